From an optimization exercise on the open Yosys and OpenROAD flow, aimed at small area, a short achievable clock period and few clock cycles per item; shortcuts taken in it are not production practice.
Function was checked by simulation only, so behaviour that the tests miss may differ from the original.
Runs are listed by start time; runs that overlapped did not see each other's results, and the first one shown may already differ from the original design.
The series may have gaps, and a smaller design here may also do less where the tests do not look.

`flow/design.v`:
```
package salu_pkg;
   localparam int OP_W   = 5;
   localparam int SDST_W = 7;
   localparam int SIMM_W = 16;
   localparam int W32    = 32;
   localparam int W64    = 64;
   typedef enum logic [OP_W-1:0] {
      OP_MOV      = 5'd0,
      OP_NOT      = 5'd1,
      OP_AND      = 5'd2,
      OP_OR       = 5'd3,
      OP_XOR      = 5'd4,
      OP_ADD      = 5'd5,
      OP_SUB      = 5'd6,
      OP_LSHL     = 5'd7,
      OP_LSHR     = 5'd8,
      OP_ASHR     = 5'd9,
      OP_MIN_I    = 5'd10,
      OP_MIN_U    = 5'd11,
      OP_MAX_I    = 5'd12,
      OP_MAX_U    = 5'd13,
      OP_CMP_EQ   = 5'd14,
      OP_CMP_LG   = 5'd15,
      OP_CMP_LT_I = 5'd16,
      OP_CMP_LT_U = 5'd17,
      OP_MOVK     = 5'd18,
      OP_ADDK     = 5'd19,
      OP_MUL_I32  = 5'd20
   } salu_op_e;
   typedef enum logic {
      S_IDLE = 1'b0,
      S_MUL  = 1'b1
   } salu_fsm_e;
endpackage
module salu_mul_iter #(
   parameter int MUL_CYCLES = 4
) (
   input  logic        clock,
   input  logic        reset_n,
   input  logic        start,
   input  logic        ack,
   input  logic [31:0] a,
   input  logic [31:0] b,
   output logic        done,
   output logic [31:0] product
);
   localparam int CH = (32 + MUL_CYCLES - 1) / MUL_CYCLES;
   localparam int CW = $clog2(MUL_CYCLES + 1);
   logic          run;
   logic [CW-1:0] cnt;
   logic [31:0]   mcand, mplier, acc, term;
   assign term    = mcand * 32'(mplier[CH-1:0]);
   assign done    = run && (cnt <= CW'(1));
   assign product = (cnt == '0) ? acc : acc + term;
   always_ff @(posedge clock or negedge reset_n)
      if (!reset_n) begin
         run    <= 1'b0;
         cnt    <= '0;
         mcand  <= '0;
         mplier <= '0;
         acc    <= '0;
      end else if (start) begin
         run    <= 1'b1;
         cnt    <= CW'(MUL_CYCLES);
         mcand  <= a;
         mplier <= b;
         acc    <= '0;
      end else begin
         if (ack)
            run <= 1'b0;
         if (run && cnt != '0) begin
            acc    <= acc + term;
            mcand  <= mcand << CH;
            mplier <= mplier >> CH;
            cnt    <= cnt - CW'(1);
         end
      end
endmodule
module scalar_alu_pipe #(
   parameter int DATA_W     = 64,
   parameter int MUL_CYCLES = 4
) (
   input  logic              clock,
   input  logic              reset_n,
   input  logic              in_valid,
   output logic              in_ready,
   input  logic [salu_pkg::OP_W-1:0] in_op,
   input  logic              in_wide,
   input  logic [DATA_W-1:0] in_src0,
   input  logic [DATA_W-1:0] in_src1,
   input  logic [salu_pkg::SIMM_W-1:0] in_simm,
   input  logic [salu_pkg::SDST_W-1:0] in_sdst,
   input  logic              in_scc,
   output logic              out_valid,
   input  logic              out_ready,
   output logic [DATA_W-1:0] out_data,
   output logic [salu_pkg::SDST_W-1:0] out_sdst,
   output logic              out_wr,
   output logic              out_scc
);
   salu_pkg::salu_fsm_e         fsm, fsm_nx;
   logic              wide, wb_free, is_mul, alu_ld, mul_start, mul_ld, mul_done;
   logic              alu_wr, alu_scc, scc_f, nz;
   logic              carry, borrow, eq, lt_i, gt_i, gt_u;
   logic [salu_pkg::W64-1:0]    a, b, raw, res, ashr64;
   logic [salu_pkg::W32-1:0]    ashr32, simx, addk, mul_prod;
   logic [salu_pkg::W32:0]      add32;
   logic [salu_pkg::W64:0]      add64;
   logic [5:0]        sh;
   logic [salu_pkg::SDST_W-1:0] mul_sdst;
   logic              mul_scc;
   assign a      = 64'(in_src0);
   assign b      = 64'(in_src1);
   assign wide   = (DATA_W == salu_pkg::W64) && in_wide;
   assign sh     = wide ? b[5:0] : {1'b0, b[4:0]};
   assign add32  = {1'b0, a[31:0]} + {1'b0, b[31:0]};
   assign add64  = {1'b0, a} + {1'b0, b};
   assign carry  = wide ? add64[salu_pkg::W64] : add32[salu_pkg::W32];
   assign borrow = wide ? a < b : a[31:0] < b[31:0];
   assign eq     = wide ? a == b : a[31:0] == b[31:0];
   assign gt_u   = wide ? a > b : a[31:0] > b[31:0];
   assign lt_i   = wide ? $signed(a) < $signed(b) : $signed(a[31:0]) < $signed(b[31:0]);
   assign gt_i   = wide ? $signed(a) > $signed(b) : $signed(a[31:0]) > $signed(b[31:0]);
   assign ashr64 = $signed(a) >>> sh;
   assign ashr32 = $signed(a[31:0]) >>> sh[4:0];
   assign simx   = {{16{in_simm[15]}}, in_simm};
   assign addk   = a[31:0] + simx;
   always_comb begin
      raw     = a;
      alu_scc = in_scc;
      alu_wr  = 1'b1;
      nz      = 1'b0;
      case (in_op)
         salu_pkg::OP_MOV:      raw = a;
         salu_pkg::OP_NOT:      begin raw = ~a;     nz = 1'b1; end
         salu_pkg::OP_AND:      begin raw = a & b;  nz = 1'b1; end
         salu_pkg::OP_OR:       begin raw = a | b;  nz = 1'b1; end
         salu_pkg::OP_XOR:      begin raw = a ^ b;  nz = 1'b1; end
         salu_pkg::OP_ADD:      begin raw = wide ? add64[63:0] : {32'b0, add32[31:0]}; alu_scc = carry; end
         salu_pkg::OP_SUB:      begin raw = a - b;  alu_scc = borrow; end
         salu_pkg::OP_LSHL:     begin raw = a << sh; nz = 1'b1; end
         salu_pkg::OP_LSHR:     begin raw = wide ? a >> sh : {32'b0, a[31:0] >> sh[4:0]}; nz = 1'b1; end
         salu_pkg::OP_ASHR:     begin raw = wide ? ashr64 : {32'b0, ashr32}; nz = 1'b1; end
         salu_pkg::OP_MIN_I:    begin raw = lt_i ? a : b;   alu_scc = lt_i; end
         salu_pkg::OP_MIN_U:    begin raw = borrow ? a : b; alu_scc = borrow; end
         salu_pkg::OP_MAX_I:    begin raw = gt_i ? a : b;   alu_scc = gt_i; end
         salu_pkg::OP_MAX_U:    begin raw = gt_u ? a : b;   alu_scc = gt_u; end
         salu_pkg::OP_CMP_EQ:   begin raw = '0; alu_wr = 1'b0; alu_scc = eq; end
         salu_pkg::OP_CMP_LG:   begin raw = '0; alu_wr = 1'b0; alu_scc = ~eq; end
         salu_pkg::OP_CMP_LT_I: begin raw = '0; alu_wr = 1'b0; alu_scc = lt_i; end
         salu_pkg::OP_CMP_LT_U: begin raw = '0; alu_wr = 1'b0; alu_scc = borrow; end
         salu_pkg::OP_MOVK:     raw = {32'b0, simx};
         salu_pkg::OP_ADDK:     begin raw = {32'b0, addk}; alu_scc = (a[31] == simx[31]) && (addk[31] != a[31]); end
         default:     alu_wr = 1'b0;
      endcase
   end
   assign res     = wide ? raw : {32'b0, raw[31:0]};
   assign scc_f   = nz ? (res != '0) : alu_scc;
   assign is_mul  = in_op == salu_pkg::OP_MUL_I32;
   assign wb_free = ~out_valid | out_ready;
   assign alu_ld  = in_valid & in_ready & ~is_mul;
   always_comb begin
      fsm_nx    = fsm;
      mul_start = 1'b0;
      mul_ld    = 1'b0;
      in_ready  = wb_free && (fsm == salu_pkg::S_IDLE);
      case (fsm)
         salu_pkg::S_IDLE:  if (in_valid && in_ready && is_mul) begin fsm_nx = salu_pkg::S_MUL; mul_start = 1'b1; end
         salu_pkg::S_MUL:   if (mul_done && wb_free) begin fsm_nx = salu_pkg::S_IDLE; mul_ld = 1'b1; end
         default: fsm_nx = salu_pkg::S_IDLE;
      endcase
   end
   always_ff @(posedge clock or negedge reset_n)
      if (!reset_n) begin
         fsm      <= salu_pkg::S_IDLE;
         mul_sdst <= '0;
         mul_scc  <= 1'b0;
      end else begin
         fsm <= fsm_nx;
         if (mul_start) begin
            mul_sdst <= in_sdst;
            mul_scc  <= in_scc;
         end
      end
   salu_mul_iter #(.MUL_CYCLES(MUL_CYCLES)) u_mul (
      .clock   (clock),
      .reset_n (reset_n),
      .start   (mul_start),
      .ack     (mul_ld),
      .a       (a[31:0]),
      .b       (b[31:0]),
      .done    (mul_done),
      .product (mul_prod)
   );
   always_ff @(posedge clock or negedge reset_n)
      if (!reset_n) begin
         out_valid <= 1'b0;
         out_data  <= '0;
         out_sdst  <= '0;
         out_wr    <= 1'b0;
         out_scc   <= 1'b0;
      end else if (alu_ld) begin
         out_valid <= 1'b1;
         out_data  <= res[DATA_W-1:0];
         out_sdst  <= in_sdst;
         out_wr    <= alu_wr;
         out_scc   <= scc_f;
      end else if (mul_ld) begin
         out_valid <= 1'b1;
         out_data  <= DATA_W'(mul_prod);
         out_sdst  <= mul_sdst;
         out_wr    <= 1'b1;
         out_scc   <= mul_scc;
      end else if (out_ready)
         out_valid <= 1'b0;
endmodule
```
`flow/run.sh`:
```
#!/bin/bash
# synth_recipe.tcl (not shown) runs the flow's synth.tcl, then flattens the netlist and writes it again
# the make line also repeats each setting of config.mk as NAME=value (left out here)
make -C /OpenROAD-flow-scripts/flow DESIGN_CONFIG=/design/flow/config.mk WORK_HOME=/design/flow/orfs CLKGATE_MAP_FILE= SYNTH_SCRIPT=/design/flow/synth_recipe.tcl finish
```
`flow/config.mk`:
```
export PLATFORM = sky130hd
export DESIGN_NAME = scalar_alu_pipe
export DESIGN_NICKNAME = scalar_alu_pipe
export VERILOG_FILES = /design/flow/design.v
export SDC_FILE = /design/flow/constraint.sdc
export NUM_CORES = 4
export LEC_CHECK = 0
export CAP_MARGIN = 20
export CORE_MARGIN = 2
export CORE_UTILIZATION = 35
export SETUP_SLACK_MARGIN = 0.2
export SLEW_MARGIN = 20
```
`flow/constraint.sdc`:
```
create_clock -name core_clock -period 9.0 [get_ports {clock}]
set_input_delay 1.8000 -clock core_clock [delete_from_list [all_inputs] [get_ports {clock}]]
set_output_delay 1.8000 -clock core_clock [all_outputs]
set_load 0.01 [all_outputs]
```
==> flow_summary.json, run 1 <==
{
  "status": "complete, no violations",
  "path_clk_slew_ns": 0.09,
  "drc_errors": 0,
  "yosysTopAreaCellShare": 0.113,
  "core_um2": 115000,
  "cts_tree": "built",
  "grt_max_degree": 153,
  "vias": 50100,
  "layout_commonest_cell": "nand2_1",
  "numPortBuffers": 236,
  "holdBufCountCts": 0,
  "synth_cell_types": 99,
  "place.gp.congestion": 1.10,
  "die_h_um": 344,
  "end_kind": "register",
  "ys_top_cells_by_area": "dfrtp_1 11%, fa_1 9.3%, ha_1 8.4%",
  "clock_sinks": 183,
  "first_pass_iters": 7,
  "tightest_slew_ns": 1.19,
  "post_cts_buffers": 0,
  "synth_area_per_cell_um2": 7.21,
  "synth.ff_latch_count": 183,
  "yosysTopAreaCell": "dfrtp_1",
  "drt.antenna.violating_nets": 0,
  "slew_headroom": 0.201,
  "layout_setup_ws_ns": 0.309,
  "track_usage": 0.462,
  "instances_no_fill": 7339,
  "synth_warnings": 2,
  "clock_tree.buffer_depth": 2,
  "synth_edf_count": 0,
  "grt_pass1_wl_um": 384000,
  "wirelength_um": 280000,
  "place_inst": 7295,
  "die_w_um": 344,
  "initial_core_util": 0.354,
  "cp.required_ns": 9.38,
  "drt_iter0_drc": 8330,
  "cts_buffers": 17,
  "cp-start-kind": "input pin",
  "syn_inst": 5621,
  "areaGrowthSynthToFinish_pct": 15.8,
  "cts_root_buffer": "clkbuf_16",
  "most-common-layout-cells": "758 x nand2_1, 570 x nor2_1, 458 x a21oi_1, 414 x inv_1, 384 x buf_4",
  "rows": 124,
  "antenna_found_initial": 26,
  "gr-total-overflow": 0,
  "die_area_um2": 119000,
  "cp_max_fo": 12,
  "clock_latency_ns": 0.49,
  "drive_gt1_frac": 0.114,
  "cp.arrival_ns": 9.07,
  "finClkSkew_ns": 0.0191,
  "finish.utilization": 0.409,
  "period_share": 0.966,
  "synthFlopType": "dfrtp_1",
  "cts_resized": 0,
  "wl_per_cell_um": 38.2,
  "timing_worst_setup_path_type": "in -> reg",
  "slew_viol_final": 0,
  "hold_violations": 0,
  "cap_violations": 0,
  "fin_hold_ws_ns": 0.475,
  "holdCritPathClass": "reg -> reg",
  "min_period_ns": 8.69,
  "finalSetupViolCount": 0,
  "ys_async_sr_fraction": 1.00,
  "viasPerCell": 6.82,
  "netlist_area_um2": 40500,
  "rsz0062_at_grt": "no",
  "fmax_ghz": 0.115,
  "io_pins": 237,
  "dp_slack_ns": -0.0789,
  "syn-num-nets": 6245,
  "h-tree-depth": 4,
  "hpwl_um": 220000,
  "yosysSeqAreaShare": 0.113,
  "grt_pass1_vias": 46700,
  "finalNetCount": 6427
}
[critical path: stages]
cell             delay, ns
clkdlybuf4s50_1       0.78
inv_1                 0.16
ha_1                  0.50
nor4_4                0.43
nand4_1               0.28
or3_1                 0.43
or4b_4                0.56
o21ai_2               0.22
or3_2                 0.18
o22ai_4               0.13
or2_2                 0.42
a2111o_1              0.52
a221oi_1              0.33
a21oi_1               0.12
o21ai_0               0.53
nor4bb_4              0.70
nand4_1               0.43
nor4_1                0.42
nor2_1                0.09
[registers in the layout (all words and copies together), names as in the netlist]
register	cells
out_data	64
u_mul.acc	32
u_mul.mcand	32
u_mul.mplier	32
mul_sdst	7
out_sdst	7
u_mul.cnt	3
fsm	1
mul_scc	1
out_scc	1
out_valid	1
out_wr	1
u_mul.run	1
[layout make-up]
type / instances / area (um2)
diodes: 11 / 27.5
clock buffers: 18 / 439
clock inverters: 14 / 131
fillers: 12000 / 67700
inverters: 424 / 1600
multi-input cells: 4541 / 32700
flip-flops and latches: 183 / 4590
well taps: 1512 / 1890
repair buffers: 636 / 5550
[cells in the mapped netlist, types with 108 or more instances]
cell type,number
mux4_2,108
o21ai_0,330
fa_1,189
a21oi_1,460
nor3_1,118
and2_1,120
nor2_1,577
ha_1,273
nand2_1,761
inv_1,414
mux2i_1,126
dfrtp_1,183
clkbuf_1,387
[routing by layer]
layer,vias up,routed length (um),GRT usage
met1,24600,111000,0.609
met5,-,90,0
met4,16,25800,0.323
met3,907,31000,0.113
li1,20700,-,-
met2,3846,113000,0.661
[final timing paths]
kind | start | to | slack [ns] | cells after the start
min reg2reg | out_sdst[6]$_DFFE_PN0P_ | out_sdst[6]$_DFFE_PN0P_ | 0.48 | 2
min | out_sdst[6]$_DFFE_PN0P_ | out_sdst[6]$_DFFE_PN0P_ | 0.48 | 2
max in group asynchronous | reset_n | u_mul.mplier[2]$_DFFE_PN0P_ | 6.32 | 2
max | in_src1[27] | out_scc$_DFFE_PN0P_ | 0.31 | 19
max reg2reg | u_mul.mplier[0]$_DFFE_PN0P_ | u_mul.acc[31]$_DFFE_PN0P_ | 1.60 | 27
min in group asynchronous | reset_n | out_data[61]$_DFFE_PN0P_ | 1.27 | 1
[cells by family after synthesis]
family / after synthesis / share of synthesized area
flip-flops: 183 / 0.113
adder cells (fa/ha/maj): 462 / 0.178
XOR/XNOR: 86 / 0.0186
buffers and inverters: 897 / 0.0840
AND/OR/NAND/NOR: 1941 / 0.214
multiplexers: 254 / 0.0967
AO/OA/AOI/OAI: 1798 / 0.296
[stage by stage]
stage,area [um2],TNS [ns]
finish,46900,0
global placement,46300,-0.546
floorplan,40500,0
detailed placement,46300,-0.0789
global route,46900,0
CTS,46900,0
Testbench counts, summed over its fixed seeds: cycles 17,812, items 12,000.
Power of run 1 is not shown: the default activity estimate is doubtful for this run.
==> run 2, diff against run 1 <==
==> flow/design.v (replaced) <==
package salu_pkg;
   localparam int OP_W   = 5;
   localparam int SDST_W = 7;
   localparam int SIMM_W = 16;
   localparam int W32    = 32;
   localparam int W64    = 64;
   typedef enum logic [OP_W-1:0] {
      OP_MOV      = 5'd0,
      OP_NOT      = 5'd1,
      OP_AND      = 5'd2,
      OP_OR       = 5'd3,
      OP_XOR      = 5'd4,
      OP_ADD      = 5'd5,
      OP_SUB      = 5'd6,
      OP_LSHL     = 5'd7,
      OP_LSHR     = 5'd8,
      OP_ASHR     = 5'd9,
      OP_MIN_I    = 5'd10,
      OP_MIN_U    = 5'd11,
      OP_MAX_I    = 5'd12,
      OP_MAX_U    = 5'd13,
      OP_CMP_EQ   = 5'd14,
      OP_CMP_LG   = 5'd15,
      OP_CMP_LT_I = 5'd16,
      OP_CMP_LT_U = 5'd17,
      OP_MOVK     = 5'd18,
      OP_ADDK     = 5'd19,
      OP_MUL_I32  = 5'd20
   } salu_op_e;
   typedef enum logic {
      S_IDLE = 1'b0,
      S_MUL  = 1'b1
   } salu_fsm_e;
endpackage
module salu_mul_pp (
   input  logic [31:0] a,
   input  logic [31:0] b,
   output logic [31:0] row0,
   output logic [31:0] row1,
   output logic [31:0] row2
);
   logic [32:0] bx;
   logic [32:0] ax;
   logic [15:0] one, two, ng;
   logic [31:0] pp0;
   logic [29:0] pp1;
   logic [27:0] pp2;
   logic [25:0] pp3;
   logic [23:0] pp4;
   logic [21:0] pp5;
   logic [19:0] pp6;
   logic [17:0] pp7;
   logic [15:0] pp8;
   logic [13:0] pp9;
   logic [11:0] pp10;
   logic [9:0] pp11;
   logic [7:0] pp12;
   logic [5:0] pp13;
   logic [3:0] pp14;
   logic [1:0] pp15;
   logic s1_1, s1_2, s1_3, s1_4, s1_5, s1_6, s1_7, s1_8, s1_9, s1_10, s1_11, s1_12, s1_13, s1_14, s1_15, s1_16, s1_17, s1_18, s1_19, s1_20, s1_21, s1_22, s1_23, s1_24, s1_25, s1_26, s1_27, s1_28, s1_29, s1_30, s1_31, s1_32, s1_33, s1_34, s1_35, s1_36, s1_37, s1_38, s1_39, s1_40, s1_41, s1_42, s1_43, s1_44, s1_45, s1_46, s1_47, s1_48, s1_49, s1_50, s1_51, s1_52, s1_53, s1_54, s1_55, s1_56, s1_57, s1_58, s1_59, s1_60, s1_61, s1_62, s1_63, s1_64, s1_65, s1_66, s1_67, s1_68, s1_69, s1_70, s1_71, s1_72, s1_73, s1_74, s1_75, s1_76, s1_77, s1_78, s1_79, s1_80, s1_81, s1_82, s1_83, s1_84, s1_85, s1_86, s1_87, s1_88, s1_89, s1_90, s1_91, s1_92, s1_93, s1_94, s1_95, s1_96, s1_97, s1_98, s1_99, s1_100, s1_101, s1_102, s1_103, s1_104, s1_105, s1_106, s1_107, s1_108, s1_109, s1_110, s1_111, s1_112, s1_113, s1_114, s1_115, s1_116, s1_117, s1_118, s1_119, s1_120, s1_121, s1_122, s1_123, s1_124, s1_125, s1_126, s1_127, s1_128, s1_129, s1_130, s1_131, s1_132, s1_133, s1_134, s1_135, s1_136, s1_137, s1_138, s1_139, s1_140, s1_141, s1_142, s1_143, s1_144, s1_145, s1_146, s1_147, s1_148, s1_149, s1_150, s1_151, s1_152, s1_153, s1_154, s1_155, s1_156, s1_157, s1_158, s1_159, s1_160, s1_161, s1_162, s1_163, s1_164, s1_165, s1_166, s1_167, s1_168, s1_169, s1_170, s1_171, s1_172, s1_173, s1_174, s1_175, s1_176, s1_177, s1_178, s1_179, s1_180, s1_181, s1_182, s1_183, s1_184, s1_185, s1_186, s1_187, s1_188, s1_189, s1_190, s1_191, s1_192, s1_193, s1_194, s1_195, s1_196, s1_197, s1_198, s1_199, s1_200, s1_201, s1_202, s1_203, s1_204, s1_205, s1_206, s1_207, s1_208, s1_209, s1_210, s1_211, s1_212, s1_213, s1_214, s1_215, s1_216, s1_217, s1_218, s1_219, s1_220, s1_221, s1_222, s1_223, s1_224, s1_225, s1_226, s1_227, s1_228, s1_229, s1_230, s1_231, s1_232, s1_233, s1_234, s1_235, s1_236, s1_237, s1_238, s1_239, s1_240, s1_241, s1_242, s1_243, s1_244, s1_245, s1_246, s1_247, s1_248, s1_249, s1_250, s1_251, s1_252, s1_253, s1_254, s1_255, s1_256, s1_257, s1_258, s1_259, s1_260, s1_261, s1_262, s1_263, s1_264, s1_265, s1_266, s1_267, s1_268, s1_269, s1_270, s1_271, s1_272, s1_273, s1_274, s1_275, s1_276, s1_277, s1_278, s1_279, s1_280, s1_281, s1_282, s1_283, s1_284, s1_285, s1_286, s1_287, s1_288, s1_289, s1_290, s1_291, s1_292, s1_293, s1_294, s1_295, s1_296, s1_297, s1_298, s1_299, s1_300, s1_301, s1_302, s1_303, s1_304, s1_305, s1_306, s1_307, s1_308, s1_309, s1_310, s1_311, s1_312, s1_313, s1_314, s1_315, s1_316, s1_317, s1_318, s1_319, s1_320, s1_321, s1_322, s1_323, s1_324, s1_325, s1_326, s1_327, s1_328, s1_329, s1_330, s1_331, s1_332, s1_333, s1_334, s1_335, s1_336, s1_337, s1_338, s1_339, s1_340, s1_341, s1_342, s1_343, s1_344, s1_345, s1_346, s1_347, s1_348, s1_349, s1_350, s1_351, s1_352, s1_353, s1_354, s1_355, s1_356, s1_357, s1_358, s1_359, s1_360, s1_361, s1_362, s1_363, s1_364, s1_365, s1_366, s1_367, s1_368, s1_369, s1_370, s1_371, s1_372, s1_373, s1_374, s1_375, s1_376, s1_377, s1_378, s1_379, s1_380, s1_381, s1_382, s1_383, s1_384, s1_385, s1_386, s1_387, s1_388, s1_389, s1_390, s1_391, s1_392, s1_393, s1_394, s1_395, s1_396, s1_397, s1_398, s1_399, s1_400, s1_401, s1_402, s1_403, s1_404, s1_405, s1_406, s1_407, s1_408, s1_409, s1_410, s1_411, s1_412, s1_413, s1_414, s1_415, s1_416, s1_417, s1_418, s1_419, s1_420;
   assign bx = {b, 1'b0};
   assign ax = {a, 1'b0};
   for (genvar i = 0; i < 16; i++) begin : g_enc
      assign one[i] = bx[2*i+1] ^ bx[2*i];
      assign two[i] = (bx[2*i+2] & ~bx[2*i+1] & ~bx[2*i]) | (~bx[2*i+2] & bx[2*i+1] & bx[2*i]);
      assign ng[i]  = bx[2*i+2];
   end
   for (genvar j = 0; j < 32; j++) begin : g_pp0
      assign pp0[j] = ((one[0] & ax[j+1]) | (two[0] & ax[j])) ^ ng[0];
   end
   for (genvar j = 0; j < 30; j++) begin : g_pp1
      assign pp1[j] = ((one[1] & ax[j+1]) | (two[1] & ax[j])) ^ ng[1];
   end
   for (genvar j = 0; j < 28; j++) begin : g_pp2
      assign pp2[j] = ((one[2] & ax[j+1]) | (two[2] & ax[j])) ^ ng[2];
   end
   for (genvar j = 0; j < 26; j++) begin : g_pp3
      assign pp3[j] = ((one[3] & ax[j+1]) | (two[3] & ax[j])) ^ ng[3];
   end
   for (genvar j = 0; j < 24; j++) begin : g_pp4
      assign pp4[j] = ((one[4] & ax[j+1]) | (two[4] & ax[j])) ^ ng[4];
   end
   for (genvar j = 0; j < 22; j++) begin : g_pp5
      assign pp5[j] = ((one[5] & ax[j+1]) | (two[5] & ax[j])) ^ ng[5];
   end
   for (genvar j = 0; j < 20; j++) begin : g_pp6
      assign pp6[j] = ((one[6] & ax[j+1]) | (two[6] & ax[j])) ^ ng[6];
   end
   for (genvar j = 0; j < 18; j++) begin : g_pp7
      assign pp7[j] = ((one[7] & ax[j+1]) | (two[7] & ax[j])) ^ ng[7];
   end
   for (genvar j = 0; j < 16; j++) begin : g_pp8
      assign pp8[j] = ((one[8] & ax[j+1]) | (two[8] & ax[j])) ^ ng[8];
   end
   for (genvar j = 0; j < 14; j++) begin : g_pp9
      assign pp9[j] = ((one[9] & ax[j+1]) | (two[9] & ax[j])) ^ ng[9];
   end
   for (genvar j = 0; j < 12; j++) begin : g_pp10
      assign pp10[j] = ((one[10] & ax[j+1]) | (two[10] & ax[j])) ^ ng[10];
   end
   for (genvar j = 0; j < 10; j++) begin : g_pp11
      assign pp11[j] = ((one[11] & ax[j+1]) | (two[11] & ax[j])) ^ ng[11];
   end
   for (genvar j = 0; j < 8; j++) begin : g_pp12
      assign pp12[j] = ((one[12] & ax[j+1]) | (two[12] & ax[j])) ^ ng[12];
   end
   for (genvar j = 0; j < 6; j++) begin : g_pp13
      assign pp13[j] = ((one[13] & ax[j+1]) | (two[13] & ax[j])) ^ ng[13];
   end
   for (genvar j = 0; j < 4; j++) begin : g_pp14
      assign pp14[j] = ((one[14] & ax[j+1]) | (two[14] & ax[j])) ^ ng[14];
   end
   for (genvar j = 0; j < 2; j++) begin : g_pp15
      assign pp15[j] = ((one[15] & ax[j+1]) | (two[15] & ax[j])) ^ ng[15];
   end
   assign s1_1 = pp0[4] ^ pp1[2];
   assign s1_2 = pp0[4] & pp1[2];
   assign s1_3 = pp0[5] ^ pp1[3];
   assign s1_4 = pp0[5] & pp1[3];
   assign s1_5 = pp0[6] ^ pp1[4] ^ pp2[2];
   assign s1_6 = (pp0[6] & pp1[4]) | (pp0[6] & pp2[2]) | (pp1[4] & pp2[2]);
   assign s1_7 = pp3[0] ^ ng[3];
   assign s1_8 = pp3[0] & ng[3];
   assign s1_9 = pp0[7] ^ pp1[5] ^ pp2[3];
   assign s1_10 = (pp0[7] & pp1[5]) | (pp0[7] & pp2[3]) | (pp1[5] & pp2[3]);
   assign s1_11 = pp3[1] ^ s1_8;
   assign s1_12 = pp3[1] & s1_8;
   assign s1_13 = pp0[8] ^ pp1[6] ^ pp2[4];
   assign s1_14 = (pp0[8] & pp1[6]) | (pp0[8] & pp2[4]) | (pp1[6] & pp2[4]);
   assign s1_15 = pp3[2] ^ pp4[0] ^ ng[4];
   assign s1_16 = (pp3[2] & pp4[0]) | (pp3[2] & ng[4]) | (pp4[0] & ng[4]);
   assign s1_17 = s1_10 ^ s1_13;
   assign s1_18 = s1_10 & s1_13;
   assign s1_19 = pp0[9] ^ pp1[7] ^ pp2[5];
   assign s1_20 = (pp0[9] & pp1[7]) | (pp0[9] & pp2[5]) | (pp1[7] & pp2[5]);
   assign s1_21 = pp3[3] ^ pp4[1] ^ s1_14;
   assign s1_22 = (pp3[3] & pp4[1]) | (pp3[3] & s1_14) | (pp4[1] & s1_14);
   assign s1_23 = s1_16 ^ s1_19;
   assign s1_24 = s1_16 & s1_19;
   assign s1_25 = pp0[10] ^ pp1[8] ^ pp2[6];
   assign s1_26 = (pp0[10] & pp1[8]) | (pp0[10] & pp2[6]) | (pp1[8] & pp2[6]);
   assign s1_27 = pp3[4] ^ pp4[2] ^ pp5[0];
   assign s1_28 = (pp3[4] & pp4[2]) | (pp3[4] & pp5[0]) | (pp4[2] & pp5[0]);
   assign s1_29 = ng[5] ^ s1_20 ^ s1_25;
   assign s1_30 = (ng[5] & s1_20) | (ng[5] & s1_25) | (s1_20 & s1_25);
   assign s1_31 = s1_27 ^ s1_24;
   assign s1_32 = s1_27 & s1_24;
   assign s1_33 = pp0[11] ^ pp1[9] ^ pp2[7];
   assign s1_34 = (pp0[11] & pp1[9]) | (pp0[11] & pp2[7]) | (pp1[9] & pp2[7]);
   assign s1_35 = pp3[5] ^ pp4[3] ^ pp5[1];
   assign s1_36 = (pp3[5] & pp4[3]) | (pp3[5] & pp5[1]) | (pp4[3] & pp5[1]);
   assign s1_37 = s1_26 ^ s1_28 ^ s1_33;
   assign s1_38 = (s1_26 & s1_28) | (s1_26 & s1_33) | (s1_28 & s1_33);
   assign s1_39 = s1_35 ^ s1_30;
   assign s1_40 = s1_35 & s1_30;
   assign s1_41 = pp0[12] ^ pp1[10] ^ pp2[8];
   assign s1_42 = (pp0[12] & pp1[10]) | (pp0[12] & pp2[8]) | (pp1[10] & pp2[8]);
   assign s1_43 = pp3[6] ^ pp4[4] ^ pp5[2];
   assign s1_44 = (pp3[6] & pp4[4]) | (pp3[6] & pp5[2]) | (pp4[4] & pp5[2]);
   assign s1_45 = pp6[0] ^ ng[6] ^ s1_34;
   assign s1_46 = (pp6[0] & ng[6]) | (pp6[0] & s1_34) | (ng[6] & s1_34);
   assign s1_47 = s1_36 ^ s1_41 ^ s1_43;
   assign s1_48 = (s1_36 & s1_41) | (s1_36 & s1_43) | (s1_41 & s1_43);
   assign s1_49 = s1_38 ^ s1_45;
   assign s1_50 = s1_38 & s1_45;
   assign s1_51 = pp0[13] ^ pp1[11] ^ pp2[9];
   assign s1_52 = (pp0[13] & pp1[11]) | (pp0[13] & pp2[9]) | (pp1[11] & pp2[9]);
   assign s1_53 = pp3[7] ^ pp4[5] ^ pp5[3];
   assign s1_54 = (pp3[7] & pp4[5]) | (pp3[7] & pp5[3]) | (pp4[5] & pp5[3]);
   assign s1_55 = pp6[1] ^ s1_42 ^ s1_44;
   assign s1_56 = (pp6[1] & s1_42) | (pp6[1] & s1_44) | (s1_42 & s1_44);
   assign s1_57 = s1_51 ^ s1_53 ^ s1_46;
   assign s1_58 = (s1_51 & s1_53) | (s1_51 & s1_46) | (s1_53 & s1_46);
   assign s1_59 = s1_48 ^ s1_55;
   assign s1_60 = s1_48 & s1_55;
   assign s1_61 = pp0[14] ^ pp1[12] ^ pp2[10];
   assign s1_62 = (pp0[14] & pp1[12]) | (pp0[14] & pp2[10]) | (pp1[12] & pp2[10]);
   assign s1_63 = pp3[8] ^ pp4[6] ^ pp5[4];
   assign s1_64 = (pp3[8] & pp4[6]) | (pp3[8] & pp5[4]) | (pp4[6] & pp5[4]);
   assign s1_65 = pp6[2] ^ pp7[0] ^ ng[7];
   assign s1_66 = (pp6[2] & pp7[0]) | (pp6[2] & ng[7]) | (pp7[0] & ng[7]);
   assign s1_67 = s1_52 ^ s1_54 ^ s1_61;
   assign s1_68 = (s1_52 & s1_54) | (s1_52 & s1_61) | (s1_54 & s1_61);
   assign s1_69 = s1_63 ^ s1_65 ^ s1_56;
   assign s1_70 = (s1_63 & s1_65) | (s1_63 & s1_56) | (s1_65 & s1_56);
   assign s1_71 = s1_67 ^ s1_60;
   assign s1_72 = s1_67 & s1_60;
   assign s1_73 = pp0[15] ^ pp1[13] ^ pp2[11];
   assign s1_74 = (pp0[15] & pp1[13]) | (pp0[15] & pp2[11]) | (pp1[13] & pp2[11]);
   assign s1_75 = pp3[9] ^ pp4[7] ^ pp5[5];
   assign s1_76 = (pp3[9] & pp4[7]) | (pp3[9] & pp5[5]) | (pp4[7] & pp5[5]);
   assign s1_77 = pp6[3] ^ pp7[1] ^ s1_62;
   assign s1_78 = (pp6[3] & pp7[1]) | (pp6[3] & s1_62) | (pp7[1] & s1_62);
   assign s1_79 = s1_64 ^ s1_66 ^ s1_73;
   assign s1_80 = (s1_64 & s1_66) | (s1_64 & s1_73) | (s1_66 & s1_73);
   assign s1_81 = s1_75 ^ s1_68 ^ s1_77;
   assign s1_82 = (s1_75 & s1_68) | (s1_75 & s1_77) | (s1_68 & s1_77);
   assign s1_83 = s1_79 ^ s1_70;
   assign s1_84 = s1_79 & s1_70;
   assign s1_85 = pp0[16] ^ pp1[14] ^ pp2[12];
   assign s1_86 = (pp0[16] & pp1[14]) | (pp0[16] & pp2[12]) | (pp1[14] & pp2[12]);
   assign s1_87 = pp3[10] ^ pp4[8] ^ pp5[6];
   assign s1_88 = (pp3[10] & pp4[8]) | (pp3[10] & pp5[6]) | (pp4[8] & pp5[6]);
   assign s1_89 = pp6[4] ^ pp7[2] ^ pp8[0];
   assign s1_90 = (pp6[4] & pp7[2]) | (pp6[4] & pp8[0]) | (pp7[2] & pp8[0]);
   assign s1_91 = ng[8] ^ s1_74 ^ s1_76;
   assign s1_92 = (ng[8] & s1_74) | (ng[8] & s1_76) | (s1_74 & s1_76);
   assign s1_93 = s1_85 ^ s1_87 ^ s1_89;
   assign s1_94 = (s1_85 & s1_87) | (s1_85 & s1_89) | (s1_87 & s1_89);
   assign s1_95 = s1_78 ^ s1_80 ^ s1_91;
   assign s1_96 = (s1_78 & s1_80) | (s1_78 & s1_91) | (s1_80 & s1_91);
   assign s1_97 = s1_93 ^ s1_82;
   assign s1_98 = s1_93 & s1_82;
   assign s1_99 = pp0[17] ^ pp1[15] ^ pp2[13];
   assign s1_100 = (pp0[17] & pp1[15]) | (pp0[17] & pp2[13]) | (pp1[15] & pp2[13]);
   assign s1_101 = pp3[11] ^ pp4[9] ^ pp5[7];
   assign s1_102 = (pp3[11] & pp4[9]) | (pp3[11] & pp5[7]) | (pp4[9] & pp5[7]);
   assign s1_103 = pp6[5] ^ pp7[3] ^ pp8[1];
   assign s1_104 = (pp6[5] & pp7[3]) | (pp6[5] & pp8[1]) | (pp7[3] & pp8[1]);
   assign s1_105 = s1_86 ^ s1_88 ^ s1_90;
   assign s1_106 = (s1_86 & s1_88) | (s1_86 & s1_90) | (s1_88 & s1_90);
   assign s1_107 = s1_99 ^ s1_101 ^ s1_103;
   assign s1_108 = (s1_99 & s1_101) | (s1_99 & s1_103) | (s1_101 & s1_103);
   assign s1_109 = s1_92 ^ s1_94 ^ s1_105;
   assign s1_110 = (s1_92 & s1_94) | (s1_92 & s1_105) | (s1_94 & s1_105);
   assign s1_111 = s1_107 ^ s1_96;
   assign s1_112 = s1_107 & s1_96;
   assign s1_113 = pp0[18] ^ pp1[16] ^ pp2[14];
   assign s1_114 = (pp0[18] & pp1[16]) | (pp0[18] & pp2[14]) | (pp1[16] & pp2[14]);
   assign s1_115 = pp3[12] ^ pp4[10] ^ pp5[8];
   assign s1_116 = (pp3[12] & pp4[10]) | (pp3[12] & pp5[8]) | (pp4[10] & pp5[8]);
   assign s1_117 = pp6[6] ^ pp7[4] ^ pp8[2];
   assign s1_118 = (pp6[6] & pp7[4]) | (pp6[6] & pp8[2]) | (pp7[4] & pp8[2]);
   assign s1_119 = pp9[0] ^ ng[9] ^ s1_100;
   assign s1_120 = (pp9[0] & ng[9]) | (pp9[0] & s1_100) | (ng[9] & s1_100);
   assign s1_121 = s1_102 ^ s1_104 ^ s1_113;
   assign s1_122 = (s1_102 & s1_104) | (s1_102 & s1_113) | (s1_104 & s1_113);
   assign s1_123 = s1_115 ^ s1_117 ^ s1_106;
   assign s1_124 = (s1_115 & s1_117) | (s1_115 & s1_106) | (s1_117 & s1_106);
   assign s1_125 = s1_108 ^ s1_119 ^ s1_121;
   assign s1_126 = (s1_108 & s1_119) | (s1_108 & s1_121) | (s1_119 & s1_121);
   assign s1_127 = s1_110 ^ s1_123;
   assign s1_128 = s1_110 & s1_123;
   assign s1_129 = pp0[19] ^ pp1[17] ^ pp2[15];
   assign s1_130 = (pp0[19] & pp1[17]) | (pp0[19] & pp2[15]) | (pp1[17] & pp2[15]);
   assign s1_131 = pp3[13] ^ pp4[11] ^ pp5[9];
   assign s1_132 = (pp3[13] & pp4[11]) | (pp3[13] & pp5[9]) | (pp4[11] & pp5[9]);
   assign s1_133 = pp6[7] ^ pp7[5] ^ pp8[3];
   assign s1_134 = (pp6[7] & pp7[5]) | (pp6[7] & pp8[3]) | (pp7[5] & pp8[3]);
   assign s1_135 = pp9[1] ^ s1_114 ^ s1_116;
   assign s1_136 = (pp9[1] & s1_114) | (pp9[1] & s1_116) | (s1_114 & s1_116);
   assign s1_137 = s1_118 ^ s1_129 ^ s1_131;
   assign s1_138 = (s1_118 & s1_129) | (s1_118 & s1_131) | (s1_129 & s1_131);
   assign s1_139 = s1_133 ^ s1_120 ^ s1_122;
   assign s1_140 = (s1_133 & s1_120) | (s1_133 & s1_122) | (s1_120 & s1_122);
   assign s1_141 = s1_135 ^ s1_137 ^ s1_124;
   assign s1_142 = (s1_135 & s1_137) | (s1_135 & s1_124) | (s1_137 & s1_124);
   assign s1_143 = s1_126 ^ s1_139;
   assign s1_144 = s1_126 & s1_139;
   assign s1_145 = pp0[20] ^ pp1[18] ^ pp2[16];
   assign s1_146 = (pp0[20] & pp1[18]) | (pp0[20] & pp2[16]) | (pp1[18] & pp2[16]);
   assign s1_147 = pp3[14] ^ pp4[12] ^ pp5[10];
   assign s1_148 = (pp3[14] & pp4[12]) | (pp3[14] & pp5[10]) | (pp4[12] & pp5[10]);
   assign s1_149 = pp6[8] ^ pp7[6] ^ pp8[4];
   assign s1_150 = (pp6[8] & pp7[6]) | (pp6[8] & pp8[4]) | (pp7[6] & pp8[4]);
   assign s1_151 = pp9[2] ^ pp10[0] ^ ng[10];
   assign s1_152 = (pp9[2] & pp10[0]) | (pp9[2] & ng[10]) | (pp10[0] & ng[10]);
   assign s1_153 = s1_130 ^ s1_132 ^ s1_134;
   assign s1_154 = (s1_130 & s1_132) | (s1_130 & s1_134) | (s1_132 & s1_134);
   assign s1_155 = s1_145 ^ s1_147 ^ s1_149;
   assign s1_156 = (s1_145 & s1_147) | (s1_145 & s1_149) | (s1_147 & s1_149);
   assign s1_157 = s1_151 ^ s1_136 ^ s1_138;
   assign s1_158 = (s1_151 & s1_136) | (s1_151 & s1_138) | (s1_136 & s1_138);
   assign s1_159 = s1_153 ^ s1_155 ^ s1_140;
   assign s1_160 = (s1_153 & s1_155) | (s1_153 & s1_140) | (s1_155 & s1_140);
   assign s1_161 = s1_157 ^ s1_144;
   assign s1_162 = s1_157 & s1_144;
   assign s1_163 = pp0[21] ^ pp1[19] ^ pp2[17];
   assign s1_164 = (pp0[21] & pp1[19]) | (pp0[21] & pp2[17]) | (pp1[19] & pp2[17]);
   assign s1_165 = pp3[15] ^ pp4[13] ^ pp5[11];
   assign s1_166 = (pp3[15] & pp4[13]) | (pp3[15] & pp5[11]) | (pp4[13] & pp5[11]);
   assign s1_167 = pp6[9] ^ pp7[7] ^ pp8[5];
   assign s1_168 = (pp6[9] & pp7[7]) | (pp6[9] & pp8[5]) | (pp7[7] & pp8[5]);
   assign s1_169 = pp9[3] ^ pp10[1] ^ s1_146;
   assign s1_170 = (pp9[3] & pp10[1]) | (pp9[3] & s1_146) | (pp10[1] & s1_146);
   assign s1_171 = s1_148 ^ s1_150 ^ s1_152;
   assign s1_172 = (s1_148 & s1_150) | (s1_148 & s1_152) | (s1_150 & s1_152);
   assign s1_173 = s1_163 ^ s1_165 ^ s1_167;
   assign s1_174 = (s1_163 & s1_165) | (s1_163 & s1_167) | (s1_165 & s1_167);
   assign s1_175 = s1_154 ^ s1_156 ^ s1_169;
   assign s1_176 = (s1_154 & s1_156) | (s1_154 & s1_169) | (s1_156 & s1_169);
   assign s1_177 = s1_171 ^ s1_173 ^ s1_158;
   assign s1_178 = (s1_171 & s1_173) | (s1_171 & s1_158) | (s1_173 & s1_158);
   assign s1_179 = s1_175 ^ s1_160;
   assign s1_180 = s1_175 & s1_160;
   assign s1_181 = pp0[22] ^ pp1[20] ^ pp2[18];
   assign s1_182 = (pp0[22] & pp1[20]) | (pp0[22] & pp2[18]) | (pp1[20] & pp2[18]);
   assign s1_183 = pp3[16] ^ pp4[14] ^ pp5[12];
   assign s1_184 = (pp3[16] & pp4[14]) | (pp3[16] & pp5[12]) | (pp4[14] & pp5[12]);
   assign s1_185 = pp6[10] ^ pp7[8] ^ pp8[6];
   assign s1_186 = (pp6[10] & pp7[8]) | (pp6[10] & pp8[6]) | (pp7[8] & pp8[6]);
   assign s1_187 = pp9[4] ^ pp10[2] ^ pp11[0];
   assign s1_188 = (pp9[4] & pp10[2]) | (pp9[4] & pp11[0]) | (pp10[2] & pp11[0]);
   assign s1_189 = ng[11] ^ s1_164 ^ s1_166;
   assign s1_190 = (ng[11] & s1_164) | (ng[11] & s1_166) | (s1_164 & s1_166);
   assign s1_191 = s1_168 ^ s1_181 ^ s1_183;
   assign s1_192 = (s1_168 & s1_181) | (s1_168 & s1_183) | (s1_181 & s1_183);
   assign s1_193 = s1_185 ^ s1_187 ^ s1_170;
   assign s1_194 = (s1_185 & s1_187) | (s1_185 & s1_170) | (s1_187 & s1_170);
   assign s1_195 = s1_172 ^ s1_174 ^ s1_189;
   assign s1_196 = (s1_172 & s1_174) | (s1_172 & s1_189) | (s1_174 & s1_189);
   assign s1_197 = s1_191 ^ s1_176 ^ s1_193;
   assign s1_198 = (s1_191 & s1_176) | (s1_191 & s1_193) | (s1_176 & s1_193);
   assign s1_199 = s1_195 ^ s1_178;
   assign s1_200 = s1_195 & s1_178;
   assign s1_201 = pp0[23] ^ pp1[21] ^ pp2[19];
   assign s1_202 = (pp0[23] & pp1[21]) | (pp0[23] & pp2[19]) | (pp1[21] & pp2[19]);
   assign s1_203 = pp3[17] ^ pp4[15] ^ pp5[13];
   assign s1_204 = (pp3[17] & pp4[15]) | (pp3[17] & pp5[13]) | (pp4[15] & pp5[13]);
   assign s1_205 = pp6[11] ^ pp7[9] ^ pp8[7];
   assign s1_206 = (pp6[11] & pp7[9]) | (pp6[11] & pp8[7]) | (pp7[9] & pp8[7]);
   assign s1_207 = pp9[5] ^ pp10[3] ^ pp11[1];
   assign s1_208 = (pp9[5] & pp10[3]) | (pp9[5] & pp11[1]) | (pp10[3] & pp11[1]);
   assign s1_209 = s1_182 ^ s1_184 ^ s1_186;
   assign s1_210 = (s1_182 & s1_184) | (s1_182 & s1_186) | (s1_184 & s1_186);
   assign s1_211 = s1_188 ^ s1_201 ^ s1_203;
   assign s1_212 = (s1_188 & s1_201) | (s1_188 & s1_203) | (s1_201 & s1_203);
   assign s1_213 = s1_205 ^ s1_207 ^ s1_190;
   assign s1_214 = (s1_205 & s1_207) | (s1_205 & s1_190) | (s1_207 & s1_190);
   assign s1_215 = s1_192 ^ s1_209 ^ s1_211;
   assign s1_216 = (s1_192 & s1_209) | (s1_192 & s1_211) | (s1_209 & s1_211);
   assign s1_217 = s1_194 ^ s1_196 ^ s1_213;
   assign s1_218 = (s1_194 & s1_196) | (s1_194 & s1_213) | (s1_196 & s1_213);
   assign s1_219 = s1_215 ^ s1_198;
   assign s1_220 = s1_215 & s1_198;
   assign s1_221 = pp0[24] ^ pp1[22] ^ pp2[20];
   assign s1_222 = (pp0[24] & pp1[22]) | (pp0[24] & pp2[20]) | (pp1[22] & pp2[20]);
   assign s1_223 = pp3[18] ^ pp4[16] ^ pp5[14];
   assign s1_224 = (pp3[18] & pp4[16]) | (pp3[18] & pp5[14]) | (pp4[16] & pp5[14]);
   assign s1_225 = pp6[12] ^ pp7[10] ^ pp8[8];
   assign s1_226 = (pp6[12] & pp7[10]) | (pp6[12] & pp8[8]) | (pp7[10] & pp8[8]);
   assign s1_227 = pp9[6] ^ pp10[4] ^ pp11[2];
   assign s1_228 = (pp9[6] & pp10[4]) | (pp9[6] & pp11[2]) | (pp10[4] & pp11[2]);
   assign s1_229 = pp12[0] ^ ng[12] ^ s1_202;
   assign s1_230 = (pp12[0] & ng[12]) | (pp12[0] & s1_202) | (ng[12] & s1_202);
   assign s1_231 = s1_204 ^ s1_206 ^ s1_208;
   assign s1_232 = (s1_204 & s1_206) | (s1_204 & s1_208) | (s1_206 & s1_208);
   assign s1_233 = s1_221 ^ s1_223 ^ s1_225;
   assign s1_234 = (s1_221 & s1_223) | (s1_221 & s1_225) | (s1_223 & s1_225);
   assign s1_235 = s1_227 ^ s1_210 ^ s1_212;
   assign s1_236 = (s1_227 & s1_210) | (s1_227 & s1_212) | (s1_210 & s1_212);
   assign s1_237 = s1_229 ^ s1_231 ^ s1_233;
   assign s1_238 = (s1_229 & s1_231) | (s1_229 & s1_233) | (s1_231 & s1_233);
   assign s1_239 = s1_214 ^ s1_216 ^ s1_235;
   assign s1_240 = (s1_214 & s1_216) | (s1_214 & s1_235) | (s1_216 & s1_235);
   assign s1_241 = s1_237 ^ s1_218;
   assign s1_242 = s1_237 & s1_218;
   assign s1_243 = pp0[25] ^ pp1[23] ^ pp2[21];
   assign s1_244 = (pp0[25] & pp1[23]) | (pp0[25] & pp2[21]) | (pp1[23] & pp2[21]);
   assign s1_245 = pp3[19] ^ pp4[17] ^ pp5[15];
   assign s1_246 = (pp3[19] & pp4[17]) | (pp3[19] & pp5[15]) | (pp4[17] & pp5[15]);
   assign s1_247 = pp6[13] ^ pp7[11] ^ pp8[9];
   assign s1_248 = (pp6[13] & pp7[11]) | (pp6[13] & pp8[9]) | (pp7[11] & pp8[9]);
   assign s1_249 = pp9[7] ^ pp10[5] ^ pp11[3];
   assign s1_250 = (pp9[7] & pp10[5]) | (pp9[7] & pp11[3]) | (pp10[5] & pp11[3]);
   assign s1_251 = pp12[1] ^ s1_222 ^ s1_224;
   assign s1_252 = (pp12[1] & s1_222) | (pp12[1] & s1_224) | (s1_222 & s1_224);
   assign s1_253 = s1_226 ^ s1_228 ^ s1_243;
   assign s1_254 = (s1_226 & s1_228) | (s1_226 & s1_243) | (s1_228 & s1_243);
   assign s1_255 = s1_245 ^ s1_247 ^ s1_249;
   assign s1_256 = (s1_245 & s1_247) | (s1_245 & s1_249) | (s1_247 & s1_249);
   assign s1_257 = s1_230 ^ s1_232 ^ s1_234;
   assign s1_258 = (s1_230 & s1_232) | (s1_230 & s1_234) | (s1_232 & s1_234);
   assign s1_259 = s1_251 ^ s1_253 ^ s1_255;
   assign s1_260 = (s1_251 & s1_253) | (s1_251 & s1_255) | (s1_253 & s1_255);
   assign s1_261 = s1_236 ^ s1_238 ^ s1_257;
   assign s1_262 = (s1_236 & s1_238) | (s1_236 & s1_257) | (s1_238 & s1_257);
   assign s1_263 = s1_259 ^ s1_240;
   assign s1_264 = s1_259 & s1_240;
   assign s1_265 = pp0[26] ^ pp1[24] ^ pp2[22];
   assign s1_266 = (pp0[26] & pp1[24]) | (pp0[26] & pp2[22]) | (pp1[24] & pp2[22]);
   assign s1_267 = pp3[20] ^ pp4[18] ^ pp5[16];
   assign s1_268 = (pp3[20] & pp4[18]) | (pp3[20] & pp5[16]) | (pp4[18] & pp5[16]);
   assign s1_269 = pp6[14] ^ pp7[12] ^ pp8[10];
   assign s1_270 = (pp6[14] & pp7[12]) | (pp6[14] & pp8[10]) | (pp7[12] & pp8[10]);
   assign s1_271 = pp9[8] ^ pp10[6] ^ pp11[4];
   assign s1_272 = (pp9[8] & pp10[6]) | (pp9[8] & pp11[4]) | (pp10[6] & pp11[4]);
   assign s1_273 = pp12[2] ^ pp13[0] ^ ng[13];
   assign s1_274 = (pp12[2] & pp13[0]) | (pp12[2] & ng[13]) | (pp13[0] & ng[13]);
   assign s1_275 = s1_244 ^ s1_246 ^ s1_248;
   assign s1_276 = (s1_244 & s1_246) | (s1_244 & s1_248) | (s1_246 & s1_248);
   assign s1_277 = s1_250 ^ s1_265 ^ s1_267;
   assign s1_278 = (s1_250 & s1_265) | (s1_250 & s1_267) | (s1_265 & s1_267);
   assign s1_279 = s1_269 ^ s1_271 ^ s1_273;
   assign s1_280 = (s1_269 & s1_271) | (s1_269 & s1_273) | (s1_271 & s1_273);
   assign s1_281 = s1_252 ^ s1_254 ^ s1_256;
   assign s1_282 = (s1_252 & s1_254) | (s1_252 & s1_256) | (s1_254 & s1_256);
   assign s1_283 = s1_275 ^ s1_277 ^ s1_279;
   assign s1_284 = (s1_275 & s1_277) | (s1_275 & s1_279) | (s1_277 & s1_279);
   assign s1_285 = s1_258 ^ s1_260 ^ s1_281;
   assign s1_286 = (s1_258 & s1_260) | (s1_258 & s1_281) | (s1_260 & s1_281);
   assign s1_287 = s1_283 ^ s1_262;
   assign s1_288 = s1_283 & s1_262;
   assign s1_289 = pp0[27] ^ pp1[25] ^ pp2[23];
   assign s1_290 = (pp0[27] & pp1[25]) | (pp0[27] & pp2[23]) | (pp1[25] & pp2[23]);
   assign s1_291 = pp3[21] ^ pp4[19] ^ pp5[17];
   assign s1_292 = (pp3[21] & pp4[19]) | (pp3[21] & pp5[17]) | (pp4[19] & pp5[17]);
   assign s1_293 = pp6[15] ^ pp7[13] ^ pp8[11];
   assign s1_294 = (pp6[15] & pp7[13]) | (pp6[15] & pp8[11]) | (pp7[13] & pp8[11]);
   assign s1_295 = pp9[9] ^ pp10[7] ^ pp11[5];
   assign s1_296 = (pp9[9] & pp10[7]) | (pp9[9] & pp11[5]) | (pp10[7] & pp11[5]);
   assign s1_297 = pp12[3] ^ pp13[1] ^ s1_266;
   assign s1_298 = (pp12[3] & pp13[1]) | (pp12[3] & s1_266) | (pp13[1] & s1_266);
   assign s1_299 = s1_268 ^ s1_270 ^ s1_272;
   assign s1_300 = (s1_268 & s1_270) | (s1_268 & s1_272) | (s1_270 & s1_272);
   assign s1_301 = s1_274 ^ s1_289 ^ s1_291;
   assign s1_302 = (s1_274 & s1_289) | (s1_274 & s1_291) | (s1_289 & s1_291);
   assign s1_303 = s1_293 ^ s1_295 ^ s1_276;
   assign s1_304 = (s1_293 & s1_295) | (s1_293 & s1_276) | (s1_295 & s1_276);
   assign s1_305 = s1_278 ^ s1_280 ^ s1_297;
   assign s1_306 = (s1_278 & s1_280) | (s1_278 & s1_297) | (s1_280 & s1_297);
   assign s1_307 = s1_299 ^ s1_301 ^ s1_282;
   assign s1_308 = (s1_299 & s1_301) | (s1_299 & s1_282) | (s1_301 & s1_282);
   assign s1_309 = s1_284 ^ s1_303 ^ s1_305;
   assign s1_310 = (s1_284 & s1_303) | (s1_284 & s1_305) | (s1_303 & s1_305);
   assign s1_311 = s1_286 ^ s1_307;
   assign s1_312 = s1_286 & s1_307;
   assign s1_313 = pp0[28] ^ pp1[26] ^ pp2[24];
   assign s1_314 = (pp0[28] & pp1[26]) | (pp0[28] & pp2[24]) | (pp1[26] & pp2[24]);
   assign s1_315 = pp3[22] ^ pp4[20] ^ pp5[18];
   assign s1_316 = (pp3[22] & pp4[20]) | (pp3[22] & pp5[18]) | (pp4[20] & pp5[18]);
   assign s1_317 = pp6[16] ^ pp7[14] ^ pp8[12];
   assign s1_318 = (pp6[16] & pp7[14]) | (pp6[16] & pp8[12]) | (pp7[14] & pp8[12]);
   assign s1_319 = pp9[10] ^ pp10[8] ^ pp11[6];
   assign s1_320 = (pp9[10] & pp10[8]) | (pp9[10] & pp11[6]) | (pp10[8] & pp11[6]);
   assign s1_321 = pp12[4] ^ pp13[2] ^ pp14[0];
   assign s1_322 = (pp12[4] & pp13[2]) | (pp12[4] & pp14[0]) | (pp13[2] & pp14[0]);
   assign s1_323 = ng[14] ^ s1_290 ^ s1_292;
   assign s1_324 = (ng[14] & s1_290) | (ng[14] & s1_292) | (s1_290 & s1_292);
   assign s1_325 = s1_294 ^ s1_296 ^ s1_313;
   assign s1_326 = (s1_294 & s1_296) | (s1_294 & s1_313) | (s1_296 & s1_313);
   assign s1_327 = s1_315 ^ s1_317 ^ s1_319;
   assign s1_328 = (s1_315 & s1_317) | (s1_315 & s1_319) | (s1_317 & s1_319);
   assign s1_329 = s1_321 ^ s1_298 ^ s1_300;
   assign s1_330 = (s1_321 & s1_298) | (s1_321 & s1_300) | (s1_298 & s1_300);
   assign s1_331 = s1_302 ^ s1_323 ^ s1_325;
   assign s1_332 = (s1_302 & s1_323) | (s1_302 & s1_325) | (s1_323 & s1_325);
   assign s1_333 = s1_327 ^ s1_304 ^ s1_306;
   assign s1_334 = (s1_327 & s1_304) | (s1_327 & s1_306) | (s1_304 & s1_306);
   assign s1_335 = s1_329 ^ s1_331 ^ s1_308;
   assign s1_336 = (s1_329 & s1_331) | (s1_329 & s1_308) | (s1_331 & s1_308);
   assign s1_337 = s1_310 ^ s1_333;
   assign s1_338 = s1_310 & s1_333;
   assign s1_339 = pp0[29] ^ pp1[27] ^ pp2[25];
   assign s1_340 = (pp0[29] & pp1[27]) | (pp0[29] & pp2[25]) | (pp1[27] & pp2[25]);
   assign s1_341 = pp3[23] ^ pp4[21] ^ pp5[19];
   assign s1_342 = (pp3[23] & pp4[21]) | (pp3[23] & pp5[19]) | (pp4[21] & pp5[19]);
   assign s1_343 = pp6[17] ^ pp7[15] ^ pp8[13];
   assign s1_344 = (pp6[17] & pp7[15]) | (pp6[17] & pp8[13]) | (pp7[15] & pp8[13]);
   assign s1_345 = pp9[11] ^ pp10[9] ^ pp11[7];
   assign s1_346 = (pp9[11] & pp10[9]) | (pp9[11] & pp11[7]) | (pp10[9] & pp11[7]);
   assign s1_347 = pp12[5] ^ pp13[3] ^ pp14[1];
   assign s1_348 = (pp12[5] & pp13[3]) | (pp12[5] & pp14[1]) | (pp13[3] & pp14[1]);
   assign s1_349 = s1_314 ^ s1_316 ^ s1_318;
   assign s1_350 = (s1_314 & s1_316) | (s1_314 & s1_318) | (s1_316 & s1_318);
   assign s1_351 = s1_320 ^ s1_322 ^ s1_339;
   assign s1_352 = (s1_320 & s1_322) | (s1_320 & s1_339) | (s1_322 & s1_339);
   assign s1_353 = s1_341 ^ s1_343 ^ s1_345;
   assign s1_354 = (s1_341 & s1_343) | (s1_341 & s1_345) | (s1_343 & s1_345);
   assign s1_355 = s1_347 ^ s1_324 ^ s1_326;
   assign s1_356 = (s1_347 & s1_324) | (s1_347 & s1_326) | (s1_324 & s1_326);
   assign s1_357 = s1_328 ^ s1_349 ^ s1_351;
   assign s1_358 = (s1_328 & s1_349) | (s1_328 & s1_351) | (s1_349 & s1_351);
   assign s1_359 = s1_353 ^ s1_330 ^ s1_332;
   assign s1_360 = (s1_353 & s1_330) | (s1_353 & s1_332) | (s1_330 & s1_332);
   assign s1_361 = s1_355 ^ s1_357 ^ s1_334;
   assign s1_362 = (s1_355 & s1_357) | (s1_355 & s1_334) | (s1_357 & s1_334);
   assign s1_363 = s1_359 ^ s1_338;
   assign s1_364 = s1_359 & s1_338;
   assign s1_365 = pp0[30] ^ pp1[28] ^ pp2[26];
   assign s1_366 = (pp0[30] & pp1[28]) | (pp0[30] & pp2[26]) | (pp1[28] & pp2[26]);
   assign s1_367 = pp3[24] ^ pp4[22] ^ pp5[20];
   assign s1_368 = (pp3[24] & pp4[22]) | (pp3[24] & pp5[20]) | (pp4[22] & pp5[20]);
   assign s1_369 = pp6[18] ^ pp7[16] ^ pp8[14];
   assign s1_370 = (pp6[18] & pp7[16]) | (pp6[18] & pp8[14]) | (pp7[16] & pp8[14]);
   assign s1_371 = pp9[12] ^ pp10[10] ^ pp11[8];
   assign s1_372 = (pp9[12] & pp10[10]) | (pp9[12] & pp11[8]) | (pp10[10] & pp11[8]);
   assign s1_373 = pp12[6] ^ pp13[4] ^ pp14[2];
   assign s1_374 = (pp12[6] & pp13[4]) | (pp12[6] & pp14[2]) | (pp13[4] & pp14[2]);
   assign s1_375 = pp15[0] ^ ng[15] ^ s1_340;
   assign s1_376 = (pp15[0] & ng[15]) | (pp15[0] & s1_340) | (ng[15] & s1_340);
   assign s1_377 = s1_342 ^ s1_344 ^ s1_346;
   assign s1_378 = (s1_342 & s1_344) | (s1_342 & s1_346) | (s1_344 & s1_346);
   assign s1_379 = s1_348 ^ s1_365 ^ s1_367;
   assign s1_380 = (s1_348 & s1_365) | (s1_348 & s1_367) | (s1_365 & s1_367);
   assign s1_381 = s1_369 ^ s1_371 ^ s1_373;
   assign s1_382 = (s1_369 & s1_371) | (s1_369 & s1_373) | (s1_371 & s1_373);
   assign s1_383 = s1_350 ^ s1_352 ^ s1_354;
   assign s1_384 = (s1_350 & s1_352) | (s1_350 & s1_354) | (s1_352 & s1_354);
   assign s1_385 = s1_375 ^ s1_377 ^ s1_379;
   assign s1_386 = (s1_375 & s1_377) | (s1_375 & s1_379) | (s1_377 & s1_379);
   assign s1_387 = s1_381 ^ s1_356 ^ s1_358;
   assign s1_388 = (s1_381 & s1_356) | (s1_381 & s1_358) | (s1_356 & s1_358);
   assign s1_389 = s1_383 ^ s1_385 ^ s1_360;
   assign s1_390 = (s1_383 & s1_385) | (s1_383 & s1_360) | (s1_385 & s1_360);
   assign s1_391 = s1_387 ^ s1_362;
   assign s1_392 = s1_387 & s1_362;
   assign s1_393 = pp0[31] ^ pp1[29] ^ pp2[27];
   assign s1_395 = pp3[25] ^ pp4[23] ^ pp5[21];
   assign s1_397 = pp6[19] ^ pp7[17] ^ pp8[15];
   assign s1_399 = pp9[13] ^ pp10[11] ^ pp11[9];
   assign s1_401 = pp12[7] ^ pp13[5] ^ pp14[3];
   assign s1_403 = pp15[1] ^ s1_366 ^ s1_368;
   assign s1_405 = s1_370 ^ s1_372 ^ s1_374;
   assign s1_407 = s1_393 ^ s1_395 ^ s1_397;
   assign s1_409 = s1_399 ^ s1_401 ^ s1_376;
   assign s1_411 = s1_378 ^ s1_380 ^ s1_382;
   assign s1_413 = s1_403 ^ s1_405 ^ s1_407;
   assign s1_415 = s1_384 ^ s1_386 ^ s1_409;
   assign s1_417 = s1_411 ^ s1_413 ^ s1_388;
   assign s1_419 = s1_415 ^ s1_390;
   assign row0 = {s1_417, s1_389, s1_336, s1_312, s1_309, s1_285, s1_261, s1_239, s1_217, s1_197, s1_177, s1_142, s1_128, s1_125, s1_109, s1_95, s1_81, s1_58, s1_50, s1_47, s1_37, s1_22, s1_18, s1_15, s1_6, s1_4, pp2[1], pp2[0], pp0[3], pp0[2], pp0[1], pp0[0]};
   assign row1 = {s1_392, s1_364, s1_361, s1_335, s1_288, s1_264, s1_242, s1_220, s1_200, s1_180, s1_162, s1_159, s1_141, s1_112, s1_98, s1_84, s1_72, s1_69, s1_57, s1_40, s1_32, s1_29, s1_21, s1_12, s1_9, s1_5, s1_2, ng[2], pp1[1], pp1[0], 1'b0, ng[0]};
   assign row2 = {s1_419, s1_391, s1_363, s1_337, s1_311, s1_287, s1_263, s1_241, s1_219, s1_199, s1_179, s1_161, s1_143, s1_127, s1_111, s1_97, s1_83, s1_71, s1_59, s1_49, s1_39, s1_31, s1_23, s1_17, s1_11, s1_7, s1_3, s1_1, 1'b0, ng[1], 1'b0, 1'b0};
endmodule
module salu_mul_fin (
   input  logic [31:0] row0,
   input  logic [31:0] row1,
   input  logic [31:0] row2,
   output logic [31:0] p
);
   logic s2_1, s2_2, s2_3, s2_4, s2_5, s2_6, s2_7, s2_8, s2_9, s2_10, s2_11, s2_12, s2_13, s2_14, s2_15, s2_16, s2_17, s2_18, s2_19, s2_20, s2_21, s2_22, s2_23, s2_24, s2_25, s2_26, s2_27, s2_28, s2_29, s2_30, s2_31, s2_32, s2_33, s2_34, s2_35, s2_36, s2_37, s2_38, s2_39, s2_40, s2_41, s2_42, s2_43, s2_44, s2_45, s2_46, s2_47, s2_48, s2_49, s2_50, s2_51, s2_52, s2_53, s2_54, s2_55, s2_56, s2_57, s2_58, s2_59, s2_60;
   logic [31:0] x, y;
   assign s2_1 = row0[2] ^ row1[2];
   assign s2_2 = row0[2] & row1[2];
   assign s2_3 = row0[3] ^ row1[3];
   assign s2_4 = row0[3] & row1[3];
   assign s2_5 = row0[4] ^ row1[4] ^ row2[4];
   assign s2_6 = (row0[4] & row1[4]) | (row0[4] & row2[4]) | (row1[4] & row2[4]);
   assign s2_7 = row0[5] ^ row1[5] ^ row2[5];
   assign s2_8 = (row0[5] & row1[5]) | (row0[5] & row2[5]) | (row1[5] & row2[5]);
   assign s2_9 = row0[6] ^ row1[6] ^ row2[6];
   assign s2_10 = (row0[6] & row1[6]) | (row0[6] & row2[6]) | (row1[6] & row2[6]);
   assign s2_11 = row0[7] ^ row1[7] ^ row2[7];
   assign s2_12 = (row0[7] & row1[7]) | (row0[7] & row2[7]) | (row1[7] & row2[7]);
   assign s2_13 = row0[8] ^ row1[8] ^ row2[8];
   assign s2_14 = (row0[8] & row1[8]) | (row0[8] & row2[8]) | (row1[8] & row2[8]);
   assign s2_15 = row0[9] ^ row1[9] ^ row2[9];
   assign s2_16 = (row0[9] & row1[9]) | (row0[9] & row2[9]) | (row1[9] & row2[9]);
   assign s2_17 = row0[10] ^ row1[10] ^ row2[10];
   assign s2_18 = (row0[10] & row1[10]) | (row0[10] & row2[10]) | (row1[10] & row2[10]);
   assign s2_19 = row0[11] ^ row1[11] ^ row2[11];
   assign s2_20 = (row0[11] & row1[11]) | (row0[11] & row2[11]) | (row1[11] & row2[11]);
   assign s2_21 = row0[12] ^ row1[12] ^ row2[12];
   assign s2_22 = (row0[12] & row1[12]) | (row0[12] & row2[12]) | (row1[12] & row2[12]);
   assign s2_23 = row0[13] ^ row1[13] ^ row2[13];
   assign s2_24 = (row0[13] & row1[13]) | (row0[13] & row2[13]) | (row1[13] & row2[13]);
   assign s2_25 = row0[14] ^ row1[14] ^ row2[14];
   assign s2_26 = (row0[14] & row1[14]) | (row0[14] & row2[14]) | (row1[14] & row2[14]);
   assign s2_27 = row0[15] ^ row1[15] ^ row2[15];
   assign s2_28 = (row0[15] & row1[15]) | (row0[15] & row2[15]) | (row1[15] & row2[15]);
   assign s2_29 = row0[16] ^ row1[16] ^ row2[16];
   assign s2_30 = (row0[16] & row1[16]) | (row0[16] & row2[16]) | (row1[16] & row2[16]);
   assign s2_31 = row0[17] ^ row1[17] ^ row2[17];
   assign s2_32 = (row0[17] & row1[17]) | (row0[17] & row2[17]) | (row1[17] & row2[17]);
   assign s2_33 = row0[18] ^ row1[18] ^ row2[18];
   assign s2_34 = (row0[18] & row1[18]) | (row0[18] & row2[18]) | (row1[18] & row2[18]);
   assign s2_35 = row0[19] ^ row1[19] ^ row2[19];
   assign s2_36 = (row0[19] & row1[19]) | (row0[19] & row2[19]) | (row1[19] & row2[19]);
   assign s2_37 = row0[20] ^ row1[20] ^ row2[20];
   assign s2_38 = (row0[20] & row1[20]) | (row0[20] & row2[20]) | (row1[20] & row2[20]);
   assign s2_39 = row0[21] ^ row1[21] ^ row2[21];
   assign s2_40 = (row0[21] & row1[21]) | (row0[21] & row2[21]) | (row1[21] & row2[21]);
   assign s2_41 = row0[22] ^ row1[22] ^ row2[22];
   assign s2_42 = (row0[22] & row1[22]) | (row0[22] & row2[22]) | (row1[22] & row2[22]);
   assign s2_43 = row0[23] ^ row1[23] ^ row2[23];
   assign s2_44 = (row0[23] & row1[23]) | (row0[23] & row2[23]) | (row1[23] & row2[23]);
   assign s2_45 = row0[24] ^ row1[24] ^ row2[24];
   assign s2_46 = (row0[24] & row1[24]) | (row0[24] & row2[24]) | (row1[24] & row2[24]);
   assign s2_47 = row0[25] ^ row1[25] ^ row2[25];
   assign s2_48 = (row0[25] & row1[25]) | (row0[25] & row2[25]) | (row1[25] & row2[25]);
   assign s2_49 = row0[26] ^ row1[26] ^ row2[26];
   assign s2_50 = (row0[26] & row1[26]) | (row0[26] & row2[26]) | (row1[26] & row2[26]);
   assign s2_51 = row0[27] ^ row1[27] ^ row2[27];
   assign s2_52 = (row0[27] & row1[27]) | (row0[27] & row2[27]) | (row1[27] & row2[27]);
   assign s2_53 = row0[28] ^ row1[28] ^ row2[28];
   assign s2_54 = (row0[28] & row1[28]) | (row0[28] & row2[28]) | (row1[28] & row2[28]);
   assign s2_55 = row0[29] ^ row1[29] ^ row2[29];
   assign s2_56 = (row0[29] & row1[29]) | (row0[29] & row2[29]) | (row1[29] & row2[29]);
   assign s2_57 = row0[30] ^ row1[30] ^ row2[30];
   assign s2_58 = (row0[30] & row1[30]) | (row0[30] & row2[30]) | (row1[30] & row2[30]);
   assign s2_59 = row0[31] ^ row1[31] ^ row2[31];
   assign x = {s2_58, s2_56, s2_54, s2_52, s2_50, s2_48, s2_46, s2_44, s2_42, s2_40, s2_38, s2_36, s2_34, s2_32, s2_30, s2_28, s2_26, s2_24, s2_22, s2_20, s2_18, s2_16, s2_14, s2_12, s2_10, s2_8, s2_6, s2_4, s2_2, row2[2], row0[1], row0[0]};
   assign y = {s2_59, s2_57, s2_55, s2_53, s2_51, s2_49, s2_47, s2_45, s2_43, s2_41, s2_39, s2_37, s2_35, s2_33, s2_31, s2_29, s2_27, s2_25, s2_23, s2_21, s2_19, s2_17, s2_15, s2_13, s2_11, s2_9, s2_7, s2_5, s2_3, s2_1, 1'b0, row1[0]};
   assign p = x + y;
endmodule
module scalar_alu_pipe #(
   parameter int DATA_W     = 64,
   parameter int MUL_CYCLES = 4
) (
   input  logic              clock,
   input  logic              reset_n,
   input  logic              in_valid,
   output logic              in_ready,
   input  logic [salu_pkg::OP_W-1:0] in_op,
   input  logic              in_wide,
   input  logic [DATA_W-1:0] in_src0,
   input  logic [DATA_W-1:0] in_src1,
   input  logic [salu_pkg::SIMM_W-1:0] in_simm,
   input  logic [salu_pkg::SDST_W-1:0] in_sdst,
   input  logic              in_scc,
   output logic              out_valid,
   input  logic              out_ready,
   output logic [DATA_W-1:0] out_data,
   output logic [salu_pkg::SDST_W-1:0] out_sdst,
   output logic              out_wr,
   output logic              out_scc
);
   logic kv, en;
   assign en       = ~kv;
   assign in_ready = ~kv;
   logic        imm;
   logic [63:0] y_in;
   assign imm  = (in_op == salu_pkg::OP_MOVK) || (in_op == salu_pkg::OP_ADDK);
   assign y_in = imm ? {32'b0, {16{in_simm[15]}}, in_simm} : in_src1;
   logic        p1v, p1_w, p1_scc;
   logic [4:0]  p1_op;
   logic [63:0] p1_a, p1_y;
   logic [6:0]  p1_sdst;
   always_ff @(posedge clock or negedge reset_n)
      if (!reset_n)  p1v <= 1'b0;
      else if (en)   p1v <= in_valid;
   always_ff @(posedge clock)
      if (en) begin
         p1_op   <= in_op;
         p1_w    <= in_wide;
         p1_a    <= in_src0;
         p1_y    <= y_in;
         p1_sdst <= in_sdst;
         p1_scc  <= in_scc;
      end
   logic [4:0]  op;
   logic [63:0] a, y;
   assign op = p1_op;
   assign a  = p1_a;
   assign y  = p1_y;
   logic is_mul, narrow_op, w;
   assign is_mul    = op == salu_pkg::OP_MUL_I32;
   assign narrow_op = (op == salu_pkg::OP_MOVK) || (op == salu_pkg::OP_ADDK) || is_mul;
   assign w         = p1_w & ~narrow_op;
   logic        inv, c64, c32, cw, lt_u, lt_i, sa, sb, eq, el, eh, lt, gt, sel_a, ovf;
   logic        signed_cmp, is_max;
   logic [63:0] yy, s;
   assign inv = (op == salu_pkg::OP_SUB) || (op == salu_pkg::OP_MIN_I) || (op == salu_pkg::OP_MIN_U) ||
                (op == salu_pkg::OP_MAX_I) || (op == salu_pkg::OP_MAX_U) ||
                (op == salu_pkg::OP_CMP_LT_I) || (op == salu_pkg::OP_CMP_LT_U);
   assign yy  = y ^ {64{inv}};
   assign {c64, s} = {1'b0, a} + {1'b0, yy} + {64'b0, inv};
   assign c32  = s[32] ^ a[32] ^ yy[32];
   assign cw   = w ? c64 : c32;
   assign lt_u = ~cw;
   assign sa   = w ? a[63] : a[31];
   assign sb   = w ? y[63] : y[31];
   assign lt_i = (sa ^ sb) ? sa : lt_u;
   assign el   = a[31:0] == y[31:0];
   assign eh   = a[63:32] == y[63:32];
   assign eq   = el & (eh | ~w);
   assign signed_cmp = (op == salu_pkg::OP_MIN_I) || (op == salu_pkg::OP_MAX_I) || (op == salu_pkg::OP_CMP_LT_I);
   assign is_max     = (op == salu_pkg::OP_MAX_I) || (op == salu_pkg::OP_MAX_U);
   assign lt    = signed_cmp ? lt_i : lt_u;
   assign gt    = ~lt & ~eq;
   assign sel_a = is_max ? ~lt : lt;
   assign ovf   = (a[31] == y[31]) && (s[31] != a[31]);
   logic [5:0]  sh;
   logic        left, fill;
   logic [63:0] ra, xin, sr, rsr, shres;
   assign sh   = w ? y[5:0] : {1'b0, y[4:0]};
   assign left = op == salu_pkg::OP_LSHL;
   assign fill = (op == salu_pkg::OP_ASHR) && (w ? a[63] : a[31]);
   always_comb
      for (int i = 0; i < 64; i++) ra[i] = a[63-i];
   assign xin = left ? ra : (w ? a : {{32{fill}}, a[31:0]});
   assign sr  = 64'($signed({fill, xin}) >>> sh);
   always_comb
      for (int i = 0; i < 64; i++) rsr[i] = sr[63-i];
   assign shres = left ? rsr : sr;
   logic [63:0] r, res;
   logic        wr, nz, flag;
   always_comb begin
      r    = a;
      wr   = 1'b1;
      nz   = 1'b0;
      flag = p1_scc;
      case (op)
         salu_pkg::OP_MOV:      r = a;
         salu_pkg::OP_NOT:      begin r = ~a;    nz = 1'b1; end
         salu_pkg::OP_AND:      begin r = a & y; nz = 1'b1; end
         salu_pkg::OP_OR:       begin r = a | y; nz = 1'b1; end
         salu_pkg::OP_XOR:      begin r = a ^ y; nz = 1'b1; end
         salu_pkg::OP_ADD:      begin r = s; flag = cw; end
         salu_pkg::OP_SUB:      begin r = s; flag = lt_u; end
         salu_pkg::OP_LSHL,
         salu_pkg::OP_LSHR,
         salu_pkg::OP_ASHR:     begin r = shres; nz = 1'b1; end
         salu_pkg::OP_MIN_I,
         salu_pkg::OP_MIN_U:    begin r = sel_a ? a : y; flag = lt; end
         salu_pkg::OP_MAX_I,
         salu_pkg::OP_MAX_U:    begin r = sel_a ? a : y; flag = gt; end
         salu_pkg::OP_CMP_EQ:   begin r = '0; wr = 1'b0; flag = eq; end
         salu_pkg::OP_CMP_LG:   begin r = '0; wr = 1'b0; flag = ~eq; end
         salu_pkg::OP_CMP_LT_I,
         salu_pkg::OP_CMP_LT_U: begin r = '0; wr = 1'b0; flag = lt; end
         salu_pkg::OP_MOVK:     r = y;
         salu_pkg::OP_ADDK:     begin r = s; flag = ovf; end
         salu_pkg::OP_MUL_I32:  r = '0;
         default:               wr = 1'b0;
      endcase
   end
   assign res = w ? r : {32'b0, r[31:0]};
   logic [31:0] m0, m1, m2;
   salu_mul_pp u_mpp (.a(a[31:0]), .b(y[31:0]), .row0(m0), .row1(m1), .row2(m2));
   logic        r2v, r2_mul, r2_wr, r2_nz, r2_flag;
   logic [63:0] r2_x;
   logic [31:0] r2_m0, r2_m1, r2_m2;
   logic [6:0]  r2_sdst;
   always_ff @(posedge clock or negedge reset_n)
      if (!reset_n)  r2v <= 1'b0;
      else if (en)   r2v <= p1v;
   always_ff @(posedge clock)
      if (en) begin
         r2_x    <= res;
         r2_m0   <= m0;
         r2_m1   <= m1;
         r2_m2   <= m2;
         r2_mul  <= is_mul;
         r2_wr   <= wr;
         r2_nz   <= nz;
         r2_flag <= flag;
         r2_sdst <= p1_sdst;
      end
   logic [31:0] mp;
   logic [63:0] e2_data;
   logic        e2_scc;
   salu_mul_fin u_mfin (.row0(r2_m0), .row1(r2_m1), .row2(r2_m2), .p(mp));
   assign e2_data = {r2_x[63:32], r2_mul ? mp : r2_x[31:0]};
   assign e2_scc  = r2_nz ? (r2_x != '0) : r2_flag;
   logic        o_free;
   logic [63:0] k_data;
   logic [6:0]  k_sdst;
   logic        k_wr, k_scc;
   assign o_free = ~out_valid | out_ready;
   always_ff @(posedge clock or negedge reset_n)
      if (!reset_n) begin
         out_valid <= 1'b0;
         kv        <= 1'b0;
      end else if (o_free) begin
         out_valid <= kv | r2v;
         kv        <= 1'b0;
      end else if (r2v)
         kv        <= 1'b1;
   always_ff @(posedge clock)
      if (o_free) begin
         out_data <= kv ? k_data : e2_data;
         out_sdst <= kv ? k_sdst : r2_sdst;
         out_wr   <= kv ? k_wr   : r2_wr;
         out_scc  <= kv ? k_scc  : e2_scc;
      end
   always_ff @(posedge clock)
      if (~kv) begin
         k_data <= e2_data;
         k_sdst <= r2_sdst;
         k_wr   <= r2_wr;
         k_scc  <= e2_scc;
      end
endmodule
==> run 2 against run 1 <==
Net effect: critical path depth up 1; worst hold slack worse by 0.052 ns; maximum frequency up 8.9%; global-route usage down 14 points; clock-buffer cell count up 56; wire length down 17%; clock skew up 0.047 ns; register-to-register slack worse by 0.58 ns; via count down 2.9%; non-clock buffer count down 212; cell count up 2.0%.
==> flow_summary.json, run 2 <==
{
  "grt_pass1_vias": 44100,
  "synth_cell_types": 100,
  "min_period_ns": 7.98,
  "synth.ff_latch_count": 459,
  "netlist_area_um2": 48100,
  "slew_headroom": 0.130,
  "clock_tree.buffer_depth": 3,
  "wl_met2_um": 93800,
  "cp-start-kind": "register",
  "areaGrowthSynthToFinish_pct": 12.2,
  "fmax_ghz": 0.125,
  "h-tree-depth": 2,
  "die_w_um": 375,
  "status": "complete, no violations",
  "synthFlopType": "edfxtp_1",
  "drive_gt1_frac": 0.0802,
  "vias": 48600,
  "wl_per_cell_um": 31.1,
  "cp_max_fo": 28,
  "cts_resized": 0,
  "cp-startpoint": "p1_op[2]$_DFFE_PN_",
  "dr_wl_met3_um": 32500,
  "crit_path_end": "r2_x[36]$_SDFFCE_PN0N_",
  "finClkSkew_ns": 0.0659,
  "finalSetupViolCount": 0,
  "cts_tree": "built",
  "synth_warnings": 1,
  "holdBufCountCts": 0,
  "hpwl_um": 173000,
  "rows": 135,
  "initial_core_util": 0.354,
  "core_um2": 136000,
  "synth_area_per_cell_um2": 8.38,
  "layout_setup_ws_ns": 1.02,
  "holdCritPathClass": "reg -> reg",
  "period_share": 0.887,
  "syn_inst": 5736,
  "rrSetupSlack_ns": 1.02,
  "cts_buffers": 54,
  "reg2regPathDepth": 20,
  "most-common-layout-cells": "517 x nand2_1, 515 x a21oi_1, 498 x o21ai_0, 445 x nor2_1, 382 x edfxtp_1",
  "yosysTopAreaCellShare": 0.239,
  "path_clk_slew_ns": 0.07,
  "finalNetCount": 6252,
  "slew_viol_final": 0,
  "die_h_um": 375,
  "clock_latency_ns": 0.71,
  "synth_common_cells": "522 x nand2_1, 515 x a21oi_1, 499 x o21ai_0",
  "fin_hold_ws_ns": 0.423,
  "io_pins": 237,
  "r2r_end": "r2_x[36]$_SDFFCE_PN0N_",
  "numPortBuffers": 236,
  "post_cts_buffers": 0,
  "cts_root_buffer": "clkbuf_16",
  "end_kind": "register",
  "die_area_um2": 140000,
  "track_usage": 0.318,
  "drt.antenna.violating_nets": 0,
  "drt_iter0_drc": 7666,
  "viasPerCell": 6.50,
  "yosysSeqAreaShare": 0.271,
  "place.gp.congestion": 1.07,
  "grt_pass1_wl_um": 327000,
  "antenna_found_initial": 17,
  "wirelength_um": 233000,
  "tns_ns": 0,
  "grt_max_degree": 114,
  "gr-total-overflow": 0,
  "yosysTopAreaCell": "edfxtp_1",
  "drc_errors": 0,
  "rsz0062_at_grt": "no",
  "timing_worst_setup_path_type": "reg -> reg",
  "yosysMostFrequentCell": "nand2_1",
  "syn-num-nets": 6338,
  "synth_edf_count": 382,
  "top_layer_used": "met5",
  "worstReg2RegStart": "p1_op[2]$_DFFE_PN_",
  "cap_violations": 0,
  "layout_commonest_cell": "nand2_1",
  "first_pass_iters": 7,
  "wl_met1_um": 93300,
  "tightest_slew_ns": 1.30,
  "cp.required_ns": 9.45,
  "clock_sinks": 459,
  "ys_async_sr_fraction": 0.00871,
  "hold_violations": 0,
  "dp_slack_ns": 1.33,
  "cp.arrival_ns": 8.44,
  "ys_top_cells_by_area": "edfxtp_1 24%, fa_1 7.9%, ha_1 6.5%"
}
[run 2: cell count changes after synthesis, moves of 89 or more]
cell and delta:
nand2_1 -239, edfxtp_1 +382, a22oi_1 +134, nor3_1 -89
nor2_1 -124, xnor2_1 +135, dfrtp_1 -179, o21ai_0 +169
[run 2: stage by stage]
stage / instance area (um2) / instances / util
4_1_cts: 53900 / 7477 / 0.397
3_3_place_gp: 52000 / 7375 / 0.383
5_1_grt: 53900 / 7477 / 0.397
3_5_place_dp: 52100 / 7375 / 0.383
6_report: 53900 / 7483 / 0.397
2_1_floorplan: 48100 / 5736 / -
[run 2: how the worst min path moves through the flow]
stage	startpoint	end	slack (ns)	depth (start not counted)
after floorplan	p1_sdst[0]$_DFFE_PN_	r2_sdst[0]$_DFFE_PN_	0.40	0
after global placement	p1_sdst[1]$_DFFE_PN_	r2_sdst[1]$_DFFE_PN_	0.41	0
after detailed placement	p1_sdst[3]$_DFFE_PN_	r2_sdst[3]$_DFFE_PN_	0.41	0
after CTS	p1_sdst[3]$_DFFE_PN_	r2_sdst[3]$_DFFE_PN_	0.42	0
after global routing	p1_sdst[3]$_DFFE_PN_	r2_sdst[3]$_DFFE_PN_	0.44	0
final	p1_sdst[3]$_DFFE_PN_	r2_sdst[3]$_DFFE_PN_	0.42	0
[run 2: layout make-up]
cell class	count	area, um2
fill	13700	81900
multi-input combinational	4357	31700
sequential	459	13000
timing repair buffer	424	3800
tap	1781	2230
clock buffer	74	1520
inverter	354	1340
clock inverter	28	339
antenna	6	15.0
[run 2: kinds of logic after synthesis]
logic type / Yosys count / synth area share
compound gates: 2036 / 0.270
mux: 276 / 0.0716
flops: 459 / 0.271
xor+xnor: 255 / 0.0468
fa+ha+maj: 440 / 0.144
simple gates: 1350 / 0.122
buf+inv: 920 / 0.0736
[run 2: worst max-delay path: stages, from the launching register on]
cell,delay (ns)
edfxtp_1,0.95
nand2b_2,0.38
a311oi_2,0.16
nor2_4,0.87
xnor2_1,0.17
ha_1,0.47
nand3_1,0.17
nor4_1,0.48
nand4_1,0.16
nand2_1,0.23
a21oi_1,0.13
o21bai_1,0.61
a41o_1,0.41
a21boi_1,0.29
o221a_2,0.42
buf_4,0.34
xor2_4,0.62
buf_4,0.44
nor2_1,0.06
o21ai_0,0.19
a31oi_1,0.12
[run 2: metal layers]
metal	GRT usage	up-vias
met4	0.143	16
met2	0.450	3582
met1	0.435	23600
met5	0	-
met3	0.107	622
li1	-	20800
Testbench counts for the RTL of run 2, summed over its fixed seeds: cycles 12,024, items 12,000.
Power of run 2 is not shown: the default activity estimate is doubtful for this run.
==> run 3, diff against run 2 <==
--- a/flow/design.v
+++ b/flow/design.v
@@ -65,53 +65,53 @@
       assign one[i] = bx[2*i+1] ^ bx[2*i];
       assign two[i] = (bx[2*i+2] & ~bx[2*i+1] & ~bx[2*i]) | (~bx[2*i+2] & bx[2*i+1] & bx[2*i]);
-      assign ng[i]  = bx[2*i+2];
+      assign ng[i]  = bx[2*i+2] & ~(bx[2*i+1] & bx[2*i]);
    end
    for (genvar j = 0; j < 32; j++) begin : g_pp0
-      assign pp0[j] = ((one[0] & ax[j+1]) | (two[0] & ax[j])) ^ ng[0];
+      assign pp0[j] = (one[0] & (ax[j+1] ^ ng[0])) | (two[0] & (ax[j] ^ ng[0]));
    end
    for (genvar j = 0; j < 30; j++) begin : g_pp1
-      assign pp1[j] = ((one[1] & ax[j+1]) | (two[1] & ax[j])) ^ ng[1];
+      assign pp1[j] = (one[1] & (ax[j+1] ^ ng[1])) | (two[1] & (ax[j] ^ ng[1]));
    end
    for (genvar j = 0; j < 28; j++) begin : g_pp2
-      assign pp2[j] = ((one[2] & ax[j+1]) | (two[2] & ax[j])) ^ ng[2];
+      assign pp2[j] = (one[2] & (ax[j+1] ^ ng[2])) | (two[2] & (ax[j] ^ ng[2]));
    end
    for (genvar j = 0; j < 26; j++) begin : g_pp3
-      assign pp3[j] = ((one[3] & ax[j+1]) | (two[3] & ax[j])) ^ ng[3];
+      assign pp3[j] = (one[3] & (ax[j+1] ^ ng[3])) | (two[3] & (ax[j] ^ ng[3]));
    end
    for (genvar j = 0; j < 24; j++) begin : g_pp4
-      assign pp4[j] = ((one[4] & ax[j+1]) | (two[4] & ax[j])) ^ ng[4];
+      assign pp4[j] = (one[4] & (ax[j+1] ^ ng[4])) | (two[4] & (ax[j] ^ ng[4]));
    end
    for (genvar j = 0; j < 22; j++) begin : g_pp5
-      assign pp5[j] = ((one[5] & ax[j+1]) | (two[5] & ax[j])) ^ ng[5];
+      assign pp5[j] = (one[5] & (ax[j+1] ^ ng[5])) | (two[5] & (ax[j] ^ ng[5]));
    end
    for (genvar j = 0; j < 20; j++) begin : g_pp6
-      assign pp6[j] = ((one[6] & ax[j+1]) | (two[6] & ax[j])) ^ ng[6];
+      assign pp6[j] = (one[6] & (ax[j+1] ^ ng[6])) | (two[6] & (ax[j] ^ ng[6]));
    end
    for (genvar j = 0; j < 18; j++) begin : g_pp7
-      assign pp7[j] = ((one[7] & ax[j+1]) | (two[7] & ax[j])) ^ ng[7];
+      assign pp7[j] = (one[7] & (ax[j+1] ^ ng[7])) | (two[7] & (ax[j] ^ ng[7]));
    end
    for (genvar j = 0; j < 16; j++) begin : g_pp8
-      assign pp8[j] = ((one[8] & ax[j+1]) | (two[8] & ax[j])) ^ ng[8];
+      assign pp8[j] = (one[8] & (ax[j+1] ^ ng[8])) | (two[8] & (ax[j] ^ ng[8]));
    end
    for (genvar j = 0; j < 14; j++) begin : g_pp9
-      assign pp9[j] = ((one[9] & ax[j+1]) | (two[9] & ax[j])) ^ ng[9];
+      assign pp9[j] = (one[9] & (ax[j+1] ^ ng[9])) | (two[9] & (ax[j] ^ ng[9]));
    end
    for (genvar j = 0; j < 12; j++) begin : g_pp10
-      assign pp10[j] = ((one[10] & ax[j+1]) | (two[10] & ax[j])) ^ ng[10];
+      assign pp10[j] = (one[10] & (ax[j+1] ^ ng[10])) | (two[10] & (ax[j] ^ ng[10]));
    end
    for (genvar j = 0; j < 10; j++) begin : g_pp11
-      assign pp11[j] = ((one[11] & ax[j+1]) | (two[11] & ax[j])) ^ ng[11];
+      assign pp11[j] = (one[11] & (ax[j+1] ^ ng[11])) | (two[11] & (ax[j] ^ ng[11]));
    end
    for (genvar j = 0; j < 8; j++) begin : g_pp12
-      assign pp12[j] = ((one[12] & ax[j+1]) | (two[12] & ax[j])) ^ ng[12];
+      assign pp12[j] = (one[12] & (ax[j+1] ^ ng[12])) | (two[12] & (ax[j] ^ ng[12]));
    end
    for (genvar j = 0; j < 6; j++) begin : g_pp13
-      assign pp13[j] = ((one[13] & ax[j+1]) | (two[13] & ax[j])) ^ ng[13];
+      assign pp13[j] = (one[13] & (ax[j+1] ^ ng[13])) | (two[13] & (ax[j] ^ ng[13]));
    end
    for (genvar j = 0; j < 4; j++) begin : g_pp14
-      assign pp14[j] = ((one[14] & ax[j+1]) | (two[14] & ax[j])) ^ ng[14];
+      assign pp14[j] = (one[14] & (ax[j+1] ^ ng[14])) | (two[14] & (ax[j] ^ ng[14]));
    end
    for (genvar j = 0; j < 2; j++) begin : g_pp15
-      assign pp15[j] = ((one[15] & ax[j+1]) | (two[15] & ax[j])) ^ ng[15];
+      assign pp15[j] = (one[15] & (ax[j+1] ^ ng[15])) | (two[15] & (ax[j] ^ ng[15]));
    end
    assign s1_1 = pp0[4] ^ pp1[2];
@@ -618,14 +618,53 @@
    output logic              out_scc
 );
-   logic kv, en;
-   assign en       = ~kv;
-   assign in_ready = ~kv;
-   logic        imm;
-   logic [63:0] y_in;
-   assign imm  = (in_op == salu_pkg::OP_MOVK) || (in_op == salu_pkg::OP_ADDK);
-   assign y_in = imm ? {32'b0, {16{in_simm[15]}}, in_simm} : in_src1;
-   logic        p1v, p1_w, p1_scc;
-   logic [4:0]  p1_op;
-   logic [63:0] p1_a, p1_y;
+   logic en;
+   assign en       = ~out_valid | out_ready;
+   assign in_ready = en;
+   logic [4:0]  dop;
+   logic        d_inv, d_w, d_sum, d_shr, d_shl, d_ashr, d_mm, d_max, d_sgn;
+   logic        d_fc, d_flt, d_fgt, d_feq, d_fne, d_fov, d_fscc, d_nz, d_wr, d_mul, d_imm;
+   logic [3:0]  d_tt;
+   assign dop = in_op;
+   always_comb begin
+      d_inv = 1'b0; d_sum = 1'b0; d_shr = 1'b0; d_shl = 1'b0; d_ashr = 1'b0;
+      d_mm  = 1'b0; d_max = 1'b0; d_sgn = 1'b0;
+      d_fc  = 1'b0; d_flt = 1'b0; d_fgt = 1'b0; d_feq = 1'b0; d_fne = 1'b0; d_fov = 1'b0;
+      d_nz  = 1'b0; d_wr  = 1'b1; d_mul = 1'b0; d_imm = 1'b0;
+      d_tt  = 4'b1100;
+      case (dop)
+         salu_pkg::OP_MOV:      d_tt = 4'b1100;
+         salu_pkg::OP_NOT:      begin d_tt = 4'b0011; d_nz = 1'b1; end
+         salu_pkg::OP_AND:      begin d_tt = 4'b1000; d_nz = 1'b1; end
+         salu_pkg::OP_OR:       begin d_tt = 4'b1110; d_nz = 1'b1; end
+         salu_pkg::OP_XOR:      begin d_tt = 4'b0110; d_nz = 1'b1; end
+         salu_pkg::OP_ADD:      begin d_tt = 4'b0000; d_sum = 1'b1; d_fc = 1'b1; end
+         salu_pkg::OP_SUB:      begin d_tt = 4'b0000; d_sum = 1'b1; d_inv = 1'b1; d_flt = 1'b1; end
+         salu_pkg::OP_LSHL:     begin d_tt = 4'b0000; d_shl = 1'b1; d_nz = 1'b1; end
+         salu_pkg::OP_LSHR:     begin d_tt = 4'b0000; d_shr = 1'b1; d_nz = 1'b1; end
+         salu_pkg::OP_ASHR:     begin d_tt = 4'b0000; d_shr = 1'b1; d_ashr = 1'b1; d_nz = 1'b1; end
+         salu_pkg::OP_MIN_I:    begin d_tt = 4'b0000; d_inv = 1'b1; d_mm = 1'b1; d_sgn = 1'b1; d_flt = 1'b1; end
+         salu_pkg::OP_MIN_U:    begin d_tt = 4'b0000; d_inv = 1'b1; d_mm = 1'b1; d_flt = 1'b1; end
+         salu_pkg::OP_MAX_I:    begin d_tt = 4'b0000; d_inv = 1'b1; d_mm = 1'b1; d_max = 1'b1; d_sgn = 1'b1; d_fgt = 1'b1; end
+         salu_pkg::OP_MAX_U:    begin d_tt = 4'b0000; d_inv = 1'b1; d_mm = 1'b1; d_max = 1'b1; d_fgt = 1'b1; end
+         salu_pkg::OP_CMP_EQ:   begin d_tt = 4'b0000; d_inv = 1'b1; d_wr = 1'b0; d_feq = 1'b1; end
+         salu_pkg::OP_CMP_LG:   begin d_tt = 4'b0000; d_inv = 1'b1; d_wr = 1'b0; d_fne = 1'b1; end
+         salu_pkg::OP_CMP_LT_I: begin d_tt = 4'b0000; d_inv = 1'b1; d_wr = 1'b0; d_sgn = 1'b1; d_flt = 1'b1; end
+         salu_pkg::OP_CMP_LT_U: begin d_tt = 4'b0000; d_inv = 1'b1; d_wr = 1'b0; d_flt = 1'b1; end
+         salu_pkg::OP_MOVK:     begin d_tt = 4'b1010; d_imm = 1'b1; end
+         salu_pkg::OP_ADDK:     begin d_tt = 4'b0000; d_imm = 1'b1; d_sum = 1'b1; d_fov = 1'b1; end
+         salu_pkg::OP_MUL_I32:  begin d_tt = 4'b0000; d_mul = 1'b1; end
+         default:               begin d_tt = 4'b1100; d_wr = 1'b0; end
+      endcase
+      d_w    = in_wide & ~d_imm & ~d_mul;
+      d_fscc = ~(d_fc | d_flt | d_fgt | d_feq | d_fne | d_fov | d_nz);
+   end
+   logic [63:0] y_in, yy_in;
+   assign y_in  = d_imm ? {32'b0, {16{in_simm[15]}}, in_simm} : in_src1;
+   assign yy_in = y_in ^ {64{d_inv}};
+   logic        p1v;
+   logic [63:0] a, yy;
+   logic [3:0]  tt;
+   logic        inv, w, c_sum, c_shr, c_shl, c_ashr, c_mm, c_max, c_sgn;
+   logic        c_fc, c_flt, c_fgt, c_feq, c_fne, c_fov, c_fscc, c_nz, c_wr, c_mul, p1_scc;
    logic [6:0]  p1_sdst;
    always_ff @(posedge clock or negedge reset_n)
@@ -634,94 +673,83 @@
    always_ff @(posedge clock)
       if (en) begin
-         p1_op   <= in_op;
-         p1_w    <= in_wide;
-         p1_a    <= in_src0;
-         p1_y    <= y_in;
-         p1_sdst <= in_sdst;
+         a       <= in_src0;
+         yy      <= yy_in;
+         tt      <= d_tt;
+         inv     <= d_inv;
+         w       <= d_w;
+         c_sum   <= d_sum;
+         c_shr   <= d_shr;
+         c_shl   <= d_shl;
+         c_ashr  <= d_ashr;
+         c_mm    <= d_mm;
+         c_max   <= d_max;
+         c_sgn   <= d_sgn;
+         c_fc    <= d_fc;
+         c_flt   <= d_flt;
+         c_fgt   <= d_fgt;
+         c_feq   <= d_feq;
+         c_fne   <= d_fne;
+         c_fov   <= d_fov;
+         c_fscc  <= d_fscc;
+         c_nz    <= d_nz;
+         c_wr    <= d_wr;
+         c_mul   <= d_mul;
          p1_scc  <= in_scc;
+         p1_sdst <= in_sdst;
       end
-   logic [4:0]  op;
-   logic [63:0] a, y;
-   assign op = p1_op;
-   assign a  = p1_a;
-   assign y  = p1_y;
-   logic is_mul, narrow_op, w;
-   assign is_mul    = op == salu_pkg::OP_MUL_I32;
-   assign narrow_op = (op == salu_pkg::OP_MOVK) || (op == salu_pkg::OP_ADDK) || is_mul;
-   assign w         = p1_w & ~narrow_op;
-   logic        inv, c64, c32, cw, lt_u, lt_i, sa, sb, eq, el, eh, lt, gt, sel_a, ovf;
-   logic        signed_cmp, is_max;
-   logic [63:0] yy, s;
-   assign inv = (op == salu_pkg::OP_SUB) || (op == salu_pkg::OP_MIN_I) || (op == salu_pkg::OP_MIN_U) ||
-                (op == salu_pkg::OP_MAX_I) || (op == salu_pkg::OP_MAX_U) ||
-                (op == salu_pkg::OP_CMP_LT_I) || (op == salu_pkg::OP_CMP_LT_U);
-   assign yy  = y ^ {64{inv}};
-   assign {c64, s} = {1'b0, a} + {1'b0, yy} + {64'b0, inv};
-   assign c32  = s[32] ^ a[32] ^ yy[32];
-   assign cw   = w ? c64 : c32;
-   assign lt_u = ~cw;
-   assign sa   = w ? a[63] : a[31];
-   assign sb   = w ? y[63] : y[31];
-   assign lt_i = (sa ^ sb) ? sa : lt_u;
-   assign el   = a[31:0] == y[31:0];
-   assign eh   = a[63:32] == y[63:32];
-   assign eq   = el & (eh | ~w);
-   assign signed_cmp = (op == salu_pkg::OP_MIN_I) || (op == salu_pkg::OP_MAX_I) || (op == salu_pkg::OP_CMP_LT_I);
-   assign is_max     = (op == salu_pkg::OP_MAX_I) || (op == salu_pkg::OP_MAX_U);
-   assign lt    = signed_cmp ? lt_i : lt_u;
+   logic [65:0] sum66;
+   logic [63:0] s, p;
+   logic        c64, c32, cw, lt_u, lt_i, sa, sy, eq, lt, gt, sel_a, ovf;
+   assign sum66 = {1'b0, a, 1'b1} + {1'b0, yy, inv};
+   assign s     = sum66[64:1];
+   assign c64   = sum66[65];
+   assign p     = a ^ yy;
+   assign c32   = s[32] ^ p[32];
+   assign cw    = w ? c64 : c32;
+   assign lt_u  = ~cw;
+   assign sa    = w ? a[63] : a[31];
+   assign sy    = w ? ~yy[63] : ~yy[31];
+   assign lt_i  = (sa ^ sy) ? sa : lt_u;
+   assign eq    = (&p[31:0]) & ((&p[63:32]) | ~w);
+   assign lt    = c_sgn ? lt_i : lt_u;
    assign gt    = ~lt & ~eq;
-   assign sel_a = is_max ? ~lt : lt;
-   assign ovf   = (a[31] == y[31]) && (s[31] != a[31]);
+   assign sel_a = c_max ? ~lt : lt;
+   assign ovf   = (a[31] == yy[31]) && (s[31] != a[31]);
+   logic [3:0]  tl, th;
+   logic [63:0] lg;
+   assign tl = c_mm ? {sel_a, 1'b1, 1'b0, ~sel_a} : tt;
+   assign th = w ? tl : 4'b0000;
+   always_comb begin
+      for (int i = 0; i < 32; i++)  lg[i] = tl[{a[i], yy[i]}];
+      for (int i = 32; i < 64; i++) lg[i] = th[{a[i], yy[i]}];
+   end
    logic [5:0]  sh;
-   logic        left, fill;
-   logic [63:0] ra, xin, sr, rsr, shres;
-   assign sh   = w ? y[5:0] : {1'b0, y[4:0]};
-   assign left = op == salu_pkg::OP_LSHL;
-   assign fill = (op == salu_pkg::OP_ASHR) && (w ? a[63] : a[31]);
+   logic        fill;
+   logic [63:0] ra, xin, sr, rsr;
+   assign sh   = w ? yy[5:0] : {1'b0, yy[4:0]};
+   assign fill = c_ashr & (w ? a[63] : a[31]);
    always_comb
       for (int i = 0; i < 64; i++) ra[i] = a[63-i];
-   assign xin = left ? ra : (w ? a : {{32{fill}}, a[31:0]});
+   assign xin = c_shl ? ra : (w ? a : {{32{fill}}, a[31:0]});
    assign sr  = 64'($signed({fill, xin}) >>> sh);
    always_comb
       for (int i = 0; i < 64; i++) rsr[i] = sr[63-i];
-   assign shres = left ? rsr : sr;
-   logic [63:0] r, res;
-   logic        wr, nz, flag;
-   always_comb begin
-      r    = a;
-      wr   = 1'b1;
-      nz   = 1'b0;
-      flag = p1_scc;
-      case (op)
-         salu_pkg::OP_MOV:      r = a;
-         salu_pkg::OP_NOT:      begin r = ~a;    nz = 1'b1; end
-         salu_pkg::OP_AND:      begin r = a & y; nz = 1'b1; end
-         salu_pkg::OP_OR:       begin r = a | y; nz = 1'b1; end
-         salu_pkg::OP_XOR:      begin r = a ^ y; nz = 1'b1; end
-         salu_pkg::OP_ADD:      begin r = s; flag = cw; end
-         salu_pkg::OP_SUB:      begin r = s; flag = lt_u; end
-         salu_pkg::OP_LSHL,
-         salu_pkg::OP_LSHR,
-         salu_pkg::OP_ASHR:     begin r = shres; nz = 1'b1; end
-         salu_pkg::OP_MIN_I,
-         salu_pkg::OP_MIN_U:    begin r = sel_a ? a : y; flag = lt; end
-         salu_pkg::OP_MAX_I,
-         salu_pkg::OP_MAX_U:    begin r = sel_a ? a : y; flag = gt; end
-         salu_pkg::OP_CMP_EQ:   begin r = '0; wr = 1'b0; flag = eq; end
-         salu_pkg::OP_CMP_LG:   begin r = '0; wr = 1'b0; flag = ~eq; end
-         salu_pkg::OP_CMP_LT_I,
-         salu_pkg::OP_CMP_LT_U: begin r = '0; wr = 1'b0; flag = lt; end
-         salu_pkg::OP_MOVK:     r = y;
-         salu_pkg::OP_ADDK:     begin r = s; flag = ovf; end
-         salu_pkg::OP_MUL_I32:  r = '0;
-         default:               wr = 1'b0;
-      endcase
-   end
-   assign res = w ? r : {32'b0, r[31:0]};
+   logic [63:0] res;
+   logic        hs, hr, hl;
+   assign hs = c_sum & w;
+   assign hr = c_shr & w;
+   assign hl = c_shl & w;
+   assign res[31:0]  = lg[31:0]  | ({32{c_sum}} & s[31:0])  | ({32{c_shr}} & sr[31:0])  | ({32{c_shl}} & rsr[31:0]);
+   assign res[63:32] = lg[63:32] | ({32{hs}}    & s[63:32]) | ({32{hr}}    & sr[63:32]) | ({32{hl}}    & rsr[63:32]);
+   logic flag;
+   assign flag = (c_fc & cw) | (c_flt & lt) | (c_fgt & gt) | (c_feq & eq) | (c_fne & ~eq) |
+                 (c_fov & ovf) | (c_fscc & p1_scc);
    logic [31:0] m0, m1, m2;
-   salu_mul_pp u_mpp (.a(a[31:0]), .b(y[31:0]), .row0(m0), .row1(m1), .row2(m2));
+   salu_mul_pp u_mpp (.a(a[31:0]), .b(yy[31:0]), .row0(m0), .row1(m1), .row2(m2));
+   logic [63:0] x;
+   assign x = res | ({64{c_mul}} & {m1, m0});
    logic        r2v, r2_mul, r2_wr, r2_nz, r2_flag;
    logic [63:0] r2_x;
-   logic [31:0] r2_m0, r2_m1, r2_m2;
+   logic [31:0] r2_m2;
    logic [6:0]  r2_sdst;
    always_ff @(posedge clock or negedge reset_n)
@@ -730,11 +758,9 @@
    always_ff @(posedge clock)
       if (en) begin
-         r2_x    <= res;
-         r2_m0   <= m0;
-         r2_m1   <= m1;
+         r2_x    <= x;
          r2_m2   <= m2;
-         r2_mul  <= is_mul;
-         r2_wr   <= wr;
-         r2_nz   <= nz;
+         r2_mul  <= c_mul;
+         r2_wr   <= c_wr;
+         r2_nz   <= c_nz;
          r2_flag <= flag;
          r2_sdst <= p1_sdst;
@@ -743,34 +769,16 @@
    logic [63:0] e2_data;
    logic        e2_scc;
-   salu_mul_fin u_mfin (.row0(r2_m0), .row1(r2_m1), .row2(r2_m2), .p(mp));
-   assign e2_data = {r2_x[63:32], r2_mul ? mp : r2_x[31:0]};
+   salu_mul_fin u_mfin (.row0(r2_x[31:0]), .row1(r2_x[63:32]), .row2(r2_m2), .p(mp));
+   assign e2_data = r2_mul ? {32'b0, mp} : r2_x;
    assign e2_scc  = r2_nz ? (r2_x != '0) : r2_flag;
-   logic        o_free;
-   logic [63:0] k_data;
-   logic [6:0]  k_sdst;
-   logic        k_wr, k_scc;
-   assign o_free = ~out_valid | out_ready;
    always_ff @(posedge clock or negedge reset_n)
-      if (!reset_n) begin
-         out_valid <= 1'b0;
-         kv        <= 1'b0;
-      end else if (o_free) begin
-         out_valid <= kv | r2v;
-         kv        <= 1'b0;
-      end else if (r2v)
-         kv        <= 1'b1;
+      if (!reset_n)  out_valid <= 1'b0;
+      else if (en)   out_valid <= r2v;
    always_ff @(posedge clock)
-      if (o_free) begin
-         out_data <= kv ? k_data : e2_data;
-         out_sdst <= kv ? k_sdst : r2_sdst;
-         out_wr   <= kv ? k_wr   : r2_wr;
-         out_scc  <= kv ? k_scc  : e2_scc;
-      end
-   always_ff @(posedge clock)
-      if (~kv) begin
-         k_data <= e2_data;
-         k_sdst <= r2_sdst;
-         k_wr   <= r2_wr;
-         k_scc  <= e2_scc;
+      if (en) begin
+         out_data <= e2_data;
+         out_sdst <= r2_sdst;
+         out_wr   <= r2_wr;
+         out_scc  <= e2_scc;
       end
 endmodule
--- a/flow/config.mk
+++ b/flow/config.mk
@@ -9,4 +9,4 @@
 export CORE_MARGIN = 2
 export CORE_UTILIZATION = 35
-export SETUP_SLACK_MARGIN = 0.2
+export SETUP_SLACK_MARGIN = 5
 export SLEW_MARGIN = 20
==> run 3 against run 2 <==
Net effect: global-route usage is 0.42 points higher; core utilization is 4.4 points higher; first-iteration DRC count is 28% lower; flip-flop and latch count is 121 lower; critical path type unchanged; critical path depth is 3 lower; sequential share of layout area is 2.7 points lower; largest cell class unchanged.
==> flow_summary.json, run 3 <==
{
  "status": "complete, no violations",
  "grt_max_degree": 144,
  "multiInputGateArea_um2": 27300,
  "die_h_um": 332,
  "finClkSkew_ns": 0.0366,
  "most-common-layout-cells": "335 x edfxtp_1, 331 x nand2_1, 282 x xnor2_1, 267 x a21oi_1, 233 x clkdlybuf4s50_1",
  "place.gp.congestion": 1.06,
  "slew_viol_final": 0,
  "layout.area.seq_um2": 10100,
  "yosysTopAreaCellShare": 0.267,
  "yosysMostFrequentCell": "edfxtp_1",
  "synth_warnings": 1,
  "min_period_ns": 5.00,
  "drt.antenna.violating_nets": 0,
  "track_usage": 0.322,
  "first_pass_iters": 9,
  "finalSetupViolCount": 0,
  "synth_area_per_cell_um2": 9.52,
  "layout_commonest_cell": "edfxtp_1",
  "layout_setup_ws_ns": 4.00,
  "drt_iter0_drc": 5543,
  "path_clk_slew_ns": 0.06,
  "holdCritPathClass": "reg -> reg",
  "cts_root_buffer": "clkbuf_16",
  "initial_core_util": 0.353,
  "die_area_um2": 110000,
  "grt_pass1_vias": 33900,
  "fin_hold_ws_ns": 0.416,
  "grt_pass1_wl_um": 256000,
  "clock_latency_ns": 0.65,
  "end_kind": "register",
  "vias": 36300,
  "rsz0062_at_grt": "yes",
  "numPortBuffers": 236,
  "placed_area_um2": 41800,
  "antenna_found_initial": 11,
  "wl_per_cell_um": 32.6,
  "viasPerCell": 6.39,
  "ys_top_cells_by_area": "edfxtp_1 27%, fa_1 10%, xnor2_1 6.9%",
  "slew_headroom": 0.114,
  "areaGrowthSynthToFinish_pct": 25.1,
  "core_um2": 107000,
  "drive_gt1_frac": 0.209,
  "cap_violations": 0,
  "syn_inst": 3958,
  "fmax_ghz": 0.200,
  "gr-total-overflow": 0,
  "cp_max_fo": 5,
  "cp.arrival_ns": 5.33,
  "dp_slack_ns": 3.02,
  "yosysTopAreaCell": "edfxtp_1",
  "drc_errors": 0,
  "syn-num-nets": 4466,
  "ys_async_sr_fraction": 0.00888,
  "synthFlopType": "edfxtp_1",
  "wirelength_um": 185000,
  "cts_tree": "built",
  "timing_worst_setup_path_type": "reg -> reg",
  "hold_violations": 0,
  "yosysSeqAreaShare": 0.269,
  "h-tree-depth": 2,
  "netlist_area_um2": 37700,
  "synth_cell_types": 89,
  "hold_depth": 0,
  "io_pins": 237,
  "synth_edf_count": 335,
  "rows": 120,
  "fill_cells": 10200,
  "synth_common_cells": "335 x edfxtp_1, 334 x nand2_1, 305 x a21oi_1",
  "cp.required_ns": 9.33,
  "period_share": 0.556,
  "fin_area_um2": 47100,
  "reg2regPathDepth": 17,
  "finalNetCount": 4753,
  "die_w_um": 332,
  "cts_buffers": 43,
  "tightest_slew_ns": 1.32,
  "tns_ns": 0,
  "cp-start-kind": "register",
  "clock_tree.buffer_depth": 3,
  "hpwl_um": 136000,
  "clock_sinks": 338,
  "synth.ff_latch_count": 338
}
==> run 3: what timing repair did <==
| action | 4_1_cts | 5_1_grt |
|---|---|---|
| setup endpoints to repair | 126 | 93 |
| resized for setup | 318 | 119 |
| hold buffers | 0 | 0 |
| gates cloned | 20 | 10 |
| pin swaps | 68 | 44 |
| setup buffers | 123 | 35 |
==> run 3: final timing paths <==
check / slack, ns / from / to
worst max-delay path: 4.00 / yy[1]$_DFFE_PP_ / r2_x[26]$_DFFE_PP_
worst min-delay path: 0.42 / c_nz$_DFFE_PP_ / r2_nz$_DFFE_PP_
worst max register to register: 4.00 / yy[1]$_DFFE_PP_ / r2_x[26]$_DFFE_PP_
worst min register to register: 0.42 / c_nz$_DFFE_PP_ / r2_nz$_DFFE_PP_
max in group asynchronous: 7.51 / reset_n / out_valid$_DFFE_PN0P_
min in group asynchronous: 1.35 / reset_n / p1v$_DFFE_PN0P_
==> run 3: per-layer routing <==
metal	track usage	up-vias	part of all wire
li1	-	15200	-
met1	0.433	17700	0.39
met2	0.458	2819	0.41
met3	0.0957	602	0.13
met4	0.188	10	0.071
met5	0	-	0.00040
==> run 3: logic make-up after synthesis <==
family,count (synthesis),synth area share
AND/OR/NAND/NOR,938,0.118
XOR/XNOR,416,0.0967
adder cells (fa/ha/maj),346,0.154
buffers and inverters,529,0.0557
multiplexers,271,0.110
flip-flops,338,0.269
AO/OA/AOI/OAI,1120,0.196
==> run 3: per-stage QoR <==
stage / cells / utilization
detailed placement: 5415 / 0.391
global route: 5681 / 0.441
CTS: 5636 / 0.431
finish: 5688 / 0.441
floorplan: 3958 / -
global placement: 5414 / 0.391
==> run 3: final cells by class <==
type	instances	area share
clock buffer	49	0.0233
inverter	230	0.0197
sequential	338	0.215
clock inverter	29	0.00801
antenna	7	0.000372
tap	1403	0.0372
timing repair inverter	2	0.000451
multi-input combinational	3096	0.578
timing repair buffer	534	0.118
==> run 3: worst max-delay path: stages (launching register included) <==
cell      delay, ns
edfxtp_1       0.46
buf_12         0.18
ha_4           0.16
nor2_4         0.13
buf_12         0.14
buf_8          0.11
buf_6          0.12
xor2_2         0.17
a21oi_2        0.10
fa_2           0.57
inv_1          0.06
fa_2           0.51
inv_1          0.05
fa_2           0.34
inv_2          0.07
fa_2           0.44
a222oi_1       0.88
o211ai_1       0.19
Testbench counts for the RTL of run 3, summed over its fixed seeds: cycles 12,024, items 12,000.
Power of run 3 is not shown: the default activity estimate is doubtful for this run.
==> run 4, diff against run 3 <==
--- a/flow/design.v
+++ b/flow/design.v
@@ -33,14 +33,28 @@
    } salu_fsm_e;
 endpackage
+module salu_mul_enc (
+   input  logic [31:0] b,
+   output logic [15:0] one,
+   output logic [15:0] two,
+   output logic [15:0] ng
+);
+   logic [32:0] bx;
+   assign bx = {b, 1'b0};
+   for (genvar i = 0; i < 16; i++) begin : g_enc
+      assign one[i] = bx[2*i+1] ^ bx[2*i];
+      assign two[i] = (bx[2*i+2] & ~bx[2*i+1] & ~bx[2*i]) | (~bx[2*i+2] & bx[2*i+1] & bx[2*i]);
+      assign ng[i]  = bx[2*i+2] & ~(bx[2*i+1] & bx[2*i]);
+   end
+endmodule
 module salu_mul_pp (
    input  logic [31:0] a,
-   input  logic [31:0] b,
+   input  logic [15:0] one,
+   input  logic [15:0] two,
+   input  logic [15:0] ng,
    output logic [31:0] row0,
    output logic [31:0] row1,
    output logic [31:0] row2
 );
-   logic [32:0] bx;
    logic [32:0] ax;
-   logic [15:0] one, two, ng;
    logic [31:0] pp0;
    logic [29:0] pp1;
@@ -60,58 +74,52 @@
    logic [1:0] pp15;
    logic s1_1, s1_2, s1_3, s1_4, s1_5, s1_6, s1_7, s1_8, s1_9, s1_10, s1_11, s1_12, s1_13, s1_14, s1_15, s1_16, s1_17, s1_18, s1_19, s1_20, s1_21, s1_22, s1_23, s1_24, s1_25, s1_26, s1_27, s1_28, s1_29, s1_30, s1_31, s1_32, s1_33, s1_34, s1_35, s1_36, s1_37, s1_38, s1_39, s1_40, s1_41, s1_42, s1_43, s1_44, s1_45, s1_46, s1_47, s1_48, s1_49, s1_50, s1_51, s1_52, s1_53, s1_54, s1_55, s1_56, s1_57, s1_58, s1_59, s1_60, s1_61, s1_62, s1_63, s1_64, s1_65, s1_66, s1_67, s1_68, s1_69, s1_70, s1_71, s1_72, s1_73, s1_74, s1_75, s1_76, s1_77, s1_78, s1_79, s1_80, s1_81, s1_82, s1_83, s1_84, s1_85, s1_86, s1_87, s1_88, s1_89, s1_90, s1_91, s1_92, s1_93, s1_94, s1_95, s1_96, s1_97, s1_98, s1_99, s1_100, s1_101, s1_102, s1_103, s1_104, s1_105, s1_106, s1_107, s1_108, s1_109, s1_110, s1_111, s1_112, s1_113, s1_114, s1_115, s1_116, s1_117, s1_118, s1_119, s1_120, s1_121, s1_122, s1_123, s1_124, s1_125, s1_126, s1_127, s1_128, s1_129, s1_130, s1_131, s1_132, s1_133, s1_134, s1_135, s1_136, s1_137, s1_138, s1_139, s1_140, s1_141, s1_142, s1_143, s1_144, s1_145, s1_146, s1_147, s1_148, s1_149, s1_150, s1_151, s1_152, s1_153, s1_154, s1_155, s1_156, s1_157, s1_158, s1_159, s1_160, s1_161, s1_162, s1_163, s1_164, s1_165, s1_166, s1_167, s1_168, s1_169, s1_170, s1_171, s1_172, s1_173, s1_174, s1_175, s1_176, s1_177, s1_178, s1_179, s1_180, s1_181, s1_182, s1_183, s1_184, s1_185, s1_186, s1_187, s1_188, s1_189, s1_190, s1_191, s1_192, s1_193, s1_194, s1_195, s1_196, s1_197, s1_198, s1_199, s1_200, s1_201, s1_202, s1_203, s1_204, s1_205, s1_206, s1_207, s1_208, s1_209, s1_210, s1_211, s1_212, s1_213, s1_214, s1_215, s1_216, s1_217, s1_218, s1_219, s1_220, s1_221, s1_222, s1_223, s1_224, s1_225, s1_226, s1_227, s1_228, s1_229, s1_230, s1_231, s1_232, s1_233, s1_234, s1_235, s1_236, s1_237, s1_238, s1_239, s1_240, s1_241, s1_242, s1_243, s1_244, s1_245, s1_246, s1_247, s1_248, s1_249, s1_250, s1_251, s1_252, s1_253, s1_254, s1_255, s1_256, s1_257, s1_258, s1_259, s1_260, s1_261, s1_262, s1_263, s1_264, s1_265, s1_266, s1_267, s1_268, s1_269, s1_270, s1_271, s1_272, s1_273, s1_274, s1_275, s1_276, s1_277, s1_278, s1_279, s1_280, s1_281, s1_282, s1_283, s1_284, s1_285, s1_286, s1_287, s1_288, s1_289, s1_290, s1_291, s1_292, s1_293, s1_294, s1_295, s1_296, s1_297, s1_298, s1_299, s1_300, s1_301, s1_302, s1_303, s1_304, s1_305, s1_306, s1_307, s1_308, s1_309, s1_310, s1_311, s1_312, s1_313, s1_314, s1_315, s1_316, s1_317, s1_318, s1_319, s1_320, s1_321, s1_322, s1_323, s1_324, s1_325, s1_326, s1_327, s1_328, s1_329, s1_330, s1_331, s1_332, s1_333, s1_334, s1_335, s1_336, s1_337, s1_338, s1_339, s1_340, s1_341, s1_342, s1_343, s1_344, s1_345, s1_346, s1_347, s1_348, s1_349, s1_350, s1_351, s1_352, s1_353, s1_354, s1_355, s1_356, s1_357, s1_358, s1_359, s1_360, s1_361, s1_362, s1_363, s1_364, s1_365, s1_366, s1_367, s1_368, s1_369, s1_370, s1_371, s1_372, s1_373, s1_374, s1_375, s1_376, s1_377, s1_378, s1_379, s1_380, s1_381, s1_382, s1_383, s1_384, s1_385, s1_386, s1_387, s1_388, s1_389, s1_390, s1_391, s1_392, s1_393, s1_394, s1_395, s1_396, s1_397, s1_398, s1_399, s1_400, s1_401, s1_402, s1_403, s1_404, s1_405, s1_406, s1_407, s1_408, s1_409, s1_410, s1_411, s1_412, s1_413, s1_414, s1_415, s1_416, s1_417, s1_418, s1_419, s1_420;
-   assign bx = {b, 1'b0};
    assign ax = {a, 1'b0};
-   for (genvar i = 0; i < 16; i++) begin : g_enc
-      assign one[i] = bx[2*i+1] ^ bx[2*i];
-      assign two[i] = (bx[2*i+2] & ~bx[2*i+1] & ~bx[2*i]) | (~bx[2*i+2] & bx[2*i+1] & bx[2*i]);
-      assign ng[i]  = bx[2*i+2] & ~(bx[2*i+1] & bx[2*i]);
-   end
    for (genvar j = 0; j < 32; j++) begin : g_pp0
-      assign pp0[j] = (one[0] & (ax[j+1] ^ ng[0])) | (two[0] & (ax[j] ^ ng[0]));
+      assign pp0[j] = ((one[0] & ax[j+1]) | (two[0] & ax[j])) ^ ng[0];
    end
    for (genvar j = 0; j < 30; j++) begin : g_pp1
-      assign pp1[j] = (one[1] & (ax[j+1] ^ ng[1])) | (two[1] & (ax[j] ^ ng[1]));
+      assign pp1[j] = ((one[1] & ax[j+1]) | (two[1] & ax[j])) ^ ng[1];
    end
    for (genvar j = 0; j < 28; j++) begin : g_pp2
-      assign pp2[j] = (one[2] & (ax[j+1] ^ ng[2])) | (two[2] & (ax[j] ^ ng[2]));
+      assign pp2[j] = ((one[2] & ax[j+1]) | (two[2] & ax[j])) ^ ng[2];
    end
    for (genvar j = 0; j < 26; j++) begin : g_pp3
-      assign pp3[j] = (one[3] & (ax[j+1] ^ ng[3])) | (two[3] & (ax[j] ^ ng[3]));
+      assign pp3[j] = ((one[3] & ax[j+1]) | (two[3] & ax[j])) ^ ng[3];
    end
    for (genvar j = 0; j < 24; j++) begin : g_pp4
-      assign pp4[j] = (one[4] & (ax[j+1] ^ ng[4])) | (two[4] & (ax[j] ^ ng[4]));
+      assign pp4[j] = ((one[4] & ax[j+1]) | (two[4] & ax[j])) ^ ng[4];
    end
    for (genvar j = 0; j < 22; j++) begin : g_pp5
-      assign pp5[j] = (one[5] & (ax[j+1] ^ ng[5])) | (two[5] & (ax[j] ^ ng[5]));
+      assign pp5[j] = ((one[5] & ax[j+1]) | (two[5] & ax[j])) ^ ng[5];
    end
    for (genvar j = 0; j < 20; j++) begin : g_pp6
-      assign pp6[j] = (one[6] & (ax[j+1] ^ ng[6])) | (two[6] & (ax[j] ^ ng[6]));
+      assign pp6[j] = ((one[6] & ax[j+1]) | (two[6] & ax[j])) ^ ng[6];
    end
    for (genvar j = 0; j < 18; j++) begin : g_pp7
-      assign pp7[j] = (one[7] & (ax[j+1] ^ ng[7])) | (two[7] & (ax[j] ^ ng[7]));
+      assign pp7[j] = ((one[7] & ax[j+1]) | (two[7] & ax[j])) ^ ng[7];
    end
    for (genvar j = 0; j < 16; j++) begin : g_pp8
-      assign pp8[j] = (one[8] & (ax[j+1] ^ ng[8])) | (two[8] & (ax[j] ^ ng[8]));
+      assign pp8[j] = ((one[8] & ax[j+1]) | (two[8] & ax[j])) ^ ng[8];
    end
    for (genvar j = 0; j < 14; j++) begin : g_pp9
-      assign pp9[j] = (one[9] & (ax[j+1] ^ ng[9])) | (two[9] & (ax[j] ^ ng[9]));
+      assign pp9[j] = ((one[9] & ax[j+1]) | (two[9] & ax[j])) ^ ng[9];
    end
    for (genvar j = 0; j < 12; j++) begin : g_pp10
-      assign pp10[j] = (one[10] & (ax[j+1] ^ ng[10])) | (two[10] & (ax[j] ^ ng[10]));
+      assign pp10[j] = ((one[10] & ax[j+1]) | (two[10] & ax[j])) ^ ng[10];
    end
    for (genvar j = 0; j < 10; j++) begin : g_pp11
-      assign pp11[j] = (one[11] & (ax[j+1] ^ ng[11])) | (two[11] & (ax[j] ^ ng[11]));
+      assign pp11[j] = ((one[11] & ax[j+1]) | (two[11] & ax[j])) ^ ng[11];
    end
    for (genvar j = 0; j < 8; j++) begin : g_pp12
-      assign pp12[j] = (one[12] & (ax[j+1] ^ ng[12])) | (two[12] & (ax[j] ^ ng[12]));
+      assign pp12[j] = ((one[12] & ax[j+1]) | (two[12] & ax[j])) ^ ng[12];
    end
    for (genvar j = 0; j < 6; j++) begin : g_pp13
-      assign pp13[j] = (one[13] & (ax[j+1] ^ ng[13])) | (two[13] & (ax[j] ^ ng[13]));
+      assign pp13[j] = ((one[13] & ax[j+1]) | (two[13] & ax[j])) ^ ng[13];
    end
    for (genvar j = 0; j < 4; j++) begin : g_pp14
-      assign pp14[j] = (one[14] & (ax[j+1] ^ ng[14])) | (two[14] & (ax[j] ^ ng[14]));
+      assign pp14[j] = ((one[14] & ax[j+1]) | (two[14] & ax[j])) ^ ng[14];
    end
    for (genvar j = 0; j < 2; j++) begin : g_pp15
-      assign pp15[j] = (one[15] & (ax[j+1] ^ ng[15])) | (two[15] & (ax[j] ^ ng[15]));
+      assign pp15[j] = ((one[15] & ax[j+1]) | (two[15] & ax[j])) ^ ng[15];
    end
    assign s1_1 = pp0[4] ^ pp1[2];
@@ -659,4 +667,6 @@
       d_fscc = ~(d_fc | d_flt | d_fgt | d_feq | d_fne | d_fov | d_nz);
    end
+   logic [15:0] bo_in, bt_in, bn_in;
+   salu_mul_enc u_menc (.b(in_src1[31:0]), .one(bo_in), .two(bt_in), .ng(bn_in));
    logic [63:0] y_in, yy_in;
    assign y_in  = d_imm ? {32'b0, {16{in_simm[15]}}, in_simm} : in_src1;
@@ -668,4 +678,5 @@
    logic        c_fc, c_flt, c_fgt, c_feq, c_fne, c_fov, c_fscc, c_nz, c_wr, c_mul, p1_scc;
    logic [6:0]  p1_sdst;
+   logic [15:0] bo, bt, bn;
    always_ff @(posedge clock or negedge reset_n)
       if (!reset_n)  p1v <= 1'b0;
@@ -697,4 +708,7 @@
          p1_scc  <= in_scc;
          p1_sdst <= in_sdst;
+         bo      <= bo_in;
+         bt      <= bt_in;
+         bn      <= bn_in;
       end
    logic [65:0] sum66;
@@ -746,10 +760,11 @@
                  (c_fov & ovf) | (c_fscc & p1_scc);
    logic [31:0] m0, m1, m2;
-   salu_mul_pp u_mpp (.a(a[31:0]), .b(yy[31:0]), .row0(m0), .row1(m1), .row2(m2));
+   salu_mul_pp u_mpp (.a(a[31:0]), .one(bo), .two(bt), .ng(bn), .row0(m0), .row1(m1), .row2(m2));
    logic [63:0] x;
-   assign x = res | ({64{c_mul}} & {m1, m0});
+   assign x = res | ({64{c_mul}} & {8'b0, m1[23:0], 8'b0, m0[23:0]});
    logic        r2v, r2_mul, r2_wr, r2_nz, r2_flag;
    logic [63:0] r2_x;
    logic [31:0] r2_m2;
+   logic [7:0]  r2_m0h, r2_m1h;
    logic [6:0]  r2_sdst;
    always_ff @(posedge clock or negedge reset_n)
@@ -760,4 +775,6 @@
          r2_x    <= x;
          r2_m2   <= m2;
+         r2_m0h  <= m0[31:24];
+         r2_m1h  <= m1[31:24];
          r2_mul  <= c_mul;
          r2_wr   <= c_wr;
@@ -769,5 +786,5 @@
    logic [63:0] e2_data;
    logic        e2_scc;
-   salu_mul_fin u_mfin (.row0(r2_x[31:0]), .row1(r2_x[63:32]), .row2(r2_m2), .p(mp));
+   salu_mul_fin u_mfin (.row0({r2_m0h, r2_x[23:0]}), .row1({r2_m1h, r2_x[55:32]}), .row2(r2_m2), .p(mp));
    assign e2_data = r2_mul ? {32'b0, mp} : r2_x;
    assign e2_scc  = r2_nz ? (r2_x != '0) : r2_flag;
==> run 4 against run 3 <==
Net effect: sequential share of layout area up 3.4 points; setup slack better by 0.70 ns; core utilization fell by 1.1 points; clock skew decreased by 0.011 ns; first-iteration DRC count up 0.18%; flip-flop and latch count up 64.
==> flow_summary.json, run 4 <==
{
  "holdBufCountCts": 0,
  "gr-usage-met3": 0.103,
  "cp.required_ns": 9.40,
  "end_kind": "register",
  "tns_ns": 0,
  "vias": 37100,
  "slew_viol_final": 0,
  "synth_area_per_cell_um2": 9.80,
  "hpwl_um": 132000,
  "finClkSkew_ns": 0.0259,
  "cts_tree": "built",
  "synth_cell_types": 91,
  "clock_latency_ns": 0.69,
  "yosysTopAreaCell": "edfxtp_1",
  "gr-total-overflow": 0,
  "most-common-layout-cells": "399 x edfxtp_1, 325 x nand2_1, 244 x a22oi_1, 233 x clkdlybuf4s50_1, 223 x xnor2_1",
  "synthFlopType": "edfxtp_1",
  "antenna_found_initial": 8,
  "status": "complete, no violations",
  "crit_path_end": "r2_x[53]$_DFFE_PP_",
  "syn_inst": 4060,
  "grt_max_degree": 134,
  "synth_warnings": 1,
  "h-tree-depth": 2,
  "busiest_layer": "met2",
  "rows": 123,
  "core_um2": 113000,
  "track_usage": 0.312,
  "ys_top_cells_by_area": "edfxtp_1 30%, fa_1 9.5%, a22oi_1 5.2%",
  "netlist_area_um2": 39800,
  "drt.antenna.violating_nets": 0,
  "rrSetupSlack_ns": 4.69,
  "holdCritPathClass": "reg -> reg",
  "yosysSeqAreaShare": 0.303,
  "clock_sinks": 402,
  "worstReg2RegStart": "c_shl$_SDFFCE_PP0P_",
  "die_h_um": 341,
  "fmax_ghz": 0.232,
  "first_pass_iters": 7,
  "grt_pass1_wl_um": 263000,
  "layout_commonest_cell": "edfxtp_1",
  "path_clk_slew_ns": 0.06,
  "finalSetupViolCount": 0,
  "cp-startpoint": "c_shl$_SDFFCE_PP0P_",
  "areaGrowthSynthToFinish_pct": 21.7,
  "finalNetCount": 4745,
  "hold_violations": 0,
  "cts_buffers": 51,
  "met2_usage": 0.443,
  "wl_per_cell_um": 32.3,
  "cts_root_buffer": "clkbuf_16",
  "slew_headroom": 0.273,
  "drt_iter0_drc": 5553,
  "period_share": 0.479,
  "rsz0062_at_grt": "yes",
  "io_pins": 237,
  "die_area_um2": 116000,
  "synth.ff_latch_count": 402,
  "reg2regPathDepth": 12,
  "min_period_ns": 4.31,
  "numPortBuffers": 236,
  "drive_gt1_frac": 0.168,
  "drc_errors": 0,
  "viasPerCell": 6.41,
  "tightest_slew_ns": 1.09,
  "wirelength_um": 187000,
  "cp.arrival_ns": 4.71,
  "die_w_um": 341,
  "cp_max_fo": 27,
  "clock_tree.buffer_depth": 3,
  "initial_core_util": 0.353,
  "place.gp.congestion": 1.05,
  "use_met1": 0.428,
  "synth_common_cells": "399 x edfxtp_1, 330 x nand2_1, 274 x a22oi_1",
  "ys_async_sr_fraction": 0.00746,
  "synth_edf_count": 399,
  "timing_worst_setup_path_type": "reg -> reg",
  "r2r_end": "r2_x[53]$_DFFE_PP_",
  "cap_violations": 0,
  "syn-num-nets": 4560,
  "yosysTopAreaCellShare": 0.301,
  "yosysMostFrequentCell": "edfxtp_1",
  "cp-start-kind": "register",
  "grt_pass1_vias": 35000
}
## run 4: cell types whose count changed in the layout (fill, tap and decap cells not counted), moves of 21 or more
cell      change
a21oi_1      -48
a21oi_2      -25
a22oi_1     +186
a22oi_2      +25
buf_4        -41
edfxtp_1     +64
fa_1         +31
fa_2         -39
mux4_2       -21
nand4_1      +25
o21ai_0      -33
o22ai_1      -42
xnor2_1      -59
xor2_1      +107
## run 4: critical path, cell delays in order, from the launching register on
cell	delay, ns
edfxtp_1	0.43
buf_12	0.19
clkinvlp_4	0.15
buf_6	0.28
o21ai_0	0.23
o21ai_1	0.23
a21oi_1	0.15
o311ai_0	0.31
o21ai_1	0.25
mux4_2	0.56
a222oi_1	0.88
o31a_1	0.26
o211ai_1	0.08
## run 4: logic make-up (layout without fill, tap and decap cells)
| group | after synthesis | after routing | synth area share |
|---|---|---|---|
| compound gates | 1135 | 1135 | 0.199 |
| xor+xnor | 446 | 446 | 0.0982 |
| fa+ha+maj | 338 | 338 | 0.142 |
| buf+inv | 572 | 793 | 0.0559 |
| flops | 402 | 402 | 0.303 |
| mux | 256 | 257 | 0.0939 |
| other cells | 0 | 5 | 0 |
| simple gates | 911 | 915 | 0.108 |
## run 4: cell type report
type / count / area, um2
timing repair buffer: 494 / 5260
clock inverter: 33 / 360
sequential: 402 / 12100
inverter: 205 / 788
tap: 1500 / 1880
multi-input combinational: 3091 / 26700
fill: 10800 / 64200
clock buffer: 61 / 1340
antenna: 5 / 12.5
## run 4: timing repair
item / 4_1_cts / 5_1_grt
setup buffers: 92 / 28
gates cloned: 17 / 5
pin swaps: 58 / 43
resized for setup: 253 / 132
setup endpoints to repair: 122 / 94
## run 4: per-layer routing
layer,routed length [um],vias up
met3,25400,566
met4,11200,4
met1,75000,18300
met5,29,-
met2,75500,2750
li1,-,15500
## run 4: how the worst min path moves through the flow
stage / startpoint / endpoint / slack (ns) / cells past startpoint
floorplan: r2_sdst[0]$_DFFE_PP_ / out_sdst[0]$_DFFE_PP_ / 0.40 / 0
global route: p1_sdst[0]$_DFFE_PP_ / r2_sdst[0]$_DFFE_PP_ / 0.42 / 0
global placement: r2_sdst[6]$_DFFE_PP_ / out_sdst[6]$_DFFE_PP_ / 0.40 / 0
CTS: r2_sdst[4]$_DFFE_PP_ / out_sdst[4]$_DFFE_PP_ / 0.42 / 0
finish: r2_sdst[4]$_DFFE_PP_ / out_sdst[4]$_DFFE_PP_ / 0.42 / 0
detailed placement: r2_sdst[4]$_DFFE_PP_ / out_sdst[4]$_DFFE_PP_ / 0.41 / 0
## run 4: through the flow
step                       util  setup slack [ns]  hold slack, ns  instance area, um2  instances
after floorplan               -              2.61           0.400               39900       4060
after global placement    0.387              3.34           0.401               43600       5550
after detailed placement  0.387              3.26           0.407               43600       5550
after CTS                 0.421              4.84           0.420               47500       5753
after global routing      0.430              4.72           0.424               48400       5786
final                     0.430              4.69           0.419               48400       5791
Testbench counts for the RTL of run 4, summed over its fixed seeds: cycles 12,024, items 12,000.
Power of run 4 is not shown: the default activity estimate is doubtful for this run.
==> run 5, diff against run 4 <==
==> flow/design.v (replaced) <==
package salu_pkg;
   localparam int OP_W   = 5;
   localparam int SDST_W = 7;
   localparam int SIMM_W = 16;
   localparam int W32    = 32;
   localparam int W64    = 64;
   typedef enum logic [OP_W-1:0] {
      OP_MOV      = 5'd0,
      OP_NOT      = 5'd1,
      OP_AND      = 5'd2,
      OP_OR       = 5'd3,
      OP_XOR      = 5'd4,
      OP_ADD      = 5'd5,
      OP_SUB      = 5'd6,
      OP_LSHL     = 5'd7,
      OP_LSHR     = 5'd8,
      OP_ASHR     = 5'd9,
      OP_MIN_I    = 5'd10,
      OP_MIN_U    = 5'd11,
      OP_MAX_I    = 5'd12,
      OP_MAX_U    = 5'd13,
      OP_CMP_EQ   = 5'd14,
      OP_CMP_LG   = 5'd15,
      OP_CMP_LT_I = 5'd16,
      OP_CMP_LT_U = 5'd17,
      OP_MOVK     = 5'd18,
      OP_ADDK     = 5'd19,
      OP_MUL_I32  = 5'd20
   } salu_op_e;
   typedef enum logic {
      S_IDLE = 1'b0,
      S_MUL  = 1'b1
   } salu_fsm_e;
endpackage
module salu_mul_enc (
   input  logic [31:0] b,
   output logic [15:0] one,
   output logic [15:0] two,
   output logic [15:0] ng
);
   logic [32:0] bx;
   assign bx = {b, 1'b0};
   for (genvar i = 0; i < 16; i++) begin : g_enc
      assign one[i] = bx[2*i+1] ^ bx[2*i];
      assign two[i] = (bx[2*i+2] & ~bx[2*i+1] & ~bx[2*i]) | (~bx[2*i+2] & bx[2*i+1] & bx[2*i]);
      assign ng[i]  = bx[2*i+2] & ~(bx[2*i+1] & bx[2*i]);
   end
endmodule
module salu_mul_pp (
   input  logic [31:0] a,
   input  logic [15:0] one,
   input  logic [15:0] two,
   input  logic [15:0] ng,
   output logic [31:0] row0,
   output logic [31:0] row1
);
   logic [32:0] ax;
   logic [31:0] pp0;
   logic [29:0] pp1;
   logic [27:0] pp2;
   logic [25:0] pp3;
   logic [23:0] pp4;
   logic [21:0] pp5;
   logic [19:0] pp6;
   logic [17:0] pp7;
   logic [15:0] pp8;
   logic [13:0] pp9;
   logic [11:0] pp10;
   logic [9:0] pp11;
   logic [7:0] pp12;
   logic [5:0] pp13;
   logic [3:0] pp14;
   logic [1:0] pp15;
   logic s1_1, s1_2, s1_3, s1_4, s1_5, s1_6, s1_7, s1_8, s1_9, s1_10, s1_11, s1_12, s1_13, s1_14, s1_15, s1_16, s1_17, s1_18, s1_19, s1_20, s1_21, s1_22, s1_23, s1_24, s1_25, s1_26, s1_27, s1_28, s1_29, s1_30, s1_31, s1_32, s1_33, s1_34, s1_35, s1_36, s1_37, s1_38, s1_39, s1_40, s1_41, s1_42, s1_43, s1_44, s1_45, s1_46, s1_47, s1_48, s1_49, s1_50, s1_51, s1_52, s1_53, s1_54, s1_55, s1_56, s1_57, s1_58, s1_59, s1_60, s1_61, s1_62, s1_63, s1_64, s1_65, s1_66, s1_67, s1_68, s1_69, s1_70, s1_71, s1_72, s1_73, s1_74, s1_75, s1_76, s1_77, s1_78, s1_79, s1_80, s1_81, s1_82, s1_83, s1_84, s1_85, s1_86, s1_87, s1_88, s1_89, s1_90, s1_91, s1_92, s1_93, s1_94, s1_95, s1_96, s1_97, s1_98, s1_99, s1_100, s1_101, s1_102, s1_103, s1_104, s1_105, s1_106, s1_107, s1_108, s1_109, s1_110, s1_111, s1_112, s1_113, s1_114, s1_115, s1_116, s1_117, s1_118, s1_119, s1_120, s1_121, s1_122, s1_123, s1_124, s1_125, s1_126, s1_127, s1_128, s1_129, s1_130, s1_131, s1_132, s1_133, s1_134, s1_135, s1_136, s1_137, s1_138, s1_139, s1_140, s1_141, s1_142, s1_143, s1_144, s1_145, s1_146, s1_147, s1_148, s1_149, s1_150, s1_151, s1_152, s1_153, s1_154, s1_155, s1_156, s1_157, s1_158, s1_159, s1_160, s1_161, s1_162, s1_163, s1_164, s1_165, s1_166, s1_167, s1_168, s1_169, s1_170, s1_171, s1_172, s1_173, s1_174, s1_175, s1_176, s1_177, s1_178, s1_179, s1_180, s1_181, s1_182, s1_183, s1_184, s1_185, s1_186, s1_187, s1_188, s1_189, s1_190, s1_191, s1_192, s1_193, s1_194, s1_195, s1_196, s1_197, s1_198, s1_199, s1_200, s1_201, s1_202, s1_203, s1_204, s1_205, s1_206, s1_207, s1_208, s1_209, s1_210, s1_211, s1_212, s1_213, s1_214, s1_215, s1_216, s1_217, s1_218, s1_219, s1_220, s1_221, s1_222, s1_223, s1_224, s1_225, s1_226, s1_227, s1_228, s1_229, s1_230, s1_231, s1_232, s1_233, s1_234, s1_235, s1_236, s1_237, s1_238, s1_239, s1_240, s1_241, s1_242, s1_243, s1_244, s1_245, s1_246, s1_247, s1_248, s1_249, s1_250, s1_251, s1_252, s1_253, s1_254, s1_255, s1_256, s1_257, s1_258, s1_259, s1_260, s1_261, s1_262, s1_263, s1_264, s1_265, s1_266, s1_267, s1_268, s1_269, s1_270, s1_271, s1_272, s1_273, s1_274, s1_275, s1_276, s1_277, s1_278, s1_279, s1_280, s1_281, s1_282, s1_283, s1_284, s1_285, s1_286, s1_287, s1_288, s1_289, s1_290, s1_291, s1_292, s1_293, s1_294, s1_295, s1_296, s1_297, s1_298, s1_299, s1_300, s1_301, s1_302, s1_303, s1_304, s1_305, s1_306, s1_307, s1_308, s1_309, s1_310, s1_311, s1_312, s1_313, s1_314, s1_315, s1_316, s1_317, s1_318, s1_319, s1_320, s1_321, s1_322, s1_323, s1_324, s1_325, s1_326, s1_327, s1_328, s1_329, s1_330, s1_331, s1_332, s1_333, s1_334, s1_335, s1_336, s1_337, s1_338, s1_339, s1_340, s1_341, s1_342, s1_343, s1_344, s1_345, s1_346, s1_347, s1_348, s1_349, s1_350, s1_351, s1_352, s1_353, s1_354, s1_355, s1_356, s1_357, s1_358, s1_359, s1_360, s1_361, s1_362, s1_363, s1_364, s1_365, s1_366, s1_367, s1_368, s1_369, s1_370, s1_371, s1_372, s1_373, s1_374, s1_375, s1_376, s1_377, s1_378, s1_379, s1_380, s1_381, s1_382, s1_383, s1_384, s1_385, s1_386, s1_387, s1_388, s1_389, s1_390, s1_391, s1_392, s1_393, s1_394, s1_395, s1_396, s1_397, s1_398, s1_399, s1_400, s1_401, s1_402, s1_403, s1_404, s1_405, s1_406, s1_407, s1_408, s1_409, s1_410, s1_411, s1_412, s1_413, s1_414, s1_415, s1_416, s1_417, s1_418, s1_419, s1_420, s1_421, s1_422, s1_423, s1_424, s1_425, s1_426, s1_427, s1_428, s1_429, s1_430, s1_431, s1_432, s1_433, s1_434, s1_435, s1_436, s1_437, s1_438, s1_439, s1_440, s1_441, s1_442, s1_443, s1_444, s1_445, s1_446, s1_447, s1_448, s1_449, s1_450, s1_451, s1_452, s1_453, s1_454, s1_455, s1_456, s1_457, s1_458, s1_459, s1_460, s1_461, s1_462, s1_463, s1_464, s1_465, s1_466, s1_467, s1_468, s1_469, s1_470, s1_471, s1_472, s1_473, s1_474, s1_475, s1_476, s1_477, s1_478, s1_479, s1_480;
   assign ax = {a, 1'b0};
   for (genvar j = 0; j < 32; j++) begin : g_pp0
      assign pp0[j] = ((one[0] & ax[j+1]) | (two[0] & ax[j])) ^ ng[0];
   end
   for (genvar j = 0; j < 30; j++) begin : g_pp1
      assign pp1[j] = ((one[1] & ax[j+1]) | (two[1] & ax[j])) ^ ng[1];
   end
   for (genvar j = 0; j < 28; j++) begin : g_pp2
      assign pp2[j] = ((one[2] & ax[j+1]) | (two[2] & ax[j])) ^ ng[2];
   end
   for (genvar j = 0; j < 26; j++) begin : g_pp3
      assign pp3[j] = ((one[3] & ax[j+1]) | (two[3] & ax[j])) ^ ng[3];
   end
   for (genvar j = 0; j < 24; j++) begin : g_pp4
      assign pp4[j] = ((one[4] & ax[j+1]) | (two[4] & ax[j])) ^ ng[4];
   end
   for (genvar j = 0; j < 22; j++) begin : g_pp5
      assign pp5[j] = ((one[5] & ax[j+1]) | (two[5] & ax[j])) ^ ng[5];
   end
   for (genvar j = 0; j < 20; j++) begin : g_pp6
      assign pp6[j] = ((one[6] & ax[j+1]) | (two[6] & ax[j])) ^ ng[6];
   end
   for (genvar j = 0; j < 18; j++) begin : g_pp7
      assign pp7[j] = ((one[7] & ax[j+1]) | (two[7] & ax[j])) ^ ng[7];
   end
   for (genvar j = 0; j < 16; j++) begin : g_pp8
      assign pp8[j] = ((one[8] & ax[j+1]) | (two[8] & ax[j])) ^ ng[8];
   end
   for (genvar j = 0; j < 14; j++) begin : g_pp9
      assign pp9[j] = ((one[9] & ax[j+1]) | (two[9] & ax[j])) ^ ng[9];
   end
   for (genvar j = 0; j < 12; j++) begin : g_pp10
      assign pp10[j] = ((one[10] & ax[j+1]) | (two[10] & ax[j])) ^ ng[10];
   end
   for (genvar j = 0; j < 10; j++) begin : g_pp11
      assign pp11[j] = ((one[11] & ax[j+1]) | (two[11] & ax[j])) ^ ng[11];
   end
   for (genvar j = 0; j < 8; j++) begin : g_pp12
      assign pp12[j] = ((one[12] & ax[j+1]) | (two[12] & ax[j])) ^ ng[12];
   end
   for (genvar j = 0; j < 6; j++) begin : g_pp13
      assign pp13[j] = ((one[13] & ax[j+1]) | (two[13] & ax[j])) ^ ng[13];
   end
   for (genvar j = 0; j < 4; j++) begin : g_pp14
      assign pp14[j] = ((one[14] & ax[j+1]) | (two[14] & ax[j])) ^ ng[14];
   end
   for (genvar j = 0; j < 2; j++) begin : g_pp15
      assign pp15[j] = ((one[15] & ax[j+1]) | (two[15] & ax[j])) ^ ng[15];
   end
   assign s1_1 = pp0[2] ^ pp1[0];
   assign s1_2 = pp0[2] & pp1[0];
   assign s1_3 = pp0[3] ^ pp1[1];
   assign s1_4 = pp0[3] & pp1[1];
   assign s1_5 = pp0[4] ^ pp1[2] ^ pp2[0];
   assign s1_6 = (pp0[4] & pp1[2]) | (pp0[4] & pp2[0]) | (pp1[2] & pp2[0]);
   assign s1_7 = ng[2] ^ s1_4;
   assign s1_8 = ng[2] & s1_4;
   assign s1_9 = pp0[5] ^ pp1[3] ^ pp2[1];
   assign s1_10 = (pp0[5] & pp1[3]) | (pp0[5] & pp2[1]) | (pp1[3] & pp2[1]);
   assign s1_11 = s1_6 ^ s1_9;
   assign s1_12 = s1_6 & s1_9;
   assign s1_13 = pp0[6] ^ pp1[4] ^ pp2[2];
   assign s1_14 = (pp0[6] & pp1[4]) | (pp0[6] & pp2[2]) | (pp1[4] & pp2[2]);
   assign s1_15 = pp3[0] ^ ng[3] ^ s1_10;
   assign s1_16 = (pp3[0] & ng[3]) | (pp3[0] & s1_10) | (ng[3] & s1_10);
   assign s1_17 = s1_13 ^ s1_12;
   assign s1_18 = s1_13 & s1_12;
   assign s1_19 = pp0[7] ^ pp1[5] ^ pp2[3];
   assign s1_20 = (pp0[7] & pp1[5]) | (pp0[7] & pp2[3]) | (pp1[5] & pp2[3]);
   assign s1_21 = pp3[1] ^ s1_14 ^ s1_19;
   assign s1_22 = (pp3[1] & s1_14) | (pp3[1] & s1_19) | (s1_14 & s1_19);
   assign s1_23 = s1_16 ^ s1_21;
   assign s1_24 = s1_16 & s1_21;
   assign s1_25 = pp0[8] ^ pp1[6] ^ pp2[4];
   assign s1_26 = (pp0[8] & pp1[6]) | (pp0[8] & pp2[4]) | (pp1[6] & pp2[4]);
   assign s1_27 = pp3[2] ^ pp4[0] ^ ng[4];
   assign s1_28 = (pp3[2] & pp4[0]) | (pp3[2] & ng[4]) | (pp4[0] & ng[4]);
   assign s1_29 = s1_20 ^ s1_25 ^ s1_27;
   assign s1_30 = (s1_20 & s1_25) | (s1_20 & s1_27) | (s1_25 & s1_27);
   assign s1_31 = s1_22 ^ s1_29;
   assign s1_32 = s1_22 & s1_29;
   assign s1_33 = pp0[9] ^ pp1[7] ^ pp2[5];
   assign s1_34 = (pp0[9] & pp1[7]) | (pp0[9] & pp2[5]) | (pp1[7] & pp2[5]);
   assign s1_35 = pp3[3] ^ pp4[1] ^ s1_26;
   assign s1_36 = (pp3[3] & pp4[1]) | (pp3[3] & s1_26) | (pp4[1] & s1_26);
   assign s1_37 = s1_28 ^ s1_33 ^ s1_30;
   assign s1_38 = (s1_28 & s1_33) | (s1_28 & s1_30) | (s1_33 & s1_30);
   assign s1_39 = s1_35 ^ s1_32;
   assign s1_40 = s1_35 & s1_32;
   assign s1_41 = pp0[10] ^ pp1[8] ^ pp2[6];
   assign s1_42 = (pp0[10] & pp1[8]) | (pp0[10] & pp2[6]) | (pp1[8] & pp2[6]);
   assign s1_43 = pp3[4] ^ pp4[2] ^ pp5[0];
   assign s1_44 = (pp3[4] & pp4[2]) | (pp3[4] & pp5[0]) | (pp4[2] & pp5[0]);
   assign s1_45 = ng[5] ^ s1_34 ^ s1_41;
   assign s1_46 = (ng[5] & s1_34) | (ng[5] & s1_41) | (s1_34 & s1_41);
   assign s1_47 = s1_43 ^ s1_36 ^ s1_45;
   assign s1_48 = (s1_43 & s1_36) | (s1_43 & s1_45) | (s1_36 & s1_45);
   assign s1_49 = s1_38 ^ s1_47;
   assign s1_50 = s1_38 & s1_47;
   assign s1_51 = pp0[11] ^ pp1[9] ^ pp2[7];
   assign s1_52 = (pp0[11] & pp1[9]) | (pp0[11] & pp2[7]) | (pp1[9] & pp2[7]);
   assign s1_53 = pp3[5] ^ pp4[3] ^ pp5[1];
   assign s1_54 = (pp3[5] & pp4[3]) | (pp3[5] & pp5[1]) | (pp4[3] & pp5[1]);
   assign s1_55 = s1_42 ^ s1_44 ^ s1_51;
   assign s1_56 = (s1_42 & s1_44) | (s1_42 & s1_51) | (s1_44 & s1_51);
   assign s1_57 = s1_53 ^ s1_46 ^ s1_55;
   assign s1_58 = (s1_53 & s1_46) | (s1_53 & s1_55) | (s1_46 & s1_55);
   assign s1_59 = s1_48 ^ s1_57;
   assign s1_60 = s1_48 & s1_57;
   assign s1_61 = pp0[12] ^ pp1[10] ^ pp2[8];
   assign s1_62 = (pp0[12] & pp1[10]) | (pp0[12] & pp2[8]) | (pp1[10] & pp2[8]);
   assign s1_63 = pp3[6] ^ pp4[4] ^ pp5[2];
   assign s1_64 = (pp3[6] & pp4[4]) | (pp3[6] & pp5[2]) | (pp4[4] & pp5[2]);
   assign s1_65 = pp6[0] ^ ng[6] ^ s1_52;
   assign s1_66 = (pp6[0] & ng[6]) | (pp6[0] & s1_52) | (ng[6] & s1_52);
   assign s1_67 = s1_54 ^ s1_61 ^ s1_63;
   assign s1_68 = (s1_54 & s1_61) | (s1_54 & s1_63) | (s1_61 & s1_63);
   assign s1_69 = s1_56 ^ s1_65 ^ s1_67;
   assign s1_70 = (s1_56 & s1_65) | (s1_56 & s1_67) | (s1_65 & s1_67);
   assign s1_71 = s1_58 ^ s1_69;
   assign s1_72 = s1_58 & s1_69;
   assign s1_73 = pp0[13] ^ pp1[11] ^ pp2[9];
   assign s1_74 = (pp0[13] & pp1[11]) | (pp0[13] & pp2[9]) | (pp1[11] & pp2[9]);
   assign s1_75 = pp3[7] ^ pp4[5] ^ pp5[3];
   assign s1_76 = (pp3[7] & pp4[5]) | (pp3[7] & pp5[3]) | (pp4[5] & pp5[3]);
   assign s1_77 = pp6[1] ^ s1_62 ^ s1_64;
   assign s1_78 = (pp6[1] & s1_62) | (pp6[1] & s1_64) | (s1_62 & s1_64);
   assign s1_79 = s1_73 ^ s1_75 ^ s1_66;
   assign s1_80 = (s1_73 & s1_75) | (s1_73 & s1_66) | (s1_75 & s1_66);
   assign s1_81 = s1_68 ^ s1_77 ^ s1_70;
   assign s1_82 = (s1_68 & s1_77) | (s1_68 & s1_70) | (s1_77 & s1_70);
   assign s1_83 = s1_79 ^ s1_72;
   assign s1_84 = s1_79 & s1_72;
   assign s1_85 = pp0[14] ^ pp1[12] ^ pp2[10];
   assign s1_86 = (pp0[14] & pp1[12]) | (pp0[14] & pp2[10]) | (pp1[12] & pp2[10]);
   assign s1_87 = pp3[8] ^ pp4[6] ^ pp5[4];
   assign s1_88 = (pp3[8] & pp4[6]) | (pp3[8] & pp5[4]) | (pp4[6] & pp5[4]);
   assign s1_89 = pp6[2] ^ pp7[0] ^ ng[7];
   assign s1_90 = (pp6[2] & pp7[0]) | (pp6[2] & ng[7]) | (pp7[0] & ng[7]);
   assign s1_91 = s1_74 ^ s1_76 ^ s1_85;
   assign s1_92 = (s1_74 & s1_76) | (s1_74 & s1_85) | (s1_76 & s1_85);
   assign s1_93 = s1_87 ^ s1_89 ^ s1_78;
   assign s1_94 = (s1_87 & s1_89) | (s1_87 & s1_78) | (s1_89 & s1_78);
   assign s1_95 = s1_91 ^ s1_80 ^ s1_93;
   assign s1_96 = (s1_91 & s1_80) | (s1_91 & s1_93) | (s1_80 & s1_93);
   assign s1_97 = s1_82 ^ s1_95;
   assign s1_98 = s1_82 & s1_95;
   assign s1_99 = pp0[15] ^ pp1[13] ^ pp2[11];
   assign s1_100 = (pp0[15] & pp1[13]) | (pp0[15] & pp2[11]) | (pp1[13] & pp2[11]);
   assign s1_101 = pp3[9] ^ pp4[7] ^ pp5[5];
   assign s1_102 = (pp3[9] & pp4[7]) | (pp3[9] & pp5[5]) | (pp4[7] & pp5[5]);
   assign s1_103 = pp6[3] ^ pp7[1] ^ s1_86;
   assign s1_104 = (pp6[3] & pp7[1]) | (pp6[3] & s1_86) | (pp7[1] & s1_86);
   assign s1_105 = s1_88 ^ s1_90 ^ s1_99;
   assign s1_106 = (s1_88 & s1_90) | (s1_88 & s1_99) | (s1_90 & s1_99);
   assign s1_107 = s1_101 ^ s1_92 ^ s1_103;
   assign s1_108 = (s1_101 & s1_92) | (s1_101 & s1_103) | (s1_92 & s1_103);
   assign s1_109 = s1_105 ^ s1_94 ^ s1_107;
   assign s1_110 = (s1_105 & s1_94) | (s1_105 & s1_107) | (s1_94 & s1_107);
   assign s1_111 = s1_96 ^ s1_109;
   assign s1_112 = s1_96 & s1_109;
   assign s1_113 = pp0[16] ^ pp1[14] ^ pp2[12];
   assign s1_114 = (pp0[16] & pp1[14]) | (pp0[16] & pp2[12]) | (pp1[14] & pp2[12]);
   assign s1_115 = pp3[10] ^ pp4[8] ^ pp5[6];
   assign s1_116 = (pp3[10] & pp4[8]) | (pp3[10] & pp5[6]) | (pp4[8] & pp5[6]);
   assign s1_117 = pp6[4] ^ pp7[2] ^ pp8[0];
   assign s1_118 = (pp6[4] & pp7[2]) | (pp6[4] & pp8[0]) | (pp7[2] & pp8[0]);
   assign s1_119 = ng[8] ^ s1_100 ^ s1_102;
   assign s1_120 = (ng[8] & s1_100) | (ng[8] & s1_102) | (s1_100 & s1_102);
   assign s1_121 = s1_113 ^ s1_115 ^ s1_117;
   assign s1_122 = (s1_113 & s1_115) | (s1_113 & s1_117) | (s1_115 & s1_117);
   assign s1_123 = s1_104 ^ s1_106 ^ s1_119;
   assign s1_124 = (s1_104 & s1_106) | (s1_104 & s1_119) | (s1_106 & s1_119);
   assign s1_125 = s1_121 ^ s1_108 ^ s1_123;
   assign s1_126 = (s1_121 & s1_108) | (s1_121 & s1_123) | (s1_108 & s1_123);
   assign s1_127 = s1_110 ^ s1_125;
   assign s1_128 = s1_110 & s1_125;
   assign s1_129 = pp0[17] ^ pp1[15] ^ pp2[13];
   assign s1_130 = (pp0[17] & pp1[15]) | (pp0[17] & pp2[13]) | (pp1[15] & pp2[13]);
   assign s1_131 = pp3[11] ^ pp4[9] ^ pp5[7];
   assign s1_132 = (pp3[11] & pp4[9]) | (pp3[11] & pp5[7]) | (pp4[9] & pp5[7]);
   assign s1_133 = pp6[5] ^ pp7[3] ^ pp8[1];
   assign s1_134 = (pp6[5] & pp7[3]) | (pp6[5] & pp8[1]) | (pp7[3] & pp8[1]);
   assign s1_135 = s1_114 ^ s1_116 ^ s1_118;
   assign s1_136 = (s1_114 & s1_116) | (s1_114 & s1_118) | (s1_116 & s1_118);
   assign s1_137 = s1_129 ^ s1_131 ^ s1_133;
   assign s1_138 = (s1_129 & s1_131) | (s1_129 & s1_133) | (s1_131 & s1_133);
   assign s1_139 = s1_120 ^ s1_122 ^ s1_135;
   assign s1_140 = (s1_120 & s1_122) | (s1_120 & s1_135) | (s1_122 & s1_135);
   assign s1_141 = s1_137 ^ s1_124 ^ s1_139;
   assign s1_142 = (s1_137 & s1_124) | (s1_137 & s1_139) | (s1_124 & s1_139);
   assign s1_143 = s1_126 ^ s1_141;
   assign s1_144 = s1_126 & s1_141;
   assign s1_145 = pp0[18] ^ pp1[16] ^ pp2[14];
   assign s1_146 = (pp0[18] & pp1[16]) | (pp0[18] & pp2[14]) | (pp1[16] & pp2[14]);
   assign s1_147 = pp3[12] ^ pp4[10] ^ pp5[8];
   assign s1_148 = (pp3[12] & pp4[10]) | (pp3[12] & pp5[8]) | (pp4[10] & pp5[8]);
   assign s1_149 = pp6[6] ^ pp7[4] ^ pp8[2];
   assign s1_150 = (pp6[6] & pp7[4]) | (pp6[6] & pp8[2]) | (pp7[4] & pp8[2]);
   assign s1_151 = pp9[0] ^ ng[9] ^ s1_130;
   assign s1_152 = (pp9[0] & ng[9]) | (pp9[0] & s1_130) | (ng[9] & s1_130);
   assign s1_153 = s1_132 ^ s1_134 ^ s1_145;
   assign s1_154 = (s1_132 & s1_134) | (s1_132 & s1_145) | (s1_134 & s1_145);
   assign s1_155 = s1_147 ^ s1_149 ^ s1_136;
   assign s1_156 = (s1_147 & s1_149) | (s1_147 & s1_136) | (s1_149 & s1_136);
   assign s1_157 = s1_138 ^ s1_151 ^ s1_153;
   assign s1_158 = (s1_138 & s1_151) | (s1_138 & s1_153) | (s1_151 & s1_153);
   assign s1_159 = s1_140 ^ s1_155 ^ s1_157;
   assign s1_160 = (s1_140 & s1_155) | (s1_140 & s1_157) | (s1_155 & s1_157);
   assign s1_161 = s1_142 ^ s1_159;
   assign s1_162 = s1_142 & s1_159;
   assign s1_163 = pp0[19] ^ pp1[17] ^ pp2[15];
   assign s1_164 = (pp0[19] & pp1[17]) | (pp0[19] & pp2[15]) | (pp1[17] & pp2[15]);
   assign s1_165 = pp3[13] ^ pp4[11] ^ pp5[9];
   assign s1_166 = (pp3[13] & pp4[11]) | (pp3[13] & pp5[9]) | (pp4[11] & pp5[9]);
   assign s1_167 = pp6[7] ^ pp7[5] ^ pp8[3];
   assign s1_168 = (pp6[7] & pp7[5]) | (pp6[7] & pp8[3]) | (pp7[5] & pp8[3]);
   assign s1_169 = pp9[1] ^ s1_146 ^ s1_148;
   assign s1_170 = (pp9[1] & s1_146) | (pp9[1] & s1_148) | (s1_146 & s1_148);
   assign s1_171 = s1_150 ^ s1_163 ^ s1_165;
   assign s1_172 = (s1_150 & s1_163) | (s1_150 & s1_165) | (s1_163 & s1_165);
   assign s1_173 = s1_167 ^ s1_152 ^ s1_154;
   assign s1_174 = (s1_167 & s1_152) | (s1_167 & s1_154) | (s1_152 & s1_154);
   assign s1_175 = s1_169 ^ s1_171 ^ s1_156;
   assign s1_176 = (s1_169 & s1_171) | (s1_169 & s1_156) | (s1_171 & s1_156);
   assign s1_177 = s1_158 ^ s1_173 ^ s1_160;
   assign s1_178 = (s1_158 & s1_173) | (s1_158 & s1_160) | (s1_173 & s1_160);
   assign s1_179 = s1_175 ^ s1_162;
   assign s1_180 = s1_175 & s1_162;
   assign s1_181 = pp0[20] ^ pp1[18] ^ pp2[16];
   assign s1_182 = (pp0[20] & pp1[18]) | (pp0[20] & pp2[16]) | (pp1[18] & pp2[16]);
   assign s1_183 = pp3[14] ^ pp4[12] ^ pp5[10];
   assign s1_184 = (pp3[14] & pp4[12]) | (pp3[14] & pp5[10]) | (pp4[12] & pp5[10]);
   assign s1_185 = pp6[8] ^ pp7[6] ^ pp8[4];
   assign s1_186 = (pp6[8] & pp7[6]) | (pp6[8] & pp8[4]) | (pp7[6] & pp8[4]);
   assign s1_187 = pp9[2] ^ pp10[0] ^ ng[10];
   assign s1_188 = (pp9[2] & pp10[0]) | (pp9[2] & ng[10]) | (pp10[0] & ng[10]);
   assign s1_189 = s1_164 ^ s1_166 ^ s1_168;
   assign s1_190 = (s1_164 & s1_166) | (s1_164 & s1_168) | (s1_166 & s1_168);
   assign s1_191 = s1_181 ^ s1_183 ^ s1_185;
   assign s1_192 = (s1_181 & s1_183) | (s1_181 & s1_185) | (s1_183 & s1_185);
   assign s1_193 = s1_187 ^ s1_170 ^ s1_172;
   assign s1_194 = (s1_187 & s1_170) | (s1_187 & s1_172) | (s1_170 & s1_172);
   assign s1_195 = s1_189 ^ s1_191 ^ s1_174;
   assign s1_196 = (s1_189 & s1_191) | (s1_189 & s1_174) | (s1_191 & s1_174);
   assign s1_197 = s1_193 ^ s1_176 ^ s1_195;
   assign s1_198 = (s1_193 & s1_176) | (s1_193 & s1_195) | (s1_176 & s1_195);
   assign s1_199 = s1_178 ^ s1_197;
   assign s1_200 = s1_178 & s1_197;
   assign s1_201 = pp0[21] ^ pp1[19] ^ pp2[17];
   assign s1_202 = (pp0[21] & pp1[19]) | (pp0[21] & pp2[17]) | (pp1[19] & pp2[17]);
   assign s1_203 = pp3[15] ^ pp4[13] ^ pp5[11];
   assign s1_204 = (pp3[15] & pp4[13]) | (pp3[15] & pp5[11]) | (pp4[13] & pp5[11]);
   assign s1_205 = pp6[9] ^ pp7[7] ^ pp8[5];
   assign s1_206 = (pp6[9] & pp7[7]) | (pp6[9] & pp8[5]) | (pp7[7] & pp8[5]);
   assign s1_207 = pp9[3] ^ pp10[1] ^ s1_182;
   assign s1_208 = (pp9[3] & pp10[1]) | (pp9[3] & s1_182) | (pp10[1] & s1_182);
   assign s1_209 = s1_184 ^ s1_186 ^ s1_188;
   assign s1_210 = (s1_184 & s1_186) | (s1_184 & s1_188) | (s1_186 & s1_188);
   assign s1_211 = s1_201 ^ s1_203 ^ s1_205;
   assign s1_212 = (s1_201 & s1_203) | (s1_201 & s1_205) | (s1_203 & s1_205);
   assign s1_213 = s1_190 ^ s1_192 ^ s1_207;
   assign s1_214 = (s1_190 & s1_192) | (s1_190 & s1_207) | (s1_192 & s1_207);
   assign s1_215 = s1_209 ^ s1_211 ^ s1_194;
   assign s1_216 = (s1_209 & s1_211) | (s1_209 & s1_194) | (s1_211 & s1_194);
   assign s1_217 = s1_213 ^ s1_196 ^ s1_215;
   assign s1_218 = (s1_213 & s1_196) | (s1_213 & s1_215) | (s1_196 & s1_215);
   assign s1_219 = s1_198 ^ s1_217;
   assign s1_220 = s1_198 & s1_217;
   assign s1_221 = pp0[22] ^ pp1[20] ^ pp2[18];
   assign s1_222 = (pp0[22] & pp1[20]) | (pp0[22] & pp2[18]) | (pp1[20] & pp2[18]);
   assign s1_223 = pp3[16] ^ pp4[14] ^ pp5[12];
   assign s1_224 = (pp3[16] & pp4[14]) | (pp3[16] & pp5[12]) | (pp4[14] & pp5[12]);
   assign s1_225 = pp6[10] ^ pp7[8] ^ pp8[6];
   assign s1_226 = (pp6[10] & pp7[8]) | (pp6[10] & pp8[6]) | (pp7[8] & pp8[6]);
   assign s1_227 = pp9[4] ^ pp10[2] ^ pp11[0];
   assign s1_228 = (pp9[4] & pp10[2]) | (pp9[4] & pp11[0]) | (pp10[2] & pp11[0]);
   assign s1_229 = ng[11] ^ s1_202 ^ s1_204;
   assign s1_230 = (ng[11] & s1_202) | (ng[11] & s1_204) | (s1_202 & s1_204);
   assign s1_231 = s1_206 ^ s1_221 ^ s1_223;
   assign s1_232 = (s1_206 & s1_221) | (s1_206 & s1_223) | (s1_221 & s1_223);
   assign s1_233 = s1_225 ^ s1_227 ^ s1_208;
   assign s1_234 = (s1_225 & s1_227) | (s1_225 & s1_208) | (s1_227 & s1_208);
   assign s1_235 = s1_210 ^ s1_212 ^ s1_229;
   assign s1_236 = (s1_210 & s1_212) | (s1_210 & s1_229) | (s1_212 & s1_229);
   assign s1_237 = s1_231 ^ s1_214 ^ s1_233;
   assign s1_238 = (s1_231 & s1_214) | (s1_231 & s1_233) | (s1_214 & s1_233);
   assign s1_239 = s1_235 ^ s1_216 ^ s1_237;
   assign s1_240 = (s1_235 & s1_216) | (s1_235 & s1_237) | (s1_216 & s1_237);
   assign s1_241 = s1_218 ^ s1_239;
   assign s1_242 = s1_218 & s1_239;
   assign s1_243 = pp0[23] ^ pp1[21] ^ pp2[19];
   assign s1_244 = (pp0[23] & pp1[21]) | (pp0[23] & pp2[19]) | (pp1[21] & pp2[19]);
   assign s1_245 = pp3[17] ^ pp4[15] ^ pp5[13];
   assign s1_246 = (pp3[17] & pp4[15]) | (pp3[17] & pp5[13]) | (pp4[15] & pp5[13]);
   assign s1_247 = pp6[11] ^ pp7[9] ^ pp8[7];
   assign s1_248 = (pp6[11] & pp7[9]) | (pp6[11] & pp8[7]) | (pp7[9] & pp8[7]);
   assign s1_249 = pp9[5] ^ pp10[3] ^ pp11[1];
   assign s1_250 = (pp9[5] & pp10[3]) | (pp9[5] & pp11[1]) | (pp10[3] & pp11[1]);
   assign s1_251 = s1_222 ^ s1_224 ^ s1_226;
   assign s1_252 = (s1_222 & s1_224) | (s1_222 & s1_226) | (s1_224 & s1_226);
   assign s1_253 = s1_228 ^ s1_243 ^ s1_245;
   assign s1_254 = (s1_228 & s1_243) | (s1_228 & s1_245) | (s1_243 & s1_245);
   assign s1_255 = s1_247 ^ s1_249 ^ s1_230;
   assign s1_256 = (s1_247 & s1_249) | (s1_247 & s1_230) | (s1_249 & s1_230);
   assign s1_257 = s1_232 ^ s1_251 ^ s1_253;
   assign s1_258 = (s1_232 & s1_251) | (s1_232 & s1_253) | (s1_251 & s1_253);
   assign s1_259 = s1_234 ^ s1_236 ^ s1_255;
   assign s1_260 = (s1_234 & s1_236) | (s1_234 & s1_255) | (s1_236 & s1_255);
   assign s1_261 = s1_257 ^ s1_238 ^ s1_259;
   assign s1_262 = (s1_257 & s1_238) | (s1_257 & s1_259) | (s1_238 & s1_259);
   assign s1_263 = s1_240 ^ s1_261;
   assign s1_264 = s1_240 & s1_261;
   assign s1_265 = pp0[24] ^ pp1[22] ^ pp2[20];
   assign s1_266 = (pp0[24] & pp1[22]) | (pp0[24] & pp2[20]) | (pp1[22] & pp2[20]);
   assign s1_267 = pp3[18] ^ pp4[16] ^ pp5[14];
   assign s1_268 = (pp3[18] & pp4[16]) | (pp3[18] & pp5[14]) | (pp4[16] & pp5[14]);
   assign s1_269 = pp6[12] ^ pp7[10] ^ pp8[8];
   assign s1_270 = (pp6[12] & pp7[10]) | (pp6[12] & pp8[8]) | (pp7[10] & pp8[8]);
   assign s1_271 = pp9[6] ^ pp10[4] ^ pp11[2];
   assign s1_272 = (pp9[6] & pp10[4]) | (pp9[6] & pp11[2]) | (pp10[4] & pp11[2]);
   assign s1_273 = pp12[0] ^ ng[12] ^ s1_244;
   assign s1_274 = (pp12[0] & ng[12]) | (pp12[0] & s1_244) | (ng[12] & s1_244);
   assign s1_275 = s1_246 ^ s1_248 ^ s1_250;
   assign s1_276 = (s1_246 & s1_248) | (s1_246 & s1_250) | (s1_248 & s1_250);
   assign s1_277 = s1_265 ^ s1_267 ^ s1_269;
   assign s1_278 = (s1_265 & s1_267) | (s1_265 & s1_269) | (s1_267 & s1_269);
   assign s1_279 = s1_271 ^ s1_252 ^ s1_254;
   assign s1_280 = (s1_271 & s1_252) | (s1_271 & s1_254) | (s1_252 & s1_254);
   assign s1_281 = s1_273 ^ s1_275 ^ s1_277;
   assign s1_282 = (s1_273 & s1_275) | (s1_273 & s1_277) | (s1_275 & s1_277);
   assign s1_283 = s1_256 ^ s1_258 ^ s1_279;
   assign s1_284 = (s1_256 & s1_258) | (s1_256 & s1_279) | (s1_258 & s1_279);
   assign s1_285 = s1_281 ^ s1_260 ^ s1_283;
   assign s1_286 = (s1_281 & s1_260) | (s1_281 & s1_283) | (s1_260 & s1_283);
   assign s1_287 = s1_262 ^ s1_285;
   assign s1_288 = s1_262 & s1_285;
   assign s1_289 = pp0[25] ^ pp1[23] ^ pp2[21];
   assign s1_290 = (pp0[25] & pp1[23]) | (pp0[25] & pp2[21]) | (pp1[23] & pp2[21]);
   assign s1_291 = pp3[19] ^ pp4[17] ^ pp5[15];
   assign s1_292 = (pp3[19] & pp4[17]) | (pp3[19] & pp5[15]) | (pp4[17] & pp5[15]);
   assign s1_293 = pp6[13] ^ pp7[11] ^ pp8[9];
   assign s1_294 = (pp6[13] & pp7[11]) | (pp6[13] & pp8[9]) | (pp7[11] & pp8[9]);
   assign s1_295 = pp9[7] ^ pp10[5] ^ pp11[3];
   assign s1_296 = (pp9[7] & pp10[5]) | (pp9[7] & pp11[3]) | (pp10[5] & pp11[3]);
   assign s1_297 = pp12[1] ^ s1_266 ^ s1_268;
   assign s1_298 = (pp12[1] & s1_266) | (pp12[1] & s1_268) | (s1_266 & s1_268);
   assign s1_299 = s1_270 ^ s1_272 ^ s1_289;
   assign s1_300 = (s1_270 & s1_272) | (s1_270 & s1_289) | (s1_272 & s1_289);
   assign s1_301 = s1_291 ^ s1_293 ^ s1_295;
   assign s1_302 = (s1_291 & s1_293) | (s1_291 & s1_295) | (s1_293 & s1_295);
   assign s1_303 = s1_274 ^ s1_276 ^ s1_278;
   assign s1_304 = (s1_274 & s1_276) | (s1_274 & s1_278) | (s1_276 & s1_278);
   assign s1_305 = s1_297 ^ s1_299 ^ s1_301;
   assign s1_306 = (s1_297 & s1_299) | (s1_297 & s1_301) | (s1_299 & s1_301);
   assign s1_307 = s1_280 ^ s1_282 ^ s1_303;
   assign s1_308 = (s1_280 & s1_282) | (s1_280 & s1_303) | (s1_282 & s1_303);
   assign s1_309 = s1_305 ^ s1_284 ^ s1_307;
   assign s1_310 = (s1_305 & s1_284) | (s1_305 & s1_307) | (s1_284 & s1_307);
   assign s1_311 = s1_286 ^ s1_309;
   assign s1_312 = s1_286 & s1_309;
   assign s1_313 = pp0[26] ^ pp1[24] ^ pp2[22];
   assign s1_314 = (pp0[26] & pp1[24]) | (pp0[26] & pp2[22]) | (pp1[24] & pp2[22]);
   assign s1_315 = pp3[20] ^ pp4[18] ^ pp5[16];
   assign s1_316 = (pp3[20] & pp4[18]) | (pp3[20] & pp5[16]) | (pp4[18] & pp5[16]);
   assign s1_317 = pp6[14] ^ pp7[12] ^ pp8[10];
   assign s1_318 = (pp6[14] & pp7[12]) | (pp6[14] & pp8[10]) | (pp7[12] & pp8[10]);
   assign s1_319 = pp9[8] ^ pp10[6] ^ pp11[4];
   assign s1_320 = (pp9[8] & pp10[6]) | (pp9[8] & pp11[4]) | (pp10[6] & pp11[4]);
   assign s1_321 = pp12[2] ^ pp13[0] ^ ng[13];
   assign s1_322 = (pp12[2] & pp13[0]) | (pp12[2] & ng[13]) | (pp13[0] & ng[13]);
   assign s1_323 = s1_290 ^ s1_292 ^ s1_294;
   assign s1_324 = (s1_290 & s1_292) | (s1_290 & s1_294) | (s1_292 & s1_294);
   assign s1_325 = s1_296 ^ s1_313 ^ s1_315;
   assign s1_326 = (s1_296 & s1_313) | (s1_296 & s1_315) | (s1_313 & s1_315);
   assign s1_327 = s1_317 ^ s1_319 ^ s1_321;
   assign s1_328 = (s1_317 & s1_319) | (s1_317 & s1_321) | (s1_319 & s1_321);
   assign s1_329 = s1_298 ^ s1_300 ^ s1_302;
   assign s1_330 = (s1_298 & s1_300) | (s1_298 & s1_302) | (s1_300 & s1_302);
   assign s1_331 = s1_323 ^ s1_325 ^ s1_327;
   assign s1_332 = (s1_323 & s1_325) | (s1_323 & s1_327) | (s1_325 & s1_327);
   assign s1_333 = s1_304 ^ s1_306 ^ s1_329;
   assign s1_334 = (s1_304 & s1_306) | (s1_304 & s1_329) | (s1_306 & s1_329);
   assign s1_335 = s1_331 ^ s1_308 ^ s1_333;
   assign s1_336 = (s1_331 & s1_308) | (s1_331 & s1_333) | (s1_308 & s1_333);
   assign s1_337 = s1_310 ^ s1_335;
   assign s1_338 = s1_310 & s1_335;
   assign s1_339 = pp0[27] ^ pp1[25] ^ pp2[23];
   assign s1_340 = (pp0[27] & pp1[25]) | (pp0[27] & pp2[23]) | (pp1[25] & pp2[23]);
   assign s1_341 = pp3[21] ^ pp4[19] ^ pp5[17];
   assign s1_342 = (pp3[21] & pp4[19]) | (pp3[21] & pp5[17]) | (pp4[19] & pp5[17]);
   assign s1_343 = pp6[15] ^ pp7[13] ^ pp8[11];
   assign s1_344 = (pp6[15] & pp7[13]) | (pp6[15] & pp8[11]) | (pp7[13] & pp8[11]);
   assign s1_345 = pp9[9] ^ pp10[7] ^ pp11[5];
   assign s1_346 = (pp9[9] & pp10[7]) | (pp9[9] & pp11[5]) | (pp10[7] & pp11[5]);
   assign s1_347 = pp12[3] ^ pp13[1] ^ s1_314;
   assign s1_348 = (pp12[3] & pp13[1]) | (pp12[3] & s1_314) | (pp13[1] & s1_314);
   assign s1_349 = s1_316 ^ s1_318 ^ s1_320;
   assign s1_350 = (s1_316 & s1_318) | (s1_316 & s1_320) | (s1_318 & s1_320);
   assign s1_351 = s1_322 ^ s1_339 ^ s1_341;
   assign s1_352 = (s1_322 & s1_339) | (s1_322 & s1_341) | (s1_339 & s1_341);
   assign s1_353 = s1_343 ^ s1_345 ^ s1_324;
   assign s1_354 = (s1_343 & s1_345) | (s1_343 & s1_324) | (s1_345 & s1_324);
   assign s1_355 = s1_326 ^ s1_328 ^ s1_347;
   assign s1_356 = (s1_326 & s1_328) | (s1_326 & s1_347) | (s1_328 & s1_347);
   assign s1_357 = s1_349 ^ s1_351 ^ s1_330;
   assign s1_358 = (s1_349 & s1_351) | (s1_349 & s1_330) | (s1_351 & s1_330);
   assign s1_359 = s1_332 ^ s1_353 ^ s1_355;
   assign s1_360 = (s1_332 & s1_353) | (s1_332 & s1_355) | (s1_353 & s1_355);
   assign s1_361 = s1_334 ^ s1_357 ^ s1_359;
   assign s1_362 = (s1_334 & s1_357) | (s1_334 & s1_359) | (s1_357 & s1_359);
   assign s1_363 = s1_336 ^ s1_361;
   assign s1_364 = s1_336 & s1_361;
   assign s1_365 = pp0[28] ^ pp1[26] ^ pp2[24];
   assign s1_366 = (pp0[28] & pp1[26]) | (pp0[28] & pp2[24]) | (pp1[26] & pp2[24]);
   assign s1_367 = pp3[22] ^ pp4[20] ^ pp5[18];
   assign s1_368 = (pp3[22] & pp4[20]) | (pp3[22] & pp5[18]) | (pp4[20] & pp5[18]);
   assign s1_369 = pp6[16] ^ pp7[14] ^ pp8[12];
   assign s1_370 = (pp6[16] & pp7[14]) | (pp6[16] & pp8[12]) | (pp7[14] & pp8[12]);
   assign s1_371 = pp9[10] ^ pp10[8] ^ pp11[6];
   assign s1_372 = (pp9[10] & pp10[8]) | (pp9[10] & pp11[6]) | (pp10[8] & pp11[6]);
   assign s1_373 = pp12[4] ^ pp13[2] ^ pp14[0];
   assign s1_374 = (pp12[4] & pp13[2]) | (pp12[4] & pp14[0]) | (pp13[2] & pp14[0]);
   assign s1_375 = ng[14] ^ s1_340 ^ s1_342;
   assign s1_376 = (ng[14] & s1_340) | (ng[14] & s1_342) | (s1_340 & s1_342);
   assign s1_377 = s1_344 ^ s1_346 ^ s1_365;
   assign s1_378 = (s1_344 & s1_346) | (s1_344 & s1_365) | (s1_346 & s1_365);
   assign s1_379 = s1_367 ^ s1_369 ^ s1_371;
   assign s1_380 = (s1_367 & s1_369) | (s1_367 & s1_371) | (s1_369 & s1_371);
   assign s1_381 = s1_373 ^ s1_348 ^ s1_350;
   assign s1_382 = (s1_373 & s1_348) | (s1_373 & s1_350) | (s1_348 & s1_350);
   assign s1_383 = s1_352 ^ s1_375 ^ s1_377;
   assign s1_384 = (s1_352 & s1_375) | (s1_352 & s1_377) | (s1_375 & s1_377);
   assign s1_385 = s1_379 ^ s1_354 ^ s1_356;
   assign s1_386 = (s1_379 & s1_354) | (s1_379 & s1_356) | (s1_354 & s1_356);
   assign s1_387 = s1_381 ^ s1_383 ^ s1_358;
   assign s1_388 = (s1_381 & s1_383) | (s1_381 & s1_358) | (s1_383 & s1_358);
   assign s1_389 = s1_360 ^ s1_385 ^ s1_362;
   assign s1_390 = (s1_360 & s1_385) | (s1_360 & s1_362) | (s1_385 & s1_362);
   assign s1_391 = s1_387 ^ s1_364;
   assign s1_392 = s1_387 & s1_364;
   assign s1_393 = pp0[29] ^ pp1[27] ^ pp2[25];
   assign s1_394 = (pp0[29] & pp1[27]) | (pp0[29] & pp2[25]) | (pp1[27] & pp2[25]);
   assign s1_395 = pp3[23] ^ pp4[21] ^ pp5[19];
   assign s1_396 = (pp3[23] & pp4[21]) | (pp3[23] & pp5[19]) | (pp4[21] & pp5[19]);
   assign s1_397 = pp6[17] ^ pp7[15] ^ pp8[13];
   assign s1_398 = (pp6[17] & pp7[15]) | (pp6[17] & pp8[13]) | (pp7[15] & pp8[13]);
   assign s1_399 = pp9[11] ^ pp10[9] ^ pp11[7];
   assign s1_400 = (pp9[11] & pp10[9]) | (pp9[11] & pp11[7]) | (pp10[9] & pp11[7]);
   assign s1_401 = pp12[5] ^ pp13[3] ^ pp14[1];
   assign s1_402 = (pp12[5] & pp13[3]) | (pp12[5] & pp14[1]) | (pp13[3] & pp14[1]);
   assign s1_403 = s1_366 ^ s1_368 ^ s1_370;
   assign s1_404 = (s1_366 & s1_368) | (s1_366 & s1_370) | (s1_368 & s1_370);
   assign s1_405 = s1_372 ^ s1_374 ^ s1_393;
   assign s1_406 = (s1_372 & s1_374) | (s1_372 & s1_393) | (s1_374 & s1_393);
   assign s1_407 = s1_395 ^ s1_397 ^ s1_399;
   assign s1_408 = (s1_395 & s1_397) | (s1_395 & s1_399) | (s1_397 & s1_399);
   assign s1_409 = s1_401 ^ s1_376 ^ s1_378;
   assign s1_410 = (s1_401 & s1_376) | (s1_401 & s1_378) | (s1_376 & s1_378);
   assign s1_411 = s1_380 ^ s1_403 ^ s1_405;
   assign s1_412 = (s1_380 & s1_403) | (s1_380 & s1_405) | (s1_403 & s1_405);
   assign s1_413 = s1_407 ^ s1_382 ^ s1_384;
   assign s1_414 = (s1_407 & s1_382) | (s1_407 & s1_384) | (s1_382 & s1_384);
   assign s1_415 = s1_409 ^ s1_411 ^ s1_386;
   assign s1_416 = (s1_409 & s1_411) | (s1_409 & s1_386) | (s1_411 & s1_386);
   assign s1_417 = s1_413 ^ s1_388 ^ s1_415;
   assign s1_418 = (s1_413 & s1_388) | (s1_413 & s1_415) | (s1_388 & s1_415);
   assign s1_419 = s1_390 ^ s1_417;
   assign s1_420 = s1_390 & s1_417;
   assign s1_421 = pp0[30] ^ pp1[28] ^ pp2[26];
   assign s1_422 = (pp0[30] & pp1[28]) | (pp0[30] & pp2[26]) | (pp1[28] & pp2[26]);
   assign s1_423 = pp3[24] ^ pp4[22] ^ pp5[20];
   assign s1_424 = (pp3[24] & pp4[22]) | (pp3[24] & pp5[20]) | (pp4[22] & pp5[20]);
   assign s1_425 = pp6[18] ^ pp7[16] ^ pp8[14];
   assign s1_426 = (pp6[18] & pp7[16]) | (pp6[18] & pp8[14]) | (pp7[16] & pp8[14]);
   assign s1_427 = pp9[12] ^ pp10[10] ^ pp11[8];
   assign s1_428 = (pp9[12] & pp10[10]) | (pp9[12] & pp11[8]) | (pp10[10] & pp11[8]);
   assign s1_429 = pp12[6] ^ pp13[4] ^ pp14[2];
   assign s1_430 = (pp12[6] & pp13[4]) | (pp12[6] & pp14[2]) | (pp13[4] & pp14[2]);
   assign s1_431 = pp15[0] ^ ng[15] ^ s1_394;
   assign s1_432 = (pp15[0] & ng[15]) | (pp15[0] & s1_394) | (ng[15] & s1_394);
   assign s1_433 = s1_396 ^ s1_398 ^ s1_400;
   assign s1_434 = (s1_396 & s1_398) | (s1_396 & s1_400) | (s1_398 & s1_400);
   assign s1_435 = s1_402 ^ s1_421 ^ s1_423;
   assign s1_436 = (s1_402 & s1_421) | (s1_402 & s1_423) | (s1_421 & s1_423);
   assign s1_437 = s1_425 ^ s1_427 ^ s1_429;
   assign s1_438 = (s1_425 & s1_427) | (s1_425 & s1_429) | (s1_427 & s1_429);
   assign s1_439 = s1_404 ^ s1_406 ^ s1_408;
   assign s1_440 = (s1_404 & s1_406) | (s1_404 & s1_408) | (s1_406 & s1_408);
   assign s1_441 = s1_431 ^ s1_433 ^ s1_435;
   assign s1_442 = (s1_431 & s1_433) | (s1_431 & s1_435) | (s1_433 & s1_435);
   assign s1_443 = s1_437 ^ s1_410 ^ s1_412;
   assign s1_444 = (s1_437 & s1_410) | (s1_437 & s1_412) | (s1_410 & s1_412);
   assign s1_445 = s1_439 ^ s1_441 ^ s1_414;
   assign s1_446 = (s1_439 & s1_441) | (s1_439 & s1_414) | (s1_441 & s1_414);
   assign s1_447 = s1_443 ^ s1_416 ^ s1_445;
   assign s1_448 = (s1_443 & s1_416) | (s1_443 & s1_445) | (s1_416 & s1_445);
   assign s1_449 = s1_418 ^ s1_447;
   assign s1_450 = s1_418 & s1_447;
   assign s1_451 = pp0[31] ^ pp1[29] ^ pp2[27];
   assign s1_453 = pp3[25] ^ pp4[23] ^ pp5[21];
   assign s1_455 = pp6[19] ^ pp7[17] ^ pp8[15];
   assign s1_457 = pp9[13] ^ pp10[11] ^ pp11[9];
   assign s1_459 = pp12[7] ^ pp13[5] ^ pp14[3];
   assign s1_461 = pp15[1] ^ s1_422 ^ s1_424;
   assign s1_463 = s1_426 ^ s1_428 ^ s1_430;
   assign s1_465 = s1_451 ^ s1_453 ^ s1_455;
   assign s1_467 = s1_457 ^ s1_459 ^ s1_432;
   assign s1_469 = s1_434 ^ s1_436 ^ s1_438;
   assign s1_471 = s1_461 ^ s1_463 ^ s1_465;
   assign s1_473 = s1_440 ^ s1_442 ^ s1_467;
   assign s1_475 = s1_469 ^ s1_471 ^ s1_444;
   assign s1_477 = s1_473 ^ s1_446 ^ s1_475;
   assign s1_479 = s1_448 ^ s1_477;
   assign row0 = {s1_450, s1_420, s1_392, s1_389, s1_338, s1_312, s1_288, s1_264, s1_242, s1_220, s1_200, s1_180, s1_177, s1_144, s1_128, s1_112, s1_98, s1_84, s1_81, s1_60, s1_50, s1_40, s1_37, s1_24, s1_18, s1_15, s1_8, s1_5, s1_2, ng[1], pp0[1], pp0[0]};
   assign row1 = {s1_479, s1_449, s1_419, s1_391, s1_363, s1_337, s1_311, s1_287, s1_263, s1_241, s1_219, s1_199, s1_179, s1_161, s1_143, s1_127, s1_111, s1_97, s1_83, s1_71, s1_59, s1_49, s1_39, s1_31, s1_23, s1_17, s1_11, s1_7, s1_3, s1_1, 1'b0, ng[0]};
endmodule
module salu_mul_fin (
   input  logic [31:0] row0,
   input  logic [31:0] row1,
   output logic [31:0] p
);
   logic [31:0] x, y;
   assign x = {row0[31], row0[30], row0[29], row0[28], row0[27], row0[26], row0[25], row0[24], row0[23], row0[22], row0[21], row0[20], row0[19], row0[18], row0[17], row0[16], row0[15], row0[14], row0[13], row0[12], row0[11], row0[10], row0[9], row0[8], row0[7], row0[6], row0[5], row0[4], row0[3], row0[2], row0[1], row0[0]};
   assign y = {row1[31], row1[30], row1[29], row1[28], row1[27], row1[26], row1[25], row1[24], row1[23], row1[22], row1[21], row1[20], row1[19], row1[18], row1[17], row1[16], row1[15], row1[14], row1[13], row1[12], row1[11], row1[10], row1[9], row1[8], row1[7], row1[6], row1[5], row1[4], row1[3], row1[2], 1'b0, row1[0]};
   assign p = x + y;
endmodule
module scalar_alu_pipe #(
   parameter int DATA_W     = 64,
   parameter int MUL_CYCLES = 4
) (
   input  logic              clock,
   input  logic              reset_n,
   input  logic              in_valid,
   output logic              in_ready,
   input  logic [salu_pkg::OP_W-1:0] in_op,
   input  logic              in_wide,
   input  logic [DATA_W-1:0] in_src0,
   input  logic [DATA_W-1:0] in_src1,
   input  logic [salu_pkg::SIMM_W-1:0] in_simm,
   input  logic [salu_pkg::SDST_W-1:0] in_sdst,
   input  logic              in_scc,
   output logic              out_valid,
   input  logic              out_ready,
   output logic [DATA_W-1:0] out_data,
   output logic [salu_pkg::SDST_W-1:0] out_sdst,
   output logic              out_wr,
   output logic              out_scc
);
   logic en;
   assign en       = ~out_valid | out_ready;
   assign in_ready = en;
   logic [4:0]  dop;
   logic        d_inv, d_w, d_sum, d_shr, d_shl, d_ashr, d_mm, d_max, d_sgn;
   logic        d_fc, d_flt, d_fgt, d_feq, d_fne, d_fov, d_fscc, d_nz, d_wr, d_mul, d_imm;
   logic [3:0]  d_tt;
   assign dop = in_op;
   always_comb begin
      d_inv = 1'b0; d_sum = 1'b0; d_shr = 1'b0; d_shl = 1'b0; d_ashr = 1'b0;
      d_mm  = 1'b0; d_max = 1'b0; d_sgn = 1'b0;
      d_fc  = 1'b0; d_flt = 1'b0; d_fgt = 1'b0; d_feq = 1'b0; d_fne = 1'b0; d_fov = 1'b0;
      d_nz  = 1'b0; d_wr  = 1'b1; d_mul = 1'b0; d_imm = 1'b0;
      d_tt  = 4'b1100;
      case (dop)
         salu_pkg::OP_MOV:      d_tt = 4'b1100;
         salu_pkg::OP_NOT:      begin d_tt = 4'b0011; d_nz = 1'b1; end
         salu_pkg::OP_AND:      begin d_tt = 4'b1000; d_nz = 1'b1; end
         salu_pkg::OP_OR:       begin d_tt = 4'b1110; d_nz = 1'b1; end
         salu_pkg::OP_XOR:      begin d_tt = 4'b0110; d_nz = 1'b1; end
         salu_pkg::OP_ADD:      begin d_tt = 4'b0000; d_sum = 1'b1; d_fc = 1'b1; end
         salu_pkg::OP_SUB:      begin d_tt = 4'b0000; d_sum = 1'b1; d_inv = 1'b1; d_flt = 1'b1; end
         salu_pkg::OP_LSHL:     begin d_tt = 4'b0000; d_shl = 1'b1; d_nz = 1'b1; end
         salu_pkg::OP_LSHR:     begin d_tt = 4'b0000; d_shr = 1'b1; d_nz = 1'b1; end
         salu_pkg::OP_ASHR:     begin d_tt = 4'b0000; d_shr = 1'b1; d_ashr = 1'b1; d_nz = 1'b1; end
         salu_pkg::OP_MIN_I:    begin d_tt = 4'b0000; d_inv = 1'b1; d_mm = 1'b1; d_sgn = 1'b1; d_flt = 1'b1; end
         salu_pkg::OP_MIN_U:    begin d_tt = 4'b0000; d_inv = 1'b1; d_mm = 1'b1; d_flt = 1'b1; end
         salu_pkg::OP_MAX_I:    begin d_tt = 4'b0000; d_inv = 1'b1; d_mm = 1'b1; d_max = 1'b1; d_sgn = 1'b1; d_fgt = 1'b1; end
         salu_pkg::OP_MAX_U:    begin d_tt = 4'b0000; d_inv = 1'b1; d_mm = 1'b1; d_max = 1'b1; d_fgt = 1'b1; end
         salu_pkg::OP_CMP_EQ:   begin d_tt = 4'b0000; d_inv = 1'b1; d_wr = 1'b0; d_feq = 1'b1; end
         salu_pkg::OP_CMP_LG:   begin d_tt = 4'b0000; d_inv = 1'b1; d_wr = 1'b0; d_fne = 1'b1; end
         salu_pkg::OP_CMP_LT_I: begin d_tt = 4'b0000; d_inv = 1'b1; d_wr = 1'b0; d_sgn = 1'b1; d_flt = 1'b1; end
         salu_pkg::OP_CMP_LT_U: begin d_tt = 4'b0000; d_inv = 1'b1; d_wr = 1'b0; d_flt = 1'b1; end
         salu_pkg::OP_MOVK:     begin d_tt = 4'b1010; d_imm = 1'b1; end
         salu_pkg::OP_ADDK:     begin d_tt = 4'b0000; d_imm = 1'b1; d_sum = 1'b1; d_fov = 1'b1; end
         salu_pkg::OP_MUL_I32:  begin d_tt = 4'b0000; d_mul = 1'b1; end
         default:               begin d_tt = 4'b1100; d_wr = 1'b0; end
      endcase
      d_w    = in_wide & ~d_imm & ~d_mul;
      d_fscc = ~(d_fc | d_flt | d_fgt | d_feq | d_fne | d_fov | d_nz);
   end
   logic [15:0] bo_in, bt_in, bn_in;
   salu_mul_enc u_menc (.b(in_src1[31:0]), .one(bo_in), .two(bt_in), .ng(bn_in));
   logic [63:0] y_in, yy_in;
   assign y_in  = d_imm ? {32'b0, {16{in_simm[15]}}, in_simm} : in_src1;
   assign yy_in = d_mul ? {16'b0, bn_in, bt_in, bo_in} : y_in ^ {64{d_inv}};
   logic        p1v;
   logic [63:0] a, yy;
   logic [3:0]  tt;
   logic        inv, w, c_sum, c_shr, c_shl, c_ashr, c_mm, c_max, c_sgn;
   logic        c_fc, c_flt, c_fgt, c_feq, c_fne, c_fov, c_fscc, c_nz, c_wr, c_mul, p1_scc;
   logic [6:0]  p1_sdst;
   always_ff @(posedge clock or negedge reset_n)
      if (!reset_n)  p1v <= 1'b0;
      else if (en)   p1v <= in_valid;
   always_ff @(posedge clock)
      if (en) begin
         a       <= in_src0;
         yy      <= yy_in;
         tt      <= d_tt;
         inv     <= d_inv;
         w       <= d_w;
         c_sum   <= d_sum;
         c_shr   <= d_shr;
         c_shl   <= d_shl;
         c_ashr  <= d_ashr;
         c_mm    <= d_mm;
         c_max   <= d_max;
         c_sgn   <= d_sgn;
         c_fc    <= d_fc;
         c_flt   <= d_flt;
         c_fgt   <= d_fgt;
         c_feq   <= d_feq;
         c_fne   <= d_fne;
         c_fov   <= d_fov;
         c_fscc  <= d_fscc;
         c_nz    <= d_nz;
         c_wr    <= d_wr;
         c_mul   <= d_mul;
         p1_scc  <= in_scc;
         p1_sdst <= in_sdst;
      end
   logic [65:0] sum66;
   logic [63:0] s, p;
   logic        c64, c32, cw, lt_u, lt_i, sa, sy, eq, lt, gt, sel_a, ovf;
   assign sum66 = {1'b0, a, 1'b1} + {1'b0, yy, inv};
   assign s     = sum66[64:1];
   assign c64   = sum66[65];
   assign p     = a ^ yy;
   assign c32   = s[32] ^ p[32];
   assign cw    = w ? c64 : c32;
   assign lt_u  = ~cw;
   assign sa    = w ? a[63] : a[31];
   assign sy    = w ? ~yy[63] : ~yy[31];
   assign lt_i  = (sa ^ sy) ? sa : lt_u;
   assign eq    = (&p[31:0]) & ((&p[63:32]) | ~w);
   assign lt    = c_sgn ? lt_i : lt_u;
   assign gt    = ~lt & ~eq;
   assign sel_a = c_max ? ~lt : lt;
   assign ovf   = (a[31] == yy[31]) && (s[31] != a[31]);
   logic [3:0]  tl, th;
   logic [63:0] lg;
   assign tl = c_mm ? {sel_a, 1'b1, 1'b0, ~sel_a} : tt;
   assign th = w ? tl : 4'b0000;
   always_comb begin
      for (int i = 0; i < 32; i++)  lg[i] = tl[{a[i], yy[i]}];
      for (int i = 32; i < 64; i++) lg[i] = th[{a[i], yy[i]}];
   end
   logic [5:0]  sh;
   logic        fill;
   logic [63:0] ra, xin, sr, rsr;
   assign sh   = w ? yy[5:0] : {1'b0, yy[4:0]};
   assign fill = c_ashr & (w ? a[63] : a[31]);
   always_comb
      for (int i = 0; i < 64; i++) ra[i] = a[63-i];
   assign xin = c_shl ? ra : (w ? a : {{32{fill}}, a[31:0]});
   assign sr  = 64'($signed({fill, xin}) >>> sh);
   always_comb
      for (int i = 0; i < 64; i++) rsr[i] = sr[63-i];
   logic [63:0] res;
   logic        hs, hr, hl;
   assign hs = c_sum & w;
   assign hr = c_shr & w;
   assign hl = c_shl & w;
   assign res[31:0]  = lg[31:0]  | ({32{c_sum}} & s[31:0])  | ({32{c_shr}} & sr[31:0])  | ({32{c_shl}} & rsr[31:0]);
   assign res[63:32] = lg[63:32] | ({32{hs}}    & s[63:32]) | ({32{hr}}    & sr[63:32]) | ({32{hl}}    & rsr[63:32]);
   logic flag;
   assign flag = (c_fc & cw) | (c_flt & lt) | (c_fgt & gt) | (c_feq & eq) | (c_fne & ~eq) |
                 (c_fov & ovf) | (c_fscc & p1_scc);
   logic [31:0] m0, m1;
   salu_mul_pp u_mpp (.a(a[31:0]), .one(yy[15:0]), .two(yy[31:16]), .ng(yy[47:32]), .row0(m0), .row1(m1));
   logic        r2v, r2_mul, r2_wr, r2_nz, r2_flag;
   logic [63:0] r2_x;
   logic [31:0] r2_m0, r2_m1;
   logic [6:0]  r2_sdst;
   always_ff @(posedge clock or negedge reset_n)
      if (!reset_n)  r2v <= 1'b0;
      else if (en)   r2v <= p1v;
   always_ff @(posedge clock)
      if (en) begin
         r2_x    <= res;
         r2_m0   <= m0;
         r2_m1   <= m1;
         r2_mul  <= c_mul;
         r2_wr   <= c_wr;
         r2_nz   <= c_nz;
         r2_flag <= flag;
         r2_sdst <= p1_sdst;
      end
   logic [31:0] mp;
   logic [63:0] e2_data;
   logic        e2_scc;
   salu_mul_fin u_mfin (.row0(r2_m0), .row1(r2_m1), .p(mp));
   assign e2_data = r2_mul ? {32'b0, mp} : r2_x;
   assign e2_scc  = r2_nz ? (r2_x != '0) : r2_flag;
   always_ff @(posedge clock or negedge reset_n)
      if (!reset_n)  out_valid <= 1'b0;
      else if (en)   out_valid <= r2v;
   always_ff @(posedge clock)
      if (en) begin
         out_data <= e2_data;
         out_sdst <= r2_sdst;
         out_wr   <= r2_wr;
         out_scc  <= e2_scc;
      end
endmodule
==> run 5 against run 4 <==
Net effect: clock-buffer cell count fell by 9; sequential share of layout area fell by 1.8 points; largest cell class unchanged; critical endpoint is now r2_m1[31]$_DFFE_PP_; die area fell by 2.7%; clock skew rose by 0.033 ns; first-iteration DRC count fell by 13%; critical path type unchanged; synthesized area fell by 2.7%; wire length fell by 6.0%; flip-flop and latch count fell by 30.
==> flow_summary.json, run 5 <==
{
  "finalSetupViolCount": 0,
  "top_layer_used": "met5",
  "drc_errors": 0,
  "worstReg2RegStart": "a[12]$_DFFE_PP_",
  "r2r_end": "r2_m1[31]$_DFFE_PP_",
  "areaGrowthSynthToFinish_pct": 24.7,
  "cts_root_buffer": "clkbuf_16",
  "die_h_um": 337,
  "rrSetupSlack_ns": 4.08,
  "reg2regPathDepth": 16,
  "slew_headroom": 0.310,
  "drive_gt1_frac": 0.237,
  "path_clk_slew_ns": 0.06,
  "layout_setup_ws_ns": 4.08,
  "yosysTopAreaCellShare": 0.286,
  "slowest_stage": "fa_1",
  "period_share": 0.547,
  "h-tree-depth": 2,
  "synth_cell_types": 86,
  "clock_tree.buffer_depth": 3,
  "grt_pass1_vias": 33900,
  "netlist_area_um2": 38700,
  "gr-total-overflow": 0,
  "numPortBuffers": 236,
  "place.gp.congestion": 1.08,
  "cp-start-kind": "register",
  "most-common-layout-cells": "369 x edfxtp_1, 330 x nand2_1, 233 x clkdlybuf4s50_1, 231 x xnor2_1, 219 x a22oi_1",
  "initial_core_util": 0.351,
  "yosysMostFrequentCell": "edfxtp_1",
  "viasPerCell": 6.21,
  "slew_viol_final": 0,
  "die_area_um2": 113000,
  "syn-num-nets": 4452,
  "wl_per_cell_um": 30.8,
  "end_kind": "register",
  "cap_violations": 0,
  "io_pins": 237,
  "wl_met1_um": 69700,
  "synth_edf_count": 369,
  "grt_pass1_wl_um": 249000,
  "timing_worst_setup_path_type": "reg -> reg",
  "cts_buffers": 48,
  "grt_max_degree": 134,
  "clock_latency_ns": 0.67,
  "crit_top_cell": "xnor2_1",
  "drt_iter0_drc": 4848,
  "fmax_ghz": 0.203,
  "slowest_delay_ns": 0.50,
  "dr_wl_met3_um": 23800,
  "hold_violations": 0,
  "rows": 122,
  "tightest_slew_ns": 1.04,
  "path_delay_family": "adder cells",
  "holdCritPathClass": "reg -> reg",
  "syn_inst": 3953,
  "yosysSeqAreaShare": 0.288,
  "ys_async_sr_fraction": 0.00806,
  "crit_chain": "buf_6 -> a22oi_1 -> xor2_1 -> fa_1 -> fa_1 -> fa_2 -> fa_2 -> fa_1 -> fa_2 -> xor2_1 -> xnor2_1 -> xnor2_1 -> xnor2_1 -> xnor2_1 -> xnor2_1 -> xnor2_1",
  "path_buf_inv": 1,
  "synth_warnings": 1,
  "hold_depth": 0,
  "tns_ns": 0,
  "finalNetCount": 4682,
  "holdPathEnd": "out_wr$_DFFE_PP_",
  "rsz0062_at_grt": "yes",
  "synth_area_per_cell_um2": 9.79,
  "wirelength_um": 176000,
  "vias": 35500,
  "hpwl_um": 122000,
  "layout_commonest_cell": "edfxtp_1",
  "dp_slack_ns": 3.61,
  "wl_met2_um": 70700,
  "core_um2": 110000,
  "cp_max_fo": 27,
  "cp.required_ns": 9.40,
  "yosysTopAreaCell": "edfxtp_1",
  "track_usage": 0.304,
  "die_w_um": 337,
  "first_pass_iters": 9,
  "finClkSkew_ns": 0.0592,
  "antenna_found_initial": 6,
  "min-delay-start": "r2_wr$_DFFE_PP_",
  "synth.ff_latch_count": 372,
  "cp.arrival_ns": 5.32,
  "ys_top_cells_by_area": "edfxtp_1 29%, fa_1 9.7%, mux4_2 7.4%",
  "status": "complete, no violations",
  "synthFlopType": "edfxtp_1",
  "clock_sinks": 372,
  "synth_common_cells": "369 x edfxtp_1, 355 x nand2_1, 256 x a22oi_1",
  "drt.antenna.violating_nets": 0,
  "min_period_ns": 4.92,
  "cts_tree": "built"
}
-- run 5: changes by cell type after synthesis, sizes merged, moves of 22 or more --
cell,previous run,this run
edfxtp,399,369
mux4,87,128
nand4,50,28
mux2,69,91
nand2,330,355
o311ai,26,4
o21ai,159,206
nand2b,35,13
-- run 5: final cells by class --
type	instances	area, um2
antenna	4	10.0
clock buffer	52	1220
clock inverter	36	327
fill	10600	61900
inverter	216	832
multi-input combinational	3012	27300
sequential	372	11200
tap	1488	1860
timing repair buffer	533	5610
-- run 5: worst reg2reg max path, cell delays in order (launching register included) --
cell	delay, ns
edfxtp_1	0.35
buf_6	0.33
a22oi_1	0.22
xor2_1	0.19
fa_1	0.44
fa_1	0.50
fa_2	0.39
fa_2	0.35
fa_1	0.47
fa_2	0.36
xor2_1	0.16
xnor2_1	0.15
xnor2_1	0.20
xnor2_1	0.16
xnor2_1	0.15
xnor2_1	0.15
xnor2_1	0.09
-- run 5: cell families after synthesis --
family	count (synthesis)	synth area share
xor gates and xnor gates	443	0.100
DFF	372	0.288
adders and majority gates	337	0.145
and+or+nand+nor	859	0.103
AOI/OAI and AO/OA	1058	0.181
muxes	308	0.124
buffers and inverters	576	0.0579
-- run 5: how the worst max path moves through the flow --
stage	startpoint	to	slack [ns]	depth (start not counted)
6_report	a[12]$_DFFE_PP_	r2_m1[31]$_DFFE_PP_	4.08	16
5_1_grt	yy[1]$_DFFE_PP_	r2_m1[31]$_DFFE_PP_	3.87	17
4_1_cts	yy[1]$_DFFE_PP_	r2_m1[31]$_DFFE_PP_	4.09	17
3_5_place_dp	out_ready	in_ready	3.61	3
3_3_place_gp	out_ready	in_ready	3.60	3
2_1_floorplan	out_ready	in_ready	2.81	1
-- run 5: routing by layer --
metal	global-route usage	vias to the layer above
li1	-	15000
met2	0.424	2556
met5	0	-
met1	0.406	17400
met4	0.160	10
met3	0.114	577
-- run 5: through the flow --
step           area (um2)  cells  hold WS, ns   util
3_5_place_dp        42600   5423        0.406  0.387
4_1_cts             47200   5672        0.420  0.428
5_1_grt             48300   5709        0.428  0.438
3_3_place_gp        42600   5423        0.401  0.387
2_1_floorplan       39200   3953        0.400      -
6_report            48300   5713        0.419  0.438
-- run 5: timing repair --
action	CTS	global route
endpoints found under the setup margin	217	118
gates cloned	19	2
setup buffers	142	34
pin swaps	71	89
hold buffers	0	0
resized for setup	338	192
Testbench counts for the RTL of run 5, summed over its fixed seeds: cycles 12,024, items 12,000.
Power of run 5 is not shown: the default activity estimate is doubtful for this run.
==> run 6, diff against run 5 <==
--- a/flow/design.v
+++ b/flow/design.v
@@ -53,5 +53,6 @@
    input  logic [15:0] ng,
    output logic [31:0] row0,
-   output logic [31:0] row1
+   output logic [31:0] row1,
+   output logic [31:0] row2
 );
    logic [32:0] ax;
@@ -72,5 +73,5 @@
    logic [3:0] pp14;
    logic [1:0] pp15;
-   logic s1_1, s1_2, s1_3, s1_4, s1_5, s1_6, s1_7, s1_8, s1_9, s1_10, s1_11, s1_12, s1_13, s1_14, s1_15, s1_16, s1_17, s1_18, s1_19, s1_20, s1_21, s1_22, s1_23, s1_24, s1_25, s1_26, s1_27, s1_28, s1_29, s1_30, s1_31, s1_32, s1_33, s1_34, s1_35, s1_36, s1_37, s1_38, s1_39, s1_40, s1_41, s1_42, s1_43, s1_44, s1_45, s1_46, s1_47, s1_48, s1_49, s1_50, s1_51, s1_52, s1_53, s1_54, s1_55, s1_56, s1_57, s1_58, s1_59, s1_60, s1_61, s1_62, s1_63, s1_64, s1_65, s1_66, s1_67, s1_68, s1_69, s1_70, s1_71, s1_72, s1_73, s1_74, s1_75, s1_76, s1_77, s1_78, s1_79, s1_80, s1_81, s1_82, s1_83, s1_84, s1_85, s1_86, s1_87, s1_88, s1_89, s1_90, s1_91, s1_92, s1_93, s1_94, s1_95, s1_96, s1_97, s1_98, s1_99, s1_100, s1_101, s1_102, s1_103, s1_104, s1_105, s1_106, s1_107, s1_108, s1_109, s1_110, s1_111, s1_112, s1_113, s1_114, s1_115, s1_116, s1_117, s1_118, s1_119, s1_120, s1_121, s1_122, s1_123, s1_124, s1_125, s1_126, s1_127, s1_128, s1_129, s1_130, s1_131, s1_132, s1_133, s1_134, s1_135, s1_136, s1_137, s1_138, s1_139, s1_140, s1_141, s1_142, s1_143, s1_144, s1_145, s1_146, s1_147, s1_148, s1_149, s1_150, s1_151, s1_152, s1_153, s1_154, s1_155, s1_156, s1_157, s1_158, s1_159, s1_160, s1_161, s1_162, s1_163, s1_164, s1_165, s1_166, s1_167, s1_168, s1_169, s1_170, s1_171, s1_172, s1_173, s1_174, s1_175, s1_176, s1_177, s1_178, s1_179, s1_180, s1_181, s1_182, s1_183, s1_184, s1_185, s1_186, s1_187, s1_188, s1_189, s1_190, s1_191, s1_192, s1_193, s1_194, s1_195, s1_196, s1_197, s1_198, s1_199, s1_200, s1_201, s1_202, s1_203, s1_204, s1_205, s1_206, s1_207, s1_208, s1_209, s1_210, s1_211, s1_212, s1_213, s1_214, s1_215, s1_216, s1_217, s1_218, s1_219, s1_220, s1_221, s1_222, s1_223, s1_224, s1_225, s1_226, s1_227, s1_228, s1_229, s1_230, s1_231, s1_232, s1_233, s1_234, s1_235, s1_236, s1_237, s1_238, s1_239, s1_240, s1_241, s1_242, s1_243, s1_244, s1_245, s1_246, s1_247, s1_248, s1_249, s1_250, s1_251, s1_252, s1_253, s1_254, s1_255, s1_256, s1_257, s1_258, s1_259, s1_260, s1_261, s1_262, s1_263, s1_264, s1_265, s1_266, s1_267, s1_268, s1_269, s1_270, s1_271, s1_272, s1_273, s1_274, s1_275, s1_276, s1_277, s1_278, s1_279, s1_280, s1_281, s1_282, s1_283, s1_284, s1_285, s1_286, s1_287, s1_288, s1_289, s1_290, s1_291, s1_292, s1_293, s1_294, s1_295, s1_296, s1_297, s1_298, s1_299, s1_300, s1_301, s1_302, s1_303, s1_304, s1_305, s1_306, s1_307, s1_308, s1_309, s1_310, s1_311, s1_312, s1_313, s1_314, s1_315, s1_316, s1_317, s1_318, s1_319, s1_320, s1_321, s1_322, s1_323, s1_324, s1_325, s1_326, s1_327, s1_328, s1_329, s1_330, s1_331, s1_332, s1_333, s1_334, s1_335, s1_336, s1_337, s1_338, s1_339, s1_340, s1_341, s1_342, s1_343, s1_344, s1_345, s1_346, s1_347, s1_348, s1_349, s1_350, s1_351, s1_352, s1_353, s1_354, s1_355, s1_356, s1_357, s1_358, s1_359, s1_360, s1_361, s1_362, s1_363, s1_364, s1_365, s1_366, s1_367, s1_368, s1_369, s1_370, s1_371, s1_372, s1_373, s1_374, s1_375, s1_376, s1_377, s1_378, s1_379, s1_380, s1_381, s1_382, s1_383, s1_384, s1_385, s1_386, s1_387, s1_388, s1_389, s1_390, s1_391, s1_392, s1_393, s1_394, s1_395, s1_396, s1_397, s1_398, s1_399, s1_400, s1_401, s1_402, s1_403, s1_404, s1_405, s1_406, s1_407, s1_408, s1_409, s1_410, s1_411, s1_412, s1_413, s1_414, s1_415, s1_416, s1_417, s1_418, s1_419, s1_420, s1_421, s1_422, s1_423, s1_424, s1_425, s1_426, s1_427, s1_428, s1_429, s1_430, s1_431, s1_432, s1_433, s1_434, s1_435, s1_436, s1_437, s1_438, s1_439, s1_440, s1_441, s1_442, s1_443, s1_444, s1_445, s1_446, s1_447, s1_448, s1_449, s1_450, s1_451, s1_452, s1_453, s1_454, s1_455, s1_456, s1_457, s1_458, s1_459, s1_460, s1_461, s1_462, s1_463, s1_464, s1_465, s1_466, s1_467, s1_468, s1_469, s1_470, s1_471, s1_472, s1_473, s1_474, s1_475, s1_476, s1_477, s1_478, s1_479, s1_480;
+   logic s1_1, s1_2, s1_3, s1_4, s1_5, s1_6, s1_7, s1_8, s1_9, s1_10, s1_11, s1_12, s1_13, s1_14, s1_15, s1_16, s1_17, s1_18, s1_19, s1_20, s1_21, s1_22, s1_23, s1_24, s1_25, s1_26, s1_27, s1_28, s1_29, s1_30, s1_31, s1_32, s1_33, s1_34, s1_35, s1_36, s1_37, s1_38, s1_39, s1_40, s1_41, s1_42, s1_43, s1_44, s1_45, s1_46, s1_47, s1_48, s1_49, s1_50, s1_51, s1_52, s1_53, s1_54, s1_55, s1_56, s1_57, s1_58, s1_59, s1_60, s1_61, s1_62, s1_63, s1_64, s1_65, s1_66, s1_67, s1_68, s1_69, s1_70, s1_71, s1_72, s1_73, s1_74, s1_75, s1_76, s1_77, s1_78, s1_79, s1_80, s1_81, s1_82, s1_83, s1_84, s1_85, s1_86, s1_87, s1_88, s1_89, s1_90, s1_91, s1_92, s1_93, s1_94, s1_95, s1_96, s1_97, s1_98, s1_99, s1_100, s1_101, s1_102, s1_103, s1_104, s1_105, s1_106, s1_107, s1_108, s1_109, s1_110, s1_111, s1_112, s1_113, s1_114, s1_115, s1_116, s1_117, s1_118, s1_119, s1_120, s1_121, s1_122, s1_123, s1_124, s1_125, s1_126, s1_127, s1_128, s1_129, s1_130, s1_131, s1_132, s1_133, s1_134, s1_135, s1_136, s1_137, s1_138, s1_139, s1_140, s1_141, s1_142, s1_143, s1_144, s1_145, s1_146, s1_147, s1_148, s1_149, s1_150, s1_151, s1_152, s1_153, s1_154, s1_155, s1_156, s1_157, s1_158, s1_159, s1_160, s1_161, s1_162, s1_163, s1_164, s1_165, s1_166, s1_167, s1_168, s1_169, s1_170, s1_171, s1_172, s1_173, s1_174, s1_175, s1_176, s1_177, s1_178, s1_179, s1_180, s1_181, s1_182, s1_183, s1_184, s1_185, s1_186, s1_187, s1_188, s1_189, s1_190, s1_191, s1_192, s1_193, s1_194, s1_195, s1_196, s1_197, s1_198, s1_199, s1_200, s1_201, s1_202, s1_203, s1_204, s1_205, s1_206, s1_207, s1_208, s1_209, s1_210, s1_211, s1_212, s1_213, s1_214, s1_215, s1_216, s1_217, s1_218, s1_219, s1_220, s1_221, s1_222, s1_223, s1_224, s1_225, s1_226, s1_227, s1_228, s1_229, s1_230, s1_231, s1_232, s1_233, s1_234, s1_235, s1_236, s1_237, s1_238, s1_239, s1_240, s1_241, s1_242, s1_243, s1_244, s1_245, s1_246, s1_247, s1_248, s1_249, s1_250, s1_251, s1_252, s1_253, s1_254, s1_255, s1_256, s1_257, s1_258, s1_259, s1_260, s1_261, s1_262, s1_263, s1_264, s1_265, s1_266, s1_267, s1_268, s1_269, s1_270, s1_271, s1_272, s1_273, s1_274, s1_275, s1_276, s1_277, s1_278, s1_279, s1_280, s1_281, s1_282, s1_283, s1_284, s1_285, s1_286, s1_287, s1_288, s1_289, s1_290, s1_291, s1_292, s1_293, s1_294, s1_295, s1_296, s1_297, s1_298, s1_299, s1_300, s1_301, s1_302, s1_303, s1_304, s1_305, s1_306, s1_307, s1_308, s1_309, s1_310, s1_311, s1_312, s1_313, s1_314, s1_315, s1_316, s1_317, s1_318, s1_319, s1_320, s1_321, s1_322, s1_323, s1_324, s1_325, s1_326, s1_327, s1_328, s1_329, s1_330, s1_331, s1_332, s1_333, s1_334, s1_335, s1_336, s1_337, s1_338, s1_339, s1_340, s1_341, s1_342, s1_343, s1_344, s1_345, s1_346, s1_347, s1_348, s1_349, s1_350, s1_351, s1_352, s1_353, s1_354, s1_355, s1_356, s1_357, s1_358, s1_359, s1_360, s1_361, s1_362, s1_363, s1_364, s1_365, s1_366, s1_367, s1_368, s1_369, s1_370, s1_371, s1_372, s1_373, s1_374, s1_375, s1_376, s1_377, s1_378, s1_379, s1_380, s1_381, s1_382, s1_383, s1_384, s1_385, s1_386, s1_387, s1_388, s1_389, s1_390, s1_391, s1_392, s1_393, s1_394, s1_395, s1_396, s1_397, s1_398, s1_399, s1_400, s1_401, s1_402, s1_403, s1_404, s1_405, s1_406, s1_407, s1_408, s1_409, s1_410, s1_411, s1_412, s1_413, s1_414, s1_415, s1_416, s1_417, s1_418, s1_419, s1_420, s1_421, s1_422, s1_423, s1_424, s1_425, s1_426, s1_427, s1_428, s1_429, s1_430, s1_431, s1_432, s1_433, s1_434, s1_435, s1_436, s1_437, s1_438, s1_439, s1_440, s1_441, s1_442, s1_443, s1_444, s1_445, s1_446, s1_447, s1_448, s1_449, s1_450, s1_451, s1_452, s1_453, s1_454, s1_455, s1_456, s1_457, s1_458, s1_459, s1_460, s1_461, s1_462, s1_463, s1_464, s1_465, s1_466, s1_467;
    assign ax = {a, 1'b0};
    for (genvar j = 0; j < 32; j++) begin : g_pp0
@@ -132,6 +133,6 @@
    assign s1_9 = pp0[5] ^ pp1[3] ^ pp2[1];
    assign s1_10 = (pp0[5] & pp1[3]) | (pp0[5] & pp2[1]) | (pp1[3] & pp2[1]);
-   assign s1_11 = s1_6 ^ s1_9;
-   assign s1_12 = s1_6 & s1_9;
+   assign s1_11 = s1_6 ^ s1_8;
+   assign s1_12 = s1_6 & s1_8;
    assign s1_13 = pp0[6] ^ pp1[4] ^ pp2[2];
    assign s1_14 = (pp0[6] & pp1[4]) | (pp0[6] & pp2[2]) | (pp1[4] & pp2[2]);
@@ -144,6 +145,6 @@
    assign s1_21 = pp3[1] ^ s1_14 ^ s1_19;
    assign s1_22 = (pp3[1] & s1_14) | (pp3[1] & s1_19) | (s1_14 & s1_19);
-   assign s1_23 = s1_16 ^ s1_21;
-   assign s1_24 = s1_16 & s1_21;
+   assign s1_23 = s1_16 ^ s1_18;
+   assign s1_24 = s1_16 & s1_18;
    assign s1_25 = pp0[8] ^ pp1[6] ^ pp2[4];
    assign s1_26 = (pp0[8] & pp1[6]) | (pp0[8] & pp2[4]) | (pp1[6] & pp2[4]);
@@ -152,6 +153,6 @@
    assign s1_29 = s1_20 ^ s1_25 ^ s1_27;
    assign s1_30 = (s1_20 & s1_25) | (s1_20 & s1_27) | (s1_25 & s1_27);
-   assign s1_31 = s1_22 ^ s1_29;
-   assign s1_32 = s1_22 & s1_29;
+   assign s1_31 = s1_22 ^ s1_24;
+   assign s1_32 = s1_22 & s1_24;
    assign s1_33 = pp0[9] ^ pp1[7] ^ pp2[5];
    assign s1_34 = (pp0[9] & pp1[7]) | (pp0[9] & pp2[5]) | (pp1[7] & pp2[5]);
@@ -170,6 +171,6 @@
    assign s1_47 = s1_43 ^ s1_36 ^ s1_45;
    assign s1_48 = (s1_43 & s1_36) | (s1_43 & s1_45) | (s1_36 & s1_45);
-   assign s1_49 = s1_38 ^ s1_47;
-   assign s1_50 = s1_38 & s1_47;
+   assign s1_49 = s1_38 ^ s1_40;
+   assign s1_50 = s1_38 & s1_40;
    assign s1_51 = pp0[11] ^ pp1[9] ^ pp2[7];
    assign s1_52 = (pp0[11] & pp1[9]) | (pp0[11] & pp2[7]) | (pp1[9] & pp2[7]);
@@ -202,8 +203,8 @@
    assign s1_79 = s1_73 ^ s1_75 ^ s1_66;
    assign s1_80 = (s1_73 & s1_75) | (s1_73 & s1_66) | (s1_75 & s1_66);
-   assign s1_81 = s1_68 ^ s1_77 ^ s1_70;
-   assign s1_82 = (s1_68 & s1_77) | (s1_68 & s1_70) | (s1_77 & s1_70);
-   assign s1_83 = s1_79 ^ s1_72;
-   assign s1_84 = s1_79 & s1_72;
+   assign s1_81 = s1_68 ^ s1_77 ^ s1_79;
+   assign s1_82 = (s1_68 & s1_77) | (s1_68 & s1_79) | (s1_77 & s1_79);
+   assign s1_83 = s1_70 ^ s1_72;
+   assign s1_84 = s1_70 & s1_72;
    assign s1_85 = pp0[14] ^ pp1[12] ^ pp2[10];
    assign s1_86 = (pp0[14] & pp1[12]) | (pp0[14] & pp2[10]) | (pp1[12] & pp2[10]);
@@ -298,8 +299,8 @@
    assign s1_175 = s1_169 ^ s1_171 ^ s1_156;
    assign s1_176 = (s1_169 & s1_171) | (s1_169 & s1_156) | (s1_171 & s1_156);
-   assign s1_177 = s1_158 ^ s1_173 ^ s1_160;
-   assign s1_178 = (s1_158 & s1_173) | (s1_158 & s1_160) | (s1_173 & s1_160);
-   assign s1_179 = s1_175 ^ s1_162;
-   assign s1_180 = s1_175 & s1_162;
+   assign s1_177 = s1_158 ^ s1_173 ^ s1_175;
+   assign s1_178 = (s1_158 & s1_173) | (s1_158 & s1_175) | (s1_173 & s1_175);
+   assign s1_179 = s1_160 ^ s1_162;
+   assign s1_180 = s1_160 & s1_162;
    assign s1_181 = pp0[20] ^ pp1[18] ^ pp2[16];
    assign s1_182 = (pp0[20] & pp1[18]) | (pp0[20] & pp2[16]) | (pp1[18] & pp2[16]);
@@ -458,144 +459,161 @@
    assign s1_335 = s1_331 ^ s1_308 ^ s1_333;
    assign s1_336 = (s1_331 & s1_308) | (s1_331 & s1_333) | (s1_308 & s1_333);
-   assign s1_337 = s1_310 ^ s1_335;
-   assign s1_338 = s1_310 & s1_335;
-   assign s1_339 = pp0[27] ^ pp1[25] ^ pp2[23];
-   assign s1_340 = (pp0[27] & pp1[25]) | (pp0[27] & pp2[23]) | (pp1[25] & pp2[23]);
-   assign s1_341 = pp3[21] ^ pp4[19] ^ pp5[17];
-   assign s1_342 = (pp3[21] & pp4[19]) | (pp3[21] & pp5[17]) | (pp4[19] & pp5[17]);
-   assign s1_343 = pp6[15] ^ pp7[13] ^ pp8[11];
-   assign s1_344 = (pp6[15] & pp7[13]) | (pp6[15] & pp8[11]) | (pp7[13] & pp8[11]);
-   assign s1_345 = pp9[9] ^ pp10[7] ^ pp11[5];
-   assign s1_346 = (pp9[9] & pp10[7]) | (pp9[9] & pp11[5]) | (pp10[7] & pp11[5]);
-   assign s1_347 = pp12[3] ^ pp13[1] ^ s1_314;
-   assign s1_348 = (pp12[3] & pp13[1]) | (pp12[3] & s1_314) | (pp13[1] & s1_314);
-   assign s1_349 = s1_316 ^ s1_318 ^ s1_320;
-   assign s1_350 = (s1_316 & s1_318) | (s1_316 & s1_320) | (s1_318 & s1_320);
-   assign s1_351 = s1_322 ^ s1_339 ^ s1_341;
-   assign s1_352 = (s1_322 & s1_339) | (s1_322 & s1_341) | (s1_339 & s1_341);
-   assign s1_353 = s1_343 ^ s1_345 ^ s1_324;
-   assign s1_354 = (s1_343 & s1_345) | (s1_343 & s1_324) | (s1_345 & s1_324);
-   assign s1_355 = s1_326 ^ s1_328 ^ s1_347;
-   assign s1_356 = (s1_326 & s1_328) | (s1_326 & s1_347) | (s1_328 & s1_347);
-   assign s1_357 = s1_349 ^ s1_351 ^ s1_330;
-   assign s1_358 = (s1_349 & s1_351) | (s1_349 & s1_330) | (s1_351 & s1_330);
-   assign s1_359 = s1_332 ^ s1_353 ^ s1_355;
-   assign s1_360 = (s1_332 & s1_353) | (s1_332 & s1_355) | (s1_353 & s1_355);
-   assign s1_361 = s1_334 ^ s1_357 ^ s1_359;
-   assign s1_362 = (s1_334 & s1_357) | (s1_334 & s1_359) | (s1_357 & s1_359);
-   assign s1_363 = s1_336 ^ s1_361;
-   assign s1_364 = s1_336 & s1_361;
-   assign s1_365 = pp0[28] ^ pp1[26] ^ pp2[24];
-   assign s1_366 = (pp0[28] & pp1[26]) | (pp0[28] & pp2[24]) | (pp1[26] & pp2[24]);
-   assign s1_367 = pp3[22] ^ pp4[20] ^ pp5[18];
-   assign s1_368 = (pp3[22] & pp4[20]) | (pp3[22] & pp5[18]) | (pp4[20] & pp5[18]);
-   assign s1_369 = pp6[16] ^ pp7[14] ^ pp8[12];
-   assign s1_370 = (pp6[16] & pp7[14]) | (pp6[16] & pp8[12]) | (pp7[14] & pp8[12]);
-   assign s1_371 = pp9[10] ^ pp10[8] ^ pp11[6];
-   assign s1_372 = (pp9[10] & pp10[8]) | (pp9[10] & pp11[6]) | (pp10[8] & pp11[6]);
-   assign s1_373 = pp12[4] ^ pp13[2] ^ pp14[0];
-   assign s1_374 = (pp12[4] & pp13[2]) | (pp12[4] & pp14[0]) | (pp13[2] & pp14[0]);
-   assign s1_375 = ng[14] ^ s1_340 ^ s1_342;
-   assign s1_376 = (ng[14] & s1_340) | (ng[14] & s1_342) | (s1_340 & s1_342);
-   assign s1_377 = s1_344 ^ s1_346 ^ s1_365;
-   assign s1_378 = (s1_344 & s1_346) | (s1_344 & s1_365) | (s1_346 & s1_365);
-   assign s1_379 = s1_367 ^ s1_369 ^ s1_371;
-   assign s1_380 = (s1_367 & s1_369) | (s1_367 & s1_371) | (s1_369 & s1_371);
-   assign s1_381 = s1_373 ^ s1_348 ^ s1_350;
-   assign s1_382 = (s1_373 & s1_348) | (s1_373 & s1_350) | (s1_348 & s1_350);
-   assign s1_383 = s1_352 ^ s1_375 ^ s1_377;
-   assign s1_384 = (s1_352 & s1_375) | (s1_352 & s1_377) | (s1_375 & s1_377);
-   assign s1_385 = s1_379 ^ s1_354 ^ s1_356;
-   assign s1_386 = (s1_379 & s1_354) | (s1_379 & s1_356) | (s1_354 & s1_356);
-   assign s1_387 = s1_381 ^ s1_383 ^ s1_358;
-   assign s1_388 = (s1_381 & s1_383) | (s1_381 & s1_358) | (s1_383 & s1_358);
-   assign s1_389 = s1_360 ^ s1_385 ^ s1_362;
-   assign s1_390 = (s1_360 & s1_385) | (s1_360 & s1_362) | (s1_385 & s1_362);
-   assign s1_391 = s1_387 ^ s1_364;
-   assign s1_392 = s1_387 & s1_364;
-   assign s1_393 = pp0[29] ^ pp1[27] ^ pp2[25];
-   assign s1_394 = (pp0[29] & pp1[27]) | (pp0[29] & pp2[25]) | (pp1[27] & pp2[25]);
-   assign s1_395 = pp3[23] ^ pp4[21] ^ pp5[19];
-   assign s1_396 = (pp3[23] & pp4[21]) | (pp3[23] & pp5[19]) | (pp4[21] & pp5[19]);
-   assign s1_397 = pp6[17] ^ pp7[15] ^ pp8[13];
-   assign s1_398 = (pp6[17] & pp7[15]) | (pp6[17] & pp8[13]) | (pp7[15] & pp8[13]);
-   assign s1_399 = pp9[11] ^ pp10[9] ^ pp11[7];
-   assign s1_400 = (pp9[11] & pp10[9]) | (pp9[11] & pp11[7]) | (pp10[9] & pp11[7]);
-   assign s1_401 = pp12[5] ^ pp13[3] ^ pp14[1];
-   assign s1_402 = (pp12[5] & pp13[3]) | (pp12[5] & pp14[1]) | (pp13[3] & pp14[1]);
-   assign s1_403 = s1_366 ^ s1_368 ^ s1_370;
-   assign s1_404 = (s1_366 & s1_368) | (s1_366 & s1_370) | (s1_368 & s1_370);
-   assign s1_405 = s1_372 ^ s1_374 ^ s1_393;
-   assign s1_406 = (s1_372 & s1_374) | (s1_372 & s1_393) | (s1_374 & s1_393);
-   assign s1_407 = s1_395 ^ s1_397 ^ s1_399;
-   assign s1_408 = (s1_395 & s1_397) | (s1_395 & s1_399) | (s1_397 & s1_399);
-   assign s1_409 = s1_401 ^ s1_376 ^ s1_378;
-   assign s1_410 = (s1_401 & s1_376) | (s1_401 & s1_378) | (s1_376 & s1_378);
-   assign s1_411 = s1_380 ^ s1_403 ^ s1_405;
-   assign s1_412 = (s1_380 & s1_403) | (s1_380 & s1_405) | (s1_403 & s1_405);
-   assign s1_413 = s1_407 ^ s1_382 ^ s1_384;
-   assign s1_414 = (s1_407 & s1_382) | (s1_407 & s1_384) | (s1_382 & s1_384);
-   assign s1_415 = s1_409 ^ s1_411 ^ s1_386;
-   assign s1_416 = (s1_409 & s1_411) | (s1_409 & s1_386) | (s1_411 & s1_386);
-   assign s1_417 = s1_413 ^ s1_388 ^ s1_415;
-   assign s1_418 = (s1_413 & s1_388) | (s1_413 & s1_415) | (s1_388 & s1_415);
-   assign s1_419 = s1_390 ^ s1_417;
-   assign s1_420 = s1_390 & s1_417;
-   assign s1_421 = pp0[30] ^ pp1[28] ^ pp2[26];
-   assign s1_422 = (pp0[30] & pp1[28]) | (pp0[30] & pp2[26]) | (pp1[28] & pp2[26]);
-   assign s1_423 = pp3[24] ^ pp4[22] ^ pp5[20];
-   assign s1_424 = (pp3[24] & pp4[22]) | (pp3[24] & pp5[20]) | (pp4[22] & pp5[20]);
-   assign s1_425 = pp6[18] ^ pp7[16] ^ pp8[14];
-   assign s1_426 = (pp6[18] & pp7[16]) | (pp6[18] & pp8[14]) | (pp7[16] & pp8[14]);
-   assign s1_427 = pp9[12] ^ pp10[10] ^ pp11[8];
-   assign s1_428 = (pp9[12] & pp10[10]) | (pp9[12] & pp11[8]) | (pp10[10] & pp11[8]);
-   assign s1_429 = pp12[6] ^ pp13[4] ^ pp14[2];
-   assign s1_430 = (pp12[6] & pp13[4]) | (pp12[6] & pp14[2]) | (pp13[4] & pp14[2]);
-   assign s1_431 = pp15[0] ^ ng[15] ^ s1_394;
-   assign s1_432 = (pp15[0] & ng[15]) | (pp15[0] & s1_394) | (ng[15] & s1_394);
-   assign s1_433 = s1_396 ^ s1_398 ^ s1_400;
-   assign s1_434 = (s1_396 & s1_398) | (s1_396 & s1_400) | (s1_398 & s1_400);
-   assign s1_435 = s1_402 ^ s1_421 ^ s1_423;
-   assign s1_436 = (s1_402 & s1_421) | (s1_402 & s1_423) | (s1_421 & s1_423);
-   assign s1_437 = s1_425 ^ s1_427 ^ s1_429;
-   assign s1_438 = (s1_425 & s1_427) | (s1_425 & s1_429) | (s1_427 & s1_429);
-   assign s1_439 = s1_404 ^ s1_406 ^ s1_408;
-   assign s1_440 = (s1_404 & s1_406) | (s1_404 & s1_408) | (s1_406 & s1_408);
-   assign s1_441 = s1_431 ^ s1_433 ^ s1_435;
-   assign s1_442 = (s1_431 & s1_433) | (s1_431 & s1_435) | (s1_433 & s1_435);
-   assign s1_443 = s1_437 ^ s1_410 ^ s1_412;
-   assign s1_444 = (s1_437 & s1_410) | (s1_437 & s1_412) | (s1_410 & s1_412);
-   assign s1_445 = s1_439 ^ s1_441 ^ s1_414;
-   assign s1_446 = (s1_439 & s1_441) | (s1_439 & s1_414) | (s1_441 & s1_414);
-   assign s1_447 = s1_443 ^ s1_416 ^ s1_445;
-   assign s1_448 = (s1_443 & s1_416) | (s1_443 & s1_445) | (s1_416 & s1_445);
-   assign s1_449 = s1_418 ^ s1_447;
-   assign s1_450 = s1_418 & s1_447;
-   assign s1_451 = pp0[31] ^ pp1[29] ^ pp2[27];
-   assign s1_453 = pp3[25] ^ pp4[23] ^ pp5[21];
-   assign s1_455 = pp6[19] ^ pp7[17] ^ pp8[15];
-   assign s1_457 = pp9[13] ^ pp10[11] ^ pp11[9];
-   assign s1_459 = pp12[7] ^ pp13[5] ^ pp14[3];
-   assign s1_461 = pp15[1] ^ s1_422 ^ s1_424;
-   assign s1_463 = s1_426 ^ s1_428 ^ s1_430;
-   assign s1_465 = s1_451 ^ s1_453 ^ s1_455;
-   assign s1_467 = s1_457 ^ s1_459 ^ s1_432;
-   assign s1_469 = s1_434 ^ s1_436 ^ s1_438;
-   assign s1_471 = s1_461 ^ s1_463 ^ s1_465;
-   assign s1_473 = s1_440 ^ s1_442 ^ s1_467;
-   assign s1_475 = s1_469 ^ s1_471 ^ s1_444;
-   assign s1_477 = s1_473 ^ s1_446 ^ s1_475;
-   assign s1_479 = s1_448 ^ s1_477;
-   assign row0 = {s1_450, s1_420, s1_392, s1_389, s1_338, s1_312, s1_288, s1_264, s1_242, s1_220, s1_200, s1_180, s1_177, s1_144, s1_128, s1_112, s1_98, s1_84, s1_81, s1_60, s1_50, s1_40, s1_37, s1_24, s1_18, s1_15, s1_8, s1_5, s1_2, ng[1], pp0[1], pp0[0]};
-   assign row1 = {s1_479, s1_449, s1_419, s1_391, s1_363, s1_337, s1_311, s1_287, s1_263, s1_241, s1_219, s1_199, s1_179, s1_161, s1_143, s1_127, s1_111, s1_97, s1_83, s1_71, s1_59, s1_49, s1_39, s1_31, s1_23, s1_17, s1_11, s1_7, s1_3, s1_1, 1'b0, ng[0]};
+   assign s1_337 = pp0[27] ^ pp1[25] ^ pp2[23];
+   assign s1_338 = (pp0[27] & pp1[25]) | (pp0[27] & pp2[23]) | (pp1[25] & pp2[23]);
+   assign s1_339 = pp3[21] ^ pp4[19] ^ pp5[17];
+   assign s1_340 = (pp3[21] & pp4[19]) | (pp3[21] & pp5[17]) | (pp4[19] & pp5[17]);
+   assign s1_341 = pp6[15] ^ pp7[13] ^ pp8[11];
+   assign s1_342 = (pp6[15] & pp7[13]) | (pp6[15] & pp8[11]) | (pp7[13] & pp8[11]);
+   assign s1_343 = pp9[9] ^ pp10[7] ^ pp11[5];
+   assign s1_344 = (pp9[9] & pp10[7]) | (pp9[9] & pp11[5]) | (pp10[7] & pp11[5]);
+   assign s1_345 = pp12[3] ^ pp13[1] ^ s1_314;
+   assign s1_346 = (pp12[3] & pp13[1]) | (pp12[3] & s1_314) | (pp13[1] & s1_314);
+   assign s1_347 = s1_316 ^ s1_318 ^ s1_320;
+   assign s1_348 = (s1_316 & s1_318) | (s1_316 & s1_320) | (s1_318 & s1_320);
+   assign s1_349 = s1_322 ^ s1_337 ^ s1_339;
+   assign s1_350 = (s1_322 & s1_337) | (s1_322 & s1_339) | (s1_337 & s1_339);
+   assign s1_351 = s1_341 ^ s1_343 ^ s1_324;
+   assign s1_352 = (s1_341 & s1_343) | (s1_341 & s1_324) | (s1_343 & s1_324);
+   assign s1_353 = s1_326 ^ s1_328 ^ s1_345;
+   assign s1_354 = (s1_326 & s1_328) | (s1_326 & s1_345) | (s1_328 & s1_345);
+   assign s1_355 = s1_347 ^ s1_349 ^ s1_330;
+   assign s1_356 = (s1_347 & s1_349) | (s1_347 & s1_330) | (s1_349 & s1_330);
+   assign s1_357 = s1_351 ^ s1_332 ^ s1_353;
+   assign s1_358 = (s1_351 & s1_332) | (s1_351 & s1_353) | (s1_332 & s1_353);
+   assign s1_359 = s1_334 ^ s1_355;
+   assign s1_360 = s1_334 & s1_355;
+   assign s1_361 = pp0[28] ^ pp1[26] ^ pp2[24];
+   assign s1_362 = (pp0[28] & pp1[26]) | (pp0[28] & pp2[24]) | (pp1[26] & pp2[24]);
+   assign s1_363 = pp3[22] ^ pp4[20] ^ pp5[18];
+   assign s1_364 = (pp3[22] & pp4[20]) | (pp3[22] & pp5[18]) | (pp4[20] & pp5[18]);
+   assign s1_365 = pp6[16] ^ pp7[14] ^ pp8[12];
+   assign s1_366 = (pp6[16] & pp7[14]) | (pp6[16] & pp8[12]) | (pp7[14] & pp8[12]);
+   assign s1_367 = pp9[10] ^ pp10[8] ^ pp11[6];
+   assign s1_368 = (pp9[10] & pp10[8]) | (pp9[10] & pp11[6]) | (pp10[8] & pp11[6]);
+   assign s1_369 = pp12[4] ^ pp13[2] ^ pp14[0];
+   assign s1_370 = (pp12[4] & pp13[2]) | (pp12[4] & pp14[0]) | (pp13[2] & pp14[0]);
+   assign s1_371 = ng[14] ^ s1_338 ^ s1_340;
+   assign s1_372 = (ng[14] & s1_338) | (ng[14] & s1_340) | (s1_338 & s1_340);
+   assign s1_373 = s1_342 ^ s1_344 ^ s1_361;
+   assign s1_374 = (s1_342 & s1_344) | (s1_342 & s1_361) | (s1_344 & s1_361);
+   assign s1_375 = s1_363 ^ s1_365 ^ s1_367;
+   assign s1_376 = (s1_363 & s1_365) | (s1_363 & s1_367) | (s1_365 & s1_367);
+   assign s1_377 = s1_369 ^ s1_346 ^ s1_348;
+   assign s1_378 = (s1_369 & s1_346) | (s1_369 & s1_348) | (s1_346 & s1_348);
+   assign s1_379 = s1_350 ^ s1_371 ^ s1_373;
+   assign s1_380 = (s1_350 & s1_371) | (s1_350 & s1_373) | (s1_371 & s1_373);
+   assign s1_381 = s1_375 ^ s1_352 ^ s1_354;
+   assign s1_382 = (s1_375 & s1_352) | (s1_375 & s1_354) | (s1_352 & s1_354);
+   assign s1_383 = s1_377 ^ s1_379 ^ s1_356;
+   assign s1_384 = (s1_377 & s1_379) | (s1_377 & s1_356) | (s1_379 & s1_356);
+   assign s1_385 = s1_358 ^ s1_381;
+   assign s1_386 = s1_358 & s1_381;
+   assign s1_387 = pp0[29] ^ pp1[27] ^ pp2[25];
+   assign s1_388 = (pp0[29] & pp1[27]) | (pp0[29] & pp2[25]) | (pp1[27] & pp2[25]);
+   assign s1_389 = pp3[23] ^ pp4[21] ^ pp5[19];
+   assign s1_390 = (pp3[23] & pp4[21]) | (pp3[23] & pp5[19]) | (pp4[21] & pp5[19]);
+   assign s1_391 = pp6[17] ^ pp7[15] ^ pp8[13];
+   assign s1_392 = (pp6[17] & pp7[15]) | (pp6[17] & pp8[13]) | (pp7[15] & pp8[13]);
+   assign s1_393 = pp9[11] ^ pp10[9] ^ pp11[7];
+   assign s1_394 = (pp9[11] & pp10[9]) | (pp9[11] & pp11[7]) | (pp10[9] & pp11[7]);
+   assign s1_395 = pp12[5] ^ pp13[3] ^ pp14[1];
+   assign s1_396 = (pp12[5] & pp13[3]) | (pp12[5] & pp14[1]) | (pp13[3] & pp14[1]);
+   assign s1_397 = s1_362 ^ s1_364 ^ s1_366;
+   assign s1_398 = (s1_362 & s1_364) | (s1_362 & s1_366) | (s1_364 & s1_366);
+   assign s1_399 = s1_368 ^ s1_370 ^ s1_387;
+   assign s1_400 = (s1_368 & s1_370) | (s1_368 & s1_387) | (s1_370 & s1_387);
+   assign s1_401 = s1_389 ^ s1_391 ^ s1_393;
+   assign s1_402 = (s1_389 & s1_391) | (s1_389 & s1_393) | (s1_391 & s1_393);
+   assign s1_403 = s1_395 ^ s1_372 ^ s1_374;
+   assign s1_404 = (s1_395 & s1_372) | (s1_395 & s1_374) | (s1_372 & s1_374);
+   assign s1_405 = s1_376 ^ s1_397 ^ s1_399;
+   assign s1_406 = (s1_376 & s1_397) | (s1_376 & s1_399) | (s1_397 & s1_399);
+   assign s1_407 = s1_401 ^ s1_378 ^ s1_380;
+   assign s1_408 = (s1_401 & s1_378) | (s1_401 & s1_380) | (s1_378 & s1_380);
+   assign s1_409 = s1_403 ^ s1_405 ^ s1_382;
+   assign s1_410 = (s1_403 & s1_405) | (s1_403 & s1_382) | (s1_405 & s1_382);
+   assign s1_411 = s1_407 ^ s1_386;
+   assign s1_412 = s1_407 & s1_386;
+   assign s1_413 = pp0[30] ^ pp1[28] ^ pp2[26];
+   assign s1_414 = (pp0[30] & pp1[28]) | (pp0[30] & pp2[26]) | (pp1[28] & pp2[26]);
+   assign s1_415 = pp3[24] ^ pp4[22] ^ pp5[20];
+   assign s1_416 = (pp3[24] & pp4[22]) | (pp3[24] & pp5[20]) | (pp4[22] & pp5[20]);
+   assign s1_417 = pp6[18] ^ pp7[16] ^ pp8[14];
+   assign s1_418 = (pp6[18] & pp7[16]) | (pp6[18] & pp8[14]) | (pp7[16] & pp8[14]);
+   assign s1_419 = pp9[12] ^ pp10[10] ^ pp11[8];
+   assign s1_420 = (pp9[12] & pp10[10]) | (pp9[12] & pp11[8]) | (pp10[10] & pp11[8]);
+   assign s1_421 = pp12[6] ^ pp13[4] ^ pp14[2];
+   assign s1_422 = (pp12[6] & pp13[4]) | (pp12[6] & pp14[2]) | (pp13[4] & pp14[2]);
+   assign s1_423 = pp15[0] ^ ng[15] ^ s1_388;
+   assign s1_424 = (pp15[0] & ng[15]) | (pp15[0] & s1_388) | (ng[15] & s1_388);
+   assign s1_425 = s1_390 ^ s1_392 ^ s1_394;
+   assign s1_426 = (s1_390 & s1_392) | (s1_390 & s1_394) | (s1_392 & s1_394);
+   assign s1_427 = s1_396 ^ s1_413 ^ s1_415;
+   assign s1_428 = (s1_396 & s1_413) | (s1_396 & s1_415) | (s1_413 & s1_415);
+   assign s1_429 = s1_417 ^ s1_419 ^ s1_421;
+   assign s1_430 = (s1_417 & s1_419) | (s1_417 & s1_421) | (s1_419 & s1_421);
+   assign s1_431 = s1_398 ^ s1_400 ^ s1_402;
+   assign s1_432 = (s1_398 & s1_400) | (s1_398 & s1_402) | (s1_400 & s1_402);
+   assign s1_433 = s1_423 ^ s1_425 ^ s1_427;
+   assign s1_434 = (s1_423 & s1_425) | (s1_423 & s1_427) | (s1_425 & s1_427);
+   assign s1_435 = s1_429 ^ s1_404 ^ s1_406;
+   assign s1_436 = (s1_429 & s1_404) | (s1_429 & s1_406) | (s1_404 & s1_406);
+   assign s1_437 = s1_431 ^ s1_433 ^ s1_408;
+   assign s1_438 = (s1_431 & s1_433) | (s1_431 & s1_408) | (s1_433 & s1_408);
+   assign s1_439 = s1_435 ^ s1_410;
+   assign s1_440 = s1_435 & s1_410;
+   assign s1_441 = pp0[31] ^ pp1[29];
+   assign s1_442 = pp2[27] ^ pp3[25];
+   assign s1_443 = pp4[23] ^ pp5[21];
+   assign s1_444 = pp6[19] ^ pp7[17];
+   assign s1_445 = pp8[15] ^ pp9[13];
+   assign s1_446 = pp10[11] ^ pp11[9];
+   assign s1_447 = pp12[7] ^ pp13[5];
+   assign s1_448 = pp14[3] ^ pp15[1];
+   assign s1_449 = s1_441 ^ s1_442;
+   assign s1_450 = s1_443 ^ s1_444;
+   assign s1_451 = s1_445 ^ s1_446;
+   assign s1_452 = s1_447 ^ s1_448;
+   assign s1_453 = s1_414 ^ s1_416;
+   assign s1_454 = s1_418 ^ s1_420;
+   assign s1_455 = s1_422 ^ s1_449;
+   assign s1_456 = s1_450 ^ s1_451;
+   assign s1_457 = s1_452 ^ s1_453;
+   assign s1_458 = s1_454 ^ s1_455;
+   assign s1_459 = s1_456 ^ s1_424;
+   assign s1_460 = s1_426 ^ s1_457;
+   assign s1_461 = s1_458 ^ s1_428;
+   assign s1_462 = s1_430 ^ s1_459;
+   assign s1_463 = s1_460 ^ s1_461;
+   assign s1_464 = s1_462 ^ s1_432;
+   assign s1_465 = s1_463 ^ s1_434;
+   assign s1_466 = s1_464 ^ s1_465;
+   assign s1_467 = s1_436 ^ s1_466;
+   assign row0 = {s1_438, s1_412, s1_384, s1_360, s1_357, s1_310, s1_288, s1_264, s1_242, s1_220, s1_200, s1_180, s1_177, s1_144, s1_128, s1_112, s1_98, s1_84, s1_81, s1_60, s1_50, s1_47, s1_37, s1_29, s1_21, s1_15, s1_9, s1_5, s1_2, ng[1], pp0[1], pp0[0]};
+   assign row1 = {s1_440, s1_437, s1_409, s1_383, s1_336, s1_312, s1_311, s1_287, s1_263, s1_241, s1_219, s1_199, s1_179, s1_161, s1_143, s1_127, s1_111, s1_97, s1_83, s1_71, s1_59, s1_49, s1_39, s1_31, s1_23, s1_17, s1_11, s1_7, s1_3, s1_1, 1'b0, ng[0]};
+   assign row2 = {s1_467, s1_439, s1_411, s1_385, s1_359, s1_335, 1'b0, 1'b0, 1'b0, 1'b0, 1'b0, 1'b0, 1'b0, 1'b0, 1'b0, 1'b0, 1'b0, 1'b0, 1'b0, 1'b0, 1'b0, 1'b0, 1'b0, 1'b0, 1'b0, 1'b0, 1'b0, 1'b0, 1'b0, 1'b0, 1'b0, 1'b0};
 endmodule
 module salu_mul_fin (
    input  logic [31:0] row0,
    input  logic [31:0] row1,
+   input  logic [31:0] row2,
    output logic [31:0] p
 );
+   logic s2_1, s2_2, s2_3, s2_4, s2_5, s2_6, s2_7, s2_8, s2_9, s2_10, s2_11, s2_12;
    logic [31:0] x, y;
-   assign x = {row0[31], row0[30], row0[29], row0[28], row0[27], row0[26], row0[25], row0[24], row0[23], row0[22], row0[21], row0[20], row0[19], row0[18], row0[17], row0[16], row0[15], row0[14], row0[13], row0[12], row0[11], row0[10], row0[9], row0[8], row0[7], row0[6], row0[5], row0[4], row0[3], row0[2], row0[1], row0[0]};
-   assign y = {row1[31], row1[30], row1[29], row1[28], row1[27], row1[26], row1[25], row1[24], row1[23], row1[22], row1[21], row1[20], row1[19], row1[18], row1[17], row1[16], row1[15], row1[14], row1[13], row1[12], row1[11], row1[10], row1[9], row1[8], row1[7], row1[6], row1[5], row1[4], row1[3], row1[2], 1'b0, row1[0]};
+   assign s2_1 = row0[26] ^ row1[26];
+   assign s2_2 = row0[26] & row1[26];
+   assign s2_3 = row0[27] ^ row1[27] ^ row2[27];
+   assign s2_4 = (row0[27] & row1[27]) | (row0[27] & row2[27]) | (row1[27] & row2[27]);
+   assign s2_5 = row0[28] ^ row1[28] ^ row2[28];
+   assign s2_6 = (row0[28] & row1[28]) | (row0[28] & row2[28]) | (row1[28] & row2[28]);
+   assign s2_7 = row0[29] ^ row1[29] ^ row2[29];
+   assign s2_8 = (row0[29] & row1[29]) | (row0[29] & row2[29]) | (row1[29] & row2[29]);
+   assign s2_9 = row0[30] ^ row1[30] ^ row2[30];
+   assign s2_10 = (row0[30] & row1[30]) | (row0[30] & row2[30]) | (row1[30] & row2[30]);
+   assign s2_11 = row0[31] ^ row1[31];
+   assign s2_12 = row2[31] ^ s2_11;
+   assign x = {s2_10, s2_8, s2_6, s2_4, s2_2, row2[26], row0[25], row0[24], row0[23], row0[22], row0[21], row0[20], row0[19], row0[18], row0[17], row0[16], row0[15], row0[14], row0[13], row0[12], row0[11], row0[10], row0[9], row0[8], row0[7], row0[6], row0[5], row0[4], row0[3], row0[2], row0[1], row0[0]};
+   assign y = {s2_12, s2_9, s2_7, s2_5, s2_3, s2_1, row1[25], row1[24], row1[23], row1[22], row1[21], row1[20], row1[19], row1[18], row1[17], row1[16], row1[15], row1[14], row1[13], row1[12], row1[11], row1[10], row1[9], row1[8], row1[7], row1[6], row1[5], row1[4], row1[3], row1[2], 1'b0, row1[0]};
    assign p = x + y;
 endmodule
@@ -665,6 +683,17 @@
    logic [15:0] bo_in, bt_in, bn_in;
    salu_mul_enc u_menc (.b(in_src1[31:0]), .one(bo_in), .two(bt_in), .ng(bn_in));
-   logic [63:0] y_in, yy_in;
-   assign y_in  = d_imm ? {32'b0, {16{in_simm[15]}}, in_simm} : in_src1;
+   logic        d_sext, d_sh;
+   logic [31:0] a_hi;
+   logic [63:0] a_in, ra_in, y_in, yy_in;
+   assign d_sext = d_inv & ~d_w;
+   assign d_sh   = d_shl | d_shr;
+   assign a_hi   = d_w ? in_src0[63:32] : {32{in_src0[31] & (d_ashr | d_sext)}};
+   always_comb
+      for (int i = 0; i < 64; i++) ra_in[i] = in_src0[63-i];
+   assign a_in  = d_shl ? ra_in : {a_hi, in_src0[31:0]};
+   logic [63:0] y_sel;
+   assign y_sel = d_imm ? {32'b0, {16{in_simm[15]}}, in_simm} : in_src1;
+   assign y_in  = {d_sext ? {32{y_sel[31]}} : y_sel[63:32], y_sel[31:6],
+                   y_sel[5] & ~(d_sh & ~d_w), y_sel[4:0]};
    assign yy_in = d_mul ? {16'b0, bn_in, bt_in, bo_in} : y_in ^ {64{d_inv}};
    logic        p1v;
@@ -679,5 +708,5 @@
    always_ff @(posedge clock)
       if (en) begin
-         a       <= in_src0;
+         a       <= a_in;
          yy      <= yy_in;
          tt      <= d_tt;
@@ -713,9 +742,9 @@
    assign c32   = s[32] ^ p[32];
    assign cw    = w ? c64 : c32;
-   assign lt_u  = ~cw;
-   assign sa    = w ? a[63] : a[31];
-   assign sy    = w ? ~yy[63] : ~yy[31];
+   assign lt_u  = ~c64;
+   assign sa    = a[63];
+   assign sy    = ~yy[63];
    assign lt_i  = (sa ^ sy) ? sa : lt_u;
-   assign eq    = (&p[31:0]) & ((&p[63:32]) | ~w);
+   assign eq    = &p;
    assign lt    = c_sgn ? lt_i : lt_u;
    assign gt    = ~lt & ~eq;
@@ -732,11 +761,8 @@
    logic [5:0]  sh;
    logic        fill;
-   logic [63:0] ra, xin, sr, rsr;
-   assign sh   = w ? yy[5:0] : {1'b0, yy[4:0]};
-   assign fill = c_ashr & (w ? a[63] : a[31]);
-   always_comb
-      for (int i = 0; i < 64; i++) ra[i] = a[63-i];
-   assign xin = c_shl ? ra : (w ? a : {{32{fill}}, a[31:0]});
-   assign sr  = 64'($signed({fill, xin}) >>> sh);
+   logic [63:0] sr, rsr;
+   assign sh   = yy[5:0];
+   assign fill = c_ashr & a[63];
+   assign sr   = 64'($signed({fill, a}) >>> sh);
    always_comb
       for (int i = 0; i < 64; i++) rsr[i] = sr[63-i];
@@ -751,9 +777,9 @@
    assign flag = (c_fc & cw) | (c_flt & lt) | (c_fgt & gt) | (c_feq & eq) | (c_fne & ~eq) |
                  (c_fov & ovf) | (c_fscc & p1_scc);
-   logic [31:0] m0, m1;
-   salu_mul_pp u_mpp (.a(a[31:0]), .one(yy[15:0]), .two(yy[31:16]), .ng(yy[47:32]), .row0(m0), .row1(m1));
+   logic [31:0] m0, m1, m2;
+   salu_mul_pp u_mpp (.a(a[31:0]), .one(yy[15:0]), .two(yy[31:16]), .ng(yy[47:32]), .row0(m0), .row1(m1), .row2(m2));
    logic        r2v, r2_mul, r2_wr, r2_nz, r2_flag;
    logic [63:0] r2_x;
-   logic [31:0] r2_m0, r2_m1;
+   logic [31:0] r2_m0, r2_m1, r2_m2;
    logic [6:0]  r2_sdst;
    always_ff @(posedge clock or negedge reset_n)
@@ -765,4 +791,5 @@
          r2_m0   <= m0;
          r2_m1   <= m1;
+         r2_m2   <= m2;
          r2_mul  <= c_mul;
          r2_wr   <= c_wr;
@@ -774,5 +801,5 @@
    logic [63:0] e2_data;
    logic        e2_scc;
-   salu_mul_fin u_mfin (.row0(r2_m0), .row1(r2_m1), .p(mp));
+   salu_mul_fin u_mfin (.row0(r2_m0), .row1(r2_m1), .row2(r2_m2), .p(mp));
    assign e2_data = r2_mul ? {32'b0, mp} : r2_x;
    assign e2_scc  = r2_nz ? (r2_x != '0) : r2_flag;
==> run 6 against run 5 <==
Net effect: global-route usage down 1.1 points; via count grew 2.7%; cell count up 3.4%; critical path type unchanged; synthesized area is 0.14% lower; sequential share of layout area increased by 0.53 points; wire length fell by 0.81%; register-to-register slack improved by 0.83 ns; critical path depth down 6; final area is 0.66% lower; first-iteration DRC count up 7.1%.
==> flow_summary.json, run 6 <==
{
  "areaGrowthSynthToFinish_pct": 24.0,
  "cp.arrival_ns": 4.37,
  "yosysTopAreaCell": "edfxtp_1",
  "rsz0062_at_grt": "yes",
  "initial_core_util": 0.354,
  "ys_top_cells_by_area": "edfxtp_1 29%, fa_1 9.7%, ha_1 4.9%",
  "tns_ns": 0,
  "synth_area_per_cell_um2": 9.28,
  "synth.ff_latch_count": 378,
  "gr-total-overflow": 0,
  "fmax_ghz": 0.244,
  "drive_gt1_frac": 0.178,
  "hpwl_um": 117000,
  "most-common-layout-cells": "412 x nand2_1, 375 x edfxtp_1, 333 x a21oi_1, 276 x nor2_1, 229 x clkdlybuf4s50_1",
  "cts_buffers": 47,
  "period_share": 0.455,
  "finClkSkew_ns": 0.0474,
  "slew_headroom": 0.121,
  "netlist_area_um2": 38700,
  "cap_violations": 0,
  "synth_edf_count": 375,
  "hold_violations": 0,
  "finalSetupViolCount": 0,
  "yosysSeqAreaShare": 0.293,
  "io_pins": 237,
  "crit_top_cell": "o21ai_0",
  "cp_max_fo": 32,
  "slowest_stage": "mux4_2",
  "holdBufCountCts": 0,
  "numPortBuffers": 236,
  "track_usage": 0.293,
  "reg2regPathDepth": 10,
  "synth_cell_types": 93,
  "synth_warnings": 1,
  "place.gp.congestion": 1.02,
  "cts_tree": "built",
  "clock_sinks": 378,
  "yosysMostFrequentCell": "nand2_1",
  "die_w_um": 336,
  "h-tree-depth": 2,
  "clock_latency_ns": 0.66,
  "cp-start-kind": "register",
  "path_delay_family": "compound AO/OA/AOI/OAI gates",
  "yosysTopAreaCellShare": 0.291,
  "path_depth": 10,
  "drc_errors": 0,
  "holdCritPathClass": "reg -> reg",
  "wirelength_um": 175000,
  "clock_tree.buffer_depth": 3,
  "grt_max_degree": 110,
  "path_clk_slew_ns": 0.06,
  "slew_viol_final": 0,
  "wl_met2_um": 72000,
  "hold_depth": 0,
  "synthFlopType": "edfxtp_1",
  "end_kind": "register",
  "status": "complete, no violations",
  "tightest_slew_ns": 1.32,
  "grt_pass1_wl_um": 242000,
  "min_period_ns": 4.09,
  "finalNetCount": 4896,
  "ys_async_sr_fraction": 0.00794,
  "vias": 36400,
  "wl_met1_um": 67700,
  "cp.required_ns": 9.28,
  "die_h_um": 336,
  "synth_common_cells": "418 x nand2_1, 375 x edfxtp_1, 341 x a21oi_1",
  "syn_inst": 4166,
  "rows": 121,
  "timing_worst_setup_path_type": "reg -> reg",
  "drt_iter0_drc": 5190,
  "first_pass_iters": 8,
  "wl_per_cell_um": 29.5,
  "syn-num-nets": 4666,
  "cts_root_buffer": "clkbuf_16",
  "grt_pass1_vias": 34300,
  "fill_cells": 10400,
  "viasPerCell": 6.16,
  "die_area_um2": 113000,
  "slowest_delay_ns": 0.56,
  "top_layer_used": "met5",
  "crit_chain": "buf_8 -> buf_16 -> mux4_2 -> inv_1 -> o21ai_0 -> o21ai_0 -> o21a_1 -> o21ai_0 -> a21oi_1 -> nand4_1",
  "layout_commonest_cell": "nand2_1",
  "drt.antenna.violating_nets": 0,
  "core_um2": 109000,
  "antenna_found_initial": 6,
  "path_buf_inv": 3,
  "dr_wl_met3_um": 24200
}
-- run 6: final cells by class --
type,count,area (um2),area share
Clock inverter,31,385,0.00804
Timing Repair inverter,1,5.00,0.000104
Antenna cell,1,2.50,0.0000522
Tap cell,1476,1850,0.0385
Inverter,227,868,0.0181
Multi-Input combinational cell,3207,26300,0.549
Sequential cell,378,11300,0.236
Clock buffer,55,1230,0.0256
Timing Repair Buffer,534,5930,0.124
-- run 6: cells by family (layout without fill, tap and decap cells) --
group	count (synthesis)	in the layout	share of synthesized area
adder cells (fa/ha/maj)	338	338	0.146
AND/OR/NAND/NOR	1047	1049	0.123
other	0	1	0
flip-flops	378	378	0.293
AO/OA/AOI/OAI	1169	1170	0.199
multiplexers	242	242	0.0885
XOR/XNOR	408	408	0.0924
buffers and inverters	584	848	0.0586
-- run 6: metal layers --
metal,global-route usage,vias to the layer above
met5,0,-
met1,0.392,17600
li1,-,15600
met3,0.0958,535
met4,0.146,6
met2,0.424,2677
-- run 6: worst reg2reg max path, cell delays in order (launching register included) --
cell,delay (ns)
edfxtp_1,0.36
buf_8,0.27
buf_16,0.34
mux4_2,0.61
inv_1,0.13
o21ai_0,0.26
o21ai_0,0.44
o21a_1,0.19
o21ai_0,0.29
a21oi_1,0.47
nand4_1,0.38
-- run 6: metrics by stage --
step	setup WS, ns	cell area [um2]	utilization	hold slack, ns	instances
2_1_floorplan	2.77	39200	-	0.400	4166
3_3_place_gp	2.27	42600	0.391	0.401	5637
3_5_place_dp	2.15	42600	0.391	0.405	5637
4_1_cts	4.92	46000	0.422	0.420	5803
5_1_grt	4.83	47900	0.439	0.425	5909
6_report	4.91	47900	0.439	0.418	5910
-- run 6: repair_timing --
action | CTS | global route
endpoints found under the setup margin | 352 | 154
cloned | 15 | 15
endpoints found under the hold margin | 0 | 0
pin swaps | 25 | 49
resized for setup | 229 | 197
setup buffers | 65 | 91
-- run 6: final timing paths --
path	to	slack, ns	from
worst max-delay path	r2_x[47]$_DFFE_PP_	4.91	yy[1]$_DFFE_PP_
min in group asynchronous	p1v$_DFFE_PN0P_	1.35	reset_n
worst min-delay path	out_sdst[4]$_DFFE_PP_	0.42	r2_sdst[4]$_DFFE_PP_
max in group asynchronous	r2v$_DFFE_PN0P_	7.51	reset_n
worst min register to register	out_sdst[4]$_DFFE_PP_	0.42	r2_sdst[4]$_DFFE_PP_
worst max register to register	r2_x[47]$_DFFE_PP_	4.91	yy[1]$_DFFE_PP_
Testbench counts for the RTL of run 6, summed over its fixed seeds: cycles 12,024, items 12,000.
Power of run 6 is not shown: the default activity estimate is doubtful for this run.
==> run 7, diff against run 6 <==
==> flow/flow/run.sh (new file) <==
#!/bin/bash
# The standard layout (standard.sh, unchanged synthesis and steps), with
# the port buffers that placement inserts made sky130_fd_sc_hd__buf_1 instead
# of the default delay buffer; the resizer still sizes them as timing needs.
# make's full output goes to layout.log here; each ORFS step also keeps its own
# log under orfs/logs/.
set -euo pipefail
export BUFFER_PORTS_ARGS="-buffer_cell sky130_fd_sc_hd__buf_1"
bash standard.sh > layout.log 2>&1
==> flow/standard.sh (new file) <==
#!/bin/bash
# synth_recipe.tcl (not shown) runs the flow's synth.tcl, then flattens the netlist and writes it again
# the make line also repeats each setting of config.mk as NAME=value (left out here)
make -C /OpenROAD-flow-scripts/flow DESIGN_CONFIG=/design/flow/config.mk WORK_HOME=/design/flow/orfs CLKGATE_MAP_FILE= SYNTH_SCRIPT=/design/flow/synth_recipe.tcl "${@:-finish}"
removed: flow/run.sh
==> run 7 against run 6 <==
Net effect: largest cell class unchanged; worst hold slack worse by 0.0015 ns; wire length is 5.1% lower; clock-buffer cell count is 3 lower; via count is 1.0% lower.
==> flow_summary.json, run 7 <==
{
  "wl_per_cell_um": 28.3,
  "end_kind": "register",
  "cp.required_ns": 9.36,
  "min_period_ns": 4.12,
  "initial_core_util": 0.354,
  "rows": 121,
  "vias": 36100,
  "h-tree-depth": 2,
  "grt_pass1_vias": 33900,
  "crit_chain": "ha_2 -> nand3_2 -> nor4_4 -> buf_4 -> buf_4 -> a2111oi_4 -> mux2i_4 -> buf_12 -> o2111ai_4 -> buf_12 -> nor2_1 -> a21oi_1 -> o211ai_1",
  "synth_area_per_cell_um2": 9.28,
  "tns_ns": 0,
  "grt_max_degree": 158,
  "yosysMostFrequentCell": "nand2_1",
  "layout_commonest_cell": "nand2_1",
  "path_delay_family": "compound AO/OA/AOI/OAI gates",
  "clock_tree.buffer_depth": 3,
  "slew_viol_final": 0,
  "instances_no_fill": 5849,
  "gr-usage-met3": 0.0975,
  "synth.ff_latch_count": 378,
  "hold_depth": 0,
  "ys_async_sr_fraction": 0.00794,
  "layout.area.seq_um2": 11300,
  "yosysTopAreaCell": "edfxtp_1",
  "first_pass_iters": 7,
  "place_inst": 5631,
  "syn_inst": 4166,
  "cts_buffers": 45,
  "place.gp.congestion": 1.06,
  "die_w_um": 336,
  "cp.arrival_ns": 4.47,
  "synth_edf_count": 375,
  "wirelength_um": 166000,
  "fill_cells": 10700,
  "drt.antenna.violating_nets": 0,
  "cts_root_buffer": "clkbuf_16",
  "numPortBuffers": 236,
  "period_share": 0.457,
  "synthFlopType": "edfxtp_1",
  "slew_headroom": 0.235,
  "die_h_um": 336,
  "gr-total-overflow": 0,
  "path_buf_inv": 4,
  "hold_violations": 0,
  "grt_pass1_wl_um": 233000,
  "io_pins": 237,
  "cp-start-kind": "register",
  "cp_max_fo": 13,
  "drc_errors": 0,
  "drive_gt1_frac": 0.166,
  "ys_top_cells_by_area": "edfxtp_1 29%, fa_1 9.7%, ha_1 4.9%",
  "slowest_stage": "edfxtp_1",
  "drt_iter0_drc": 5208,
  "busiest_layer": "met2",
  "netlist_area_um2": 38700,
  "timing_worst_setup_path_type": "reg -> reg",
  "core_um2": 109000,
  "clock_latency_ns": 0.66,
  "track_usage": 0.279,
  "status": "complete, no violations",
  "worstReg2RegStart": "a[63]$_DFFE_PP_",
  "areaGrowthSynthToFinish_pct": 18.2,
  "path_depth": 13,
  "finalNetCount": 4837,
  "use_met1": 0.369,
  "holdPathEnd": "r2_nz$_DFFE_PP_",
  "cap_violations": 0,
  "multiInputGateArea_um2": 26300,
  "rrSetupSlack_ns": 4.88,
  "met2_usage": 0.400,
  "yosysTopAreaCellShare": 0.291,
  "yosysSeqAreaShare": 0.293,
  "tightest_slew_ns": 1.15,
  "viasPerCell": 6.16,
  "r2r_end": "r2_x[34]$_DFFE_PP_",
  "reg2regPathDepth": 13,
  "holdCritPathClass": "reg -> reg",
  "min-delay-start": "c_nz$_DFFE_PP_",
  "rsz0062_at_grt": "yes",
  "syn-num-nets": 4666,
  "synth_common_cells": "418 x nand2_1, 375 x edfxtp_1, 341 x a21oi_1",
  "path_clk_slew_ns": 0.06,
  "slowest_delay_ns": 0.68,
  "synth_cell_types": 93,
  "fmax_ghz": 0.243,
  "antenna_found_initial": 5,
  "synth_warnings": 1,
  "holdBufCountCts": 0,
  "finalSetupViolCount": 0,
  "most-common-layout-cells": "408 x nand2_1, 375 x edfxtp_1, 328 x a21oi_1, 279 x nor2_1, 233 x buf_1",
  "hpwl_um": 111000,
  "finClkSkew_ns": 0.0470,
  "clock_sinks": 378,
  "die_area_um2": 113000,
  "cts_tree": "built"
}
## run 7: cell types whose count changed in the layout (fill, tap and decap cells not counted), moves of 6 or more
cell | before | now
inv_2 | 18 | 10
inv_1 | 201 | 209
buf_8 | 16 | 6
buf_4 | 181 | 140
a22oi_2 | 43 | 54
clkdlybuf4s50_1 | 229 | 0
a22oi_1 | 201 | 190
ha_2 | 33 | 24
nand2_2 | 2 | 8
clkbuf_16 | 63 | 57
ha_1 | 96 | 109
buf_1 | 0 | 233
## run 7: worst max-delay path by stage
stage,start,endpoint,slack (ns)
after floorplan,out_ready,in_ready,2.77
after global placement,in_op[1],yy[34]$_DFFE_PP_,2.73
after detailed placement,in_op[1],yy[47]$_DFFE_PP_,2.57
after CTS,yy[1]$_DFFE_PP_,r2_m1[25]$_DFFE_PP_,4.95
after global routing,yy[22]$_DFFE_PP_,r2_x[34]$_DFFE_PP_,4.86
final,a[63]$_DFFE_PP_,r2_x[34]$_DFFE_PP_,4.88
## run 7: per-stage QoR
stage	worst slack (ns)	instance area [um2]	hold WS, ns	util
floorplan	2.77	39200	0.400	-
global placement	2.73	41100	0.400	0.377
detailed placement	2.57	41100	0.405	0.377
CTS	4.95	44200	0.419	0.405
global route	4.86	45700	0.419	0.419
finish	4.88	45700	0.416	0.419
## run 7: timing repair
action / CTS / global route
resized for setup: 192 / 171
hold endpoints to repair: 0 / 0
pin swaps: 21 / 60
cloned: 15 / 11
endpoints found under the setup margin: 161 / 131
setup buffers: 52 / 57
## run 7: cell type report
| class | count | area share |
|---|---|---|
| Timing Repair Buffer | 479 | 0.0863 |
| Multi-Input combinational cell | 3205 | 0.575 |
| Inverter | 227 | 0.0189 |
| Tap cell | 1476 | 0.0404 |
| Antenna cell | 3 | 0.000164 |
| Clock buffer | 52 | 0.0252 |
| Timing Repair inverter | 1 | 0.000110 |
| Clock inverter | 28 | 0.00548 |
| Sequential cell | 378 | 0.248 |
## run 7: cells by family after synthesis
kind of cell    share of synthesized area
mux                                0.0885
buf+inv                            0.0586
simple gates                        0.123
compound gates                      0.199
fa+ha+maj                           0.146
flops                               0.293
xor+xnor                           0.0924
## run 7: routing by layer
metal / vias to the layer above / part of all wire
met1: 17400 / 0.39
met3: 545 / 0.14
met4: 6 / 0.068
li1: 15500 / -
met2: 2581 / 0.40
met5: - / 0.00065
Power of run 7 is not shown: the default activity estimate is doubtful for this run.
==> run 8, diff against run 7 <==
--- a/flow/design.v
+++ b/flow/design.v
@@ -700,7 +700,8 @@
    logic [63:0] a, yy;
    logic [3:0]  tt;
-   logic        inv, w, c_sum, c_shr, c_shl, c_ashr, c_mm, c_max, c_sgn;
+   logic        inv, w, c_sum, c_shr, c_shl, c_ashr, c_mm, c_max;
    logic        c_fc, c_flt, c_fgt, c_feq, c_fne, c_fov, c_fscc, c_nz, c_wr, c_mul, p1_scc;
    logic [6:0]  p1_sdst;
+   logic        c_fz, c_fv;
    always_ff @(posedge clock or negedge reset_n)
       if (!reset_n)  p1v <= 1'b0;
@@ -719,5 +720,4 @@
          c_mm    <= d_mm;
          c_max   <= d_max;
-         c_sgn   <= d_sgn;
          c_fc    <= d_fc;
          c_flt   <= d_flt;
@@ -732,8 +732,10 @@
          p1_scc  <= in_scc;
          p1_sdst <= in_sdst;
+         c_fz    <= d_sgn & (a_in[63] ^ y_in[63]);
+         c_fv    <= a_in[63];
       end
    logic [65:0] sum66;
    logic [63:0] s, p;
-   logic        c64, c32, cw, lt_u, lt_i, sa, sy, eq, lt, gt, sel_a, ovf;
+   logic        c64, c32, cw, lt_u, eq, lt, gt, sel_a, ovf;
    assign sum66 = {1'b0, a, 1'b1} + {1'b0, yy, inv};
    assign s     = sum66[64:1];
@@ -743,11 +745,8 @@
    assign cw    = w ? c64 : c32;
    assign lt_u  = ~c64;
-   assign sa    = a[63];
-   assign sy    = ~yy[63];
-   assign lt_i  = (sa ^ sy) ? sa : lt_u;
    assign eq    = &p;
-   assign lt    = c_sgn ? lt_i : lt_u;
+   assign lt    = c_fz ? c_fv : lt_u;
    assign gt    = ~lt & ~eq;
-   assign sel_a = c_max ? ~lt : lt;
+   assign sel_a = c_max ^ lt;
    assign ovf   = (a[31] == yy[31]) && (s[31] != a[31]);
    logic [3:0]  tl, th;
==> run 8 against run 7 <==
Net effect: still clean; via count shrank 1.2%; die area shrank 0.92%; non-clock buffer count grew 3; critical path depth shrank 4; clock skew shrank 0.0056 ns; clock-buffer cell count shrank 2; cell count shrank 1.6%; setup slack gained 0.0053 ns; register-to-register slack is essentially flat; final area shrank 1.0%.
==> flow_summary.json, run 8 <==
{
  "cap_violations": 0,
  "most-common-layout-cells": "472 x nand2_1, 375 x edfxtp_1, 261 x a21oi_1, 255 x nor2_1, 230 x buf_1",
  "multiInputGateArea_um2": 25800,
  "syn-num-nets": 4608,
  "cts_buffers": 47,
  "place.gp.congestion": 1.05,
  "initial_core_util": 0.352,
  "tightest_slew_ns": 1.31,
  "hpwl_um": 114000,
  "drt_iter0_drc": 5033,
  "grt_pass1_wl_um": 239000,
  "io_pins": 237,
  "ys_async_sr_fraction": 0.00794,
  "yosysSeqAreaShare": 0.296,
  "grt_pass1_vias": 33400,
  "numPortBuffers": 236,
  "vias": 35600,
  "status": "complete, no violations",
  "layout_commonest_cell": "nand2_1",
  "cts_root_buffer": "clkbuf_16",
  "fill_cells": 10600,
  "cp-startpoint": "yy[0]$_DFFE_PP_",
  "path_clk_slew_ns": 0.06,
  "finalSetupViolCount": 0,
  "drt.antenna.violating_nets": 0,
  "dp_slack_ns": 3.82,
  "h-tree-depth": 2,
  "grt_max_degree": 87,
  "fmax_ghz": 0.243,
  "clock_sinks": 378,
  "die_area_um2": 112000,
  "drc_errors": 0,
  "yosysTopAreaCellShare": 0.294,
  "clock_tree.buffer_depth": 3,
  "syn_inst": 4108,
  "instances_no_fill": 5756,
  "cp_max_fo": 13,
  "synthFlopType": "edfxtp_1",
  "hold_violations": 0,
  "gr-total-overflow": 0,
  "synth_area_per_cell_um2": 9.32,
  "holdBufCountCts": 0,
  "layout.area.seq_um2": 11300,
  "die_w_um": 335,
  "ys_top_cells_by_area": "edfxtp_1 29%, fa_1 9.8%, xnor2_1 5.1%",
  "antenna_found_initial": 10,
  "slew_viol_final": 0,
  "place_inst": 5514,
  "slowest_delay_ns": 0.80,
  "die_h_um": 335,
  "cp-start-kind": "register",
  "wl_per_cell_um": 29.4,
  "synth_cell_types": 88,
  "timing_worst_setup_path_type": "reg -> reg",
  "finClkSkew_ns": 0.0414,
  "crit_chain": "buf_6 -> bufbuf_16 -> mux4_2 -> nand2_1 -> nand2_1 -> o21ai_0 -> o21ai_0 -> a222oi_1 -> o221ai_1",
  "cp.arrival_ns": 4.41,
  "worstReg2RegStart": "yy[0]$_DFFE_PP_",
  "synth_warnings": 1,
  "holdCritPathClass": "reg -> reg",
  "yosysMostFrequentCell": "nand2_1",
  "rsz0062_at_grt": "yes",
  "netlist_area_um2": 38300,
  "end_kind": "register",
  "finalNetCount": 4799,
  "slew_headroom": 0.115,
  "tns_ns": 0,
  "synth_common_cells": "473 x nand2_1, 375 x edfxtp_1, 283 x a21oi_1",
  "yosysTopAreaCell": "edfxtp_1",
  "path_buf_inv": 2,
  "path_delay_family": "compound AO/OA/AOI/OAI gates",
  "clock_latency_ns": 0.67,
  "cts_tree": "built",
  "rrSetupSlack_ns": 4.89,
  "period_share": 0.457,
  "drive_gt1_frac": 0.162,
  "core_um2": 109000,
  "min-delay-start": "r2_sdst[2]$_DFFE_PP_",
  "areaGrowthSynthToFinish_pct": 18.1,
  "first_pass_iters": 12,
  "finish.utilization": 0.416,
  "layout_setup_ws_ns": 4.89,
  "rows": 121,
  "synth.ff_latch_count": 378,
  "wirelength_um": 169000,
  "synth_edf_count": 375,
  "cp.required_ns": 9.30,
  "viasPerCell": 6.19,
  "slowest_stage": "a222oi_1",
  "track_usage": 0.292,
  "min_period_ns": 4.11
}
[run 8: cell count changes after synthesis, sizes merged, moves of 25 or more]
cell | before | now
o21ai | 178 | 245
a21oi | 341 | 284
nand2 | 419 | 476
o211ai | 59 | 26
nor2 | 287 | 262
[run 8: final timing paths]
path,end,cells after the start
worst min register to register,out_sdst[2]$_DFFE_PP_,0
worst min-delay path,out_sdst[2]$_DFFE_PP_,0
worst max register to register,r2_x[7]$_DFFE_PP_,9
min in group asynchronous,p1v$_DFFE_PN0P_,1
max in group asynchronous,out_valid$_DFFE_PN0P_,1
worst max-delay path,r2_x[7]$_DFFE_PP_,9
[run 8: metal layers]
layer,GRT usage,wire [um],vias to the layer above,share of wire
met5,0,55,-,0.00032
met4,0.140,10300,8,0.061
met3,0.0854,22300,497,0.13
met2,0.420,69600,2501,0.41
met1,0.400,67200,17300,0.40
li1,-,-,15300,-
[run 8: cells by family after synthesis]
logic type,Yosys count,share of synthesized area
AND/OR/NAND/NOR,1041,0.122
XOR/XNOR,413,0.0944
multiplexers,219,0.0838
flip-flops,378,0.296
buffers and inverters,573,0.0578
AO/OA/AOI/OAI,1146,0.199
adder cells (fa/ha/maj),338,0.147
[run 8: area by class of cell]
type | count | share of cell area
multi-input cells | 3162 | 0.571
flip-flops and latches | 378 | 0.251
repair buffers | 482 | 0.0846
well taps | 1414 | 0.0391
clock buffers | 50 | 0.0267
inverters | 228 | 0.0190
clock inverters | 38 | 0.00891
diodes | 4 | 0.000221
[run 8: through the flow]
stage	area, um2	hold WS, ns
2_1_floorplan	38800	0.400
3_3_place_gp	40700	0.400
3_5_place_dp	40700	0.405
4_1_cts	44500	0.420
5_1_grt	45200	0.436
6_report	45200	0.421
[run 8: timing repair]
action | 4_1_cts | 5_1_grt
gates resized for setup | 195 | 114
endpoints found under the setup margin | 213 | 123
gates cloned | 22 | 5
pin swaps | 32 | 32
setup buffers | 94 | 29
[run 8: worst register-to-register path, delay by kind of cell, from the launching register on]
| family | cells | cell delay [ns] |
|---|---|---|
| DFF | 1 | 0.44 |
| muxes | 1 | 0.62 |
| and+or+nand+nor | 2 | 0.18 |
| AOI/OAI and AO/OA | 4 | 2.03 |
| buffers and inverters | 2 | 0.51 |
Testbench counts for the RTL of run 8, summed over its fixed seeds: cycles 12,024, items 12,000.
Power of run 8 is not shown: the default activity estimate is doubtful for this run.
==> run 9, diff against run 8 <==
==> flow/flow/run.sh (replaced) <==
#!/bin/bash
set -euo pipefail
export BUFFER_PORTS_ARGS="-buffer_cell sky130_fd_sc_hd__buf_1"
export SETUP_SLACK_MARGIN=5.15
bash standard.sh > layout.log 2>&1
--- a/flow/config.mk
+++ b/flow/config.mk
@@ -9,4 +9,3 @@
 export CORE_MARGIN = 2
 export CORE_UTILIZATION = 35
-export SETUP_SLACK_MARGIN = 5
 export SLEW_MARGIN = 20
==> run 9 against run 8 <==
Net effect: flip-flop and latch count stayed put; register-to-register slack worse by 0.09 ns; wire length is 0.98% higher; global-route usage is 0.067 points lower; sequential share of layout area is 0.66 points lower; via count is 0.72% higher; critical path depth is 3 higher; non-clock buffer count is 26 higher; synthesized cell count stayed put; core utilization is 1.1 points higher; clock skew is 0.011 ns higher; synthesized area stayed put; critical path type unchanged; critical endpoint is now r2_x[23]$_DFFE_PP_.
==> flow_summary.json, run 9 <==
{
  "h-tree-depth": 2,
  "synth_warnings": 1,
  "synth_cell_types": 88,
  "tightest_slew_ns": 1.27,
  "clock_sinks": 378,
  "yosysMostFrequentCell": "nand2_1",
  "holdCritPathClass": "reg -> reg",
  "cp-start-kind": "register",
  "synth_area_per_cell_um2": 9.32,
  "min_period_ns": 4.20,
  "netlist_area_um2": 38300,
  "track_usage": 0.291,
  "cap_violations": 0,
  "path_clk_slew_ns": 0.07,
  "synth.ff_latch_count": 378,
  "clock_tree.buffer_depth": 3,
  "die_w_um": 335,
  "holdPathEnd": "r2_nz$_DFFE_PP_",
  "slew_viol_final": 0,
  "drc_errors": 0,
  "worstReg2RegStart": "yy[0]$_DFFE_PP_",
  "viasPerCell": 6.21,
  "wl_per_cell_um": 29.6,
  "grt_pass1_wl_um": 239000,
  "timing_worst_setup_path_type": "reg -> reg",
  "synth_compound_gate_area_share": 0.199,
  "grt_max_degree": 169,
  "rsz0062_at_grt": "yes",
  "cp.arrival_ns": 4.53,
  "syn-num-nets": 4608,
  "synth_edf_count": 375,
  "end_kind": "register",
  "period_share": 0.467,
  "rrSetupSlack_ns": 4.80,
  "place.gp.congestion": 1.03,
  "antenna_found_initial": 12,
  "reg2regPathDepth": 12,
  "finalSetupViolCount": 0,
  "yosysSeqAreaShare": 0.296,
  "cts_tree": "built",
  "synth_comb_area_leader": "compound AO/OA/AOI/OAI gates",
  "fill_cells": 10400,
  "ys_top_cells_by_area": "edfxtp_1 29%, fa_1 9.8%, xnor2_1 5.1%",
  "core_um2": 109000,
  "layout_commonest_cell": "nand2_1",
  "die_h_um": 335,
  "min-delay-start": "c_nz$_DFFE_PP_",
  "die_area_um2": 112000,
  "io_pins": 237,
  "clock_latency_ns": 0.67,
  "cp_max_fo": 25,
  "grt_pass1_vias": 33700,
  "hold_violations": 0,
  "finClkSkew_ns": 0.0520,
  "r2r_end": "r2_x[23]$_DFFE_PP_",
  "drive_gt1_frac": 0.195,
  "synthFlopType": "edfxtp_1",
  "gr-total-overflow": 0,
  "yosysTopAreaCell": "edfxtp_1",
  "areaGrowthSynthToFinish_pct": 21.3,
  "rows": 121,
  "synth-simple-area-share": 0.122,
  "cp.required_ns": 9.32,
  "syn_inst": 4108,
  "tns_ns": 0,
  "synth_common_cells": "473 x nand2_1, 375 x edfxtp_1, 283 x a21oi_1",
  "ys_async_sr_fraction": 0.00794,
  "status": "complete, no violations",
  "drt_iter0_drc": 5198,
  "first_pass_iters": 10,
  "most-common-layout-cells": "471 x nand2_1, 375 x edfxtp_1, 253 x nor2_1, 252 x a21oi_1, 230 x buf_1",
  "slew_headroom": 0.146,
  "hpwl_um": 115000,
  "fmax_ghz": 0.238,
  "synthXorXnorAreaFrac": 0.0944,
  "wirelength_um": 171000,
  "vias": 35900,
  "cts_root_buffer": "clkbuf_16",
  "yosysTopAreaCellShare": 0.294,
  "drt.antenna.violating_nets": 0,
  "synth-adder-area-share": 0.147,
  "numPortBuffers": 236,
  "cts_buffers": 47,
  "initial_core_util": 0.352,
  "finalNetCount": 4823,
  "muxShareOfSynthArea": 0.0838,
  "hold_depth": 0
}
run 9: timing repair:
item / CTS / global route
hold endpoints to repair: 0 / 0
pin swaps: 52 / 60
hold buffers: 0 / 0
gates resized for setup: 282 / 185
cloned: 21 / 11
setup buffers: 97 / 48
setup endpoints to repair: 201 / 133
run 9: critical path, stage by stage (launching register included):
cell and delay, ns:
edfxtp_1 0.44, buf_12 0.18, buf_4 0.17, buf_12 0.15, buf_4 0.15, bufbuf_16 0.31, mux4_2 0.35, mux2i_1 0.13
o21ai_0 0.32, a211oi_1 0.42, a21oi_1 0.18, a222oi_1 0.76, o221ai_1 0.31
run 9: cell families after synthesis:
kind of cell,Yosys count
AO/OA/AOI/OAI,1146
XOR/XNOR,413
adder cells (fa/ha/maj),338
buffers and inverters,573
flip-flops,378
multiplexers,219
AND/OR/NAND/NOR,1041
run 9: final cells by class:
class	count	area, um2	area share
well taps	1414	1770	0.0381
clock buffers	52	1220	0.0262
diodes	3	7.51	0.000162
multi-input cells	3160	26400	0.569
repair buffers	508	4320	0.0931
clock inverters	33	497	0.0107
inverters	228	858	0.0185
flip-flops and latches	378	11300	0.244
run 9: how the worst max path moves through the flow:
stage	startpoint	end	slack (ns)	depth (start not counted)
finish	yy[0]$_DFFE_PP_	r2_x[23]$_DFFE_PP_	4.80	12
CTS	out_ready	in_ready	4.99	3
global placement	in_op[2]	yy[39]$_DFFE_PP_	3.62	12
detailed placement	in_op[2]	yy[45]$_DFFE_PP_	3.63	12
global route	yy[26]$_DFFE_PP_	r2_m2[31]$_DFFE_PP_	4.83	15
floorplan	out_ready	in_ready	2.77	1
run 9: metrics by stage:
stage / worst slack [ns] / hold slack [ns] / cell area [um2] / util / instances
finish: 4.80 / 0.418 / 46500 / 0.427 / 5776
global route: 4.83 / 0.428 / 46500 / 0.427 / 5774
CTS: 4.99 / 0.420 / 45000 / 0.414 / 5714
detailed placement: 3.63 / 0.405 / 40700 / 0.375 / 5511
global placement: 3.62 / 0.401 / 40700 / 0.375 / 5511
floorplan: 2.77 / 0.400 / 38900 / - / 4108
run 9: per-layer routing:
metal / GRT usage / routed length (um)
met1: 0.399 / 67000
met2: 0.415 / 70200
met3: 0.0832 / 22900
met4: 0.152 / 11000
met5: 0 / 26
Power of run 9 is not shown: the default activity estimate is doubtful for this run.
==> run 10, diff against run 9 <==
--- a/flow/design.v
+++ b/flow/design.v
@@ -760,17 +760,15 @@
    logic [5:0]  sh;
    logic        fill;
-   logic [63:0] sr, rsr;
+   logic [63:0] sr;
    assign sh   = yy[5:0];
    assign fill = c_ashr & a[63];
    assign sr   = 64'($signed({fill, a}) >>> sh);
-   always_comb
-      for (int i = 0; i < 64; i++) rsr[i] = sr[63-i];
    logic [63:0] res;
-   logic        hs, hr, hl;
+   logic        hs, hr, lr;
    assign hs = c_sum & w;
-   assign hr = c_shr & w;
-   assign hl = c_shl & w;
-   assign res[31:0]  = lg[31:0]  | ({32{c_sum}} & s[31:0])  | ({32{c_shr}} & sr[31:0])  | ({32{c_shl}} & rsr[31:0]);
-   assign res[63:32] = lg[63:32] | ({32{hs}}    & s[63:32]) | ({32{hr}}    & sr[63:32]) | ({32{hl}}    & rsr[63:32]);
+   assign hr = (c_shr & w) | c_shl;
+   assign lr = c_shr | (c_shl & w);
+   assign res[31:0]  = lg[31:0]  | ({32{c_sum}} & s[31:0])  | ({32{lr}} & sr[31:0]);
+   assign res[63:32] = lg[63:32] | ({32{hs}}    & s[63:32]) | ({32{hr}} & sr[63:32]);
    logic flag;
    assign flag = (c_fc & cw) | (c_flt & lt) | (c_fgt & gt) | (c_feq & eq) | (c_fne & ~eq) |
@@ -778,5 +776,5 @@
    logic [31:0] m0, m1, m2;
    salu_mul_pp u_mpp (.a(a[31:0]), .one(yy[15:0]), .two(yy[31:16]), .ng(yy[47:32]), .row0(m0), .row1(m1), .row2(m2));
-   logic        r2v, r2_mul, r2_wr, r2_nz, r2_flag;
+   logic        r2v, r2_mul, r2_shl, r2_wr, r2_nz, r2_flag;
    logic [63:0] r2_x;
    logic [31:0] r2_m0, r2_m1, r2_m2;
@@ -792,4 +790,5 @@
          r2_m2   <= m2;
          r2_mul  <= c_mul;
+         r2_shl  <= c_shl;
          r2_wr   <= c_wr;
          r2_nz   <= c_nz;
@@ -801,5 +800,8 @@
    logic        e2_scc;
    salu_mul_fin u_mfin (.row0(r2_m0), .row1(r2_m1), .row2(r2_m2), .p(mp));
-   assign e2_data = r2_mul ? {32'b0, mp} : r2_x;
+   logic [63:0] rx;
+   always_comb
+      for (int i = 0; i < 64; i++) rx[i] = r2_x[63-i];
+   assign e2_data = r2_mul ? {32'b0, mp} : r2_shl ? rx : r2_x;
    assign e2_scc  = r2_nz ? (r2_x != '0) : r2_flag;
    always_ff @(posedge clock or negedge reset_n)
==> flow/flow/run.sh (replaced) <==
#!/bin/bash
# The standard layout (standard.sh, unchanged synthesis and steps), with
# the port buffers that placement inserts made sky130_fd_sc_hd__buf_1 instead
# of the default delay buffer; the resizer still sizes them as timing needs.
# make's full output goes to layout.log here; each ORFS step also keeps its own
# log under orfs/logs/.
set -euo pipefail
export BUFFER_PORTS_ARGS="-buffer_cell sky130_fd_sc_hd__buf_1"
bash standard.sh > layout.log 2>&1
--- a/flow/config.mk
+++ b/flow/config.mk
@@ -9,3 +9,4 @@
 export CORE_MARGIN = 2
 export CORE_UTILIZATION = 35
+export SETUP_SLACK_MARGIN = 5
 export SLEW_MARGIN = 20
==> run 10 against run 9 <==
Net effect: wire length is 4.9% lower; clock-buffer cell count shrank 2; via count fell by 3.9%; flip-flop and latch count increased by 1; final area decreased by 1.5%; setup slack worse by 0.24 ns; global-route usage is 0.63 points lower; cell count is 1.9% lower; non-clock buffer count increased by 28; die area fell by 1.4%; first-iteration DRC count decreased by 12%.
==> flow_summary.json, run 10 <==
{
  "end_kind": "register",
  "hpwl_um": 110000,
  "h-tree-depth": 2,
  "wl_met1_um": 64400,
  "tns_ns": 0,
  "ys_async_sr_fraction": 0.00792,
  "fmax_ghz": 0.225,
  "slew_headroom": 0.240,
  "netlist_area_um2": 37800,
  "synth-adder-area-share": 0.149,
  "holdCritPathClass": "reg -> reg",
  "yosysTopAreaCellShare": 0.299,
  "slew_viol_final": 0,
  "cts_root_buffer": "clkbuf_16",
  "timing_worst_setup_path_type": "reg -> reg",
  "top_layer_used": "met5",
  "drt_iter0_drc": 4572,
  "antenna_found_initial": 12,
  "areaGrowthSynthToFinish_pct": 21.2,
  "yosysMostFrequentCell": "edfxtp_1",
  "drive_gt1_frac": 0.185,
  "gr-total-overflow": 0,
  "viasPerCell": 6.08,
  "initial_core_util": 0.353,
  "ys_top_cells_by_area": "edfxtp_1 30%, fa_1 10%, xnor2_1 5.7%",
  "syn-num-nets": 4480,
  "first_pass_iters": 6,
  "synth-simple-area-share": 0.106,
  "finClkSkew_ns": 0.0923,
  "track_usage": 0.285,
  "muxShareOfSynthArea": 0.103,
  "yosysSeqAreaShare": 0.301,
  "hold_violations": 0,
  "cp_max_fo": 8,
  "synth_common_cells": "376 x edfxtp_1, 354 x nand2_1, 302 x nor2_1",
  "synth_warnings": 1,
  "wl_met2_um": 67000,
  "numPortBuffers": 236,
  "synth_area_per_cell_um2": 9.49,
  "synthFlopType": "edfxtp_1",
  "drc_errors": 0,
  "clock_latency_ns": 0.68,
  "period_share": 0.494,
  "cap_violations": 0,
  "status": "complete, no violations",
  "core_um2": 107000,
  "synthXorXnorAreaFrac": 0.0974,
  "layout_commonest_cell": "edfxtp_1",
  "syn_inst": 3980,
  "drt.antenna.violating_nets": 0,
  "rsz0062_at_grt": "yes",
  "die_area_um2": 111000,
  "finalNetCount": 4725,
  "clock_sinks": 379,
  "vias": 34500,
  "worstReg2RegStart": "yy[58]$_SDFFCE_PP0P_",
  "synth_cell_types": 80,
  "wl_per_cell_um": 28.7,
  "io_pins": 237,
  "cp-startpoint": "yy[58]$_SDFFCE_PP0P_",
  "die_h_um": 333,
  "synth.ff_latch_count": 379,
  "min-delay-start": "r2_sdst[1]$_DFFE_PP_",
  "most-common-layout-cells": "376 x edfxtp_1, 334 x nand2_1, 286 x nor2_1, 262 x a21oi_1, 239 x xnor2_1",
  "yosysTopAreaCell": "edfxtp_1",
  "synth_comb_area_leader": "compound AO/OA/AOI/OAI gates",
  "synth_compound_gate_area_share": 0.186,
  "grt_pass1_wl_um": 232000,
  "layout_setup_ws_ns": 4.55,
  "holdBufCountCts": 0,
  "grt_pass1_vias": 33000,
  "grt_max_degree": 147,
  "cp.arrival_ns": 4.96,
  "cp-start-kind": "register",
  "wirelength_um": 163000,
  "cts_buffers": 47,
  "dp_slack_ns": 2.76,
  "rows": 120,
  "cts_tree": "built",
  "min_period_ns": 4.45,
  "tightest_slew_ns": 1.14,
  "clock_tree.buffer_depth": 3,
  "dr_wl_met3_um": 21100,
  "place.gp.congestion": 1.01,
  "synth_edf_count": 376,
  "die_w_um": 333,
  "cp.required_ns": 9.51,
  "path_clk_slew_ns": 0.07,
  "finalSetupViolCount": 0
}
## run 10: changes by cell type after synthesis, moves of 17 or more
| cell | delta |
|---|---|
| o221ai_1 | -21 |
| nor2b_1 | -50 |
| a221oi_1 | -17 |
| nor2_1 | +40 |
| xnor2_1 | +24 |
| mux2i_1 | +69 |
| nand2_1 | -119 |
| xor2_1 | -17 |
| buf_2 | -18 |
## run 10: repair_timing
| item | 4_1_cts | 5_1_grt |
|---|---|---|
| endpoints found under the setup margin | 180 | 128 |
| pin swaps | 93 | 75 |
| cloned | 21 | 6 |
| hold endpoints to repair | 0 | 0 |
| setup buffers | 135 | 31 |
| gates resized for setup | 297 | 145 |
## run 10: area by class of cell
class                           count  area [um2]
Antenna cell                        3        7.51
Fill cell                       10400       61300
Tap cell                         1403        1760
Clock inverter                     33         404
Clock buffer                       50        1190
Timing Repair Buffer              536        4340
Sequential cell                   379       11400
Inverter                          231         870
Multi-Input combinational cell   3030       25800
## run 10: final timing paths
kind | endpoint | slack [ns] | cells after the start
min in group asynchronous | p1v$_DFFE_PN0P_ | 0.93 | 1
hold reg to reg | out_sdst[1]$_DFFE_PP_ | 0.38 | 0
max in group asynchronous | out_valid$_DFFE_PN0P_ | 7.91 | 1
hold / removal | out_sdst[1]$_DFFE_PP_ | 0.38 | 0
setup / recovery | r2_x[38]$_DFFE_PP_ | 4.55 | 12
setup reg to reg | r2_x[38]$_DFFE_PP_ | 4.55 | 12
## run 10: cells by family after synthesis
group           Yosys count
compound gates         1095
buf+inv                 571
flops                   379
mux                     281
xor+xnor                420
simple gates            896
fa+ha+maj               338
## run 10: stage by stage
step	hold slack, ns	area [um2]	utilization	instances
2_1_floorplan	0.400	38100	-	3980
3_3_place_gp	0.401	40200	0.375	5385
3_5_place_dp	0.405	40200	0.375	5386
4_1_cts	0.389	44800	0.419	5625
5_1_grt	0.400	45800	0.428	5665
6_report	0.379	45800	0.428	5665
## run 10: routing by layer
metal / vias to the layer above / GRT usage
met2: 2232 / 0.412
met4: 16 / 0.139
met1: 16900 / 0.384
met5: - / 0
met3: 498 / 0.0893
li1: 14900 / -
## run 10: critical path: stages (launching register included)
cell,delay (ns)
edfxtp_1,0.56
ha_4,0.37
nand4_4,0.08
or4_4,0.62
nor4_4,0.34
nor4b_4,0.33
a221oi_4,0.13
and3_4,0.22
or4_4,0.51
buf_12,0.17
or2_4,0.32
mux4_2,0.51
nand3_2,0.09
Testbench counts for the RTL of run 10, summed over its fixed seeds: cycles 12,024, items 12,000.
Power of run 10 is not shown: the default activity estimate is doubtful for this run.

-- static timing again, ports no longer ideal --
The flow's constraints put no driver on any port. The routed layouts listed below were extracted and timed again, unchanged, in two steps.
Step 1 sets driving cells, clkbuf_16 on the clock port and buf_2 on the other inputs (assumed; they add their load-dependent delay and slew).
Step 2, shift: input delay + t, output delay - t, t = (earliest + latest rising clock arrival at the registers) / 2. This alone moves slack from input paths to output paths.
Three values: ideal, step 1, step 2; two values: the first two.
| run | shift t [ns] | setup WS [ns] | clock arrival spread, ns | pins driven straight from the clock port |
|---|---|---|---|---|
| run 1 | 0.542 | 0.309 / 0.344 / -0.198 | 0.020 / 0.019 | 1 |
| run 2 | 0.765 | 1.018 / 1.018 / 1.018 | 0.076 / 0.076 | 1 |
| run 3 | 0.698 | 3.995 / 3.995 / 3.995 | 0.038 / 0.039 | 1 |
| run 4 | 0.747 | 4.692 / 4.692 / 4.354 | 0.026 / 0.026 | 1 |
| run 5 | 0.713 | 4.081 / 4.081 / 4.081 | 0.059 / 0.059 | 1 |
| run 6 | 0.708 | 4.908 / 4.908 / 4.595 | 0.049 / 0.049 | 1 |
| run 7 | 0.698 | 4.884 / 4.884 / 4.581 | 0.047 / 0.047 | 1 |
| run 8 | 0.726 | 4.890 / 4.890 / 4.432 | 0.043 / 0.043 | 1 |
| run 9 | 0.719 | 4.795 / 4.795 / 4.623 | 0.052 / 0.052 | 1 |
| run 10 | 0.706 | 4.553 / 4.553 / 4.516 | 0.093 / 0.092 | 1 |
Met with ideal ports but missed after step 2: setup timing in run 1. For run 1, which loses most, drivers alone change the setup slack by +0.035 ns; drivers and shift together by -0.507 ns.
